What follows belongs to an exercise in optimizing a design on an open flow for small area, a short achievable clock period and few clock cycles per item; a production flow would make more cautious choices. At most, simulation tests tie the RTL to the original design; equivalence was not proved. The runs stand in the order in which they began. Some may have run side by side, so a run need not build on the results above it, and the first need not be the original design. Not every run is shown, and edits may drop behaviour that the tests do not exercise. Only the layout flow was run in runs 5 to 9, 11, 14, 17 and 18; the RTL was not checked for function there.

==> design.v <==
`timescale 1ns/10ps
package layer_pkg;
  localparam int DATA_W      = 16;                    
  localparam int NUM_INPUTS  = 8;                     
  localparam int NUM_LANES   = 2;                     
  localparam int NUM_ROWS    = 8;                     
  localparam int NUM_OUTPUTS = NUM_LANES * NUM_ROWS;  
  typedef logic signed [DATA_W-1:0] data_t;
  typedef logic [$clog2(NUM_INPUTS)-1:0] col_idx_t;   
  typedef logic [$clog2(NUM_ROWS)-1:0]   row_idx_t;   
  typedef logic [$clog2(NUM_LANES)-1:0]  lane_idx_t;  
  function automatic data_t weight(input lane_idx_t l, input row_idx_t r, input col_idx_t c);
    case ({l, r, c})
      7'd0  : weight = -49;
      7'd1  : weight = 7;
      7'd2  : weight = -31;
      7'd3  : weight = 7;
      7'd4  : weight = 46;
      7'd5  : weight = -34;
      7'd6  : weight = -78;
      7'd7  : weight = -45;
      7'd8  : weight = 26;
      7'd9  : weight = -49;
      7'd10 : weight = 75;
      7'd11 : weight = 65;
      7'd12 : weight = -128;
      7'd13 : weight = 100;
      7'd14 : weight = 8;
      7'd15 : weight = -93;
      7'd16 : weight = 84;
      7'd17 : weight = 0;
      7'd18 : weight = 60;
      7'd19 : weight = 2;
      7'd20 : weight = 94;
      7'd21 : weight = 110;
      7'd22 : weight = 85;
      7'd23 : weight = 63;
      7'd24 : weight = -43;
      7'd25 : weight = -114;
      7'd26 : weight = 62;
      7'd27 : weight = -42;
      7'd28 : weight = 115;
      7'd29 : weight = -58;
      7'd30 : weight = -7;
      7'd31 : weight = 31;
      7'd32 : weight = -65;
      7'd33 : weight = -102;
      7'd34 : weight = 126;
      7'd35 : weight = -98;
      7'd36 : weight = -119;
      7'd37 : weight = 83;
      7'd38 : weight = 93;
      7'd39 : weight = 77;
      7'd40 : weight = 15;
      7'd41 : weight = -127;
      7'd42 : weight = 76;
      7'd43 : weight = 2;
      7'd44 : weight = -57;
      7'd45 : weight = -59;
      7'd46 : weight = -95;
      7'd47 : weight = 10;
      7'd48 : weight = -85;
      7'd49 : weight = 66;
      7'd50 : weight = 95;
      7'd51 : weight = -76;
      7'd52 : weight = 22;
      7'd53 : weight = 60;
      7'd54 : weight = -127;
      7'd55 : weight = -8;
      7'd56 : weight = -128;
      7'd57 : weight = -71;
      7'd58 : weight = 82;
      7'd59 : weight = -56;
      7'd60 : weight = -2;
      7'd61 : weight = 115;
      7'd62 : weight = 82;
      7'd63 : weight = -98;
      7'd64 : weight = 96;
      7'd65 : weight = 86;
      7'd66 : weight = -71;
      7'd67 : weight = -2;
      7'd68 : weight = 43;
      7'd69 : weight = -44;
      7'd70 : weight = 73;
      7'd71 : weight = 83;
      7'd72 : weight = 44;
      7'd73 : weight = 124;
      7'd74 : weight = 98;
      7'd75 : weight = -126;
      7'd76 : weight = 102;
      7'd77 : weight = -52;
      7'd78 : weight = -98;
      7'd79 : weight = -75;
      7'd80 : weight = 68;
      7'd81 : weight = -114;
      7'd82 : weight = -67;
      7'd83 : weight = -16;
      7'd84 : weight = -29;
      7'd85 : weight = -122;
      7'd86 : weight = -61;
      7'd87 : weight = 125;
      7'd88 : weight = -62;
      7'd89 : weight = -37;
      7'd90 : weight = 33;
      7'd91 : weight = -88;
      7'd92 : weight = 40;
      7'd93 : weight = 63;
      7'd94 : weight = -34;
      7'd95 : weight = -4;
      7'd96 : weight = 98;
      7'd97 : weight = -102;
      7'd98 : weight = -67;
      7'd99 : weight = -59;
      7'd100: weight = -96;
      7'd101: weight = 1;
      7'd102: weight = -62;
      7'd103: weight = -10;
      7'd104: weight = 32;
      7'd105: weight = 66;
      7'd106: weight = 50;
      7'd107: weight = -56;
      7'd108: weight = 2;
      7'd109: weight = -112;
      7'd110: weight = 68;
      7'd111: weight = 65;
      7'd112: weight = 86;
      7'd113: weight = -65;
      7'd114: weight = 61;
      7'd115: weight = 119;
      7'd116: weight = 64;
      7'd117: weight = 127;
      7'd118: weight = -19;
      7'd119: weight = -49;
      7'd120: weight = 54;
      7'd121: weight = 4;
      7'd122: weight = -25;
      7'd123: weight = -72;
      7'd124: weight = 21;
      7'd125: weight = -85;
      7'd126: weight = 121;
      7'd127: weight = 64;
      default: weight = '0;
    endcase
  endfunction
  function automatic data_t bias(input lane_idx_t l, input row_idx_t r);
    case ({l, r})
      4'd0 : bias = 110;
      4'd1 : bias = 116;
      4'd2 : bias = 21;
      4'd3 : bias = 124;
      4'd4 : bias = -76;
      4'd5 : bias = -29;
      4'd6 : bias = 56;
      4'd7 : bias = -60;
      4'd8 : bias = 89;
      4'd9 : bias = 4;
      4'd10: bias = 117;
      4'd11: bias = -20;
      4'd12: bias = 57;
      4'd13: bias = 116;
      4'd14: bias = 80;
      4'd15: bias = 57;
      default: bias = '0;
    endcase
  endfunction
endpackage
`timescale 1ns/10ps
module mac_lane #(
  parameter int LANE = 0
) (
  input  logic      clk,
  input  logic      reset,
  input  layer_pkg::data_t     x,
  input  layer_pkg::col_idx_t  ctrl_col,         
  input  layer_pkg::row_idx_t  ctrl_row,         
  input  logic      ctrl_mac_en,      
  input  logic      ctrl_row_start,   
  input  logic      ctrl_row_done,    
  input  layer_pkg::row_idx_t  ctrl_rd_row,      
  output layer_pkg::data_t     rd_data
);
  layer_pkg::data_t                      w_q;
  layer_pkg::data_t                      bias_q;
  layer_pkg::data_t                      bias_p;
  layer_pkg::data_t                      prod;
  layer_pkg::data_t                      acc;
  layer_pkg::data_t                      acc_base;
  layer_pkg::row_idx_t                   row_q;
  layer_pkg::row_idx_t                   row_p;
  layer_pkg::row_idx_t                   acc_row;      
  logic signed [2*layer_pkg::DATA_W-1:0] full_prod;
  layer_pkg::data_t                      res_mem [layer_pkg::NUM_ROWS];
  always_ff @(posedge clk) begin
    w_q    <= layer_pkg::weight(layer_pkg::lane_idx_t'(LANE), ctrl_row, ctrl_col);
    bias_q <= layer_pkg::bias(layer_pkg::lane_idx_t'(LANE), ctrl_row);
    row_q  <= ctrl_row;
  end
  assign full_prod = x * w_q;
  always_ff @(posedge clk) begin
    prod   <= full_prod[layer_pkg::DATA_W-1:0];
    bias_p <= bias_q;
    row_p  <= row_q;
  end
  assign acc_base = ctrl_row_start ? bias_p : acc;
  always_ff @(posedge clk) begin
    if (reset) begin
      acc     <= '0;
      acc_row <= '0;
    end else begin
      if (ctrl_mac_en) begin
        acc <= acc_base + prod;    
      end
      if (ctrl_row_start) begin
        acc_row <= row_p;
      end
    end
  end
  always_ff @(posedge clk) begin
    if (ctrl_row_done) begin
      res_mem[acc_row] <= acc[layer_pkg::DATA_W-1] ? '0 : acc;   
    end
  end
  assign rd_data = res_mem[ctrl_rd_row];
endmodule
`timescale 1ns/10ps
module layer_datapath (
  input  logic      clk,
  input  logic      reset,
  input  layer_pkg::data_t     data_in,
  input  logic      x_wr,
  input  layer_pkg::col_idx_t  x_addr,
  input  layer_pkg::col_idx_t  ctrl_col,         
  input  layer_pkg::row_idx_t  ctrl_row,         
  input  logic      ctrl_mac_en,      
  input  logic      ctrl_row_start,   
  input  logic      ctrl_row_done,    
  input  layer_pkg::row_idx_t  ctrl_rd_row,      
  input  layer_pkg::lane_idx_t ctrl_rd_lane,     
  output layer_pkg::data_t     data_out
);
  layer_pkg::data_t x_buf [layer_pkg::NUM_INPUTS];    
  layer_pkg::data_t x_q;
  layer_pkg::data_t lane_rd [layer_pkg::NUM_LANES];
  always_ff @(posedge clk) begin
    if (x_wr) begin
      x_buf[x_addr] <= data_in;
    end
    x_q <= x_buf[ctrl_col];     
  end
  for (genvar l = 0; l < layer_pkg::NUM_LANES; l++) begin : g_lane
    mac_lane #(
      .LANE (l)
    ) i_mac_lane (
      .clk     (clk),
      .reset   (reset),
      .x       (x_q),
      .ctrl_col       (ctrl_col),
      .ctrl_row       (ctrl_row),
      .ctrl_mac_en    (ctrl_mac_en),
      .ctrl_row_start (ctrl_row_start),
      .ctrl_row_done  (ctrl_row_done),
      .ctrl_rd_row    (ctrl_rd_row),
      .rd_data (lane_rd[l])
    );
  end
  always_ff @(posedge clk) begin
    if (reset) begin
      data_out <= '0;
    end else begin
      data_out <= lane_rd[ctrl_rd_lane];
    end
  end
endmodule
`timescale 1ns/10ps
module layer_sequencer (
  input  logic           clk,
  input  logic           reset,
  input  logic           s_valid,
  output logic           s_ready,
  input  logic           m_ready,
  output logic           m_valid,
  output logic           x_wr,
  output layer_pkg::col_idx_t       x_addr,
  output layer_pkg::col_idx_t  ctrl_col,         
  output layer_pkg::row_idx_t  ctrl_row,         
  output logic      ctrl_mac_en,      
  output logic      ctrl_row_start,   
  output logic      ctrl_row_done,    
  output layer_pkg::row_idx_t  ctrl_rd_row,      
  output layer_pkg::lane_idx_t ctrl_rd_lane      
);
  typedef enum logic [1:0] {
    LOAD,
    COMPUTE,
    OUTPUT
  } state_t;
  localparam int OUT_W = $clog2(layer_pkg::NUM_OUTPUTS);
  localparam layer_pkg::col_idx_t LAST_COL = layer_pkg::col_idx_t'(layer_pkg::NUM_INPUTS - 1);
  localparam layer_pkg::row_idx_t LAST_ROW = layer_pkg::row_idx_t'(layer_pkg::NUM_ROWS - 1);
  localparam logic [OUT_W-1:0] LAST_OUT = OUT_W'(layer_pkg::NUM_OUTPUTS - 1);
  state_t           state;
  layer_pkg::col_idx_t         in_cnt;       
  layer_pkg::col_idx_t         col_cnt;      
  layer_pkg::row_idx_t         row_cnt;      
  logic [OUT_W-1:0] out_cnt;      
  logic [OUT_W-1:0] rd_idx;
  logic             issue_busy;   
  logic             issue;
  logic             in_xfer;
  logic             out_xfer;
  logic [1:0]       mac_d;        
  logic [1:0]       start_d;
  logic [2:0]       done_d;       
  assign s_ready  = (state == LOAD);
  assign in_xfer  = s_valid && s_ready;
  assign out_xfer = m_valid && m_ready;
  assign x_wr   = in_xfer;
  assign x_addr = in_cnt;
  assign issue = (state == COMPUTE) && issue_busy;
  always_ff @(posedge clk) begin
    if (reset) begin
      state      <= LOAD;
      in_cnt     <= '0;
      col_cnt    <= '0;
      row_cnt    <= '0;
      out_cnt    <= '0;
      issue_busy <= 1'b0;
      m_valid    <= 1'b0;
    end else begin
      case (state)
        LOAD: begin
          if (in_xfer) begin
            in_cnt <= in_cnt + 1'b1;   
            if (in_cnt == LAST_COL) begin
              state      <= COMPUTE;
              issue_busy <= 1'b1;
            end
          end
        end
        COMPUTE: begin
          if (issue) begin
            col_cnt <= col_cnt + 1'b1;
            if (col_cnt == LAST_COL) begin
              row_cnt <= row_cnt + 1'b1;
              if (row_cnt == LAST_ROW) begin
                issue_busy <= 1'b0;
              end
            end
          end
          if (!issue_busy && done_d[2]) begin
            state <= OUTPUT;
          end
        end
        OUTPUT: begin
          if (!m_valid) begin
            m_valid <= 1'b1;           
          end else if (m_ready) begin
            out_cnt <= out_cnt + 1'b1;
            if (out_cnt == LAST_OUT) begin
              m_valid <= 1'b0;
              state   <= LOAD;
            end
          end
        end
        default: state <= LOAD;
      endcase
    end
  end
  always_ff @(posedge clk) begin
    if (reset) begin
      mac_d   <= '0;
      start_d <= '0;
      done_d  <= '0;
    end else begin
      mac_d   <= {mac_d[0], issue};
      start_d <= {start_d[0], issue && (col_cnt == '0)};
      done_d  <= {done_d[1:0], issue && (col_cnt == LAST_COL)};
    end
  end
  assign ctrl_col       = col_cnt;
  assign ctrl_row       = row_cnt;
  assign ctrl_mac_en    = mac_d[1];
  assign ctrl_row_start = start_d[1];
  assign ctrl_row_done  = done_d[2];
  assign rd_idx       = out_cnt + OUT_W'(out_xfer);
  assign ctrl_rd_row  = rd_idx[OUT_W-1:1];
  assign ctrl_rd_lane = rd_idx[0];
endmodule
`timescale 1ns/10ps
module layer_top (
  input  logic  clk,
  input  logic  reset,
  input  logic  s_valid,
  output logic  s_ready,
  input  layer_pkg::data_t data_in,
  output logic  m_valid,
  input  logic  m_ready,
  output layer_pkg::data_t data_out
);
  logic     x_wr;
  layer_pkg::col_idx_t x_addr;
  layer_pkg::col_idx_t  ctrl_col;
  layer_pkg::row_idx_t  ctrl_row;
  logic      ctrl_mac_en;
  logic      ctrl_row_start;
  logic      ctrl_row_done;
  layer_pkg::row_idx_t  ctrl_rd_row;
  layer_pkg::lane_idx_t ctrl_rd_lane;
  layer_sequencer i_sequencer (
    .clk     (clk),
    .reset   (reset),
    .s_valid (s_valid),
    .s_ready (s_ready),
    .m_ready (m_ready),
    .m_valid (m_valid),
    .x_wr    (x_wr),
    .x_addr  (x_addr),
    .ctrl_col       (ctrl_col),
    .ctrl_row       (ctrl_row),
    .ctrl_mac_en    (ctrl_mac_en),
    .ctrl_row_start (ctrl_row_start),
    .ctrl_row_done  (ctrl_row_done),
    .ctrl_rd_row    (ctrl_rd_row),
    .ctrl_rd_lane   (ctrl_rd_lane)
  );
  layer_datapath i_datapath (
    .clk      (clk),
    .reset    (reset),
    .data_in  (data_in),
    .x_wr     (x_wr),
    .x_addr   (x_addr),
    .ctrl_col       (ctrl_col),
    .ctrl_row       (ctrl_row),
    .ctrl_mac_en    (ctrl_mac_en),
    .ctrl_row_start (ctrl_row_start),
    .ctrl_row_done  (ctrl_row_done),
    .ctrl_rd_row    (ctrl_rd_row),
    .ctrl_rd_lane   (ctrl_rd_lane),
    .data_out (data_out)
  );
endmodule
==> run.sh <==
#!/bin/bash
# synth_recipe.tcl (not shown) runs the flow's synth.tcl, then flattens the netlist and writes it again
# the make line also repeats each setting of config.mk as NAME=value (left out here)
make -C /OpenROAD-flow-scripts/flow DESIGN_CONFIG=/design/flow/config.mk WORK_HOME=/design/flow/orfs CLKGATE_MAP_FILE= SYNTH_SCRIPT=/design/flow/synth_recipe.tcl finish
==> config.mk <==
export PLATFORM = sky130hd
export DESIGN_NAME = layer_top
export DESIGN_NICKNAME = layer_top
export VERILOG_FILES = /design/flow/design.v
export SDC_FILE = /design/flow/constraint.sdc
export NUM_CORES = 4
export LEC_CHECK = 0
export CAP_MARGIN = 20
export CORE_MARGIN = 2
export CORE_UTILIZATION = 40
export PLACE_DENSITY = 0.6
export SLEW_MARGIN = 20
==> constraint.sdc <==
create_clock -name core_clock -period 8.0 [get_ports {clk}]
set_input_delay 1.6000 -clock core_clock [delete_from_list [all_inputs] [get_ports {clk}]]
set_output_delay 1.6000 -clock core_clock [all_outputs]
set_load 0.01 [all_outputs]
==> flow_metrics.env, run 1 <==
export IMPL_fillCellCount=6861
export IMPL_hold_violations=0
export IMPL_maxCapViolations=0
export IMPL_grt_start_max_net_pins=76
export IMPL_antenna_cells=0
export IMPL_hold_ws_ns=0.267
export IMPL_crit_path_max_incr_delay_ns=0.82
export IMPL_fin_crit_sh_pct=68.8
export IMPL_ys_ff_latch=542
export IMPL_synth_ff_type="edfxtp_1"
export IMPL_critPathSlowestCell="dfxtp_1"
export IMPL_cts_buffers=54
export IMPL_die_area_sq_mm=0.0783
export IMPL_cts_buffer_depth=3
export IMPL_path_buf_inv=1
export IMPL_worst_pin_slew_ns=1.03
export IMPL_async_flop_share_pct=0
export IMPL_register_area_sq_mm=0.0145
export IMPL_synth_cell_types=83
export IMPL_drtIter0Drc=1521
export IMPL_crit_family="adder cells"
export IMPL_cts_root_buf="clkbuf_16"
export IMPL_crit_chain="and2_1 -> inv_1 -> fa_1 -> fa_1 -> fa_1 -> fa_1 -> fa_1 -> fa_1 -> xor2_1 -> xnor2_1 -> xnor2_1 -> xnor2_1 -> xnor2_1 -> xnor2_1 -> xnor2_1"
export IMPL_vias=18703
export IMPL_clk_pin_slew_ns=0.06
export IMPL_cts_setup_buffers=0
export IMPL_clock_fmax_ghz=0.182
export IMPL_synth_area_per_cell_sq_um=12.0
export IMPL_layout_commonest_cell="edfxtp_1"
export IMPL_num_rows=101
export IMPL_clk_insertion_delay_late_ns=0.65
export IMPL_area_growth_synth_to_final_pct=11.0
export IMPL_multi_input_area_sq_mm=0.0143
export IMPL_drive_gt1_share_pct=10.9
export IMPL_num_io_pins=38
export IMPL_cts_tree="built"
export IMPL_coreArea_sq_mm=0.0757
export IMPL_hpwl_mm=46.3
export IMPL_grt_first_pass_wirelength_mm=109
export IMPL_cp_data_required_time_ns=8.55
export IMPL_gp_congestion=0.852
export IMPL_synthCells=2533
export IMPL_outcome="finished clean"
export IMPL_grt_pass1_vias=19463
export IMPL_fin_nets=2880
export IMPL_synth_fp_nets=2882
export IMPL_drc=0
export IMPL_crit_path_end_kind="flop"
export IMPL_worst_path_max_fanout=20
export IMPL_antenna_found_initial=0
export IMPL_overflow=0
export IMPL_wl_per_cell_microns=19.3
export IMPL_setup_tns_final_ns=0
export IMPL_setup_viol_count_final=0
export IMPL_skew_ns=0.0578
export IMPL_worstPathArrival_ns=6.06
export IMPL_postCtsHoldBufs=0
export IMPL_period_minus_slack_ns=5.51
export IMPL_htreeDepth=2
export IMPL_die_height_microns=280
export IMPL_layout_common_cells="edfxtp_1, inv_1, nand2_1, ha_1, dfxtp_1"
export IMPL_yosysWarnings=5
export IMPL_slew_headroom_pct=31.3
export IMPL_hold_path_class="reg -> reg"
export IMPL_synth_yosys_seq_area_share_pct=47.8
export IMPL_clkSinkCount=542
export IMPL_viasPerCell=5.26
export IMPL_crit_type="reg -> reg"
export IMPL_r2r_slack_ns=2.49
export IMPL_io_buffers=36
export IMPL_cts_resized=0
export IMPL_fp_dieW_microns=280
export IMPL_start_util_pct=40.2
export IMPL_worst_setup_path_start_kind="flop"
export IMPL_synth_area_sq_mm=0.0304
export IMPL_drv_slew=0
export IMPL_antenna_left=0
export IMPL_synth_edf_count=368
export IMPL_rsz0062_at_grt="false"
export IMPL_grt_total_usage_pct=17.7
export IMPL_wl_mm=68.5
export IMPL_first_pass_iters=6
metrics by stage:
stage	instances	cell area (sq um)	util [%]	setup WS [ns]
finish	3554	33800	44.6	2.49
global route	3554	33800	44.6	2.22
CTS	3554	33800	44.6	2.42
detailed placement	3453	31800	42.0	2.40
global placement	3453	31800	42.0	2.48
floorplan	2533	30400	-	2.98
sequential cells by signal (all words and copies together), names as in the netlist, 4 cells and up:
signal                                cells
i_datapath.g_lane.i_mac_lane.prod        32
i_sequencer.out_cnt                       4
i_datapath.x_q                           16
i_datapath.g_lane.i_mac_lane.acc         32
i_datapath.g_lane.i_mac_lane.w_q         16
i_datapath.g_lane.i_mac_lane.bias_q      15
i_datapath.x_buf                        128
i_datapath.g_lane.i_mac_lane.res_mem    240
i_datapath.data_out                      15
i_datapath.g_lane.i_mac_lane.bias_p      15
kinds of logic after synthesis:
group / share of synthesized area [%]
AND/OR/NAND/NOR: 10.6
flip-flops: 47.8
buffers and inverters: 5.54
AO/OA/AOI/OAI: 7.07
adder cells (fa/ha/maj): 17.3
multiplexers: 9.13
XOR/XNOR: 2.65
other: 0.0123
cells in the mapped netlist (6+ instances only):
cell type	n	area share, %
nand2b_1	17	0.35
nand2_1	243	3.0
nand4_1	8	0.16
nand3b_1	9	0.22
xnor2_1	72	2.1
a221oi_1	7	0.20
o22ai_1	10	0.21
fa_1	152	10
and2_1	112	2.3
a31oi_1	13	0.27
inv_1	289	3.6
o211ai_1	10	0.25
mux2i_1	20	0.66
nand3_1	16	0.26
a21o_1	16	0.39
o2111ai_1	8	0.23
dfxtp_1	174	11
nor3_1	36	0.59
o21a_1	18	0.44
o31ai_1	6	0.15
a211oi_1	15	0.37
nor2_1	152	1.9
a21oi_1	94	1.5
o21bai_1	10	0.25
clkbuf_1	65	0.80
mux4_2	108	8.0
o21ai_0	80	1.3
buf_6	6	0.22
a22oi_1	8	0.20
or3_1	7	0.14
buf_1	18	0.22
ha_1	177	7.3
mux2_2	13	0.48
and3_1	8	0.16
xor2_1	20	0.58
edfxtp_1	368	36
buf_2	31	0.51
buf_4	8	0.20
nor2b_1	47	0.97
routing by layer:
| layer | global-route usage [%] | share of wire (%) | wire (microns) |
|---|---|---|---|
| met3 | 2.35 | 4.1 | 2790 |
| met1 | 23.3 | 44 | 30100 |
| met4 | 4.84 | 2.2 | 1480 |
| met5 | 0 | 0 | 0 |
| met2 | 30.6 | 50 | 34100 |
worst paths after layout:
check / depth (start not counted) / to / startpoint
min: 0 / i_datapath.g_lane[0].i_mac_lane.bias_p[3]$_DFF_P_ / i_datapath.g_lane[0].i_mac_lane.bias_q[3]$_DFF_P_
min reg2reg: 0 / i_datapath.g_lane[0].i_mac_lane.bias_p[3]$_DFF_P_ / i_datapath.g_lane[0].i_mac_lane.bias_q[3]$_DFF_P_
max reg2reg: 15 / i_datapath.g_lane[0].i_mac_lane.prod[15]$_DFF_P_ / i_datapath.x_q[0]$_DFF_P_
max: 15 / i_datapath.g_lane[0].i_mac_lane.prod[15]$_DFF_P_ / i_datapath.x_q[0]$_DFF_P_
worst register-to-register path, stage by stage (launching register included):
cell and delay (ns):
dfxtp_1 0.82, and2_1 0.43, inv_1 0.09, fa_1 0.42, fa_1 0.40, fa_1 0.49, fa_1 0.57, fa_1 0.43
fa_1 0.39, xor2_1 0.16, xnor2_1 0.20, xnor2_1 0.11, xnor2_1 0.28, xnor2_1 0.15, xnor2_1 0.35, xnor2_1 0.16
layout make-up:
| class | instances | area share, % |
|---|---|---|
| multi-input combinational | 1572 | 42.4 |
| tap | 978 | 3.62 |
| sequential | 542 | 43.1 |
| clock buffer | 61 | 4.11 |
| timing repair buffer | 70 | 1.81 |
| clock inverter | 40 | 1.78 |
| inverter | 291 | 3.23 |
Testbench counts, summed over its fixed seeds: cycles 17,664, vectors 192.
Power of run 1 is not shown: the default activity estimate is doubtful for this run.
--- run 2: outline of the changes from run 1 ---
design.v: 441 -> 2356 lines; modules unchanged: 0
  fc_stage0: new, 1926 lines, shown in part
  fc_stage1: new, 134 lines
  fc_engine: new, 14 lines
  layer_datapath: edited, 48 -> 20 lines
  layer_sequencer: edited, 114 -> 53 lines
  layer_top: edited, 52 -> 39 lines
  removed: mac_lane
==> module fc_stage0 as of run 2, first 62 of 1926 lines <==
module fc_stage0 (
  input  logic [127:0]    x,     
  input  logic [3:0]      j,     
  output logic [63:0] r      
);
  logic [15:0] bp;               
  always_comb begin
    case (j)
      4'd0 : bp = 16'h01a5;
      4'd1 : bp = 16'h0109;
      4'd2 : bp = 16'h0164;
      4'd3 : bp = 16'h0154;
      4'd4 : bp = 16'h002d;
      4'd5 : bp = 16'h01a1;
      4'd6 : bp = 16'h0196;
      4'd7 : bp = 16'h0130;
      4'd8 : bp = 16'h00c9;
      4'd9 : bp = 16'h01b5;
      4'd10: bp = 16'h00ff;
      4'd11: bp = 16'h011b;
      4'd12: bp = 16'h0128;
      4'd13: bp = 16'h00fd;
      4'd14: bp = 16'h00e1;
      4'd15: bp = 16'h00f8;
      default: bp = '0;
    endcase
  end
  logic [15:0] x_0;
  assign x_0 = x[15:0];
  logic [15:0] x_1;
  assign x_1 = x[31:16];
  logic [15:0] x_2;
  assign x_2 = x[47:32];
  logic [15:0] x_3;
  assign x_3 = x[63:48];
  logic [15:0] x_4;
  assign x_4 = x[79:64];
  logic [15:0] x_5;
  assign x_5 = x[95:80];
  logic [15:0] x_6;
  assign x_6 = x[111:96];
  logic [15:0] x_7;
  assign x_7 = x[127:112];
  logic one_0_0, two_0_0, neg_0_0;
  logic [15:0] pp_0_0;
  localparam logic [15:0] ONE_0_0 = 16'h1541, TWO_0_0 = 16'ha284, NEG_0_0 = 16'hb785;
  assign one_0_0 = ONE_0_0[j];
  assign two_0_0 = TWO_0_0[j];
  assign neg_0_0 = NEG_0_0[j];
  for (genvar i = 0; i < 16; i++) begin : g_pp_0_0
    if (i < 0) begin : g_lo
      assign pp_0_0[i] = 1'b0;
    end else if (i == 0) begin : g_first
      assign pp_0_0[i] = (one_0_0 & x_0[0]) ^ neg_0_0;
    end else begin : g_mid
      assign pp_0_0[i] = ((one_0_0 & x_0[i-0]) | (two_0_0 & x_0[i-1])) ^ neg_0_0;
    end
  end
  logic one_0_1, two_0_1, neg_0_1;
  logic [15:0] pp_0_1;
  localparam logic [15:0] ONE_0_1 = 16'h12fc, TWO_0_1 = 16'ha000, NEG_0_1 = 16'h100c;
  assign one_0_1 = ONE_0_1[j];
==> module fc_stage1 as of run 2 <==
module fc_stage1 (
  input  logic [63:0] r,
  output logic [15:0]     y      
);
  logic bs670;
  assign bs670 = r[0] ^ r[1];
  logic bc671;
  assign bc671 = r[0] & r[1];
  logic bs672;
  assign bs672 = r[4] ^ r[5] ^ r[6];
  logic bc673;
  assign bc673 = (r[4] & r[5]) | (r[4] & r[6]) | (r[5] & r[6]);
  logic bs674;
  assign bs674 = r[10] ^ r[11] ^ r[8];
  logic bc675;
  assign bc675 = (r[10] & r[11]) | (r[10] & r[8]) | (r[11] & r[8]);
  logic bs676;
  assign bs676 = r[12] ^ r[13] ^ r[14];
  logic bc677;
  assign bc677 = (r[12] & r[13]) | (r[12] & r[14]) | (r[13] & r[14]);
  logic bs678;
  assign bs678 = r[16] ^ r[17] ^ r[18];
  logic bc679;
  assign bc679 = (r[16] & r[17]) | (r[16] & r[18]) | (r[17] & r[18]);
  logic bs680;
  assign bs680 = r[20] ^ r[21] ^ r[22];
  logic bc681;
  assign bc681 = (r[20] & r[21]) | (r[20] & r[22]) | (r[21] & r[22]);
  logic bs682;
  assign bs682 = r[24] ^ r[25] ^ r[26];
  logic bc683;
  assign bc683 = (r[24] & r[25]) | (r[24] & r[26]) | (r[25] & r[26]);
  logic bs684;
  assign bs684 = r[28] ^ r[29] ^ r[30];
  logic bc685;
  assign bc685 = (r[28] & r[29]) | (r[28] & r[30]) | (r[29] & r[30]);
  logic bs686;
  assign bs686 = r[32] ^ r[33] ^ r[34];
  logic bc687;
  assign bc687 = (r[32] & r[33]) | (r[32] & r[34]) | (r[33] & r[34]);
  logic bs688;
  assign bs688 = r[36] ^ r[37] ^ r[38];
  logic bc689;
  assign bc689 = (r[36] & r[37]) | (r[36] & r[38]) | (r[37] & r[38]);
  logic bs690;
  assign bs690 = r[40] ^ r[41] ^ r[42];
  logic bc691;
  assign bc691 = (r[40] & r[41]) | (r[40] & r[42]) | (r[41] & r[42]);
  logic bs692;
  assign bs692 = r[44] ^ r[45] ^ r[46];
  logic bc693;
  assign bc693 = (r[44] & r[45]) | (r[44] & r[46]) | (r[45] & r[46]);
  logic bs694;
  assign bs694 = r[48] ^ r[49] ^ r[50];
  logic bc695;
  assign bc695 = (r[48] & r[49]) | (r[48] & r[50]) | (r[49] & r[50]);
  logic bs696;
  assign bs696 = r[52] ^ r[53] ^ r[54];
  logic bc697;
  assign bc697 = (r[52] & r[53]) | (r[52] & r[54]) | (r[53] & r[54]);
  logic bs698;
  assign bs698 = r[56] ^ r[57] ^ r[58];
  logic bc699;
  assign bc699 = (r[56] & r[57]) | (r[56] & r[58]) | (r[57] & r[58]);
  logic bs700;
  assign bs700 = r[60] ^ r[61] ^ r[62];
  logic bs701;
  assign bs701 = r[2] ^ r[3];
  logic bc702;
  assign bc702 = r[2] & r[3];
  logic bs703;
  assign bs703 = r[7] ^ bc671 ^ bs672;
  logic bc704;
  assign bc704 = (r[7] & bc671) | (r[7] & bs672) | (bc671 & bs672);
  logic bs705;
  assign bs705 = r[9] ^ bc673 ^ bs674;
  logic bc706;
  assign bc706 = (r[9] & bc673) | (r[9] & bs674) | (bc673 & bs674);
  logic bs707;
  assign bs707 = r[15] ^ bc675 ^ bs676;
  logic bc708;
  assign bc708 = (r[15] & bc675) | (r[15] & bs676) | (bc675 & bs676);
  logic bs709;
  assign bs709 = r[19] ^ bc677 ^ bs678;
  logic bc710;
  assign bc710 = (r[19] & bc677) | (r[19] & bs678) | (bc677 & bs678);
  logic bs711;
  assign bs711 = r[23] ^ bc679 ^ bs680;
  logic bc712;
  assign bc712 = (r[23] & bc679) | (r[23] & bs680) | (bc679 & bs680);
  logic bs713;
  assign bs713 = r[27] ^ bc681 ^ bs682;
  logic bc714;
  assign bc714 = (r[27] & bc681) | (r[27] & bs682) | (bc681 & bs682);
  logic bs715;
  assign bs715 = r[31] ^ bc683 ^ bs684;
  logic bc716;
  assign bc716 = (r[31] & bc683) | (r[31] & bs684) | (bc683 & bs684);
  logic bs717;
  assign bs717 = r[35] ^ bc685 ^ bs686;
  logic bc718;
  assign bc718 = (r[35] & bc685) | (r[35] & bs686) | (bc685 & bs686);
  logic bs719;
  assign bs719 = r[39] ^ bc687 ^ bs688;
  logic bc720;
  assign bc720 = (r[39] & bc687) | (r[39] & bs688) | (bc687 & bs688);
  logic bs721;
  assign bs721 = r[43] ^ bc689 ^ bs690;
  logic bc722;
  assign bc722 = (r[43] & bc689) | (r[43] & bs690) | (bc689 & bs690);
  logic bs723;
  assign bs723 = r[47] ^ bc691 ^ bs692;
  logic bc724;
  assign bc724 = (r[47] & bc691) | (r[47] & bs692) | (bc691 & bs692);
  logic bs725;
  assign bs725 = r[51] ^ bc693 ^ bs694;
  logic bc726;
  assign bc726 = (r[51] & bc693) | (r[51] & bs694) | (bc693 & bs694);
  logic bs727;
  assign bs727 = r[55] ^ bc695 ^ bs696;
  logic bc728;
  assign bc728 = (r[55] & bc695) | (r[55] & bs696) | (bc695 & bs696);
  logic bs729;
  assign bs729 = r[59] ^ bc697 ^ bs698;
  logic bc730;
  assign bc730 = (r[59] & bc697) | (r[59] & bs698) | (bc697 & bs698);
  logic bs731;
  assign bs731 = r[63] ^ bc699 ^ bs700;
  logic [15:0] opa, opb, sum;
  assign opa = {bs731, bs729, bs727, bs725, bs723, bs721, bs719, bs717, bs715, bs713, bs711, bs709, bs707, bs705, bs703, bs670};
  assign opb = {bc730, bc728, bc726, bc724, bc722, bc720, bc718, bc716, bc714, bc712, bc710, bc708, bc706, bc704, bc702, bs701};
  assign sum = opa + opb;              
  assign y   = sum[15] ? '0 : sum;        
endmodule
==> module fc_engine as of run 2 <==
module fc_engine (
  input  logic         clk,
  input  logic [127:0] x,
  input  logic [3:0]   j,
  input  logic         r1_en,    
  output logic [15:0]  y
);
  logic [63:0] r1_d, r1_q;
  fc_stage0 i_stage0 (.x(x), .j(j), .r(r1_d));
  always_ff @(posedge clk) begin
    if (r1_en) r1_q <= r1_d;
  end
  fc_stage1 i_stage1 (.r(r1_q), .y(y));
endmodule
==> module layer_datapath as of run 2 <==
module layer_datapath (
  input  logic            clk,
  input  logic            in_xfer,    
  input  layer_pkg::data_t data_in,
  input  logic            x_load,     
  input  logic [3:0]      out_j,      
  input  logic            r1_en,      
  input  logic            out_en,     
  output layer_pkg::data_t data_out
);
  logic [127:0] x_next;    
  logic [127:0] x_cur;     
  layer_pkg::data_t y;
  always_ff @(posedge clk) begin
    if (in_xfer) x_next <= {data_in, x_next[127:16]};
    if (x_load)  x_cur  <= x_next;
    if (out_en)  data_out <= y;
  end
  fc_engine i_engine (.clk(clk), .x(x_cur), .j(out_j), .r1_en(r1_en), .y(y));
endmodule
==> module layer_sequencer as of run 2 <==
module layer_sequencer (
  input  logic       clk,
  input  logic       reset,
  input  logic       s_valid,
  output logic       s_ready,
  input  logic       m_ready,
  output logic       m_valid,
  output logic       x_full,     
  output logic       x_load,     
  output logic [3:0] out_j,      
  output logic       issue,      
  output logic       r1_en       
);
  logic [3:0] in_cnt;      
  logic       busy;        
  logic       r1_valid;    
  logic       in_xfer;
  logic       out_en;
  assign in_xfer = s_valid && s_ready;
  assign out_en  = !m_valid || m_ready;
  assign r1_en   = !r1_valid || out_en;
  assign issue   = busy && r1_en;
  assign x_full  = in_cnt[3];
  assign x_load  = x_full && (!busy || (issue && out_j == 4'd15));
  always_ff @(posedge clk) begin
    if (reset) begin
      in_cnt   <= '0;
      s_ready  <= 1'b1;
      busy     <= 1'b0;
      out_j    <= '0;
      r1_valid <= 1'b0;
      m_valid  <= 1'b0;
    end else begin
      if (x_load) begin
        in_cnt  <= {3'b000, in_xfer};
        s_ready <= 1'b1;
      end else if (in_xfer) begin
        in_cnt  <= in_cnt + 1'b1;
        s_ready <= (in_cnt != 4'd7);
      end
      if (issue) begin
        out_j <= out_j + 1'b1;
        if (out_j == 4'd15) busy <= 1'b0;
      end
      if (x_load) begin
        busy  <= 1'b1;
        out_j <= '0;
      end
      if (r1_en) r1_valid <= issue;
      if (out_en) m_valid <= r1_valid;
    end
  end
endmodule
==> module layer_top as of run 2 <==
module layer_top (
  input  logic  clk,
  input  logic  reset,
  input  logic  s_valid,
  output logic  s_ready,
  input  layer_pkg::data_t data_in,
  output logic  m_valid,
  input  logic  m_ready,
  output layer_pkg::data_t data_out
);
  logic         x_load;      
  logic         x_full;      
  logic [3:0]   out_j;       
  logic         issue;       
  logic         r1_en;       
  layer_sequencer i_sequencer (
    .clk     (clk),
    .reset   (reset),
    .s_valid (s_valid),
    .s_ready (s_ready),
    .m_ready (m_ready),
    .m_valid (m_valid),
    .x_full  (x_full),
    .x_load  (x_load),
    .out_j   (out_j),
    .issue   (issue),
    .r1_en   (r1_en)
  );
  layer_datapath i_datapath (
    .clk      (clk),
    .in_xfer  (s_valid && s_ready),
    .data_in  (data_in),
    .x_load   (x_load),
    .out_j    (out_j),
    .r1_en    (r1_en),
    .out_en   (!m_valid || m_ready),
    .data_out (data_out)
  );
endmodule
==> flow_metrics.env, run 2 <==
export IMPL_outcome="finished clean"
export IMPL_cts_root_buf="clkbuf_16"
export IMPL_worst_setup_path_start_kind="flop"
export IMPL_hpwl_mm=79.6
export IMPL_setup_tns_final_ns=0
export IMPL_cts_buffers=41
export IMPL_start_util_pct=40.4
export IMPL_ys_ff_latch=356
export IMPL_num_rows=99
export IMPL_postCtsHoldBufs=0
export IMPL_slew_headroom_pct=21.9
export IMPL_synth_ff_type="edfxtp_1"
export IMPL_overflow=0
export IMPL_grt_start_max_net_pins=75
export IMPL_cp_data_required_time_ns=8.34
export IMPL_setup_viol_count_final=0
export IMPL_drtIter0Drc=2365
export IMPL_drive_gt1_share_pct=8.45
export IMPL_synth_top_area_share_pct=34.1
export IMPL_period_minus_slack_ns=6.94
export IMPL_cts_tree="built"
export IMPL_drv_slew=0
export IMPL_fp_dieW_microns=275
export IMPL_clock_fmax_ghz=0.144
export IMPL_layout_commonest_cell="a22oi_1"
export IMPL_vias=20054
export IMPL_synth_area_sq_mm=0.0295
export IMPL_clkSinkCount=356
export IMPL_die_height_microns=275
export IMPL_antenna_found_initial=2
export IMPL_area_growth_synth_to_final_pct=8.87
export IMPL_fin_crit_sh_pct=86.7
export IMPL_grt_first_pass_wirelength_mm=145
export IMPL_cts_resized=0
export IMPL_synthCells=2473
export IMPL_clk_insertion_delay_late_ns=0.60
export IMPL_synth_area_leaders="edfxtp_1, fa_1, a22oi_1, xnor2_1, xor2_1"
export IMPL_drc=0
export IMPL_r2r_cells=22
export IMPL_synth_top_area_cell="edfxtp_1"
export IMPL_async_flop_share_pct=0
export IMPL_worst_path_max_fanout=16
export IMPL_clk_pin_slew_ns=0.06
export IMPL_whs_path_depth=0
export IMPL_cts_buffer_depth=3
export IMPL_multi_input_area_sq_mm=0.0171
export IMPL_worst_pin_slew_ns=1.17
export IMPL_crit_path_end_kind="flop"
export IMPL_skew_ns=0.0232
export IMPL_synth_fp_nets=2884
export IMPL_synth_edf_count=335
export IMPL_grt_pass1_vias=20392
export IMPL_finish_utilization_pct=44.0
export IMPL_grt_total_usage_pct=26.9
export IMPL_fillCellCount=6701
export IMPL_synth_area_per_cell_sq_um=11.9
export IMPL_hold_violations=0
export IMPL_reg_largest_list="i_datapath.x_cur (128), i_datapath.x_next (128), i_datapath.i_engine.r1_q (64)"
export IMPL_worstPathArrival_ns=7.28
export IMPL_layout_common_cells="a22oi_1, edfxtp_1, fa_1, inv_1, xnor2_1"
export IMPL_hold_ws_ns=0.413
export IMPL_first_pass_iters=9
export IMPL_synth_yosys_seq_area_share_pct=35.6
export IMPL_netlist_top_cells_count="a22oi_1, edfxtp_1, fa_1"
export IMPL_crit_type="reg -> reg"
export IMPL_cts_setup_buffers=0
export IMPL_rsz0062_at_grt="false"
export IMPL_wl_per_cell_microns=29.2
export IMPL_num_io_pins=38
export IMPL_synth_cell_types=81
export IMPL_register_area_sq_mm=0.0105
export IMPL_htreeDepth=2
export IMPL_hold_path_class="reg -> reg"
export IMPL_gp_congestion=0.962
export IMPL_viasPerCell=5.84
export IMPL_yosysWarnings=4
export IMPL_coreArea_sq_mm=0.0730
export IMPL_fin_nets=2853
export IMPL_maxCapViolations=0
export IMPL_die_area_sq_mm=0.0758
export IMPL_antenna_left=0
export IMPL_wl_mm=100
export IMPL_io_buffers=36
export IMPL_yosysMostFrequentCell="a22oi_1"
==> run 2: layout make-up <==
type / count / area share [%]
Antenna cell: 1 / 0.00780
Clock inverter: 22 / 0.706
Timing Repair Buffer: 116 / 3.00
Sequential cell: 356 / 32.7
Multi-Input combinational cell: 1654 / 53.2
Clock buffer: 53 / 3.46
Inverter: 273 / 3.22
Tap cell: 959 / 3.74
==> run 2: kinds of logic after synthesis <==
family                     share of synthesized area (%)
AOI/OAI and AO/OA                                   14.4
muxes                                              0.212
xor gates and xnor gates                            14.3
adders and majority gates                           25.1
buffers and inverters                               6.63
and+or+nand+nor                                     3.81
DFF                                                 35.6
other                                             0.0127
==> run 2: worst max-delay path: stages, from the launching register on <==
cell and delay (ns):
dfxtp_1 0.30, buf_4 0.19, inv_1 0.30, ha_1 0.67, nor2_1 0.14, nor3_1 0.18, buf_4 0.27, nand2b_1 0.55
a22oi_1 0.21, xnor2_1 0.19, fa_1 0.48, fa_1 0.42, fa_1 0.48, fa_1 0.41, fa_1 0.44, xnor2_1 0.21
xnor2_1 0.15, xnor2_1 0.15, xnor2_1 0.15, xnor2_1 0.15, xnor2_1 0.15, xnor2_1 0.16, xnor3_1 0.33
==> run 2: per-layer routing <==
layer / track usage, % / up-vias / wire (microns) / share of wire [%]
li1: - / 8398 / - / -
met1: 35.0 / 10246 / 39400 / 39
met2: 41.5 / 1153 / 45200 / 45
met3: 6.39 / 255 / 9270 / 9.2
met4: 14.6 / 2 / 6350 / 6.3
met5: 0 / - / 14 / 0.014
==> run 2: final timing paths <==
check	startpoint	end	slack [ns]
hold / removal	i_datapath.x_next[11]$_DFFE_PP_	i_datapath.x_cur[11]$_DFFE_PP_	0.41
setup reg to reg	i_sequencer.out_j[0]$_SDFFE_PP0P_	i_datapath.i_engine.r1_q[61]$_DFFE_PN_	1.06
setup / recovery	i_sequencer.out_j[0]$_SDFFE_PP0P_	i_datapath.i_engine.r1_q[61]$_DFFE_PN_	1.06
hold reg to reg	i_datapath.x_next[11]$_DFFE_PP_	i_datapath.x_cur[11]$_DFFE_PP_	0.41
==> run 2: through the flow <==
step / cells / instance area, sq um / setup slack [ns]
final: 3434 / 32100 / 1.06
after global routing: 3433 / 32100 / 0.614
after CTS: 3432 / 32100 / 1.12
after detailed placement: 3357 / 30700 / 1.12
after global placement: 3357 / 30700 / 0.994
after floorplan: 2473 / 29500 / 0.643
Testbench counts for the RTL of run 2, summed over its fixed seeds: cycles 3,160, vectors 192.
Power of run 2 is not shown: the default activity estimate is doubtful for this run.
==> run 3: changes to the inputs <==
--- a/config.mk
+++ b/config.mk
@@ -6,4 +6,5 @@
 export NUM_CORES = 4
 export LEC_CHECK = 0
+export ABC_CLOCK_PERIOD_IN_PS = 3000
 export CAP_MARGIN = 20
 export CORE_MARGIN = 2
==> flow_metrics.env, run 3 <==
export IMPL_fin_crit_sh_pct=86.7
export IMPL_synth_top_area_share_pct=34.1
export IMPL_path_common_cell="xnor2_1"
export IMPL_period_minus_slack_ns=6.94
export IMPL_worst_setup_path_start_kind="flop"
export IMPL_vias=20054
export IMPL_clkSinkCount=356
export IMPL_gp_congestion=0.962
export IMPL_cts_buffer_depth=3
export IMPL_grt_busiest_layer="met2"
export IMPL_fin_nets=2853
export IMPL_crit_end="i_datapath.i_engine.r1_q[61]$_DFFE_PN_"
export IMPL_cts_setup_buffers=0
export IMPL_skew_ns=0.0232
export IMPL_netlist_top_cells_count="a22oi_1, edfxtp_1, fa_1"
export IMPL_crit_chain="buf_4 -> inv_1 -> ha_1 -> nor2_1 -> nor3_1 -> buf_4 -> nand2b_1 -> a22oi_1 -> xnor2_1 -> fa_1 -> fa_1 -> fa_1 -> fa_1 -> fa_1 -> xnor2_1 -> xnor2_1 -> xnor2_1 -> xnor2_1 -> xnor2_1 -> xnor2_1 -> xnor2_1 -> xnor3_1"
export IMPL_grt_total_usage_pct=26.9
export IMPL_outcome="finished clean"
export IMPL_area_growth_synth_to_final_pct=8.87
export IMPL_htreeDepth=2
export IMPL_ys_ff_latch=356
export IMPL_critPathSlowestCell="ha_1"
export IMPL_cts_root_buf="clkbuf_16"
export IMPL_crit_family="adder cells"
export IMPL_antenna_left=0
export IMPL_maxCapViolations=0
export IMPL_drc=0
export IMPL_setup_tns_final_ns=0
export IMPL_postCtsHoldBufs=0
export IMPL_fillCellCount=6701
export IMPL_grt_use_met3_pct=6.39
export IMPL_synth_area_sq_mm=0.0295
export IMPL_drive_gt1_share_pct=8.45
export IMPL_layout_commonest_cell="a22oi_1"
export IMPL_overflow=0
export IMPL_crit_path_end_kind="flop"
export IMPL_drv_slew=0
export IMPL_cts_tree="built"
export IMPL_worst_path_max_fanout=16
export IMPL_hold_path_class="reg -> reg"
export IMPL_grt_first_pass_wirelength_mm=145
export IMPL_coreArea_sq_mm=0.0730
export IMPL_viasPerCell=5.84
export IMPL_die_area_sq_mm=0.0758
export IMPL_io_buffers=36
export IMPL_path_depth=22
export IMPL_layout_common_cells="a22oi_1, edfxtp_1, fa_1, inv_1, xnor2_1"
export IMPL_reg_largest_list="i_datapath.x_cur (128), i_datapath.x_next (128), i_datapath.i_engine.r1_q (64)"
export IMPL_hold_violations=0
export IMPL_clk_pin_slew_ns=0.06
export IMPL_drtIter0Drc=2365
export IMPL_grt_pass1_vias=20392
export IMPL_num_rows=99
export IMPL_die_height_microns=275
export IMPL_wl_mm=100
export IMPL_met2_usage_pct=41.5
export IMPL_fp_dieW_microns=275
export IMPL_cts_resized=0
export IMPL_yosysWarnings=4
export IMPL_synth_yosys_seq_area_share_pct=35.6
export IMPL_r2r_slack_ns=1.06
export IMPL_worstPathArrival_ns=7.28
export IMPL_reg2reg_to="i_datapath.i_engine.r1_q[61]$_DFFE_PN_"
export IMPL_synth_edf_count=335
export IMPL_rsz0062_at_grt="false"
export IMPL_synth_area_leaders="edfxtp_1, fa_1, a22oi_1, xnor2_1, xor2_1"
export IMPL_hpwl_mm=79.6
export IMPL_synth_area_per_cell_sq_um=11.9
export IMPL_cp_data_required_time_ns=8.34
export IMPL_crit_type="reg -> reg"
export IMPL_critical_path_startpoint="i_sequencer.out_j[0]$_SDFFE_PP0P_"
export IMPL_num_io_pins=38
export IMPL_timing_rr_start="i_sequencer.out_j[0]$_SDFFE_PP0P_"
export IMPL_synth_top_area_cell="edfxtp_1"
export IMPL_slew_headroom_pct=21.9
export IMPL_antenna_found_initial=2
export IMPL_start_util_pct=40.4
export IMPL_clock_fmax_ghz=0.144
export IMPL_use_met1_pct=35.0
export IMPL_wl_per_cell_microns=29.2
export IMPL_grt_start_max_net_pins=75
export IMPL_crit_path_max_incr_delay_ns=0.67
export IMPL_synthCells=2473
export IMPL_synth_ff_type="edfxtp_1"
export IMPL_async_flop_share_pct=0
export IMPL_r2r_cells=22
export IMPL_yosysMostFrequentCell="a22oi_1"
export IMPL_clk_insertion_delay_late_ns=0.60
export IMPL_synth_cell_types=81
export IMPL_setup_viol_count_final=0
export IMPL_first_pass_iters=9
export IMPL_worst_pin_slew_ns=1.17
export IMPL_synth_fp_nets=2884
export IMPL_dp_slack_ns=1.12
export IMPL_finalWorstSetupSlack_ns=1.06
export IMPL_path_buf_inv=3
export IMPL_cts_buffers=41
run 3: how the worst min path moves through the flow:
stage                     slack [ns]  cells past startpoint                              to                       startpoint
final                           0.41                      0  i_datapath.x_cur[11]$_DFFE_PP_  i_datapath.x_next[11]$_DFFE_PP_
after global routing            0.42                      0   i_datapath.x_cur[3]$_DFFE_PP_   i_datapath.x_next[3]$_DFFE_PP_
after detailed placement        0.41                      0  i_datapath.x_cur[11]$_DFFE_PP_  i_datapath.x_next[11]$_DFFE_PP_
after CTS                       0.41                      0  i_datapath.x_cur[11]$_DFFE_PP_  i_datapath.x_next[11]$_DFFE_PP_
after floorplan                 0.40                      0   i_datapath.x_cur[0]$_DFFE_PP_   i_datapath.x_next[0]$_DFFE_PP_
after global placement          0.40                      0  i_datapath.x_cur[11]$_DFFE_PP_  i_datapath.x_next[11]$_DFFE_PP_
run 3: final cells by class:
class                           instances  area, sq um  area share (%)
Tap cell                              959         1200            3.74
Multi-Input combinational cell       1654        17100            53.2
Clock inverter                         22          226           0.706
Clock buffer                           53         1110            3.46
Inverter                              273         1030            3.22
Timing Repair Buffer                  116          961            3.00
Antenna cell                            1         2.50         0.00780
Sequential cell                       356        10500            32.7
run 3: kinds of logic (layout without fill, tap and decap cells):
logic type / after synthesis / count (layout) / synth area share (%)
xor+xnor: 477 / 477 / 14.3
other cells: 1 / 2 / 0.0127
buf+inv: 463 / 464 / 6.63
flops: 356 / 356 / 35.6
compound gates: 549 / 549 / 14.4
mux: 5 / 5 / 0.212
fa+ha+maj: 391 / 391 / 25.1
simple gates: 231 / 231 / 3.81
run 3: metrics by stage:
stage | hold slack (ns) | instance area (sq um) | cells | utilization [%]
final | 0.413 | 32100 | 3434 | 44.0
after global placement | 0.401 | 30700 | 3357 | 42.1
after global routing | 0.417 | 32100 | 3433 | 44.0
after CTS | 0.412 | 32100 | 3432 | 43.9
after detailed placement | 0.405 | 30700 | 3357 | 42.1
after floorplan | 0.400 | 29500 | 2473 | -
run 3: per-layer routing:
| metal | vias to the layer above | part of all wire [%] |
|---|---|---|
| met5 | - | 0.014 |
| met4 | 2 | 6.3 |
| met3 | 255 | 9.2 |
| met2 | 1153 | 45 |
| met1 | 10246 | 39 |
| li1 | 8398 | - |
Power of run 3 is not shown: the default activity estimate is doubtful for this run.
==> run 4: changes to the inputs <==
--- a/config.mk
+++ b/config.mk
@@ -11,3 +11,4 @@
 export CORE_UTILIZATION = 40
 export PLACE_DENSITY = 0.6
+export SETUP_SLACK_MARGIN = 4
 export SLEW_MARGIN = 20
==> flow_metrics.env, run 4 <==
export IMPL_synth_area_leaders="edfxtp_1, fa_1, a22oi_1, xnor2_1, xor2_1"
export IMPL_synth_top_area_share_pct=34.1
export IMPL_drc=0
export IMPL_hold_path_class="reg -> reg"
export IMPL_slew_headroom_pct=29.9
export IMPL_hold_violations=0
export IMPL_skew_ns=0.0358
export IMPL_fin_crit_sh_pct=71.9
export IMPL_worst_path_max_fanout=8
export IMPL_num_io_pins=38
export IMPL_reg_largest_list="i_datapath.x_cur (128), i_datapath.x_next (128), i_datapath.i_engine.r1_q (64)"
export IMPL_crit_type="reg -> reg"
export IMPL_hold_ws_ns=0.417
export IMPL_synth_edf_count=335
export IMPL_netlist_top_cells_count="a22oi_1, edfxtp_1, fa_1"
export IMPL_period_minus_slack_ns=5.75
export IMPL_drive_gt1_share_pct=22.6
export IMPL_multi_input_area_sq_mm=0.0184
export IMPL_gp_congestion=1.01
export IMPL_setup_viol_count_final=0
export IMPL_coreArea_sq_mm=0.0730
export IMPL_area_growth_synth_to_final_pct=18.1
export IMPL_num_rows=99
export IMPL_grt_first_pass_wirelength_mm=151
export IMPL_synth_area_per_cell_sq_um=11.9
export IMPL_antenna_left=0
export IMPL_fin_area_sq_mm=0.0348
export IMPL_drv_slew=0
export IMPL_dpl_cell_area_sq_mm=0.0309
export IMPL_synthCells=2473
export IMPL_cp_data_required_time_ns=8.34
export IMPL_antenna_found_initial=1
export IMPL_cts_buffers=42
export IMPL_wl_mm=105
export IMPL_maxCapViolations=0
export IMPL_crit_path_end_kind="flop"
export IMPL_worst_pin_slew_ns=1.05
export IMPL_hpwl_mm=80.0
export IMPL_synth_fp_nets=2884
export IMPL_synth_yosys_seq_area_share_pct=35.6
export IMPL_fp_dieW_microns=275
export IMPL_die_area_sq_mm=0.0758
export IMPL_viasPerCell=5.78
export IMPL_worst_setup_path_start_kind="flop"
export IMPL_cts_root_buf="clkbuf_16"
export IMPL_outcome="finished clean"
export IMPL_clock_fmax_ghz=0.174
export IMPL_drtIter0Drc=2621
export IMPL_synth_top_area_cell="edfxtp_1"
export IMPL_start_util_pct=40.4
export IMPL_grt_start_max_net_pins=82
export IMPL_overflow=0
export IMPL_setup_tns_final_ns=0
export IMPL_worstPathArrival_ns=6.09
export IMPL_rsz0062_at_grt="true"
export IMPL_register_area_sq_mm=0.0105
export IMPL_layout_commonest_cell="a22oi_1"
export IMPL_fillCellCount=6514
export IMPL_dp_cells=3333
export IMPL_synth_ff_type="edfxtp_1"
export IMPL_synth_cell_types=81
export IMPL_yosysMostFrequentCell="a22oi_1"
export IMPL_clk_insertion_delay_late_ns=0.61
export IMPL_vias=20584
export IMPL_layout_common_cells="a22oi_1, edfxtp_1, fa_1, inv_1, xnor2_1"
export IMPL_cts_buffer_depth=3
export IMPL_clkSinkCount=356
export IMPL_die_height_microns=275
export IMPL_synth_area_sq_mm=0.0295
export IMPL_io_buffers=36
export IMPL_grt_total_usage_pct=28.0
export IMPL_async_flop_share_pct=0
export IMPL_yosysWarnings=4
export IMPL_fin_nets=2980
export IMPL_first_pass_iters=9
export IMPL_grt_pass1_vias=21469
export IMPL_cts_tree="built"
export IMPL_ys_ff_latch=356
export IMPL_antenna_cells=0
export IMPL_fin_cells=3560
export IMPL_wl_per_cell_microns=29.5
export IMPL_htreeDepth=2
export IMPL_clk_pin_slew_ns=0.06
-- run 4: worst max-delay path, cell delays in order, from the launching register on --
cell        delay [ns]
dfxtp_4           0.38
clkinvlp_4        0.18
ha_4              0.43
nor2b_4           0.36
nor3_1            0.11
a21oi_2           0.29
buf_6             0.17
a22oi_1           0.07
xor2_1            0.18
fa_1              0.56
fa_1              0.45
fa_1              0.52
fa_2              0.42
xnor2_2           0.14
xnor2_1           0.19
xnor2_1           0.16
xnor2_1           0.16
xnor2_1           0.16
xnor2_1           0.16
xnor2_1           0.15
xnor3_1           0.24
-- run 4: final timing paths --
kind                                startpoint                                endpoint  cells past startpoint  slack (ns)
min             i_datapath.x_next[4]$_DFFE_PP_           i_datapath.x_cur[4]$_DFFE_PP_                      0        0.42
min reg2reg     i_datapath.x_next[4]$_DFFE_PP_           i_datapath.x_cur[4]$_DFFE_PP_                      0        0.42
max          i_sequencer.out_j[0]$_SDFFE_PP0P_  i_datapath.i_engine.r1_q[61]$_DFFE_PN_                     20        2.25
max reg2reg  i_sequencer.out_j[0]$_SDFFE_PP0P_  i_datapath.i_engine.r1_q[61]$_DFFE_PN_                     20        2.25
-- run 4: kinds of logic after synthesis --
| kind of cell | count (synthesis) | synth area share, % |
|---|---|---|
| xor+xnor | 477 | 14.3 |
| fa+ha+maj | 391 | 25.1 |
| simple gates | 231 | 3.81 |
| mux | 5 | 0.212 |
| other cells | 1 | 0.0127 |
| buf+inv | 463 | 6.63 |
| flops | 356 | 35.6 |
| compound gates | 549 | 14.4 |
-- run 4: what timing repair did --
action                     4_1_cts  5_1_grt
gates resized for setup        198      115
hold buffers                     0        0
hold endpoints to repair         0        0
pin swaps                       67       83
setup endpoints to repair      152       73
gates cloned                     2        0
setup buffers                  110       38
-- run 4: through the flow --
step | util (%) | setup WS, ns
floorplan | - | 2.40
global placement | 42.4 | 1.33
detailed placement | 42.4 | 1.37
CTS | 46.6 | 2.35
global route | 47.7 | 2.10
finish | 47.7 | 2.25
-- run 4: final cells by class --
class | instances | share of cell area [%]
Inverter | 273 | 3.00
Multi-Input combinational cell | 1655 | 52.8
Timing Repair Buffer | 241 | 6.64
Clock inverter | 28 | 0.784
Clock buffer | 48 | 3.11
Tap cell | 959 | 3.45
Sequential cell | 356 | 30.2
-- run 4: layer usage --
metal	up-vias	GRT usage, %	share of wire [%]
li1	8665	-	-
met1	10414	35.8	39
met2	1191	42.9	44
met3	314	6.27	8.9
met4	0	18.5	8.2
met5	-	0	0
Power of run 4 is not shown: the default activity estimate is doubtful for this run.
## Run 5: large edit since run 4, in outline
design.v: 2356 -> 2375 lines; modules unchanged: 0
  fc_stage0: edited, 1926 -> 1485 lines, shown in part
  fc_stage1: edited, 134 -> 459 lines, not shown
  fc_stage2: new, 72 lines
  fc_engine: edited, 14 -> 42 lines
  layer_datapath: edited, 20 -> 26 lines
  layer_sequencer: edited, 53 -> 69 lines
  layer_top: edited, 39 -> 52 lines
==> module fc_stage0, changes in run 5, first 57 of 2903 lines <==
@@ -1,8 +1,9 @@
 module fc_stage0 (
-  input  logic [127:0]    x,     
-  input  logic [3:0]      j,     
-  output logic [63:0] r      
+  input  logic [127:0]     x,      
+  input  logic [3:0]       j,      
+  input  logic [95:0]      bc,     
+  output logic [157:0]      r       
 );
-  logic [15:0] bp;               
+  logic [15:0] bp;                 
   always_comb begin
     case (j)
@@ -26,1901 +27,1459 @@
     endcase
   end
-  logic [15:0] x_0;
-  assign x_0 = x[15:0];
-  logic [15:0] x_1;
-  assign x_1 = x[31:16];
-  logic [15:0] x_2;
-  assign x_2 = x[47:32];
-  logic [15:0] x_3;
-  assign x_3 = x[63:48];
-  logic [15:0] x_4;
-  assign x_4 = x[79:64];
-  logic [15:0] x_5;
-  assign x_5 = x[95:80];
-  logic [15:0] x_6;
-  assign x_6 = x[111:96];
-  logic [15:0] x_7;
-  assign x_7 = x[127:112];
-  logic one_0_0, two_0_0, neg_0_0;
-  logic [15:0] pp_0_0;
-  localparam logic [15:0] ONE_0_0 = 16'h1541, TWO_0_0 = 16'ha284, NEG_0_0 = 16'hb785;
-  assign one_0_0 = ONE_0_0[j];
-  assign two_0_0 = TWO_0_0[j];
-  assign neg_0_0 = NEG_0_0[j];
+  logic [15:0] pp_0_0;    
   for (genvar i = 0; i < 16; i++) begin : g_pp_0_0
     if (i < 0) begin : g_lo
       assign pp_0_0[i] = 1'b0;
     end else if (i == 0) begin : g_first
-      assign pp_0_0[i] = (one_0_0 & x_0[0]) ^ neg_0_0;
+      assign pp_0_0[i] = (bc[0] & x[0]) ^ bc[2];
     end else begin : g_mid
-      assign pp_0_0[i] = ((one_0_0 & x_0[i-0]) | (two_0_0 & x_0[i-1])) ^ neg_0_0;
+      assign pp_0_0[i] = ((bc[0] & x[0+i-0]) | (bc[1] & x[0+i-1])) ^ bc[2];
     end
   end
-  logic one_0_1, two_0_1, neg_0_1;
-  logic [15:0] pp_0_1;
-  localparam logic [15:0] ONE_0_1 = 16'h12fc, TWO_0_1 = 16'ha000, NEG_0_1 = 16'h100c;
-  assign one_0_1 = ONE_0_1[j];
-  assign two_0_1 = TWO_0_1[j];
-  assign neg_0_1 = NEG_0_1[j];
==> module fc_stage2 as of run 5 <==
module fc_stage2 (
  input  logic [47:0] r,
  output logic [15:0]     y      
);
  logic cs362;
  assign cs362 = r[0] ^ r[1];
  logic cc362;
  assign cc362 = r[0] & r[1];
  logic cs363;
  assign cs363 = r[3] ^ r[4] ^ r[5];
  logic cc363;
  assign cc363 = (r[3] & r[4]) | (r[3] & r[5]) | (r[4] & r[5]);
  logic cs364;
  assign cs364 = r[6] ^ r[7] ^ r[8];
  logic cc364;
  assign cc364 = (r[6] & r[7]) | (r[6] & r[8]) | (r[7] & r[8]);
  logic cs365;
  assign cs365 = r[10] ^ r[11] ^ r[9];
  logic cc365;
  assign cc365 = (r[10] & r[11]) | (r[10] & r[9]) | (r[11] & r[9]);
  logic cs366;
  assign cs366 = r[12] ^ r[13] ^ r[14];
  logic cc366;
  assign cc366 = (r[12] & r[13]) | (r[12] & r[14]) | (r[13] & r[14]);
  logic cs367;
  assign cs367 = r[15] ^ r[16] ^ r[17];
  logic cc367;
  assign cc367 = (r[15] & r[16]) | (r[15] & r[17]) | (r[16] & r[17]);
  logic cs368;
  assign cs368 = r[18] ^ r[19] ^ r[20];
  logic cc368;
  assign cc368 = (r[18] & r[19]) | (r[18] & r[20]) | (r[19] & r[20]);
  logic cs369;
  assign cs369 = r[21] ^ r[22] ^ r[23];
  logic cc369;
  assign cc369 = (r[21] & r[22]) | (r[21] & r[23]) | (r[22] & r[23]);
  logic cs370;
  assign cs370 = r[24] ^ r[25] ^ r[26];
  logic cc370;
  assign cc370 = (r[24] & r[25]) | (r[24] & r[26]) | (r[25] & r[26]);
  logic cs371;
  assign cs371 = r[27] ^ r[28] ^ r[29];
  logic cc371;
  assign cc371 = (r[27] & r[28]) | (r[27] & r[29]) | (r[28] & r[29]);
  logic cs372;
  assign cs372 = r[30] ^ r[31] ^ r[32];
  logic cc372;
  assign cc372 = (r[30] & r[31]) | (r[30] & r[32]) | (r[31] & r[32]);
  logic cs373;
  assign cs373 = r[33] ^ r[34] ^ r[35];
  logic cc373;
  assign cc373 = (r[33] & r[34]) | (r[33] & r[35]) | (r[34] & r[35]);
  logic cs374;
  assign cs374 = r[36] ^ r[37] ^ r[38];
  logic cc374;
  assign cc374 = (r[36] & r[37]) | (r[36] & r[38]) | (r[37] & r[38]);
  logic cs375;
  assign cs375 = r[39] ^ r[40] ^ r[41];
  logic cc375;
  assign cc375 = (r[39] & r[40]) | (r[39] & r[41]) | (r[40] & r[41]);
  logic cs376;
  assign cs376 = r[42] ^ r[43] ^ r[44];
  logic cc376;
  assign cc376 = (r[42] & r[43]) | (r[42] & r[44]) | (r[43] & r[44]);
  logic cs377;
  assign cs377 = r[45] ^ r[46] ^ r[47];
  logic [15:0] opa, opb, sum;
  assign opa = {cs377, cc375, cc374, cc373, cc372, cc371, cc370, cc369, cc368, cc367, cc366, cc365, cc364, cc363, cc362, r[2]};
  assign opb = {cc376, cs376, cs375, cs374, cs373, cs372, cs371, cs370, cs369, cs368, cs367, cs366, cs365, cs364, cs363, cs362};
  assign sum = opa + opb;              
  assign y   = sum[15] ? '0 : sum;        
endmodule
==> module fc_engine as of run 5 <==
module fc_engine (
  input  logic         clk,
  input  logic [127:0] x,        
  input  logic [3:0]   j,        
  input  logic [3:0]   jn,       
  input  logic         bc_en,    
  input  logic         adv,      
  output logic [15:0]  y
);
  logic [95:0] bc_d, bc_q;
  logic [157:0] r1_d, r1_q;
  logic [47:0] r2_d, r2_q;
  always_comb begin
    case (jn)
      4'd0 : bc_d = 96'ha4db4ea86346015181015a45;
      4'd1 : bc_d = 96'h24d271a4836d006a31256580;
      4'd2 : bc_d = 96'hb8d070588c0020126da450ae;
      4'd3 : bc_d = 96'hb49c86a68596c0e58e428368;
      4'd4 : bc_d = 96'h20524954628600e228000248;
      4'd5 : bc_d = 96'h429a0dc1618d140a29c46208;
      4'd6 : bc_d = 96'h085031a1654da56206c46a49;
      4'd7 : bc_d = 96'h028a86205370b70381aada0e;
      4'd8 : bc_d = 96'h2692a924dc71c86406caea05;
      4'd9 : bc_d = 96'h156a0e001b80a09a29cae58e;
      4'd10: bc_d = 96'h06eb81a09a1500e268c01045;
      4'd11: bc_d = 96'h201208c4000ea7034e20e380;
      4'd12: bc_d = 96'h030c01228056b4828520eb6d;
      4'd13: bc_d = 96'ha45169405200555229a05256;
      4'd14: bc_d = 96'hc8624e54d006a7024ea31c00;
      4'd15: bc_d = 96'h200431b6d049a30195008356;
      default: bc_d = '0;
    endcase
  end
  always_ff @(posedge clk) begin
    if (bc_en) bc_q <= bc_d;
    if (adv) r1_q <= r1_d;
    if (adv) r2_q <= r2_d;
  end
  fc_stage0 i_stage0 (.x(x), .j(j), .bc(bc_q), .r(r1_d));
  fc_stage1 i_stage1 (.r(r1_q), .q(r2_d));
  fc_stage2 i_stage2 (.r(r2_q), .y(y));
endmodule
==> module layer_datapath as of run 5 <==
module layer_datapath (
  input  logic            clk,
  input  logic            in_xfer,    
  input  layer_pkg::data_t data_in,
  input  logic            x_load,     
  input  logic [3:0]      out_j,      
  input  logic [3:0]      next_j,     
  input  logic            bc_en,      
  input  logic            adv,        
  input  logic            out_en,     
  input  logic            sk_en,      
  input  logic            sk_sel,     
  output layer_pkg::data_t data_out
);
  logic [127:0] x_next;    
  logic [127:0] x_cur;     
  layer_pkg::data_t y;
  layer_pkg::data_t sk_data;
  always_ff @(posedge clk) begin
    if (in_xfer) x_next   <= {data_in, x_next[127:16]};
    if (x_load)  x_cur    <= x_next;
    if (sk_en)   sk_data  <= y;
    if (out_en)  data_out <= sk_sel ? sk_data : y;
  end
  fc_engine i_engine (.clk(clk), .x(x_cur), .j(out_j), .jn(next_j), .bc_en(bc_en), .adv(adv), .y(y));
endmodule
==> module layer_sequencer as of run 5 <==
module layer_sequencer (
  input  logic       clk,
  input  logic       reset,
  input  logic       s_valid,
  output logic       s_ready,
  input  logic       m_ready,
  output logic       m_valid,
  output logic       in_xfer,    
  output logic       x_load,     
  output logic [3:0] out_j,      
  output logic [3:0] next_j,     
  output logic       bc_en,      
  output logic       adv,        
  output logic       out_en,     
  output logic       sk_en,      
  output logic       sk_sel      
);
  localparam int DEPTH = 2;      
  logic [3:0]       in_cnt;      
  logic             busy;        
  logic [DEPTH-1:0] pv;          
  logic             sk_valid;    
  logic             issue;
  logic             y_valid;
  assign adv     = !sk_valid;
  assign issue   = busy && adv;
  assign y_valid = pv[DEPTH-1];
  assign out_en  = !m_valid || m_ready;
  assign sk_sel  = sk_valid;
  assign sk_en   = adv && y_valid && !out_en;
  assign in_xfer = s_valid && s_ready;
  assign x_load  = in_cnt[3] && (!busy || (issue && out_j == 4'd15));
  assign next_j  = out_j + {3'b000, busy};
  assign bc_en   = issue || !busy;
  always_ff @(posedge clk) begin
    if (reset) begin
      in_cnt   <= '0;
      s_ready  <= 1'b1;
      busy     <= 1'b0;
      out_j    <= '0;
      pv       <= '0;
      sk_valid <= 1'b0;
      m_valid  <= 1'b0;
    end else begin
      if (x_load) begin
        in_cnt  <= {3'b000, in_xfer};
        s_ready <= 1'b1;
      end else if (in_xfer) begin
        in_cnt  <= in_cnt + 1'b1;
        s_ready <= (in_cnt != 4'd7);
      end
      if (issue) begin
        out_j <= out_j + 1'b1;
        if (out_j == 4'd15) busy <= 1'b0;
      end
      if (x_load) begin
        busy  <= 1'b1;
        out_j <= '0;
      end
      if (adv) pv <= {pv[DEPTH-2:0], issue};
      if (out_en) begin
        m_valid  <= sk_valid || (adv && y_valid);
        sk_valid <= 1'b0;
      end else if (sk_en) begin
        sk_valid <= 1'b1;
      end
    end
  end
endmodule
==> module layer_top as of run 5 <==
module layer_top (
  input  logic  clk,
  input  logic  reset,
  input  logic  s_valid,
  output logic  s_ready,
  input  layer_pkg::data_t data_in,
  output logic  m_valid,
  input  logic  m_ready,
  output layer_pkg::data_t data_out
);
  logic       in_xfer;     
  logic       x_load;      
  logic [3:0] out_j;       
  logic [3:0] next_j;      
  logic       bc_en;       
  logic       adv;         
  logic       y_valid;     
  logic       out_en;      
  logic       sk_en;       
  logic       sk_sel;      
  layer_sequencer i_sequencer (
    .clk     (clk),
    .reset   (reset),
    .s_valid (s_valid),
    .s_ready (s_ready),
    .m_ready (m_ready),
    .m_valid (m_valid),
    .in_xfer (in_xfer),
    .x_load  (x_load),
    .out_j   (out_j),
    .next_j  (next_j),
    .bc_en   (bc_en),
    .adv     (adv),
    .out_en  (out_en),
    .sk_en   (sk_en),
    .sk_sel  (sk_sel)
  );
  layer_datapath i_datapath (
    .clk      (clk),
    .in_xfer  (in_xfer),
    .data_in  (data_in),
    .x_load   (x_load),
    .out_j    (out_j),
    .next_j   (next_j),
    .bc_en    (bc_en),
    .adv      (adv),
    .out_en   (out_en),
    .sk_en    (sk_en),
    .sk_sel   (sk_sel),
    .data_out (data_out)
  );
endmodule
--- a/config.mk
+++ b/config.mk
@@ -6,9 +6,7 @@
 export NUM_CORES = 4
 export LEC_CHECK = 0
-export ABC_CLOCK_PERIOD_IN_PS = 3000
 export CAP_MARGIN = 20
 export CORE_MARGIN = 2
 export CORE_UTILIZATION = 40
 export PLACE_DENSITY = 0.6
-export SETUP_SLACK_MARGIN = 4
 export SLEW_MARGIN = 20
==> flow_metrics.env, run 5 <==
export IMPL_largest_register="i_datapath.i_engine.r1_q"
export IMPL_synth_area_leaders="edfxtp_1, fa_1, a22oi_1, xnor2_1, xor2_1"
export IMPL_largest_register_ff_count=158
export IMPL_io_buffers=36
export IMPL_netlist_top_cells_count="edfxtp_1, a22oi_1, fa_1"
export IMPL_vias=22409
export IMPL_layout_commonest_cell="edfxtp_1"
export IMPL_synthCells=2851
export IMPL_reg_largest_list="i_datapath.i_engine.r1_q (158), i_datapath.x_cur (128), i_datapath.x_next (128)"
export IMPL_hold_violations=0
export IMPL_synth_cell_types=63
export IMPL_first_pass_iters=8
export IMPL_cts_buffers=68
export IMPL_overflow=0
export IMPL_postCtsHoldBufs=0
export IMPL_setup_tns_final_ns=0
export IMPL_synth_ff_type="edfxtp_1"
export IMPL_timing_rr_start="i_sequencer.busy$_SDFFE_PP0P_"
export IMPL_clk_pin_slew_ns=0.08
export IMPL_dp_slack_ns=3.97
export IMPL_drc=0
export IMPL_cts_root_buf="clkbuf_16"
export IMPL_worstPathArrival_ns=3.83
export IMPL_cp_data_required_time_ns=8.32
export IMPL_skew_ns=0.0446
export IMPL_drv_slew=0
export IMPL_grt_start_max_net_pins=128
export IMPL_cts_resized=0
export IMPL_htreeDepth=3
export IMPL_grt_pass1_vias=23185
export IMPL_synth_yosys_seq_area_share_pct=48.7
export IMPL_async_flop_share_pct=0
export IMPL_yosysMostFrequentCell="edfxtp_1"
export IMPL_whs_path_depth=0
export IMPL_finalWorstSetupSlack_ns=4.49
export IMPL_num_io_pins=38
export IMPL_coreArea_sq_mm=0.0918
export IMPL_layout_common_cells="edfxtp_1, a22oi_1, fa_1, xnor2_1, inv_1"
export IMPL_worst_pin_slew_ns=1.16
export IMPL_start_util_pct=40.4
export IMPL_crit_path_max_incr_delay_ns=0.51
export IMPL_hold_start="i_datapath.x_next[2]$_DFFE_PP_"
export IMPL_viasPerCell=5.55
export IMPL_grt_first_pass_wirelength_mm=157
export IMPL_cts_setup_buffers=0
export IMPL_clkSinkCount=609
export IMPL_fp_dieW_microns=308
export IMPL_outcome="finished clean"
export IMPL_worst_path_max_fanout=58
export IMPL_synth_area_sq_mm=0.0371
export IMPL_wl_per_cell_microns=26.4
export IMPL_antenna_left=0
export IMPL_antenna_cells=0
export IMPL_drive_gt1_share_pct=5.05
export IMPL_crit_type="reg -> reg"
export IMPL_cts_buffer_depth=3
export IMPL_rsz0062_at_grt="false"
export IMPL_setup_viol_count_final=0
export IMPL_hold_path_class="reg -> reg"
export IMPL_critical_path_startpoint="i_sequencer.busy$_SDFFE_PP0P_"
export IMPL_gp_congestion=0.931
export IMPL_synth_edf_count=586
export IMPL_num_rows=111
export IMPL_die_area_sq_mm=0.0951
export IMPL_synth_fp_nets=3261
export IMPL_clock_fmax_ghz=0.284
export IMPL_area_growth_synth_to_final_pct=9.45
export IMPL_crit_path_end_kind="flop"
export IMPL_worst_setup_path_start_kind="flop"
export IMPL_drtIter0Drc=3106
export IMPL_crit_chain="ha_1 -> ha_1 -> xor2_4 -> buf_4 -> clkinv_1 -> buf_4 -> nand2b_1 -> and2_0 -> o221ai_1"
export IMPL_period_minus_slack_ns=3.51
export IMPL_r2r_slack_ns=4.49
export IMPL_hpwl_mm=82.6
export IMPL_synth_top_area_share_pct=47.5
export IMPL_die_height_microns=308
export IMPL_ys_ff_latch=609
export IMPL_slew_headroom_pct=22.9
export IMPL_clk_insertion_delay_late_ns=0.64
export IMPL_fin_nets=3153
export IMPL_yosysWarnings=4
export IMPL_critPathSlowestCell="dfxtp_1"
export IMPL_r2r_cells=9
export IMPL_wl_mm=107
export IMPL_grt_total_usage_pct=22.9
export IMPL_cts_tree="built"
export IMPL_antenna_found_initial=1
export IMPL_maxCapViolations=0
export IMPL_fin_crit_sh_pct=43.9
export IMPL_synth_area_per_cell_sq_um=13.0
export IMPL_synth_top_area_cell="edfxtp_1"
run 5: worst max-delay path, delay by kind of cell, from the launching register on:
| family | cells | cell delay [ns] |
|---|---|---|
| buffers and inverters | 3 | 0.94 |
| adder cells (fa/ha/maj) | 2 | 0.48 |
| XOR/XNOR | 1 | 0.15 |
| flip-flops | 1 | 0.51 |
| AND/OR/NAND/NOR | 2 | 0.83 |
| AO/OA/AOI/OAI | 1 | 0.23 |
run 5: kinds of logic (layout without fill, tap and decap cells):
group | count (synthesis) | count (layout) | share of synthesized area [%]
DFF | 609 | 609 | 48.7
AOI/OAI and AO/OA | 564 | 564 | 10.8
buffers and inverters | 545 | 488 | 5.65
xor gates and xnor gates | 487 | 487 | 11.5
adders and majority gates | 390 | 390 | 19.9
and+or+nand+nor | 243 | 243 | 2.96
muxes | 12 | 12 | 0.402
other | 1 | 1 | 0.0101
run 5: cell type report:
cell class | count | area, sq um
clock inverters | 42 | 519
flip-flops and latches | 609 | 18100
fillers | 8254 | 51200
well taps | 1243 | 1560
inverters | 314 | 1190
multi-input cells | 1697 | 17000
clock buffers | 79 | 1750
repair buffers | 53 | 508
run 5: per-layer routing:
metal / vias up / GRT usage, % / wire length, microns
li1: 9595 / - / -
met1: 11495 / 30.3 / 43200
met2: 1112 / 36.4 / 49300
met3: 207 / 3.85 / 7980
met4: 0 / 11.9 / 6200
met5: - / 0 / 0
run 5: path summary, 6_finish.rpt:
kind,end
worst max-delay path,i_datapath.i_engine.bc_q[38]$_DFFE_PP_
worst min-delay path,i_datapath.x_cur[2]$_DFFE_PP_
worst min register to register,i_datapath.x_cur[2]$_DFFE_PP_
worst max register to register,i_datapath.i_engine.bc_q[38]$_DFFE_PP_
run 5: stage by stage:
stage                     instances  util (%)  cell area (sq um)  hold WS [ns]
final                          4037      44.2              40600         0.414
after detailed placement       3915      41.7              38300         0.405
after CTS                      4036      44.1              40500         0.417
after global placement         3915      41.7              38300         0.401
after floorplan                2851         -              37100         0.386
after global routing           4037      44.2              40600         0.424
Power of run 5 is not shown: the default activity estimate is doubtful for this run.
==> run 6: changes to the inputs <==
--- a/design.v
+++ b/design.v
@@ -2186,33 +2186,34 @@
   input  logic [127:0] x,        
   input  logic [3:0]   j,        
-  input  logic [3:0]   jn,       
+  input  logic         busy,     
   input  logic         bc_en,    
   input  logic         adv,      
   output logic [15:0]  y
 );
-  logic [95:0] bc_d, bc_q;
+  logic [95:0] bc_n, bc_d, bc_q;
   logic [157:0] r1_d, r1_q;
   logic [47:0] r2_d, r2_q;
   always_comb begin
-    case (jn)
-      4'd0 : bc_d = 96'ha4db4ea86346015181015a45;
-      4'd1 : bc_d = 96'h24d271a4836d006a31256580;
-      4'd2 : bc_d = 96'hb8d070588c0020126da450ae;
-      4'd3 : bc_d = 96'hb49c86a68596c0e58e428368;
-      4'd4 : bc_d = 96'h20524954628600e228000248;
-      4'd5 : bc_d = 96'h429a0dc1618d140a29c46208;
-      4'd6 : bc_d = 96'h085031a1654da56206c46a49;
-      4'd7 : bc_d = 96'h028a86205370b70381aada0e;
-      4'd8 : bc_d = 96'h2692a924dc71c86406caea05;
-      4'd9 : bc_d = 96'h156a0e001b80a09a29cae58e;
-      4'd10: bc_d = 96'h06eb81a09a1500e268c01045;
-      4'd11: bc_d = 96'h201208c4000ea7034e20e380;
-      4'd12: bc_d = 96'h030c01228056b4828520eb6d;
-      4'd13: bc_d = 96'ha45169405200555229a05256;
-      4'd14: bc_d = 96'hc8624e54d006a7024ea31c00;
-      4'd15: bc_d = 96'h200431b6d049a30195008356;
-      default: bc_d = '0;
+    case (j)
+      4'd0 : bc_n = 96'h24d271a4836d006a31256580;
+      4'd1 : bc_n = 96'hb8d070588c0020126da450ae;
+      4'd2 : bc_n = 96'hb49c86a68596c0e58e428368;
+      4'd3 : bc_n = 96'h20524954628600e228000248;
+      4'd4 : bc_n = 96'h429a0dc1618d140a29c46208;
+      4'd5 : bc_n = 96'h085031a1654da56206c46a49;
+      4'd6 : bc_n = 96'h028a86205370b70381aada0e;
+      4'd7 : bc_n = 96'h2692a924dc71c86406caea05;
+      4'd8 : bc_n = 96'h156a0e001b80a09a29cae58e;
+      4'd9 : bc_n = 96'h06eb81a09a1500e268c01045;
+      4'd10: bc_n = 96'h201208c4000ea7034e20e380;
+      4'd11: bc_n = 96'h030c01228056b4828520eb6d;
+      4'd12: bc_n = 96'ha45169405200555229a05256;
+      4'd13: bc_n = 96'hc8624e54d006a7024ea31c00;
+      4'd14: bc_n = 96'h200431b6d049a30195008356;
+      4'd15: bc_n = 96'ha4db4ea86346015181015a45;
+      default: bc_n = '0;
     endcase
   end
+  assign bc_d = busy ? bc_n : 96'ha4db4ea86346015181015a45;
   always_ff @(posedge clk) begin
     if (bc_en) bc_q <= bc_d;
@@ -2231,5 +2232,5 @@
   input  logic            x_load,     
   input  logic [3:0]      out_j,      
-  input  logic [3:0]      next_j,     
+  input  logic            busy,       
   input  logic            bc_en,      
   input  logic            adv,        
@@ -2249,5 +2250,5 @@
     if (out_en)  data_out <= sk_sel ? sk_data : y;
   end
-  fc_engine i_engine (.clk(clk), .x(x_cur), .j(out_j), .jn(next_j), .bc_en(bc_en), .adv(adv), .y(y));
+  fc_engine i_engine (.clk(clk), .x(x_cur), .j(out_j), .busy(busy), .bc_en(bc_en), .adv(adv), .y(y));
 endmodule
 `timescale 1ns/10ps
@@ -2262,5 +2263,5 @@
   output logic       x_load,     
   output logic [3:0] out_j,      
-  output logic [3:0] next_j,     
+  output logic       busy,       
   output logic       bc_en,      
   output logic       adv,        
@@ -2271,5 +2272,4 @@
   localparam int DEPTH = 2;      
   logic [3:0]       in_cnt;      
-  logic             busy;        
   logic [DEPTH-1:0] pv;          
   logic             sk_valid;    
@@ -2284,5 +2284,4 @@
   assign in_xfer = s_valid && s_ready;
   assign x_load  = in_cnt[3] && (!busy || (issue && out_j == 4'd15));
-  assign next_j  = out_j + {3'b000, busy};
   assign bc_en   = issue || !busy;
   always_ff @(posedge clk) begin
@@ -2335,5 +2334,5 @@
   logic       x_load;      
   logic [3:0] out_j;       
-  logic [3:0] next_j;      
+  logic       busy;        
   logic       bc_en;       
   logic       adv;         
@@ -2352,5 +2351,5 @@
     .x_load  (x_load),
     .out_j   (out_j),
-    .next_j  (next_j),
+    .busy    (busy),
     .bc_en   (bc_en),
     .adv     (adv),
@@ -2365,5 +2364,5 @@
     .x_load   (x_load),
     .out_j    (out_j),
-    .next_j   (next_j),
+    .busy     (busy),
     .bc_en    (bc_en),
     .adv      (adv),
==> flow_metrics.env, run 6 <==
export IMPL_outcome="finished clean"
export IMPL_gp_congestion=0.959
export IMPL_wl_mm=113
export IMPL_cts_buffer_depth=3
export IMPL_hold_violations=0
export IMPL_worstPathArrival_ns=4.27
export IMPL_clk_insertion_delay_late_ns=0.62
export IMPL_largest_register="i_datapath.i_engine.r1_q"
export IMPL_coreArea_sq_mm=0.0929
export IMPL_skew_ns=0.0247
export IMPL_crit_chain="buf_4 -> ha_1 -> nand4b_1 -> a21boi_4 -> buf_4 -> or2_2 -> nor2_1 -> inv_1 -> ha_1 -> inv_1 -> mux4_2"
export IMPL_htreeDepth=3
export IMPL_worst_setup_path_start_kind="flop"
export IMPL_multi_input_area_sq_mm=0.0172
export IMPL_fp_dieW_microns=309
export IMPL_yosysWarnings=4
export IMPL_ys_ff_latch=609
export IMPL_drv_slew=0
export IMPL_crit_path_end_kind="flop"
export IMPL_largest_register_ff_count=158
export IMPL_synth_yosys_seq_area_share_pct=48.4
export IMPL_reg_largest_list="i_datapath.i_engine.r1_q (158), i_datapath.x_cur (128), i_datapath.x_next (128)"
export IMPL_cts_root_buf="clkbuf_16"
export IMPL_async_flop_share_pct=0
export IMPL_drc=0
export IMPL_synth_area_leaders="edfxtp_1, fa_1, a22oi_1, xnor2_1, xor2_1"
export IMPL_io_buffers=36
export IMPL_overflow=0
export IMPL_critPathSlowestCell="buf_4"
export IMPL_worst_path_max_fanout=59
export IMPL_use_met1_pct=31.7
export IMPL_setup_viol_count_final=0
export IMPL_area_growth_synth_to_final_pct=9.41
export IMPL_cts_resized=0
export IMPL_num_io_pins=38
export IMPL_grt_total_usage_pct=23.8
export IMPL_maxCapViolations=0
export IMPL_period_minus_slack_ns=3.79
export IMPL_fin_nets=3220
export IMPL_synth_edf_count=586
export IMPL_synth_ff_type="edfxtp_1"
export IMPL_slew_headroom_pct=22.0
export IMPL_hold_start="i_datapath.x_next[15]$_DFFE_PP_"
export IMPL_crit_family="buffers and inverters"
export IMPL_antenna_left=0
export IMPL_vias=22926
export IMPL_start_util_pct=40.2
export IMPL_rsz0062_at_grt="false"
export IMPL_crit_path_max_incr_delay_ns=0.65
export IMPL_fillCellCount=8346
export IMPL_met2_usage_pct=38.1
export IMPL_synth_area_sq_mm=0.0373
export IMPL_wl_per_cell_microns=27.3
export IMPL_num_rows=112
export IMPL_drive_gt1_share_pct=5.38
export IMPL_layout_common_cells="edfxtp_1, a22oi_1, fa_1, xnor2_1, inv_1"
export IMPL_viasPerCell=5.57
export IMPL_critical_path_startpoint="i_sequencer.out_j[0]$_SDFFE_PP0P_"
export IMPL_timing_rr_start="i_sequencer.out_j[0]$_SDFFE_PP0P_"
export IMPL_crit_type="reg -> reg"
export IMPL_worst_pin_slew_ns=1.17
export IMPL_hold_ws_ns=0.418
export IMPL_grt_use_met3_pct=4.21
export IMPL_hold_path_class="reg -> reg"
export IMPL_clock_fmax_ghz=0.264
export IMPL_cts_buffers=71
export IMPL_layout_commonest_cell="edfxtp_1"
export IMPL_grt_start_max_net_pins=95
export IMPL_synth_top_area_cell="edfxtp_1"
export IMPL_antenna_found_initial=3
export IMPL_synth_fp_nets=3325
export IMPL_synthCells=2911
export IMPL_clkSinkCount=609
export IMPL_drtIter0Drc=2890
export IMPL_setup_tns_final_ns=0
export IMPL_grt_busiest_layer="met2"
export IMPL_synth_area_per_cell_sq_um=12.8
export IMPL_cts_tree="built"
export IMPL_path_buf_inv=4
export IMPL_first_pass_iters=6
export IMPL_dp_slack_ns=3.91
export IMPL_grt_pass1_vias=23331
export IMPL_cts_setup_buffers=0
export IMPL_register_area_sq_mm=0.0181
export IMPL_synth_cell_types=64
export IMPL_postCtsHoldBufs=0
export IMPL_netlist_top_cells_count="edfxtp_1, a22oi_1, fa_1"
export IMPL_finalWorstSetupSlack_ns=4.21
export IMPL_clk_pin_slew_ns=0.06
export IMPL_yosysMostFrequentCell="edfxtp_1"
export IMPL_die_height_microns=309
export IMPL_die_area_sq_mm=0.0958
export IMPL_synth_top_area_share_pct=47.1
export IMPL_cp_data_required_time_ns=8.48
export IMPL_hpwl_mm=86.6
export IMPL_grt_first_pass_wirelength_mm=164
export IMPL_fin_crit_sh_pct=47.4
-- run 6: per-layer routing --
layer | routed length [microns] | vias up
met5 | 0 | -
met4 | 5650 | 0
met3 | 8550 | 216
met2 | 52900 | 1143
met1 | 45500 | 11746
li1 | - | 9821
-- run 6: worst reg2reg max path: stages, from the launching register on --
cell and delay, ns:
dfxtp_1 0.30, buf_4 0.27, ha_1 0.54, nand4b_1 0.28
a21boi_4 0.21, buf_4 0.65, or2_2 0.37, nor2_1 0.15
inv_1 0.18, ha_1 0.21, inv_1 0.06, mux4_2 0.45
-- run 6: cell families after synthesis --
group | count (synthesis) | synth area share, %
xor gates and xnor gates | 483 | 11.3
buffers and inverters | 559 | 5.73
and+or+nand+nor | 272 | 3.08
other | 1 | 0.0100
AOI/OAI and AO/OA | 579 | 11.1
muxes | 14 | 0.486
adders and majority gates | 394 | 19.9
DFF | 609 | 48.4
-- run 6: metrics by stage --
stage | cells | utilization [%] | area, sq um
3_5_place_dp | 3987 | 41.5 | 38600
3_3_place_gp | 3986 | 41.5 | 38500
5_1_grt | 4115 | 44.0 | 40800
6_report | 4117 | 44.0 | 40800
2_1_floorplan | 2911 | - | 37300
4_1_cts | 4115 | 43.9 | 40800
-- run 6: path summary, 6_finish.rpt --
check / to / slack (ns) / cells after the start
hold / removal: i_datapath.x_cur[15]$_DFFE_PP_ / 0.42 / 0
setup reg to reg: i_datapath.i_engine.i_stage0.bp[3]$_DFF_P_ / 4.21 / 11
hold reg to reg: i_datapath.x_cur[15]$_DFFE_PP_ / 0.42 / 0
setup / recovery: i_datapath.i_engine.i_stage0.bp[3]$_DFF_P_ / 4.21 / 11
-- run 6: area by class of cell --
type                    count  share of cell area (%)
flip-flops and latches    609                    44.2
well taps                1254                    3.84
clock inverters            41                   0.922
diodes                      2                  0.0123
repair buffers             62                    1.39
clock buffers              87                    4.60
inverters                 319                    2.96
multi-input cells        1743                    42.1
Power of run 6 is not shown: the default activity estimate is doubtful for this run.
==> run 7: changes to the inputs <==
==> flow/run.sh (new file) <==
#!/bin/bash
# The standard layout, with one change to synthesis: Yosys's synth runs without its
# quick ABC pass (-noabc), so the adder tree reaches extract_fa as written and maps to
# full and half adder cells without inverters between them. The rest of synthesis
# (including the final ABC mapping) and every later step are the standard ones.
set -euo pipefail
cd "$(dirname "$0")/.."
sed '1s/yosys synth -nofsm -noshare /yosys synth -nofsm -noshare -noabc /' synth_recipe.tcl > noabc_synth.tcl
grep -q -- '-noabc' noabc_synth.tcl
sed "s#SYNTH_SCRIPT=[^ ]*#SYNTH_SCRIPT=$PWD/noabc_synth.tcl#" standard.sh > noabc_standard.sh
grep -q 'noabc_synth.tcl' noabc_standard.sh
bash noabc_standard.sh > flow_make.log 2>&1
test -f out/final.def
==> standard.sh (new file) <==
#!/bin/bash
# synth_recipe.tcl (not shown) runs the flow's synth.tcl, then flattens the netlist and writes it again
# the make line also repeats each setting of config.mk as NAME=value (left out here)
make -C /OpenROAD-flow-scripts/flow DESIGN_CONFIG=/design/flow/config.mk WORK_HOME=/design/flow/orfs CLKGATE_MAP_FILE= SYNTH_SCRIPT=/design/flow/synth_recipe.tcl "${@:-finish}"
removed: run.sh
==> flow_metrics.env, run 7 <==
export IMPL_timing_rr_start="i_sequencer.out_j[1]$_SDFFE_PP0P_"
export IMPL_grt_total_usage_pct=24.6
export IMPL_fin_crit_sh_pct=44.6
export IMPL_synth_top_area_share_pct=49.0
export IMPL_first_pass_iters=7
export IMPL_drc=0
export IMPL_fin_nets=2870
export IMPL_synth_area_per_cell_sq_um=13.9
export IMPL_synth_yosys_seq_area_share_pct=50.3
export IMPL_largest_register="i_datapath.i_engine.r1_q"
export IMPL_yosysMostFrequentCell="edfxtp_1"
export IMPL_crit_end="i_datapath.x_next[8]$_DFFE_PP_"
export IMPL_hpwl_mm=81.9
export IMPL_synth_fp_nets=2970
export IMPL_path_depth=3
export IMPL_clk_insertion_delay_late_ns=0.63
export IMPL_netlist_top_cells_count="edfxtp_1, xnor2_1, a22oi_1"
export IMPL_synth_cell_types=70
export IMPL_grt_pass1_vias=23033
export IMPL_area_growth_synth_to_final_pct=9.57
export IMPL_io_buffers=36
export IMPL_setup_viol_count_final=0
export IMPL_synth_area_leaders="edfxtp_1, fa_1, xnor2_1, a22oi_1, clkbuf_1"
export IMPL_worst_path_max_fanout=70
export IMPL_num_io_pins=38
export IMPL_rsz0062_at_grt="false"
export IMPL_cp_data_required_time_ns=8.25
export IMPL_reg2reg_to="i_datapath.x_cur[28]$_DFFE_PP_"
export IMPL_crit_path_max_incr_delay_ns=0.80
export IMPL_clkSinkCount=609
export IMPL_async_flop_share_pct=0
export IMPL_worst_setup_path_start_kind="input port"
export IMPL_htreeDepth=3
export IMPL_maxCapViolations=0
export IMPL_overflow=0
export IMPL_cts_buffers=70
export IMPL_clock_fmax_ghz=0.280
export IMPL_skew_ns=0.0317
export IMPL_cts_buffer_depth=3
export IMPL_crit_family="buffers and inverters"
export IMPL_wl_per_cell_microns=30.8
export IMPL_path_buf_inv=2
export IMPL_cts_root_buf="clkbuf_16"
export IMPL_worstPathArrival_ns=3.82
export IMPL_outcome="finished clean"
export IMPL_drv_slew=0
export IMPL_layout_common_cells="edfxtp_1, xnor2_1, a22oi_1, fa_1, nand2_1"
export IMPL_cts_tree="built"
export IMPL_reg_largest_list="i_datapath.i_engine.r1_q (158), i_datapath.x_cur (128), i_datapath.x_next (128)"
export IMPL_crit_type="in -> reg"
export IMPL_synth_top_area_cell="edfxtp_1"
export IMPL_crit_chain="clkdlybuf4s50_1 -> and2_4 -> buf_4"
export IMPL_viasPerCell=6.04
export IMPL_crit_path_end_kind="flop"
export IMPL_hold_path_class="reg -> reg"
export IMPL_synthCells=2584
export IMPL_antenna_cells=0
export IMPL_yosysWarnings=4
export IMPL_largest_register_ff_count=158
export IMPL_drtIter0Drc=2914
export IMPL_antenna_left=0
export IMPL_cts_resized=0
export IMPL_start_util_pct=40.5
export IMPL_whs_path_depth=0
export IMPL_clk_pin_slew_ns=0.06
export IMPL_die_height_microns=304
export IMPL_num_rows=109
export IMPL_ys_ff_latch=609
export IMPL_r2r_slack_ns=4.45
export IMPL_synth_ff_type="edfxtp_1"
export IMPL_worst_pin_slew_ns=1.20
export IMPL_postCtsHoldBufs=0
export IMPL_synth_area_sq_mm=0.0359
export IMPL_fp_dieW_microns=304
export IMPL_antenna_found_initial=6
export IMPL_synth_edf_count=586
export IMPL_gp_congestion=0.971
export IMPL_period_minus_slack_ns=3.57
export IMPL_wl_mm=114
export IMPL_slew_headroom_pct=19.7
export IMPL_grt_start_max_net_pins=92
export IMPL_layout_commonest_cell="edfxtp_1"
export IMPL_cts_setup_buffers=0
export IMPL_die_area_sq_mm=0.0922
export IMPL_hold_violations=0
export IMPL_r2r_cells=5
export IMPL_coreArea_sq_mm=0.0886
export IMPL_critical_path_startpoint="s_valid"
export IMPL_drive_gt1_share_pct=6.70
export IMPL_grt_first_pass_wirelength_mm=163
export IMPL_vias=22356
export IMPL_setup_tns_final_ns=0
export IMPL_critPathSlowestCell="buf_4"
==> run 7: cell types whose count changed after synthesis, moves of 10 or more <==
cell | previous run | this run
buf_2 | 10 | 22
clkbuf_1 | 180 | 170
xor2_1 | 163 | 22
buf_1 | 45 | 35
o31ai_1 | 17 | 7
ha_1 | 61 | 33
a22oi_1 | 386 | 376
inv_1 | 317 | 12
nor2_1 | 91 | 101
xnor2_1 | 320 | 465
==> run 7: logic make-up after synthesis <==
kind of cell	Yosys count	synth area share [%]
other cells	1	0.0104
buf+inv	254	2.85
mux	4	0.125
xor+xnor	490	12.0
flops	609	50.3
fa+ha+maj	366	19.7
compound gates	565	11.4
simple gates	295	3.59
==> run 7: final cells by class <==
| type | instances | area, sq um |
|---|---|---|
| clock buffers | 89 | 1850 |
| clock inverters | 36 | 443 |
| fillers | 7881 | 49300 |
| inverters | 12 | 52.6 |
| multi-input cells | 1721 | 16800 |
| flip-flops and latches | 609 | 18100 |
| well taps | 1165 | 1460 |
| repair buffers | 70 | 634 |
==> run 7: per-layer routing <==
metal | vias up | routed length (microns) | GRT usage, % | share of wire [%]
li1 | 9096 | - | - | -
met1 | 11455 | 45600 | 32.9 | 40
met2 | 1454 | 51000 | 37.9 | 45
met3 | 347 | 11800 | 6.59 | 10
met4 | 4 | 5470 | 10.5 | 4.8
met5 | - | 27 | 0 | 0.024
==> run 7: through the flow <==
| step | hold slack [ns] | utilization [%] | worst slack, ns | std cells | area [sq um] |
|---|---|---|---|---|---|
| finish | 0.411 | 44.4 | 4.43 | 3702 | 39300 |
| floorplan | 0.386 | - | 0.325 | 2584 | 35900 |
| global placement | 0.399 | 41.8 | 3.85 | 3575 | 37000 |
| detailed placement | 0.396 | 41.8 | 3.79 | 3576 | 37000 |
| global route | 0.427 | 44.4 | 4.22 | 3702 | 39300 |
| CTS | 0.413 | 44.4 | 4.45 | 3701 | 39300 |
==> run 7: how the worst min path moves through the flow <==
stage                                                   to                                  startpoint
floorplan           i_datapath.i_engine.r1_q[17]$_DFFE_PN_  i_datapath.i_engine.i_stage0.bp[1]$_DFF_P_
global placement    i_datapath.i_engine.r1_q[23]$_DFFE_PN_  i_datapath.i_engine.i_stage0.bp[2]$_DFF_P_
detailed placement  i_datapath.i_engine.r1_q[23]$_DFFE_PN_  i_datapath.i_engine.i_stage0.bp[2]$_DFF_P_
CTS                 i_datapath.i_engine.r1_q[23]$_DFFE_PN_  i_datapath.i_engine.i_stage0.bp[2]$_DFF_P_
global route        i_datapath.i_engine.r1_q[23]$_DFFE_PN_  i_datapath.i_engine.i_stage0.bp[2]$_DFF_P_
finish              i_datapath.i_engine.r1_q[23]$_DFFE_PN_  i_datapath.i_engine.i_stage0.bp[2]$_DFF_P_
Power of run 7 is not shown: the default activity estimate is doubtful for this run.
==> run 8: changes to the inputs <==
--- a/design.v
+++ b/design.v
@@ -168,30 +168,9 @@
 module fc_stage0 (
   input  logic [127:0]     x,      
-  input  logic [3:0]       j,      
-  input  logic [95:0]      bc,     
+  input  logic [111:0]     bc,     
   output logic [157:0]      r       
 );
-  logic [15:0] bp;                 
-  always_comb begin
-    case (j)
-      4'd0 : bp = 16'h01a5;
-      4'd1 : bp = 16'h0109;
-      4'd2 : bp = 16'h0164;
-      4'd3 : bp = 16'h0154;
-      4'd4 : bp = 16'h002d;
-      4'd5 : bp = 16'h01a1;
-      4'd6 : bp = 16'h0196;
-      4'd7 : bp = 16'h0130;
-      4'd8 : bp = 16'h00c9;
-      4'd9 : bp = 16'h01b5;
-      4'd10: bp = 16'h00ff;
-      4'd11: bp = 16'h011b;
-      4'd12: bp = 16'h0128;
-      4'd13: bp = 16'h00fd;
-      4'd14: bp = 16'h00e1;
-      4'd15: bp = 16'h00f8;
-      default: bp = '0;
-    endcase
-  end
+  logic [15:0] bp;
+  assign bp = bc[111:96];
   logic [15:0] pp_0_0;    
   for (genvar i = 0; i < 16; i++) begin : g_pp_0_0
@@ -515,79 +494,79 @@
   end
   logic as1;
-  assign as1 = pp_0_0[2] ^ pp_0_1[2] ^ pp_1_0[2];
+  assign as1 = bp[2] ^ pp_0_0[2] ^ pp_0_1[2];
   logic ac1;
-  assign ac1 = (pp_0_0[2] & pp_0_1[2]) | (pp_0_0[2] & pp_1_0[2]) | (pp_0_1[2] & pp_1_0[2]);
+  assign ac1 = (bp[2] & pp_0_0[2]) | (bp[2] & pp_0_1[2]) | (pp_0_0[2] & pp_0_1[2]);
   logic as2;
-  assign as2 = pp_1_1[2] ^ pp_2_0[2] ^ pp_2_1[2];
+  assign as2 = pp_1_0[2] ^ pp_1_1[2] ^ pp_2_0[2];
   logic ac2;
-  assign ac2 = (pp_1_1[2] & pp_2_0[2]) | (pp_1_1[2] & pp_2_1[2]) | (pp_2_0[2] & pp_2_1[2]);
+  assign ac2 = (pp_1_0[2] & pp_1_1[2]) | (pp_1_0[2] & pp_2_0[2]) | (pp_1_1[2] & pp_2_0[2]);
   logic as3;
-  assign as3 = pp_3_0[2] ^ pp_3_1[2] ^ pp_4_0[2];
+  assign as3 = pp_2_1[2] ^ pp_3_0[2] ^ pp_3_1[2];
   logic ac3;
-  assign ac3 = (pp_3_0[2] & pp_3_1[2]) | (pp_3_0[2] & pp_4_0[2]) | (pp_3_1[2] & pp_4_0[2]);
+  assign ac3 = (pp_2_1[2] & pp_3_0[2]) | (pp_2_1[2] & pp_3_1[2]) | (pp_3_0[2] & pp_3_1[2]);
   logic as4;
-  assign as4 = pp_4_1[2] ^ pp_5_0[2];
+  assign as4 = pp_4_0[2] ^ pp_4_1[2];
   logic ac4;
-  assign ac4 = pp_4_1[2] & pp_5_0[2];
+  assign ac4 = pp_4_0[2] & pp_4_1[2];
   logic as5;
-  assign as5 = pp_0_0[3] ^ pp_0_1[3] ^ pp_1_0[3];
+  assign as5 = bp[3] ^ pp_0_0[3] ^ pp_0_1[3];
   logic ac5;
-  assign ac5 = (pp_0_0[3] & pp_0_1[3]) | (pp_0_0[3] & pp_1_0[3]) | (pp_0_1[3] & pp_1_0[3]);
+  assign ac5 = (bp[3] & pp_0_0[3]) | (bp[3] & pp_0_1[3]) | (pp_0_0[3] & pp_0_1[3]);
   logic as6;
-  assign as6 = pp_1_1[3] ^ pp_2_0[3] ^ pp_2_1[3];
+  assign as6 = pp_1_0[3] ^ pp_1_1[3] ^ pp_2_0[3];
   logic ac6;
-  assign ac6 = (pp_1_1[3] & pp_2_0[3]) | (pp_1_1[3] & pp_2_1[3]) | (pp_2_0[3] & pp_2_1[3]);
+  assign ac6 = (pp_1_0[3] & pp_1_1[3]) | (pp_1_0[3] & pp_2_0[3]) | (pp_1_1[3] & pp_2_0[3]);
   logic as7;
-  assign as7 = pp_3_0[3] ^ pp_3_1[3] ^ pp_4_0[3];
+  assign as7 = pp_2_1[3] ^ pp_3_0[3] ^ pp_3_1[3];
   logic ac7;
-  assign ac7 = (pp_3_0[3] & pp_3_1[3]) | (pp_3_0[3] & pp_4_0[3]) | (pp_3_1[3] & pp_4_0[3]);
+  assign ac7 = (pp_2_1[3] & pp_3_0[3]) | (pp_2_1[3] & pp_3_1[3]) | (pp_3_0[3] & pp_3_1[3]);
   logic as8;
-  assign as8 = pp_4_1[3] ^ pp_5_0[3] ^ pp_5_1[3];
+  assign as8 = pp_4_0[3] ^ pp_4_1[3] ^ pp_5_0[3];
   logic ac8;
-  assign ac8 = (pp_4_1[3] & pp_5_0[3]) | (pp_4_1[3] & pp_5_1[3]) | (pp_5_0[3] & pp_5_1[3]);
+  assign ac8 = (pp_4_0[3] & pp_4_1[3]) | (pp_4_0[3] & pp_5_0[3]) | (pp_4_1[3] & pp_5_0[3]);
   logic as9;
-  assign as9 = pp_6_0[3] ^ pp_6_1[3] ^ pp_7_0[3];
+  assign as9 = pp_5_1[3] ^ pp_6_0[3] ^ pp_6_1[3];
   logic ac9;
-  assign ac9 = (pp_6_0[3] & pp_6_1[3]) | (pp_6_0[3] & pp_7_0[3]) | (pp_6_1[3] & pp_7_0[3]);
+  assign ac9 = (pp_5_1[3] & pp_6_0[3]) | (pp_5_1[3] & pp_6_1[3]) | (pp_6_0[3] & pp_6_1[3]);
   logic as10;
-  assign as10 = pp_7_1[3] ^ bp[3];
+  assign as10 = pp_7_0[3] ^ pp_7_1[3];
   logic ac10;
-  assign ac10 = pp_7_1[3] & bp[3];
+  assign ac10 = pp_7_0[3] & pp_7_1[3];
   logic as11;
-  assign as11 = pp_0_0[4] ^ pp_0_1[4] ^ pp_0_2[4];
+  assign as11 = bp[4] ^ pp_0_0[4] ^ pp_0_1[4];
   logic ac11;
-  assign ac11 = (pp_0_0[4] & pp_0_1[4]) | (pp_0_0[4] & pp_0_2[4]) | (pp_0_1[4] & pp_0_2[4]);
+  assign ac11 = (bp[4] & pp_0_0[4]) | (bp[4] & pp_0_1[4]) | (pp_0_0[4] & pp_0_1[4]);
   logic as12;
-  assign as12 = pp_1_0[4] ^ pp_1_1[4] ^ pp_1_2[4];
+  assign as12 = pp_0_2[4] ^ pp_1_0[4] ^ pp_1_1[4];
   logic ac12;
-  assign ac12 = (pp_1_0[4] & pp_1_1[4]) | (pp_1_0[4] & pp_1_2[4]) | (pp_1_1[4] & pp_1_2[4]);
+  assign ac12 = (pp_0_2[4] & pp_1_0[4]) | (pp_0_2[4] & pp_1_1[4]) | (pp_1_0[4] & pp_1_1[4]);
   logic as13;
-  assign as13 = pp_2_0[4] ^ pp_2_1[4] ^ pp_2_2[4];
+  assign as13 = pp_1_2[4] ^ pp_2_0[4] ^ pp_2_1[4];
   logic ac13;
-  assign ac13 = (pp_2_0[4] & pp_2_1[4]) | (pp_2_0[4] & pp_2_2[4]) | (pp_2_1[4] & pp_2_2[4]);
+  assign ac13 = (pp_1_2[4] & pp_2_0[4]) | (pp_1_2[4] & pp_2_1[4]) | (pp_2_0[4] & pp_2_1[4]);
   logic as14;
-  assign as14 = pp_3_0[4] ^ pp_3_1[4] ^ pp_3_2[4];
+  assign as14 = pp_2_2[4] ^ pp_3_0[4] ^ pp_3_1[4];
   logic ac14;
-  assign ac14 = (pp_3_0[4] & pp_3_1[4]) | (pp_3_0[4] & pp_3_2[4]) | (pp_3_1[4] & pp_3_2[4]);
+  assign ac14 = (pp_2_2[4] & pp_3_0[4]) | (pp_2_2[4] & pp_3_1[4]) | (pp_3_0[4] & pp_3_1[4]);
   logic as15;
-  assign as15 = pp_4_0[4] ^ pp_4_1[4] ^ pp_4_2[4];
+  assign as15 = pp_3_2[4] ^ pp_4_0[4] ^ pp_4_1[4];
   logic ac15;
-  assign ac15 = (pp_4_0[4] & pp_4_1[4]) | (pp_4_0[4] & pp_4_2[4]) | (pp_4_1[4] & pp_4_2[4]);
+  assign ac15 = (pp_3_2[4] & pp_4_0[4]) | (pp_3_2[4] & pp_4_1[4]) | (pp_4_0[4] & pp_4_1[4]);
   logic as16;
-  assign as16 = pp_5_0[4] ^ pp_5_1[4] ^ pp_5_2[4];
+  assign as16 = pp_4_2[4] ^ pp_5_0[4] ^ pp_5_1[4];
   logic ac16;
-  assign ac16 = (pp_5_0[4] & pp_5_1[4]) | (pp_5_0[4] & pp_5_2[4]) | (pp_5_1[4] & pp_5_2[4]);
+  assign ac16 = (pp_4_2[4] & pp_5_0[4]) | (pp_4_2[4] & pp_5_1[4]) | (pp_5_0[4] & pp_5_1[4]);
   logic as17;
-  assign as17 = pp_6_0[4] ^ pp_6_1[4] ^ pp_6_2[4];
+  assign as17 = pp_5_2[4] ^ pp_6_0[4] ^ pp_6_1[4];
   logic ac17;
-  assign ac17 = (pp_6_0[4] & pp_6_1[4]) | (pp_6_0[4] & pp_6_2[4]) | (pp_6_1[4] & pp_6_2[4]);
+  assign ac17 = (pp_5_2[4] & pp_6_0[4]) | (pp_5_2[4] & pp_6_1[4]) | (pp_6_0[4] & pp_6_1[4]);
   logic as18;
-  assign as18 = pp_7_0[4] ^ pp_7_1[4] ^ pp_7_2[4];
+  assign as18 = pp_6_2[4] ^ pp_7_0[4] ^ pp_7_1[4];
   logic ac18;
-  assign ac18 = (pp_7_0[4] & pp_7_1[4]) | (pp_7_0[4] & pp_7_2[4]) | (pp_7_1[4] & pp_7_2[4]);
+  assign ac18 = (pp_6_2[4] & pp_7_0[4]) | (pp_6_2[4] & pp_7_1[4]) | (pp_7_0[4] & pp_7_1[4]);
   logic as19;
-  assign as19 = bp[4] ^ ac10 ^ ac5;
+  assign as19 = pp_7_2[4] ^ ac10 ^ ac5;
   logic ac19;
-  assign ac19 = (bp[4] & ac10) | (bp[4] & ac5) | (ac10 & ac5);
+  assign ac19 = (pp_7_2[4] & ac10) | (pp_7_2[4] & ac5) | (ac10 & ac5);
   logic as20;
   assign as20 = ac6 ^ ac7 ^ ac8;
@@ -599,39 +578,39 @@
   assign ac21 = ac9 & as11;
   logic as22;
-  assign as22 = pp_0_0[5] ^ pp_0_1[5] ^ pp_0_2[5];
+  assign as22 = bp[5] ^ pp_0_0[5] ^ pp_0_1[5];
   logic ac22;
-  assign ac22 = (pp_0_0[5] & pp_0_1[5]) | (pp_0_0[5] & pp_0_2[5]) | (pp_0_1[5] & pp_0_2[5]);
+  assign ac22 = (bp[5] & pp_0_0[5]) | (bp[5] & pp_0_1[5]) | (pp_0_0[5] & pp_0_1[5]);
   logic as23;
-  assign as23 = pp_1_0[5] ^ pp_1_1[5] ^ pp_1_2[5];
+  assign as23 = pp_0_2[5] ^ pp_1_0[5] ^ pp_1_1[5];
   logic ac23;
-  assign ac23 = (pp_1_0[5] & pp_1_1[5]) | (pp_1_0[5] & pp_1_2[5]) | (pp_1_1[5] & pp_1_2[5]);
+  assign ac23 = (pp_0_2[5] & pp_1_0[5]) | (pp_0_2[5] & pp_1_1[5]) | (pp_1_0[5] & pp_1_1[5]);
   logic as24;
-  assign as24 = pp_2_0[5] ^ pp_2_1[5] ^ pp_2_2[5];
+  assign as24 = pp_1_2[5] ^ pp_2_0[5] ^ pp_2_1[5];
   logic ac24;
-  assign ac24 = (pp_2_0[5] & pp_2_1[5]) | (pp_2_0[5] & pp_2_2[5]) | (pp_2_1[5] & pp_2_2[5]);
+  assign ac24 = (pp_1_2[5] & pp_2_0[5]) | (pp_1_2[5] & pp_2_1[5]) | (pp_2_0[5] & pp_2_1[5]);
   logic as25;
-  assign as25 = pp_3_0[5] ^ pp_3_1[5] ^ pp_3_2[5];
+  assign as25 = pp_2_2[5] ^ pp_3_0[5] ^ pp_3_1[5];
   logic ac25;
-  assign ac25 = (pp_3_0[5] & pp_3_1[5]) | (pp_3_0[5] & pp_3_2[5]) | (pp_3_1[5] & pp_3_2[5]);
+  assign ac25 = (pp_2_2[5] & pp_3_0[5]) | (pp_2_2[5] & pp_3_1[5]) | (pp_3_0[5] & pp_3_1[5]);
   logic as26;
-  assign as26 = pp_4_0[5] ^ pp_4_1[5] ^ pp_4_2[5];
+  assign as26 = pp_3_2[5] ^ pp_4_0[5] ^ pp_4_1[5];
   logic ac26;
-  assign ac26 = (pp_4_0[5] & pp_4_1[5]) | (pp_4_0[5] & pp_4_2[5]) | (pp_4_1[5] & pp_4_2[5]);
+  assign ac26 = (pp_3_2[5] & pp_4_0[5]) | (pp_3_2[5] & pp_4_1[5]) | (pp_4_0[5] & pp_4_1[5]);
   logic as27;
-  assign as27 = pp_5_0[5] ^ pp_5_1[5] ^ pp_5_2[5];
+  assign as27 = pp_4_2[5] ^ pp_5_0[5] ^ pp_5_1[5];
   logic ac27;
-  assign ac27 = (pp_5_0[5] & pp_5_1[5]) | (pp_5_0[5] & pp_5_2[5]) | (pp_5_1[5] & pp_5_2[5]);
+  assign ac27 = (pp_4_2[5] & pp_5_0[5]) | (pp_4_2[5] & pp_5_1[5]) | (pp_5_0[5] & pp_5_1[5]);
   logic as28;
-  assign as28 = pp_6_0[5] ^ pp_6_1[5] ^ pp_6_2[5];
+  assign as28 = pp_5_2[5] ^ pp_6_0[5] ^ pp_6_1[5];
   logic ac28;
-  assign ac28 = (pp_6_0[5] & pp_6_1[5]) | (pp_6_0[5] & pp_6_2[5]) | (pp_6_1[5] & pp_6_2[5]);
+  assign ac28 = (pp_5_2[5] & pp_6_0[5]) | (pp_5_2[5] & pp_6_1[5]) | (pp_6_0[5] & pp_6_1[5]);
   logic as29;
-  assign as29 = pp_7_0[5] ^ pp_7_1[5] ^ pp_7_2[5];
+  assign as29 = pp_6_2[5] ^ pp_7_0[5] ^ pp_7_1[5];
   logic ac29;
-  assign ac29 = (pp_7_0[5] & pp_7_1[5]) | (pp_7_0[5] & pp_7_2[5]) | (pp_7_1[5] & pp_7_2[5]);
+  assign ac29 = (pp_6_2[5] & pp_7_0[5]) | (pp_6_2[5] & pp_7_1[5]) | (pp_7_0[5] & pp_7_1[5]);
   logic as30;
-  assign as30 = bp[5] ^ ac11 ^ ac12;
+  assign as30 = pp_7_2[5] ^ ac11 ^ ac12;
   logic ac30;
-  assign ac30 = (bp[5] & ac11) | (bp[5] & ac12) | (ac11 & ac12);
+  assign ac30 = (pp_7_2[5] & ac11) | (pp_7_2[5] & ac12) | (ac11 & ac12);
   logic as31;
   assign as31 = ac13 ^ ac14 ^ ac15;
@@ -651,47 +630,47 @@
   assign ac34 = (as25 & as26) | (as25 & as27) | (as26 & as27);
   logic as35;
-  assign as35 = pp_0_0[6] ^ pp_0_1[6] ^ pp_0_2[6];
+  assign as35 = bp[6] ^ pp_0_0[6] ^ pp_0_1[6];
   logic ac35;
-  assign ac35 = (pp_0_0[6] & pp_0_1[6]) | (pp_0_0[6] & pp_0_2[6]) | (pp_0_1[6] & pp_0_2[6]);
+  assign ac35 = (bp[6] & pp_0_0[6]) | (bp[6] & pp_0_1[6]) | (pp_0_0[6] & pp_0_1[6]);
   logic as36;
-  assign as36 = pp_0_3[6] ^ pp_1_0[6] ^ pp_1_1[6];
+  assign as36 = pp_0_2[6] ^ pp_0_3[6] ^ pp_1_0[6];
   logic ac36;
-  assign ac36 = (pp_0_3[6] & pp_1_0[6]) | (pp_0_3[6] & pp_1_1[6]) | (pp_1_0[6] & pp_1_1[6]);
+  assign ac36 = (pp_0_2[6] & pp_0_3[6]) | (pp_0_2[6] & pp_1_0[6]) | (pp_0_3[6] & pp_1_0[6]);
   logic as37;
-  assign as37 = pp_1_2[6] ^ pp_1_3[6] ^ pp_2_0[6];
+  assign as37 = pp_1_1[6] ^ pp_1_2[6] ^ pp_1_3[6];
   logic ac37;
-  assign ac37 = (pp_1_2[6] & pp_1_3[6]) | (pp_1_2[6] & pp_2_0[6]) | (pp_1_3[6] & pp_2_0[6]);
+  assign ac37 = (pp_1_1[6] & pp_1_2[6]) | (pp_1_1[6] & pp_1_3[6]) | (pp_1_2[6] & pp_1_3[6]);
   logic as38;
-  assign as38 = pp_2_1[6] ^ pp_2_2[6] ^ pp_2_3[6];
+  assign as38 = pp_2_0[6] ^ pp_2_1[6] ^ pp_2_2[6];
   logic ac38;
-  assign ac38 = (pp_2_1[6] & pp_2_2[6]) | (pp_2_1[6] & pp_2_3[6]) | (pp_2_2[6] & pp_2_3[6]);
+  assign ac38 = (pp_2_0[6] & pp_2_1[6]) | (pp_2_0[6] & pp_2_2[6]) | (pp_2_1[6] & pp_2_2[6]);
   logic as39;
-  assign as39 = pp_3_0[6] ^ pp_3_1[6] ^ pp_3_2[6];
+  assign as39 = pp_2_3[6] ^ pp_3_0[6] ^ pp_3_1[6];
   logic ac39;
-  assign ac39 = (pp_3_0[6] & pp_3_1[6]) | (pp_3_0[6] & pp_3_2[6]) | (pp_3_1[6] & pp_3_2[6]);
+  assign ac39 = (pp_2_3[6] & pp_3_0[6]) | (pp_2_3[6] & pp_3_1[6]) | (pp_3_0[6] & pp_3_1[6]);
   logic as40;
-  assign as40 = pp_3_3[6] ^ pp_4_0[6] ^ pp_4_1[6];
+  assign as40 = pp_3_2[6] ^ pp_3_3[6] ^ pp_4_0[6];
   logic ac40;
-  assign ac40 = (pp_3_3[6] & pp_4_0[6]) | (pp_3_3[6] & pp_4_1[6]) | (pp_4_0[6] & pp_4_1[6]);
+  assign ac40 = (pp_3_2[6] & pp_3_3[6]) | (pp_3_2[6] & pp_4_0[6]) | (pp_3_3[6] & pp_4_0[6]);
   logic as41;
-  assign as41 = pp_4_2[6] ^ pp_4_3[6] ^ pp_5_0[6];
+  assign as41 = pp_4_1[6] ^ pp_4_2[6] ^ pp_4_3[6];
   logic ac41;
-  assign ac41 = (pp_4_2[6] & pp_4_3[6]) | (pp_4_2[6] & pp_5_0[6]) | (pp_4_3[6] & pp_5_0[6]);
+  assign ac41 = (pp_4_1[6] & pp_4_2[6]) | (pp_4_1[6] & pp_4_3[6]) | (pp_4_2[6] & pp_4_3[6]);
   logic as42;
-  assign as42 = pp_5_1[6] ^ pp_5_2[6] ^ pp_5_3[6];
+  assign as42 = pp_5_0[6] ^ pp_5_1[6] ^ pp_5_2[6];
   logic ac42;
-  assign ac42 = (pp_5_1[6] & pp_5_2[6]) | (pp_5_1[6] & pp_5_3[6]) | (pp_5_2[6] & pp_5_3[6]);
+  assign ac42 = (pp_5_0[6] & pp_5_1[6]) | (pp_5_0[6] & pp_5_2[6]) | (pp_5_1[6] & pp_5_2[6]);
   logic as43;
-  assign as43 = pp_6_0[6] ^ pp_6_1[6] ^ pp_6_2[6];
+  assign as43 = pp_5_3[6] ^ pp_6_0[6] ^ pp_6_1[6];
   logic ac43;
-  assign ac43 = (pp_6_0[6] & pp_6_1[6]) | (pp_6_0[6] & pp_6_2[6]) | (pp_6_1[6] & pp_6_2[6]);
+  assign ac43 = (pp_5_3[6] & pp_6_0[6]) | (pp_5_3[6] & pp_6_1[6]) | (pp_6_0[6] & pp_6_1[6]);
   logic as44;
-  assign as44 = pp_6_3[6] ^ pp_7_0[6] ^ pp_7_1[6];
+  assign as44 = pp_6_2[6] ^ pp_6_3[6] ^ pp_7_0[6];
   logic ac44;
-  assign ac44 = (pp_6_3[6] & pp_7_0[6]) | (pp_6_3[6] & pp_7_1[6]) | (pp_7_0[6] & pp_7_1[6]);
+  assign ac44 = (pp_6_2[6] & pp_6_3[6]) | (pp_6_2[6] & pp_7_0[6]) | (pp_6_3[6] & pp_7_0[6]);
   logic as45;
-  assign as45 = pp_7_2[6] ^ pp_7_3[6] ^ bp[6];
+  assign as45 = pp_7_1[6] ^ pp_7_2[6] ^ pp_7_3[6];
   logic ac45;
-  assign ac45 = (pp_7_2[6] & pp_7_3[6]) | (pp_7_2[6] & bp[6]) | (pp_7_3[6] & bp[6]);
+  assign ac45 = (pp_7_1[6] & pp_7_2[6]) | (pp_7_1[6] & pp_7_3[6]) | (pp_7_2[6] & pp_7_3[6]);
   logic as46;
   assign as46 = ac22 ^ ac23 ^ ac24;
@@ -723,47 +702,47 @@
   assign ac52 = (as45 & ac30) | (as45 & ac31) | (ac30 & ac31);
   logic as53;
-  assign as53 = pp_0_0[7] ^ pp_0_1[7] ^ pp_0_2[7];
+  assign as53 = bp[7] ^ pp_0_0[7] ^ pp_0_1[7];
   logic ac53;
-  assign ac53 = (pp_0_0[7] & pp_0_1[7]) | (pp_0_0[7] & pp_0_2[7]) | (pp_0_1[7] & pp_0_2[7]);
+  assign ac53 = (bp[7] & pp_0_0[7]) | (bp[7] & pp_0_1[7]) | (pp_0_0[7] & pp_0_1[7]);
   logic as54;
-  assign as54 = pp_0_3[7] ^ pp_1_0[7] ^ pp_1_1[7];
+  assign as54 = pp_0_2[7] ^ pp_0_3[7] ^ pp_1_0[7];
   logic ac54;
-  assign ac54 = (pp_0_3[7] & pp_1_0[7]) | (pp_0_3[7] & pp_1_1[7]) | (pp_1_0[7] & pp_1_1[7]);
+  assign ac54 = (pp_0_2[7] & pp_0_3[7]) | (pp_0_2[7] & pp_1_0[7]) | (pp_0_3[7] & pp_1_0[7]);
   logic as55;
-  assign as55 = pp_1_2[7] ^ pp_1_3[7] ^ pp_2_0[7];
+  assign as55 = pp_1_1[7] ^ pp_1_2[7] ^ pp_1_3[7];
   logic ac55;
-  assign ac55 = (pp_1_2[7] & pp_1_3[7]) | (pp_1_2[7] & pp_2_0[7]) | (pp_1_3[7] & pp_2_0[7]);
+  assign ac55 = (pp_1_1[7] & pp_1_2[7]) | (pp_1_1[7] & pp_1_3[7]) | (pp_1_2[7] & pp_1_3[7]);
   logic as56;
-  assign as56 = pp_2_1[7] ^ pp_2_2[7] ^ pp_2_3[7];
+  assign as56 = pp_2_0[7] ^ pp_2_1[7] ^ pp_2_2[7];
   logic ac56;
-  assign ac56 = (pp_2_1[7] & pp_2_2[7]) | (pp_2_1[7] & pp_2_3[7]) | (pp_2_2[7] & pp_2_3[7]);
+  assign ac56 = (pp_2_0[7] & pp_2_1[7]) | (pp_2_0[7] & pp_2_2[7]) | (pp_2_1[7] & pp_2_2[7]);
   logic as57;
-  assign as57 = pp_3_0[7] ^ pp_3_1[7] ^ pp_3_2[7];
+  assign as57 = pp_2_3[7] ^ pp_3_0[7] ^ pp_3_1[7];
   logic ac57;
-  assign ac57 = (pp_3_0[7] & pp_3_1[7]) | (pp_3_0[7] & pp_3_2[7]) | (pp_3_1[7] & pp_3_2[7]);
+  assign ac57 = (pp_2_3[7] & pp_3_0[7]) | (pp_2_3[7] & pp_3_1[7]) | (pp_3_0[7] & pp_3_1[7]);
   logic as58;
-  assign as58 = pp_3_3[7] ^ pp_4_0[7] ^ pp_4_1[7];
+  assign as58 = pp_3_2[7] ^ pp_3_3[7] ^ pp_4_0[7];
   logic ac58;
-  assign ac58 = (pp_3_3[7] & pp_4_0[7]) | (pp_3_3[7] & pp_4_1[7]) | (pp_4_0[7] & pp_4_1[7]);
+  assign ac58 = (pp_3_2[7] & pp_3_3[7]) | (pp_3_2[7] & pp_4_0[7]) | (pp_3_3[7] & pp_4_0[7]);
   logic as59;
-  assign as59 = pp_4_2[7] ^ pp_4_3[7] ^ pp_5_0[7];
+  assign as59 = pp_4_1[7] ^ pp_4_2[7] ^ pp_4_3[7];
   logic ac59;
-  assign ac59 = (pp_4_2[7] & pp_4_3[7]) | (pp_4_2[7] & pp_5_0[7]) | (pp_4_3[7] & pp_5_0[7]);
+  assign ac59 = (pp_4_1[7] & pp_4_2[7]) | (pp_4_1[7] & pp_4_3[7]) | (pp_4_2[7] & pp_4_3[7]);
   logic as60;
-  assign as60 = pp_5_1[7] ^ pp_5_2[7] ^ pp_5_3[7];
+  assign as60 = pp_5_0[7] ^ pp_5_1[7] ^ pp_5_2[7];
   logic ac60;
-  assign ac60 = (pp_5_1[7] & pp_5_2[7]) | (pp_5_1[7] & pp_5_3[7]) | (pp_5_2[7] & pp_5_3[7]);
+  assign ac60 = (pp_5_0[7] & pp_5_1[7]) | (pp_5_0[7] & pp_5_2[7]) | (pp_5_1[7] & pp_5_2[7]);
   logic as61;
-  assign as61 = pp_6_0[7] ^ pp_6_1[7] ^ pp_6_2[7];
+  assign as61 = pp_5_3[7] ^ pp_6_0[7] ^ pp_6_1[7];
   logic ac61;
-  assign ac61 = (pp_6_0[7] & pp_6_1[7]) | (pp_6_0[7] & pp_6_2[7]) | (pp_6_1[7] & pp_6_2[7]);
+  assign ac61 = (pp_5_3[7] & pp_6_0[7]) | (pp_5_3[7] & pp_6_1[7]) | (pp_6_0[7] & pp_6_1[7]);
   logic as62;
-  assign as62 = pp_6_3[7] ^ pp_7_0[7] ^ pp_7_1[7];
+  assign as62 = pp_6_2[7] ^ pp_6_3[7] ^ pp_7_0[7];
   logic ac62;
-  assign ac62 = (pp_6_3[7] & pp_7_0[7]) | (pp_6_3[7] & pp_7_1[7]) | (pp_7_0[7] & pp_7_1[7]);
+  assign ac62 = (pp_6_2[7] & pp_6_3[7]) | (pp_6_2[7] & pp_7_0[7]) | (pp_6_3[7] & pp_7_0[7]);
   logic as63;
-  assign as63 = pp_7_2[7] ^ pp_7_3[7] ^ bp[7];
+  assign as63 = pp_7_1[7] ^ pp_7_2[7] ^ pp_7_3[7];
   logic ac63;
-  assign ac63 = (pp_7_2[7] & pp_7_3[7]) | (pp_7_2[7] & bp[7]) | (pp_7_3[7] & bp[7]);
+  assign ac63 = (pp_7_1[7] & pp_7_2[7]) | (pp_7_1[7] & pp_7_3[7]) | (pp_7_2[7] & pp_7_3[7]);
   logic as64;
   assign as64 = ac35 ^ ac36 ^ ac37;
@@ -807,47 +786,47 @@
   assign ac73 = ac51 & as64;
   logic as74;
-  assign as74 = pp_0_0[8] ^ pp_0_1[8] ^ pp_0_2[8];
+  assign as74 = bp[8] ^ pp_0_0[8] ^ pp_0_1[8];
   logic ac74;
-  assign ac74 = (pp_0_0[8] & pp_0_1[8]) | (pp_0_0[8] & pp_0_2[8]) | (pp_0_1[8] & pp_0_2[8]);
+  assign ac74 = (bp[8] & pp_0_0[8]) | (bp[8] & pp_0_1[8]) | (pp_0_0[8] & pp_0_1[8]);
   logic as75;
-  assign as75 = pp_0_3[8] ^ pp_1_0[8] ^ pp_1_1[8];
+  assign as75 = pp_0_2[8] ^ pp_0_3[8] ^ pp_1_0[8];
   logic ac75;
-  assign ac75 = (pp_0_3[8] & pp_1_0[8]) | (pp_0_3[8] & pp_1_1[8]) | (pp_1_0[8] & pp_1_1[8]);
+  assign ac75 = (pp_0_2[8] & pp_0_3[8]) | (pp_0_2[8] & pp_1_0[8]) | (pp_0_3[8] & pp_1_0[8]);
   logic as76;
-  assign as76 = pp_1_2[8] ^ pp_1_3[8] ^ pp_2_0[8];
+  assign as76 = pp_1_1[8] ^ pp_1_2[8] ^ pp_1_3[8];
   logic ac76;
-  assign ac76 = (pp_1_2[8] & pp_1_3[8]) | (pp_1_2[8] & pp_2_0[8]) | (pp_1_3[8] & pp_2_0[8]);
+  assign ac76 = (pp_1_1[8] & pp_1_2[8]) | (pp_1_1[8] & pp_1_3[8]) | (pp_1_2[8] & pp_1_3[8]);
   logic as77;
-  assign as77 = pp_2_1[8] ^ pp_2_2[8] ^ pp_2_3[8];
+  assign as77 = pp_2_0[8] ^ pp_2_1[8] ^ pp_2_2[8];
   logic ac77;
-  assign ac77 = (pp_2_1[8] & pp_2_2[8]) | (pp_2_1[8] & pp_2_3[8]) | (pp_2_2[8] & pp_2_3[8]);
+  assign ac77 = (pp_2_0[8] & pp_2_1[8]) | (pp_2_0[8] & pp_2_2[8]) | (pp_2_1[8] & pp_2_2[8]);
   logic as78;
-  assign as78 = pp_3_0[8] ^ pp_3_1[8] ^ pp_3_2[8];
+  assign as78 = pp_2_3[8] ^ pp_3_0[8] ^ pp_3_1[8];
   logic ac78;
-  assign ac78 = (pp_3_0[8] & pp_3_1[8]) | (pp_3_0[8] & pp_3_2[8]) | (pp_3_1[8] & pp_3_2[8]);
+  assign ac78 = (pp_2_3[8] & pp_3_0[8]) | (pp_2_3[8] & pp_3_1[8]) | (pp_3_0[8] & pp_3_1[8]);
   logic as79;
-  assign as79 = pp_3_3[8] ^ pp_4_0[8] ^ pp_4_1[8];
+  assign as79 = pp_3_2[8] ^ pp_3_3[8] ^ pp_4_0[8];
   logic ac79;
-  assign ac79 = (pp_3_3[8] & pp_4_0[8]) | (pp_3_3[8] & pp_4_1[8]) | (pp_4_0[8] & pp_4_1[8]);
+  assign ac79 = (pp_3_2[8] & pp_3_3[8]) | (pp_3_2[8] & pp_4_0[8]) | (pp_3_3[8] & pp_4_0[8]);
   logic as80;
-  assign as80 = pp_4_2[8] ^ pp_4_3[8] ^ pp_5_0[8];
+  assign as80 = pp_4_1[8] ^ pp_4_2[8] ^ pp_4_3[8];
   logic ac80;
-  assign ac80 = (pp_4_2[8] & pp_4_3[8]) | (pp_4_2[8] & pp_5_0[8]) | (pp_4_3[8] & pp_5_0[8]);
+  assign ac80 = (pp_4_1[8] & pp_4_2[8]) | (pp_4_1[8] & pp_4_3[8]) | (pp_4_2[8] & pp_4_3[8]);
   logic as81;
-  assign as81 = pp_5_1[8] ^ pp_5_2[8] ^ pp_5_3[8];
+  assign as81 = pp_5_0[8] ^ pp_5_1[8] ^ pp_5_2[8];
   logic ac81;
-  assign ac81 = (pp_5_1[8] & pp_5_2[8]) | (pp_5_1[8] & pp_5_3[8]) | (pp_5_2[8] & pp_5_3[8]);
+  assign ac81 = (pp_5_0[8] & pp_5_1[8]) | (pp_5_0[8] & pp_5_2[8]) | (pp_5_1[8] & pp_5_2[8]);
   logic as82;
-  assign as82 = pp_6_0[8] ^ pp_6_1[8] ^ pp_6_2[8];
+  assign as82 = pp_5_3[8] ^ pp_6_0[8] ^ pp_6_1[8];
   logic ac82;
-  assign ac82 = (pp_6_0[8] & pp_6_1[8]) | (pp_6_0[8] & pp_6_2[8]) | (pp_6_1[8] & pp_6_2[8]);
+  assign ac82 = (pp_5_3[8] & pp_6_0[8]) | (pp_5_3[8] & pp_6_1[8]) | (pp_6_0[8] & pp_6_1[8]);
   logic as83;
-  assign as83 = pp_6_3[8] ^ pp_7_0[8] ^ pp_7_1[8];
+  assign as83 = pp_6_2[8] ^ pp_6_3[8] ^ pp_7_0[8];
   logic ac83;
-  assign ac83 = (pp_6_3[8] & pp_7_0[8]) | (pp_6_3[8] & pp_7_1[8]) | (pp_7_0[8] & pp_7_1[8]);
+  assign ac83 = (pp_6_2[8] & pp_6_3[8]) | (pp_6_2[8] & pp_7_0[8]) | (pp_6_3[8] & pp_7_0[8]);
   logic as84;
-  assign as84 = pp_7_2[8] ^ pp_7_3[8] ^ bp[8];
+  assign as84 = pp_7_1[8] ^ pp_7_2[8] ^ pp_7_3[8];
   logic ac84;
-  assign ac84 = (pp_7_2[8] & pp_7_3[8]) | (pp_7_2[8] & bp[8]) | (pp_7_3[8] & bp[8]);
+  assign ac84 = (pp_7_1[8] & pp_7_2[8]) | (pp_7_1[8] & pp_7_3[8]) | (pp_7_2[8] & pp_7_3[8]);
   logic as85;
   assign as85 = ac53 ^ ac54 ^ ac55;
@@ -895,47 +874,47 @@
   assign ac95 = (as86 & as87) | (as86 & as88) | (as87 & as88);
   logic as96;
-  assign as96 = pp_0_0[9] ^ pp_0_1[9] ^ pp_0_2[9];
+  assign as96 = bp[9] ^ pp_0_0[9] ^ pp_0_1[9];
   logic ac96;
-  assign ac96 = (pp_0_0[9] & pp_0_1[9]) | (pp_0_0[9] & pp_0_2[9]) | (pp_0_1[9] & pp_0_2[9]);
+  assign ac96 = (bp[9] & pp_0_0[9]) | (bp[9] & pp_0_1[9]) | (pp_0_0[9] & pp_0_1[9]);
   logic as97;
-  assign as97 = pp_0_3[9] ^ pp_1_0[9] ^ pp_1_1[9];
+  assign as97 = pp_0_2[9] ^ pp_0_3[9] ^ pp_1_0[9];
   logic ac97;
-  assign ac97 = (pp_0_3[9] & pp_1_0[9]) | (pp_0_3[9] & pp_1_1[9]) | (pp_1_0[9] & pp_1_1[9]);
+  assign ac97 = (pp_0_2[9] & pp_0_3[9]) | (pp_0_2[9] & pp_1_0[9]) | (pp_0_3[9] & pp_1_0[9]);
   logic as98;
-  assign as98 = pp_1_2[9] ^ pp_1_3[9] ^ pp_2_0[9];
+  assign as98 = pp_1_1[9] ^ pp_1_2[9] ^ pp_1_3[9];
   logic ac98;
-  assign ac98 = (pp_1_2[9] & pp_1_3[9]) | (pp_1_2[9] & pp_2_0[9]) | (pp_1_3[9] & pp_2_0[9]);
+  assign ac98 = (pp_1_1[9] & pp_1_2[9]) | (pp_1_1[9] & pp_1_3[9]) | (pp_1_2[9] & pp_1_3[9]);
   logic as99;
-  assign as99 = pp_2_1[9] ^ pp_2_2[9] ^ pp_2_3[9];
+  assign as99 = pp_2_0[9] ^ pp_2_1[9] ^ pp_2_2[9];
   logic ac99;
-  assign ac99 = (pp_2_1[9] & pp_2_2[9]) | (pp_2_1[9] & pp_2_3[9]) | (pp_2_2[9] & pp_2_3[9]);
+  assign ac99 = (pp_2_0[9] & pp_2_1[9]) | (pp_2_0[9] & pp_2_2[9]) | (pp_2_1[9] & pp_2_2[9]);
   logic as100;
-  assign as100 = pp_3_0[9] ^ pp_3_1[9] ^ pp_3_2[9];
+  assign as100 = pp_2_3[9] ^ pp_3_0[9] ^ pp_3_1[9];
   logic ac100;
-  assign ac100 = (pp_3_0[9] & pp_3_1[9]) | (pp_3_0[9] & pp_3_2[9]) | (pp_3_1[9] & pp_3_2[9]);
+  assign ac100 = (pp_2_3[9] & pp_3_0[9]) | (pp_2_3[9] & pp_3_1[9]) | (pp_3_0[9] & pp_3_1[9]);
   logic as101;
-  assign as101 = pp_3_3[9] ^ pp_4_0[9] ^ pp_4_1[9];
+  assign as101 = pp_3_2[9] ^ pp_3_3[9] ^ pp_4_0[9];
   logic ac101;
-  assign ac101 = (pp_3_3[9] & pp_4_0[9]) | (pp_3_3[9] & pp_4_1[9]) | (pp_4_0[9] & pp_4_1[9]);
+  assign ac101 = (pp_3_2[9] & pp_3_3[9]) | (pp_3_2[9] & pp_4_0[9]) | (pp_3_3[9] & pp_4_0[9]);
   logic as102;
-  assign as102 = pp_4_2[9] ^ pp_4_3[9] ^ pp_5_0[9];
+  assign as102 = pp_4_1[9] ^ pp_4_2[9] ^ pp_4_3[9];
   logic ac102;
-  assign ac102 = (pp_4_2[9] & pp_4_3[9]) | (pp_4_2[9] & pp_5_0[9]) | (pp_4_3[9] & pp_5_0[9]);
+  assign ac102 = (pp_4_1[9] & pp_4_2[9]) | (pp_4_1[9] & pp_4_3[9]) | (pp_4_2[9] & pp_4_3[9]);
   logic as103;
-  assign as103 = pp_5_1[9] ^ pp_5_2[9] ^ pp_5_3[9];
+  assign as103 = pp_5_0[9] ^ pp_5_1[9] ^ pp_5_2[9];
   logic ac103;
-  assign ac103 = (pp_5_1[9] & pp_5_2[9]) | (pp_5_1[9] & pp_5_3[9]) | (pp_5_2[9] & pp_5_3[9]);
+  assign ac103 = (pp_5_0[9] & pp_5_1[9]) | (pp_5_0[9] & pp_5_2[9]) | (pp_5_1[9] & pp_5_2[9]);
   logic as104;
-  assign as104 = pp_6_0[9] ^ pp_6_1[9] ^ pp_6_2[9];
+  assign as104 = pp_5_3[9] ^ pp_6_0[9] ^ pp_6_1[9];
   logic ac104;
-  assign ac104 = (pp_6_0[9] & pp_6_1[9]) | (pp_6_0[9] & pp_6_2[9]) | (pp_6_1[9] & pp_6_2[9]);
+  assign ac104 = (pp_5_3[9] & pp_6_0[9]) | (pp_5_3[9] & pp_6_1[9]) | (pp_6_0[9] & pp_6_1[9]);
   logic as105;
-  assign as105 = pp_6_3[9] ^ pp_7_0[9] ^ pp_7_1[9];
+  assign as105 = pp_6_2[9] ^ pp_6_3[9] ^ pp_7_0[9];
   logic ac105;
-  assign ac105 = (pp_6_3[9] & pp_7_0[9]) | (pp_6_3[9] & pp_7_1[9]) | (pp_7_0[9] & pp_7_1[9]);
+  assign ac105 = (pp_6_2[9] & pp_6_3[9]) | (pp_6_2[9] & pp_7_0[9]) | (pp_6_3[9] & pp_7_0[9]);
   logic as106;
-  assign as106 = pp_7_2[9] ^ pp_7_3[9] ^ bp[9];
+  assign as106 = pp_7_1[9] ^ pp_7_2[9] ^ pp_7_3[9];
   logic ac106;
-  assign ac106 = (pp_7_2[9] & pp_7_3[9]) | (pp_7_2[9] & bp[9]) | (pp_7_3[9] & bp[9]);
+  assign ac106 = (pp_7_1[9] & pp_7_2[9]) | (pp_7_1[9] & pp_7_3[9]) | (pp_7_2[9] & pp_7_3[9]);
   logic as107;
   assign as107 = ac74 ^ ac75 ^ ac76;
@@ -959,15 +938,15 @@
   assign ac111 = (as101 & as102) | (as101 & as103) | (as102 & as103);
   logic as112;
-  assign as112 = as104 ^ as105 ^ as96;
+  assign as112 = as104 ^ as105 ^ as106;
   logic ac112;
-  assign ac112 = (as104 & as105) | (as104 & as96) | (as105 & as96);
+  assign ac112 = (as104 & as105) | (as104 & as106) | (as105 & as106);
   logic as113;
-  assign as113 = as97 ^ as98 ^ as99;
+  assign as113 = as96 ^ as97 ^ as98;
   logic ac113;
-  assign ac113 = (as97 & as98) | (as97 & as99) | (as98 & as99);
+  assign ac113 = (as96 & as97) | (as96 & as98) | (as97 & as98);
   logic as114;
-  assign as114 = as106 ^ ac85 ^ ac86;
+  assign as114 = as99 ^ ac85 ^ ac86;
   logic ac114;
-  assign ac114 = (as106 & ac85) | (as106 & ac86) | (ac85 & ac86);
+  assign ac114 = (as99 & ac85) | (as99 & ac86) | (ac85 & ac86);
   logic as115;
   assign as115 = ac87 ^ ac88 ^ ac89;
@@ -987,47 +966,47 @@
   assign ac118 = as111 & as112;
   logic as119;
-  assign as119 = pp_0_0[10] ^ pp_0_1[10] ^ pp_0_2[10];
+  assign as119 = bp[10] ^ pp_0_0[10] ^ pp_0_1[10];
   logic ac119;
-  assign ac119 = (pp_0_0[10] & pp_0_1[10]) | (pp_0_0[10] & pp_0_2[10]) | (pp_0_1[10] & pp_0_2[10]);
+  assign ac119 = (bp[10] & pp_0_0[10]) | (bp[10] & pp_0_1[10]) | (pp_0_0[10] & pp_0_1[10]);
   logic as120;
-  assign as120 = pp_0_3[10] ^ pp_1_0[10] ^ pp_1_1[10];
+  assign as120 = pp_0_2[10] ^ pp_0_3[10] ^ pp_1_0[10];
   logic ac120;
-  assign ac120 = (pp_0_3[10] & pp_1_0[10]) | (pp_0_3[10] & pp_1_1[10]) | (pp_1_0[10] & pp_1_1[10]);
+  assign ac120 = (pp_0_2[10] & pp_0_3[10]) | (pp_0_2[10] & pp_1_0[10]) | (pp_0_3[10] & pp_1_0[10]);
   logic as121;
-  assign as121 = pp_1_2[10] ^ pp_1_3[10] ^ pp_2_0[10];
+  assign as121 = pp_1_1[10] ^ pp_1_2[10] ^ pp_1_3[10];
   logic ac121;
-  assign ac121 = (pp_1_2[10] & pp_1_3[10]) | (pp_1_2[10] & pp_2_0[10]) | (pp_1_3[10] & pp_2_0[10]);
+  assign ac121 = (pp_1_1[10] & pp_1_2[10]) | (pp_1_1[10] & pp_1_3[10]) | (pp_1_2[10] & pp_1_3[10]);
   logic as122;
-  assign as122 = pp_2_1[10] ^ pp_2_2[10] ^ pp_2_3[10];
+  assign as122 = pp_2_0[10] ^ pp_2_1[10] ^ pp_2_2[10];
   logic ac122;
-  assign ac122 = (pp_2_1[10] & pp_2_2[10]) | (pp_2_1[10] & pp_2_3[10]) | (pp_2_2[10] & pp_2_3[10]);
+  assign ac122 = (pp_2_0[10] & pp_2_1[10]) | (pp_2_0[10] & pp_2_2[10]) | (pp_2_1[10] & pp_2_2[10]);
   logic as123;
-  assign as123 = pp_3_0[10] ^ pp_3_1[10] ^ pp_3_2[10];
+  assign as123 = pp_2_3[10] ^ pp_3_0[10] ^ pp_3_1[10];
   logic ac123;
-  assign ac123 = (pp_3_0[10] & pp_3_1[10]) | (pp_3_0[10] & pp_3_2[10]) | (pp_3_1[10] & pp_3_2[10]);
+  assign ac123 = (pp_2_3[10] & pp_3_0[10]) | (pp_2_3[10] & pp_3_1[10]) | (pp_3_0[10] & pp_3_1[10]);
   logic as124;
-  assign as124 = pp_3_3[10] ^ pp_4_0[10] ^ pp_4_1[10];
+  assign as124 = pp_3_2[10] ^ pp_3_3[10] ^ pp_4_0[10];
   logic ac124;
-  assign ac124 = (pp_3_3[10] & pp_4_0[10]) | (pp_3_3[10] & pp_4_1[10]) | (pp_4_0[10] & pp_4_1[10]);
+  assign ac124 = (pp_3_2[10] & pp_3_3[10]) | (pp_3_2[10] & pp_4_0[10]) | (pp_3_3[10] & pp_4_0[10]);
   logic as125;
-  assign as125 = pp_4_2[10] ^ pp_4_3[10] ^ pp_5_0[10];
+  assign as125 = pp_4_1[10] ^ pp_4_2[10] ^ pp_4_3[10];
   logic ac125;
-  assign ac125 = (pp_4_2[10] & pp_4_3[10]) | (pp_4_2[10] & pp_5_0[10]) | (pp_4_3[10] & pp_5_0[10]);
+  assign ac125 = (pp_4_1[10] & pp_4_2[10]) | (pp_4_1[10] & pp_4_3[10]) | (pp_4_2[10] & pp_4_3[10]);
   logic as126;
-  assign as126 = pp_5_1[10] ^ pp_5_2[10] ^ pp_5_3[10];
+  assign as126 = pp_5_0[10] ^ pp_5_1[10] ^ pp_5_2[10];
   logic ac126;
-  assign ac126 = (pp_5_1[10] & pp_5_2[10]) | (pp_5_1[10] & pp_5_3[10]) | (pp_5_2[10] & pp_5_3[10]);
+  assign ac126 = (pp_5_0[10] & pp_5_1[10]) | (pp_5_0[10] & pp_5_2[10]) | (pp_5_1[10] & pp_5_2[10]);
   logic as127;
-  assign as127 = pp_6_0[10] ^ pp_6_1[10] ^ pp_6_2[10];
+  assign as127 = pp_5_3[10] ^ pp_6_0[10] ^ pp_6_1[10];
   logic ac127;
-  assign ac127 = (pp_6_0[10] & pp_6_1[10]) | (pp_6_0[10] & pp_6_2[10]) | (pp_6_1[10] & pp_6_2[10]);
+  assign ac127 = (pp_5_3[10] & pp_6_0[10]) | (pp_5_3[10] & pp_6_1[10]) | (pp_6_0[10] & pp_6_1[10]);
   logic as128;
-  assign as128 = pp_6_3[10] ^ pp_7_0[10] ^ pp_7_1[10];
+  assign as128 = pp_6_2[10] ^ pp_6_3[10] ^ pp_7_0[10];
   logic ac128;
-  assign ac128 = (pp_6_3[10] & pp_7_0[10]) | (pp_6_3[10] & pp_7_1[10]) | (pp_7_0[10] & pp_7_1[10]);
+  assign ac128 = (pp_6_2[10] & pp_6_3[10]) | (pp_6_2[10] & pp_7_0[10]) | (pp_6_3[10] & pp_7_0[10]);
   logic as129;
-  assign as129 = pp_7_2[10] ^ pp_7_3[10] ^ bp[10];
+  assign as129 = pp_7_1[10] ^ pp_7_2[10] ^ pp_7_3[10];
   logic ac129;
-  assign ac129 = (pp_7_2[10] & pp_7_3[10]) | (pp_7_2[10] & bp[10]) | (pp_7_3[10] & bp[10]);
+  assign ac129 = (pp_7_1[10] & pp_7_2[10]) | (pp_7_1[10] & pp_7_3[10]) | (pp_7_2[10] & pp_7_3[10]);
   logic as130;
   assign as130 = ac100 ^ ac101 ^ ac102;
@@ -1039,11 +1018,11 @@
   assign ac131 = (ac103 & ac104) | (ac103 & ac105) | (ac104 & ac105);
   logic as132;
-  assign as132 = ac96 ^ ac97 ^ ac98;
+  assign as132 = ac106 ^ ac96 ^ ac97;
   logic ac132;
-  assign ac132 = (ac96 & ac97) | (ac96 & ac98) | (ac97 & ac98);
+  assign ac132 = (ac106 & ac96) | (ac106 & ac97) | (ac96 & ac97);
   logic as133;
-  assign as133 = ac99 ^ ac106 ^ as119;
+  assign as133 = ac98 ^ ac99 ^ as119;
   logic ac133;
-  assign ac133 = (ac99 & ac106) | (ac99 & as119) | (ac106 & as119);
+  assign ac133 = (ac98 & ac99) | (ac98 & as119) | (ac99 & as119);
   logic as134;
   assign as134 = as120 ^ as121 ^ as122;
@@ -1079,47 +1058,47 @@
   assign ac141 = (as134 & as135) | (as134 & as136) | (as135 & as136);
   logic as142;
-  assign as142 = pp_0_0[11] ^ pp_0_1[11] ^ pp_0_2[11];
+  assign as142 = bp[11] ^ pp_0_0[11] ^ pp_0_1[11];
   logic ac142;
-  assign ac142 = (pp_0_0[11] & pp_0_1[11]) | (pp_0_0[11] & pp_0_2[11]) | (pp_0_1[11] & pp_0_2[11]);
+  assign ac142 = (bp[11] & pp_0_0[11]) | (bp[11] & pp_0_1[11]) | (pp_0_0[11] & pp_0_1[11]);
   logic as143;
-  assign as143 = pp_0_3[11] ^ pp_1_0[11] ^ pp_1_1[11];
+  assign as143 = pp_0_2[11] ^ pp_0_3[11] ^ pp_1_0[11];
   logic ac143;
-  assign ac143 = (pp_0_3[11] & pp_1_0[11]) | (pp_0_3[11] & pp_1_1[11]) | (pp_1_0[11] & pp_1_1[11]);
+  assign ac143 = (pp_0_2[11] & pp_0_3[11]) | (pp_0_2[11] & pp_1_0[11]) | (pp_0_3[11] & pp_1_0[11]);
   logic as144;
-  assign as144 = pp_1_2[11] ^ pp_1_3[11] ^ pp_2_0[11];
+  assign as144 = pp_1_1[11] ^ pp_1_2[11] ^ pp_1_3[11];
   logic ac144;
-  assign ac144 = (pp_1_2[11] & pp_1_3[11]) | (pp_1_2[11] & pp_2_0[11]) | (pp_1_3[11] & pp_2_0[11]);
+  assign ac144 = (pp_1_1[11] & pp_1_2[11]) | (pp_1_1[11] & pp_1_3[11]) | (pp_1_2[11] & pp_1_3[11]);
   logic as145;
-  assign as145 = pp_2_1[11] ^ pp_2_2[11] ^ pp_2_3[11];
+  assign as145 = pp_2_0[11] ^ pp_2_1[11] ^ pp_2_2[11];
   logic ac145;
-  assign ac145 = (pp_2_1[11] & pp_2_2[11]) | (pp_2_1[11] & pp_2_3[11]) | (pp_2_2[11] & pp_2_3[11]);
+  assign ac145 = (pp_2_0[11] & pp_2_1[11]) | (pp_2_0[11] & pp_2_2[11]) | (pp_2_1[11] & pp_2_2[11]);
   logic as146;
-  assign as146 = pp_3_0[11] ^ pp_3_1[11] ^ pp_3_2[11];
+  assign as146 = pp_2_3[11] ^ pp_3_0[11] ^ pp_3_1[11];
   logic ac146;
-  assign ac146 = (pp_3_0[11] & pp_3_1[11]) | (pp_3_0[11] & pp_3_2[11]) | (pp_3_1[11] & pp_3_2[11]);
+  assign ac146 = (pp_2_3[11] & pp_3_0[11]) | (pp_2_3[11] & pp_3_1[11]) | (pp_3_0[11] & pp_3_1[11]);
   logic as147;
-  assign as147 = pp_3_3[11] ^ pp_4_0[11] ^ pp_4_1[11];
+  assign as147 = pp_3_2[11] ^ pp_3_3[11] ^ pp_4_0[11];
   logic ac147;
-  assign ac147 = (pp_3_3[11] & pp_4_0[11]) | (pp_3_3[11] & pp_4_1[11]) | (pp_4_0[11] & pp_4_1[11]);
+  assign ac147 = (pp_3_2[11] & pp_3_3[11]) | (pp_3_2[11] & pp_4_0[11]) | (pp_3_3[11] & pp_4_0[11]);
   logic as148;
-  assign as148 = pp_4_2[11] ^ pp_4_3[11] ^ pp_5_0[11];
+  assign as148 = pp_4_1[11] ^ pp_4_2[11] ^ pp_4_3[11];
   logic ac148;
-  assign ac148 = (pp_4_2[11] & pp_4_3[11]) | (pp_4_2[11] & pp_5_0[11]) | (pp_4_3[11] & pp_5_0[11]);
+  assign ac148 = (pp_4_1[11] & pp_4_2[11]) | (pp_4_1[11] & pp_4_3[11]) | (pp_4_2[11] & pp_4_3[11]);
   logic as149;
-  assign as149 = pp_5_1[11] ^ pp_5_2[11] ^ pp_5_3[11];
+  assign as149 = pp_5_0[11] ^ pp_5_1[11] ^ pp_5_2[11];
   logic ac149;
-  assign ac149 = (pp_5_1[11] & pp_5_2[11]) | (pp_5_1[11] & pp_5_3[11]) | (pp_5_2[11] & pp_5_3[11]);
+  assign ac149 = (pp_5_0[11] & pp_5_1[11]) | (pp_5_0[11] & pp_5_2[11]) | (pp_5_1[11] & pp_5_2[11]);
   logic as150;
-  assign as150 = pp_6_0[11] ^ pp_6_1[11] ^ pp_6_2[11];
+  assign as150 = pp_5_3[11] ^ pp_6_0[11] ^ pp_6_1[11];
   logic ac150;
-  assign ac150 = (pp_6_0[11] & pp_6_1[11]) | (pp_6_0[11] & pp_6_2[11]) | (pp_6_1[11] & pp_6_2[11]);
+  assign ac150 = (pp_5_3[11] & pp_6_0[11]) | (pp_5_3[11] & pp_6_1[11]) | (pp_6_0[11] & pp_6_1[11]);
   logic as151;
-  assign as151 = pp_6_3[11] ^ pp_7_0[11] ^ pp_7_1[11];
+  assign as151 = pp_6_2[11] ^ pp_6_3[11] ^ pp_7_0[11];
   logic ac151;
-  assign ac151 = (pp_6_3[11] & pp_7_0[11]) | (pp_6_3[11] & pp_7_1[11]) | (pp_7_0[11] & pp_7_1[11]);
+  assign ac151 = (pp_6_2[11] & pp_6_3[11]) | (pp_6_2[11] & pp_7_0[11]) | (pp_6_3[11] & pp_7_0[11]);
   logic as152;
-  assign as152 = pp_7_2[11] ^ pp_7_3[11] ^ bp[11];
+  assign as152 = pp_7_1[11] ^ pp_7_2[11] ^ pp_7_3[11];
   logic ac152;
-  assign ac152 = (pp_7_2[11] & pp_7_3[11]) | (pp_7_2[11] & bp[11]) | (pp_7_3[11] & bp[11]);
+  assign ac152 = (pp_7_1[11] & pp_7_2[11]) | (pp_7_1[11] & pp_7_3[11]) | (pp_7_2[11] & pp_7_3[11]);
   logic as153;
   assign as153 = ac119 ^ ac120 ^ ac121;
@@ -1171,47 +1150,47 @@
   assign ac164 = (as157 & as158) | (as157 & as159) | (as158 & as159);
   logic as165;
-  assign as165 = pp_0_0[12] ^ pp_0_1[12] ^ pp_0_2[12];
+  assign as165 = bp[12] ^ pp_0_0[12] ^ pp_0_1[12];
   logic ac165;
-  assign ac165 = (pp_0_0[12] & pp_0_1[12]) | (pp_0_0[12] & pp_0_2[12]) | (pp_0_1[12] & pp_0_2[12]);
+  assign ac165 = (bp[12] & pp_0_0[12]) | (bp[12] & pp_0_1[12]) | (pp_0_0[12] & pp_0_1[12]);
   logic as166;
-  assign as166 = pp_0_3[12] ^ pp_1_0[12] ^ pp_1_1[12];
+  assign as166 = pp_0_2[12] ^ pp_0_3[12] ^ pp_1_0[12];
   logic ac166;
-  assign ac166 = (pp_0_3[12] & pp_1_0[12]) | (pp_0_3[12] & pp_1_1[12]) | (pp_1_0[12] & pp_1_1[12]);
+  assign ac166 = (pp_0_2[12] & pp_0_3[12]) | (pp_0_2[12] & pp_1_0[12]) | (pp_0_3[12] & pp_1_0[12]);
   logic as167;
-  assign as167 = pp_1_2[12] ^ pp_1_3[12] ^ pp_2_0[12];
+  assign as167 = pp_1_1[12] ^ pp_1_2[12] ^ pp_1_3[12];
   logic ac167;
-  assign ac167 = (pp_1_2[12] & pp_1_3[12]) | (pp_1_2[12] & pp_2_0[12]) | (pp_1_3[12] & pp_2_0[12]);
+  assign ac167 = (pp_1_1[12] & pp_1_2[12]) | (pp_1_1[12] & pp_1_3[12]) | (pp_1_2[12] & pp_1_3[12]);
   logic as168;
-  assign as168 = pp_2_1[12] ^ pp_2_2[12] ^ pp_2_3[12];
+  assign as168 = pp_2_0[12] ^ pp_2_1[12] ^ pp_2_2[12];
   logic ac168;
-  assign ac168 = (pp_2_1[12] & pp_2_2[12]) | (pp_2_1[12] & pp_2_3[12]) | (pp_2_2[12] & pp_2_3[12]);
+  assign ac168 = (pp_2_0[12] & pp_2_1[12]) | (pp_2_0[12] & pp_2_2[12]) | (pp_2_1[12] & pp_2_2[12]);
   logic as169;
-  assign as169 = pp_3_0[12] ^ pp_3_1[12] ^ pp_3_2[12];
+  assign as169 = pp_2_3[12] ^ pp_3_0[12] ^ pp_3_1[12];
   logic ac169;
-  assign ac169 = (pp_3_0[12] & pp_3_1[12]) | (pp_3_0[12] & pp_3_2[12]) | (pp_3_1[12] & pp_3_2[12]);
+  assign ac169 = (pp_2_3[12] & pp_3_0[12]) | (pp_2_3[12] & pp_3_1[12]) | (pp_3_0[12] & pp_3_1[12]);
   logic as170;
-  assign as170 = pp_3_3[12] ^ pp_4_0[12] ^ pp_4_1[12];
+  assign as170 = pp_3_2[12] ^ pp_3_3[12] ^ pp_4_0[12];
   logic ac170;
-  assign ac170 = (pp_3_3[12] & pp_4_0[12]) | (pp_3_3[12] & pp_4_1[12]) | (pp_4_0[12] & pp_4_1[12]);
+  assign ac170 = (pp_3_2[12] & pp_3_3[12]) | (pp_3_2[12] & pp_4_0[12]) | (pp_3_3[12] & pp_4_0[12]);
   logic as171;
-  assign as171 = pp_4_2[12] ^ pp_4_3[12] ^ pp_5_0[12];
+  assign as171 = pp_4_1[12] ^ pp_4_2[12] ^ pp_4_3[12];
   logic ac171;
-  assign ac171 = (pp_4_2[12] & pp_4_3[12]) | (pp_4_2[12] & pp_5_0[12]) | (pp_4_3[12] & pp_5_0[12]);
+  assign ac171 = (pp_4_1[12] & pp_4_2[12]) | (pp_4_1[12] & pp_4_3[12]) | (pp_4_2[12] & pp_4_3[12]);
   logic as172;
-  assign as172 = pp_5_1[12] ^ pp_5_2[12] ^ pp_5_3[12];
+  assign as172 = pp_5_0[12] ^ pp_5_1[12] ^ pp_5_2[12];
   logic ac172;
-  assign ac172 = (pp_5_1[12] & pp_5_2[12]) | (pp_5_1[12] & pp_5_3[12]) | (pp_5_2[12] & pp_5_3[12]);
+  assign ac172 = (pp_5_0[12] & pp_5_1[12]) | (pp_5_0[12] & pp_5_2[12]) | (pp_5_1[12] & pp_5_2[12]);
   logic as173;
-  assign as173 = pp_6_0[12] ^ pp_6_1[12] ^ pp_6_2[12];
+  assign as173 = pp_5_3[12] ^ pp_6_0[12] ^ pp_6_1[12];
   logic ac173;
-  assign ac173 = (pp_6_0[12] & pp_6_1[12]) | (pp_6_0[12] & pp_6_2[12]) | (pp_6_1[12] & pp_6_2[12]);
+  assign ac173 = (pp_5_3[12] & pp_6_0[12]) | (pp_5_3[12] & pp_6_1[12]) | (pp_6_0[12] & pp_6_1[12]);
   logic as174;
-  assign as174 = pp_6_3[12] ^ pp_7_0[12] ^ pp_7_1[12];
+  assign as174 = pp_6_2[12] ^ pp_6_3[12] ^ pp_7_0[12];
   logic ac174;
-  assign ac174 = (pp_6_3[12] & pp_7_0[12]) | (pp_6_3[12] & pp_7_1[12]) | (pp_7_0[12] & pp_7_1[12]);
+  assign ac174 = (pp_6_2[12] & pp_6_3[12]) | (pp_6_2[12] & pp_7_0[12]) | (pp_6_3[12] & pp_7_0[12]);
   logic as175;
-  assign as175 = pp_7_2[12] ^ pp_7_3[12] ^ bp[12];
+  assign as175 = pp_7_1[12] ^ pp_7_2[12] ^ pp_7_3[12];
   logic ac175;
-  assign ac175 = (pp_7_2[12] & pp_7_3[12]) | (pp_7_2[12] & bp[12]) | (pp_7_3[12] & bp[12]);
+  assign ac175 = (pp_7_1[12] & pp_7_2[12]) | (pp_7_1[12] & pp_7_3[12]) | (pp_7_2[12] & pp_7_3[12]);
   logic as176;
   assign as176 = ac142 ^ ac143 ^ ac144;
@@ -1263,47 +1242,47 @@
   assign ac187 = (as180 & as181) | (as180 & as182) | (as181 & as182);
   logic as188;
-  assign as188 = pp_0_0[13] ^ pp_0_1[13] ^ pp_0_2[13];
+  assign as188 = bp[13] ^ pp_0_0[13] ^ pp_0_1[13];
   logic ac188;
-  assign ac188 = (pp_0_0[13] & pp_0_1[13]) | (pp_0_0[13] & pp_0_2[13]) | (pp_0_1[13] & pp_0_2[13]);
+  assign ac188 = (bp[13] & pp_0_0[13]) | (bp[13] & pp_0_1[13]) | (pp_0_0[13] & pp_0_1[13]);
   logic as189;
-  assign as189 = pp_0_3[13] ^ pp_1_0[13] ^ pp_1_1[13];
+  assign as189 = pp_0_2[13] ^ pp_0_3[13] ^ pp_1_0[13];
   logic ac189;
-  assign ac189 = (pp_0_3[13] & pp_1_0[13]) | (pp_0_3[13] & pp_1_1[13]) | (pp_1_0[13] & pp_1_1[13]);
+  assign ac189 = (pp_0_2[13] & pp_0_3[13]) | (pp_0_2[13] & pp_1_0[13]) | (pp_0_3[13] & pp_1_0[13]);
   logic as190;
-  assign as190 = pp_1_2[13] ^ pp_1_3[13] ^ pp_2_0[13];
+  assign as190 = pp_1_1[13] ^ pp_1_2[13] ^ pp_1_3[13];
   logic ac190;
-  assign ac190 = (pp_1_2[13] & pp_1_3[13]) | (pp_1_2[13] & pp_2_0[13]) | (pp_1_3[13] & pp_2_0[13]);
+  assign ac190 = (pp_1_1[13] & pp_1_2[13]) | (pp_1_1[13] & pp_1_3[13]) | (pp_1_2[13] & pp_1_3[13]);
   logic as191;
-  assign as191 = pp_2_1[13] ^ pp_2_2[13] ^ pp_2_3[13];
+  assign as191 = pp_2_0[13] ^ pp_2_1[13] ^ pp_2_2[13];
   logic ac191;
-  assign ac191 = (pp_2_1[13] & pp_2_2[13]) | (pp_2_1[13] & pp_2_3[13]) | (pp_2_2[13] & pp_2_3[13]);
+  assign ac191 = (pp_2_0[13] & pp_2_1[13]) | (pp_2_0[13] & pp_2_2[13]) | (pp_2_1[13] & pp_2_2[13]);
   logic as192;
-  assign as192 = pp_3_0[13] ^ pp_3_1[13] ^ pp_3_2[13];
+  assign as192 = pp_2_3[13] ^ pp_3_0[13] ^ pp_3_1[13];
   logic ac192;
-  assign ac192 = (pp_3_0[13] & pp_3_1[13]) | (pp_3_0[13] & pp_3_2[13]) | (pp_3_1[13] & pp_3_2[13]);
+  assign ac192 = (pp_2_3[13] & pp_3_0[13]) | (pp_2_3[13] & pp_3_1[13]) | (pp_3_0[13] & pp_3_1[13]);
   logic as193;
-  assign as193 = pp_3_3[13] ^ pp_4_0[13] ^ pp_4_1[13];
+  assign as193 = pp_3_2[13] ^ pp_3_3[13] ^ pp_4_0[13];
   logic ac193;
-  assign ac193 = (pp_3_3[13] & pp_4_0[13]) | (pp_3_3[13] & pp_4_1[13]) | (pp_4_0[13] & pp_4_1[13]);
+  assign ac193 = (pp_3_2[13] & pp_3_3[13]) | (pp_3_2[13] & pp_4_0[13]) | (pp_3_3[13] & pp_4_0[13]);
   logic as194;
-  assign as194 = pp_4_2[13] ^ pp_4_3[13] ^ pp_5_0[13];
+  assign as194 = pp_4_1[13] ^ pp_4_2[13] ^ pp_4_3[13];
   logic ac194;
-  assign ac194 = (pp_4_2[13] & pp_4_3[13]) | (pp_4_2[13] & pp_5_0[13]) | (pp_4_3[13] & pp_5_0[13]);
+  assign ac194 = (pp_4_1[13] & pp_4_2[13]) | (pp_4_1[13] & pp_4_3[13]) | (pp_4_2[13] & pp_4_3[13]);
   logic as195;
-  assign as195 = pp_5_1[13] ^ pp_5_2[13] ^ pp_5_3[13];
+  assign as195 = pp_5_0[13] ^ pp_5_1[13] ^ pp_5_2[13];
   logic ac195;
-  assign ac195 = (pp_5_1[13] & pp_5_2[13]) | (pp_5_1[13] & pp_5_3[13]) | (pp_5_2[13] & pp_5_3[13]);
+  assign ac195 = (pp_5_0[13] & pp_5_1[13]) | (pp_5_0[13] & pp_5_2[13]) | (pp_5_1[13] & pp_5_2[13]);
   logic as196;
-  assign as196 = pp_6_0[13] ^ pp_6_1[13] ^ pp_6_2[13];
+  assign as196 = pp_5_3[13] ^ pp_6_0[13] ^ pp_6_1[13];
   logic ac196;
-  assign ac196 = (pp_6_0[13] & pp_6_1[13]) | (pp_6_0[13] & pp_6_2[13]) | (pp_6_1[13] & pp_6_2[13]);
+  assign ac196 = (pp_5_3[13] & pp_6_0[13]) | (pp_5_3[13] & pp_6_1[13]) | (pp_6_0[13] & pp_6_1[13]);
   logic as197;
-  assign as197 = pp_6_3[13] ^ pp_7_0[13] ^ pp_7_1[13];
+  assign as197 = pp_6_2[13] ^ pp_6_3[13] ^ pp_7_0[13];
   logic ac197;
-  assign ac197 = (pp_6_3[13] & pp_7_0[13]) | (pp_6_3[13] & pp_7_1[13]) | (pp_7_0[13] & pp_7_1[13]);
+  assign ac197 = (pp_6_2[13] & pp_6_3[13]) | (pp_6_2[13] & pp_7_0[13]) | (pp_6_3[13] & pp_7_0[13]);
   logic as198;
-  assign as198 = pp_7_2[13] ^ pp_7_3[13] ^ bp[13];
+  assign as198 = pp_7_1[13] ^ pp_7_2[13] ^ pp_7_3[13];
   logic ac198;
-  assign ac198 = (pp_7_2[13] & pp_7_3[13]) | (pp_7_2[13] & bp[13]) | (pp_7_3[13] & bp[13]);
+  assign ac198 = (pp_7_1[13] & pp_7_2[13]) | (pp_7_1[13] & pp_7_3[13]) | (pp_7_2[13] & pp_7_3[13]);
   logic as199;
   assign as199 = ac165 ^ ac166 ^ ac167;
@@ -1355,47 +1334,47 @@
   assign ac210 = (as203 & as204) | (as203 & as205) | (as204 & as205);
   logic as211;
-  assign as211 = pp_0_0[14] ^ pp_0_1[14] ^ pp_0_2[14];
+  assign as211 = bp[14] ^ pp_0_0[14] ^ pp_0_1[14];
   logic ac211;
-  assign ac211 = (pp_0_0[14] & pp_0_1[14]) | (pp_0_0[14] & pp_0_2[14]) | (pp_0_1[14] & pp_0_2[14]);
+  assign ac211 = (bp[14] & pp_0_0[14]) | (bp[14] & pp_0_1[14]) | (pp_0_0[14] & pp_0_1[14]);
   logic as212;
-  assign as212 = pp_0_3[14] ^ pp_1_0[14] ^ pp_1_1[14];
+  assign as212 = pp_0_2[14] ^ pp_0_3[14] ^ pp_1_0[14];
   logic ac212;
-  assign ac212 = (pp_0_3[14] & pp_1_0[14]) | (pp_0_3[14] & pp_1_1[14]) | (pp_1_0[14] & pp_1_1[14]);
+  assign ac212 = (pp_0_2[14] & pp_0_3[14]) | (pp_0_2[14] & pp_1_0[14]) | (pp_0_3[14] & pp_1_0[14]);
   logic as213;
-  assign as213 = pp_1_2[14] ^ pp_1_3[14] ^ pp_2_0[14];
+  assign as213 = pp_1_1[14] ^ pp_1_2[14] ^ pp_1_3[14];
   logic ac213;
-  assign ac213 = (pp_1_2[14] & pp_1_3[14]) | (pp_1_2[14] & pp_2_0[14]) | (pp_1_3[14] & pp_2_0[14]);
+  assign ac213 = (pp_1_1[14] & pp_1_2[14]) | (pp_1_1[14] & pp_1_3[14]) | (pp_1_2[14] & pp_1_3[14]);
   logic as214;
-  assign as214 = pp_2_1[14] ^ pp_2_2[14] ^ pp_2_3[14];
+  assign as214 = pp_2_0[14] ^ pp_2_1[14] ^ pp_2_2[14];
   logic ac214;
-  assign ac214 = (pp_2_1[14] & pp_2_2[14]) | (pp_2_1[14] & pp_2_3[14]) | (pp_2_2[14] & pp_2_3[14]);
+  assign ac214 = (pp_2_0[14] & pp_2_1[14]) | (pp_2_0[14] & pp_2_2[14]) | (pp_2_1[14] & pp_2_2[14]);
   logic as215;
-  assign as215 = pp_3_0[14] ^ pp_3_1[14] ^ pp_3_2[14];
+  assign as215 = pp_2_3[14] ^ pp_3_0[14] ^ pp_3_1[14];
   logic ac215;
-  assign ac215 = (pp_3_0[14] & pp_3_1[14]) | (pp_3_0[14] & pp_3_2[14]) | (pp_3_1[14] & pp_3_2[14]);
+  assign ac215 = (pp_2_3[14] & pp_3_0[14]) | (pp_2_3[14] & pp_3_1[14]) | (pp_3_0[14] & pp_3_1[14]);
   logic as216;
-  assign as216 = pp_3_3[14] ^ pp_4_0[14] ^ pp_4_1[14];
+  assign as216 = pp_3_2[14] ^ pp_3_3[14] ^ pp_4_0[14];
   logic ac216;
-  assign ac216 = (pp_3_3[14] & pp_4_0[14]) | (pp_3_3[14] & pp_4_1[14]) | (pp_4_0[14] & pp_4_1[14]);
+  assign ac216 = (pp_3_2[14] & pp_3_3[14]) | (pp_3_2[14] & pp_4_0[14]) | (pp_3_3[14] & pp_4_0[14]);
   logic as217;
-  assign as217 = pp_4_2[14] ^ pp_4_3[14] ^ pp_5_0[14];
+  assign as217 = pp_4_1[14] ^ pp_4_2[14] ^ pp_4_3[14];
   logic ac217;
-  assign ac217 = (pp_4_2[14] & pp_4_3[14]) | (pp_4_2[14] & pp_5_0[14]) | (pp_4_3[14] & pp_5_0[14]);
+  assign ac217 = (pp_4_1[14] & pp_4_2[14]) | (pp_4_1[14] & pp_4_3[14]) | (pp_4_2[14] & pp_4_3[14]);
   logic as218;
-  assign as218 = pp_5_1[14] ^ pp_5_2[14] ^ pp_5_3[14];
+  assign as218 = pp_5_0[14] ^ pp_5_1[14] ^ pp_5_2[14];
   logic ac218;
-  assign ac218 = (pp_5_1[14] & pp_5_2[14]) | (pp_5_1[14] & pp_5_3[14]) | (pp_5_2[14] & pp_5_3[14]);
+  assign ac218 = (pp_5_0[14] & pp_5_1[14]) | (pp_5_0[14] & pp_5_2[14]) | (pp_5_1[14] & pp_5_2[14]);
   logic as219;
-  assign as219 = pp_6_0[14] ^ pp_6_1[14] ^ pp_6_2[14];
+  assign as219 = pp_5_3[14] ^ pp_6_0[14] ^ pp_6_1[14];
   logic ac219;
-  assign ac219 = (pp_6_0[14] & pp_6_1[14]) | (pp_6_0[14] & pp_6_2[14]) | (pp_6_1[14] & pp_6_2[14]);
+  assign ac219 = (pp_5_3[14] & pp_6_0[14]) | (pp_5_3[14] & pp_6_1[14]) | (pp_6_0[14] & pp_6_1[14]);
   logic as220;
-  assign as220 = pp_6_3[14] ^ pp_7_0[14] ^ pp_7_1[14];
+  assign as220 = pp_6_2[14] ^ pp_6_3[14] ^ pp_7_0[14];
   logic ac220;
-  assign ac220 = (pp_6_3[14] & pp_7_0[14]) | (pp_6_3[14] & pp_7_1[14]) | (pp_7_0[14] & pp_7_1[14]);
+  assign ac220 = (pp_6_2[14] & pp_6_3[14]) | (pp_6_2[14] & pp_7_0[14]) | (pp_6_3[14] & pp_7_0[14]);
   logic as221;
-  assign as221 = pp_7_2[14] ^ pp_7_3[14] ^ bp[14];
+  assign as221 = pp_7_1[14] ^ pp_7_2[14] ^ pp_7_3[14];
   logic ac221;
-  assign ac221 = (pp_7_2[14] & pp_7_3[14]) | (pp_7_2[14] & bp[14]) | (pp_7_3[14] & bp[14]);
+  assign ac221 = (pp_7_1[14] & pp_7_2[14]) | (pp_7_1[14] & pp_7_3[14]) | (pp_7_2[14] & pp_7_3[14]);
   logic as222;
   assign as222 = ac188 ^ ac189 ^ ac190;
@@ -1447,25 +1426,25 @@
   assign ac233 = (as226 & as227) | (as226 & as228) | (as227 & as228);
   logic as234;
-  assign as234 = pp_0_0[15] ^ pp_0_1[15] ^ pp_0_2[15];
+  assign as234 = bp[15] ^ pp_0_0[15] ^ pp_0_1[15];
   logic as235;
-  assign as235 = pp_0_3[15] ^ pp_1_0[15] ^ pp_1_1[15];
+  assign as235 = pp_0_2[15] ^ pp_0_3[15] ^ pp_1_0[15];
   logic as236;
-  assign as236 = pp_1_2[15] ^ pp_1_3[15] ^ pp_2_0[15];
+  assign as236 = pp_1_1[15] ^ pp_1_2[15] ^ pp_1_3[15];
   logic as237;
-  assign as237 = pp_2_1[15] ^ pp_2_2[15] ^ pp_2_3[15];
+  assign as237 = pp_2_0[15] ^ pp_2_1[15] ^ pp_2_2[15];
   logic as238;
-  assign as238 = pp_3_0[15] ^ pp_3_1[15] ^ pp_3_2[15];
+  assign as238 = pp_2_3[15] ^ pp_3_0[15] ^ pp_3_1[15];
   logic as239;
-  assign as239 = pp_3_3[15] ^ pp_4_0[15] ^ pp_4_1[15];
+  assign as239 = pp_3_2[15] ^ pp_3_3[15] ^ pp_4_0[15];
   logic as240;
-  assign as240 = pp_4_2[15] ^ pp_4_3[15] ^ pp_5_0[15];
+  assign as240 = pp_4_1[15] ^ pp_4_2[15] ^ pp_4_3[15];
   logic as241;
-  assign as241 = pp_5_1[15] ^ pp_5_2[15] ^ pp_5_3[15];
+  assign as241 = pp_5_0[15] ^ pp_5_1[15] ^ pp_5_2[15];
   logic as242;
-  assign as242 = pp_6_0[15] ^ pp_6_1[15] ^ pp_6_2[15];
+  assign as242 = pp_5_3[15] ^ pp_6_0[15] ^ pp_6_1[15];
   logic as243;
-  assign as243 = pp_6_3[15] ^ pp_7_0[15] ^ pp_7_1[15];
+  assign as243 = pp_6_2[15] ^ pp_6_3[15] ^ pp_7_0[15];
   logic as244;
-  assign as244 = pp_7_2[15] ^ pp_7_3[15] ^ bp[15];
+  assign as244 = pp_7_1[15] ^ pp_7_2[15] ^ pp_7_3[15];
   logic as245;
   assign as245 = as234 ^ as235 ^ as236;
@@ -1475,11 +1454,11 @@
   assign as247 = as240 ^ as241 ^ as242;
   logic as248;
-  assign as248 = as243 ^ ac211 ^ ac212;
+  assign as248 = as243 ^ as244 ^ ac211;
   logic as249;
-  assign as249 = ac213 ^ ac214 ^ ac215;
+  assign as249 = ac212 ^ ac213 ^ ac214;
   logic as250;
-  assign as250 = ac216 ^ ac217 ^ ac218;
+  assign as250 = ac215 ^ ac216 ^ ac217;
   logic as251;
-  assign as251 = ac219 ^ ac220 ^ as244;
+  assign as251 = ac218 ^ ac219 ^ ac220;
   logic as252;
   assign as252 = ac221 ^ as245 ^ as246;
@@ -1492,28 +1471,28 @@
   logic as256;
   assign as256 = ac226 ^ ac227 ^ ac228;
-  assign r[0] = pp_0_0[0];   
-  assign r[1] = pp_1_0[0];   
-  assign r[2] = pp_2_0[0];   
-  assign r[3] = pp_3_0[0];   
-  assign r[4] = pp_4_0[0];   
-  assign r[5] = pp_5_0[0];   
-  assign r[6] = pp_6_0[0];   
-  assign r[7] = pp_7_0[0];   
-  assign r[8] = bp[0];   
-  assign r[9] = pp_0_0[1];   
-  assign r[10] = pp_1_0[1];   
-  assign r[11] = pp_2_0[1];   
-  assign r[12] = pp_3_0[1];   
-  assign r[13] = pp_4_0[1];   
-  assign r[14] = pp_5_0[1];   
-  assign r[15] = pp_6_0[1];   
-  assign r[16] = pp_7_0[1];   
-  assign r[17] = bp[1];   
-  assign r[18] = pp_5_1[2];   
-  assign r[19] = pp_6_0[2];   
-  assign r[20] = pp_6_1[2];   
-  assign r[21] = pp_7_0[2];   
-  assign r[22] = pp_7_1[2];   
-  assign r[23] = bp[2];   
+  assign r[0] = bp[0];   
+  assign r[1] = pp_0_0[0];   
+  assign r[2] = pp_1_0[0];   
+  assign r[3] = pp_2_0[0];   
+  assign r[4] = pp_3_0[0];   
+  assign r[5] = pp_4_0[0];   
+  assign r[6] = pp_5_0[0];   
+  assign r[7] = pp_6_0[0];   
+  assign r[8] = pp_7_0[0];   
+  assign r[9] = bp[1];   
+  assign r[10] = pp_0_0[1];   
+  assign r[11] = pp_1_0[1];   
+  assign r[12] = pp_2_0[1];   
+  assign r[13] = pp_3_0[1];   
+  assign r[14] = pp_4_0[1];   
+  assign r[15] = pp_5_0[1];   
+  assign r[16] = pp_6_0[1];   
+  assign r[17] = pp_7_0[1];   
+  assign r[18] = pp_5_0[2];   
+  assign r[19] = pp_5_1[2];   
+  assign r[20] = pp_6_0[2];   
+  assign r[21] = pp_6_1[2];   
+  assign r[22] = pp_7_0[2];   
+  assign r[23] = pp_7_1[2];   
   assign r[24] = as4;   
   assign r[25] = as1;   
@@ -2186,40 +2165,35 @@
   input  logic [127:0] x,        
   input  logic [3:0]   j,        
-  input  logic         busy,     
-  input  logic         bc_en,    
-  input  logic         adv,      
+  input  logic         issue,    
   output logic [15:0]  y
 );
-  logic [95:0] bc_n, bc_d, bc_q;
+  logic [3:0]      jn;
+  logic [111:0] bc_d, bc_q;
   logic [157:0] r1_d, r1_q;
   logic [47:0] r2_d, r2_q;
-  always_comb begin
-    case (j)
-      4'd0 : bc_n = 96'h24d271a4836d006a31256580;
-      4'd1 : bc_n = 96'hb8d070588c0020126da450ae;
-      4'd2 : bc_n = 96'hb49c86a68596c0e58e428368;
-      4'd3 : bc_n = 96'h20524954628600e228000248;
-      4'd4 : bc_n = 96'h429a0dc1618d140a29c46208;
-      4'd5 : bc_n = 96'h085031a1654da56206c46a49;
-      4'd6 : bc_n = 96'h028a86205370b70381aada0e;
-      4'd7 : bc_n = 96'h2692a924dc71c86406caea05;
-      4'd8 : bc_n = 96'h156a0e001b80a09a29cae58e;
-      4'd9 : bc_n = 96'h06eb81a09a1500e268c01045;
-      4'd10: bc_n = 96'h201208c4000ea7034e20e380;
-      4'd11: bc_n = 96'h030c01228056b4828520eb6d;
-      4'd12: bc_n = 96'ha45169405200555229a05256;
-      4'd13: bc_n = 96'hc8624e54d006a7024ea31c00;
-      4'd14: bc_n = 96'h200431b6d049a30195008356;
-      4'd15: bc_n = 96'ha4db4ea86346015181015a45;
-      default: bc_n = '0;
-    endcase
-  end
-  assign bc_d = busy ? bc_n : 96'ha4db4ea86346015181015a45;
+  assign jn = j + {3'b000, issue};
+  assign bc_d =
+    ({112{jn == 4'd0}} & 112'h01a5a4db4ea86346015181015a45) |
+    ({112{jn == 4'd1}} & 112'h010924d271a4836d006a31256580) |
+    ({112{jn == 4'd2}} & 112'h0164b8d070588c0020126da450ae) |
+    ({112{jn == 4'd3}} & 112'h0154b49c86a68596c0e58e428368) |
+    ({112{jn == 4'd4}} & 112'h002d20524954628600e228000248) |
+    ({112{jn == 4'd5}} & 112'h01a1429a0dc1618d140a29c46208) |
+    ({112{jn == 4'd6}} & 112'h0196085031a1654da56206c46a49) |
+    ({112{jn == 4'd7}} & 112'h0130028a86205370b70381aada0e) |
+    ({112{jn == 4'd8}} & 112'h00c92692a924dc71c86406caea05) |
+    ({112{jn == 4'd9}} & 112'h01b5156a0e001b80a09a29cae58e) |
+    ({112{jn == 4'd10}} & 112'h00ff06eb81a09a1500e268c01045) |
+    ({112{jn == 4'd11}} & 112'h011b201208c4000ea7034e20e380) |
+    ({112{jn == 4'd12}} & 112'h0128030c01228056b4828520eb6d) |
+    ({112{jn == 4'd13}} & 112'h00fda45169405200555229a05256) |
+    ({112{jn == 4'd14}} & 112'h00e1c8624e54d006a7024ea31c00) |
+    ({112{jn == 4'd15}} & 112'h00f8200431b6d049a30195008356);
   always_ff @(posedge clk) begin
-    if (bc_en) bc_q <= bc_d;
-    if (adv) r1_q <= r1_d;
-    if (adv) r2_q <= r2_d;
+    bc_q <= bc_d;
+    r1_q <= r1_d;
+    r2_q <= r2_d;
   end
-  fc_stage0 i_stage0 (.x(x), .j(j), .bc(bc_q), .r(r1_d));
+  fc_stage0 i_stage0 (.x(x), .bc(bc_q), .r(r1_d));
   fc_stage1 i_stage1 (.r(r1_q), .q(r2_d));
   fc_stage2 i_stage2 (.r(r2_q), .y(y));
@@ -2232,10 +2206,9 @@
   input  logic            x_load,     
   input  logic [3:0]      out_j,      
-  input  logic            busy,       
-  input  logic            bc_en,      
-  input  logic            adv,        
+  input  logic            issue,      
   input  logic            out_en,     
-  input  logic            sk_en,      
-  input  logic            sk_sel,     
+  input  logic            out_fifo,   
+  input  logic [2:0]      fifo_wr,    
+  input  logic [2:0]      fifo_rd,    
   output layer_pkg::data_t data_out
 );
@@ -2243,12 +2216,16 @@
   logic [127:0] x_cur;     
   layer_pkg::data_t y;
-  layer_pkg::data_t sk_data;
+  layer_pkg::data_t fifo [3];
+  layer_pkg::data_t head;
+  assign head = ({16{fifo_rd[0]}} & fifo[0]) | ({16{fifo_rd[1]}} & fifo[1]) | ({16{fifo_rd[2]}} & fifo[2]);
   always_ff @(posedge clk) begin
-    if (in_xfer) x_next   <= {data_in, x_next[127:16]};
-    if (x_load)  x_cur    <= x_next;
-    if (sk_en)   sk_data  <= y;
-    if (out_en)  data_out <= sk_sel ? sk_data : y;
+    if (in_xfer) x_next <= {data_in, x_next[127:16]};
+    if (x_load)  x_cur  <= x_next;
+    for (int i = 0; i < 3; i++) begin
+      if (fifo_wr[i]) fifo[i] <= y;
+    end
+    if (out_en)  data_out <= out_fifo ? head : y;
   end
-  fc_engine i_engine (.clk(clk), .x(x_cur), .j(out_j), .busy(busy), .bc_en(bc_en), .adv(adv), .y(y));
+  fc_engine i_engine (.clk(clk), .x(x_cur), .j(out_j), .issue(issue), .y(y));
 endmodule
 `timescale 1ns/10ps
@@ -2263,26 +2240,30 @@
   output logic       x_load,     
   output logic [3:0] out_j,      
-  output logic       busy,       
-  output logic       bc_en,      
-  output logic       adv,        
+  output logic       issue,      
   output logic       out_en,     
-  output logic       sk_en,      
-  output logic       sk_sel      
+  output logic       out_fifo,   
+  output logic [2:0] fifo_wr,    
+  output logic [2:0] fifo_rd     
 );
   localparam int DEPTH = 2;      
+  localparam int CREDITS = 4;    
   logic [3:0]       in_cnt;      
+  logic             busy;        
   logic [DEPTH-1:0] pv;          
-  logic             sk_valid;    
-  logic             issue;
-  logic             y_valid;
-  assign adv     = !sk_valid;
-  assign issue   = busy && adv;
-  assign y_valid = pv[DEPTH-1];
-  assign out_en  = !m_valid || m_ready;
-  assign sk_sel  = sk_valid;
-  assign sk_en   = adv && y_valid && !out_en;
+  logic [2:0]       pend;        
+  logic [2:0]       wr_ptr;      
+  logic [1:0]       fifo_cnt;    
+  logic             y_valid;     
+  logic             out_xfer;
+  logic             push;
+  assign issue    = busy && (pend != 3'(CREDITS));
+  assign y_valid  = pv[DEPTH-1];
+  assign out_xfer = m_valid && m_ready;
+  assign out_en   = !m_valid || m_ready;
+  assign out_fifo = (fifo_cnt != 2'd0);
+  assign push     = y_valid && !(out_en && !out_fifo);    
+  assign fifo_wr  = push ? wr_ptr : 3'b000;
   assign in_xfer = s_valid && s_ready;
   assign x_load  = in_cnt[3] && (!busy || (issue && out_j == 4'd15));
-  assign bc_en   = issue || !busy;
   always_ff @(posedge clk) begin
     if (reset) begin
@@ -2292,5 +2273,8 @@
       out_j    <= '0;
       pv       <= '0;
-      sk_valid <= 1'b0;
+      pend     <= '0;
+      wr_ptr   <= 3'b001;
+      fifo_rd  <= 3'b001;
+      fifo_cnt <= '0;
       m_valid  <= 1'b0;
     end else begin
@@ -2310,11 +2294,10 @@
         out_j <= '0;
       end
-      if (adv) pv <= {pv[DEPTH-2:0], issue};
-      if (out_en) begin
-        m_valid  <= sk_valid || (adv && y_valid);
-        sk_valid <= 1'b0;
-      end else if (sk_en) begin
-        sk_valid <= 1'b1;
-      end
+      pv   <= {pv[DEPTH-2:0], issue};
+      pend <= pend + {2'b00, issue} - {2'b00, out_xfer};
+      if (push) wr_ptr <= {wr_ptr[1:0], wr_ptr[2]};
+      if (out_en && out_fifo) fifo_rd <= {fifo_rd[1:0], fifo_rd[2]};
+      fifo_cnt <= fifo_cnt + {1'b0, push} - {1'b0, out_en && out_fifo};
+      if (out_en) m_valid <= out_fifo || y_valid;
     end
   end
@@ -2334,27 +2317,24 @@
   logic       x_load;      
   logic [3:0] out_j;       
-  logic       busy;        
-  logic       bc_en;       
-  logic       adv;         
-  logic       y_valid;     
+  logic       issue;       
   logic       out_en;      
-  logic       sk_en;       
-  logic       sk_sel;      
+  logic       out_fifo;    
+  logic [2:0] fifo_wr;     
+  logic [2:0] fifo_rd;     
   layer_sequencer i_sequencer (
-    .clk     (clk),
-    .reset   (reset),
-    .s_valid (s_valid),
-    .s_ready (s_ready),
-    .m_ready (m_ready),
-    .m_valid (m_valid),
-    .in_xfer (in_xfer),
-    .x_load  (x_load),
-    .out_j   (out_j),
-    .busy    (busy),
-    .bc_en   (bc_en),
-    .adv     (adv),
-    .out_en  (out_en),
-    .sk_en   (sk_en),
-    .sk_sel  (sk_sel)
+    .clk      (clk),
+    .reset    (reset),
+    .s_valid  (s_valid),
+    .s_ready  (s_ready),
+    .m_ready  (m_ready),
+    .m_valid  (m_valid),
+    .in_xfer  (in_xfer),
+    .x_load   (x_load),
+    .out_j    (out_j),
+    .issue    (issue),
+    .out_en   (out_en),
+    .out_fifo (out_fifo),
+    .fifo_wr  (fifo_wr),
+    .fifo_rd  (fifo_rd)
   );
   layer_datapath i_datapath (
@@ -2364,10 +2344,9 @@
     .x_load   (x_load),
     .out_j    (out_j),
-    .busy     (busy),
-    .bc_en    (bc_en),
-    .adv      (adv),
+    .issue    (issue),
     .out_en   (out_en),
-    .sk_en    (sk_en),
-    .sk_sel   (sk_sel),
+    .out_fifo (out_fifo),
+    .fifo_wr  (fifo_wr),
+    .fifo_rd  (fifo_rd),
     .data_out (data_out)
   );
==> flow_metrics.env, run 8 <==
export IMPL_overflow=0
export IMPL_synth_top_area_share_pct=27.7
export IMPL_cts_setup_buffers=0
export IMPL_first_pass_iters=8
export IMPL_num_io_pins=38
export IMPL_htreeDepth=3
export IMPL_io_buffers=36
export IMPL_clock_fmax_ghz=0.261
export IMPL_synth_cell_types=71
export IMPL_maxCapViolations=0
export IMPL_start_util_pct=40.3
export IMPL_cts_buffers=71
export IMPL_cts_resized=0
export IMPL_crit_path_max_incr_delay_ns=0.95
export IMPL_hold_path_class="reg -> reg"
export IMPL_grt_pass1_vias=21416
export IMPL_synth_compound_area_share_pct=12.2
export IMPL_yosys_area_share_simple_pct=3.80
export IMPL_worstPathArrival_ns=4.29
export IMPL_synthAdderAreaFrac_pct=21.0
export IMPL_setup_tns_final_ns=0
export IMPL_viasPerCell=5.70
export IMPL_wl_mm=98.7
export IMPL_yosysMostFrequentCell="xnor2_1"
export IMPL_cp_data_required_time_ns=8.45
export IMPL_worst_pin_slew_ns=1.12
export IMPL_die_height_microns=297
export IMPL_period_minus_slack_ns=3.84
export IMPL_area_growth_synth_to_final_pct=10.1
export IMPL_synth_mux_area_share_pct=0.179
export IMPL_multi_input_area_sq_mm=0.0171
export IMPL_grt_total_usage_pct=22.7
export IMPL_layout_common_cells="xnor2_1, a22oi_1, fa_1, dfxtp_1, edfxtp_1"
export IMPL_clk_insertion_delay_late_ns=0.62
export IMPL_ys_ff_latch=649
export IMPL_skew_ns=0.0230
export IMPL_antenna_left=0
export IMPL_hold_violations=0
export IMPL_slew_headroom_pct=25.2
export IMPL_synthXorXnorAreaFrac_pct=12.7
export IMPL_cts_tree="built"
export IMPL_antenna_found_initial=2
export IMPL_fp_dieW_microns=297
export IMPL_dpl_cell_area_sq_mm=0.0352
export IMPL_coreArea_sq_mm=0.0850
export IMPL_fin_crit_sh_pct=47.9
export IMPL_num_rows=107
export IMPL_worst_path_max_fanout=37
export IMPL_synth_top_area_cell="edfxtp_1"
export IMPL_largest_register="i_datapath.i_engine.r1_q"
export IMPL_clk_pin_slew_ns=0.06
export IMPL_drtIter0Drc=2819
export IMPL_fin_nets=2920
export IMPL_synth_area_leaders="edfxtp_1, fa_1, dfxtp_1, xnor2_1, a22oi_1"
export IMPL_worst_setup_path_start_kind="flop"
export IMPL_synth_area_sq_mm=0.0342
export IMPL_synth_comb_area_leader="adder cells"
export IMPL_hpwl_mm=78.1
export IMPL_die_area_sq_mm=0.0879
export IMPL_postCtsHoldBufs=0
export IMPL_vias=21243
export IMPL_finish_utilization_pct=44.3
export IMPL_crit_type="reg -> reg"
export IMPL_synthCells=2642
export IMPL_grt_first_pass_wirelength_mm=145
export IMPL_grt_start_max_net_pins=86
export IMPL_cts_buffer_depth=3
export IMPL_gp_congestion=0.962
export IMPL_rsz0062_at_grt="false"
export IMPL_synth_yosys_seq_area_share_pct=47.2
export IMPL_layout_commonest_cell="xnor2_1"
export IMPL_synth_area_per_cell_sq_um=13.0
export IMPL_fin_area_sq_mm=0.0377
export IMPL_reg_largest_list="i_datapath.i_engine.r1_q (158), i_datapath.x_cur (128), i_datapath.x_next (128)"
export IMPL_drc=0
export IMPL_yosysWarnings=4
export IMPL_outcome="finished clean"
export IMPL_largest_register_ff_count=158
export IMPL_synth_edf_count=316
export IMPL_crit_chain="nor3b_1 -> nand2b_1 -> buf_4 -> inv_1 -> ha_1 -> buf_4 -> inv_1 -> nor2_1 -> o21ai_0 -> a21boi_0"
export IMPL_netlist_top_cells_count="xnor2_1, a22oi_1, fa_1"
export IMPL_critPathSlowestCell="nor2_1"
export IMPL_register_area_sq_mm=0.0162
export IMPL_fillCellCount=7606
export IMPL_r2r_slack_ns=4.16
export IMPL_crit_path_end_kind="flop"
export IMPL_drive_gt1_share_pct=6.42
export IMPL_clkSinkCount=649
export IMPL_cts_root_buf="clkbuf_16"
export IMPL_synth_fp_nets=3035
export IMPL_setup_viol_count_final=0
export IMPL_drv_slew=0
export IMPL_wl_per_cell_microns=26.5
export IMPL_synth_ff_type="dfxtp_1"
export IMPL_async_flop_share_pct=0
[run 8: cell types whose count changed in the layout (fill, tap and decap cells not counted), moves of 9 or more]
cell      delta
clkbuf_1     -9
a21oi_1     -14
a222oi_1    +15
buf_4       -14
dfxtp_1    +311
edfxtp_1   -270
nor2_1      -21
and2_1       +9
[run 8: final cells by class]
class                           instances  share of cell area, %
Clock buffer                           91                   5.32
Multi-Input combinational cell       1734                   45.3
Antenna cell                            1                0.00664
Timing Repair Buffer                   53                   1.29
Sequential cell                       649                   42.9
Inverter                               18                  0.199
Clock inverter                         40                   1.27
Tap cell                             1144                   3.80
[run 8: kinds of logic after synthesis]
group                      Yosys count
AOI/OAI and AO/OA                  574
xor gates and xnor gates           491
adders and majority gates          373
buffers and inverters              259
DFF                                649
muxes                                6
other                                1
and+or+nand+nor                    289
[run 8: critical path, delay by kind of cell (launching register included)]
family / cells / cell delay (ns)
buffers and inverters: 4 / 1.11
flip-flops: 1 / 0.35
AO/OA/AOI/OAI: 2 / 0.54
adder cells (fa/ha/maj): 1 / 0.29
AND/OR/NAND/NOR: 3 / 1.35
[run 8: through the flow]
step | hold WS [ns] | std cells | worst slack [ns]
6_report | 0.412 | 3730 | 4.16
4_1_cts | 0.412 | 3729 | 4.26
3_3_place_gp | 0.400 | 3598 | 3.90
2_1_floorplan | 0.310 | 2642 | 3.05
5_1_grt | 0.420 | 3729 | 3.93
3_5_place_dp | 0.405 | 3598 | 3.88
[run 8: path summary, 6_finish.rpt]
check,cells past startpoint,endpoint,startpoint
setup / recovery,10,i_datapath.i_engine.bc_q[90]$_DFF_P_,i_sequencer.pend[1]$_SDFF_PP0_
hold / removal,0,i_datapath.x_cur[7]$_DFFE_PP_,i_datapath.x_next[7]$_DFFE_PP_
setup reg to reg,10,i_datapath.i_engine.bc_q[90]$_DFF_P_,i_sequencer.pend[1]$_SDFF_PP0_
hold reg to reg,0,i_datapath.x_cur[7]$_DFFE_PP_,i_datapath.x_next[7]$_DFFE_PP_
[run 8: layer usage]
layer	track usage, %	wire length (microns)	share of wire, %	up-vias
li1	-	-	-	9041
met1	29.8	39500	40	10890
met2	37.1	47100	48	1128
met3	4.22	7780	7.9	182
met4	9.31	4310	4.4	2
met5	0	13	0.013	-
Power of run 8 is not shown: the default activity estimate is doubtful for this run.
==> run 9: changes to the inputs <==
==> run.sh (new file) <==
#!/bin/bash
# synth_recipe.tcl (not shown) runs the flow's synth.tcl, then flattens the netlist and writes it again
# the make line also repeats each setting of config.mk as NAME=value (left out here)
make -C /OpenROAD-flow-scripts/flow DESIGN_CONFIG=/design/flow/config.mk WORK_HOME=/design/flow/orfs CLKGATE_MAP_FILE= SYNTH_SCRIPT=/design/flow/synth_recipe.tcl finish
removed: flow/run.sh
removed: standard.sh
==> flow_metrics.env, run 9 <==
export IMPL_outcome="finished clean"
export IMPL_async_flop_share_pct=0
export IMPL_num_io_pins=38
export IMPL_fin_nets=3527
export IMPL_layout_commonest_cell="a22oi_1"
export IMPL_crit_type="reg -> reg"
export IMPL_period_minus_slack_ns=3.88
export IMPL_rsz0062_at_grt="false"
export IMPL_clkSinkCount=649
export IMPL_synth_area_per_cell_sq_um=11.3
export IMPL_setup_viol_count_final=0
export IMPL_synth_cell_types=71
export IMPL_viasPerCell=5.63
export IMPL_multi_input_area_sq_mm=0.0186
export IMPL_synth_fp_nets=3687
export IMPL_hold_ws_ns=0.349
export IMPL_layout_common_cells="a22oi_1, fa_1, dfxtp_1, inv_1, edfxtp_1"
export IMPL_maxCapViolations=0
export IMPL_vias=24962
export IMPL_yosysMostFrequentCell="a22oi_1"
export IMPL_cts_setup_buffers=0
export IMPL_clk_insertion_delay_late_ns=0.64
export IMPL_drc=0
export IMPL_grt_total_usage_pct=24.3
export IMPL_first_pass_iters=9
export IMPL_wl_per_cell_microns=25.7
export IMPL_num_rows=111
export IMPL_antenna_left=0
export IMPL_drtIter0Drc=3287
export IMPL_overflow=0
export IMPL_slew_headroom_pct=27.1
export IMPL_grt_first_pass_wirelength_mm=170
export IMPL_largest_register="i_datapath.i_engine.r1_q"
export IMPL_hpwl_mm=86.1
export IMPL_drive_gt1_share_pct=4.61
export IMPL_wl_mm=114
export IMPL_worst_setup_path_start_kind="flop"
export IMPL_fin_crit_sh_pct=48.5
export IMPL_worst_pin_slew_ns=1.09
export IMPL_die_area_sq_mm=0.0952
export IMPL_critPathSlowestCell="ha_4"
export IMPL_setup_tns_final_ns=0
export IMPL_cp_data_required_time_ns=8.52
export IMPL_synth_area_sq_mm=0.0371
export IMPL_skew_ns=0.0327
export IMPL_synth_top_area_share_pct=25.6
export IMPL_grt_start_max_net_pins=88
export IMPL_cts_resized=0
export IMPL_cts_tree="built"
export IMPL_fp_dieW_microns=309
export IMPL_crit_path_max_incr_delay_ns=0.68
export IMPL_postCtsHoldBufs=0
export IMPL_synth_edf_count=316
export IMPL_cts_buffers=71
export IMPL_yosysWarnings=4
export IMPL_worstPathArrival_ns=4.40
export IMPL_hold_path_class="reg -> reg"
export IMPL_drv_slew=0
export IMPL_io_buffers=36
export IMPL_hold_violations=0
export IMPL_cts_root_buf="clkbuf_16"
export IMPL_synth_top_area_cell="edfxtp_1"
export IMPL_htreeDepth=3
export IMPL_fillCellCount=8544
export IMPL_grt_pass1_vias=25508
export IMPL_worst_path_max_fanout=57
export IMPL_gp_congestion=0.958
export IMPL_area_growth_synth_to_final_pct=8.76
export IMPL_synthCells=3296
export IMPL_start_util_pct=40.4
export IMPL_antenna_found_initial=4
export IMPL_reg_largest_list="i_datapath.i_engine.r1_q (158), i_datapath.x_cur (128), i_datapath.x_next (128)"
export IMPL_ys_ff_latch=649
export IMPL_netlist_top_cells_count="a22oi_1, fa_1, dfxtp_1"
export IMPL_coreArea_sq_mm=0.0918
export IMPL_cts_buffer_depth=3
export IMPL_die_height_microns=309
export IMPL_crit_path_end_kind="flop"
export IMPL_synth_ff_type="dfxtp_1"
export IMPL_largest_register_ff_count=158
export IMPL_synth_area_leaders="edfxtp_1, fa_1, dfxtp_1, a22oi_1, xnor2_1"
export IMPL_register_area_sq_mm=0.0162
export IMPL_synth_yosys_seq_area_share_pct=43.5
export IMPL_crit_chain="inv_1 -> o31a_1 -> ha_4 -> inv_1 -> buf_4 -> nor2_1 -> nor3_1 -> nor2_1 -> o21ai_0 -> o2bb2ai_1 -> a221o_1"
export IMPL_clk_pin_slew_ns=0.06
export IMPL_clock_fmax_ghz=0.258
## run 9: changes by cell type in the layout (fill, tap and decap cells not counted), sizes merged, moves of 11 or more
cell / delta
a21oi: +71
a221oi: +11
a22oi: +16
clkinvlp: -11
inv: +307
nand2: +37
nor2: +53
o21a: +14
o21ai: +63
xnor2: -207
xor2: +211
## run 9: kinds of logic (layout without fill, tap and decap cells)
family / count (synthesis) / count (layout) / share of synthesized area, %
and+or+nand+nor: 375 / 375 / 4.31
AOI/OAI and AO/OA: 784 / 784 / 14.6
other: 1 / 2 / 0.0101
buffers and inverters: 614 / 509 / 6.39
muxes: 8 / 8 / 0.219
xor gates and xnor gates: 494 / 494 / 11.7
DFF: 649 / 649 / 43.5
adders and majority gates: 371 / 371 / 19.3
## run 9: final timing paths
kind	startpoint	endpoint	slack [ns]	cells after the start
setup reg to reg	i_sequencer.pend[2]$_SDFF_PP0_	i_datapath.i_engine.bc_q[70]$_DFF_P_	4.12	11
hold / removal	i_datapath.i_engine.bc_q[97]$_DFF_P_	i_datapath.i_engine.r1_q[9]$_DFF_P_	0.35	0
hold reg to reg	i_datapath.i_engine.bc_q[97]$_DFF_P_	i_datapath.i_engine.r1_q[9]$_DFF_P_	0.35	0
setup / recovery	i_sequencer.pend[2]$_SDFF_PP0_	i_datapath.i_engine.bc_q[70]$_DFF_P_	4.12	11
## run 9: final cells by class
class	count	share of cell area [%]
diodes	1	0.00620
clock buffers	96	5.04
clock inverters	32	0.682
inverters	327	3.06
multi-input cells	2033	46.1
flip-flops and latches	649	40.0
well taps	1243	3.85
repair buffers	54	1.23
## run 9: critical path: cells and delay by family (launching register included)
family	cells	cell delay (ns)
AO/OA/AOI/OAI	4	0.98
adder cells (fa/ha/maj)	1	0.68
buffers and inverters	3	1.04
flip-flops	1	0.31
AND/OR/NAND/NOR	3	0.73
## run 9: routing by layer
| layer | vias up | track usage, % | wire length [microns] | share of wire (%) |
|---|---|---|---|---|
| met5 | - | 0 | 13 | 0.011 |
| met4 | 2 | 16.3 | 8600 | 7.5 |
| met3 | 345 | 4.82 | 9890 | 8.7 |
| met2 | 1417 | 36.6 | 50200 | 44 |
| met1 | 12315 | 31.7 | 45300 | 40 |
| li1 | 10883 | - | - | - |
## run 9: stage by stage
| stage | setup WS, ns | utilization [%] | cell area, sq um | std cells |
|---|---|---|---|---|
| after floorplan | 3.05 | - | 37100 | 3296 |
| after global placement | 3.91 | 41.5 | 38100 | 4306 |
| after detailed placement | 3.86 | 41.5 | 38100 | 4306 |
| after CTS | 4.24 | 44.0 | 40400 | 4434 |
| after global routing | 3.91 | 44.0 | 40400 | 4434 |
| final | 4.12 | 44.0 | 40400 | 4435 |
Power of run 9 is not shown: the default activity estimate is doubtful for this run.
==> run 10: changes to the inputs <==
--- a/design.v
+++ b/design.v
@@ -2168,26 +2168,40 @@
   output logic [15:0]  y
 );
-  logic [3:0]      jn;
   logic [111:0] bc_d, bc_q;
   logic [157:0] r1_d, r1_q;
   logic [47:0] r2_d, r2_q;
-  assign jn = j + {3'b000, issue};
   assign bc_d =
-    ({112{jn == 4'd0}} & 112'h01a5a4db4ea86346015181015a45) |
-    ({112{jn == 4'd1}} & 112'h010924d271a4836d006a31256580) |
-    ({112{jn == 4'd2}} & 112'h0164b8d070588c0020126da450ae) |
-    ({112{jn == 4'd3}} & 112'h0154b49c86a68596c0e58e428368) |
-    ({112{jn == 4'd4}} & 112'h002d20524954628600e228000248) |
-    ({112{jn == 4'd5}} & 112'h01a1429a0dc1618d140a29c46208) |
-    ({112{jn == 4'd6}} & 112'h0196085031a1654da56206c46a49) |
-    ({112{jn == 4'd7}} & 112'h0130028a86205370b70381aada0e) |
-    ({112{jn == 4'd8}} & 112'h00c92692a924dc71c86406caea05) |
-    ({112{jn == 4'd9}} & 112'h01b5156a0e001b80a09a29cae58e) |
-    ({112{jn == 4'd10}} & 112'h00ff06eb81a09a1500e268c01045) |
-    ({112{jn == 4'd11}} & 112'h011b201208c4000ea7034e20e380) |
-    ({112{jn == 4'd12}} & 112'h0128030c01228056b4828520eb6d) |
-    ({112{jn == 4'd13}} & 112'h00fda45169405200555229a05256) |
-    ({112{jn == 4'd14}} & 112'h00e1c8624e54d006a7024ea31c00) |
-    ({112{jn == 4'd15}} & 112'h00f8200431b6d049a30195008356);
+    ({112{{issue, j} == 5'd0}} & 112'h01a5a4db4ea86346015181015a45) |
+    ({112{{issue, j} == 5'd1}} & 112'h010924d271a4836d006a31256580) |
+    ({112{{issue, j} == 5'd2}} & 112'h0164b8d070588c0020126da450ae) |
+    ({112{{issue, j} == 5'd3}} & 112'h0154b49c86a68596c0e58e428368) |
+    ({112{{issue, j} == 5'd4}} & 112'h002d20524954628600e228000248) |
+    ({112{{issue, j} == 5'd5}} & 112'h01a1429a0dc1618d140a29c46208) |
+    ({112{{issue, j} == 5'd6}} & 112'h0196085031a1654da56206c46a49) |
+    ({112{{issue, j} == 5'd7}} & 112'h0130028a86205370b70381aada0e) |
+    ({112{{issue, j} == 5'd8}} & 112'h00c92692a924dc71c86406caea05) |
+    ({112{{issue, j} == 5'd9}} & 112'h01b5156a0e001b80a09a29cae58e) |
+    ({112{{issue, j} == 5'd10}} & 112'h00ff06eb81a09a1500e268c01045) |
+    ({112{{issue, j} == 5'd11}} & 112'h011b201208c4000ea7034e20e380) |
+    ({112{{issue, j} == 5'd12}} & 112'h0128030c01228056b4828520eb6d) |
+    ({112{{issue, j} == 5'd13}} & 112'h00fda45169405200555229a05256) |
+    ({112{{issue, j} == 5'd14}} & 112'h00e1c8624e54d006a7024ea31c00) |
+    ({112{{issue, j} == 5'd15}} & 112'h00f8200431b6d049a30195008356) |
+    ({112{{issue, j} == 5'd16}} & 112'h010924d271a4836d006a31256580) |
+    ({112{{issue, j} == 5'd17}} & 112'h0164b8d070588c0020126da450ae) |
+    ({112{{issue, j} == 5'd18}} & 112'h0154b49c86a68596c0e58e428368) |
+    ({112{{issue, j} == 5'd19}} & 112'h002d20524954628600e228000248) |
+    ({112{{issue, j} == 5'd20}} & 112'h01a1429a0dc1618d140a29c46208) |
+    ({112{{issue, j} == 5'd21}} & 112'h0196085031a1654da56206c46a49) |
+    ({112{{issue, j} == 5'd22}} & 112'h0130028a86205370b70381aada0e) |
+    ({112{{issue, j} == 5'd23}} & 112'h00c92692a924dc71c86406caea05) |
+    ({112{{issue, j} == 5'd24}} & 112'h01b5156a0e001b80a09a29cae58e) |
+    ({112{{issue, j} == 5'd25}} & 112'h00ff06eb81a09a1500e268c01045) |
+    ({112{{issue, j} == 5'd26}} & 112'h011b201208c4000ea7034e20e380) |
+    ({112{{issue, j} == 5'd27}} & 112'h0128030c01228056b4828520eb6d) |
+    ({112{{issue, j} == 5'd28}} & 112'h00fda45169405200555229a05256) |
+    ({112{{issue, j} == 5'd29}} & 112'h00e1c8624e54d006a7024ea31c00) |
+    ({112{{issue, j} == 5'd30}} & 112'h00f8200431b6d049a30195008356) |
+    ({112{{issue, j} == 5'd31}} & 112'h01a5a4db4ea86346015181015a45);
   always_ff @(posedge clk) begin
     bc_q <= bc_d;
@@ -2257,5 +2271,6 @@
   logic             out_xfer;
   logic             push;
-  assign issue    = busy && (pend != 3'(CREDITS));
+  logic             busy_n;      
+  logic [2:0]       pend_n;      
   assign y_valid  = pv[DEPTH-1];
   assign out_xfer = m_valid && m_ready;
@@ -2263,7 +2278,9 @@
   assign out_fifo = (fifo_cnt != 2'd0);
   assign push     = y_valid && !(out_en && !out_fifo);    
-  assign fifo_wr  = push ? wr_ptr : 3'b000;
+  assign fifo_wr  = y_valid ? wr_ptr : 3'b000;
   assign in_xfer = s_valid && s_ready;
   assign x_load  = in_cnt[3] && (!busy || (issue && out_j == 4'd15));
+  assign busy_n  = x_load || (busy && !(issue && out_j == 4'd15));
+  assign pend_n  = pend + {2'b00, issue} - {2'b00, out_xfer};
   always_ff @(posedge clk) begin
     if (reset) begin
@@ -2274,4 +2291,5 @@
       pv       <= '0;
       pend     <= '0;
+      issue    <= 1'b0;
       wr_ptr   <= 3'b001;
       fifo_rd  <= 3'b001;
@@ -2286,14 +2304,10 @@
         s_ready <= (in_cnt != 4'd7);
       end
-      if (issue) begin
-        out_j <= out_j + 1'b1;
-        if (out_j == 4'd15) busy <= 1'b0;
-      end
-      if (x_load) begin
-        busy  <= 1'b1;
-        out_j <= '0;
-      end
-      pv   <= {pv[DEPTH-2:0], issue};
-      pend <= pend + {2'b00, issue} - {2'b00, out_xfer};
+      if (issue)  out_j <= out_j + 1'b1;
+      if (x_load) out_j <= '0;
+      busy  <= busy_n;
+      pend  <= pend_n;
+      issue <= busy_n && (pend_n != 3'(CREDITS));
+      pv    <= {pv[DEPTH-2:0], issue};
       if (push) wr_ptr <= {wr_ptr[1:0], wr_ptr[2]};
       if (out_en && out_fifo) fifo_rd <= {fifo_rd[1:0], fifo_rd[2]};
==> flow/run.sh (new file) <==
#!/bin/bash
# The standard layout, with one change to synthesis: Yosys's synth runs without its
# quick ABC pass (-noabc), so the adder tree reaches extract_fa as written and maps to
# full and half adder cells without inverters between them. The rest of synthesis
# (including the final ABC mapping) and every later step are the standard ones.
set -euo pipefail
cd "$(dirname "$0")/.."
sed '1s/yosys synth -nofsm -noshare /yosys synth -nofsm -noshare -noabc /' synth_recipe.tcl > noabc_synth.tcl
grep -q -- '-noabc' noabc_synth.tcl
sed "s#SYNTH_SCRIPT=[^ ]*#SYNTH_SCRIPT=$PWD/noabc_synth.tcl#" standard.sh > noabc_standard.sh
grep -q 'noabc_synth.tcl' noabc_standard.sh
bash noabc_standard.sh > flow_make.log 2>&1
test -f out/final.def
==> standard.sh (new file) <==
#!/bin/bash
# synth_recipe.tcl (not shown) runs the flow's synth.tcl, then flattens the netlist and writes it again
# the make line also repeats each setting of config.mk as NAME=value (left out here)
make -C /OpenROAD-flow-scripts/flow DESIGN_CONFIG=/design/flow/config.mk WORK_HOME=/design/flow/orfs CLKGATE_MAP_FILE= SYNTH_SCRIPT=/design/flow/synth_recipe.tcl "${@:-finish}"
removed: run.sh
==> flow_metrics.env, run 10 <==
export IMPL_num_io_pins=38
export IMPL_gp_congestion=1.00
export IMPL_grt_first_pass_wirelength_mm=174
export IMPL_synth_mux_area_share_pct=0.197
export IMPL_drive_gt1_share_pct=5.96
export IMPL_cts_buffer_depth=3
export IMPL_cts_setup_buffers=0
export IMPL_drc=0
export IMPL_first_pass_iters=8
export IMPL_cts_tree="built"
export IMPL_wl_per_cell_microns=30.3
export IMPL_drtIter0Drc=3518
export IMPL_period_minus_slack_ns=3.62
export IMPL_vias=23957
export IMPL_worst_pin_slew_ns=1.27
export IMPL_worst_setup_path_start_kind="flop"
export IMPL_fin_crit_sh_pct=45.3
export IMPL_antenna_left=0
export IMPL_synth_ff_type="dfxtp_1"
export IMPL_largest_register="i_datapath.i_engine.r1_q"
export IMPL_fin_area_sq_mm=0.0389
export IMPL_synth_top_area_share_pct=26.7
export IMPL_io_buffers=36
export IMPL_viasPerCell=6.01
export IMPL_cp_data_required_time_ns=8.24
export IMPL_reg_largest_list="i_datapath.i_engine.r1_q (158), i_datapath.x_cur (128), i_datapath.x_next (128)"
export IMPL_antenna_found_initial=3
export IMPL_cts_resized=0
export IMPL_clkSinkCount=650
export IMPL_postCtsHoldBufs=0
export IMPL_outcome="finished clean"
export IMPL_yosysWarnings=4
export IMPL_async_flop_share_pct=0
export IMPL_critPathSlowestCell="and2_4"
export IMPL_worst_path_max_fanout=67
export IMPL_yosys_area_share_simple_pct=4.94
export IMPL_grt_total_usage_pct=26.6
export IMPL_layout_commonest_cell="xnor2_1"
export IMPL_clk_insertion_delay_late_ns=0.63
export IMPL_drv_slew=0
export IMPL_crit_path_end_kind="flop"
export IMPL_yosysMostFrequentCell="xnor2_1"
export IMPL_synth_cell_types=77
export IMPL_cts_buffers=70
export IMPL_grt_start_max_net_pins=87
export IMPL_setup_tns_final_ns=0
export IMPL_crit_type="reg -> reg"
export IMPL_hold_violations=0
export IMPL_fin_nets=3157
export IMPL_cts_root_buf="clkbuf_16"
export IMPL_clk_pin_slew_ns=0.06
export IMPL_synth_top_area_cell="edfxtp_1"
export IMPL_finish_utilization_pct=44.1
export IMPL_synth_area_per_cell_sq_um=12.3
export IMPL_setup_viol_count_final=0
export IMPL_synth_compound_area_share_pct=14.1
export IMPL_synthXorXnorAreaFrac_pct=11.9
export IMPL_htreeDepth=3
export IMPL_worstPathArrival_ns=3.86
export IMPL_synthCells=2893
export IMPL_slew_headroom_pct=15.5
export IMPL_crit_path_max_incr_delay_ns=0.80
export IMPL_ys_ff_latch=650
export IMPL_synth_area_leaders="edfxtp_1, dfxtp_1, fa_1, xnor2_1, a22oi_1"
export IMPL_skew_ns=0.0385
export IMPL_synth_edf_count=316
export IMPL_netlist_top_cells_count="xnor2_1, a22oi_1, dfxtp_1, fa_1, edfxtp_1"
export IMPL_synth_area_sq_mm=0.0356
export IMPL_die_height_microns=302
export IMPL_hold_path_class="reg -> reg"
export IMPL_antenna_cells=0
export IMPL_path_common_cell="buf_4"
export IMPL_start_util_pct=40.3
export IMPL_dpl_cell_area_sq_mm=0.0366
export IMPL_area_growth_synth_to_final_pct=9.26
export IMPL_layout_common_cells="xnor2_1, a22oi_1, fa_1, dfxtp_1, edfxtp_1"
export IMPL_clock_fmax_ghz=0.276
export IMPL_synth_comb_area_leader="adder cells"
export IMPL_num_rows=109
export IMPL_crit_chain="buf_4 -> nand2_1 -> o21ai_0 -> and2_4 -> buf_4"
export IMPL_wl_mm=121
export IMPL_overflow=0
export IMPL_largest_register_ff_count=158
export IMPL_maxCapViolations=0
export IMPL_synth_yosys_seq_area_share_pct=45.4
export IMPL_rsz0062_at_grt="false"
export IMPL_grt_pass1_vias=24345
export IMPL_coreArea_sq_mm=0.0882
export IMPL_fp_dieW_microns=302
export IMPL_hpwl_mm=93.0
export IMPL_synthAdderAreaFrac_pct=20.2
export IMPL_synth_fp_nets=3287
export IMPL_die_area_sq_mm=0.0914
-- run 10: changes by cell type after synthesis, sizes merged, moves of 23 or more --
cell    previous run  this run
buf               89       127
xor2             238        26
nand2            153       130
inv              327        21
a21oi            117        90
o21ai            115        92
clkbuf           198       137
xnor2            256       459
-- run 10: critical path: cells and delay by family, from the launching register on --
kind / cells / cell delay (ns)
buffers and inverters: 2 / 1.32
and+or+nand+nor: 2 / 1.10
AOI/OAI and AO/OA: 1 / 0.34
DFF: 1 / 0.32
-- run 10: cell type report --
cell class	count	area, sq um
Inverter	23	91.3
Tap cell	1165	1460
Timing Repair Buffer	62	556
Sequential cell	650	16200
Clock inverter	26	255
Fill cell	8032	49300
Multi-Input combinational cell	1956	18300
Clock buffer	101	2080
-- run 10: path summary, 6_finish.rpt --
path | depth (start not counted) | end | slack, ns | start
worst max register to register | 5 | i_datapath.x_cur[118]$_DFFE_PP_ | 4.38 | i_sequencer.issue$_SDFF_PP0_
worst min register to register | 0 | i_datapath.i_engine.r1_q[9]$_DFF_P_ | 0.34 | i_datapath.i_engine.bc_q[97]$_DFF_P_
worst min-delay path | 0 | i_datapath.i_engine.r1_q[9]$_DFF_P_ | 0.34 | i_datapath.i_engine.bc_q[97]$_DFF_P_
worst max-delay path | 5 | i_datapath.x_cur[118]$_DFFE_PP_ | 4.38 | i_sequencer.issue$_SDFF_PP0_
-- run 10: cells by family after synthesis --
kind of cell,Yosys count
compound gates,706
other cells,1
buf+inv,287
flops,650
simple gates,383
xor+xnor,485
fa+ha+maj,374
mux,7
-- run 10: per-layer routing --
metal  up-vias  GRT usage, %  wire [microns]
met5         -             0               0
li1       9975             -               -
met2      1528          40.5           53600
met1     12172          36.1           49200
met3       282          5.28           11200
met4         0          13.8            6790
-- run 10: metrics by stage --
step	std cells	worst slack, ns	hold WS, ns
after floorplan	2893	3.01	0.310
after global placement	3856	3.90	0.321
after detailed placement	3856	3.94	0.319
after CTS	3983	4.39	0.340
after global routing	3983	4.13	0.350
final	3983	4.38	0.337
Testbench counts for the RTL of run 10, summed over its fixed seeds: cycles 3,168, vectors 192.
Power of run 10 is not shown: the default activity estimate is doubtful for this run.
==> run 11: changes to the inputs <==
--- a/design.v
+++ b/design.v
@@ -2164,5 +2164,5 @@
   input  logic         clk,
   input  logic [127:0] x,        
-  input  logic [3:0]   j,        
+  input  logic [15:0]  j,        
   input  logic         issue,    
   output logic [15:0]  y
@@ -2171,37 +2171,23 @@
   logic [157:0] r1_d, r1_q;
   logic [47:0] r2_d, r2_q;
+  logic [15:0] jn;
+  assign jn = issue ? {j[14:0], j[15]} : j;
   assign bc_d =
-    ({112{{issue, j} == 5'd0}} & 112'h01a5a4db4ea86346015181015a45) |
-    ({112{{issue, j} == 5'd1}} & 112'h010924d271a4836d006a31256580) |
-    ({112{{issue, j} == 5'd2}} & 112'h0164b8d070588c0020126da450ae) |
-    ({112{{issue, j} == 5'd3}} & 112'h0154b49c86a68596c0e58e428368) |
-    ({112{{issue, j} == 5'd4}} & 112'h002d20524954628600e228000248) |
-    ({112{{issue, j} == 5'd5}} & 112'h01a1429a0dc1618d140a29c46208) |
-    ({112{{issue, j} == 5'd6}} & 112'h0196085031a1654da56206c46a49) |
-    ({112{{issue, j} == 5'd7}} & 112'h0130028a86205370b70381aada0e) |
-    ({112{{issue, j} == 5'd8}} & 112'h00c92692a924dc71c86406caea05) |
-    ({112{{issue, j} == 5'd9}} & 112'h01b5156a0e001b80a09a29cae58e) |
-    ({112{{issue, j} == 5'd10}} & 112'h00ff06eb81a09a1500e268c01045) |
-    ({112{{issue, j} == 5'd11}} & 112'h011b201208c4000ea7034e20e380) |
-    ({112{{issue, j} == 5'd12}} & 112'h0128030c01228056b4828520eb6d) |
-    ({112{{issue, j} == 5'd13}} & 112'h00fda45169405200555229a05256) |
-    ({112{{issue, j} == 5'd14}} & 112'h00e1c8624e54d006a7024ea31c00) |
-    ({112{{issue, j} == 5'd15}} & 112'h00f8200431b6d049a30195008356) |
-    ({112{{issue, j} == 5'd16}} & 112'h010924d271a4836d006a31256580) |
-    ({112{{issue, j} == 5'd17}} & 112'h0164b8d070588c0020126da450ae) |
-    ({112{{issue, j} == 5'd18}} & 112'h0154b49c86a68596c0e58e428368) |
-    ({112{{issue, j} == 5'd19}} & 112'h002d20524954628600e228000248) |
-    ({112{{issue, j} == 5'd20}} & 112'h01a1429a0dc1618d140a29c46208) |
-    ({112{{issue, j} == 5'd21}} & 112'h0196085031a1654da56206c46a49) |
-    ({112{{issue, j} == 5'd22}} & 112'h0130028a86205370b70381aada0e) |
-    ({112{{issue, j} == 5'd23}} & 112'h00c92692a924dc71c86406caea05) |
-    ({112{{issue, j} == 5'd24}} & 112'h01b5156a0e001b80a09a29cae58e) |
-    ({112{{issue, j} == 5'd25}} & 112'h00ff06eb81a09a1500e268c01045) |
-    ({112{{issue, j} == 5'd26}} & 112'h011b201208c4000ea7034e20e380) |
-    ({112{{issue, j} == 5'd27}} & 112'h0128030c01228056b4828520eb6d) |
-    ({112{{issue, j} == 5'd28}} & 112'h00fda45169405200555229a05256) |
-    ({112{{issue, j} == 5'd29}} & 112'h00e1c8624e54d006a7024ea31c00) |
-    ({112{{issue, j} == 5'd30}} & 112'h00f8200431b6d049a30195008356) |
-    ({112{{issue, j} == 5'd31}} & 112'h01a5a4db4ea86346015181015a45);
+    ({112{jn[0]}} & 112'h01a5a4db4ea86346015181015a45) |
+    ({112{jn[1]}} & 112'h010924d271a4836d006a31256580) |
+    ({112{jn[2]}} & 112'h0164b8d070588c0020126da450ae) |
+    ({112{jn[3]}} & 112'h0154b49c86a68596c0e58e428368) |
+    ({112{jn[4]}} & 112'h002d20524954628600e228000248) |
+    ({112{jn[5]}} & 112'h01a1429a0dc1618d140a29c46208) |
+    ({112{jn[6]}} & 112'h0196085031a1654da56206c46a49) |
+    ({112{jn[7]}} & 112'h0130028a86205370b70381aada0e) |
+    ({112{jn[8]}} & 112'h00c92692a924dc71c86406caea05) |
+    ({112{jn[9]}} & 112'h01b5156a0e001b80a09a29cae58e) |
+    ({112{jn[10]}} & 112'h00ff06eb81a09a1500e268c01045) |
+    ({112{jn[11]}} & 112'h011b201208c4000ea7034e20e380) |
+    ({112{jn[12]}} & 112'h0128030c01228056b4828520eb6d) |
+    ({112{jn[13]}} & 112'h00fda45169405200555229a05256) |
+    ({112{jn[14]}} & 112'h00e1c8624e54d006a7024ea31c00) |
+    ({112{jn[15]}} & 112'h00f8200431b6d049a30195008356);
   always_ff @(posedge clk) begin
     bc_q <= bc_d;
@@ -2214,15 +2200,17 @@
 endmodule
 `timescale 1ns/10ps
-module layer_datapath (
+module layer_datapath #(
+  parameter int NF = 4                 
+) (
   input  logic            clk,
   input  logic            in_xfer,    
   input  layer_pkg::data_t data_in,
   input  logic            x_load,     
-  input  logic [3:0]      out_j,      
+  input  logic [15:0]     out_j,      
   input  logic            issue,      
   input  logic            out_en,     
   input  logic            out_fifo,   
-  input  logic [2:0]      fifo_wr,    
-  input  logic [2:0]      fifo_rd,    
+  input  logic [NF-1:0]   fifo_wr,    
+  input  logic [NF-1:0]   fifo_rd,    
   output layer_pkg::data_t data_out
 );
@@ -2230,11 +2218,14 @@
   logic [127:0] x_cur;     
   layer_pkg::data_t y;
-  layer_pkg::data_t fifo [3];
+  layer_pkg::data_t fifo [NF];
   layer_pkg::data_t head;
-  assign head = ({16{fifo_rd[0]}} & fifo[0]) | ({16{fifo_rd[1]}} & fifo[1]) | ({16{fifo_rd[2]}} & fifo[2]);
+  always_comb begin
+    head = '0;
+    for (int i = 0; i < NF; i++) head = head | ({16{fifo_rd[i]}} & fifo[i]);
+  end
   always_ff @(posedge clk) begin
     if (in_xfer) x_next <= {data_in, x_next[127:16]};
     if (x_load)  x_cur  <= x_next;
-    for (int i = 0; i < 3; i++) begin
+    for (int i = 0; i < NF; i++) begin
       if (fifo_wr[i]) fifo[i] <= y;
     end
@@ -2244,5 +2235,8 @@
 endmodule
 `timescale 1ns/10ps
-module layer_sequencer (
+module layer_sequencer #(
+  parameter int DEPTH = 3,      
+  parameter int NF    = 4       
+) (
   input  logic       clk,
   input  logic       reset,
@@ -2253,34 +2247,48 @@
   output logic       in_xfer,    
   output logic       x_load,     
-  output logic [3:0] out_j,      
+  output logic [15:0] out_j,     
   output logic       issue,      
   output logic       out_en,     
   output logic       out_fifo,   
-  output logic [2:0] fifo_wr,    
-  output logic [2:0] fifo_rd     
+  output logic [NF-1:0] fifo_wr,   
+  output logic [NF-1:0] fifo_rd    
 );
-  localparam int DEPTH = 2;      
-  localparam int CREDITS = 4;    
-  logic [3:0]       in_cnt;      
-  logic             busy;        
-  logic [DEPTH-1:0] pv;          
-  logic [2:0]       pend;        
-  logic [2:0]       wr_ptr;      
-  logic [1:0]       fifo_cnt;    
-  logic             y_valid;     
-  logic             out_xfer;
-  logic             push;
-  logic             busy_n;      
-  logic [2:0]       pend_n;      
+  localparam int CREDITS = NF + 1;    
+  logic [7:0]         in_cnt;    
+  logic               busy;      
+  logic [DEPTH-1:0]   pv;        
+  logic [CREDITS-1:0] pend;      
+  logic [NF-1:0]      wr_ptr;    
+  logic [NF-1:0]      fifo_cnt;  
+  logic               y_valid;   
+  logic               out_xfer;
+  logic               push;
+  logic               pop;
+  logic               last;      
+  logic [7:0]         in_cnt_n;
+  logic               busy_n;
+  logic [15:0]        out_j_n;
+  logic [CREDITS-1:0] pend_n;
+  logic               issue_n;
   assign y_valid  = pv[DEPTH-1];
   assign out_xfer = m_valid && m_ready;
   assign out_en   = !m_valid || m_ready;
-  assign out_fifo = (fifo_cnt != 2'd0);
+  assign out_fifo = fifo_cnt[0];
+  assign pop      = out_en && out_fifo;
   assign push     = y_valid && !(out_en && !out_fifo);    
-  assign fifo_wr  = y_valid ? wr_ptr : 3'b000;
-  assign in_xfer = s_valid && s_ready;
-  assign x_load  = in_cnt[3] && (!busy || (issue && out_j == 4'd15));
-  assign busy_n  = x_load || (busy && !(issue && out_j == 4'd15));
-  assign pend_n  = pend + {2'b00, issue} - {2'b00, out_xfer};
+  assign fifo_wr  = y_valid ? wr_ptr : '0;
+  assign in_xfer  = s_valid && s_ready;
+  assign last     = issue && out_j[15];
+  always_comb begin
+    in_cnt_n = in_cnt;
+    if (x_load)       in_cnt_n = {7'b0000000, in_xfer};
+    else if (in_xfer) in_cnt_n = {in_cnt[6:0], 1'b1};
+    busy_n  = x_load || (busy && !last);
+    out_j_n = x_load ? 16'h0001 : (issue ? {out_j[14:0], out_j[15]} : out_j);
+    pend_n  = pend;
+    if (issue && !out_xfer)      pend_n = {pend[CREDITS-2:0], 1'b1};
+    else if (!issue && out_xfer) pend_n = {1'b0, pend[CREDITS-1:1]};
+    issue_n = busy_n && !pend_n[CREDITS-1];
+  end
   always_ff @(posedge clk) begin
     if (reset) begin
@@ -2288,29 +2296,26 @@
       s_ready  <= 1'b1;
       busy     <= 1'b0;
-      out_j    <= '0;
+      out_j    <= 16'h0001;
       pv       <= '0;
       pend     <= '0;
       issue    <= 1'b0;
-      wr_ptr   <= 3'b001;
-      fifo_rd  <= 3'b001;
+      x_load   <= 1'b0;
+      wr_ptr   <= NF'(1);
+      fifo_rd  <= NF'(1);
       fifo_cnt <= '0;
       m_valid  <= 1'b0;
     end else begin
-      if (x_load) begin
-        in_cnt  <= {3'b000, in_xfer};
-        s_ready <= 1'b1;
-      end else if (in_xfer) begin
-        in_cnt  <= in_cnt + 1'b1;
-        s_ready <= (in_cnt != 4'd7);
-      end
-      if (issue)  out_j <= out_j + 1'b1;
-      if (x_load) out_j <= '0;
-      busy  <= busy_n;
-      pend  <= pend_n;
-      issue <= busy_n && (pend_n != 3'(CREDITS));
-      pv    <= {pv[DEPTH-2:0], issue};
-      if (push) wr_ptr <= {wr_ptr[1:0], wr_ptr[2]};
-      if (out_en && out_fifo) fifo_rd <= {fifo_rd[1:0], fifo_rd[2]};
-      fifo_cnt <= fifo_cnt + {1'b0, push} - {1'b0, out_en && out_fifo};
+      in_cnt  <= in_cnt_n;
+      s_ready <= !in_cnt_n[7];
+      busy    <= busy_n;
+      out_j   <= out_j_n;
+      pend    <= pend_n;
+      issue   <= issue_n;
+      x_load  <= in_cnt_n[7] && (!busy_n || (issue_n && out_j_n[15]));
+      pv      <= {pv[DEPTH-2:0], issue};
+      if (push) wr_ptr  <= {wr_ptr[NF-2:0], wr_ptr[NF-1]};
+      if (pop)  fifo_rd <= {fifo_rd[NF-2:0], fifo_rd[NF-1]};
+      if (push && !pop)      fifo_cnt <= {fifo_cnt[NF-2:0], 1'b1};
+      else if (!push && pop) fifo_cnt <= {1'b0, fifo_cnt[NF-1:1]};
       if (out_en) m_valid <= out_fifo || y_valid;
     end
@@ -2330,11 +2335,13 @@
   logic       in_xfer;     
   logic       x_load;      
-  logic [3:0] out_j;       
+  logic [15:0] out_j;      
   logic       issue;       
   logic       out_en;      
   logic       out_fifo;    
-  logic [2:0] fifo_wr;     
-  logic [2:0] fifo_rd;     
-  layer_sequencer i_sequencer (
+  localparam int DEPTH = 2;   
+  localparam int NF = DEPTH + 1;
+  logic [NF-1:0] fifo_wr;  
+  logic [NF-1:0] fifo_rd;  
+  layer_sequencer #(.DEPTH(DEPTH), .NF(NF)) i_sequencer (
     .clk      (clk),
     .reset    (reset),
@@ -2352,5 +2359,5 @@
     .fifo_rd  (fifo_rd)
   );
-  layer_datapath i_datapath (
+  layer_datapath #(.NF(NF)) i_datapath (
     .clk      (clk),
     .in_xfer  (in_xfer),
==> flow/run.sh (replaced) <==
#!/bin/bash
# The standard layout with two changes:
# - Yosys's synth runs without its quick ABC pass (-noabc), so the adder tree reaches
#   extract_fa as written and maps to full and half adder cells without inverters
#   between them. The rest of synthesis (including the final ABC mapping) is standard.
# - The port buffers are buf_2 cells instead of the delay cells buffer_ports picks.
# Every other step is the standard one. Each tool's output is in flow_make.log and in
# ORFS's own logs under orfs/logs.
set -euo pipefail
cd "$(dirname "$0")/.."
sed '1s/yosys synth -nofsm -noshare /yosys synth -nofsm -noshare -noabc /' synth_recipe.tcl > noabc_synth.tcl
grep -q -- '-noabc' noabc_synth.tcl
sed "s#SYNTH_SCRIPT=[^ ]*#SYNTH_SCRIPT=$PWD/noabc_synth.tcl 'BUFFER_PORTS_ARGS=-buffer_cell sky130_fd_sc_hd__buf_2'#" standard.sh > noabc_standard.sh
grep -q 'noabc_synth.tcl' noabc_standard.sh
bash noabc_standard.sh > flow_make.log 2>&1
test -f out/final.def
--- a/config.mk
+++ b/config.mk
@@ -10,3 +10,4 @@
 export CORE_UTILIZATION = 40
 export PLACE_DENSITY = 0.6
+export SETUP_SLACK_MARGIN = 5
 export SLEW_MARGIN = 20
==> flow_metrics.env, run 11 <==
export IMPL_outcome="finished clean"
export IMPL_crit_type="reg -> reg"
export IMPL_grt_start_max_net_pins=65
export IMPL_period_minus_slack_ns=2.98
export IMPL_maxCapViolations=0
export IMPL_synth_area_per_cell_sq_um=13.3
export IMPL_clkSinkCount=669
export IMPL_crit_path_max_incr_delay_ns=0.78
export IMPL_postCtsHoldBufs=0
export IMPL_fillCellCount=7701
export IMPL_drive_gt1_share_pct=11.0
export IMPL_cts_root_buf="clkbuf_16"
export IMPL_viasPerCell=5.68
export IMPL_reg2reg_to="i_datapath.i_engine.r1_q[97]$_DFF_P_"
export IMPL_path_common_cell="fa_1"
export IMPL_skew_ns=0.0278
export IMPL_fin_crit_sh_pct=37.2
export IMPL_overflow=0
export IMPL_layout_common_cells="xnor2_1, a22oi_1, fa_1, dfxtp_1, edfxtp_1"
export IMPL_synth_ff_type="dfxtp_1"
export IMPL_critPathSlowestCell="dfxtp_1"
export IMPL_worst_path_max_fanout=14
export IMPL_hpwl_mm=82.9
export IMPL_async_flop_share_pct=0
export IMPL_largest_register="i_datapath.i_engine.r1_q"
export IMPL_synth_area_sq_mm=0.0343
export IMPL_gp_congestion=0.910
export IMPL_synth_edf_count=316
export IMPL_largest_register_ff_count=158
export IMPL_htreeDepth=3
export IMPL_fp_dieW_microns=297
export IMPL_r2r_slack_ns=5.02
export IMPL_setup_viol_count_final=0
export IMPL_setup_tns_final_ns=0
export IMPL_clk_pin_slew_ns=0.06
export IMPL_cts_buffer_depth=3
export IMPL_rsz0062_at_grt="false"
export IMPL_antenna_found_initial=3
export IMPL_netlist_top_cells_count="xnor2_1, a22oi_1, dfxtp_1"
export IMPL_yosysMostFrequentCell="xnor2_1"
export IMPL_worst_pin_slew_ns=1.04
export IMPL_antenna_left=0
export IMPL_synth_top_area_cell="edfxtp_1"
export IMPL_synth_top_area_share_pct=27.6
export IMPL_dpl_cell_area_sq_mm=0.0353
export IMPL_crit_path_end_kind="flop"
export IMPL_die_height_microns=297
export IMPL_hold_path_class="reg -> reg"
export IMPL_cts_tree="built"
export IMPL_first_pass_iters=6
export IMPL_r2r_cells=5
export IMPL_worst_setup_path_start_kind="flop"
export IMPL_whs_path_depth=0
export IMPL_synth_cell_types=57
export IMPL_cp_data_required_time_ns=8.51
export IMPL_reg_largest_list="i_datapath.i_engine.r1_q (158), i_datapath.x_cur (128), i_datapath.x_next (128)"
export IMPL_vias=21159
export IMPL_drc=0
export IMPL_io_buffers=36
export IMPL_cts_buffers=73
export IMPL_grt_pass1_vias=21774
export IMPL_coreArea_sq_mm=0.0851
export IMPL_grt_first_pass_wirelength_mm=157
export IMPL_area_growth_synth_to_final_pct=11.0
export IMPL_fin_area_sq_mm=0.0381
export IMPL_wl_per_cell_microns=29.1
export IMPL_synth_yosys_seq_area_share_pct=48.2
export IMPL_drtIter0Drc=2454
export IMPL_slew_headroom_pct=30.0
export IMPL_ys_ff_latch=669
export IMPL_synth_fp_nets=2972
export IMPL_synthCells=2587
export IMPL_clock_fmax_ghz=0.336
export IMPL_path_buf_inv=0
export IMPL_drv_slew=0
export IMPL_crit_family="adder cells"
export IMPL_hold_violations=0
export IMPL_fin_cells=3728
export IMPL_critical_path_startpoint="i_datapath.i_engine.bc_q[39]$_DFF_P_"
export IMPL_worstPathArrival_ns=3.48
export IMPL_fin_nets=2905
export IMPL_num_rows=107
export IMPL_die_area_sq_mm=0.0882
export IMPL_timing_rr_start="i_datapath.i_engine.bc_q[39]$_DFF_P_"
export IMPL_yosysWarnings=4
export IMPL_hold_ws_ns=0.338
export IMPL_hold_start="i_datapath.i_engine.bc_q[96]$_DFF_P_"
export IMPL_wl_mm=109
export IMPL_start_util_pct=40.3
export IMPL_synth_area_leaders="edfxtp_1, dfxtp_1, fa_1, xnor2_1, a22oi_1"
export IMPL_dp_cells=3575
export IMPL_holdPathEnd="i_datapath.i_engine.r1_q[0]$_DFF_P_"
export IMPL_layout_commonest_cell="xnor2_1"
export IMPL_clk_insertion_delay_late_ns=0.64
export IMPL_grt_total_usage_pct=24.5
export IMPL_crit_chain="a22oi_1 -> xnor2_1 -> fa_1 -> fa_1 -> fa_1"
export IMPL_num_io_pins=38
-- run 11: worst max-delay path by stage --
stage | to | slack [ns] | depth (start not counted)
global route | i_datapath.data_out[14]$_DFFE_PP_ | 4.97 | 11
finish | i_datapath.i_engine.r1_q[97]$_DFF_P_ | 5.02 | 5
floorplan | i_datapath.x_next[0]$_DFFE_PP_ | 4.00 | 2
detailed placement | i_datapath.x_next[98]$_DFFE_PP_ | 3.71 | 5
CTS | i_datapath.fifo[2][14]$_DFFE_PP_ | 4.97 | 9
global placement | i_datapath.x_next[112]$_DFFE_PP_ | 3.83 | 5
-- run 11: final cells by class --
type                       instances  area [sq um]  area share [%]
multi-input combinational       1683         16900            44.4
sequential                       669         16600            43.6
clock buffer                     101          2080            5.46
tap                             1144          1430            3.76
timing repair buffer              73           541            1.42
clock inverter                    35           422            1.11
inverter                          18          71.3           0.187
timing repair inverter             2          12.5          0.0328
antenna                            3          7.51          0.0197
-- run 11: logic make-up (layout without fill, tap and decap cells) --
group                    count (synthesis)  after routing  share of synthesized area, %
AO/OA/AOI/OAI                          491            491                          11.0
multiplexers                            26             26                         0.795
buffers and inverters                  235            229                          2.81
other                                    1              4                        0.0109
adder cells (fa/ha/maj)                365            365                          20.6
AND/OR/NAND/NOR                        322            322                          4.35
flip-flops                             669            669                          48.2
XOR/XNOR                               478            478                          12.2
-- run 11: timing repair --
action                                  CTS  global route
gates cloned                              2             3
gates resized for setup                  34            27
endpoints found under the setup margin  153           114
setup buffers                             6             3
pin swaps                                 4             7
-- run 11: per-stage QoR --
step,util [%],worst slack (ns)
after floorplan,-,4.00
after global placement,41.4,3.83
after detailed placement,41.4,3.71
after CTS,44.6,4.97
after global routing,44.7,4.97
final,44.8,5.02
-- run 11: metal layers --
metal	part of all wire [%]	track usage [%]	vias up	routed length [microns]
li1	-	-	8970	-
met1	39	30.7	10814	42100
met2	47	39.7	1123	51000
met3	8.0	5.19	252	8730
met4	6.1	13.2	0	6640
met5	0	0	-	0
Power of run 11 is not shown: the default activity estimate is doubtful for this run.
==> run 12: changes to the inputs <==
--- a/design.v
+++ b/design.v
@@ -2215,5 +2215,5 @@
   output layer_pkg::data_t data_out
 );
-  logic [127:0] x_next;    
+  logic [111:0] x_next;    
   logic [127:0] x_cur;     
   layer_pkg::data_t y;
@@ -2225,6 +2225,6 @@
   end
   always_ff @(posedge clk) begin
-    if (in_xfer) x_next <= {data_in, x_next[127:16]};
-    if (x_load)  x_cur  <= x_next;
+    if (in_xfer) x_next <= {data_in, x_next[111:16]};
+    if (x_load)  x_cur  <= {data_in, x_next};
     for (int i = 0; i < NF; i++) begin
       if (fifo_wr[i]) fifo[i] <= y;
@@ -2255,5 +2255,5 @@
 );
   localparam int CREDITS = NF + 1;    
-  logic [7:0]         in_cnt;    
+  logic [6:0]         in_cnt;    
   logic               busy;      
   logic [DEPTH-1:0]   pv;        
@@ -2266,5 +2266,6 @@
   logic               pop;
   logic               last;      
-  logic [7:0]         in_cnt_n;
+  logic [6:0]         in_cnt_n;
+  logic               free_n;    
   logic               busy_n;
   logic [15:0]        out_j_n;
@@ -2280,14 +2281,16 @@
   assign in_xfer  = s_valid && s_ready;
   assign last     = issue && out_j[15];
+  assign x_load   = in_xfer && in_cnt[6];
   always_comb begin
     in_cnt_n = in_cnt;
-    if (x_load)       in_cnt_n = {7'b0000000, in_xfer};
-    else if (in_xfer) in_cnt_n = {in_cnt[6:0], 1'b1};
+    if (x_load)       in_cnt_n = '0;
+    else if (in_xfer) in_cnt_n = {in_cnt[5:0], 1'b1};
     busy_n  = x_load || (busy && !last);
-    out_j_n = x_load ? 16'h0001 : (issue ? {out_j[14:0], out_j[15]} : out_j);
+    out_j_n = issue ? {out_j[14:0], out_j[15]} : out_j;    
     pend_n  = pend;
     if (issue && !out_xfer)      pend_n = {pend[CREDITS-2:0], 1'b1};
     else if (!issue && out_xfer) pend_n = {1'b0, pend[CREDITS-1:1]};
     issue_n = busy_n && !pend_n[CREDITS-1];
+    free_n  = !busy_n || (issue_n && out_j_n[15]);
   end
   always_ff @(posedge clk) begin
@@ -2300,5 +2303,4 @@
       pend     <= '0;
       issue    <= 1'b0;
-      x_load   <= 1'b0;
       wr_ptr   <= NF'(1);
       fifo_rd  <= NF'(1);
@@ -2307,10 +2309,9 @@
     end else begin
       in_cnt  <= in_cnt_n;
-      s_ready <= !in_cnt_n[7];
+      s_ready <= !in_cnt_n[6] || free_n;
       busy    <= busy_n;
       out_j   <= out_j_n;
       pend    <= pend_n;
       issue   <= issue_n;
-      x_load  <= in_cnt_n[7] && (!busy_n || (issue_n && out_j_n[15]));
       pv      <= {pv[DEPTH-2:0], issue};
       if (push) wr_ptr  <= {wr_ptr[NF-2:0], wr_ptr[NF-1]};
--- a/config.mk
+++ b/config.mk
@@ -9,4 +9,6 @@
 export CORE_MARGIN = 2
 export CORE_UTILIZATION = 40
+export CTS_CLUSTER_DIAMETER = 120
+export CTS_CLUSTER_SIZE = 20
 export PLACE_DENSITY = 0.6
 export SETUP_SLACK_MARGIN = 5
==> flow_metrics.env, run 12 <==
export IMPL_outcome="finished clean"
export IMPL_fp_dieW_microns=294
export IMPL_maxCapViolations=0
export IMPL_synth_cell_types=57
export IMPL_synth_fp_nets=2945
export IMPL_yosysWarnings=4
export IMPL_register_area_sq_mm=0.0161
export IMPL_viasPerCell=5.94
export IMPL_area_growth_synth_to_final_pct=6.78
export IMPL_die_area_sq_mm=0.0863
export IMPL_multi_input_area_sq_mm=0.0167
export IMPL_hold_violations=0
export IMPL_crit_path_end_kind="output pin"
export IMPL_htreeDepth=2
export IMPL_die_height_microns=294
export IMPL_grt_first_pass_wirelength_mm=158
export IMPL_slew_headroom_pct=27.7
export IMPL_num_rows=106
export IMPL_drtIter0Drc=2863
export IMPL_hold_ws_ns=0.337
export IMPL_drive_gt1_share_pct=8.76
export IMPL_hpwl_mm=84.9
export IMPL_first_pass_iters=6
export IMPL_hold_path_class="reg -> reg"
export IMPL_grt_total_usage_pct=25.7
export IMPL_cts_tree="built"
export IMPL_setup_viol_count_final=0
export IMPL_wl_mm=111
export IMPL_synth_top_area_cell="edfxtp_1"
export IMPL_rsz0062_at_grt="true"
export IMPL_crit_path_max_incr_delay_ns=0.56
export IMPL_skew_ns=0.0429
export IMPL_ys_ff_latch=651
export IMPL_worst_path_max_fanout=4
export IMPL_crit_chain="buf_2"
export IMPL_timing_rr_start="i_datapath.i_engine.bc_q[47]$_DFF_P_"
export IMPL_largest_register="i_datapath.i_engine.r1_q"
export IMPL_synth_edf_count=300
export IMPL_synth_area_per_cell_sq_um=13.1
export IMPL_drv_slew=0
export IMPL_worst_pin_slew_ns=1.05
export IMPL_largest_register_ff_count=158
export IMPL_cp_data_required_time_ns=6.40
export IMPL_gp_congestion=0.970
export IMPL_dpl_cell_area_sq_mm=0.0345
export IMPL_cts_buffers=38
export IMPL_path_buf_inv=1
export IMPL_start_util_pct=40.3
export IMPL_clkSinkCount=651
export IMPL_synth_area_sq_mm=0.0336
export IMPL_yosysMostFrequentCell="xnor2_1"
export IMPL_critPathSlowestCell="dfxtp_1"
export IMPL_clk_pin_slew_ns=0.09
export IMPL_coreArea_sq_mm=0.0834
export IMPL_fin_crit_sh_pct=37.4
export IMPL_antenna_found_initial=3
export IMPL_fin_nets=2840
export IMPL_worst_setup_path_start_kind="flop"
export IMPL_io_buffers=36
export IMPL_layout_commonest_cell="xnor2_1"
export IMPL_fin_area_sq_mm=0.0359
export IMPL_worstPathArrival_ns=1.39
export IMPL_netlist_top_cells_count="xnor2_1, a22oi_1, dfxtp_1"
export IMPL_overflow=0
export IMPL_antenna_left=0
export IMPL_cts_buffer_depth=3
export IMPL_synthCells=2560
export IMPL_synth_top_area_share_pct=26.8
export IMPL_async_flop_share_pct=0
export IMPL_period_minus_slack_ns=2.99
export IMPL_clk_insertion_delay_late_ns=0.62
export IMPL_synth_yosys_seq_area_share_pct=47.7
export IMPL_synth_ff_type="dfxtp_1"
export IMPL_cts_root_buf="clkbuf_16"
export IMPL_critical_path_startpoint="i_sequencer.s_ready$_SDFF_PP1_"
export IMPL_grt_pass1_vias=21702
export IMPL_drc=0
export IMPL_hold_start="i_datapath.i_engine.bc_q[96]$_DFF_P_"
export IMPL_layout_common_cells="xnor2_1, a22oi_1, fa_1, dfxtp_1, edfxtp_1"
export IMPL_fillCellCount=7561
export IMPL_crit_family="flip-flops"
export IMPL_clock_fmax_ghz=0.334
export IMPL_crit_type="reg -> out"
export IMPL_setup_tns_final_ns=0
export IMPL_vias=21124
export IMPL_grt_start_max_net_pins=83
export IMPL_r2r_slack_ns=5.06
export IMPL_synth_area_leaders="edfxtp_1, dfxtp_1, fa_1, xnor2_1, a22oi_1"
export IMPL_wl_per_cell_microns=31.2
export IMPL_num_io_pins=38
export IMPL_reg_largest_list="i_datapath.i_engine.r1_q (158), i_datapath.x_cur (128), i_datapath.x_next (112)"
## run 12: final cells by class
type | count | share of cell area [%]
Multi-Input combinational cell | 1670 | 46.7
Sequential cell | 651 | 44.9
Tap cell | 1080 | 3.77
Clock buffer | 58 | 2.86
Timing Repair Buffer | 76 | 1.39
Inverter | 18 | 0.209
Clock inverter | 4 | 0.188
Antenna cell | 1 | 0.00698
## run 12: kinds of logic (layout without fill, tap and decap cells)
| group | Yosys count | after routing | share of synthesized area (%) |
|---|---|---|---|
| flops | 651 | 651 | 47.7 |
| compound gates | 488 | 488 | 10.8 |
| xor+xnor | 477 | 477 | 12.4 |
| fa+ha+maj | 365 | 365 | 21.0 |
| simple gates | 319 | 320 | 4.48 |
| buf+inv | 240 | 156 | 2.87 |
| mux | 19 | 19 | 0.603 |
| other cells | 1 | 2 | 0.0112 |
## run 12: metrics by stage
step           instances  util [%]  setup WS (ns)
4_1_cts             3552      42.8           5.00
3_3_place_gp        3485      41.4           4.26
5_1_grt             3557      43.0           4.95
2_1_floorplan       2560         -           4.17
6_report            3558      43.0           5.01
3_5_place_dp        3486      41.4           4.20
## run 12: metal layers
| metal | share of wire [%] | GRT usage, % |
|---|---|---|
| met1 | 41 | 34.7 |
| met2 | 44 | 39.2 |
| met3 | 9.4 | 5.43 |
| met4 | 5.8 | 13.2 |
| met5 | 0 | 0 |
## run 12: final timing paths
| path | endpoint | cells after the start |
|---|---|---|
| max | s_ready | 1 |
| min | i_datapath.i_engine.r1_q[0]$_DFF_P_ | 0 |
| max reg2reg | i_datapath.i_engine.r1_q[116]$_DFF_P_ | 4 |
| min reg2reg | i_datapath.i_engine.r1_q[0]$_DFF_P_ | 0 |
## run 12: timing repair
item	4_1_cts	5_1_grt
pin swaps	2	5
setup buffers	3	4
gates cloned	1	1
resized for setup	34	42
hold buffers	0	0
setup endpoints to repair	271	155
Testbench counts for the RTL of run 12, summed over its fixed seeds: cycles 3,160, vectors 192.
Power of run 12 is not shown: the default activity estimate is doubtful for this run.
==> run 13: changes to the inputs <==
--- a/config.mk
+++ b/config.mk
@@ -9,6 +9,6 @@
 export CORE_MARGIN = 2
 export CORE_UTILIZATION = 40
-export CTS_CLUSTER_DIAMETER = 120
-export CTS_CLUSTER_SIZE = 20
+export CTS_CLUSTER_DIAMETER = 80
+export CTS_CLUSTER_SIZE = 25
 export PLACE_DENSITY = 0.6
 export SETUP_SLACK_MARGIN = 5
==> flow_metrics.env, run 13 <==
export IMPL_coreArea_sq_mm=0.0834
export IMPL_largest_register="i_datapath.i_engine.r1_q"
export IMPL_die_area_sq_mm=0.0863
export IMPL_hold_path_class="reg -> reg"
export IMPL_fp_dieW_microns=294
export IMPL_hold_ws_ns=0.322
export IMPL_drive_gt1_share_pct=9.52
export IMPL_hold_start="i_datapath.i_engine.bc_q[96]$_DFF_P_"
export IMPL_antenna_cells=0
export IMPL_vias=21037
export IMPL_drc=0
export IMPL_clk_pin_slew_ns=0.09
export IMPL_grt_pass1_vias=21769
export IMPL_first_pass_iters=6
export IMPL_cts_buffers=40
export IMPL_setup_tns_final_ns=0
export IMPL_antenna_left=0
export IMPL_drtIter0Drc=2777
export IMPL_viasPerCell=5.89
export IMPL_critPathSlowestCell="dfxtp_1"
export IMPL_num_rows=106
export IMPL_synth_top_area_cell="edfxtp_1"
export IMPL_outcome="finished clean"
export IMPL_synth_yosys_seq_area_share_pct=47.7
export IMPL_wl_per_cell_microns=31.2
export IMPL_synth_fp_nets=2945
export IMPL_synth_edf_count=300
export IMPL_io_buffers=36
export IMPL_fin_crit_sh_pct=37.4
export IMPL_skew_ns=0.0502
export IMPL_yosysMostFrequentCell="xnor2_1"
export IMPL_crit_chain="buf_2"
export IMPL_crit_family="flip-flops"
export IMPL_largest_register_ff_count=158
export IMPL_yosysWarnings=4
export IMPL_area_growth_synth_to_final_pct=7.58
export IMPL_clock_fmax_ghz=0.334
export IMPL_worst_setup_path_start_kind="flop"
export IMPL_ys_ff_latch=651
export IMPL_gp_congestion=0.970
export IMPL_period_minus_slack_ns=2.99
export IMPL_whs_path_depth=0
export IMPL_timing_rr_start="i_datapath.i_engine.bc_q[83]$_DFF_P_"
export IMPL_synth_ff_type="dfxtp_1"
export IMPL_maxCapViolations=0
export IMPL_worst_path_max_fanout=4
export IMPL_crit_type="reg -> out"
export IMPL_num_io_pins=38
export IMPL_slew_headroom_pct=23.8
export IMPL_finish_utilization_pct=43.3
export IMPL_synth_area_leaders="edfxtp_1, dfxtp_1, fa_1, xnor2_1, a22oi_1"
export IMPL_r2r_cells=4
export IMPL_overflow=0
export IMPL_holdPathEnd="i_datapath.i_engine.r1_q[0]$_DFF_P_"
export IMPL_reg_largest_list="i_datapath.i_engine.r1_q (158), i_datapath.x_cur (128), i_datapath.x_next (112)"
export IMPL_drv_slew=0
export IMPL_hold_violations=0
export IMPL_crit_path_max_incr_delay_ns=0.55
export IMPL_cts_root_buf="clkbuf_16"
export IMPL_synth_area_sq_mm=0.0336
export IMPL_cts_tree="built"
export IMPL_cts_buffer_depth=3
export IMPL_async_flop_share_pct=0
export IMPL_hpwl_mm=84.9
export IMPL_synth_cell_types=57
export IMPL_synthCells=2560
export IMPL_grt_first_pass_wirelength_mm=158
export IMPL_rsz0062_at_grt="true"
export IMPL_cp_data_required_time_ns=6.40
export IMPL_crit_path_end_kind="output pin"
export IMPL_grt_total_usage_pct=25.8
export IMPL_postCtsHoldBufs=0
export IMPL_path_buf_inv=1
export IMPL_fin_nets=2843
export IMPL_antenna_found_initial=1
export IMPL_synth_area_per_cell_sq_um=13.1
export IMPL_clk_insertion_delay_late_ns=0.62
export IMPL_worst_pin_slew_ns=1.11
export IMPL_r2r_slack_ns=5.03
export IMPL_htreeDepth=2
export IMPL_setup_viol_count_final=0
export IMPL_clkSinkCount=651
export IMPL_die_height_microns=294
export IMPL_layout_common_cells="xnor2_1, a22oi_1, fa_1, edfxtp_1, dfxtp_1"
export IMPL_reg2reg_to="i_datapath.i_engine.r1_q[127]$_DFF_P_"
export IMPL_layout_commonest_cell="xnor2_1"
export IMPL_start_util_pct=40.3
export IMPL_worstPathArrival_ns=1.39
export IMPL_synth_top_area_share_pct=26.8
export IMPL_netlist_top_cells_count="xnor2_1, a22oi_1, dfxtp_1"
export IMPL_grt_start_max_net_pins=83
export IMPL_wl_mm=111
run 13: cell counts after synthesis:
Identical to the previous run, type by type.
run 13: worst max-delay path by stage:
stage,cells after the start,to,startpoint
global placement,3,i_datapath.x_cur[4]$_DFFE_PP_,s_valid
detailed placement,3,i_datapath.x_cur[6]$_DFFE_PP_,s_valid
global route,1,s_ready,i_sequencer.s_ready$_SDFF_PP1_
floorplan,3,i_datapath.x_next[0]$_DFFE_PP_,s_valid
finish,1,s_ready,i_sequencer.s_ready$_SDFF_PP1_
CTS,5,i_datapath.i_engine.r1_q[97]$_DFF_P_,i_datapath.i_engine.bc_q[37]$_DFF_P_
run 13: kinds of logic after synthesis:
family                   Yosys count  synth area share [%]
flip-flops                       651                  47.7
AO/OA/AOI/OAI                    488                  10.8
XOR/XNOR                         477                  12.4
adder cells (fa/ha/maj)          365                  21.0
AND/OR/NAND/NOR                  319                  4.48
buffers and inverters            240                  2.87
multiplexers                      19                 0.603
other                              1                0.0112
run 13: what timing repair did:
item | CTS | global route
resized for setup | 37 | 37
pin swaps | 2 | 5
cloned | 2 | 1
setup buffers | 4 | 3
endpoints found under the setup margin | 274 | 115
run 13: final cells by class:
cell class,count,area [sq um]
Inverter,18,75.1
Clock inverter,20,314
Multi-Input combinational cell,1670,16700
Sequential cell,651,16100
Timing Repair Buffer,77,515
Tap cell,1080,1350
Clock buffer,53,1050
Fill cell,7556,47300
run 13: layer usage:
| metal | GRT usage [%] | routed length, microns | vias up |
|---|---|---|---|
| met3 | 5.34 | 10300 | 288 |
| li1 | - | - | 8744 |
| met5 | 0.284 | 34 | - |
| met1 | 34.9 | 45700 | 10732 |
| met4 | 13.3 | 6610 | 2 |
| met2 | 39.1 | 48700 | 1271 |
run 13: per-stage QoR:
step	instances	setup slack, ns	area (sq um)
detailed placement	3486	4.20	34500
CTS	3565	5.00	36000
floorplan	2560	4.17	33600
finish	3569	5.01	36100
global route	3569	4.95	36100
global placement	3485	4.26	34500
Power of run 13 is not shown: the default activity estimate is doubtful for this run.
==> run 14: changes to the inputs <==
--- a/design.v
+++ b/design.v
@@ -1632,5 +1632,5 @@
 module fc_stage1 (
   input  logic [157:0] r,
-  output logic [47:0] q
+  output logic [31:0] q
 );
   logic bs257;
@@ -1647,515 +1647,499 @@
   assign bc259 = (r[6] & r[7]) | (r[6] & r[8]) | (r[7] & r[8]);
   logic bs260;
-  assign bs260 = r[10] ^ r[11] ^ r[12];
+  assign bs260 = bs257 ^ bs258;
   logic bc260;
-  assign bc260 = (r[10] & r[11]) | (r[10] & r[12]) | (r[11] & r[12]);
+  assign bc260 = bs257 & bs258;
   logic bs261;
-  assign bs261 = r[13] ^ r[14] ^ r[15];
+  assign bs261 = r[10] ^ r[11] ^ r[12];
   logic bc261;
-  assign bc261 = (r[13] & r[14]) | (r[13] & r[15]) | (r[14] & r[15]);
+  assign bc261 = (r[10] & r[11]) | (r[10] & r[12]) | (r[11] & r[12]);
   logic bs262;
-  assign bs262 = r[16] ^ r[17] ^ r[9];
+  assign bs262 = r[13] ^ r[14] ^ r[15];
   logic bc262;
-  assign bc262 = (r[16] & r[17]) | (r[16] & r[9]) | (r[17] & r[9]);
+  assign bc262 = (r[13] & r[14]) | (r[13] & r[15]) | (r[14] & r[15]);
   logic bs263;
-  assign bs263 = bc257 ^ bc258 ^ bc259;
+  assign bs263 = r[16] ^ r[17] ^ r[9];
   logic bc263;
-  assign bc263 = (bc257 & bc258) | (bc257 & bc259) | (bc258 & bc259);
+  assign bc263 = (r[16] & r[17]) | (r[16] & r[9]) | (r[17] & r[9]);
   logic bs264;
-  assign bs264 = bs260 ^ bs261;
+  assign bs264 = bc257 ^ bc258 ^ bc259;
   logic bc264;
-  assign bc264 = bs260 & bs261;
+  assign bc264 = (bc257 & bc258) | (bc257 & bc259) | (bc258 & bc259);
   logic bs265;
-  assign bs265 = r[18] ^ r[19] ^ r[20];
+  assign bs265 = bs261 ^ bs262 ^ bs263;
   logic bc265;
-  assign bc265 = (r[18] & r[19]) | (r[18] & r[20]) | (r[19] & r[20]);
+  assign bc265 = (bs261 & bs262) | (bs261 & bs263) | (bs262 & bs263);
   logic bs266;
-  assign bs266 = r[21] ^ r[22] ^ r[23];
+  assign bs266 = bc260 ^ bs264;
   logic bc266;
-  assign bc266 = (r[21] & r[22]) | (r[21] & r[23]) | (r[22] & r[23]);
+  assign bc266 = bc260 & bs264;
   logic bs267;
-  assign bs267 = r[24] ^ r[25] ^ r[26];
+  assign bs267 = r[18] ^ r[19] ^ r[20];
   logic bc267;
-  assign bc267 = (r[24] & r[25]) | (r[24] & r[26]) | (r[25] & r[26]);
+  assign bc267 = (r[18] & r[19]) | (r[18] & r[20]) | (r[19] & r[20]);
   logic bs268;
-  assign bs268 = r[27] ^ bc260 ^ bc261;
+  assign bs268 = r[21] ^ r[22] ^ r[23];
   logic bc268;
-  assign bc268 = (r[27] & bc260) | (r[27] & bc261) | (bc260 & bc261);
+  assign bc268 = (r[21] & r[22]) | (r[21] & r[23]) | (r[22] & r[23]);
   logic bs269;
-  assign bs269 = bc262 ^ bs265 ^ bs266;
+  assign bs269 = r[24] ^ r[25] ^ r[26];
   logic bc269;
-  assign bc269 = (bc262 & bs265) | (bc262 & bs266) | (bs265 & bs266);
+  assign bc269 = (r[24] & r[25]) | (r[24] & r[26]) | (r[25] & r[26]);
   logic bs270;
-  assign bs270 = bs267 ^ bc264 ^ bc263;
+  assign bs270 = r[27] ^ bc261 ^ bc262;
   logic bc270;
-  assign bc270 = (bs267 & bc264) | (bs267 & bc263) | (bc264 & bc263);
+  assign bc270 = (r[27] & bc261) | (r[27] & bc262) | (bc261 & bc262);
   logic bs271;
-  assign bs271 = r[28] ^ r[29] ^ r[30];
+  assign bs271 = bc263 ^ bs267 ^ bs268;
   logic bc271;
-  assign bc271 = (r[28] & r[29]) | (r[28] & r[30]) | (r[29] & r[30]);
+  assign bc271 = (bc263 & bs267) | (bc263 & bs268) | (bs267 & bs268);
   logic bs272;
-  assign bs272 = r[31] ^ r[32] ^ r[33];
+  assign bs272 = bs269 ^ bc264 ^ bc265;
   logic bc272;
-  assign bc272 = (r[31] & r[32]) | (r[31] & r[33]) | (r[32] & r[33]);
+  assign bc272 = (bs269 & bc264) | (bs269 & bc265) | (bc264 & bc265);
   logic bs273;
-  assign bs273 = r[34] ^ r[35] ^ r[36];
+  assign bs273 = bs270 ^ bs271 ^ bc266;
   logic bc273;
-  assign bc273 = (r[34] & r[35]) | (r[34] & r[36]) | (r[35] & r[36]);
+  assign bc273 = (bs270 & bs271) | (bs270 & bc266) | (bs271 & bc266);
   logic bs274;
-  assign bs274 = r[37] ^ bc265 ^ bc266;
+  assign bs274 = r[28] ^ r[29] ^ r[30];
   logic bc274;
-  assign bc274 = (r[37] & bc265) | (r[37] & bc266) | (bc265 & bc266);
+  assign bc274 = (r[28] & r[29]) | (r[28] & r[30]) | (r[29] & r[30]);
   logic bs275;
-  assign bs275 = bc267 ^ bs271 ^ bs272;
+  assign bs275 = r[31] ^ r[32] ^ r[33];
   logic bc275;
-  assign bc275 = (bc267 & bs271) | (bc267 & bs272) | (bs271 & bs272);
+  assign bc275 = (r[31] & r[32]) | (r[31] & r[33]) | (r[32] & r[33]);
   logic bs276;
-  assign bs276 = bs273 ^ bc268 ^ bc269;
+  assign bs276 = r[34] ^ r[35] ^ r[36];
   logic bc276;
-  assign bc276 = (bs273 & bc268) | (bs273 & bc269) | (bc268 & bc269);
+  assign bc276 = (r[34] & r[35]) | (r[34] & r[36]) | (r[35] & r[36]);
   logic bs277;
-  assign bs277 = bs274 ^ bs275;
+  assign bs277 = r[37] ^ bc267 ^ bc268;
   logic bc277;
-  assign bc277 = bs274 & bs275;
+  assign bc277 = (r[37] & bc267) | (r[37] & bc268) | (bc267 & bc268);
   logic bs278;
-  assign bs278 = r[38] ^ r[39] ^ r[40];
+  assign bs278 = bc269 ^ bs274 ^ bs275;
   logic bc278;
-  assign bc278 = (r[38] & r[39]) | (r[38] & r[40]) | (r[39] & r[40]);
+  assign bc278 = (bc269 & bs274) | (bc269 & bs275) | (bs274 & bs275);
   logic bs279;
-  assign bs279 = r[41] ^ r[42] ^ r[43];
+  assign bs279 = bs276 ^ bc270 ^ bc271;
   logic bc279;
-  assign bc279 = (r[41] & r[42]) | (r[41] & r[43]) | (r[42] & r[43]);
+  assign bc279 = (bs276 & bc270) | (bs276 & bc271) | (bc270 & bc271);
   logic bs280;
-  assign bs280 = r[44] ^ r[45] ^ r[46];
+  assign bs280 = bs277 ^ bs278 ^ bc272;
   logic bc280;
-  assign bc280 = (r[44] & r[45]) | (r[44] & r[46]) | (r[45] & r[46]);
+  assign bc280 = (bs277 & bs278) | (bs277 & bc272) | (bs278 & bc272);
   logic bs281;
-  assign bs281 = r[47] ^ bc271 ^ bc272;
+  assign bs281 = bs279 ^ bc273;
   logic bc281;
-  assign bc281 = (r[47] & bc271) | (r[47] & bc272) | (bc271 & bc272);
+  assign bc281 = bs279 & bc273;
   logic bs282;
-  assign bs282 = bc273 ^ bs278 ^ bs279;
+  assign bs282 = r[38] ^ r[39] ^ r[40];
   logic bc282;
-  assign bc282 = (bc273 & bs278) | (bc273 & bs279) | (bs278 & bs279);
+  assign bc282 = (r[38] & r[39]) | (r[38] & r[40]) | (r[39] & r[40]);
   logic bs283;
-  assign bs283 = bs280 ^ bc274 ^ bc275;
+  assign bs283 = r[41] ^ r[42] ^ r[43];
   logic bc283;
-  assign bc283 = (bs280 & bc274) | (bs280 & bc275) | (bc274 & bc275);
+  assign bc283 = (r[41] & r[42]) | (r[41] & r[43]) | (r[42] & r[43]);
   logic bs284;
-  assign bs284 = bs281 ^ bs282 ^ bc277;
+  assign bs284 = r[44] ^ r[45] ^ r[46];
   logic bc284;
-  assign bc284 = (bs281 & bs282) | (bs281 & bc277) | (bs282 & bc277);
+  assign bc284 = (r[44] & r[45]) | (r[44] & r[46]) | (r[45] & r[46]);
   logic bs285;
-  assign bs285 = r[48] ^ r[49] ^ r[50];
+  assign bs285 = r[47] ^ bc274 ^ bc275;
   logic bc285;
-  assign bc285 = (r[48] & r[49]) | (r[48] & r[50]) | (r[49] & r[50]);
+  assign bc285 = (r[47] & bc274) | (r[47] & bc275) | (bc274 & bc275);
   logic bs286;
-  assign bs286 = r[51] ^ r[52] ^ r[53];
+  assign bs286 = bc276 ^ bs282 ^ bs283;
   logic bc286;
-  assign bc286 = (r[51] & r[52]) | (r[51] & r[53]) | (r[52] & r[53]);
+  assign bc286 = (bc276 & bs282) | (bc276 & bs283) | (bs282 & bs283);
   logic bs287;
-  assign bs287 = r[54] ^ r[55] ^ r[56];
+  assign bs287 = bs284 ^ bc277 ^ bc278;
   logic bc287;
-  assign bc287 = (r[54] & r[55]) | (r[54] & r[56]) | (r[55] & r[56]);
+  assign bc287 = (bs284 & bc277) | (bs284 & bc278) | (bc277 & bc278);
   logic bs288;
-  assign bs288 = r[57] ^ bc278 ^ bc279;
+  assign bs288 = bs285 ^ bs286 ^ bc279;
   logic bc288;
-  assign bc288 = (r[57] & bc278) | (r[57] & bc279) | (bc278 & bc279);
+  assign bc288 = (bs285 & bs286) | (bs285 & bc279) | (bs286 & bc279);
   logic bs289;
-  assign bs289 = bc280 ^ bs285 ^ bs286;
+  assign bs289 = bs287 ^ bc280 ^ bs288;
   logic bc289;
-  assign bc289 = (bc280 & bs285) | (bc280 & bs286) | (bs285 & bs286);
+  assign bc289 = (bs287 & bc280) | (bs287 & bs288) | (bc280 & bs288);
   logic bs290;
-  assign bs290 = bs287 ^ bc281 ^ bc282;
+  assign bs290 = r[48] ^ r[49] ^ r[50];
   logic bc290;
-  assign bc290 = (bs287 & bc281) | (bs287 & bc282) | (bc281 & bc282);
+  assign bc290 = (r[48] & r[49]) | (r[48] & r[50]) | (r[49] & r[50]);
   logic bs291;
-  assign bs291 = bs288 ^ bs289 ^ bc283;
+  assign bs291 = r[51] ^ r[52] ^ r[53];
   logic bc291;
-  assign bc291 = (bs288 & bs289) | (bs288 & bc283) | (bs289 & bc283);
+  assign bc291 = (r[51] & r[52]) | (r[51] & r[53]) | (r[52] & r[53]);
   logic bs292;
-  assign bs292 = r[58] ^ r[59] ^ r[60];
+  assign bs292 = r[54] ^ r[55] ^ r[56];
   logic bc292;
-  assign bc292 = (r[58] & r[59]) | (r[58] & r[60]) | (r[59] & r[60]);
+  assign bc292 = (r[54] & r[55]) | (r[54] & r[56]) | (r[55] & r[56]);
   logic bs293;
-  assign bs293 = r[61] ^ r[62] ^ r[63];
+  assign bs293 = r[57] ^ bc282 ^ bc283;
   logic bc293;
-  assign bc293 = (r[61] & r[62]) | (r[61] & r[63]) | (r[62] & r[63]);
+  assign bc293 = (r[57] & bc282) | (r[57] & bc283) | (bc282 & bc283);
   logic bs294;
-  assign bs294 = r[64] ^ r[65] ^ r[66];
+  assign bs294 = bc284 ^ bs290 ^ bs291;
   logic bc294;
-  assign bc294 = (r[64] & r[65]) | (r[64] & r[66]) | (r[65] & r[66]);
+  assign bc294 = (bc284 & bs290) | (bc284 & bs291) | (bs290 & bs291);
   logic bs295;
-  assign bs295 = r[67] ^ bc285 ^ bc286;
+  assign bs295 = bs292 ^ bc285 ^ bc286;
   logic bc295;
-  assign bc295 = (r[67] & bc285) | (r[67] & bc286) | (bc285 & bc286);
+  assign bc295 = (bs292 & bc285) | (bs292 & bc286) | (bc285 & bc286);
   logic bs296;
-  assign bs296 = bc287 ^ bs292 ^ bs293;
+  assign bs296 = bs293 ^ bs294 ^ bc287;
   logic bc296;
-  assign bc296 = (bc287 & bs292) | (bc287 & bs293) | (bs292 & bs293);
+  assign bc296 = (bs293 & bs294) | (bs293 & bc287) | (bs294 & bc287);
   logic bs297;
-  assign bs297 = bs294 ^ bc288 ^ bc289;
+  assign bs297 = bs295 ^ bc288 ^ bs296;
   logic bc297;
-  assign bc297 = (bs294 & bc288) | (bs294 & bc289) | (bc288 & bc289);
+  assign bc297 = (bs295 & bc288) | (bs295 & bs296) | (bc288 & bs296);
   logic bs298;
-  assign bs298 = bs295 ^ bs296 ^ bc290;
+  assign bs298 = r[58] ^ r[59] ^ r[60];
   logic bc298;
-  assign bc298 = (bs295 & bs296) | (bs295 & bc290) | (bs296 & bc290);
+  assign bc298 = (r[58] & r[59]) | (r[58] & r[60]) | (r[59] & r[60]);
   logic bs299;
-  assign bs299 = r[68] ^ r[69] ^ r[70];
+  assign bs299 = r[61] ^ r[62] ^ r[63];
   logic bc299;
-  assign bc299 = (r[68] & r[69]) | (r[68] & r[70]) | (r[69] & r[70]);
+  assign bc299 = (r[61] & r[62]) | (r[61] & r[63]) | (r[62] & r[63]);
   logic bs300;
-  assign bs300 = r[71] ^ r[72] ^ r[73];
+  assign bs300 = r[64] ^ r[65] ^ r[66];
   logic bc300;
-  assign bc300 = (r[71] & r[72]) | (r[71] & r[73]) | (r[72] & r[73]);
+  assign bc300 = (r[64] & r[65]) | (r[64] & r[66]) | (r[65] & r[66]);
   logic bs301;
-  assign bs301 = r[74] ^ r[75] ^ r[76];
+  assign bs301 = r[67] ^ bc290 ^ bc291;
   logic bc301;
-  assign bc301 = (r[74] & r[75]) | (r[74] & r[76]) | (r[75] & r[76]);
+  assign bc301 = (r[67] & bc290) | (r[67] & bc291) | (bc290 & bc291);
   logic bs302;
-  assign bs302 = r[77] ^ bc292 ^ bc293;
+  assign bs302 = bc292 ^ bs298 ^ bs299;
   logic bc302;
-  assign bc302 = (r[77] & bc292) | (r[77] & bc293) | (bc292 & bc293);
+  assign bc302 = (bc292 & bs298) | (bc292 & bs299) | (bs298 & bs299);
   logic bs303;
-  assign bs303 = bc294 ^ bs299 ^ bs300;
+  assign bs303 = bs300 ^ bc293 ^ bc294;
   logic bc303;
-  assign bc303 = (bc294 & bs299) | (bc294 & bs300) | (bs299 & bs300);
+  assign bc303 = (bs300 & bc293) | (bs300 & bc294) | (bc293 & bc294);
   logic bs304;
-  assign bs304 = bs301 ^ bc295 ^ bc296;
+  assign bs304 = bs301 ^ bs302 ^ bc295;
   logic bc304;
-  assign bc304 = (bs301 & bc295) | (bs301 & bc296) | (bc295 & bc296);
+  assign bc304 = (bs301 & bs302) | (bs301 & bc295) | (bs302 & bc295);
   logic bs305;
-  assign bs305 = bs302 ^ bs303 ^ bc297;
+  assign bs305 = bs303 ^ bc296 ^ bs304;
   logic bc305;
-  assign bc305 = (bs302 & bs303) | (bs302 & bc297) | (bs303 & bc297);
+  assign bc305 = (bs303 & bc296) | (bs303 & bs304) | (bc296 & bs304);
   logic bs306;
-  assign bs306 = r[78] ^ r[79] ^ r[80];
+  assign bs306 = r[68] ^ r[69] ^ r[70];
   logic bc306;
-  assign bc306 = (r[78] & r[79]) | (r[78] & r[80]) | (r[79] & r[80]);
+  assign bc306 = (r[68] & r[69]) | (r[68] & r[70]) | (r[69] & r[70]);
   logic bs307;
-  assign bs307 = r[81] ^ r[82] ^ r[83];
+  assign bs307 = r[71] ^ r[72] ^ r[73];
   logic bc307;
-  assign bc307 = (r[81] & r[82]) | (r[81] & r[83]) | (r[82] & r[83]);
+  assign bc307 = (r[71] & r[72]) | (r[71] & r[73]) | (r[72] & r[73]);
   logic bs308;
-  assign bs308 = r[84] ^ r[85] ^ r[86];
+  assign bs308 = r[74] ^ r[75] ^ r[76];
   logic bc308;
-  assign bc308 = (r[84] & r[85]) | (r[84] & r[86]) | (r[85] & r[86]);
+  assign bc308 = (r[74] & r[75]) | (r[74] & r[76]) | (r[75] & r[76]);
   logic bs309;
-  assign bs309 = r[87] ^ bc299 ^ bc300;
+  assign bs309 = r[77] ^ bc298 ^ bc299;
   logic bc309;
-  assign bc309 = (r[87] & bc299) | (r[87] & bc300) | (bc299 & bc300);
+  assign bc309 = (r[77] & bc298) | (r[77] & bc299) | (bc298 & bc299);
   logic bs310;
-  assign bs310 = bc301 ^ bs306 ^ bs307;
+  assign bs310 = bc300 ^ bs306 ^ bs307;
   logic bc310;
-  assign bc310 = (bc301 & bs306) | (bc301 & bs307) | (bs306 & bs307);
+  assign bc310 = (bc300 & bs306) | (bc300 & bs307) | (bs306 & bs307);
   logic bs311;
-  assign bs311 = bs308 ^ bc302 ^ bc303;
+  assign bs311 = bs308 ^ bc301 ^ bc302;
   logic bc311;
-  assign bc311 = (bs308 & bc302) | (bs308 & bc303) | (bc302 & bc303);
+  assign bc311 = (bs308 & bc301) | (bs308 & bc302) | (bc301 & bc302);
   logic bs312;
-  assign bs312 = bs309 ^ bs310 ^ bc304;
+  assign bs312 = bs309 ^ bs310 ^ bc303;
   logic bc312;
-  assign bc312 = (bs309 & bs310) | (bs309 & bc304) | (bs310 & bc304);
+  assign bc312 = (bs309 & bs310) | (bs309 & bc303) | (bs310 & bc303);
   logic bs313;
-  assign bs313 = r[88] ^ r[89] ^ r[90];
+  assign bs313 = bs311 ^ bc304 ^ bs312;
   logic bc313;
-  assign bc313 = (r[88] & r[89]) | (r[88] & r[90]) | (r[89] & r[90]);
+  assign bc313 = (bs311 & bc304) | (bs311 & bs312) | (bc304 & bs312);
   logic bs314;
-  assign bs314 = r[91] ^ r[92] ^ r[93];
+  assign bs314 = r[78] ^ r[79] ^ r[80];
   logic bc314;
-  assign bc314 = (r[91] & r[92]) | (r[91] & r[93]) | (r[92] & r[93]);
+  assign bc314 = (r[78] & r[79]) | (r[78] & r[80]) | (r[79] & r[80]);
   logic bs315;
-  assign bs315 = r[94] ^ r[95] ^ r[96];
+  assign bs315 = r[81] ^ r[82] ^ r[83];
   logic bc315;
-  assign bc315 = (r[94] & r[95]) | (r[94] & r[96]) | (r[95] & r[96]);
+  assign bc315 = (r[81] & r[82]) | (r[81] & r[83]) | (r[82] & r[83]);
   logic bs316;
-  assign bs316 = r[97] ^ bc306 ^ bc307;
+  assign bs316 = r[84] ^ r[85] ^ r[86];
   logic bc316;
-  assign bc316 = (r[97] & bc306) | (r[97] & bc307) | (bc306 & bc307);
+  assign bc316 = (r[84] & r[85]) | (r[84] & r[86]) | (r[85] & r[86]);
   logic bs317;
-  assign bs317 = bc308 ^ bs313 ^ bs314;
+  assign bs317 = r[87] ^ bc306 ^ bc307;
   logic bc317;
-  assign bc317 = (bc308 & bs313) | (bc308 & bs314) | (bs313 & bs314);
+  assign bc317 = (r[87] & bc306) | (r[87] & bc307) | (bc306 & bc307);
   logic bs318;
-  assign bs318 = bs315 ^ bc309 ^ bc310;
+  assign bs318 = bc308 ^ bs314 ^ bs315;
   logic bc318;
-  assign bc318 = (bs315 & bc309) | (bs315 & bc310) | (bc309 & bc310);
+  assign bc318 = (bc308 & bs314) | (bc308 & bs315) | (bs314 & bs315);
   logic bs319;
-  assign bs319 = bs316 ^ bs317 ^ bc311;
+  assign bs319 = bs316 ^ bc309 ^ bc310;
   logic bc319;
-  assign bc319 = (bs316 & bs317) | (bs316 & bc311) | (bs317 & bc311);
+  assign bc319 = (bs316 & bc309) | (bs316 & bc310) | (bc309 & bc310);
   logic bs320;
-  assign bs320 = r[100] ^ r[101] ^ r[102];
+  assign bs320 = bs317 ^ bs318 ^ bc311;
   logic bc320;
-  assign bc320 = (r[100] & r[101]) | (r[100] & r[102]) | (r[101] & r[102]);
+  assign bc320 = (bs317 & bs318) | (bs317 & bc311) | (bs318 & bc311);
   logic bs321;
-  assign bs321 = r[103] ^ r[104] ^ r[105];
+  assign bs321 = bs319 ^ bc312 ^ bs320;
   logic bc321;
-  assign bc321 = (r[103] & r[104]) | (r[103] & r[105]) | (r[104] & r[105]);
+  assign bc321 = (bs319 & bc312) | (bs319 & bs320) | (bc312 & bs320);
   logic bs322;
-  assign bs322 = r[106] ^ r[107] ^ r[98];
+  assign bs322 = r[88] ^ r[89] ^ r[90];
   logic bc322;
-  assign bc322 = (r[106] & r[107]) | (r[106] & r[98]) | (r[107] & r[98]);
+  assign bc322 = (r[88] & r[89]) | (r[88] & r[90]) | (r[89] & r[90]);
   logic bs323;
-  assign bs323 = r[99] ^ bc313 ^ bc314;
+  assign bs323 = r[91] ^ r[92] ^ r[93];
   logic bc323;
-  assign bc323 = (r[99] & bc313) | (r[99] & bc314) | (bc313 & bc314);
+  assign bc323 = (r[91] & r[92]) | (r[91] & r[93]) | (r[92] & r[93]);
   logic bs324;
-  assign bs324 = bc315 ^ bs320 ^ bs321;
+  assign bs324 = r[94] ^ r[95] ^ r[96];
   logic bc324;
-  assign bc324 = (bc315 & bs320) | (bc315 & bs321) | (bs320 & bs321);
+  assign bc324 = (r[94] & r[95]) | (r[94] & r[96]) | (r[95] & r[96]);
   logic bs325;
-  assign bs325 = bs322 ^ bc316 ^ bc317;
+  assign bs325 = r[97] ^ bc314 ^ bc315;
   logic bc325;
-  assign bc325 = (bs322 & bc316) | (bs322 & bc317) | (bc316 & bc317);
+  assign bc325 = (r[97] & bc314) | (r[97] & bc315) | (bc314 & bc315);
   logic bs326;
-  assign bs326 = bs323 ^ bs324 ^ bc318;
+  assign bs326 = bc316 ^ bs322 ^ bs323;
   logic bc326;
-  assign bc326 = (bs323 & bs324) | (bs323 & bc318) | (bs324 & bc318);
+  assign bc326 = (bc316 & bs322) | (bc316 & bs323) | (bs322 & bs323);
   logic bs327;
-  assign bs327 = r[108] ^ r[109] ^ r[110];
+  assign bs327 = bs324 ^ bc317 ^ bc318;
   logic bc327;
-  assign bc327 = (r[108] & r[109]) | (r[108] & r[110]) | (r[109] & r[110]);
+  assign bc327 = (bs324 & bc317) | (bs324 & bc318) | (bc317 & bc318);
   logic bs328;
-  assign bs328 = r[111] ^ r[112] ^ r[113];
+  assign bs328 = bs325 ^ bs326 ^ bc319;
   logic bc328;
-  assign bc328 = (r[111] & r[112]) | (r[111] & r[113]) | (r[112] & r[113]);
+  assign bc328 = (bs325 & bs326) | (bs325 & bc319) | (bs326 & bc319);
   logic bs329;
-  assign bs329 = r[114] ^ r[115] ^ r[116];
+  assign bs329 = bs327 ^ bc320 ^ bs328;
   logic bc329;
-  assign bc329 = (r[114] & r[115]) | (r[114] & r[116]) | (r[115] & r[116]);
+  assign bc329 = (bs327 & bc320) | (bs327 & bs328) | (bc320 & bs328);
   logic bs330;
-  assign bs330 = r[117] ^ bc320 ^ bc321;
+  assign bs330 = r[100] ^ r[101] ^ r[102];
   logic bc330;
-  assign bc330 = (r[117] & bc320) | (r[117] & bc321) | (bc320 & bc321);
+  assign bc330 = (r[100] & r[101]) | (r[100] & r[102]) | (r[101] & r[102]);
   logic bs331;
-  assign bs331 = bc322 ^ bs327 ^ bs328;
+  assign bs331 = r[103] ^ r[104] ^ r[105];
   logic bc331;
-  assign bc331 = (bc322 & bs327) | (bc322 & bs328) | (bs327 & bs328);
+  assign bc331 = (r[103] & r[104]) | (r[103] & r[105]) | (r[104] & r[105]);
   logic bs332;
-  assign bs332 = bs329 ^ bc323 ^ bc324;
+  assign bs332 = r[106] ^ r[107] ^ r[98];
   logic bc332;
-  assign bc332 = (bs329 & bc323) | (bs329 & bc324) | (bc323 & bc324);
+  assign bc332 = (r[106] & r[107]) | (r[106] & r[98]) | (r[107] & r[98]);
   logic bs333;
-  assign bs333 = bs330 ^ bs331 ^ bc325;
+  assign bs333 = r[99] ^ bc322 ^ bc323;
   logic bc333;
-  assign bc333 = (bs330 & bs331) | (bs330 & bc325) | (bs331 & bc325);
+  assign bc333 = (r[99] & bc322) | (r[99] & bc323) | (bc322 & bc323);
   logic bs334;
-  assign bs334 = r[118] ^ r[119] ^ r[120];
+  assign bs334 = bc324 ^ bs330 ^ bs331;
   logic bc334;
-  assign bc334 = (r[118] & r[119]) | (r[118] & r[120]) | (r[119] & r[120]);
+  assign bc334 = (bc324 & bs330) | (bc324 & bs331) | (bs330 & bs331);
   logic bs335;
-  assign bs335 = r[121] ^ r[122] ^ r[123];
+  assign bs335 = bs332 ^ bc325 ^ bc326;
   logic bc335;
-  assign bc335 = (r[121] & r[122]) | (r[121] & r[123]) | (r[122] & r[123]);
+  assign bc335 = (bs332 & bc325) | (bs332 & bc326) | (bc325 & bc326);
   logic bs336;
-  assign bs336 = r[124] ^ r[125] ^ r[126];
+  assign bs336 = bs333 ^ bs334 ^ bc327;
   logic bc336;
-  assign bc336 = (r[124] & r[125]) | (r[124] & r[126]) | (r[125] & r[126]);
+  assign bc336 = (bs333 & bs334) | (bs333 & bc327) | (bs334 & bc327);
   logic bs337;
-  assign bs337 = r[127] ^ bc327 ^ bc328;
+  assign bs337 = bs335 ^ bc328 ^ bs336;
   logic bc337;
-  assign bc337 = (r[127] & bc327) | (r[127] & bc328) | (bc327 & bc328);
+  assign bc337 = (bs335 & bc328) | (bs335 & bs336) | (bc328 & bs336);
   logic bs338;
-  assign bs338 = bc329 ^ bs334 ^ bs335;
+  assign bs338 = r[108] ^ r[109] ^ r[110];
   logic bc338;
-  assign bc338 = (bc329 & bs334) | (bc329 & bs335) | (bs334 & bs335);
+  assign bc338 = (r[108] & r[109]) | (r[108] & r[110]) | (r[109] & r[110]);
   logic bs339;
-  assign bs339 = bs336 ^ bc330 ^ bc331;
+  assign bs339 = r[111] ^ r[112] ^ r[113];
   logic bc339;
-  assign bc339 = (bs336 & bc330) | (bs336 & bc331) | (bc330 & bc331);
+  assign bc339 = (r[111] & r[112]) | (r[111] & r[113]) | (r[112] & r[113]);
   logic bs340;
-  assign bs340 = bs337 ^ bs338 ^ bc332;
+  assign bs340 = r[114] ^ r[115] ^ r[116];
   logic bc340;
-  assign bc340 = (bs337 & bs338) | (bs337 & bc332) | (bs338 & bc332);
+  assign bc340 = (r[114] & r[115]) | (r[114] & r[116]) | (r[115] & r[116]);
   logic bs341;
-  assign bs341 = r[128] ^ r[129] ^ r[130];
+  assign bs341 = r[117] ^ bc330 ^ bc331;
   logic bc341;
-  assign bc341 = (r[128] & r[129]) | (r[128] & r[130]) | (r[129] & r[130]);
+  assign bc341 = (r[117] & bc330) | (r[117] & bc331) | (bc330 & bc331);
   logic bs342;
-  assign bs342 = r[131] ^ r[132] ^ r[133];
+  assign bs342 = bc332 ^ bs338 ^ bs339;
   logic bc342;
-  assign bc342 = (r[131] & r[132]) | (r[131] & r[133]) | (r[132] & r[133]);
+  assign bc342 = (bc332 & bs338) | (bc332 & bs339) | (bs338 & bs339);
   logic bs343;
-  assign bs343 = r[134] ^ r[135] ^ r[136];
+  assign bs343 = bs340 ^ bc333 ^ bc334;
   logic bc343;
-  assign bc343 = (r[134] & r[135]) | (r[134] & r[136]) | (r[135] & r[136]);
+  assign bc343 = (bs340 & bc333) | (bs340 & bc334) | (bc333 & bc334);
   logic bs344;
-  assign bs344 = r[137] ^ bc334 ^ bc335;
+  assign bs344 = bs341 ^ bs342 ^ bc335;
   logic bc344;
-  assign bc344 = (r[137] & bc334) | (r[137] & bc335) | (bc334 & bc335);
+  assign bc344 = (bs341 & bs342) | (bs341 & bc335) | (bs342 & bc335);
   logic bs345;
-  assign bs345 = bc336 ^ bs341 ^ bs342;
+  assign bs345 = bs343 ^ bc336 ^ bs344;
   logic bc345;
-  assign bc345 = (bc336 & bs341) | (bc336 & bs342) | (bs341 & bs342);
+  assign bc345 = (bs343 & bc336) | (bs343 & bs344) | (bc336 & bs344);
   logic bs346;
-  assign bs346 = bs343 ^ bc337 ^ bc338;
+  assign bs346 = r[118] ^ r[119] ^ r[120];
   logic bc346;
-  assign bc346 = (bs343 & bc337) | (bs343 & bc338) | (bc337 & bc338);
+  assign bc346 = (r[118] & r[119]) | (r[118] & r[120]) | (r[119] & r[120]);
   logic bs347;
-  assign bs347 = bs344 ^ bs345 ^ bc339;
+  assign bs347 = r[121] ^ r[122] ^ r[123];
   logic bc347;
-  assign bc347 = (bs344 & bs345) | (bs344 & bc339) | (bs345 & bc339);
+  assign bc347 = (r[121] & r[122]) | (r[121] & r[123]) | (r[122] & r[123]);
   logic bs348;
-  assign bs348 = r[138] ^ r[139] ^ r[140];
+  assign bs348 = r[124] ^ r[125] ^ r[126];
   logic bc348;
-  assign bc348 = (r[138] & r[139]) | (r[138] & r[140]) | (r[139] & r[140]);
+  assign bc348 = (r[124] & r[125]) | (r[124] & r[126]) | (r[125] & r[126]);
   logic bs349;
-  assign bs349 = r[141] ^ r[142] ^ r[143];
+  assign bs349 = r[127] ^ bc338 ^ bc339;
   logic bc349;
-  assign bc349 = (r[141] & r[142]) | (r[141] & r[143]) | (r[142] & r[143]);
+  assign bc349 = (r[127] & bc338) | (r[127] & bc339) | (bc338 & bc339);
   logic bs350;
-  assign bs350 = r[144] ^ r[145] ^ r[146];
+  assign bs350 = bc340 ^ bs346 ^ bs347;
   logic bc350;
-  assign bc350 = (r[144] & r[145]) | (r[144] & r[146]) | (r[145] & r[146]);
+  assign bc350 = (bc340 & bs346) | (bc340 & bs347) | (bs346 & bs347);
   logic bs351;
-  assign bs351 = r[147] ^ bc341 ^ bc342;
+  assign bs351 = bs348 ^ bc341 ^ bc342;
   logic bc351;
-  assign bc351 = (r[147] & bc341) | (r[147] & bc342) | (bc341 & bc342);
+  assign bc351 = (bs348 & bc341) | (bs348 & bc342) | (bc341 & bc342);
   logic bs352;
-  assign bs352 = bc343 ^ bs348 ^ bs349;
+  assign bs352 = bs349 ^ bs350 ^ bc343;
   logic bc352;
-  assign bc352 = (bc343 & bs348) | (bc343 & bs349) | (bs348 & bs349);
+  assign bc352 = (bs349 & bs350) | (bs349 & bc343) | (bs350 & bc343);
   logic bs353;
-  assign bs353 = bs350 ^ bc344 ^ bc345;
+  assign bs353 = bs351 ^ bc344 ^ bs352;
   logic bc353;
-  assign bc353 = (bs350 & bc344) | (bs350 & bc345) | (bc344 & bc345);
+  assign bc353 = (bs351 & bc344) | (bs351 & bs352) | (bc344 & bs352);
   logic bs354;
-  assign bs354 = bs351 ^ bs352 ^ bc346;
+  assign bs354 = r[128] ^ r[129] ^ r[130];
   logic bc354;
-  assign bc354 = (bs351 & bs352) | (bs351 & bc346) | (bs352 & bc346);
+  assign bc354 = (r[128] & r[129]) | (r[128] & r[130]) | (r[129] & r[130]);
   logic bs355;
-  assign bs355 = r[148] ^ r[149] ^ r[150];
+  assign bs355 = r[131] ^ r[132] ^ r[133];
+  logic bc355;
+  assign bc355 = (r[131] & r[132]) | (r[131] & r[133]) | (r[132] & r[133]);
   logic bs356;
-  assign bs356 = r[151] ^ r[152] ^ r[153];
+  assign bs356 = r[134] ^ r[135] ^ r[136];
+  logic bc356;
+  assign bc356 = (r[134] & r[135]) | (r[134] & r[136]) | (r[135] & r[136]);
   logic bs357;
-  assign bs357 = r[154] ^ r[155] ^ r[156];
+  assign bs357 = r[137] ^ bc346 ^ bc347;
+  logic bc357;
+  assign bc357 = (r[137] & bc346) | (r[137] & bc347) | (bc346 & bc347);
   logic bs358;
-  assign bs358 = r[157] ^ bs355 ^ bs356;
+  assign bs358 = bc348 ^ bs354 ^ bs355;
+  logic bc358;
+  assign bc358 = (bc348 & bs354) | (bc348 & bs355) | (bs354 & bs355);
   logic bs359;
-  assign bs359 = bs357 ^ bc348 ^ bc349;
+  assign bs359 = bs356 ^ bc349 ^ bc350;
+  logic bc359;
+  assign bc359 = (bs356 & bc349) | (bs356 & bc350) | (bc349 & bc350);
   logic bs360;
-  assign bs360 = bc350 ^ bs358 ^ bs359;
+  assign bs360 = bs357 ^ bs358 ^ bc351;
+  logic bc360;
+  assign bc360 = (bs357 & bs358) | (bs357 & bc351) | (bs358 & bc351);
   logic bs361;
-  assign bs361 = bc351 ^ bc352 ^ bs360;
-  assign q[0] = bs257;   
-  assign q[1] = bs258;   
-  assign q[2] = bs259;   
-  assign q[3] = bs262;   
-  assign q[4] = bs264;   
-  assign q[5] = bs263;   
-  assign q[6] = bs268;   
-  assign q[7] = bs269;   
-  assign q[8] = bs270;   
-  assign q[9] = bs277;   
-  assign q[10] = bc270;   
-  assign q[11] = bs276;   
-  assign q[12] = bc276;   
-  assign q[13] = bs283;   
-  assign q[14] = bs284;   
-  assign q[15] = bs290;   
-  assign q[16] = bc284;   
-  assign q[17] = bs291;   
-  assign q[18] = bs297;   
-  assign q[19] = bc291;   
-  assign q[20] = bs298;   
-  assign q[21] = bs304;   
-  assign q[22] = bc298;   
-  assign q[23] = bs305;   
-  assign q[24] = bs311;   
-  assign q[25] = bc305;   
-  assign q[26] = bs312;   
-  assign q[27] = bs318;   
-  assign q[28] = bc312;   
-  assign q[29] = bs319;   
-  assign q[30] = bs325;   
-  assign q[31] = bc319;   
-  assign q[32] = bs326;   
-  assign q[33] = bs332;   
-  assign q[34] = bc326;   
-  assign q[35] = bs333;   
-  assign q[36] = bs339;   
-  assign q[37] = bc333;   
-  assign q[38] = bs340;   
-  assign q[39] = bs346;   
-  assign q[40] = bc340;   
-  assign q[41] = bs347;   
-  assign q[42] = bs353;   
-  assign q[43] = bc347;   
-  assign q[44] = bs354;   
-  assign q[45] = bc353;   
-  assign q[46] = bs361;   
-  assign q[47] = bc354;   
+  assign bs361 = bs359 ^ bc352 ^ bs360;
+  logic bc361;
+  assign bc361 = (bs359 & bc352) | (bs359 & bs360) | (bc352 & bs360);
+  logic bs362;
+  assign bs362 = r[138] ^ r[139] ^ r[140];
+  logic bc362;
+  assign bc362 = (r[138] & r[139]) | (r[138] & r[140]) | (r[139] & r[140]);
+  logic bs363;
+  assign bs363 = r[141] ^ r[142] ^ r[143];
+  logic bc363;
+  assign bc363 = (r[141] & r[142]) | (r[141] & r[143]) | (r[142] & r[143]);
+  logic bs364;
+  assign bs364 = r[144] ^ r[145] ^ r[146];
+  logic bc364;
+  assign bc364 = (r[144] & r[145]) | (r[144] & r[146]) | (r[145] & r[146]);
+  logic bs365;
+  assign bs365 = r[147] ^ bc354 ^ bc355;
+  logic bc365;
+  assign bc365 = (r[147] & bc354) | (r[147] & bc355) | (bc354 & bc355);
+  logic bs366;
+  assign bs366 = bc356 ^ bs362 ^ bs363;
+  logic bc366;
+  assign bc366 = (bc356 & bs362) | (bc356 & bs363) | (bs362 & bs363);
+  logic bs367;
+  assign bs367 = bs364 ^ bc357 ^ bc358;
+  logic bc367;
+  assign bc367 = (bs364 & bc357) | (bs364 & bc358) | (bc357 & bc358);
+  logic bs368;
+  assign bs368 = bs365 ^ bs366 ^ bc359;
+  logic bc368;
+  assign bc368 = (bs365 & bs366) | (bs365 & bc359) | (bs366 & bc359);
+  logic bs369;
+  assign bs369 = bs367 ^ bc360 ^ bs368;
+  logic bc369;
+  assign bc369 = (bs367 & bc360) | (bs367 & bs368) | (bc360 & bs368);
+  logic bs370;
+  assign bs370 = r[148] ^ r[149] ^ r[150];
+  logic bs371;
+  assign bs371 = r[151] ^ r[152] ^ r[153];
+  logic bs372;
+  assign bs372 = r[154] ^ r[155] ^ r[156];
+  logic bs373;
+  assign bs373 = r[157] ^ bs370 ^ bs371;
+  logic bs374;
+  assign bs374 = bs372 ^ bc362 ^ bc363;
+  logic bs375;
+  assign bs375 = bc364 ^ bs373 ^ bs374;
+  logic bs376;
+  assign bs376 = bc365 ^ bc366 ^ bs375;
+  logic bs377;
+  assign bs377 = bc367 ^ bs376 ^ bc368;
+  assign q[0] = bs259;   
+  assign q[1] = bs260;   
+  assign q[2] = bs265;   
+  assign q[3] = bs266;   
+  assign q[4] = bs272;   
+  assign q[5] = bs273;   
+  assign q[6] = bs280;   
+  assign q[7] = bs281;   
+  assign q[8] = bc281;   
+  assign q[9] = bs289;   
+  assign q[10] = bc289;   
+  assign q[11] = bs297;   
+  assign q[12] = bc297;   
+  assign q[13] = bs305;   
+  assign q[14] = bc305;   
+  assign q[15] = bs313;   
+  assign q[16] = bc313;   
+  assign q[17] = bs321;   
+  assign q[18] = bc321;   
+  assign q[19] = bs329;   
+  assign q[20] = bc329;   
+  assign q[21] = bs337;   
+  assign q[22] = bc337;   
+  assign q[23] = bs345;   
+  assign q[24] = bc345;   
+  assign q[25] = bs353;   
+  assign q[26] = bc353;   
+  assign q[27] = bs361;   
+  assign q[28] = bc361;   
+  assign q[29] = bs369;   
+  assign q[30] = bs377;   
+  assign q[31] = bc369;   
 endmodule
 module fc_stage2 (
-  input  logic [47:0] r,
+  input  logic [31:0] r,
   output logic [15:0]     y      
 );
-  logic cs362;
-  assign cs362 = r[0] ^ r[1];
-  logic cc362;
-  assign cc362 = r[0] & r[1];
-  logic cs363;
-  assign cs363 = r[3] ^ r[4] ^ r[5];
-  logic cc363;
-  assign cc363 = (r[3] & r[4]) | (r[3] & r[5]) | (r[4] & r[5]);
-  logic cs364;
-  assign cs364 = r[6] ^ r[7] ^ r[8];
-  logic cc364;
-  assign cc364 = (r[6] & r[7]) | (r[6] & r[8]) | (r[7] & r[8]);
-  logic cs365;
-  assign cs365 = r[10] ^ r[11] ^ r[9];
-  logic cc365;
-  assign cc365 = (r[10] & r[11]) | (r[10] & r[9]) | (r[11] & r[9]);
-  logic cs366;
-  assign cs366 = r[12] ^ r[13] ^ r[14];
-  logic cc366;
-  assign cc366 = (r[12] & r[13]) | (r[12] & r[14]) | (r[13] & r[14]);
-  logic cs367;
-  assign cs367 = r[15] ^ r[16] ^ r[17];
-  logic cc367;
-  assign cc367 = (r[15] & r[16]) | (r[15] & r[17]) | (r[16] & r[17]);
-  logic cs368;
-  assign cs368 = r[18] ^ r[19] ^ r[20];
-  logic cc368;
-  assign cc368 = (r[18] & r[19]) | (r[18] & r[20]) | (r[19] & r[20]);
-  logic cs369;
-  assign cs369 = r[21] ^ r[22] ^ r[23];
-  logic cc369;
-  assign cc369 = (r[21] & r[22]) | (r[21] & r[23]) | (r[22] & r[23]);
-  logic cs370;
-  assign cs370 = r[24] ^ r[25] ^ r[26];
-  logic cc370;
-  assign cc370 = (r[24] & r[25]) | (r[24] & r[26]) | (r[25] & r[26]);
-  logic cs371;
-  assign cs371 = r[27] ^ r[28] ^ r[29];
-  logic cc371;
-  assign cc371 = (r[27] & r[28]) | (r[27] & r[29]) | (r[28] & r[29]);
-  logic cs372;
-  assign cs372 = r[30] ^ r[31] ^ r[32];
-  logic cc372;
-  assign cc372 = (r[30] & r[31]) | (r[30] & r[32]) | (r[31] & r[32]);
-  logic cs373;
-  assign cs373 = r[33] ^ r[34] ^ r[35];
-  logic cc373;
-  assign cc373 = (r[33] & r[34]) | (r[33] & r[35]) | (r[34] & r[35]);
-  logic cs374;
-  assign cs374 = r[36] ^ r[37] ^ r[38];
-  logic cc374;
-  assign cc374 = (r[36] & r[37]) | (r[36] & r[38]) | (r[37] & r[38]);
-  logic cs375;
-  assign cs375 = r[39] ^ r[40] ^ r[41];
-  logic cc375;
-  assign cc375 = (r[39] & r[40]) | (r[39] & r[41]) | (r[40] & r[41]);
-  logic cs376;
-  assign cs376 = r[42] ^ r[43] ^ r[44];
-  logic cc376;
-  assign cc376 = (r[42] & r[43]) | (r[42] & r[44]) | (r[43] & r[44]);
-  logic cs377;
-  assign cs377 = r[45] ^ r[46] ^ r[47];
   logic [15:0] opa, opb, sum;
-  assign opa = {cs377, cc375, cc374, cc373, cc372, cc371, cc370, cc369, cc368, cc367, cc366, cc365, cc364, cc363, cc362, r[2]};
-  assign opb = {cc376, cs376, cs375, cs374, cs373, cs372, cs371, cs370, cs369, cs368, cs367, cs366, cs365, cs364, cs363, cs362};
+  assign opa = {r[30], r[28], r[26], r[24], r[22], r[20], r[18], r[16], r[14], r[12], r[10], r[8], r[6], r[4], r[2], r[0]};
+  assign opb = {r[31], r[29], r[27], r[25], r[23], r[21], r[19], r[17], r[15], r[13], r[11], r[9], r[7], r[5], r[3], r[1]};
   assign sum = opa + opb;              
   assign y   = sum[15] ? '0 : sum;        
@@ -2170,5 +2154,5 @@
   logic [111:0] bc_d, bc_q;
   logic [157:0] r1_d, r1_q;
-  logic [47:0] r2_d, r2_q;
+  logic [31:0] r2_d, r2_q;
   logic [15:0] jn;
   assign jn = issue ? {j[14:0], j[15]} : j;
--- a/config.mk
+++ b/config.mk
@@ -9,6 +9,6 @@
 export CORE_MARGIN = 2
 export CORE_UTILIZATION = 40
-export CTS_CLUSTER_DIAMETER = 80
-export CTS_CLUSTER_SIZE = 25
+export CTS_CLUSTER_DIAMETER = 120
+export CTS_CLUSTER_SIZE = 20
 export PLACE_DENSITY = 0.6
 export SETUP_SLACK_MARGIN = 5
==> flow_metrics.env, run 14 <==
export IMPL_reg_largest_list="i_datapath.i_engine.r1_q (158), i_datapath.x_cur (128), i_datapath.x_next (112)"
export IMPL_synth_fp_nets=2948
export IMPL_layout_commonest_cell="xnor2_1"
export IMPL_crit_type="reg -> reg"
export IMPL_die_height_microns=293
export IMPL_outcome="finished clean"
export IMPL_skew_ns=0.0736
export IMPL_routed_top_layer="met5"
export IMPL_fp_dieW_microns=293
export IMPL_fin_cells=3546
export IMPL_grt_first_pass_wirelength_mm=157
export IMPL_drv_slew=0
export IMPL_worst_path_max_fanout=1
export IMPL_worst_setup_path_start_kind="flop"
export IMPL_finish_utilization_pct=42.7
export IMPL_synth_top_area_cell="edfxtp_1"
export IMPL_num_io_pins=38
export IMPL_wl_mm=110
export IMPL_synth_top_area_share_pct=26.9
export IMPL_period_minus_slack_ns=3.09
export IMPL_wl_met2_mm=49.9
export IMPL_cp_data_required_time_ns=8.46
export IMPL_synthCells=2563
export IMPL_synth_yosys_seq_area_share_pct=46.9
export IMPL_clk_insertion_delay_late_ns=0.64
export IMPL_setup_viol_count_final=0
export IMPL_wl_met3_mm=9.45
export IMPL_worstPathArrival_ns=3.54
export IMPL_maxCapViolations=0
export IMPL_crit_chain="fa_1 -> fa_2 -> fa_2 -> fa_2 -> xor2_2 -> xnor2_2 -> xnor2_2 -> xnor2_2 -> xnor2_2"
export IMPL_grt_total_usage_pct=25.5
export IMPL_path_depth=9
export IMPL_postCtsHoldBufs=0
export IMPL_antenna_left=0
export IMPL_path_buf_inv=0
export IMPL_yosysWarnings=4
export IMPL_whs_path_depth=0
export IMPL_r2r_slack_ns=4.91
export IMPL_clk_pin_slew_ns=0.10
export IMPL_crit_path_max_incr_delay_ns=0.49
export IMPL_drt_met1_wl_mm=44.2
export IMPL_first_pass_iters=9
export IMPL_synth_cell_types=72
export IMPL_htreeDepth=2
export IMPL_yosysMostFrequentCell="xnor2_1"
export IMPL_largest_register_ff_count=158
export IMPL_path_common_cell="xnor2_2"
export IMPL_clkSinkCount=635
export IMPL_cts_buffers=38
export IMPL_crit_family="adder cells"
export IMPL_largest_register="i_datapath.i_engine.r1_q"
export IMPL_grt_start_max_net_pins=89
export IMPL_hold_path_class="reg -> reg"
export IMPL_async_flop_share_pct=0
export IMPL_hold_violations=0
export IMPL_hold_ws_ns=0.332
export IMPL_cts_tree="built"
export IMPL_layout_common_cells="xnor2_1, a22oi_1, fa_1, edfxtp_1, dfxtp_1"
export IMPL_critPathSlowestCell="fa_1"
export IMPL_grt_pass1_vias=21641
export IMPL_cts_buffer_depth=3
export IMPL_io_buffers=36
export IMPL_viasPerCell=5.94
export IMPL_start_util_pct=40.2
export IMPL_fin_nets=2826
export IMPL_fin_crit_sh_pct=38.6
export IMPL_clock_fmax_ghz=0.324
export IMPL_slew_headroom_pct=24.2
export IMPL_num_rows=106
export IMPL_area_growth_synth_to_final_pct=6.23
export IMPL_coreArea_sq_mm=0.0833
export IMPL_drc=0
export IMPL_antenna_cells=0
export IMPL_synth_area_sq_mm=0.0335
export IMPL_drtIter0Drc=2794
export IMPL_ys_ff_latch=635
export IMPL_r2r_cells=9
export IMPL_cts_root_buf="clkbuf_16"
export IMPL_dp_cells=3481
export IMPL_gp_congestion=0.994
export IMPL_vias=21070
export IMPL_worst_pin_slew_ns=1.14
export IMPL_netlist_top_cells_count="xnor2_1, a22oi_1, dfxtp_1"
export IMPL_hpwl_mm=83.9
export IMPL_rsz0062_at_grt="true"
export IMPL_synth_ff_type="dfxtp_1"
export IMPL_cts_setup_buffers=0
export IMPL_crit_path_end_kind="flop"
export IMPL_synth_area_per_cell_sq_um=13.1
export IMPL_die_area_sq_mm=0.0861
export IMPL_setup_tns_final_ns=0
export IMPL_overflow=0
export IMPL_synth_area_leaders="edfxtp_1, dfxtp_1, fa_1, xnor2_1, a22oi_1"
export IMPL_drive_gt1_share_pct=8.07
export IMPL_wl_per_cell_microns=31.1
export IMPL_synth_edf_count=300
export IMPL_antenna_found_initial=5
==> run 14: cell types whose count changed after synthesis, sizes merged, moves of 8 or more <==
cell	delta
buf	+9
nand3	+12
nand2	-9
dfxtp	-16
and2	+8
==> run 14: metal layers <==
metal  global-route usage [%]  vias to the layer above
met1                     33.3                    10849
met3                     5.84                      293
met5                        0                        -
li1                         -                     8721
met2                     39.6                     1201
met4                     13.6                        6
==> run 14: final timing paths <==
check,start,end
setup / recovery,i_datapath.i_engine.r1_q[123]$_DFF_P_,i_datapath.i_engine.r2_q[30]$_DFF_P_
hold / removal,i_datapath.i_engine.bc_q[97]$_DFF_P_,i_datapath.i_engine.r1_q[9]$_DFF_P_
setup reg to reg,i_datapath.i_engine.r1_q[123]$_DFF_P_,i_datapath.i_engine.r2_q[30]$_DFF_P_
hold reg to reg,i_datapath.i_engine.bc_q[97]$_DFF_P_,i_datapath.i_engine.r1_q[9]$_DFF_P_
==> run 14: worst reg2reg max path, delay by kind of cell (launching register included) <==
kind,cells,cell delay [ns]
adders and majority gates,4,1.62
xor gates and xnor gates,5,0.94
DFF,1,0.34
==> run 14: kinds of logic (layout without fill, tap and decap cells) <==
family                   count (synthesis)  after routing  synth area share [%]
AO/OA/AOI/OAI                          497            497                  11.1
XOR/XNOR                               475            475                  12.4
adder cells (fa/ha/maj)                365            365                  21.1
buffers and inverters                  249            152                  3.08
flip-flops                             635            635                  46.9
multiplexers                            17             17                 0.594
other                                    1              1                0.0112
AND/OR/NAND/NOR                        324            324                  4.77
==> run 14: layout make-up <==
cell class                 instances  area [sq um]
inverter                          19          75.1
tap                             1080          1350
sequential                       635         15800
fill                            7596         47700
clock inverter                     5          87.6
clock buffer                      60          1030
multi-input combinational       1679         16900
timing repair buffer              68           432
==> run 14: timing repair <==
item,CTS,global route
setup endpoints to repair,137,102
gates cloned,0,0
pin swaps,3,6
gates resized for setup,25,28
==> run 14: through the flow <==
| stage | area [sq um] | setup WS (ns) |
|---|---|---|
| final | 35600 | 4.91 |
| after global routing | 35600 | 4.85 |
| after CTS | 35500 | 4.79 |
| after detailed placement | 34400 | 4.15 |
| after global placement | 34400 | 4.18 |
| after floorplan | 33500 | 4.17 |
Power of run 14 is not shown: the default activity estimate is doubtful for this run.
==> run 15: changes to the inputs <==
==> design.v: back to that of run 12 <==
--- a/flow/run.sh
+++ b/flow/run.sh
@@ -5,4 +5,6 @@
 #   between them. The rest of synthesis (including the final ABC mapping) is standard.
 # - The port buffers are buf_2 cells instead of the delay cells buffer_ports picks.
+# - Timing repair aims for a setup slack of 5.3 ns (a period of 8 - 5.3 ns); the clock and
+#   its constraints are unchanged.
 # Every other step is the standard one. Each tool's output is in flow_make.log and in
 # ORFS's own logs under orfs/logs.
@@ -11,5 +13,5 @@
 sed '1s/yosys synth -nofsm -noshare /yosys synth -nofsm -noshare -noabc /' synth_recipe.tcl > noabc_synth.tcl
 grep -q -- '-noabc' noabc_synth.tcl
-sed "s#SYNTH_SCRIPT=[^ ]*#SYNTH_SCRIPT=$PWD/noabc_synth.tcl 'BUFFER_PORTS_ARGS=-buffer_cell sky130_fd_sc_hd__buf_2'#" standard.sh > noabc_standard.sh
+sed "s#SYNTH_SCRIPT=[^ ]*#SYNTH_SCRIPT=$PWD/noabc_synth.tcl 'BUFFER_PORTS_ARGS=-buffer_cell sky130_fd_sc_hd__buf_2' SETUP_SLACK_MARGIN=5.3#" standard.sh > noabc_standard.sh
 grep -q 'noabc_synth.tcl' noabc_standard.sh
 bash noabc_standard.sh > flow_make.log 2>&1
--- a/config.mk
+++ b/config.mk
@@ -12,4 +12,3 @@
 export CTS_CLUSTER_SIZE = 20
 export PLACE_DENSITY = 0.6
-export SETUP_SLACK_MARGIN = 5
 export SLEW_MARGIN = 20
==> flow_metrics.env, run 15 <==
export IMPL_outcome="finished clean"
export IMPL_num_io_pins=38
export IMPL_wl_per_cell_microns=30.8
export IMPL_vias=21384
export IMPL_worst_pin_slew_ns=1.02
export IMPL_reg_largest_list="i_datapath.i_engine.r1_q (158), i_datapath.x_cur (128), i_datapath.x_next (112)"
export IMPL_largest_register_ff_count=158
export IMPL_slew_headroom_pct=30.5
export IMPL_synthCells=2560
export IMPL_synth_area_leaders="edfxtp_1, dfxtp_1, fa_1, xnor2_1, a22oi_1"
export IMPL_viasPerCell=5.82
export IMPL_antenna_found_initial=4
export IMPL_cts_root_buf="clkbuf_16"
export IMPL_crit_path_end_kind="flop"
export IMPL_finish_utilization_pct=45.6
export IMPL_cts_buffer_depth=3
export IMPL_critPathSlowestCell="fa_1"
export IMPL_synth_area_sq_mm=0.0336
export IMPL_setup_tns_final_ns=0
export IMPL_worst_setup_path_start_kind="flop"
export IMPL_hold_ws_ns=0.338
export IMPL_drtIter0Drc=2374
export IMPL_wl_mm=113
export IMPL_synth_area_per_cell_sq_um=13.1
export IMPL_drc=0
export IMPL_synth_top_area_cell="edfxtp_1"
export IMPL_grt_total_usage_pct=26.2
export IMPL_grt_start_max_net_pins=71
export IMPL_rsz0062_at_grt="true"
export IMPL_die_height_microns=294
export IMPL_hold_path_class="reg -> reg"
export IMPL_crit_path_max_incr_delay_ns=0.49
export IMPL_fillCellCount=7351
export IMPL_area_growth_synth_to_final_pct=13.2
export IMPL_setup_viol_count_final=0
export IMPL_clk_pin_slew_ns=0.09
export IMPL_synth_cell_types=57
export IMPL_antenna_left=0
export IMPL_synth_edf_count=300
export IMPL_crit_chain="fa_1 -> ha_2 -> and3_1 -> o21a_1 -> o22ai_2 -> a211oi_4 -> buf_6 -> buf_12 -> buf_8 -> o22ai_1"
export IMPL_hold_violations=0
export IMPL_async_flop_share_pct=0
export IMPL_synth_ff_type="dfxtp_1"
export IMPL_largest_register="i_datapath.i_engine.r1_q"
export IMPL_coreArea_sq_mm=0.0834
export IMPL_grt_first_pass_wirelength_mm=161
export IMPL_worstPathArrival_ns=3.22
export IMPL_crit_type="reg -> reg"
export IMPL_first_pass_iters=6
export IMPL_htreeDepth=2
export IMPL_fin_nets=2948
export IMPL_layout_commonest_cell="xnor2_1"
export IMPL_period_minus_slack_ns=2.88
export IMPL_synth_fp_nets=2945
export IMPL_cts_buffers=39
export IMPL_clk_insertion_delay_late_ns=0.61
export IMPL_gp_congestion=0.930
export IMPL_fin_crit_sh_pct=36.0
export IMPL_num_rows=106
export IMPL_hpwl_mm=84.9
export IMPL_grt_pass1_vias=22524
export IMPL_crit_family="adder cells"
export IMPL_clkSinkCount=651
export IMPL_start_util_pct=40.3
export IMPL_synth_yosys_seq_area_share_pct=47.7
export IMPL_cp_data_required_time_ns=8.34
export IMPL_cts_tree="built"
export IMPL_skew_ns=0.0301
export IMPL_io_buffers=36
export IMPL_worst_path_max_fanout=6
export IMPL_yosysWarnings=4
export IMPL_ys_ff_latch=651
export IMPL_netlist_top_cells_count="xnor2_1, a22oi_1, dfxtp_1"
export IMPL_layout_common_cells="xnor2_1, a22oi_1, edfxtp_1, fa_1, dfxtp_1"
export IMPL_path_buf_inv=3
export IMPL_maxCapViolations=0
export IMPL_synth_top_area_share_pct=26.8
export IMPL_clock_fmax_ghz=0.347
export IMPL_fp_dieW_microns=294
export IMPL_die_area_sq_mm=0.0863
export IMPL_yosysMostFrequentCell="xnor2_1"
export IMPL_drv_slew=0
export IMPL_postCtsHoldBufs=0
export IMPL_drive_gt1_share_pct=19.9
export IMPL_overflow=0
run 15: cell types whose count changed after synthesis, sizes merged, moves of 8 or more:
cell	previous run	this run
buf	79	70
dfxtp	335	351
nand2	89	98
nand3	47	35
and2	24	16
run 15: stage by stage:
| stage | area (sq um) | instances | setup WS, ns |
|---|---|---|---|
| 3_3_place_gp | 34500 | 3482 | 3.96 |
| 4_1_cts | 37300 | 3631 | 5.11 |
| 3_5_place_dp | 34500 | 3483 | 3.87 |
| 5_1_grt | 38000 | 3671 | 5.04 |
| 6_report | 38000 | 3677 | 5.12 |
| 2_1_floorplan | 33600 | 2560 | 4.17 |
run 15: area by class of cell:
type	count	area, sq um	share of cell area (%)
antenna	6	15.0	0.0395
clock buffer	64	1090	2.87
clock inverter	5	83.8	0.220
inverter	18	71.3	0.188
multi-input combinational	1671	17700	46.5
sequential	651	16200	42.6
tap	1080	1350	3.55
timing repair buffer	181	1510	3.98
timing repair inverter	1	7.51	0.0197
run 15: cells by family after synthesis:
kind of cell | share of synthesized area (%)
flops | 47.7
fa+ha+maj | 21.0
other cells | 0.0112
simple gates | 4.48
buf+inv | 2.87
mux | 0.603
xor+xnor | 12.4
compound gates | 10.8
run 15: repair_timing:
| action | in CTS | in global routing |
|---|---|---|
| pin swaps | 85 | 70 |
| cloned | 6 | 1 |
| setup endpoints to repair | 320 | 203 |
| setup buffers | 73 | 39 |
| resized for setup | 250 | 97 |
run 15: worst paths after layout:
path,start,to,slack [ns],depth (start not counted)
worst min register to register,i_datapath.i_engine.bc_q[96]$_DFF_P_,i_datapath.i_engine.r1_q[0]$_DFF_P_,0.34,0
worst min-delay path,i_datapath.i_engine.bc_q[96]$_DFF_P_,i_datapath.i_engine.r1_q[0]$_DFF_P_,0.34,0
worst max-delay path,i_datapath.i_engine.r2_q[33]$_DFF_P_,i_datapath.data_out[1]$_DFFE_PP_,5.12,10
worst max register to register,i_datapath.i_engine.r2_q[33]$_DFF_P_,i_datapath.data_out[1]$_DFFE_PP_,5.12,10
run 15: routing by layer:
| metal | vias to the layer above | global-route usage [%] | share of wire, % |
|---|---|---|---|
| met5 | - | 0 | 0 |
| met1 | 11004 | 33.5 | 39 |
| met3 | 300 | 4.24 | 7.4 |
| met4 | 0 | 15.4 | 6.8 |
| met2 | 1118 | 42.1 | 47 |
| li1 | 8962 | - | - |
Testbench counts for the RTL of run 15, summed over its fixed seeds: cycles 3,160, vectors 192.
Power of run 15 is not shown: the default activity estimate is doubtful for this run.
==> run 16: changes to the inputs <==
==> flow/run.sh (replaced) <==
#!/bin/bash
# The standard layout with two changes:
# - Yosys's synth runs without its quick ABC pass (-noabc), so the adder tree reaches
#   extract_fa as written and maps to full and half adder cells without inverters
#   between them. The rest of synthesis (including the final ABC mapping) is standard.
# - The port buffers are buf_2 cells instead of the delay cells buffer_ports picks.
# - Timing repair aims for a setup slack of 5.6 ns (a period of 8 - 5.6 ns); the clock and
#   its constraints are unchanged.
# Every other step is the standard one. Each tool's output is in flow_make.log and in
# ORFS's own logs under orfs/logs.
set -euo pipefail
cd "$(dirname "$0")/.."
sed '1s/yosys synth -nofsm -noshare /yosys synth -nofsm -noshare -noabc /' synth_recipe.tcl > noabc_synth.tcl
grep -q -- '-noabc' noabc_synth.tcl
sed "s#SYNTH_SCRIPT=[^ ]*#SYNTH_SCRIPT=$PWD/noabc_synth.tcl 'BUFFER_PORTS_ARGS=-buffer_cell sky130_fd_sc_hd__buf_2' SETUP_SLACK_MARGIN=5.6#" standard.sh > noabc_standard.sh
grep -q 'noabc_synth.tcl' noabc_standard.sh
bash noabc_standard.sh > flow_make.log 2>&1
test -f out/final.def
==> flow_metrics.env, run 16 <==
export IMPL_crit_chain="fa_1 -> ha_1 -> a21o_1 -> nand4_1 -> a211oi_4 -> nor4_4 -> a211oi_4 -> buf_12 -> clkbuf_16 -> o22ai_1"
export IMPL_first_pass_iters=6
export IMPL_drv_slew=0
export IMPL_overflow=0
export IMPL_die_area_sq_mm=0.0863
export IMPL_cp_data_required_time_ns=8.34
export IMPL_worst_setup_path_start_kind="flop"
export IMPL_crit_path_end_kind="flop"
export IMPL_clk_insertion_delay_late_ns=0.62
export IMPL_layout_commonest_cell="xnor2_1"
export IMPL_critical_path_startpoint="i_datapath.i_engine.r2_q[3]$_DFF_P_"
export IMPL_holdPathEnd="i_datapath.i_engine.r1_q[0]$_DFF_P_"
export IMPL_crit_type="reg -> reg"
export IMPL_fin_nets=3016
export IMPL_synth_area_leaders="edfxtp_1, dfxtp_1, fa_1, xnor2_1, a22oi_1"
export IMPL_start_util_pct=40.3
export IMPL_ys_ff_latch=651
export IMPL_cts_buffer_depth=3
export IMPL_synth_fp_nets=2945
export IMPL_grt_start_max_net_pins=57
export IMPL_critPathSlowestCell="fa_1"
export IMPL_fp_dieW_microns=294
export IMPL_worst_path_max_fanout=7
export IMPL_fin_crit_sh_pct=36.6
export IMPL_synth_ff_type="dfxtp_1"
export IMPL_synth_area_per_cell_sq_um=13.1
export IMPL_yosysMostFrequentCell="xnor2_1"
export IMPL_reg2reg_to="i_datapath.data_out[4]$_DFFE_PP_"
export IMPL_io_buffers=36
export IMPL_path_common_cell="a211oi_4"
export IMPL_whs_path_depth=0
export IMPL_async_flop_share_pct=0
export IMPL_grt_first_pass_wirelength_mm=159
export IMPL_worst_pin_slew_ns=1.09
export IMPL_synth_yosys_seq_area_share_pct=47.7
export IMPL_antenna_left=0
export IMPL_coreArea_sq_mm=0.0834
export IMPL_cts_root_buf="clkbuf_16"
export IMPL_crit_path_max_incr_delay_ns=0.51
export IMPL_grt_total_usage_pct=25.6
export IMPL_clock_fmax_ghz=0.341
export IMPL_r2r_slack_ns=5.07
export IMPL_hold_start="i_datapath.i_engine.bc_q[96]$_DFF_P_"
export IMPL_cts_buffers=38
export IMPL_setup_viol_count_final=0
export IMPL_die_height_microns=294
export IMPL_viasPerCell=5.76
export IMPL_largest_register_ff_count=158
export IMPL_skew_ns=0.0436
export IMPL_clk_pin_slew_ns=0.08
export IMPL_synth_edf_count=300
export IMPL_hold_path_class="reg -> reg"
export IMPL_htreeDepth=2
export IMPL_timing_rr_start="i_datapath.i_engine.r2_q[3]$_DFF_P_"
export IMPL_num_io_pins=38
export IMPL_synth_cell_types=57
export IMPL_grt_pass1_vias=22688
export IMPL_synthCells=2560
export IMPL_maxCapViolations=0
export IMPL_slew_headroom_pct=26.9
export IMPL_wl_per_cell_microns=29.7
export IMPL_crit_family="compound AO/OA/AOI/OAI gates"
export IMPL_gp_congestion=0.916
export IMPL_multi_input_area_sq_mm=0.0189
export IMPL_outcome="finished clean"
export IMPL_path_buf_inv=2
export IMPL_fillCellCount=7182
export IMPL_vias=21558
export IMPL_yosysWarnings=4
export IMPL_num_rows=106
export IMPL_clkSinkCount=651
export IMPL_drtIter0Drc=2212
export IMPL_netlist_top_cells_count="xnor2_1, a22oi_1, dfxtp_1"
export IMPL_period_minus_slack_ns=2.93
export IMPL_worstPathArrival_ns=3.27
export IMPL_synth_top_area_share_pct=26.8
export IMPL_largest_register="i_datapath.i_engine.r1_q"
export IMPL_wl_mm=111
export IMPL_hpwl_mm=81.9
export IMPL_rsz0062_at_grt="true"
export IMPL_r2r_cells=10
export IMPL_drc=0
export IMPL_antenna_found_initial=2
export IMPL_area_growth_synth_to_final_pct=19.1
export IMPL_path_depth=10
export IMPL_layout_common_cells="xnor2_1, edfxtp_1, dfxtp_1, a22oi_1, fa_1"
export IMPL_synth_area_sq_mm=0.0336
export IMPL_drive_gt1_share_pct=32.6
export IMPL_hold_violations=0
export IMPL_cts_tree="built"
export IMPL_register_area_sq_mm=0.0163
export IMPL_reg_largest_list="i_datapath.i_engine.r1_q (158), i_datapath.x_cur (128), i_datapath.x_next (112)"
export IMPL_setup_tns_final_ns=0
export IMPL_synth_top_area_cell="edfxtp_1"
==> run 16: changes by cell type in the layout (fill, tap and decap cells not counted), moves of 51 or more <==
cell / change
xnor2_1: -52
fa_1: -113
a22oi_1: -112
xnor2_2: +51
fa_2: +113
a22oi_2: +112
==> run 16: per-stage QoR <==
stage	instance area, sq um	setup slack [ns]	std cells	hold slack (ns)	util, %
detailed placement	34800	3.76	3478	0.312	41.7
finish	40000	5.07	3740	0.331	48.0
global route	40000	5.06	3739	0.340	48.0
floorplan	34200	4.17	2560	0.310	-
global placement	34800	3.86	3478	0.315	41.7
CTS	39000	5.10	3705	0.331	46.8
==> run 16: metal layers <==
metal	vias up	part of all wire, %	track usage, %
met5	-	0	0
met4	0	7.0	14.7
met3	270	6.7	3.78
met2	1042	48	42.4
met1	11138	39	31.9
li1	9108	-	-
==> run 16: area by class of cell <==
class	instances	share of cell area, %
Antenna cell	1	0.00625
Tap cell	1080	3.38
Clock inverter	3	0.0844
Clock buffer	65	2.74
Timing Repair Buffer	251	5.76
Inverter	18	0.191
Multi-Input combinational cell	1671	47.1
Sequential cell	651	40.7
==> run 16: worst max-delay path by stage <==
stage / endpoint / slack, ns
after global routing: i_datapath.data_out[5]$_DFFE_PP_ / 5.06
after CTS: i_datapath.fifo[1][7]$_DFFE_PP_ / 5.10
final: i_datapath.data_out[4]$_DFFE_PP_ / 5.07
after detailed placement: i_datapath.x_cur[42]$_DFFE_PP_ / 3.76
after floorplan: i_datapath.x_next[0]$_DFFE_PP_ / 4.17
after global placement: i_datapath.x_cur[78]$_DFFE_PP_ / 3.86
==> run 16: logic make-up (layout without fill, tap and decap cells) <==
group	after synthesis	count (layout)	synth area share, %
AOI/OAI and AO/OA	488	488	10.8
xor gates and xnor gates	477	477	12.4
adders and majority gates	365	365	21.0
buffers and inverters	240	337	2.87
DFF	651	651	47.7
muxes	19	19	0.603
other	1	2	0.0112
and+or+nand+nor	319	321	4.48
==> run 16: timing repair <==
| item | in CTS | in global routing |
|---|---|---|
| endpoints found under the setup margin | 398 | 225 |
| pin swaps | 190 | 121 |
| gates resized for setup | 497 | 139 |
| setup buffers | 154 | 31 |
| hold buffers | 0 | 0 |
| gates cloned | 5 | 3 |
==> run 16: worst reg2reg max path, stage by stage, from the launching register on <==
cell	delay (ns)
dfxtp_2	0.33
fa_1	0.51
ha_1	0.30
a21o_1	0.15
nand4_1	0.21
a211oi_4	0.40
nor4_4	0.07
a211oi_4	0.27
buf_12	0.18
clkbuf_16	0.17
o22ai_1	0.08
Power of run 16 is not shown: the default activity estimate is doubtful for this run.
==> run 17: changes to the inputs <==
--- a/design.v
+++ b/design.v
@@ -2268,4 +2268,5 @@
   logic [6:0]         in_cnt_n;
   logic               free_n;    
+  logic               s_block;   
   logic               busy_n;
   logic [15:0]        out_j_n;
@@ -2279,5 +2280,5 @@
   assign push     = y_valid && !(out_en && !out_fifo);    
   assign fifo_wr  = y_valid ? wr_ptr : '0;
-  assign in_xfer  = s_valid && s_ready;
+  assign in_xfer  = s_valid && !s_block;
   assign last     = issue && out_j[15];
   assign x_load   = in_xfer && in_cnt[6];
@@ -2298,4 +2299,5 @@
       in_cnt   <= '0;
       s_ready  <= 1'b1;
+      s_block  <= 1'b0;
       busy     <= 1'b0;
       out_j    <= 16'h0001;
@@ -2310,4 +2312,5 @@
       in_cnt  <= in_cnt_n;
       s_ready <= !in_cnt_n[6] || free_n;
+      s_block <= in_cnt_n[6] && !free_n;
       busy    <= busy_n;
       out_j   <= out_j_n;
==> flow/run.sh (replaced) <==
#!/bin/bash
# The standard layout with two changes:
# - Yosys's synth runs without its quick ABC pass (-noabc), so the adder tree reaches
#   extract_fa as written and maps to full and half adder cells without inverters
#   between them. The rest of synthesis (including the final ABC mapping) is standard.
# - The port buffers are buf_2 cells instead of the delay cells buffer_ports picks.
# Every other step is the standard one. Each tool's output is in flow_make.log and in
# ORFS's own logs under orfs/logs.
set -euo pipefail
cd "$(dirname "$0")/.."
sed '1s/yosys synth -nofsm -noshare /yosys synth -nofsm -noshare -noabc /' synth_recipe.tcl > noabc_synth.tcl
grep -q -- '-noabc' noabc_synth.tcl
sed "s#SYNTH_SCRIPT=[^ ]*#SYNTH_SCRIPT=$PWD/noabc_synth.tcl 'BUFFER_PORTS_ARGS=-buffer_cell sky130_fd_sc_hd__buf_2'#" standard.sh > noabc_standard.sh
grep -q 'noabc_synth.tcl' noabc_standard.sh
bash noabc_standard.sh > flow_make.log 2>&1
test -f out/final.def
--- a/config.mk
+++ b/config.mk
@@ -12,3 +12,4 @@
 export CTS_CLUSTER_SIZE = 20
 export PLACE_DENSITY = 0.6
+export SETUP_SLACK_MARGIN = 4.7
 export SLEW_MARGIN = 20
==> flow_metrics.env, run 17 <==
export IMPL_antenna_found_initial=6
export IMPL_crit_end="i_datapath.fifo[0][10]$_DFFE_PP_"
export IMPL_synth_ff_type="dfxtp_1"
export IMPL_fin_nets=2848
export IMPL_postCtsHoldBufs=0
export IMPL_layout_common_cells="xnor2_1, a22oi_1, dfxtp_1, fa_1, edfxtp_1"
export IMPL_drc=0
export IMPL_antenna_cells=0
export IMPL_layout_commonest_cell="xnor2_1"
export IMPL_synth_top_area_share_pct=26.8
export IMPL_r2r_cells=8
export IMPL_fillCellCount=7550
export IMPL_vias=21010
export IMPL_setup_viol_count_final=0
export IMPL_drtIter0Drc=2679
export IMPL_timing_rr_start="i_datapath.i_engine.r2_q[24]$_DFF_P_"
export IMPL_cts_buffers=39
export IMPL_htreeDepth=2
export IMPL_dp_slack_ns=3.71
export IMPL_wl_mm=111
export IMPL_grt_pass1_vias=21434
export IMPL_synth_cell_types=54
export IMPL_drv_slew=0
export IMPL_synth_edf_count=300
export IMPL_hold_start="i_datapath.i_engine.bc_q[96]$_DFF_P_"
export IMPL_fp_dieW_microns=294
export IMPL_setup_tns_final_ns=0
export IMPL_critical_path_startpoint="i_datapath.i_engine.r2_q[24]$_DFF_P_"
export IMPL_largest_register_ff_count=158
export IMPL_synthCells=2568
export IMPL_hold_path_class="reg -> reg"
export IMPL_synth_area_per_cell_sq_um=13.1
export IMPL_hold_violations=0
export IMPL_start_util_pct=40.3
export IMPL_grt_first_pass_wirelength_mm=157
export IMPL_num_rows=106
export IMPL_clk_pin_slew_ns=0.08
export IMPL_synth_fp_nets=2953
export IMPL_die_area_sq_mm=0.0863
export IMPL_wl_per_cell_microns=31.0
export IMPL_fin_cells=3567
export IMPL_register_area_sq_mm=0.0161
export IMPL_fin_crit_sh_pct=40.3
export IMPL_clk_insertion_delay_late_ns=0.61
export IMPL_multi_input_area_sq_mm=0.0167
export IMPL_worstPathArrival_ns=3.62
export IMPL_worst_path_max_fanout=15
export IMPL_slew_headroom_pct=23.6
export IMPL_fin_area_sq_mm=0.0358
export IMPL_largest_register="i_datapath.i_engine.r1_q"
export IMPL_first_pass_iters=6
export IMPL_skew_ns=0.0321
export IMPL_area_growth_synth_to_final_pct=6.64
export IMPL_clkSinkCount=652
export IMPL_reg2reg_to="i_datapath.fifo[0][10]$_DFFE_PP_"
export IMPL_cts_buffer_depth=3
export IMPL_async_flop_share_pct=0
export IMPL_synth_area_sq_mm=0.0336
export IMPL_dpl_cell_area_sq_mm=0.0346
export IMPL_cts_setup_buffers=0
export IMPL_die_height_microns=294
export IMPL_synth_top_area_cell="edfxtp_1"
export IMPL_ys_ff_latch=652
export IMPL_synth_area_leaders="edfxtp_1, dfxtp_1, fa_1, xnor2_1, a22oi_1"
export IMPL_worst_pin_slew_ns=1.14
export IMPL_reg_largest_list="i_datapath.i_engine.r1_q (158), i_datapath.x_cur (128), i_datapath.x_next (112)"
export IMPL_num_io_pins=38
export IMPL_overflow=0
export IMPL_synth_yosys_seq_area_share_pct=47.8
export IMPL_io_buffers=36
export IMPL_outcome="finished clean"
export IMPL_dp_cells=3500
export IMPL_cp_data_required_time_ns=8.39
export IMPL_crit_type="reg -> reg"
export IMPL_r2r_slack_ns=4.77
export IMPL_period_minus_slack_ns=3.23
export IMPL_grt_total_usage_pct=25.7
export IMPL_maxCapViolations=0
export IMPL_netlist_top_cells_count="xnor2_1, a22oi_1, dfxtp_1"
export IMPL_finalWorstSetupSlack_ns=4.77
export IMPL_gp_congestion=0.970
export IMPL_clock_fmax_ghz=0.310
export IMPL_yosysWarnings=4
export IMPL_antenna_left=0
export IMPL_grt_start_max_net_pins=122
export IMPL_viasPerCell=5.89
export IMPL_rsz0062_at_grt="false"
export IMPL_hpwl_mm=86.1
export IMPL_worst_setup_path_start_kind="flop"
export IMPL_drive_gt1_share_pct=5.95
export IMPL_crit_path_end_kind="flop"
export IMPL_coreArea_sq_mm=0.0834
export IMPL_cts_root_buf="clkbuf_16"
export IMPL_yosysMostFrequentCell="xnor2_1"
export IMPL_cts_tree="built"
-- run 17: cell count changes after synthesis, moves of 7 or more --
cell	before	now
mux2_2	6	13
and2_1	16	7
clkbuf_1	148	159
nand4_1	28	21
inv_2	8	0
nor2_1	81	99
a21o_1	14	7
nand3_1	35	46
buf_2	22	12
nand2_1	98	106
inv_1	9	18
-- run 17: critical path: stages (launching register included) --
cell and delay [ns]:
dfxtp_1 0.32, fa_1 0.49, ha_1 0.41, and3_4 0.22
a221o_1 0.42, a21oi_4 0.26, a2111oi_4 0.13, a211o_4 0.42
nor4b_4 0.36
-- run 17: kinds of logic (layout without fill, tap and decap cells) --
family	count (synthesis)	in the layout	share of synthesized area (%)
simple gates	335	336	4.56
mux	28	28	0.883
compound gates	472	473	10.5
fa+ha+maj	365	365	21.0
flops	652	652	47.8
other cells	1	1	0.0112
xor+xnor	479	479	12.5
buf+inv	236	153	2.76
-- run 17: worst min path at each step --
| stage | to | cells after the start | slack (ns) |
|---|---|---|---|
| detailed placement | i_datapath.i_engine.r1_q[0]$_DFF_P_ | 0 | 0.32 |
| CTS | i_datapath.i_engine.r1_q[0]$_DFF_P_ | 0 | 0.34 |
| floorplan | i_datapath.i_engine.r1_q[0]$_DFF_P_ | 0 | 0.31 |
| global placement | i_datapath.i_engine.r1_q[0]$_DFF_P_ | 0 | 0.32 |
| finish | i_datapath.i_engine.r1_q[0]$_DFF_P_ | 0 | 0.33 |
| global route | i_datapath.i_engine.r1_q[0]$_DFF_P_ | 0 | 0.35 |
-- run 17: layer usage --
layer / GRT usage [%] / up-vias / part of all wire, %
met1: 34.2 / 10804 / 41
met2: 40.7 / 1178 / 46
li1: - / 8752 / -
met4: 12.0 / 8 / 5.4
met5: 0 / - / 0.052
met3: 4.92 / 268 / 8.1
-- run 17: final cells by class --
| type | count | share of cell area (%) |
|---|---|---|
| Clock buffer | 59 | 2.99 |
| Multi-Input combinational cell | 1682 | 46.7 |
| Clock inverter | 6 | 0.244 |
| Sequential cell | 652 | 44.8 |
| Timing Repair Buffer | 69 | 1.20 |
| Inverter | 19 | 0.272 |
| Tap cell | 1080 | 3.77 |
-- run 17: per-stage QoR --
step | util (%) | hold WS [ns]
final | 42.9 | 0.333
after detailed placement | 41.4 | 0.318
after floorplan | - | 0.310
after global placement | 41.4 | 0.319
after global routing | 42.9 | 0.352
after CTS | 42.9 | 0.338
-- run 17: repair_timing --
action / in CTS / in global routing
pin swaps: 2 / 0
gates cloned: 2 / 0
endpoints found under the setup margin: 119 / 22
gates resized for setup: 9 / 8
Power of run 17 is not shown: the default activity estimate is doubtful for this run.
==> run 18: changes to the inputs <==
--- a/config.mk
+++ b/config.mk
@@ -12,4 +12,4 @@
 export CTS_CLUSTER_SIZE = 20
 export PLACE_DENSITY = 0.6
-export SETUP_SLACK_MARGIN = 4.7
+export SETUP_SLACK_MARGIN = 5
 export SLEW_MARGIN = 20
==> flow_metrics.env, run 18 <==
export IMPL_outcome="finished clean"
export IMPL_synth_ff_type="dfxtp_1"
export IMPL_synth_top_area_share_pct=26.8
export IMPL_yosysMostFrequentCell="xnor2_1"
export IMPL_cts_buffers=39
export IMPL_dpl_cell_area_sq_mm=0.0346
export IMPL_rsz0062_at_grt="true"
export IMPL_clk_pin_slew_ns=0.08
export IMPL_fin_cells=3591
export IMPL_worstPathArrival_ns=3.45
export IMPL_fin_crit_sh_pct=38.2
export IMPL_die_area_sq_mm=0.0863
export IMPL_synth_yosys_seq_area_share_pct=47.8
export IMPL_critical_path_startpoint="i_datapath.i_engine.r2_q[26]$_DFF_P_"
export IMPL_crit_chain="fa_1 -> ha_4 -> and3_4 -> a221o_1 -> a21oi_4 -> buf_4 -> a21o_4 -> a211o_4 -> nor4b_4"
export IMPL_largest_register_ff_count=158
export IMPL_critPathSlowestCell="fa_1"
export IMPL_area_growth_synth_to_final_pct=8.15
export IMPL_skew_ns=0.0361
export IMPL_cts_buffer_depth=3
export IMPL_start_util_pct=40.3
export IMPL_grt_total_usage_pct=25.8
export IMPL_slew_headroom_pct=30.1
export IMPL_setup_tns_final_ns=0
export IMPL_synth_area_per_cell_sq_um=13.1
export IMPL_cts_tree="built"
export IMPL_num_io_pins=38
export IMPL_hold_start="i_datapath.i_engine.bc_q[96]$_DFF_P_"
export IMPL_grt_first_pass_wirelength_mm=158
export IMPL_largest_register="i_datapath.i_engine.r1_q"
export IMPL_clk_insertion_delay_late_ns=0.61
export IMPL_gp_congestion=0.970
export IMPL_hold_path_class="reg -> reg"
export IMPL_die_height_microns=294
export IMPL_hpwl_mm=86.1
export IMPL_clock_fmax_ghz=0.327
export IMPL_wl_per_cell_microns=31.1
export IMPL_first_pass_iters=7
export IMPL_crit_path_end_kind="flop"
export IMPL_reg_largest_list="i_datapath.i_engine.r1_q (158), i_datapath.x_cur (128), i_datapath.x_next (112)"
export IMPL_antenna_found_initial=6
export IMPL_antenna_cells=0
export IMPL_fp_dieW_microns=294
export IMPL_coreArea_sq_mm=0.0834
export IMPL_num_rows=106
export IMPL_synth_top_area_cell="edfxtp_1"
export IMPL_timing_rr_start="i_datapath.i_engine.r2_q[26]$_DFF_P_"
export IMPL_crit_path_max_incr_delay_ns=0.52
export IMPL_fin_nets=2872
export IMPL_viasPerCell=5.87
export IMPL_wl_mm=112
export IMPL_period_minus_slack_ns=3.05
export IMPL_layout_commonest_cell="xnor2_1"
export IMPL_clkSinkCount=652
export IMPL_antenna_left=0
export IMPL_hold_violations=0
export IMPL_synthCells=2568
export IMPL_dp_cells=3500
export IMPL_path_buf_inv=1
export IMPL_async_flop_share_pct=0
export IMPL_synth_fp_nets=2953
export IMPL_worst_setup_path_start_kind="flop"
export IMPL_ys_ff_latch=652
export IMPL_crit_type="reg -> reg"
export IMPL_drtIter0Drc=2570
export IMPL_synth_area_sq_mm=0.0336
export IMPL_synth_edf_count=300
export IMPL_drv_slew=0
export IMPL_crit_family="compound AO/OA/AOI/OAI gates"
export IMPL_netlist_top_cells_count="xnor2_1, a22oi_1, dfxtp_1"
export IMPL_synth_area_leaders="edfxtp_1, dfxtp_1, fa_1, xnor2_1, a22oi_1"
export IMPL_overflow=0
export IMPL_vias=21095
export IMPL_worst_pin_slew_ns=1.02
export IMPL_hold_ws_ns=0.333
export IMPL_layout_common_cells="xnor2_1, a22oi_1, fa_1, dfxtp_1, edfxtp_1"
export IMPL_fin_area_sq_mm=0.0363
export IMPL_io_buffers=36
export IMPL_setup_viol_count_final=0
export IMPL_worst_path_max_fanout=8
export IMPL_grt_pass1_vias=21488
export IMPL_grt_start_max_net_pins=122
export IMPL_drc=0
export IMPL_maxCapViolations=0
export IMPL_yosysWarnings=4
export IMPL_cp_data_required_time_ns=8.39
export IMPL_synth_cell_types=54
export IMPL_drive_gt1_share_pct=10.2
export IMPL_htreeDepth=2
export IMPL_cts_root_buf="clkbuf_16"
==> run 18: changes by cell type in the layout (fill, tap and decap cells not counted), sizes merged <==
cell      change
buf          +22
a211o         +1
and2          +1
clkinvlp      +1
inv           -1
==> run 18: logic make-up (layout without fill, tap and decap cells) <==
| logic type | Yosys count | in the layout | share of synthesized area [%] |
|---|---|---|---|
| multiplexers | 28 | 28 | 0.883 |
| buffers and inverters | 236 | 175 | 2.76 |
| adder cells (fa/ha/maj) | 365 | 365 | 21.0 |
| other | 1 | 1 | 0.0112 |
| AO/OA/AOI/OAI | 472 | 474 | 10.5 |
| AND/OR/NAND/NOR | 335 | 337 | 4.56 |
| XOR/XNOR | 479 | 479 | 12.5 |
| flip-flops | 652 | 652 | 47.8 |
==> run 18: cell type report <==
| cell class | instances | area, sq um |
|---|---|---|
| Clock buffer | 59 | 1070 |
| Clock inverter | 6 | 87.6 |
| Fill cell | 7519 | 47100 |
| Inverter | 19 | 101 |
| Multi-Input combinational cell | 1684 | 17000 |
| Sequential cell | 652 | 16100 |
| Tap cell | 1080 | 1350 |
| Timing Repair Buffer | 91 | 621 |
==> run 18: what timing repair did <==
item / CTS / global route
gates resized for setup: 48 / 65
setup buffers: 6 / 16
hold buffers: 0 / 0
pin swaps: 4 / 22
setup endpoints to repair: 153 / 147
gates cloned: 2 / 2
==> run 18: stage by stage <==
| step | utilization, % | setup slack [ns] |
|---|---|---|
| final | 43.6 | 4.95 |
| after global placement | 41.4 | 3.78 |
| after CTS | 43.1 | 4.94 |
| after global routing | 43.6 | 4.89 |
| after floorplan | - | 4.54 |
| after detailed placement | 41.4 | 3.71 |
==> run 18: metal layers <==
metal / share of wire, % / vias up / global-route usage, %
met5: 0.049 / - / 0
met4: 5.5 / 8 / 12.5
met1: 40 / 10879 / 34.3
met2: 46 / 1163 / 40.6
met3: 8.4 / 237 / 5.08
li1: - / 8808 / -
==> run 18: worst paths after layout <==
path | end | slack [ns] | cells past startpoint
hold reg to reg | i_datapath.i_engine.r1_q[0]$_DFF_P_ | 0.33 | 0
setup / recovery | i_datapath.fifo[0][10]$_DFFE_PP_ | 4.95 | 9
hold / removal | i_datapath.i_engine.r1_q[0]$_DFF_P_ | 0.33 | 0
setup reg to reg | i_datapath.fifo[0][10]$_DFFE_PP_ | 4.95 | 9
Power of run 18 is not shown: the default activity estimate is doubtful for this run.
--- run 19: outline of the changes from run 18 ---
design.v: 2378 -> 2320 lines; modules unchanged: 3
  fc_stage0: edited, 1464 -> 1558 lines, shown in part
  fc_stage1: edited, 459 -> 335 lines
  fc_stage2: edited, 72 -> 44 lines
  fc_engine: edited, 38 -> 38 lines
==> module fc_stage0, changes in run 19, first 43 of 1887 lines <==
@@ -2,5 +2,5 @@
   input  logic [127:0]     x,      
   input  logic [111:0]     bc,     
-  output logic [157:0]      r       
+  output logic [119:0]      r       
 );
   logic [15:0] bp;
@@ -327,1138 +327,1232 @@
   end
   logic as1;
-  assign as1 = bp[2] ^ pp_0_0[2] ^ pp_0_1[2];
+  assign as1 = bp[0] ^ pp_0_0[0] ^ pp_1_0[0];
   logic ac1;
-  assign ac1 = (bp[2] & pp_0_0[2]) | (bp[2] & pp_0_1[2]) | (pp_0_0[2] & pp_0_1[2]);
+  assign ac1 = (bp[0] & pp_0_0[0]) | (bp[0] & pp_1_0[0]) | (pp_0_0[0] & pp_1_0[0]);
   logic as2;
-  assign as2 = pp_1_0[2] ^ pp_1_1[2] ^ pp_2_0[2];
+  assign as2 = pp_2_0[0] ^ pp_3_0[0] ^ pp_4_0[0];
   logic ac2;
-  assign ac2 = (pp_1_0[2] & pp_1_1[2]) | (pp_1_0[2] & pp_2_0[2]) | (pp_1_1[2] & pp_2_0[2]);
+  assign ac2 = (pp_2_0[0] & pp_3_0[0]) | (pp_2_0[0] & pp_4_0[0]) | (pp_3_0[0] & pp_4_0[0]);
   logic as3;
-  assign as3 = pp_2_1[2] ^ pp_3_0[2] ^ pp_3_1[2];
+  assign as3 = pp_5_0[0] ^ pp_6_0[0] ^ pp_7_0[0];
   logic ac3;
-  assign ac3 = (pp_2_1[2] & pp_3_0[2]) | (pp_2_1[2] & pp_3_1[2]) | (pp_3_0[2] & pp_3_1[2]);
+  assign ac3 = (pp_5_0[0] & pp_6_0[0]) | (pp_5_0[0] & pp_7_0[0]) | (pp_6_0[0] & pp_7_0[0]);
   logic as4;
-  assign as4 = pp_4_0[2] ^ pp_4_1[2];
+  assign as4 = as1 ^ as2 ^ as3;
   logic ac4;
-  assign ac4 = pp_4_0[2] & pp_4_1[2];
+  assign ac4 = (as1 & as2) | (as1 & as3) | (as2 & as3);
   logic as5;
-  assign as5 = bp[3] ^ pp_0_0[3] ^ pp_0_1[3];
+  assign as5 = bp[1] ^ pp_0_0[1] ^ pp_1_0[1];
   logic ac5;
-  assign ac5 = (bp[3] & pp_0_0[3]) | (bp[3] & pp_0_1[3]) | (pp_0_0[3] & pp_0_1[3]);
+  assign ac5 = (bp[1] & pp_0_0[1]) | (bp[1] & pp_1_0[1]) | (pp_0_0[1] & pp_1_0[1]);
   logic as6;
-  assign as6 = pp_1_0[3] ^ pp_1_1[3] ^ pp_2_0[3];
+  assign as6 = pp_2_0[1] ^ pp_3_0[1] ^ pp_4_0[1];
   logic ac6;
==> module fc_stage1 as of run 19 <==
module fc_stage1 (
  input  logic [119:0] r,
  output logic [35:0] q
);
  logic bs290;
  assign bs290 = r[2] ^ r[3] ^ r[4];
  logic bc290;
  assign bc290 = (r[2] & r[3]) | (r[2] & r[4]) | (r[3] & r[4]);
  logic bs291;
  assign bs291 = r[5] ^ r[6] ^ r[7];
  logic bc291;
  assign bc291 = (r[5] & r[6]) | (r[5] & r[7]) | (r[6] & r[7]);
  logic bs292;
  assign bs292 = r[8] ^ r[9] ^ bc290;
  logic bc292;
  assign bc292 = (r[8] & r[9]) | (r[8] & bc290) | (r[9] & bc290);
  logic bs293;
  assign bs293 = r[10] ^ r[11] ^ r[12];
  logic bc293;
  assign bc293 = (r[10] & r[11]) | (r[10] & r[12]) | (r[11] & r[12]);
  logic bs294;
  assign bs294 = r[13] ^ r[14] ^ r[15];
  logic bc294;
  assign bc294 = (r[13] & r[14]) | (r[13] & r[15]) | (r[14] & r[15]);
  logic bs295;
  assign bs295 = bc291 ^ bs293 ^ bs294;
  logic bc295;
  assign bc295 = (bc291 & bs293) | (bc291 & bs294) | (bs293 & bs294);
  logic bs296;
  assign bs296 = r[16] ^ r[17] ^ r[18];
  logic bc296;
  assign bc296 = (r[16] & r[17]) | (r[16] & r[18]) | (r[17] & r[18]);
  logic bs297;
  assign bs297 = r[19] ^ r[20] ^ r[21];
  logic bc297;
  assign bc297 = (r[19] & r[20]) | (r[19] & r[21]) | (r[20] & r[21]);
  logic bs298;
  assign bs298 = r[22] ^ r[23] ^ bc293;
  logic bc298;
  assign bc298 = (r[22] & r[23]) | (r[22] & bc293) | (r[23] & bc293);
  logic bs299;
  assign bs299 = bc294 ^ bs296 ^ bs297;
  logic bc299;
  assign bc299 = (bc294 & bs296) | (bc294 & bs297) | (bs296 & bs297);
  logic bs300;
  assign bs300 = bc295 ^ bs298 ^ bs299;
  logic bc300;
  assign bc300 = (bc295 & bs298) | (bc295 & bs299) | (bs298 & bs299);
  logic bs301;
  assign bs301 = r[24] ^ r[25] ^ r[26];
  logic bc301;
  assign bc301 = (r[24] & r[25]) | (r[24] & r[26]) | (r[25] & r[26]);
  logic bs302;
  assign bs302 = r[27] ^ r[28] ^ r[29];
  logic bc302;
  assign bc302 = (r[27] & r[28]) | (r[27] & r[29]) | (r[28] & r[29]);
  logic bs303;
  assign bs303 = r[30] ^ bc296 ^ bc297;
  logic bc303;
  assign bc303 = (r[30] & bc296) | (r[30] & bc297) | (bc296 & bc297);
  logic bs304;
  assign bs304 = bs301 ^ bs302 ^ bc298;
  logic bc304;
  assign bc304 = (bs301 & bs302) | (bs301 & bc298) | (bs302 & bc298);
  logic bs305;
  assign bs305 = bc299 ^ bs303 ^ bs304;
  logic bc305;
  assign bc305 = (bc299 & bs303) | (bc299 & bs304) | (bs303 & bs304);
  logic bs306;
  assign bs306 = r[31] ^ r[32] ^ r[33];
  logic bc306;
  assign bc306 = (r[31] & r[32]) | (r[31] & r[33]) | (r[32] & r[33]);
  logic bs307;
  assign bs307 = r[34] ^ r[35] ^ r[36];
  logic bc307;
  assign bc307 = (r[34] & r[35]) | (r[34] & r[36]) | (r[35] & r[36]);
  logic bs308;
  assign bs308 = r[37] ^ r[38] ^ r[39];
  logic bc308;
  assign bc308 = (r[37] & r[38]) | (r[37] & r[39]) | (r[38] & r[39]);
  logic bs309;
  assign bs309 = r[40] ^ bc301 ^ bc302;
  logic bc309;
  assign bc309 = (r[40] & bc301) | (r[40] & bc302) | (bc301 & bc302);
  logic bs310;
  assign bs310 = bs306 ^ bs307 ^ bs308;
  logic bc310;
  assign bc310 = (bs306 & bs307) | (bs306 & bs308) | (bs307 & bs308);
  logic bs311;
  assign bs311 = bc303 ^ bs309 ^ bs310;
  logic bc311;
  assign bc311 = (bc303 & bs309) | (bc303 & bs310) | (bs309 & bs310);
  logic bs312;
  assign bs312 = r[41] ^ r[42] ^ r[43];
  logic bc312;
  assign bc312 = (r[41] & r[42]) | (r[41] & r[43]) | (r[42] & r[43]);
  logic bs313;
  assign bs313 = r[44] ^ r[45] ^ r[46];
  logic bc313;
  assign bc313 = (r[44] & r[45]) | (r[44] & r[46]) | (r[45] & r[46]);
  logic bs314;
  assign bs314 = r[47] ^ r[48] ^ r[49];
  logic bc314;
  assign bc314 = (r[47] & r[48]) | (r[47] & r[49]) | (r[48] & r[49]);
  logic bs315;
  assign bs315 = bc306 ^ bc307 ^ bc308;
  logic bc315;
  assign bc315 = (bc306 & bc307) | (bc306 & bc308) | (bc307 & bc308);
  logic bs316;
  assign bs316 = bs312 ^ bs313 ^ bs314;
  logic bc316;
  assign bc316 = (bs312 & bs313) | (bs312 & bs314) | (bs313 & bs314);
  logic bs317;
  assign bs317 = bc309 ^ bc310 ^ bs315;
  logic bc317;
  assign bc317 = (bc309 & bc310) | (bc309 & bs315) | (bc310 & bs315);
  logic bs318;
  assign bs318 = r[50] ^ r[51] ^ r[52];
  logic bc318;
  assign bc318 = (r[50] & r[51]) | (r[50] & r[52]) | (r[51] & r[52]);
  logic bs319;
  assign bs319 = r[53] ^ r[54] ^ r[55];
  logic bc319;
  assign bc319 = (r[53] & r[54]) | (r[53] & r[55]) | (r[54] & r[55]);
  logic bs320;
  assign bs320 = r[56] ^ r[57] ^ r[58];
  logic bc320;
  assign bc320 = (r[56] & r[57]) | (r[56] & r[58]) | (r[57] & r[58]);
  logic bs321;
  assign bs321 = r[59] ^ bc312 ^ bc313;
  logic bc321;
  assign bc321 = (r[59] & bc312) | (r[59] & bc313) | (bc312 & bc313);
  logic bs322;
  assign bs322 = bc314 ^ bs318 ^ bs319;
  logic bc322;
  assign bc322 = (bc314 & bs318) | (bc314 & bs319) | (bs318 & bs319);
  logic bs323;
  assign bs323 = bs320 ^ bc315 ^ bc316;
  logic bc323;
  assign bc323 = (bs320 & bc315) | (bs320 & bc316) | (bc315 & bc316);
  logic bs324;
  assign bs324 = bs321 ^ bs322 ^ bc317;
  logic bc324;
  assign bc324 = (bs321 & bs322) | (bs321 & bc317) | (bs322 & bc317);
  logic bs325;
  assign bs325 = r[60] ^ r[61] ^ r[62];
  logic bc325;
  assign bc325 = (r[60] & r[61]) | (r[60] & r[62]) | (r[61] & r[62]);
  logic bs326;
  assign bs326 = r[63] ^ r[64] ^ r[65];
  logic bc326;
  assign bc326 = (r[63] & r[64]) | (r[63] & r[65]) | (r[64] & r[65]);
  logic bs327;
  assign bs327 = r[66] ^ r[67] ^ r[68];
  logic bc327;
  assign bc327 = (r[66] & r[67]) | (r[66] & r[68]) | (r[67] & r[68]);
  logic bs328;
  assign bs328 = r[69] ^ bc318 ^ bc319;
  logic bc328;
  assign bc328 = (r[69] & bc318) | (r[69] & bc319) | (bc318 & bc319);
  logic bs329;
  assign bs329 = bc320 ^ bs325 ^ bs326;
  logic bc329;
  assign bc329 = (bc320 & bs325) | (bc320 & bs326) | (bs325 & bs326);
  logic bs330;
  assign bs330 = bs327 ^ bc321 ^ bc322;
  logic bc330;
  assign bc330 = (bs327 & bc321) | (bs327 & bc322) | (bc321 & bc322);
  logic bs331;
  assign bs331 = bs328 ^ bs329 ^ bc323;
  logic bc331;
  assign bc331 = (bs328 & bs329) | (bs328 & bc323) | (bs329 & bc323);
  logic bs332;
  assign bs332 = r[70] ^ r[71] ^ r[72];
  logic bc332;
  assign bc332 = (r[70] & r[71]) | (r[70] & r[72]) | (r[71] & r[72]);
  logic bs333;
  assign bs333 = r[73] ^ r[74] ^ r[75];
  logic bc333;
  assign bc333 = (r[73] & r[74]) | (r[73] & r[75]) | (r[74] & r[75]);
  logic bs334;
  assign bs334 = r[76] ^ r[77] ^ r[78];
  logic bc334;
  assign bc334 = (r[76] & r[77]) | (r[76] & r[78]) | (r[77] & r[78]);
  logic bs335;
  assign bs335 = r[79] ^ bc325 ^ bc326;
  logic bc335;
  assign bc335 = (r[79] & bc325) | (r[79] & bc326) | (bc325 & bc326);
  logic bs336;
  assign bs336 = bc327 ^ bs332 ^ bs333;
  logic bc336;
  assign bc336 = (bc327 & bs332) | (bc327 & bs333) | (bs332 & bs333);
  logic bs337;
  assign bs337 = bs334 ^ bc328 ^ bc329;
  logic bc337;
  assign bc337 = (bs334 & bc328) | (bs334 & bc329) | (bc328 & bc329);
  logic bs338;
  assign bs338 = bs335 ^ bs336 ^ bc330;
  logic bc338;
  assign bc338 = (bs335 & bs336) | (bs335 & bc330) | (bs336 & bc330);
  logic bs339;
  assign bs339 = r[80] ^ r[81] ^ r[82];
  logic bc339;
  assign bc339 = (r[80] & r[81]) | (r[80] & r[82]) | (r[81] & r[82]);
  logic bs340;
  assign bs340 = r[83] ^ r[84] ^ r[85];
  logic bc340;
  assign bc340 = (r[83] & r[84]) | (r[83] & r[85]) | (r[84] & r[85]);
  logic bs341;
  assign bs341 = r[86] ^ r[87] ^ r[88];
  logic bc341;
  assign bc341 = (r[86] & r[87]) | (r[86] & r[88]) | (r[87] & r[88]);
  logic bs342;
  assign bs342 = r[89] ^ bc332 ^ bc333;
  logic bc342;
  assign bc342 = (r[89] & bc332) | (r[89] & bc333) | (bc332 & bc333);
  logic bs343;
  assign bs343 = bc334 ^ bs339 ^ bs340;
  logic bc343;
  assign bc343 = (bc334 & bs339) | (bc334 & bs340) | (bs339 & bs340);
  logic bs344;
  assign bs344 = bs341 ^ bc335 ^ bc336;
  logic bc344;
  assign bc344 = (bs341 & bc335) | (bs341 & bc336) | (bc335 & bc336);
  logic bs345;
  assign bs345 = bs342 ^ bs343 ^ bc337;
  logic bc345;
  assign bc345 = (bs342 & bs343) | (bs342 & bc337) | (bs343 & bc337);
  logic bs346;
  assign bs346 = r[90] ^ r[91] ^ r[92];
  logic bc346;
  assign bc346 = (r[90] & r[91]) | (r[90] & r[92]) | (r[91] & r[92]);
  logic bs347;
  assign bs347 = r[93] ^ r[94] ^ r[95];
  logic bc347;
  assign bc347 = (r[93] & r[94]) | (r[93] & r[95]) | (r[94] & r[95]);
  logic bs348;
  assign bs348 = r[96] ^ r[97] ^ r[98];
  logic bc348;
  assign bc348 = (r[96] & r[97]) | (r[96] & r[98]) | (r[97] & r[98]);
  logic bs349;
  assign bs349 = r[99] ^ bc339 ^ bc340;
  logic bc349;
  assign bc349 = (r[99] & bc339) | (r[99] & bc340) | (bc339 & bc340);
  logic bs350;
  assign bs350 = bc341 ^ bs346 ^ bs347;
  logic bc350;
  assign bc350 = (bc341 & bs346) | (bc341 & bs347) | (bs346 & bs347);
  logic bs351;
  assign bs351 = bs348 ^ bc342 ^ bc343;
  logic bc351;
  assign bc351 = (bs348 & bc342) | (bs348 & bc343) | (bc342 & bc343);
  logic bs352;
  assign bs352 = bs349 ^ bs350 ^ bc344;
  logic bc352;
  assign bc352 = (bs349 & bs350) | (bs349 & bc344) | (bs350 & bc344);
  logic bs353;
  assign bs353 = r[100] ^ r[101] ^ r[102];
  logic bc353;
  assign bc353 = (r[100] & r[101]) | (r[100] & r[102]) | (r[101] & r[102]);
  logic bs354;
  assign bs354 = r[103] ^ r[104] ^ r[105];
  logic bc354;
  assign bc354 = (r[103] & r[104]) | (r[103] & r[105]) | (r[104] & r[105]);
  logic bs355;
  assign bs355 = r[106] ^ r[107] ^ r[108];
  logic bc355;
  assign bc355 = (r[106] & r[107]) | (r[106] & r[108]) | (r[107] & r[108]);
  logic bs356;
  assign bs356 = r[109] ^ bc346 ^ bc347;
  logic bc356;
  assign bc356 = (r[109] & bc346) | (r[109] & bc347) | (bc346 & bc347);
  logic bs357;
  assign bs357 = bc348 ^ bs353 ^ bs354;
  logic bc357;
  assign bc357 = (bc348 & bs353) | (bc348 & bs354) | (bs353 & bs354);
  logic bs358;
  assign bs358 = bs355 ^ bc349 ^ bc350;
  logic bc358;
  assign bc358 = (bs355 & bc349) | (bs355 & bc350) | (bc349 & bc350);
  logic bs359;
  assign bs359 = bs356 ^ bs357 ^ bc351;
  logic bc359;
  assign bc359 = (bs356 & bs357) | (bs356 & bc351) | (bs357 & bc351);
  logic bs360;
  assign bs360 = r[110] ^ r[111] ^ r[112];
  logic bs361;
  assign bs361 = r[113] ^ r[114] ^ r[115];
  logic bs362;
  assign bs362 = r[116] ^ r[117] ^ r[118];
  logic bs363;
  assign bs363 = r[119] ^ bs360 ^ bs361;
  logic bs364;
  assign bs364 = bs362 ^ bc353 ^ bc354;
  logic bs365;
  assign bs365 = bc355 ^ bs363 ^ bs364;
  logic bs366;
  assign bs366 = bc356 ^ bc357 ^ bs365;
  assign q[0] = r[0];   
  assign q[1] = r[1];   
  assign q[2] = bs290;   
  assign q[3] = bs291;   
  assign q[4] = bs292;   
  assign q[5] = bc292;   
  assign q[6] = bs295;   
  assign q[7] = bs300;   
  assign q[8] = bc300;   
  assign q[9] = bs305;   
  assign q[10] = bc304;   
  assign q[11] = bs311;   
  assign q[12] = bc305;   
  assign q[13] = bs316;   
  assign q[14] = bc311;   
  assign q[15] = bs317;   
  assign q[16] = bs323;   
  assign q[17] = bs324;   
  assign q[18] = bs330;   
  assign q[19] = bc324;   
  assign q[20] = bs331;   
  assign q[21] = bs337;   
  assign q[22] = bc331;   
  assign q[23] = bs338;   
  assign q[24] = bs344;   
  assign q[25] = bc338;   
  assign q[26] = bs345;   
  assign q[27] = bs351;   
  assign q[28] = bc345;   
  assign q[29] = bs352;   
  assign q[30] = bs358;   
  assign q[31] = bc352;   
  assign q[32] = bs359;   
  assign q[33] = bc358;   
  assign q[34] = bs366;   
  assign q[35] = bc359;   
endmodule
==> module fc_stage2 as of run 19 <==
module fc_stage2 (
  input  logic [35:0] r,
  output logic [15:0]     y      
);
  logic cs367;
  assign cs367 = r[10] ^ r[11];
  logic cc367;
  assign cc367 = r[10] & r[11];
  logic cs368;
  assign cs368 = r[13] ^ r[14] ^ r[15];
  logic cc368;
  assign cc368 = (r[13] & r[14]) | (r[13] & r[15]) | (r[14] & r[15]);
  logic cs369;
  assign cs369 = r[16] ^ r[17];
  logic cc369;
  assign cc369 = r[16] & r[17];
  logic cs370;
  assign cs370 = r[18] ^ r[19] ^ r[20];
  logic cc370;
  assign cc370 = (r[18] & r[19]) | (r[18] & r[20]) | (r[19] & r[20]);
  logic cs371;
  assign cs371 = r[21] ^ r[22] ^ r[23];
  logic cc371;
  assign cc371 = (r[21] & r[22]) | (r[21] & r[23]) | (r[22] & r[23]);
  logic cs372;
  assign cs372 = r[24] ^ r[25] ^ r[26];
  logic cc372;
  assign cc372 = (r[24] & r[25]) | (r[24] & r[26]) | (r[25] & r[26]);
  logic cs373;
  assign cs373 = r[27] ^ r[28] ^ r[29];
  logic cc373;
  assign cc373 = (r[27] & r[28]) | (r[27] & r[29]) | (r[28] & r[29]);
  logic cs374;
  assign cs374 = r[30] ^ r[31] ^ r[32];
  logic cc374;
  assign cc374 = (r[30] & r[31]) | (r[30] & r[32]) | (r[31] & r[32]);
  logic cs375;
  assign cs375 = r[33] ^ r[34] ^ r[35];
  logic [15:0] opa, opb, sum;
  assign opa = {cs375, cc373, cc372, cc371, cc370, cc369, cs369, cc367, r[12], r[8], r[7], r[5], r[3], r[2], r[1], r[0]};
  assign opb = {cc374, cs374, cs373, cs372, cs371, cs370, cc368, cs368, cs367, r[9], 1'b0, r[6], r[4], 1'b0, 1'b0, 1'b0};
  assign sum = opa + opb;              
  assign y   = sum[15] ? '0 : sum;        
endmodule
==> module fc_engine, changes in run 19 <==
@@ -7,6 +7,6 @@
 );
   logic [111:0] bc_d, bc_q;
-  logic [157:0] r1_d, r1_q;
-  logic [47:0] r2_d, r2_q;
+  logic [119:0] r1_d, r1_q;
+  logic [35:0] r2_d, r2_q;
   logic [15:0] jn;
   assign jn = issue ? {j[14:0], j[15]} : j;
==> flow_metrics.env, run 19 <==
export IMPL_outcome="finished clean"
export IMPL_synth_area_per_cell_sq_um=13.0
export IMPL_crit_end="i_datapath.i_engine.r1_q[111]$_DFF_P_"
export IMPL_worst_setup_path_start_kind="flop"
export IMPL_synth_top_area_share_pct=27.7
export IMPL_die_height_microns=289
export IMPL_synth_edf_count=300
export IMPL_slew_headroom_pct=26.3
export IMPL_vias=20181
export IMPL_synthCells=2498
export IMPL_die_area_sq_mm=0.0836
export IMPL_synth_area_leaders="edfxtp_1, fa_1, dfxtp_1, xnor2_1, a22oi_1"
export IMPL_grt_pass1_vias=20507
export IMPL_maxCapViolations=0
export IMPL_worstPathArrival_ns=3.48
export IMPL_overflow=0
export IMPL_yosysMostFrequentCell="xnor2_1"
export IMPL_drv_slew=0
export IMPL_wl_per_cell_microns=29.9
export IMPL_crit_type="reg -> reg"
export IMPL_drc=0
export IMPL_rsz0062_at_grt="false"
export IMPL_grt_start_max_net_pins=122
export IMPL_critical_path_startpoint="i_datapath.x_cur[23]$_DFFE_PP_"
export IMPL_cp_data_required_time_ns=8.49
export IMPL_drtIter0Drc=2645
export IMPL_hold_violations=0
export IMPL_io_buffers=36
export IMPL_reg2reg_to="i_datapath.i_engine.r1_q[111]$_DFF_P_"
export IMPL_fin_crit_sh_pct=37.3
export IMPL_ys_ff_latch=602
export IMPL_crit_path_end_kind="flop"
export IMPL_clk_pin_slew_ns=0.08
export IMPL_period_minus_slack_ns=2.98
export IMPL_synth_fp_nets=2877
export IMPL_yosysWarnings=4
export IMPL_area_growth_synth_to_final_pct=6.46
export IMPL_synth_yosys_seq_area_share_pct=46.3
export IMPL_synth_cell_types=54
export IMPL_num_io_pins=38
export IMPL_synth_top_area_cell="edfxtp_1"
export IMPL_layout_common_cells="xnor2_1, a22oi_1, fa_1, edfxtp_1, dfxtp_1"
export IMPL_worst_path_max_fanout=8
export IMPL_htreeDepth=2
export IMPL_timing_rr_start="i_datapath.x_cur[23]$_DFFE_PP_"
export IMPL_num_rows=104
export IMPL_clkSinkCount=602
export IMPL_r2r_slack_ns=5.02
export IMPL_grt_total_usage_pct=24.9
export IMPL_wl_mm=103
export IMPL_cts_root_buf="clkbuf_16"
export IMPL_layout_commonest_cell="xnor2_1"
export IMPL_finalWorstSetupSlack_ns=5.02
export IMPL_r2r_cells=9
export IMPL_antenna_found_initial=2
export IMPL_cts_buffer_depth=3
export IMPL_clk_insertion_delay_late_ns=0.58
export IMPL_synth_area_sq_mm=0.0325
export IMPL_largest_register_ff_count=128
export IMPL_worst_pin_slew_ns=1.10
export IMPL_hold_path_class="reg -> reg"
export IMPL_setup_viol_count_final=0
export IMPL_fin_nets=2754
export IMPL_hpwl_mm=81.9
export IMPL_drive_gt1_share_pct=7.88
export IMPL_reg_largest_list="i_datapath.x_cur (128), i_datapath.i_engine.r1_q (120), i_datapath.x_next (112)"
export IMPL_gp_congestion=0.982
export IMPL_clock_fmax_ghz=0.335
export IMPL_finish_utilization_pct=43.0
export IMPL_skew_ns=0.0237
export IMPL_grt_first_pass_wirelength_mm=148
export IMPL_synth_ff_type="dfxtp_1"
export IMPL_first_pass_iters=6
export IMPL_async_flop_share_pct=0
export IMPL_largest_register="i_datapath.x_cur"
export IMPL_dp_slack_ns=3.79
export IMPL_setup_tns_final_ns=0
export IMPL_antenna_left=0
export IMPL_dpl_cell_area_sq_mm=0.0333
export IMPL_coreArea_sq_mm=0.0805
export IMPL_start_util_pct=40.4
export IMPL_viasPerCell=5.83
export IMPL_cts_buffers=37
export IMPL_cts_tree="built"
export IMPL_netlist_top_cells_count="xnor2_1, a22oi_1, fa_1"
export IMPL_fp_dieW_microns=289
export IMPL_fin_area_sq_mm=0.0346
run 19: repair_timing:
| action | 4_1_cts | 5_1_grt |
|---|---|---|
| resized for setup | 26 | 29 |
| cloned | 1 | 0 |
| pin swaps | 1 | 0 |
| endpoints found under the setup margin | 136 | 38 |
| hold buffers | 0 | 0 |
| setup buffers | 0 | 5 |
run 19: metrics by stage:
step / hold slack (ns) / std cells
floorplan: 0.310 / 2498
global placement: 0.318 / 3390
detailed placement: 0.323 / 3390
CTS: 0.343 / 3452
global route: 0.355 / 3457
finish: 0.338 / 3459
run 19: final cells by class:
| type | instances | area, sq um |
|---|---|---|
| multi-input combinational | 1657 | 16600 |
| tap | 1060 | 1330 |
| clock inverter | 4 | 61.3 |
| clock buffer | 57 | 1020 |
| fill | 7362 | 45900 |
| antenna | 2 | 5.00 |
| inverter | 15 | 86.3 |
| timing repair buffer | 62 | 408 |
| sequential | 602 | 15100 |
run 19: worst min path at each step:
stage                                        startpoint                                   to  slack, ns  depth (start not counted)
finish              i_datapath.i_engine.r1_q[0]$_DFF_P_  i_datapath.i_engine.r2_q[0]$_DFF_P_       0.34                          0
detailed placement  i_datapath.i_engine.r1_q[0]$_DFF_P_  i_datapath.i_engine.r2_q[0]$_DFF_P_       0.32                          0
CTS                 i_datapath.i_engine.r1_q[0]$_DFF_P_  i_datapath.i_engine.r2_q[0]$_DFF_P_       0.34                          0
floorplan           i_datapath.i_engine.r1_q[0]$_DFF_P_  i_datapath.i_engine.r2_q[0]$_DFF_P_       0.31                          0
global route        i_datapath.i_engine.r1_q[0]$_DFF_P_  i_datapath.i_engine.r2_q[0]$_DFF_P_       0.36                          0
global placement    i_datapath.i_engine.r1_q[1]$_DFF_P_  i_datapath.i_engine.r2_q[1]$_DFF_P_       0.32                          0
run 19: logic make-up (layout without fill, tap and decap cells):
group,after synthesis,after routing,share of synthesized area [%]
adder cells (fa/ha/maj),359,359,21.6
other,1,3,0.0115
flip-flops,602,602,46.3
buffers and inverters,240,138,2.91
AO/OA/AOI/OAI,471,471,10.8
multiplexers,23,23,0.739
XOR/XNOR,476,476,12.8
AND/OR/NAND/NOR,326,327,4.80
run 19: critical path, cell delays in order, from the launching register on:
cell,delay [ns]
edfxtp_1,0.70
a22oi_1,0.16
xnor2_1,0.19
fa_1,0.50
xnor2_1,0.22
xnor2_1,0.16
xnor2_1,0.10
xnor2_1,0.47
xnor2_1,0.16
xnor2_1,0.24
run 19: routing by layer:
layer | wire length [microns] | global-route usage (%)
met3 | 8730 | 4.06
met4 | 4770 | 10.1
met2 | 46000 | 38.3
met5 | 0 | 0
met1 | 43900 | 35.2
Testbench counts for the RTL of run 19, summed over its fixed seeds: cycles 3,160, vectors 192.
Power of run 19 is not shown: the default activity estimate is doubtful for this run.
--- run 20: outline of the changes from run 19 ---
design.v: 2320 -> 2328 lines; modules unchanged: 3
  fc_stage0: edited, 1558 -> 1572 lines, shown in part
  fc_stage1: edited, 335 -> 363 lines
  fc_stage2: edited, 44 -> 10 lines
  fc_engine: edited, 38 -> 38 lines
==> module fc_stage0, changes in run 20, first 49 of 1926 lines <==
@@ -1,9 +1,26 @@
 module fc_stage0 (
   input  logic [127:0]     x,      
-  input  logic [111:0]     bc,     
-  output logic [119:0]      r       
+  input  logic [15:0]      j,      
+  input  logic [95:0]     bc,     
+  output logic [120:0]      r       
 );
   logic [15:0] bp;
-  assign bp = bc[111:96];
+  assign bp =
+    ({16{j[0]}} & 16'h01a5) |
+    ({16{j[1]}} & 16'h0109) |
+    ({16{j[2]}} & 16'h0164) |
+    ({16{j[3]}} & 16'h0154) |
+    ({16{j[4]}} & 16'h002d) |
+    ({16{j[5]}} & 16'h01a1) |
+    ({16{j[6]}} & 16'h0196) |
+    ({16{j[7]}} & 16'h0130) |
+    ({16{j[8]}} & 16'h00c9) |
+    ({16{j[9]}} & 16'h01b5) |
+    ({16{j[10]}} & 16'h00ff) |
+    ({16{j[11]}} & 16'h011b) |
+    ({16{j[12]}} & 16'h0128) |
+    ({16{j[13]}} & 16'h00fd) |
+    ({16{j[14]}} & 16'h00e1) |
+    ({16{j[15]}} & 16'h00f8);
   logic [15:0] pp_0_0;    
   for (genvar i = 0; i < 16; i++) begin : g_pp_0_0
@@ -327,15 +344,15 @@
   end
   logic as1;
-  assign as1 = bp[0] ^ pp_0_0[0] ^ pp_1_0[0];
+  assign as1 = pp_0_0[0] ^ pp_1_0[0] ^ pp_2_0[0];
   logic ac1;
-  assign ac1 = (bp[0] & pp_0_0[0]) | (bp[0] & pp_1_0[0]) | (pp_0_0[0] & pp_1_0[0]);
+  assign ac1 = (pp_0_0[0] & pp_1_0[0]) | (pp_0_0[0] & pp_2_0[0]) | (pp_1_0[0] & pp_2_0[0]);
   logic as2;
-  assign as2 = pp_2_0[0] ^ pp_3_0[0] ^ pp_4_0[0];
+  assign as2 = pp_3_0[0] ^ pp_4_0[0] ^ pp_5_0[0];
   logic ac2;
-  assign ac2 = (pp_2_0[0] & pp_3_0[0]) | (pp_2_0[0] & pp_4_0[0]) | (pp_3_0[0] & pp_4_0[0]);
+  assign ac2 = (pp_3_0[0] & pp_4_0[0]) | (pp_3_0[0] & pp_5_0[0]) | (pp_4_0[0] & pp_5_0[0]);
   logic as3;
-  assign as3 = pp_5_0[0] ^ pp_6_0[0] ^ pp_7_0[0];
+  assign as3 = pp_6_0[0] ^ pp_7_0[0] ^ bp[0];
   logic ac3;
-  assign ac3 = (pp_5_0[0] & pp_6_0[0]) | (pp_5_0[0] & pp_7_0[0]) | (pp_6_0[0] & pp_7_0[0]);
==> module fc_stage1 as of run 20 <==
module fc_stage1 (
  input  logic [120:0] r,
  output logic [25:0] q
);
  logic bs289;
  assign bs289 = r[1] ^ r[2] ^ r[3];
  logic bc289;
  assign bc289 = (r[1] & r[2]) | (r[1] & r[3]) | (r[2] & r[3]);
  logic bs290;
  assign bs290 = r[4] ^ r[5] ^ bc289;
  logic bc290;
  assign bc290 = (r[4] & r[5]) | (r[4] & bc289) | (r[5] & bc289);
  logic bs291;
  assign bs291 = r[10] ^ r[6] ^ r[7];
  logic bc291;
  assign bc291 = (r[10] & r[6]) | (r[10] & r[7]) | (r[6] & r[7]);
  logic bs292;
  assign bs292 = r[8] ^ r[9] ^ bs291;
  logic bc292;
  assign bc292 = (r[8] & r[9]) | (r[8] & bs291) | (r[9] & bs291);
  logic bs293;
  assign bs293 = r[11] ^ r[12] ^ r[13];
  logic bc293;
  assign bc293 = (r[11] & r[12]) | (r[11] & r[13]) | (r[12] & r[13]);
  logic bs294;
  assign bs294 = r[14] ^ r[15] ^ r[16];
  logic bc294;
  assign bc294 = (r[14] & r[15]) | (r[14] & r[16]) | (r[15] & r[16]);
  logic bs295;
  assign bs295 = bc291 ^ bs293 ^ bs294;
  logic bc295;
  assign bc295 = (bc291 & bs293) | (bc291 & bs294) | (bs293 & bs294);
  logic bs296;
  assign bs296 = r[17] ^ r[18] ^ r[19];
  logic bc296;
  assign bc296 = (r[17] & r[18]) | (r[17] & r[19]) | (r[18] & r[19]);
  logic bs297;
  assign bs297 = r[20] ^ r[21] ^ r[22];
  logic bc297;
  assign bc297 = (r[20] & r[21]) | (r[20] & r[22]) | (r[21] & r[22]);
  logic bs298;
  assign bs298 = r[23] ^ r[24] ^ bc293;
  logic bc298;
  assign bc298 = (r[23] & r[24]) | (r[23] & bc293) | (r[24] & bc293);
  logic bs299;
  assign bs299 = bc294 ^ bs296 ^ bs297;
  logic bc299;
  assign bc299 = (bc294 & bs296) | (bc294 & bs297) | (bs296 & bs297);
  logic bs300;
  assign bs300 = bc295 ^ bs298 ^ bs299;
  logic bc300;
  assign bc300 = (bc295 & bs298) | (bc295 & bs299) | (bs298 & bs299);
  logic bs301;
  assign bs301 = r[25] ^ r[26] ^ r[27];
  logic bc301;
  assign bc301 = (r[25] & r[26]) | (r[25] & r[27]) | (r[26] & r[27]);
  logic bs302;
  assign bs302 = r[28] ^ r[29] ^ r[30];
  logic bc302;
  assign bc302 = (r[28] & r[29]) | (r[28] & r[30]) | (r[29] & r[30]);
  logic bs303;
  assign bs303 = r[31] ^ bc296 ^ bc297;
  logic bc303;
  assign bc303 = (r[31] & bc296) | (r[31] & bc297) | (bc296 & bc297);
  logic bs304;
  assign bs304 = bs301 ^ bs302 ^ bc298;
  logic bc304;
  assign bc304 = (bs301 & bs302) | (bs301 & bc298) | (bs302 & bc298);
  logic bs305;
  assign bs305 = bc299 ^ bs303 ^ bs304;
  logic bc305;
  assign bc305 = (bc299 & bs303) | (bc299 & bs304) | (bs303 & bs304);
  logic bs306;
  assign bs306 = r[32] ^ r[33] ^ r[34];
  logic bc306;
  assign bc306 = (r[32] & r[33]) | (r[32] & r[34]) | (r[33] & r[34]);
  logic bs307;
  assign bs307 = r[35] ^ r[36] ^ r[37];
  logic bc307;
  assign bc307 = (r[35] & r[36]) | (r[35] & r[37]) | (r[36] & r[37]);
  logic bs308;
  assign bs308 = r[38] ^ r[39] ^ r[40];
  logic bc308;
  assign bc308 = (r[38] & r[39]) | (r[38] & r[40]) | (r[39] & r[40]);
  logic bs309;
  assign bs309 = r[41] ^ bc301 ^ bc302;
  logic bc309;
  assign bc309 = (r[41] & bc301) | (r[41] & bc302) | (bc301 & bc302);
  logic bs310;
  assign bs310 = bs306 ^ bs307 ^ bs308;
  logic bc310;
  assign bc310 = (bs306 & bs307) | (bs306 & bs308) | (bs307 & bs308);
  logic bs311;
  assign bs311 = bc303 ^ bs309 ^ bs310;
  logic bc311;
  assign bc311 = (bc303 & bs309) | (bc303 & bs310) | (bs309 & bs310);
  logic bs312;
  assign bs312 = bc304 ^ bs311 ^ bc305;
  logic bc312;
  assign bc312 = (bc304 & bs311) | (bc304 & bc305) | (bs311 & bc305);
  logic bs313;
  assign bs313 = r[42] ^ r[43] ^ r[44];
  logic bc313;
  assign bc313 = (r[42] & r[43]) | (r[42] & r[44]) | (r[43] & r[44]);
  logic bs314;
  assign bs314 = r[45] ^ r[46] ^ r[47];
  logic bc314;
  assign bc314 = (r[45] & r[46]) | (r[45] & r[47]) | (r[46] & r[47]);
  logic bs315;
  assign bs315 = r[48] ^ r[49] ^ r[50];
  logic bc315;
  assign bc315 = (r[48] & r[49]) | (r[48] & r[50]) | (r[49] & r[50]);
  logic bs316;
  assign bs316 = bc306 ^ bc307 ^ bc308;
  logic bc316;
  assign bc316 = (bc306 & bc307) | (bc306 & bc308) | (bc307 & bc308);
  logic bs317;
  assign bs317 = bs313 ^ bs314 ^ bs315;
  logic bc317;
  assign bc317 = (bs313 & bs314) | (bs313 & bs315) | (bs314 & bs315);
  logic bs318;
  assign bs318 = bc309 ^ bc310 ^ bs316;
  logic bc318;
  assign bc318 = (bc309 & bc310) | (bc309 & bs316) | (bc310 & bs316);
  logic bs319;
  assign bs319 = bs317 ^ bc311 ^ bs318;
  logic bc319;
  assign bc319 = (bs317 & bc311) | (bs317 & bs318) | (bc311 & bs318);
  logic bs320;
  assign bs320 = r[51] ^ r[52] ^ r[53];
  logic bc320;
  assign bc320 = (r[51] & r[52]) | (r[51] & r[53]) | (r[52] & r[53]);
  logic bs321;
  assign bs321 = r[54] ^ r[55] ^ r[56];
  logic bc321;
  assign bc321 = (r[54] & r[55]) | (r[54] & r[56]) | (r[55] & r[56]);
  logic bs322;
  assign bs322 = r[57] ^ r[58] ^ r[59];
  logic bc322;
  assign bc322 = (r[57] & r[58]) | (r[57] & r[59]) | (r[58] & r[59]);
  logic bs323;
  assign bs323 = r[60] ^ bc313 ^ bc314;
  logic bc323;
  assign bc323 = (r[60] & bc313) | (r[60] & bc314) | (bc313 & bc314);
  logic bs324;
  assign bs324 = bc315 ^ bs320 ^ bs321;
  logic bc324;
  assign bc324 = (bc315 & bs320) | (bc315 & bs321) | (bs320 & bs321);
  logic bs325;
  assign bs325 = bs322 ^ bc316 ^ bc317;
  logic bc325;
  assign bc325 = (bs322 & bc316) | (bs322 & bc317) | (bc316 & bc317);
  logic bs326;
  assign bs326 = bs323 ^ bs324 ^ bc318;
  logic bc326;
  assign bc326 = (bs323 & bs324) | (bs323 & bc318) | (bs324 & bc318);
  logic bs327;
  assign bs327 = bs325 ^ bc319 ^ bs326;
  logic bc327;
  assign bc327 = (bs325 & bc319) | (bs325 & bs326) | (bc319 & bs326);
  logic bs328;
  assign bs328 = r[61] ^ r[62] ^ r[63];
  logic bc328;
  assign bc328 = (r[61] & r[62]) | (r[61] & r[63]) | (r[62] & r[63]);
  logic bs329;
  assign bs329 = r[64] ^ r[65] ^ r[66];
  logic bc329;
  assign bc329 = (r[64] & r[65]) | (r[64] & r[66]) | (r[65] & r[66]);
  logic bs330;
  assign bs330 = r[67] ^ r[68] ^ r[69];
  logic bc330;
  assign bc330 = (r[67] & r[68]) | (r[67] & r[69]) | (r[68] & r[69]);
  logic bs331;
  assign bs331 = r[70] ^ bc320 ^ bc321;
  logic bc331;
  assign bc331 = (r[70] & bc320) | (r[70] & bc321) | (bc320 & bc321);
  logic bs332;
  assign bs332 = bc322 ^ bs328 ^ bs329;
  logic bc332;
  assign bc332 = (bc322 & bs328) | (bc322 & bs329) | (bs328 & bs329);
  logic bs333;
  assign bs333 = bs330 ^ bc323 ^ bc324;
  logic bc333;
  assign bc333 = (bs330 & bc323) | (bs330 & bc324) | (bc323 & bc324);
  logic bs334;
  assign bs334 = bs331 ^ bs332 ^ bc325;
  logic bc334;
  assign bc334 = (bs331 & bs332) | (bs331 & bc325) | (bs332 & bc325);
  logic bs335;
  assign bs335 = bs333 ^ bc326 ^ bs334;
  logic bc335;
  assign bc335 = (bs333 & bc326) | (bs333 & bs334) | (bc326 & bs334);
  logic bs336;
  assign bs336 = r[71] ^ r[72] ^ r[73];
  logic bc336;
  assign bc336 = (r[71] & r[72]) | (r[71] & r[73]) | (r[72] & r[73]);
  logic bs337;
  assign bs337 = r[74] ^ r[75] ^ r[76];
  logic bc337;
  assign bc337 = (r[74] & r[75]) | (r[74] & r[76]) | (r[75] & r[76]);
  logic bs338;
  assign bs338 = r[77] ^ r[78] ^ r[79];
  logic bc338;
  assign bc338 = (r[77] & r[78]) | (r[77] & r[79]) | (r[78] & r[79]);
  logic bs339;
  assign bs339 = r[80] ^ bc328 ^ bc329;
  logic bc339;
  assign bc339 = (r[80] & bc328) | (r[80] & bc329) | (bc328 & bc329);
  logic bs340;
  assign bs340 = bc330 ^ bs336 ^ bs337;
  logic bc340;
  assign bc340 = (bc330 & bs336) | (bc330 & bs337) | (bs336 & bs337);
  logic bs341;
  assign bs341 = bs338 ^ bc331 ^ bc332;
  logic bc341;
  assign bc341 = (bs338 & bc331) | (bs338 & bc332) | (bc331 & bc332);
  logic bs342;
  assign bs342 = bs339 ^ bs340 ^ bc333;
  logic bc342;
  assign bc342 = (bs339 & bs340) | (bs339 & bc333) | (bs340 & bc333);
  logic bs343;
  assign bs343 = bs341 ^ bc334 ^ bs342;
  logic bc343;
  assign bc343 = (bs341 & bc334) | (bs341 & bs342) | (bc334 & bs342);
  logic bs344;
  assign bs344 = r[81] ^ r[82] ^ r[83];
  logic bc344;
  assign bc344 = (r[81] & r[82]) | (r[81] & r[83]) | (r[82] & r[83]);
  logic bs345;
  assign bs345 = r[84] ^ r[85] ^ r[86];
  logic bc345;
  assign bc345 = (r[84] & r[85]) | (r[84] & r[86]) | (r[85] & r[86]);
  logic bs346;
  assign bs346 = r[87] ^ r[88] ^ r[89];
  logic bc346;
  assign bc346 = (r[87] & r[88]) | (r[87] & r[89]) | (r[88] & r[89]);
  logic bs347;
  assign bs347 = r[90] ^ bc336 ^ bc337;
  logic bc347;
  assign bc347 = (r[90] & bc336) | (r[90] & bc337) | (bc336 & bc337);
  logic bs348;
  assign bs348 = bc338 ^ bs344 ^ bs345;
  logic bc348;
  assign bc348 = (bc338 & bs344) | (bc338 & bs345) | (bs344 & bs345);
  logic bs349;
  assign bs349 = bs346 ^ bc339 ^ bc340;
  logic bc349;
  assign bc349 = (bs346 & bc339) | (bs346 & bc340) | (bc339 & bc340);
  logic bs350;
  assign bs350 = bs347 ^ bs348 ^ bc341;
  logic bc350;
  assign bc350 = (bs347 & bs348) | (bs347 & bc341) | (bs348 & bc341);
  logic bs351;
  assign bs351 = bs349 ^ bc342 ^ bs350;
  logic bc351;
  assign bc351 = (bs349 & bc342) | (bs349 & bs350) | (bc342 & bs350);
  logic bs352;
  assign bs352 = r[100] ^ r[91] ^ r[92];
  logic bc352;
  assign bc352 = (r[100] & r[91]) | (r[100] & r[92]) | (r[91] & r[92]);
  logic bs353;
  assign bs353 = r[93] ^ r[94] ^ r[95];
  logic bc353;
  assign bc353 = (r[93] & r[94]) | (r[93] & r[95]) | (r[94] & r[95]);
  logic bs354;
  assign bs354 = r[96] ^ r[97] ^ r[98];
  logic bc354;
  assign bc354 = (r[96] & r[97]) | (r[96] & r[98]) | (r[97] & r[98]);
  logic bs355;
  assign bs355 = r[99] ^ bc344 ^ bc345;
  logic bc355;
  assign bc355 = (r[99] & bc344) | (r[99] & bc345) | (bc344 & bc345);
  logic bs356;
  assign bs356 = bc346 ^ bs352 ^ bs353;
  logic bc356;
  assign bc356 = (bc346 & bs352) | (bc346 & bs353) | (bs352 & bs353);
  logic bs357;
  assign bs357 = bs354 ^ bc347 ^ bc348;
  logic bc357;
  assign bc357 = (bs354 & bc347) | (bs354 & bc348) | (bc347 & bc348);
  logic bs358;
  assign bs358 = bs355 ^ bs356 ^ bc349;
  logic bc358;
  assign bc358 = (bs355 & bs356) | (bs355 & bc349) | (bs356 & bc349);
  logic bs359;
  assign bs359 = bs357 ^ bc350 ^ bs358;
  logic bc359;
  assign bc359 = (bs357 & bc350) | (bs357 & bs358) | (bc350 & bs358);
  logic bs360;
  assign bs360 = r[101] ^ r[102] ^ r[103];
  logic bc360;
  assign bc360 = (r[101] & r[102]) | (r[101] & r[103]) | (r[102] & r[103]);
  logic bs361;
  assign bs361 = r[104] ^ r[105] ^ r[106];
  logic bc361;
  assign bc361 = (r[104] & r[105]) | (r[104] & r[106]) | (r[105] & r[106]);
  logic bs362;
  assign bs362 = r[107] ^ r[108] ^ r[109];
  logic bc362;
  assign bc362 = (r[107] & r[108]) | (r[107] & r[109]) | (r[108] & r[109]);
  logic bs363;
  assign bs363 = r[110] ^ bc352 ^ bc353;
  logic bc363;
  assign bc363 = (r[110] & bc352) | (r[110] & bc353) | (bc352 & bc353);
  logic bs364;
  assign bs364 = bc354 ^ bs360 ^ bs361;
  logic bc364;
  assign bc364 = (bc354 & bs360) | (bc354 & bs361) | (bs360 & bs361);
  logic bs365;
  assign bs365 = bs362 ^ bc355 ^ bc356;
  logic bc365;
  assign bc365 = (bs362 & bc355) | (bs362 & bc356) | (bc355 & bc356);
  logic bs366;
  assign bs366 = bs363 ^ bs364 ^ bc357;
  logic bc366;
  assign bc366 = (bs363 & bs364) | (bs363 & bc357) | (bs364 & bc357);
  logic bs367;
  assign bs367 = bs365 ^ bc358 ^ bs366;
  logic bc367;
  assign bc367 = (bs365 & bc358) | (bs365 & bs366) | (bc358 & bs366);
  logic bs368;
  assign bs368 = r[111] ^ r[112] ^ r[113];
  logic bs369;
  assign bs369 = r[114] ^ r[115] ^ r[116];
  logic bs370;
  assign bs370 = r[117] ^ r[118] ^ r[119];
  logic bs371;
  assign bs371 = r[120] ^ bs368 ^ bs369;
  logic bs372;
  assign bs372 = bs370 ^ bc360 ^ bc361;
  logic bs373;
  assign bs373 = bc362 ^ bs371 ^ bs372;
  logic bs374;
  assign bs374 = bc363 ^ bc364 ^ bs373;
  logic bs375;
  assign bs375 = bc365 ^ bs374 ^ bc366;
  assign q[0] = r[0];   
  assign q[1] = bs289;   
  assign q[2] = bs290;   
  assign q[3] = bc290;   
  assign q[4] = bs292;   
  assign q[5] = bc292;   
  assign q[6] = bs295;   
  assign q[7] = bs300;   
  assign q[8] = bc300;   
  assign q[9] = bs305;   
  assign q[10] = bs312;   
  assign q[11] = bs319;   
  assign q[12] = bc312;   
  assign q[13] = bs327;   
  assign q[14] = bc327;   
  assign q[15] = bs335;   
  assign q[16] = bc335;   
  assign q[17] = bs343;   
  assign q[18] = bc343;   
  assign q[19] = bs351;   
  assign q[20] = bc351;   
  assign q[21] = bs359;   
  assign q[22] = bc359;   
  assign q[23] = bs367;   
  assign q[24] = bs375;   
  assign q[25] = bc367;   
endmodule
==> module fc_stage2 as of run 20 <==
module fc_stage2 (
  input  logic [25:0] r,
  output logic [15:0]     y      
);
  logic [15:0] opa, opb, sum;
  assign opa = {r[24], r[22], r[20], r[18], r[16], r[14], r[13], r[11], r[10], r[8], r[7], r[5], r[3], r[2], r[1], r[0]};
  assign opb = {r[25], r[23], r[21], r[19], r[17], r[15], 1'b0, r[12], 1'b0, r[9], 1'b0, r[6], r[4], 1'b0, 1'b0, 1'b0};
  assign sum = opa + opb;              
  assign y   = sum[15] ? '0 : sum;        
endmodule
==> module fc_engine as of run 20 <==
module fc_engine (
  input  logic         clk,
  input  logic [127:0] x,        
  input  logic [15:0]  j,        
  input  logic         issue,    
  output logic [15:0]  y
);
  logic [95:0] bc_d, bc_q;
  logic [120:0] r1_d, r1_q;
  logic [25:0] r2_d, r2_q;
  logic [15:0] jn;
  assign jn = issue ? {j[14:0], j[15]} : j;
  assign bc_d =
    ({96{jn[0]}} & 96'ha4db4ea86346015181015a45) |
    ({96{jn[1]}} & 96'h24d271a4836d006a31256580) |
    ({96{jn[2]}} & 96'hb8d070588c0020126da450ae) |
    ({96{jn[3]}} & 96'hb49c86a68596c0e58e428368) |
    ({96{jn[4]}} & 96'h20524954628600e228000248) |
    ({96{jn[5]}} & 96'h429a0dc1618d140a29c46208) |
    ({96{jn[6]}} & 96'h085031a1654da56206c46a49) |
    ({96{jn[7]}} & 96'h028a86205370b70381aada0e) |
    ({96{jn[8]}} & 96'h2692a924dc71c86406caea05) |
    ({96{jn[9]}} & 96'h156a0e001b80a09a29cae58e) |
    ({96{jn[10]}} & 96'h06eb81a09a1500e268c01045) |
    ({96{jn[11]}} & 96'h201208c4000ea7034e20e380) |
    ({96{jn[12]}} & 96'h030c01228056b4828520eb6d) |
    ({96{jn[13]}} & 96'ha45169405200555229a05256) |
    ({96{jn[14]}} & 96'hc8624e54d006a7024ea31c00) |
    ({96{jn[15]}} & 96'h200431b6d049a30195008356);
  always_ff @(posedge clk) begin
    bc_q <= bc_d;
    r1_q <= r1_d;
    r2_q <= r2_d;
  end
  fc_stage0 i_stage0 (.x(x), .j(j), .bc(bc_q), .r(r1_d));
  fc_stage1 i_stage1 (.r(r1_q), .q(r2_d));
  fc_stage2 i_stage2 (.r(r2_q), .y(y));
endmodule
==> flow_metrics.env, run 20 <==
export IMPL_drive_gt1_share_pct=8.39
export IMPL_cts_buffer_depth=3
export IMPL_cts_root_buf="clkbuf_16"
export IMPL_antenna_left=0
export IMPL_crit_path_end_kind="flop"
export IMPL_fin_nets=2736
export IMPL_htreeDepth=2
export IMPL_grt_pass1_vias=20771
export IMPL_path_common_cell="fa_2"
export IMPL_cts_tree="built"
export IMPL_cts_buffers=36
export IMPL_num_io_pins=38
export IMPL_slew_headroom_pct=32.2
export IMPL_first_pass_iters=6
export IMPL_skew_ns=0.0298
export IMPL_grt_total_usage_pct=26.3
export IMPL_coreArea_sq_mm=0.0791
export IMPL_fin_crit_sh_pct=37.3
export IMPL_drc=0
export IMPL_critPathSlowestCell="fa_1"
export IMPL_synth_yosys_seq_area_share_pct=45.8
export IMPL_r2r_slack_ns=5.02
export IMPL_rsz0062_at_grt="true"
export IMPL_reg_largest_list="i_datapath.x_cur (128), i_datapath.i_engine.r1_q (121), i_datapath.x_next (112)"
export IMPL_maxCapViolations=0
export IMPL_clk_pin_slew_ns=0.09
export IMPL_antenna_found_initial=1
export IMPL_setup_viol_count_final=0
export IMPL_layout_commonest_cell="xnor2_1"
export IMPL_grt_start_max_net_pins=122
export IMPL_viasPerCell=5.94
export IMPL_synth_ff_type="edfxtp_1"
export IMPL_setup_tns_final_ns=0
export IMPL_clock_fmax_ghz=0.335
export IMPL_whs_path_depth=0
export IMPL_register_area_sq_mm=0.0148
export IMPL_yosysMostFrequentCell="xnor2_1"
export IMPL_gp_congestion=0.997
export IMPL_synth_area_sq_mm=0.0320
export IMPL_hpwl_mm=84.0
export IMPL_met2_usage_pct=40.8
export IMPL_cp_data_required_time_ns=8.52
export IMPL_largest_register="i_datapath.x_cur"
export IMPL_use_met1_pct=35.7
export IMPL_start_util_pct=40.5
export IMPL_largest_register_ff_count=128
export IMPL_crit_path_max_incr_delay_ns=0.47
export IMPL_grt_busiest_layer="met2"
export IMPL_grt_use_met3_pct=4.07
export IMPL_overflow=0
export IMPL_clkSinkCount=584
export IMPL_crit_chain="fa_1 -> fa_2 -> fa_2 -> fa_2 -> xor2_1 -> xnor2_1 -> xnor2_1 -> xnor2_2 -> xnor2_2"
export IMPL_worst_path_max_fanout=1
export IMPL_hold_violations=0
export IMPL_wl_per_cell_microns=31.3
export IMPL_multi_input_area_sq_mm=0.0166
export IMPL_synth_fp_nets=2849
export IMPL_fillCellCount=7230
export IMPL_outcome="finished clean"
export IMPL_synth_top_area_share_pct=28.1
export IMPL_die_height_microns=287
export IMPL_worst_pin_slew_ns=1.02
export IMPL_r2r_cells=9
export IMPL_yosysWarnings=4
export IMPL_wl_mm=107
export IMPL_hold_path_class="reg -> reg"
export IMPL_drtIter0Drc=2730
export IMPL_synth_area_leaders="edfxtp_1, fa_1, dfxtp_1, xnor2_1, a22oi_1"
export IMPL_synth_area_per_cell_sq_um=13.0
export IMPL_drv_slew=0
export IMPL_io_buffers=36
export IMPL_period_minus_slack_ns=2.98
export IMPL_synth_edf_count=300
export IMPL_postCtsHoldBufs=0
export IMPL_worst_setup_path_start_kind="flop"
export IMPL_vias=20386
export IMPL_layout_common_cells="xnor2_1, a22oi_1, fa_1, edfxtp_1, dfxtp_1"
export IMPL_worstPathArrival_ns=3.50
export IMPL_area_growth_synth_to_final_pct=6.89
export IMPL_die_area_sq_mm=0.0824
export IMPL_netlist_top_cells_count="xnor2_1, a22oi_1, fa_1"
export IMPL_synthCells=2472
export IMPL_fp_dieW_microns=287
export IMPL_clk_insertion_delay_late_ns=0.60
export IMPL_grt_first_pass_wirelength_mm=153
export IMPL_synth_cell_types=49
export IMPL_num_rows=103
export IMPL_crit_type="reg -> reg"
export IMPL_async_flop_share_pct=0
export IMPL_ys_ff_latch=584
export IMPL_synth_top_area_cell="edfxtp_1"
## run 20: cell types whose count changed in the layout (fill, tap and decap cells not counted), moves of 7 or more
cell     delta
dfxtp_1    -24
nor2_1     +12
o22ai_1    -12
a21oi_1    +11
o21a_1     +10
nand4_1     -9
nand2_1     +7
or2_2       -7
## run 20: routing by layer
metal	up-vias	part of all wire, %
met5	-	0
li1	8394	-
met1	10644	41
met3	243	7.9
met4	0	6.5
met2	1105	45
## run 20: final cells by class
class                      count  area share [%]
multi-input combinational   1657            48.4
sequential                   584            43.1
tap                         1050            3.84
clock buffer                  53            2.88
timing repair buffer          68            1.34
clock inverter                 9           0.248
inverter                      12           0.219
antenna                        1         0.00730
## run 20: worst paths after layout
check,startpoint,end
max,i_datapath.i_engine.r1_q[86]$_DFF_P_,i_datapath.i_engine.r2_q[24]$_DFF_P_
min,i_datapath.i_engine.r1_q[0]$_DFF_P_,i_datapath.i_engine.r2_q[0]$_DFF_P_
max reg2reg,i_datapath.i_engine.r1_q[86]$_DFF_P_,i_datapath.i_engine.r2_q[24]$_DFF_P_
min reg2reg,i_datapath.i_engine.r1_q[0]$_DFF_P_,i_datapath.i_engine.r2_q[0]$_DFF_P_
## run 20: cells by family after synthesis
kind of cell	count (synthesis)	share of synthesized area [%]
buf+inv	233	2.80
mux	23	0.750
xor+xnor	479	13.1
simple gates	326	4.69
flops	584	45.8
fa+ha+maj	357	21.9
other cells	1	0.0117
compound gates	469	10.9
## run 20: worst max-delay path, delay by kind of cell (launching register included)
family	cells	cell delay, ns
XOR/XNOR	5	0.91
adder cells (fa/ha/maj)	4	1.59
flip-flops	1	0.40
## run 20: timing repair
action | 4_1_cts | 5_1_grt
setup buffers | 3 | 5
endpoints found under the hold margin | 0 | 0
endpoints found under the setup margin | 164 | 118
gates resized for setup | 45 | 23
pin swaps | 13 | 5
cloned | 2 | 0
## run 20: through the flow
stage	instances	area, sq um	hold slack [ns]	util [%]	setup WS (ns)
CTS	3428	34100	0.330	43.1	4.93
finish	3434	34300	0.330	43.3	5.02
global route	3433	34300	0.346	43.3	4.93
detailed placement	3361	32900	0.312	41.6	3.76
floorplan	2472	32100	0.310	-	4.54
global placement	3361	32900	0.313	41.6	3.84
Testbench counts for the RTL of run 20, summed over its fixed seeds: cycles 3,160, vectors 192.
Power of run 20 is not shown: the default activity estimate is doubtful for this run.
==> run 21: changes to the inputs <==
--- a/config.mk
+++ b/config.mk
@@ -8,8 +8,8 @@
 export CAP_MARGIN = 20
 export CORE_MARGIN = 2
-export CORE_UTILIZATION = 40
+export CORE_UTILIZATION = 55
 export CTS_CLUSTER_DIAMETER = 120
 export CTS_CLUSTER_SIZE = 20
-export PLACE_DENSITY = 0.6
+export PLACE_DENSITY = 0.7
 export SETUP_SLACK_MARGIN = 5
 export SLEW_MARGIN = 20
==> flow_metrics.env, run 21 <==
export IMPL_outcome="finished clean"
export IMPL_wl_per_cell_microns=32.5
export IMPL_setup_viol_count_final=0
export IMPL_finalWorstSetupSlack_ns=4.94
export IMPL_fp_dieW_microns=245
export IMPL_start_util_pct=55.5
export IMPL_htreeDepth=2
export IMPL_grt_first_pass_wirelength_mm=145
export IMPL_dpl_cell_area_sq_mm=0.0326
export IMPL_io_buffers=36
export IMPL_drv_slew=0
export IMPL_antenna_found_initial=1
export IMPL_vias=20210
export IMPL_synth_area_leaders="edfxtp_1, fa_1, dfxtp_1, xnor2_1, a22oi_1"
export IMPL_synth_top_area_cell="edfxtp_1"
export IMPL_cp_data_required_time_ns=8.46
export IMPL_clkSinkCount=584
export IMPL_synth_area_sq_mm=0.0320
export IMPL_num_io_pins=38
export IMPL_drc=0
export IMPL_crit_type="reg -> reg"
export IMPL_hpwl_mm=76.8
export IMPL_ys_ff_latch=584
export IMPL_fin_nets=2732
export IMPL_cts_root_buf="clkbuf_16"
export IMPL_cts_buffer_depth=3
export IMPL_antenna_left=0
export IMPL_layout_commonest_cell="xnor2_1"
export IMPL_viasPerCell=6.42
export IMPL_largest_register_ff_count=128
export IMPL_first_pass_iters=8
export IMPL_layout_common_cells="xnor2_1, a22oi_1, fa_1, edfxtp_1, dfxtp_1"
export IMPL_setup_tns_final_ns=0
export IMPL_synth_yosys_seq_area_share_pct=45.8
export IMPL_largest_register="i_datapath.x_cur"
export IMPL_drtIter0Drc=2571
export IMPL_fin_area_sq_mm=0.0338
export IMPL_skew_ns=0.0564
export IMPL_grt_pass1_vias=20309
export IMPL_crit_path_end_kind="flop"
export IMPL_synth_ff_type="edfxtp_1"
export IMPL_wl_mm=102
export IMPL_maxCapViolations=0
export IMPL_worstPathArrival_ns=3.52
export IMPL_overflow=0
export IMPL_synth_edf_count=300
export IMPL_hold_violations=0
export IMPL_period_minus_slack_ns=3.06
export IMPL_area_growth_synth_to_final_pct=5.45
export IMPL_dp_slack_ns=3.61
export IMPL_cts_tree="built"
export IMPL_synth_fp_nets=2849
export IMPL_clk_pin_slew_ns=0.08
export IMPL_cts_buffers=35
export IMPL_async_flop_share_pct=0
export IMPL_die_height_microns=245
export IMPL_reg_largest_list="i_datapath.x_cur (128), i_datapath.i_engine.r1_q (121), i_datapath.x_next (112)"
export IMPL_clock_fmax_ghz=0.326
export IMPL_num_rows=88
export IMPL_netlist_top_cells_count="xnor2_1, a22oi_1, fa_1"
export IMPL_coreArea_sq_mm=0.0577
export IMPL_clk_insertion_delay_late_ns=0.61
export IMPL_grt_total_usage_pct=34.4
export IMPL_synth_cell_types=49
export IMPL_hold_ws_ns=0.332
export IMPL_yosysWarnings=4
export IMPL_synth_area_per_cell_sq_um=13.0
export IMPL_grt_start_max_net_pins=122
export IMPL_worst_setup_path_start_kind="flop"
export IMPL_gp_congestion=0.968
export IMPL_rsz0062_at_grt="true"
export IMPL_die_area_sq_mm=0.0602
export IMPL_synthCells=2472
export IMPL_synth_top_area_share_pct=28.1
export IMPL_worst_pin_slew_ns=1.11
export IMPL_drive_gt1_share_pct=7.90
export IMPL_slew_headroom_pct=26.2
export IMPL_yosysMostFrequentCell="xnor2_1"
export IMPL_hold_path_class="reg -> reg"
export IMPL_fin_crit_sh_pct=38.3
export IMPL_worst_path_max_fanout=1
==> run 21: cell counts after synthesis <==
Identical to the previous run, type by type.
==> run 21: per-stage QoR <==
stage	instances	util (%)
after floorplan	2472	-
after global placement	3076	56.4
after detailed placement	3076	56.4
after CTS	3142	58.4
after global routing	3146	58.6
final	3147	58.6
==> run 21: cells by family after synthesis <==
kind of cell | count (synthesis) | synth area share (%)
XOR/XNOR | 479 | 13.1
AO/OA/AOI/OAI | 469 | 10.9
other | 1 | 0.0117
buffers and inverters | 233 | 2.80
AND/OR/NAND/NOR | 326 | 4.69
flip-flops | 584 | 45.8
multiplexers | 23 | 0.750
adder cells (fa/ha/maj) | 357 | 21.9
==> run 21: worst max-delay path, cell delays in order (launching register included) <==
cell and delay (ns):
dfxtp_1 0.33, fa_1 0.51, fa_2 0.40, fa_2 0.38, fa_2 0.39, xor2_2 0.16, xnor2_1 0.14, xnor2_1 0.26
xnor2_2 0.13, xnor2_2 0.25
==> run 21: repair_timing <==
item	in CTS	in global routing
pin swaps	12	7
hold buffers	0	0
gates resized for setup	50	22
cloned	1	1
setup buffers	2	3
endpoints found under the setup margin	213	148
==> run 21: area by class of cell <==
class | count | area, sq um
tap | 765 | 957
fill | 4625 | 23900
clock inverter | 3 | 48.8
inverter | 12 | 71.3
clock buffer | 60 | 970
timing repair buffer | 65 | 423
multi-input combinational | 1657 | 16600
antenna | 1 | 2.50
sequential | 584 | 14800
==> run 21: metal layers <==
layer	wire length [microns]	up-vias	track usage [%]
met3	9240	277	6.62
li1	-	8404	-
met1	38700	10292	43.9
met5	10	-	0
met4	6780	2	19.0
met2	47700	1235	55.5
==> run 21: worst paths after layout <==
path                                        startpoint                              endpoint  slack, ns  cells past startpoint
hold reg to reg    i_datapath.i_engine.r1_q[0]$_DFF_P_   i_datapath.i_engine.r2_q[0]$_DFF_P_       0.33                      0
hold / removal     i_datapath.i_engine.r1_q[0]$_DFF_P_   i_datapath.i_engine.r2_q[0]$_DFF_P_       0.33                      0
setup reg to reg  i_datapath.i_engine.r1_q[83]$_DFF_P_  i_datapath.i_engine.r2_q[24]$_DFF_P_       4.94                      9
setup / recovery  i_datapath.i_engine.r1_q[83]$_DFF_P_  i_datapath.i_engine.r2_q[24]$_DFF_P_       4.94                      9
Power of run 21 is not shown: the default activity estimate is doubtful for this run.
==> run 22: changes to the inputs <==
--- a/config.mk
+++ b/config.mk
@@ -8,8 +8,8 @@
 export CAP_MARGIN = 20
 export CORE_MARGIN = 2
-export CORE_UTILIZATION = 55
+export CORE_UTILIZATION = 40
 export CTS_CLUSTER_DIAMETER = 120
 export CTS_CLUSTER_SIZE = 20
-export PLACE_DENSITY = 0.7
+export PLACE_DENSITY = 0.75
 export SETUP_SLACK_MARGIN = 5
 export SLEW_MARGIN = 20
==> flow_metrics.env, run 22 <==
export IMPL_worst_pin_slew_ns=1.18
export IMPL_drive_gt1_share_pct=7.45
export IMPL_layout_common_cells="xnor2_1, a22oi_1, fa_1, edfxtp_1, dfxtp_1"
export IMPL_drtIter0Drc=2748
export IMPL_clock_fmax_ghz=0.336
export IMPL_skew_ns=0.0323
export IMPL_async_flop_share_pct=0
export IMPL_synth_comb_area_leader="adder cells"
export IMPL_setup_tns_final_ns=0
export IMPL_fillCellCount=7252
export IMPL_area_growth_synth_to_final_pct=6.54
export IMPL_outcome="finished clean"
export IMPL_crit_end="i_datapath.i_engine.r1_q[50]$_DFF_P_"
export IMPL_period_minus_slack_ns=2.97
export IMPL_die_height_microns=287
export IMPL_critical_path_startpoint="i_datapath.i_engine.bc_q[38]$_DFF_P_"
export IMPL_start_util_pct=40.5
export IMPL_grt_first_pass_wirelength_mm=139
export IMPL_fin_crit_sh_pct=37.2
export IMPL_crit_path_end_kind="flop"
export IMPL_clk_insertion_delay_late_ns=0.61
export IMPL_synth_top_area_share_pct=28.1
export IMPL_grt_pass1_vias=20244
export IMPL_yosysMostFrequentCell="xnor2_1"
export IMPL_crit_type="reg -> reg"
export IMPL_rsz0062_at_grt="true"
export IMPL_first_pass_iters=6
export IMPL_gp_congestion=0.981
export IMPL_largest_register_ff_count=128
export IMPL_reg2reg_to="i_datapath.i_engine.r1_q[50]$_DFF_P_"
export IMPL_viasPerCell=5.88
export IMPL_antenna_left=0
export IMPL_wl_mm=95.5
export IMPL_maxCapViolations=0
export IMPL_r2r_cells=4
export IMPL_synth_area_per_cell_sq_um=13.0
export IMPL_hold_ws_ns=0.349
export IMPL_overflow=0
export IMPL_worstPathArrival_ns=3.44
export IMPL_slew_headroom_pct=19.4
export IMPL_synth_top_area_cell="edfxtp_1"
export IMPL_synth_mux_area_share_pct=0.750
export IMPL_netlist_top_cells_count="xnor2_1, a22oi_1, fa_1"
export IMPL_antenna_found_initial=0
export IMPL_cts_buffers=35
export IMPL_clkSinkCount=584
export IMPL_coreArea_sq_mm=0.0791
export IMPL_htreeDepth=2
export IMPL_worst_path_max_fanout=16
export IMPL_layout_commonest_cell="xnor2_1"
export IMPL_synth_cell_types=49
export IMPL_synth_edf_count=300
export IMPL_setup_viol_count_final=0
export IMPL_num_rows=103
export IMPL_drc=0
export IMPL_synth_compound_area_share_pct=10.9
export IMPL_ys_ff_latch=584
export IMPL_reg_largest_list="i_datapath.x_cur (128), i_datapath.i_engine.r1_q (121), i_datapath.x_next (112)"
export IMPL_r2r_slack_ns=5.03
export IMPL_yosysWarnings=4
export IMPL_worst_setup_path_start_kind="flop"
export IMPL_io_buffers=36
export IMPL_synth_area_leaders="edfxtp_1, fa_1, dfxtp_1, xnor2_1, a22oi_1"
export IMPL_hpwl_mm=72.3
export IMPL_grt_start_max_net_pins=122
export IMPL_largest_register="i_datapath.x_cur"
export IMPL_synthAdderAreaFrac_pct=21.9
export IMPL_fin_nets=2728
export IMPL_drv_slew=0
export IMPL_hold_violations=0
export IMPL_synth_area_sq_mm=0.0320
export IMPL_num_io_pins=38
export IMPL_clk_pin_slew_ns=0.09
export IMPL_hold_path_class="reg -> reg"
export IMPL_synthXorXnorAreaFrac_pct=13.1
export IMPL_fp_dieW_microns=287
export IMPL_synthCells=2472
export IMPL_synth_ff_type="edfxtp_1"
export IMPL_cts_buffer_depth=3
export IMPL_die_area_sq_mm=0.0824
export IMPL_synth_yosys_seq_area_share_pct=45.8
export IMPL_yosys_area_share_simple_pct=4.69
export IMPL_vias=20147
export IMPL_cts_tree="built"
export IMPL_wl_per_cell_microns=27.9
export IMPL_timing_rr_start="i_datapath.i_engine.bc_q[38]$_DFF_P_"
export IMPL_synth_fp_nets=2849
export IMPL_cp_data_required_time_ns=8.46
export IMPL_grt_total_usage_pct=23.1
export IMPL_cts_root_buf="clkbuf_16"
==> run 22: cell types whose count changed in the layout (fill, tap and decap cells not counted), sizes merged <==
cell,delta
buf,-5
clkinv,-1
inv,+1
xor2,+1
==> run 22: final cells by class <==
class / count / area [sq um] / area share, %
clock inverter: 3 / 41.3 / 0.121
timing repair buffer: 60 / 402 / 1.18
antenna: 1 / 2.50 / 0.00733
multi-input combinational: 1658 / 16600 / 48.5
inverter: 12 / 71.3 / 0.209
sequential: 584 / 14700 / 43.2
tap: 1050 / 1310 / 3.85
clock buffer: 60 / 1000 / 2.93
==> run 22: through the flow <==
stage | area [sq um] | utilization (%) | worst slack, ns | std cells
2_1_floorplan | 32100 | - | 4.54 | 2472
3_3_place_gp | 32900 | 41.5 | 3.73 | 3356
3_5_place_dp | 32900 | 41.5 | 3.64 | 3356
4_1_cts | 34100 | 43.1 | 5.00 | 3424
5_1_grt | 34100 | 43.1 | 4.98 | 3427
6_report | 34100 | 43.2 | 5.03 | 3428
==> run 22: worst min-delay path by stage <==
stage / depth (start not counted) / slack [ns] / startpoint / end
after global routing: 0 / 0.36 / i_datapath.i_engine.r1_q[0]$_DFF_P_ / i_datapath.i_engine.r2_q[0]$_DFF_P_
final: 0 / 0.35 / i_datapath.i_engine.r1_q[0]$_DFF_P_ / i_datapath.i_engine.r2_q[0]$_DFF_P_
after global placement: 0 / 0.31 / i_datapath.i_engine.r1_q[0]$_DFF_P_ / i_datapath.i_engine.r2_q[0]$_DFF_P_
after floorplan: 0 / 0.31 / i_datapath.i_engine.r1_q[0]$_DFF_P_ / i_datapath.i_engine.r2_q[0]$_DFF_P_
after CTS: 0 / 0.35 / i_datapath.i_engine.r1_q[0]$_DFF_P_ / i_datapath.i_engine.r2_q[0]$_DFF_P_
after detailed placement: 0 / 0.32 / i_datapath.i_engine.r1_q[0]$_DFF_P_ / i_datapath.i_engine.r2_q[0]$_DFF_P_
==> run 22: kinds of logic (layout without fill, tap and decap cells) <==
| logic type | count (synthesis) | in the layout |
|---|---|---|
| compound gates | 469 | 469 |
| xor+xnor | 479 | 480 |
| fa+ha+maj | 357 | 357 |
| buf+inv | 233 | 135 |
| flops | 584 | 584 |
| mux | 23 | 23 |
| other cells | 1 | 2 |
| simple gates | 326 | 328 |
==> run 22: worst max-delay path: stages, from the launching register on <==
cell and delay, ns:
dfxtp_1 0.98, xnor2_1 0.24, fa_1 0.53, fa_1 0.62, fa_1 0.46
==> run 22: per-layer routing <==
metal / part of all wire, % / vias to the layer above / routed length, microns / GRT usage (%)
li1: - / 8380 / - / -
met1: 38 / 10213 / 36700 / 30.4
met2: 45 / 1291 / 42900 / 35.4
met3: 10 / 263 / 9510 / 4.78
met4: 6.6 / 0 / 6350 / 13.4
met5: 0 / - / 0 / 0
==> run 22: repair_timing <==
action	CTS	global route
endpoints found under the setup margin	160	134
pin swaps	4	7
cloned	2	1
setup buffers	3	1
gates resized for setup	33	26
hold buffers	0	0
Power of run 22 is not shown: the default activity estimate is doubtful for this run.
==> run 23: changes to the inputs <==
--- a/config.mk
+++ b/config.mk
@@ -6,4 +6,5 @@
 export NUM_CORES = 4
 export LEC_CHECK = 0
+export ABC_AREA = 1
 export CAP_MARGIN = 20
 export CORE_MARGIN = 2
@@ -11,5 +12,5 @@
 export CTS_CLUSTER_DIAMETER = 120
 export CTS_CLUSTER_SIZE = 20
-export PLACE_DENSITY = 0.75
+export PLACE_DENSITY = 0.6
 export SETUP_SLACK_MARGIN = 5
 export SLEW_MARGIN = 20
==> flow_metrics.env, run 23 <==
export IMPL_cts_buffers=35
export IMPL_clkSinkCount=584
export IMPL_synth_fp_nets=3215
export IMPL_synth_area_leaders="edfxtp_1, fa_1, dfxtp_1, xor2_1, o22ai_1"
export IMPL_num_io_pins=38
export IMPL_io_buffers=36
export IMPL_rsz0062_at_grt="true"
export IMPL_outcome="finished clean"
export IMPL_routed_top_layer="met4"
export IMPL_worst_setup_path_start_kind="flop"
export IMPL_fin_area_sq_mm=0.0355
export IMPL_slew_headroom_pct=31.7
export IMPL_reg_largest_list="i_datapath.x_cur (128), i_datapath.i_engine.r1_q (121), i_datapath.x_next (112)"
export IMPL_worstPathArrival_ns=3.43
export IMPL_synth_edf_count=300
export IMPL_synth_area_per_cell_sq_um=11.6
export IMPL_viasPerCell=5.51
export IMPL_drv_slew=0
export IMPL_fillCellCount=7670
export IMPL_antenna_found_initial=2
export IMPL_clk_pin_slew_ns=0.08
export IMPL_antenna_cells=0
export IMPL_clk_insertion_delay_late_ns=0.58
export IMPL_finish_utilization_pct=43.5
export IMPL_synth_yosys_seq_area_share_pct=44.8
export IMPL_vias=21764
export IMPL_clock_fmax_ghz=0.335
export IMPL_antenna_left=0
export IMPL_layout_common_cells="xor2_1, o22ai_1, nand2_1, fa_1, edfxtp_1"
export IMPL_worst_path_max_fanout=12
export IMPL_crit_path_end_kind="flop"
export IMPL_skew_ns=0.0290
export IMPL_fin_nets=3228
export IMPL_cts_buffer_depth=3
export IMPL_ys_ff_latch=584
export IMPL_grt_pass1_vias=21496
export IMPL_drtIter0Drc=2530
export IMPL_setup_viol_count_final=0
export IMPL_htreeDepth=2
export IMPL_grt_start_max_net_pins=66
export IMPL_async_flop_share_pct=0
export IMPL_crit_type="reg -> reg"
export IMPL_grt_first_pass_wirelength_mm=150
export IMPL_synth_area_sq_mm=0.0328
export IMPL_wl_met2_mm=47.2
export IMPL_wl_met3_mm=9.72
export IMPL_synth_cell_types=50
export IMPL_maxCapViolations=0
export IMPL_synthCells=2838
export IMPL_start_util_pct=40.2
export IMPL_synth_top_area_cell="edfxtp_1"
export IMPL_hpwl_mm=83.0
export IMPL_wl_mm=106
export IMPL_worst_pin_slew_ns=1.02
export IMPL_grt_total_usage_pct=24.6
export IMPL_cp_data_required_time_ns=8.45
export IMPL_fp_dieW_microns=290
export IMPL_drc=0
export IMPL_die_height_microns=290
export IMPL_hold_violations=0
export IMPL_layout_commonest_cell="xor2_1"
export IMPL_cts_tree="built"
export IMPL_die_area_sq_mm=0.0843
export IMPL_num_rows=105
export IMPL_first_pass_iters=6
export IMPL_largest_register_ff_count=128
export IMPL_fin_crit_sh_pct=37.4
export IMPL_overflow=0
export IMPL_dpl_cell_area_sq_mm=0.0339
export IMPL_largest_register="i_datapath.x_cur"
export IMPL_coreArea_sq_mm=0.0817
export IMPL_synth_ff_type="edfxtp_1"
export IMPL_drive_gt1_share_pct=10.2
export IMPL_yosysMostFrequentCell="xor2_1"
export IMPL_drt_met1_wl_mm=43.4
export IMPL_wl_per_cell_microns=26.8
export IMPL_area_growth_synth_to_final_pct=8.20
export IMPL_gp_congestion=0.985
export IMPL_hold_path_class="reg -> reg"
export IMPL_yosysWarnings=4
export IMPL_netlist_top_cells_count="xor2_1, o22ai_1, fa_1"
export IMPL_synth_top_area_share_pct=27.5
export IMPL_period_minus_slack_ns=2.99
export IMPL_setup_tns_final_ns=0
export IMPL_cts_root_buf="clkbuf_16"
## run 23: cell count changes after synthesis, moves of 19 or more
cell / before / now
xnor2_1: 456 / 53
a22oi_1: 375 / 0
xor2_1: 22 / 378
o22ai_1: 0 / 350
inv_1: 11 / 269
nand2_1: 113 / 335
clkbuf_1: 167 / 47
nand3_1: 36 / 77
buf_1: 38 / 10
buf_2: 8 / 34
inv_2: 0 / 26
o21ai_0: 3 / 28
nor2_4: 0 / 19
## run 23: final cells by class
cell class	count	area (sq um)	share of cell area (%)
multi-input cells	1837	16500	46.6
clock buffers	62	1020	2.87
repair inverters	3	15.0	0.0423
repair buffers	75	568	1.60
clock inverters	1	16.3	0.0458
well taps	1070	1340	3.77
flip-flops and latches	584	14700	41.5
inverters	315	1280	3.62
## run 23: worst paths after layout
kind	start	end	slack (ns)	depth (start not counted)
worst max-delay path	i_datapath.i_engine.bc_q[68]$_DFF_P_	i_datapath.i_engine.r1_q[30]$_DFF_P_	5.01	4
worst min-delay path	i_datapath.i_engine.r1_q[0]$_DFF_P_	i_datapath.i_engine.r2_q[0]$_DFF_P_	0.33	0
worst max register to register	i_datapath.i_engine.bc_q[68]$_DFF_P_	i_datapath.i_engine.r1_q[30]$_DFF_P_	5.01	4
worst min register to register	i_datapath.i_engine.r1_q[0]$_DFF_P_	i_datapath.i_engine.r2_q[0]$_DFF_P_	0.33	0
## run 23: per-stage QoR
| step | hold slack (ns) | instances | setup WS (ns) |
|---|---|---|---|
| 2_1_floorplan | 0.310 | 2838 | 1.45 |
| 3_3_place_gp | 0.313 | 3851 | 4.09 |
| 3_5_place_dp | 0.314 | 3851 | 4.06 |
| 4_1_cts | 0.334 | 3926 | 5.01 |
| 5_1_grt | 0.352 | 3947 | 4.96 |
| 6_report | 0.333 | 3947 | 5.01 |
## run 23: kinds of logic after synthesis
logic type | after synthesis | share of synthesized area, %
simple gates | 585 | 8.18
flops | 584 | 44.8
compound gates | 462 | 8.94
xor+xnor | 432 | 11.6
buf+inv | 417 | 5.17
fa+ha+maj | 357 | 21.4
other cells | 1 | 0.0114
## run 23: critical path: stages, from the launching register on
cell and delay [ns]:
dfxtp_1 0.89, xor2_1 0.23, fa_1 0.52, fa_1 0.74, fa_1 0.47
## run 23: per-layer routing
metal,vias up,GRT usage [%]
li1,9508,-
met1,10958,33.1
met2,1077,38.8
met3,221,5.51
met4,0,9.83
met5,-,0
## run 23: what timing repair did
item	4_1_cts	5_1_grt
endpoints found under the setup margin	210	41
setup buffers	11	18
resized for setup	25	55
pin swaps	1	7
hold buffers	0	0
gates cloned	1	3
Power of run 23 is not shown: the default activity estimate is doubtful for this run.
==> run 24: changes to the inputs <==
--- a/flow/run.sh
+++ b/flow/run.sh
@@ -5,4 +5,5 @@
 #   between them. The rest of synthesis (including the final ABC mapping) is standard.
 # - The port buffers are buf_2 cells instead of the delay cells buffer_ports picks.
+# - Timing repair aims for a setup slack of 5.15 ns; the clock and its constraints are unchanged.
 # Every other step is the standard one. Each tool's output is in flow_make.log and in
 # ORFS's own logs under orfs/logs.
@@ -11,5 +12,5 @@
 sed '1s/yosys synth -nofsm -noshare /yosys synth -nofsm -noshare -noabc /' synth_recipe.tcl > noabc_synth.tcl
 grep -q -- '-noabc' noabc_synth.tcl
-sed "s#SYNTH_SCRIPT=[^ ]*#SYNTH_SCRIPT=$PWD/noabc_synth.tcl 'BUFFER_PORTS_ARGS=-buffer_cell sky130_fd_sc_hd__buf_2'#" standard.sh > noabc_standard.sh
+sed "s#SYNTH_SCRIPT=[^ ]*#SYNTH_SCRIPT=$PWD/noabc_synth.tcl 'BUFFER_PORTS_ARGS=-buffer_cell sky130_fd_sc_hd__buf_2' SETUP_SLACK_MARGIN=5.15#" standard.sh > noabc_standard.sh
 grep -q 'noabc_synth.tcl' noabc_standard.sh
 bash noabc_standard.sh > flow_make.log 2>&1
--- a/config.mk
+++ b/config.mk
@@ -6,5 +6,4 @@
 export NUM_CORES = 4
 export LEC_CHECK = 0
-export ABC_AREA = 1
 export CAP_MARGIN = 20
 export CORE_MARGIN = 2
@@ -13,4 +12,3 @@
 export CTS_CLUSTER_SIZE = 20
 export PLACE_DENSITY = 0.6
-export SETUP_SLACK_MARGIN = 5
 export SLEW_MARGIN = 20
==> flow_metrics.env, run 24 <==
export IMPL_timing_rr_start="i_datapath.i_engine.r1_q[85]$_DFF_P_"
export IMPL_clk_pin_slew_ns=0.09
export IMPL_grt_use_met3_pct=3.12
export IMPL_skew_ns=0.0392
export IMPL_die_area_sq_mm=0.0824
export IMPL_reg_largest_list="i_datapath.x_cur (128), i_datapath.i_engine.r1_q (121), i_datapath.x_next (112)"
export IMPL_die_height_microns=287
export IMPL_grt_pass1_vias=20268
export IMPL_synthCells=2472
export IMPL_synth_ff_type="edfxtp_1"
export IMPL_antenna_found_initial=2
export IMPL_netlist_top_cells_count="xnor2_1, a22oi_1, fa_1"
export IMPL_io_buffers=36
export IMPL_synth_yosys_seq_area_share_pct=45.8
export IMPL_worst_path_max_fanout=1
export IMPL_synth_top_area_cell="edfxtp_1"
export IMPL_coreArea_sq_mm=0.0791
export IMPL_clk_insertion_delay_late_ns=0.60
export IMPL_crit_type="reg -> reg"
export IMPL_num_io_pins=38
export IMPL_largest_register="i_datapath.x_cur"
export IMPL_largest_register_ff_count=128
export IMPL_grt_first_pass_wirelength_mm=149
export IMPL_hpwl_mm=82.8
export IMPL_synth_edf_count=300
export IMPL_fillCellCount=7146
export IMPL_clock_fmax_ghz=0.351
export IMPL_cts_tree="built"
export IMPL_met2_usage_pct=39.9
export IMPL_holdPathEnd="i_datapath.i_engine.r2_q[0]$_DFF_P_"
export IMPL_synth_area_sq_mm=0.0320
export IMPL_setup_viol_count_final=0
export IMPL_crit_path_end_kind="flop"
export IMPL_hold_violations=0
export IMPL_grt_start_max_net_pins=122
export IMPL_clkSinkCount=584
export IMPL_worstPathArrival_ns=3.35
export IMPL_worst_pin_slew_ns=1.10
export IMPL_period_minus_slack_ns=2.85
export IMPL_fin_nets=2794
export IMPL_whs_path_depth=0
export IMPL_finish_utilization_pct=44.6
export IMPL_use_met1_pct=36.0
export IMPL_r2r_cells=9
export IMPL_hold_path_class="reg -> reg"
export IMPL_yosysWarnings=4
export IMPL_ys_ff_latch=584
export IMPL_yosysMostFrequentCell="xnor2_1"
export IMPL_area_growth_synth_to_final_pct=10.1
export IMPL_reg2reg_to="i_datapath.i_engine.r2_q[24]$_DFF_P_"
export IMPL_yosys_area_share_simple_pct=4.69
export IMPL_drtIter0Drc=2097
export IMPL_cts_buffer_depth=3
export IMPL_cp_data_required_time_ns=8.50
export IMPL_layout_common_cells="xnor2_1, a22oi_1, edfxtp_1, fa_1, dfxtp_1"
export IMPL_outcome="finished clean"
export IMPL_cts_root_buf="clkbuf_16"
export IMPL_synth_mux_area_share_pct=0.750
export IMPL_first_pass_iters=7
export IMPL_start_util_pct=40.5
export IMPL_htreeDepth=2
export IMPL_viasPerCell=5.76
export IMPL_worst_setup_path_start_kind="flop"
export IMPL_cts_buffers=36
export IMPL_synth_fp_nets=2849
export IMPL_synthXorXnorAreaFrac_pct=13.1
export IMPL_maxCapViolations=0
export IMPL_synth_compound_area_share_pct=10.9
export IMPL_async_flop_share_pct=0
export IMPL_grt_total_usage_pct=25.4
export IMPL_synth_cell_types=49
export IMPL_synth_area_leaders="edfxtp_1, fa_1, dfxtp_1, xnor2_1, a22oi_1"
export IMPL_wl_mm=105
export IMPL_synth_comb_area_leader="adder cells"
export IMPL_fp_dieW_microns=287
export IMPL_layout_commonest_cell="xnor2_1"
export IMPL_rsz0062_at_grt="true"
export IMPL_hold_start="i_datapath.i_engine.r1_q[0]$_DFF_P_"
export IMPL_num_rows=103
export IMPL_antenna_left=0
export IMPL_setup_tns_final_ns=0
export IMPL_gp_congestion=0.973
export IMPL_drive_gt1_share_pct=14.7
export IMPL_wl_per_cell_microns=30.0
export IMPL_r2r_slack_ns=5.15
export IMPL_synthAdderAreaFrac_pct=21.9
export IMPL_vias=20112
export IMPL_drv_slew=0
export IMPL_overflow=0
export IMPL_grt_busiest_layer="met2"
export IMPL_slew_headroom_pct=24.7
export IMPL_synth_top_area_share_pct=28.1
export IMPL_fin_crit_sh_pct=35.6
export IMPL_drc=0
export IMPL_synth_area_per_cell_sq_um=13.0
run 24: worst max-delay path, cell delays in order (launching register included):
cell and delay (ns):
dfxtp_1 0.32, fa_1 0.51, fa_2 0.38, fa_2 0.38
fa_2 0.37, xor2_1 0.16, xnor2_1 0.19, xnor2_1 0.15
xnor2_1 0.18, xnor2_1 0.15
run 24: worst max-delay path by stage:
stage                                                end  depth (start not counted)                            startpoint  slack, ns
floorplan                  i_datapath.x_cur[0]$_DFFE_PP_                          4                               s_valid       4.54
global placement          i_datapath.x_cur[98]$_DFFE_PP_                          5                               s_valid       3.86
detailed placement       i_datapath.x_cur[115]$_DFFE_PP_                          5                               s_valid       3.83
CTS                 i_datapath.i_engine.r2_q[24]$_DFF_P_                          9  i_datapath.i_engine.r1_q[83]$_DFF_P_       5.14
global route        i_datapath.i_engine.r2_q[24]$_DFF_P_                          9  i_datapath.i_engine.r1_q[85]$_DFF_P_       5.05
finish              i_datapath.i_engine.r2_q[24]$_DFF_P_                          9  i_datapath.i_engine.r1_q[85]$_DFF_P_       5.15
run 24: repair_timing:
item	4_1_cts	5_1_grt
setup buffers	25	40
cloned	3	1
pin swaps	18	48
hold buffers	0	0
resized for setup	103	90
setup endpoints to repair	246	131
run 24: layout make-up:
type	instances	area (sq um)	share of cell area, %
multi-input combinational	1659	16900	48.0
sequential	584	14800	42.0
tap	1050	1310	3.72
timing repair buffer	124	1080	3.07
clock buffer	56	997	2.83
clock inverter	8	85.1	0.241
inverter	12	71.3	0.202
antenna	1	2.50	0.00709
run 24: logic make-up after synthesis:
kind of cell / after synthesis
AOI/OAI and AO/OA: 469
xor gates and xnor gates: 479
adders and majority gates: 357
buffers and inverters: 233
DFF: 584
muxes: 23
other: 1
and+or+nand+nor: 326
run 24: routing by layer:
metal  share of wire (%)  vias up
li1                    -     8523
met1                  42    10457
met2                  46      967
met3                 7.7      163
met4                 4.7        2
met5               0.012        -
run 24: metrics by stage:
step	setup WS, ns	instance area (sq um)	hold slack [ns]	cells
finish	5.15	35300	0.350	3494
global route	5.05	35300	0.358	3493
CTS	5.14	34600	0.347	3451
detailed placement	3.83	32900	0.332	3359
global placement	3.86	32900	0.313	3359
floorplan	4.54	32100	0.310	2472
Power of run 24 is not shown: the default activity estimate is doubtful for this run.
==> run 25: changes to the inputs <==
--- a/config.mk
+++ b/config.mk
@@ -9,4 +9,5 @@
 export CORE_MARGIN = 2
 export CORE_UTILIZATION = 40
+export CTS_BUF_LIST = sky130_fd_sc_hd__clkbuf_8 sky130_fd_sc_hd__clkbuf_16
 export CTS_CLUSTER_DIAMETER = 120
 export CTS_CLUSTER_SIZE = 20
==> flow_metrics.env, run 25 <==
export IMPL_synthXorXnorAreaFrac_pct=13.1
export IMPL_synthCells=2472
export IMPL_overflow=0
export IMPL_wl_mm=105
export IMPL_grt_total_usage_pct=25.4
export IMPL_whs_path_depth=0
export IMPL_htreeDepth=2
export IMPL_netlist_top_cells_count="xnor2_1, a22oi_1, fa_1"
export IMPL_vias=20082
export IMPL_grt_start_max_net_pins=122
export IMPL_synth_ff_type="edfxtp_1"
export IMPL_drv_slew=0
export IMPL_synth_top_area_cell="edfxtp_1"
export IMPL_synth_cell_types=49
export IMPL_largest_register_ff_count=128
export IMPL_postCtsHoldBufs=0
export IMPL_largest_register="i_datapath.x_cur"
export IMPL_wl_per_cell_microns=30.0
export IMPL_synth_area_per_cell_sq_um=13.0
export IMPL_antenna_left=0
export IMPL_synth_area_leaders="edfxtp_1, fa_1, dfxtp_1, xnor2_1, a22oi_1"
export IMPL_synth_fp_nets=2849
export IMPL_synth_area_sq_mm=0.0320
export IMPL_crit_path_end_kind="flop"
export IMPL_gp_congestion=0.973
export IMPL_reg_largest_list="i_datapath.x_cur (128), i_datapath.i_engine.r1_q (121), i_datapath.x_next (112)"
export IMPL_cts_buffer_depth=3
export IMPL_synth_compound_area_share_pct=10.9
export IMPL_grt_first_pass_wirelength_mm=149
export IMPL_clk_insertion_delay_late_ns=0.60
export IMPL_cts_root_buf="clkbuf_16"
export IMPL_cts_buffers=36
export IMPL_skew_ns=0.0379
export IMPL_num_io_pins=38
export IMPL_worst_setup_path_start_kind="flop"
export IMPL_setup_tns_final_ns=0
export IMPL_yosysMostFrequentCell="xnor2_1"
export IMPL_hold_path_class="reg -> reg"
export IMPL_r2r_slack_ns=5.14
export IMPL_clock_fmax_ghz=0.349
export IMPL_layout_commonest_cell="xnor2_1"
export IMPL_synthAdderAreaFrac_pct=21.9
export IMPL_yosys_area_share_simple_pct=4.69
export IMPL_timing_rr_start="i_datapath.x_cur[121]$_DFFE_PP_"
export IMPL_slew_headroom_pct=24.5
export IMPL_finalWorstSetupSlack_ns=5.14
export IMPL_clk_pin_slew_ns=0.09
export IMPL_path_buf_inv=0
export IMPL_setup_viol_count_final=0
export IMPL_holdPathEnd="i_datapath.i_engine.r2_q[0]$_DFF_P_"
export IMPL_async_flop_share_pct=0
export IMPL_crit_chain="a22oi_1 -> xnor2_1 -> ha_2 -> xnor2_1 -> xnor2_1 -> xnor2_2 -> xnor2_1 -> xnor2_1 -> xnor2_2"
export IMPL_coreArea_sq_mm=0.0791
export IMPL_rsz0062_at_grt="true"
export IMPL_outcome="finished clean"
export IMPL_reg2reg_to="i_datapath.i_engine.r1_q[111]$_DFF_P_"
export IMPL_synth_top_area_share_pct=28.1
export IMPL_synth_yosys_seq_area_share_pct=45.8
export IMPL_ys_ff_latch=584
export IMPL_worst_path_max_fanout=7
export IMPL_synth_edf_count=300
export IMPL_cp_data_required_time_ns=8.48
export IMPL_drtIter0Drc=2119
export IMPL_hold_violations=0
export IMPL_layout_common_cells="xnor2_1, a22oi_1, edfxtp_1, fa_1, dfxtp_1"
export IMPL_fin_crit_sh_pct=35.8
export IMPL_drive_gt1_share_pct=14.7
export IMPL_yosysWarnings=4
export IMPL_grt_pass1_vias=20275
export IMPL_drc=0
export IMPL_hpwl_mm=82.8
export IMPL_area_growth_synth_to_final_pct=10.1
export IMPL_critical_path_startpoint="i_datapath.x_cur[121]$_DFFE_PP_"
export IMPL_worst_pin_slew_ns=1.10
export IMPL_synth_mux_area_share_pct=0.750
export IMPL_synth_comb_area_leader="adder cells"
export IMPL_path_common_cell="xnor2_1"
export IMPL_start_util_pct=40.5
export IMPL_viasPerCell=5.75
export IMPL_maxCapViolations=0
export IMPL_die_area_sq_mm=0.0824
export IMPL_worstPathArrival_ns=3.34
export IMPL_crit_path_max_incr_delay_ns=0.61
export IMPL_cts_tree="built"
export IMPL_crit_type="reg -> reg"
export IMPL_num_rows=103
export IMPL_antenna_cells=0
export IMPL_io_buffers=36
export IMPL_fp_dieW_microns=287
export IMPL_r2r_cells=9
export IMPL_critPathSlowestCell="edfxtp_1"
export IMPL_die_height_microns=287
export IMPL_clkSinkCount=584
export IMPL_antenna_found_initial=2
export IMPL_hold_start="i_datapath.i_engine.r1_q[0]$_DFF_P_"
export IMPL_crit_family="XOR/XNOR gates"
export IMPL_dp_slack_ns=3.83
export IMPL_period_minus_slack_ns=2.86
export IMPL_fin_nets=2794
export IMPL_first_pass_iters=7
==> run 25: worst reg2reg max path: cells and delay by family (launching register included) <==
kind	cells	cell delay, ns
compound gates	1	0.31
flops	1	0.61
fa+ha+maj	1	0.30
xor+xnor	7	1.54
==> run 25: routing by layer <==
layer | track usage, % | up-vias | part of all wire [%]
li1 | - | 8524 | -
met1 | 36.0 | 10425 | 42
met2 | 39.9 | 975 | 46
met3 | 3.12 | 156 | 7.7
met4 | 10.0 | 2 | 4.6
met5 | 0 | - | 0.012
==> run 25: logic make-up after synthesis <==
| family | Yosys count |
|---|---|
| AO/OA/AOI/OAI | 469 |
| XOR/XNOR | 479 |
| adder cells (fa/ha/maj) | 357 |
| buffers and inverters | 233 |
| flip-flops | 584 |
| multiplexers | 23 |
| other | 1 |
| AND/OR/NAND/NOR | 326 |
==> run 25: area by class of cell <==
type | count | area, sq um
Clock buffer | 37 | 926
Clock inverter | 27 | 156
Fill cell | 7145 | 43800
Inverter | 12 | 71.3
Multi-Input combinational cell | 1659 | 16900
Sequential cell | 584 | 14800
Tap cell | 1050 | 1310
Timing Repair Buffer | 124 | 1080
==> run 25: worst max path at each step <==
stage                     slack [ns]  cells past startpoint                                    end
final                           5.14                      9  i_datapath.i_engine.r1_q[111]$_DFF_P_
after global routing            5.05                      9   i_datapath.i_engine.r2_q[24]$_DFF_P_
after CTS                       5.14                      9   i_datapath.i_engine.r2_q[24]$_DFF_P_
after detailed placement        3.83                      5        i_datapath.x_cur[115]$_DFFE_PP_
after global placement          3.86                      5         i_datapath.x_cur[98]$_DFFE_PP_
after floorplan                 4.54                      4          i_datapath.x_cur[0]$_DFFE_PP_
==> run 25: per-stage QoR <==
| stage | cell area (sq um) | util (%) | std cells | hold slack (ns) |
|---|---|---|---|---|
| 5_1_grt | 35300 | 44.6 | 3493 | 0.357 |
| 3_3_place_gp | 32900 | 41.6 | 3359 | 0.313 |
| 3_5_place_dp | 32900 | 41.6 | 3359 | 0.332 |
| 4_1_cts | 34600 | 43.7 | 3451 | 0.347 |
| 6_report | 35300 | 44.6 | 3493 | 0.352 |
| 2_1_floorplan | 32100 | - | 2472 | 0.310 |
==> run 25: timing repair <==
item	in CTS	in global routing
setup buffers	25	40
hold endpoints to repair	0	0
cloned	3	1
pin swaps	18	48
gates resized for setup	103	90
endpoints found under the setup margin	246	131
Power of run 25 is not shown: the default activity estimate is doubtful for this run.
==> run 26: changes to the inputs <==
--- a/config.mk
+++ b/config.mk
@@ -9,7 +9,6 @@
 export CORE_MARGIN = 2
 export CORE_UTILIZATION = 40
-export CTS_BUF_LIST = sky130_fd_sc_hd__clkbuf_8 sky130_fd_sc_hd__clkbuf_16
-export CTS_CLUSTER_DIAMETER = 120
-export CTS_CLUSTER_SIZE = 20
+export CTS_CLUSTER_DIAMETER = 100
+export CTS_CLUSTER_SIZE = 26
 export PLACE_DENSITY = 0.6
 export SLEW_MARGIN = 20
==> flow_metrics.env, run 26 <==
export IMPL_outcome="finished clean"
export IMPL_worst_setup_path_start_kind="flop"
export IMPL_hpwl_mm=82.8
export IMPL_die_area_sq_mm=0.0824
export IMPL_setup_tns_final_ns=0
export IMPL_setup_viol_count_final=0
export IMPL_cts_buffers=34
export IMPL_num_io_pins=38
export IMPL_cts_root_buf="clkbuf_16"
export IMPL_antenna_left=0
export IMPL_fin_nets=2786
export IMPL_synth_yosys_seq_area_share_pct=45.8
export IMPL_layout_commonest_cell="xnor2_1"
export IMPL_holdPathEnd="i_datapath.i_engine.r2_q[0]$_DFF_P_"
export IMPL_worst_pin_slew_ns=1.07
export IMPL_htreeDepth=2
export IMPL_fin_cells=3481
export IMPL_largest_register="i_datapath.x_cur"
export IMPL_rsz0062_at_grt="true"
export IMPL_synth_area_per_cell_sq_um=13.0
export IMPL_cts_buffer_depth=3
export IMPL_grt_first_pass_wirelength_mm=149
export IMPL_reg2reg_to="i_datapath.i_engine.r2_q[24]$_DFF_P_"
export IMPL_path_common_cell="xnor2_1"
export IMPL_crit_path_max_incr_delay_ns=0.51
export IMPL_reg_largest_list="i_datapath.x_cur (128), i_datapath.i_engine.r1_q (121), i_datapath.x_next (112)"
export IMPL_drv_slew=0
export IMPL_finish_utilization_pct=44.5
export IMPL_synth_area_sq_mm=0.0320
export IMPL_gp_congestion=0.973
export IMPL_layout_common_cells="xnor2_1, a22oi_1, fa_1, edfxtp_1, dfxtp_1"
export IMPL_crit_family="adder cells"
export IMPL_hold_start="i_datapath.i_engine.r1_q[0]$_DFF_P_"
export IMPL_slew_headroom_pct=26.8
export IMPL_dp_cells=3359
export IMPL_skew_ns=0.0280
export IMPL_drive_gt1_share_pct=14.2
export IMPL_worst_path_max_fanout=1
export IMPL_grt_total_usage_pct=25.5
export IMPL_cp_data_required_time_ns=8.53
export IMPL_clkSinkCount=584
export IMPL_area_growth_synth_to_final_pct=9.98
export IMPL_clk_insertion_delay_late_ns=0.60
export IMPL_grt_start_max_net_pins=122
export IMPL_drtIter0Drc=2136
export IMPL_postCtsHoldBufs=0
export IMPL_hold_violations=0
export IMPL_io_buffers=36
export IMPL_r2r_cells=9
export IMPL_synth_fp_nets=2849
export IMPL_fp_dieW_microns=287
export IMPL_num_rows=103
export IMPL_viasPerCell=5.77
export IMPL_critPathSlowestCell="fa_1"
export IMPL_path_buf_inv=0
export IMPL_die_height_microns=287
export IMPL_synth_top_area_share_pct=28.1
export IMPL_wl_mm=104
export IMPL_yosysMostFrequentCell="xnor2_1"
export IMPL_hold_path_class="reg -> reg"
export IMPL_grt_pass1_vias=20267
export IMPL_crit_path_end_kind="flop"
export IMPL_first_pass_iters=8
export IMPL_netlist_top_cells_count="xnor2_1, a22oi_1, fa_1"
export IMPL_r2r_slack_ns=5.14
export IMPL_hold_ws_ns=0.360
export IMPL_clock_fmax_ghz=0.349
export IMPL_fin_crit_sh_pct=35.8
export IMPL_overflow=0
export IMPL_crit_chain="fa_1 -> fa_2 -> fa_2 -> fa_2 -> xor2_1 -> xnor2_1 -> xnor2_1 -> xnor2_1 -> xnor2_1"
export IMPL_maxCapViolations=0
export IMPL_vias=20090
export IMPL_synth_top_area_cell="edfxtp_1"
export IMPL_yosysWarnings=4
export IMPL_drc=0
export IMPL_antenna_found_initial=4
export IMPL_start_util_pct=40.5
export IMPL_synth_area_leaders="edfxtp_1, fa_1, dfxtp_1, xnor2_1, a22oi_1"
export IMPL_timing_rr_start="i_datapath.i_engine.r1_q[85]$_DFF_P_"
export IMPL_synth_edf_count=300
export IMPL_period_minus_slack_ns=2.86
export IMPL_async_flop_share_pct=0
export IMPL_wl_per_cell_microns=30.0
export IMPL_cts_tree="built"
export IMPL_largest_register_ff_count=128
export IMPL_synthCells=2472
export IMPL_clk_pin_slew_ns=0.10
export IMPL_ys_ff_latch=584
export IMPL_worstPathArrival_ns=3.39
export IMPL_coreArea_sq_mm=0.0791
export IMPL_whs_path_depth=0
export IMPL_synth_ff_type="edfxtp_1"
export IMPL_synth_cell_types=49
export IMPL_crit_type="reg -> reg"
[run 26: cell types whose count changed in the layout (fill, tap and decap cells not counted), sizes merged]
cell      before  now
bufinv         0    1
diode          0    2
clkinv         5    8
clkbuf        37   40
inv           34   18
clkinvlp       0    1
buf          124  118
[run 26: layout make-up]
| class | instances | area, sq um |
|---|---|---|
| diodes | 2 | 5.00 |
| clock buffers | 40 | 895 |
| clock inverters | 16 | 263 |
| fillers | 7147 | 43900 |
| inverters | 12 | 71.3 |
| multi-input cells | 1659 | 16900 |
| flip-flops and latches | 584 | 14800 |
| well taps | 1050 | 1310 |
| repair buffers | 118 | 1020 |
[run 26: repair_timing]
action | CTS | global route
resized for setup | 98 | 79
setup buffers | 26 | 33
pin swaps | 17 | 26
cloned | 3 | 1
endpoints found under the setup margin | 247 | 121
[run 26: worst max-delay path by stage]
stage                                               from                                   end  slack [ns]  depth (start not counted)
global route        i_datapath.i_engine.r1_q[85]$_DFF_P_  i_datapath.i_engine.r2_q[24]$_DFF_P_        5.02                          9
global placement                                 s_valid        i_datapath.x_cur[98]$_DFFE_PP_        3.86                          5
floorplan                                        s_valid         i_datapath.x_cur[0]$_DFFE_PP_        4.54                          4
finish              i_datapath.i_engine.r1_q[85]$_DFF_P_  i_datapath.i_engine.r2_q[24]$_DFF_P_        5.14                          9
detailed placement                               s_valid       i_datapath.x_cur[115]$_DFFE_PP_        3.83                          5
CTS                 i_datapath.i_engine.r1_q[83]$_DFF_P_  i_datapath.i_engine.r2_q[24]$_DFF_P_        5.13                          9
[run 26: metrics by stage]
stage                     cell area (sq um)  setup WS (ns)
after detailed placement              32900           3.83
final                                 35200           5.14
after global placement                32900           3.86
after floorplan                       32100           4.54
after global routing                  35200           5.02
after CTS                             34600           5.13
[run 26: cells by family after synthesis]
kind of cell | after synthesis | synth area share [%]
AOI/OAI and AO/OA | 469 | 10.9
buffers and inverters | 233 | 2.80
and+or+nand+nor | 326 | 4.69
adders and majority gates | 357 | 21.9
muxes | 23 | 0.750
other | 1 | 0.0117
DFF | 584 | 45.8
xor gates and xnor gates | 479 | 13.1
[run 26: layer usage]
| metal | wire (microns) | GRT usage [%] | vias to the layer above |
|---|---|---|---|
| met3 | 8270 | 3.89 | 166 |
| met4 | 5110 | 10.6 | 4 |
| met2 | 47200 | 39.6 | 937 |
| li1 | - | - | 8511 |
| met5 | 30 | 0 | - |
| met1 | 43900 | 35.6 | 10472 |
Power of run 26 is not shown: the default activity estimate is doubtful for this run.
==> run 27: changes to the inputs <==
--- a/flow/run.sh
+++ b/flow/run.sh
@@ -1,4 +1,4 @@
 #!/bin/bash
-# The standard layout with two changes:
+# The standard layout with three changes:
 # - Yosys's synth runs without its quick ABC pass (-noabc), so the adder tree reaches
 #   extract_fa as written and maps to full and half adder cells without inverters
--- a/config.mk
+++ b/config.mk
@@ -9,6 +9,6 @@
 export CORE_MARGIN = 2
 export CORE_UTILIZATION = 40
-export CTS_CLUSTER_DIAMETER = 100
-export CTS_CLUSTER_SIZE = 26
+export CTS_CLUSTER_DIAMETER = 120
+export CTS_CLUSTER_SIZE = 20
 export PLACE_DENSITY = 0.6
 export SLEW_MARGIN = 20
==> flow_metrics.env, run 27 <==
export IMPL_num_io_pins=38
export IMPL_slew_headroom_pct=24.7
export IMPL_reg_largest_list="i_datapath.x_cur (128), i_datapath.i_engine.r1_q (121), i_datapath.x_next (112)"
export IMPL_cp_data_required_time_ns=8.50
export IMPL_largest_register="i_datapath.x_cur"
export IMPL_vias=20112
export IMPL_drtIter0Drc=2097
export IMPL_largest_register_ff_count=128
export IMPL_setup_viol_count_final=0
export IMPL_dp_slack_ns=3.83
export IMPL_finish_utilization_pct=44.6
export IMPL_synth_fp_nets=2849
export IMPL_wl_per_cell_microns=30.0
export IMPL_yosysMostFrequentCell="xnor2_1"
export IMPL_area_growth_synth_to_final_pct=10.1
export IMPL_maxCapViolations=0
export IMPL_clock_fmax_ghz=0.351
export IMPL_fillCellCount=7146
export IMPL_start_util_pct=40.5
export IMPL_worst_path_max_fanout=1
export IMPL_layout_commonest_cell="xnor2_1"
export IMPL_io_buffers=36
export IMPL_antenna_left=0
export IMPL_skew_ns=0.0392
export IMPL_netlist_top_cells_count="xnor2_1, a22oi_1, fa_1"
export IMPL_synth_area_per_cell_sq_um=13.0
export IMPL_fp_dieW_microns=287
export IMPL_yosysWarnings=4
export IMPL_critical_path_startpoint="i_datapath.i_engine.r1_q[85]$_DFF_P_"
export IMPL_timing_rr_start="i_datapath.i_engine.r1_q[85]$_DFF_P_"
export IMPL_overflow=0
export IMPL_synth_area_sq_mm=0.0320
export IMPL_clkSinkCount=584
export IMPL_outcome="finished clean"
export IMPL_fin_nets=2794
export IMPL_cts_tree="built"
export IMPL_cts_root_buf="clkbuf_16"
export IMPL_cts_buffers=36
export IMPL_gp_congestion=0.973
export IMPL_worst_pin_slew_ns=1.10
export IMPL_finalWorstSetupSlack_ns=5.15
export IMPL_clk_insertion_delay_late_ns=0.60
export IMPL_worst_setup_path_start_kind="flop"
export IMPL_grt_total_usage_pct=25.4
export IMPL_clk_pin_slew_ns=0.09
export IMPL_crit_path_end_kind="flop"
export IMPL_synth_top_area_cell="edfxtp_1"
export IMPL_hold_path_class="reg -> reg"
export IMPL_coreArea_sq_mm=0.0791
export IMPL_synth_ff_type="edfxtp_1"
export IMPL_drive_gt1_share_pct=14.7
export IMPL_synth_area_leaders="edfxtp_1, fa_1, dfxtp_1, xnor2_1, a22oi_1"
export IMPL_async_flop_share_pct=0
export IMPL_synth_cell_types=49
export IMPL_grt_pass1_vias=20268
export IMPL_setup_tns_final_ns=0
export IMPL_htreeDepth=2
export IMPL_die_area_sq_mm=0.0824
export IMPL_synth_yosys_seq_area_share_pct=45.8
export IMPL_period_minus_slack_ns=2.85
export IMPL_hold_start="i_datapath.i_engine.r1_q[0]$_DFF_P_"
export IMPL_grt_first_pass_wirelength_mm=149
export IMPL_grt_start_max_net_pins=122
export IMPL_synthCells=2472
export IMPL_worstPathArrival_ns=3.35
export IMPL_wl_mm=105
export IMPL_hpwl_mm=82.8
export IMPL_num_rows=103
export IMPL_hold_violations=0
export IMPL_layout_common_cells="xnor2_1, a22oi_1, edfxtp_1, fa_1, dfxtp_1"
export IMPL_viasPerCell=5.76
export IMPL_drc=0
export IMPL_fin_crit_sh_pct=35.6
export IMPL_antenna_found_initial=2
export IMPL_drv_slew=0
export IMPL_postCtsHoldBufs=0
export IMPL_crit_type="reg -> reg"
export IMPL_die_height_microns=287
export IMPL_ys_ff_latch=584
export IMPL_synth_top_area_share_pct=28.1
export IMPL_cts_buffer_depth=3
export IMPL_rsz0062_at_grt="true"
export IMPL_first_pass_iters=7
export IMPL_synth_edf_count=300
run 27: cell families (layout without fill, tap and decap cells):
kind of cell | after synthesis | count (layout) | synth area share, %
AOI/OAI and AO/OA | 469 | 469 | 10.9
and+or+nand+nor | 326 | 328 | 4.69
muxes | 23 | 23 | 0.750
buffers and inverters | 233 | 200 | 2.80
xor gates and xnor gates | 479 | 481 | 13.1
DFF | 584 | 584 | 45.8
adders and majority gates | 357 | 357 | 21.9
other | 1 | 2 | 0.0117
run 27: worst max-delay path, stage by stage, from the launching register on:
cell and delay, ns:
dfxtp_1 0.32, fa_1 0.51, fa_2 0.38, fa_2 0.38, fa_2 0.37, xor2_1 0.16
xnor2_1 0.19, xnor2_1 0.15, xnor2_1 0.18, xnor2_1 0.15
run 27: timing repair:
item,in CTS,in global routing
pin swaps,18,48
gates cloned,3,1
endpoints found under the setup margin,246,131
gates resized for setup,103,90
setup buffers,25,40
hold endpoints to repair,0,0
run 27: area by class of cell:
cell class / count / area, sq um / area share (%)
clock buffers: 56 / 997 / 2.83
multi-input cells: 1659 / 16900 / 48.0
flip-flops and latches: 584 / 14800 / 42.0
repair buffers: 124 / 1080 / 3.07
clock inverters: 8 / 85.1 / 0.241
well taps: 1050 / 1310 / 3.72
diodes: 1 / 2.50 / 0.00709
inverters: 12 / 71.3 / 0.202
run 27: routing by layer:
layer,GRT usage (%),vias to the layer above,wire (microns)
li1,-,8523,-
met1,36.0,10457,44000
met2,39.9,967,47700
met3,3.12,163,8040
met4,10.0,2,4950
met5,0,-,13
run 27: final timing paths:
path | slack, ns | cells past startpoint | to
max | 5.15 | 9 | i_datapath.i_engine.r2_q[24]$_DFF_P_
min | 0.35 | 0 | i_datapath.i_engine.r2_q[0]$_DFF_P_
max reg2reg | 5.15 | 9 | i_datapath.i_engine.r2_q[24]$_DFF_P_
min reg2reg | 0.35 | 0 | i_datapath.i_engine.r2_q[0]$_DFF_P_
run 27: stage by stage:
stage / hold slack (ns) / std cells / area [sq um]
floorplan: 0.310 / 2472 / 32100
global placement: 0.313 / 3359 / 32900
detailed placement: 0.332 / 3359 / 32900
CTS: 0.347 / 3451 / 34600
global route: 0.358 / 3493 / 35300
finish: 0.350 / 3494 / 35300
Power of run 27 is not shown: the default activity estimate is doubtful for this run.

static timing again, ports no longer ideal:
The results above use ideal ports. As a check the final layouts listed here were re-extracted and re-timed, cells and wires unchanged. Step 1, drivers: a clkbuf_16 drives clk and a buf_2 each remaining input, both assumed. Step 2 also shifts input and output timing later by t, the mid clock arrival at the registers, as if the neighbouring blocks saw the same clock. Slacks: no drivers / after step 1 / after step 2; pairs: no drivers / after step 1.
run	t, ns	setup slack, ns	worst hold slack (ns)	worst setup path after step 2	latest minus earliest clock arrival (ns)
run 1	0.678	2.492 / 2.492 / 2.492	0.267 / 0.267 / 0.267	register to register	0.060 / 0.060
run 2	0.654	1.062 / 1.062 / 1.062	0.413 / 0.413 / 0.413	register to register	0.024 / 0.024
run 3	0.654	1.062 / 1.062 / 1.062	0.413 / 0.413 / 0.413	register to register	0.024 / 0.024
run 4	0.657	2.252 / 2.252 / 2.252	0.417 / 0.417 / 0.417	register to register	0.037 / 0.038
run 5	0.684	4.485 / 4.485 / 3.981	0.414 / 0.414 / 0.414	input to register	0.045 / 0.045
run 6	0.673	4.208 / 4.208 / 3.943	0.418 / 0.418 / 0.418	input to register	0.025 / 0.025
run 7	0.682	4.433 / 4.446 / 3.797	0.411 / 0.411 / 0.411	input to register	0.032 / 0.032
run 8	0.678	4.164 / 4.164 / 3.869	0.412 / 0.412 / 0.412	input to register	0.024 / 0.024
run 9	0.688	4.117 / 4.117 / 3.869	0.349 / 0.349 / 0.349	input to register	0.033 / 0.033
run 10	0.673	4.378 / 4.378 / 3.910	0.337 / 0.337 / 0.337	input to register	0.041 / 0.041
run 11	0.694	5.024 / 5.024 / 4.541	0.338 / 0.338 / 0.338	input to register	0.029 / 0.029
run 12	0.666	5.009 / 4.940 / 4.501	0.337 / 0.337 / 0.337	input to register	0.045 / 0.045
run 13	0.664	5.009 / 4.939 / 4.500	0.322 / 0.322 / 0.322	input to register	0.051 / 0.050
run 14	0.667	4.914 / 4.914 / 4.478	0.332 / 0.332 / 0.332	input to register	0.074 / 0.074
run 15	0.659	5.120 / 5.058 / 4.709	0.338 / 0.338 / 0.338	input to register	0.031 / 0.031
run 16	0.668	5.070 / 5.070 / 4.998	0.331 / 0.331 / 0.331	input to register	0.044 / 0.044
run 17	0.661	4.773 / 4.773 / 4.358	0.333 / 0.333 / 0.333	input to register	0.033 / 0.033
run 18	0.662	4.945 / 4.945 / 4.627	0.333 / 0.333 / 0.333	input to register	0.036 / 0.036
run 19	0.637	5.017 / 5.017 / 4.620	0.338 / 0.338 / 0.338	input to register	0.026 / 0.026
run 20	0.652	5.017 / 5.017 / 4.629	0.330 / 0.330 / 0.330	input to register	0.030 / 0.030
run 21	0.653	4.937 / 4.937 / 4.541	0.332 / 0.332 / 0.332	input to register	0.058 / 0.058
run 22	0.654	5.025 / 5.025 / 4.585	0.349 / 0.349 / 0.349	input to register	0.037 / 0.036
run 23	0.639	5.011 / 5.011 / 4.713	0.333 / 0.333 / 0.333	input to register	0.030 / 0.029
run 24	0.651	5.153 / 5.153 / 4.783	0.350 / 0.350 / 0.350	input to register	0.040 / 0.039
run 25	0.651	5.136 / 5.136 / 4.784	0.352 / 0.352 / 0.352	input to register	0.038 / 0.038
run 26	0.654	5.136 / 5.136 / 4.781	0.360 / 0.360 / 0.360	input to register	0.034 / 0.034
run 27	0.651	5.153 / 5.153 / 4.783	0.350 / 0.350 / 0.350	input to register	0.040 / 0.039
After both steps every run listed still meets setup and hold. For run 7, which loses most, drivers alone change the setup slack by +0.013 ns; drivers and shift together by -0.636 ns.
